From an optimization exercise on the open Yosys and OpenROAD flow, aimed at small area and a short achievable clock period; shortcuts taken in it are not production practice. At most, simulation tests tie the RTL to the original design; equivalence was not proved. Order is by start time. A run may have started before the one above it ended, and the first run may already hold edits. The series may have gaps, and a smaller design here may also do less where the tests do not look. Only the layout flow was run in runs 2 to 5, 10 to 13, 17 to 19, 21, 26, 29, 30 and 44 to 47; the RTL was not checked for function there.

==> design/flow/design.v <==
`timescale 1ns/1ps
module pipeline_control (
  input  logic general_clk,
  input  logic reset,
  input  logic in_valid,
  output logic en_12,
  output logic en_23,
  output logic en_final,
  output logic out_valid
);
  localparam int DEPTH = 3;
  logic [DEPTH-1:0] vld_q;
  always_ff @(posedge general_clk) begin
    if (reset) begin
      vld_q <= '0;
    end else begin
      vld_q <= {vld_q[DEPTH-2:0], in_valid};
    end
  end
  assign en_12 = in_valid;
  assign en_23    = vld_q[0];
  assign en_final = vld_q[1];
  assign out_valid = vld_q[DEPTH-1];   
endmodule
`timescale 1ns/1ps
module probability_stage #(
  parameter int SYMBOL_WIDTH = 4
) (
  input  logic                    general_clk,
  input  logic                    en_12,
  input  logic [15:0]             fl,
  input  logic [15:0]             fh,
  input  logic [SYMBOL_WIDTH-1:0] symbol,
  input  logic [SYMBOL_WIDTH:0]   nsyms,
  input  logic                    bool_mode,
  output logic                    link_bool_mode,
  output logic                    link_sym_bit,     
  output logic                    link_first_sym,   
  output logic [9:0]              link_fl_scaled,
  output logic [9:0]              link_fh_scaled,
  output logic [SYMBOL_WIDTH+2:0] link_offset_u,
  output logic [SYMBOL_WIDTH+2:0] link_offset_v    
);
  localparam int RANGE_WIDTH  = 16;
  localparam int PROB_SHIFT   = 6;
  localparam int EC_MIN_PROB  = 4;
  localparam int OFFSET_WIDTH = SYMBOL_WIDTH + 3;   
  localparam logic [RANGE_WIDTH-1:0] CDF_TOP = {1'b1, {(RANGE_WIDTH-1){1'b0}}};
  logic [OFFSET_WIDTH-1:0] offset_u_next;
  logic [OFFSET_WIDTH-1:0] offset_v_next;
  always_comb begin
    offset_u_next = '0;
    offset_v_next = '0;
    if (nsyms > {1'b0, symbol}) begin
      offset_u_next = OFFSET_WIDTH'(EC_MIN_PROB * (nsyms - {1'b0, symbol}));
    end
    if (nsyms > {1'b0, symbol} + 1'b1) begin
      offset_v_next = OFFSET_WIDTH'(EC_MIN_PROB * (nsyms - {1'b0, symbol} - 1'b1));
    end
    if (bool_mode) begin
      offset_v_next = OFFSET_WIDTH'(EC_MIN_PROB);
    end
  end
  always_ff @(posedge general_clk) begin
    if (en_12) begin
      link_bool_mode <= bool_mode;
      link_sym_bit   <= symbol[0];
      link_first_sym <= (fl == CDF_TOP);
      link_fl_scaled <= fl[RANGE_WIDTH-1:PROB_SHIFT];   
      link_fh_scaled <= fh[RANGE_WIDTH-1:PROB_SHIFT];
      link_offset_u  <= offset_u_next;
      link_offset_v  <= offset_v_next;
    end
  end
endmodule
`timescale 1ns/1ps
module interval_update #(
  parameter int SYMBOL_WIDTH = 4
) (
  input  logic                    general_clk,
  input  logic                    reset,
  input  logic                    en_23,
  input  logic                    in_bool_mode,
  input  logic                    in_sym_bit,
  input  logic                    in_first_sym,
  input  logic [9:0]              in_fl_scaled,
  input  logic [9:0]              in_fh_scaled,
  input  logic [SYMBOL_WIDTH+2:0] in_offset_u,
  input  logic [SYMBOL_WIDTH+2:0] in_offset_v,
  output logic [15:0]             out_low_add,   
  output logic [4:0]              out_d,         
  output logic [15:0]             out_range      
);
  localparam int RANGE_WIDTH = 16;
  localparam int CNT_WIDTH   = 5;
  localparam int PROB_SHIFT  = 6;
  localparam logic [RANGE_WIDTH-1:0] RANGE_RESET = 16'd32768;
  localparam int TOP_WIDTH  = 8;
  localparam int PROD_WIDTH = TOP_WIDTH + RANGE_WIDTH - PROB_SHIFT;
  localparam int WIDE       = RANGE_WIDTH + 1;
  logic [RANGE_WIDTH-1:0] range_q;
  logic [TOP_WIDTH-1:0]   range_top;
  logic [PROD_WIDTH-1:0]  prod_fl;
  logic [PROD_WIDTH-1:0]  prod_fh;
  logic [WIDE-1:0]        u_val;
  logic [WIDE-1:0]        v_val;
  logic [RANGE_WIDTH-1:0] u_low;
  logic [RANGE_WIDTH-1:0] v_low;
  logic [RANGE_WIDTH-1:0] low_add_next;
  logic [RANGE_WIDTH-1:0] range_raw;
  logic [CNT_WIDTH-1:0]   d_next;
  assign range_top = range_q[RANGE_WIDTH-1 -: TOP_WIDTH];   
  assign prod_fl   = range_top * in_fl_scaled;
  assign prod_fh   = range_top * in_fh_scaled;
  assign u_val = WIDE'(prod_fl >> 1) + WIDE'(in_offset_u);
  assign v_val = WIDE'(prod_fh >> 1) + WIDE'(in_offset_v);
  assign u_low = u_val[RANGE_WIDTH-1:0];
  assign v_low = v_val[RANGE_WIDTH-1:0];
  always_comb begin
    low_add_next = '0;
    range_raw    = range_q - v_low;   
    if (in_bool_mode) begin
      if (in_sym_bit) begin
        low_add_next = range_q - v_low;
        range_raw    = v_low;
      end
    end else if (!in_first_sym) begin
      low_add_next = range_q - u_low;
      range_raw    = u_low - v_low;
    end
  end
  always_comb begin
    d_next = '0;
    for (int i = 0; i < RANGE_WIDTH; i++) begin
      if (range_raw[i]) begin
        d_next = CNT_WIDTH'(RANGE_WIDTH - 1 - i);
      end
    end
  end
  always_ff @(posedge general_clk) begin
    if (reset) begin
      range_q <= RANGE_RESET;
    end else begin
      if (en_23) begin
        range_q <= range_raw << d_next;   
      end
    end
  end
  always_ff @(posedge general_clk) begin
    if (en_23) begin
      out_low_add <= low_add_next;
      out_d       <= d_next;
    end
  end
  assign out_range = range_q;
endmodule
`timescale 1ns/1ps
module renormalizer (
  input  logic        general_clk,
  input  logic        reset,
  input  logic        en_final,
  input  logic [15:0] in_low_add,
  input  logic [4:0]  in_d,
  input  logic [15:0] in_range,
  output logic [15:0] range_out,
  output logic [23:0] low_out,
  output logic [4:0]  cnt_out,
  output logic [1:0]  bit_flag,
  output logic [15:0] out_bit_1,
  output logic [15:0] out_bit_2
);
  localparam int RANGE_WIDTH = 16;
  localparam int LOW_WIDTH   = 24;
  localparam int CNT_WIDTH   = 5;
  localparam logic [RANGE_WIDTH-1:0]      RANGE_RESET = 16'd32768;
  localparam logic signed [CNT_WIDTH-1:0] CNT_RESET   = -9;
  localparam logic [1:0] EMIT_NONE = 2'd0;
  localparam logic [1:0] EMIT_ONE  = 2'd1;
  localparam logic [1:0] EMIT_TWO  = 2'd2;
  localparam int SUM_WIDTH = CNT_WIDTH + 1;   
  logic [LOW_WIDTH-1:0]        low_q;
  logic signed [CNT_WIDTH-1:0] cnt_q;
  logic signed [SUM_WIDTH-1:0] cnt_ext;
  logic signed [SUM_WIDTH-1:0] d_ext;
  logic signed [SUM_WIDTH-1:0] s_sum;
  logic signed [SUM_WIDTH-1:0] c_shift;
  logic [LOW_WIDTH-1:0]        low_sum;
  logic [LOW_WIDTH-1:0]        mask;
  logic [LOW_WIDTH-1:0]        low_rem;
  logic [RANGE_WIDTH-1:0]      word_1;
  logic [RANGE_WIDTH-1:0]      word_2;
  logic signed [CNT_WIDTH-1:0] cnt_next;
  logic [1:0]                  flag_next;
  assign cnt_ext = cnt_q;                       
  assign d_ext   = $signed({1'b0, in_d});
  assign s_sum   = cnt_ext + d_ext;
  assign low_sum = low_q + LOW_WIDTH'(in_low_add);
  always_comb begin
    c_shift   = cnt_ext + SUM_WIDTH'(RANGE_WIDTH);
    mask      = (LOW_WIDTH'(1) << c_shift) - 1'b1;
    low_rem   = low_sum;
    word_1    = '0;
    word_2    = '0;
    flag_next = EMIT_NONE;
    cnt_next  = s_sum[CNT_WIDTH-1:0];   
    if (s_sum >= 0) begin
      word_1    = RANGE_WIDTH'(low_sum >> c_shift);
      low_rem   = low_sum & mask;
      flag_next = EMIT_ONE;
      if (s_sum >= 8) begin
        c_shift   = c_shift - 8;
        mask      = mask >> 8;
        word_2    = RANGE_WIDTH'(low_rem >> c_shift);
        low_rem   = low_rem & mask;
        flag_next = EMIT_TWO;
      end
      cnt_next = CNT_WIDTH'(c_shift + d_ext - 24);
    end
  end
  always_ff @(posedge general_clk) begin
    if (reset) begin
      low_q     <= '0;
      cnt_q     <= CNT_RESET;
      range_out <= RANGE_RESET;
      bit_flag  <= EMIT_NONE;
    end else if (en_final) begin
      low_q     <= low_rem << in_d;   
      cnt_q     <= cnt_next;
      range_out <= in_range;
      bit_flag  <= flag_next;
    end
  end
  always_ff @(posedge general_clk) begin
    if (en_final) begin
      out_bit_1 <= word_1;
      out_bit_2 <= word_2;
    end
  end
  assign low_out = low_q;
  assign cnt_out = cnt_q;
endmodule
`timescale 1ns/1ps
module arith_encoder #(
  parameter int SYMBOL_WIDTH = 4
) (
  input  logic                    general_clk,
  input  logic                    reset,
  input  logic                    in_valid,
  input  logic [15:0]             fl,
  input  logic [15:0]             fh,
  input  logic [SYMBOL_WIDTH-1:0] symbol,
  input  logic [SYMBOL_WIDTH:0]   nsyms,
  input  logic                    bool_mode,
  output logic                    out_valid,
  output logic [15:0]             range_out,
  output logic [23:0]             low_out,
  output logic [4:0]              cnt_out,
  output logic [1:0]              bit_flag,    
  output logic [15:0]             out_bit_1,
  output logic [15:0]             out_bit_2
);
  logic en_12;
  logic en_23;
  logic en_final;
  logic                    s12_bool_mode;
  logic                    s12_sym_bit;
  logic                    s12_first_sym;
  logic [9:0]              s12_fl_scaled;
  logic [9:0]              s12_fh_scaled;
  logic [SYMBOL_WIDTH+2:0] s12_offset_u;
  logic [SYMBOL_WIDTH+2:0] s12_offset_v;
  logic [15:0] s23_low_add;
  logic [4:0]  s23_d;
  logic [15:0] s23_range;
  pipeline_control u_control (
    .general_clk (general_clk),
    .reset       (reset),
    .in_valid    (in_valid),
    .en_12       (en_12),
    .en_23       (en_23),
    .en_final    (en_final),
    .out_valid   (out_valid)
  );
  probability_stage #(
    .SYMBOL_WIDTH (SYMBOL_WIDTH)
  ) u_stage_1 (
    .general_clk    (general_clk),
    .en_12          (en_12),
    .fl             (fl),
    .fh             (fh),
    .symbol         (symbol),
    .nsyms          (nsyms),
    .bool_mode      (bool_mode),
    .link_bool_mode (s12_bool_mode),
    .link_sym_bit   (s12_sym_bit),
    .link_first_sym (s12_first_sym),
    .link_fl_scaled (s12_fl_scaled),
    .link_fh_scaled (s12_fh_scaled),
    .link_offset_u  (s12_offset_u),
    .link_offset_v  (s12_offset_v)
  );
  interval_update #(
    .SYMBOL_WIDTH (SYMBOL_WIDTH)
  ) u_stage_2 (
    .general_clk  (general_clk),
    .reset        (reset),
    .en_23        (en_23),
    .in_bool_mode (s12_bool_mode),
    .in_sym_bit   (s12_sym_bit),
    .in_first_sym (s12_first_sym),
    .in_fl_scaled (s12_fl_scaled),
    .in_fh_scaled (s12_fh_scaled),
    .in_offset_u  (s12_offset_u),
    .in_offset_v  (s12_offset_v),
    .out_low_add  (s23_low_add),
    .out_d        (s23_d),
    .out_range    (s23_range)
  );
  renormalizer u_stage_3 (
    .general_clk (general_clk),
    .reset       (reset),
    .en_final    (en_final),
    .in_low_add  (s23_low_add),
    .in_d        (s23_d),
    .in_range    (s23_range),
    .range_out   (range_out),
    .low_out     (low_out),
    .cnt_out     (cnt_out),
    .bit_flag    (bit_flag),
    .out_bit_1   (out_bit_1),   
    .out_bit_2   (out_bit_2)
  );
endmodule
==> design/flow/run.sh <==
#!/bin/bash
# synth_recipe.tcl (not shown) runs the flow's synth.tcl, then flattens the netlist and writes it again
# the make line also repeats each setting of config.mk as NAME=value (left out here)
make -C /OpenROAD-flow-scripts/flow DESIGN_CONFIG=/design/flow/config.mk WORK_HOME=/design/flow/orfs CLKGATE_MAP_FILE= SYNTH_SCRIPT=/design/flow/synth_recipe.tcl finish
==> design/flow/config.mk <==
export PLATFORM = sky130hd
export DESIGN_NAME = arith_encoder
export DESIGN_NICKNAME = arith_encoder
export VERILOG_FILES = /design/flow/design.v
export SDC_FILE = /design/flow/constraint.sdc
export NUM_CORES = 4
export LEC_CHECK = 0
export CAP_MARGIN = 20
export CORE_MARGIN = 2
export CORE_UTILIZATION = 40
export SLEW_MARGIN = 20
==> design/flow/constraint.sdc <==
create_clock -name core_clock -period 9.0 [get_ports {general_clk}]
set_input_delay 1.8000 -clock core_clock [delete_from_list [all_inputs] [get_ports {general_clk}]]
set_output_delay 1.8000 -clock core_clock [all_outputs]
set_load 0.01 [all_outputs]
==> flow_summary.json, run 1 <==
{
  "numCtsBuffers": 17,
  "nNetsFinal": 2800,
  "yosysUniqueCellTypes": 103,
  "worstPathArrival_ns": 9.07,
  "ant_nets": 0,
  "cts.clk_slew.worst_paths_ns": 0.08,
  "root_buffer": "clkbuf_16",
  "slowest_stage": "or4_4",
  "ys_seq_area_frac": 0.198,
  "synthArstFlopShare": 0,
  "crit_path_max_incr_delay_ns": 0.56,
  "cts_sinks": 151,
  "status": "no timing/DRC/antenna violations",
  "drive_above_1_share": 0.105,
  "period_share": 0.966,
  "place_area_um2": 21800,
  "final_common_cell": "nor2_1",
  "reg2reg_depth": 30,
  "antenna_found_initial": 0,
  "final_max_slew_viol_count": 0,
  "wl_per_cell_um": 20.5,
  "initial_core_util": 0.407,
  "maxCapViolCount": 0,
  "worstSkewPairLatency_ns": 0.49,
  "slew_headroom": 0.400,
  "design_area_um2": 22700,
  "synth_edf_count": 85,
  "hpwl_mm": 50.2,
  "overflow": 0,
  "gp_congestion": 0.955,
  "endpoint_kind": "flop",
  "vias": 18200,
  "fp.coreArea_um2": 47900,
  "synth_area_leaders": "edfxtp_1, fa_1, ha_1",
  "cts_tree": "done",
  "synth_cells": 2365,
  "syn_to_final_growth_pct": 16.0,
  "fp.dieArea_um2": 50600,
  "cpMostUsedCell": "fa_1",
  "grt_pass1_wl_mm": 99.7,
  "fill_cells": 4718,
  "yosysWarnings": 4,
  "setup_viol": 0,
  "io_pins": 125,
  "cts_max_level": 4,
  "grt_max_degree": 73,
  "tightest_slew_ns": 0.893,
  "max_clock_freq_mhz": 115,
  "die_w_um": 225,
  "drc": 0,
  "min_path_cells": 2,
  "period_needed_ns": 8.70,
  "first_global_vias": 18200,
  "crit_path_start_kind": "flop",
  "yosys.area.top_type": "edfxtp_1",
  "fp.dieH_um": 225,
  "drt-initial-drc-count": 1346,
  "io_buffers": 118,
  "vias_per_cell": 5.82,
  "layout_common_cells": "nor2_1, nand2_1, inv_1",
  "finalWirelength_mm": 63.9,
  "hold_path.class": "reg -> reg",
  "required_ns": 9.38,
  "avgSynthCellArea_um2": 8.26,
  "rows": 80,
  "synthFlopType": "edfxtp_1",
  "synth-seq-cells": 151,
  "final_hold_viol_count": 0,
  "path_max_fanout": 8,
  "syn_area_um2": 19500,
  "critPathKind": "reg -> reg",
  "grt.total_usage": 0.254,
  "first_pass_iters": 7,
  "netlist.area_leader.share": 0.131,
  "clk_path_buf_depth": 2,
  "clock_skew_ns": 0.0151,
  "postCtsHoldBufs": 0
}
[state kept, by name (all words and copies together), names as in the netlist]
signal                    cells
u_control.vld_q               3
u_stage_1.link_bool_mode      1
u_stage_1.link_fh_scaled     10
u_stage_1.link_first_sym      1
u_stage_1.link_fl_scaled     10
u_stage_1.link_offset_u       5
u_stage_1.link_offset_v       5
u_stage_1.link_sym_bit        1
u_stage_2.out_d               4
u_stage_2.out_low_add        16
u_stage_2.range_q            16
u_stage_3.bit_flag            2
u_stage_3.cnt_q               5
u_stage_3.low_q              24
u_stage_3.out_bit_1          16
u_stage_3.out_bit_2          16
u_stage_3.range_out          16
[path summary, 6_finish.rpt]
path / start / end / slack, ns
min reg2reg: u_stage_3.range_out[15] / u_stage_3.range_out[15] / 0.48
max reg2reg: u_stage_1.link_fh_scaled[1] / u_stage_2.range_q[12] / 0.30
max: u_stage_1.link_fh_scaled[1] / u_stage_2.range_q[12] / 0.30
min: u_stage_3.range_out[15] / u_stage_3.range_out[15] / 0.48
[cells by family (layout without fill, tap and decap cells)]
logic type               after synthesis  count (layout)  share of synthesized area
AO/OA/AOI/OAI                        610             610                      0.206
multiplexers                         122             122                     0.0659
buffers and inverters                288             430                     0.0567
other                                  0               1                          0
AND/OR/NAND/NOR                      801             801                      0.202
flip-flops                           151             151                      0.198
adder cells (fa/ha/maj)              270             270                      0.212
XOR/XNOR                             123             123                     0.0585
[stage by stage]
step | setup TNS (ns) | hold WS (ns) | setup WS, ns | util | std cells
2_1_floorplan | 0 | 0.458 | 0.353 | - | 2365
3_3_place_gp | 0 | 0.460 | 0.0740 | 0.456 | 3085
3_5_place_dp | 0 | 0.466 | 0.0601 | 0.456 | 3085
4_1_cts | 0 | 0.482 | 0.0790 | 0.467 | 3117
5_1_grt | -0.0421 | 0.513 | -0.0421 | 0.473 | 3122
6_report | 0 | 0.475 | 0.304 | 0.473 | 3123
[worst max-delay path, delay by kind of cell, from the launching register on]
family	cells	cell delay, ns
adders and majority gates	7	2.99
AOI/OAI and AO/OA	10	2.34
and+or+nand+nor	4	1.25
buffers and inverters	5	0.54
DFF	1	0.53
muxes	2	0.52
xor gates and xnor gates	2	0.40
[what timing repair did]
action / 4_1_cts / 5_1_grt
resized for setup: 1 / 43
endpoints found under the setup margin: 1 / 15
pin swaps: 0 / 7
setup buffers: 0 / 5
gates cloned: 0 / 0
[Yosys cell counts, types with 32 or more instances]
library cell / count
o21ai_0: 131
and2_1: 133
a21o_1: 44
xor2_1: 35
nand2_1: 209
dfxtp_1: 66
nor3_1: 56
xnor2_1: 82
clkbuf_1: 95
inv_1: 157
nor2_1: 219
fa_1: 104
a21oi_1: 149
a211oi_1: 37
nand3_1: 44
mux2_2: 32
ha_1: 157
mux2i_1: 85
edfxtp_1: 85
[area by class of cell]
type | count | area [um^2] | share of cell area
Tap cell | 615 | 769 | 0.0340
Timing Repair Buffer | 232 | 2080 | 0.0918
Clock buffer | 20 | 460 | 0.0203
Antenna cell | 1 | 2.50 | 0.000110
Inverter | 166 | 623 | 0.0275
Sequential cell | 151 | 3890 | 0.172
Multi-Input combinational cell | 1926 | 14700 | 0.651
Clock inverter | 12 | 90.1 | 0.00398
[per-layer routing]
layer / wire (um) / global-route usage
met1: 26400 / 0.299
met2: 32400 / 0.454
met3: 2520 / 0.0375
met4: 2680 / 0.115
met5: 0 / 0
Power of run 1 is not shown: default switching activity piles up to over one toggle a cycle in this logic, so the estimate is an artifact.
--- run 2: outline of the changes from run 1 ---
design/flow/design.v: 333 -> 677 lines; modules unchanged: 0
  arith_encoder: edited, 91 -> 676 lines, shown in part
  removed: pipeline_control, probability_stage, interval_update, renormalizer
  code outside the modules changed too, not shown
==> module arith_encoder as of run 2, first 48 of 676 lines <==
module arith_encoder #(
  parameter int SYMBOL_WIDTH = 4
) (
  input  logic                    general_clk,
  input  logic                    reset,
  input  logic                    in_valid,
  input  logic [15:0]             fl,
  input  logic [15:0]             fh,
  input  logic [SYMBOL_WIDTH-1:0] symbol,
  input  logic [SYMBOL_WIDTH:0]   nsyms,
  input  logic                    bool_mode,
  output logic                    out_valid,
  output logic [15:0]             range_out,
  output logic [23:0]             low_out,
  output logic [4:0]              cnt_out,
  output logic [1:0]              bit_flag,
  output logic [15:0]             out_bit_1,
  output logic [15:0]             out_bit_2
);
  logic              vin;
  logic [9:0]        fl6, fh6;
  logic              first, sel_a, sel_c, sel_q;
  logic [5:0]        kd;        
  logic [4:0]        kdiff;     
  logic              kpos;
  logic [9:0]        m_p, m_q;
  logic              i_x, i_en, i_z;
  logic [10:0]       i_m2;
  logic [5:0]        i_k;
  logic [9:0]        i_n;
  logic [4:0]        i_o2;
  assign vin   = in_valid & ~reset;
  assign fl6   = fl[15:6];
  assign fh6   = fh[15:6];
  assign first = (fl == 16'h8000);
  assign sel_a = vin & bool_mode & symbol[0];
  assign sel_c = vin & ~bool_mode & ~first;
  assign sel_q = vin & ~(bool_mode & symbol[0]);    
  assign kd    = {1'b0, nsyms} - {2'b00, symbol};
  assign kpos  = ~kd[5] & (kd[4:0] != 5'd0);
  assign kdiff = kd[5] ? 5'd0 : kd[4:0];
  assign m_p  = sel_a ? fh6 : (sel_c ? fl6 : 10'd0);
  assign m_q  = sel_q ? fh6 : 10'd0;
  assign i_m2 = {1'b0, m_p} - {1'b0, m_q};
  assign i_x  = ~sel_a & ~sel_c;
  assign i_z  = ~sel_a & ~sel_c;
  assign i_en = sel_q & fh6[0] & ~(sel_c & fl6[0]);
  assign i_n  = sel_c ? fl6 : fh6;
==> run 2 against run 1 <==
  * Sequential share of layout area is 5.1 points lower
  * Critical path depth is 16 lower
  * Critical endpoint is now out_bit_1[4]
  * Still clean
  * Highest routed layer unchanged
  * Largest cell class unchanged
  * Non-clock buffer count fell by 107
  * Sequential cell count decreased by 51
  * Die area decreased by 23%
  * Clock-buffer cell count is 11 lower
  * Global-route usage fell by 2.4 points
  * Final cell count down 19%
  * Worst hold slack got worse by 0.0054 ns
==> flow_summary.json, run 2 <==
{
  "status": "no timing/DRC/antenna violations",
  "slew_headroom": 0.352,
  "busiest_layer": "met2",
  "postCtsSetupBuffers": 0,
  "gp_congestion": 0.912,
  "hold_path.class": "reg -> reg",
  "die_w_um": 198,
  "first_pass_iters": 6,
  "setup_viol": 0,
  "crit_path_start_kind": "flop",
  "path_max_fanout": 7,
  "period_needed_ns": 7.09,
  "tightest_slew_ns": 0.964,
  "drc": 0,
  "worstSkewPairLatency_ns": 0.37,
  "worstPathArrival_ns": 5.29,
  "synthFlopType": "dfxtp_1",
  "drive_above_1_share": 0.0467,
  "fp.dieArea_um2": 39100,
  "largest_reg_flops": 24,
  "layout_common_cells": "nand2_1, xnor2_1, nor2_1",
  "use_met2": 0.392,
  "yosys.area.top_type": "dfxtp_1",
  "endpoint_kind": "output pin",
  "io_pins": 125,
  "cts.clk_slew.worst_paths_ns": 0.08,
  "synth_area_leaders": "dfxtp_1, xnor2_1, ha_1",
  "grt_max_degree": 33,
  "cts_tree": "done",
  "ys_seq_area_frac": 0.133,
  "avgSynthCellArea_um2": 7.44,
  "synthMostInstantiatedCell": "nand2_1",
  "clock_skew_ns": 0.0122,
  "grt_pass1_wl_mm": 72.7,
  "ant_nets": 0,
  "synth-seq-cells": 100,
  "vias": 14400,
  "final_common_cell": "nand2_1",
  "drt-initial-drc-count": 961,
  "syn_to_final_growth_pct": 11.1,
  "maxCapViolCount": 0,
  "synth_cells": 2015,
  "antenna_found_initial": 0,
  "cts_max_level": 3,
  "nNetsFinal": 2204,
  "clk_path_buf_depth": 2,
  "yosys-top-cells-count": "nand2_1, xnor2_1, nor2_1",
  "postCtsHoldBufs": 0,
  "grt.total_usage": 0.230,
  "io_buffers": 110,
  "synth_compound_area_frac": 0.205,
  "netlist.area_leader.share": 0.133,
  "use_met1": 0.300,
  "reg.largest.list": "low_q x24, add_q x16, range_q x16",
  "rows": 70,
  "synth-simple-area-share": 0.204,
  "whs_ns": 0.470,
  "final_core_util": 0.453,
  "vias_per_cell": 5.70,
  "fp.coreArea_um2": 36800,
  "initial_core_util": 0.408,
  "post_synth_fa_ha_maj_area_fraction": 0.151,
  "syn_area_um2": 15000,
  "gr-usage-met3": 0.0217,
  "cts_sinks": 100,
  "critPathKind": "reg -> out",
  "required_ns": 7.20,
  "overflow": 0,
  "r2r_slack_ns": 2.02,
  "final_max_slew_viol_count": 0,
  "antenna_cells": 0,
  "synth_edf_count": 0,
  "period_share": 0.788,
  "grt_setup_unrepaired": "false",
  "fp.dieH_um": 198,
  "wl_per_cell_um": 17.7,
  "max_clock_freq_mhz": 141,
  "finalWirelength_mm": 44.7,
  "yosysWarnings": 1,
  "largest-register": "low_q",
  "muxShareOfSynthArea": 0.0597,
  "hpwl_mm": 35.1,
  "fill_cells": 3767,
  "first_global_vias": 14100,
  "synth_xor_area_frac": 0.194,
  "numCtsBuffers": 9,
  "synth_comb_area_leader": "compound AO/OA/AOI/OAI gates",
  "root_buffer": "clkbuf_16",
  "final_hold_viol_count": 0,
  "cts_resized": 0,
  "synthArstFlopShare": 0,
  "yosysUniqueCellTypes": 94,
  "tns_ns": 0
}
run 2: cell count changes after synthesis, sizes merged, moves of 34 or more:
cell | before | now
and2 | 134 | 44
dfxtp | 66 | 100
edfxtp | 85 | 0
fa | 104 | 9
ha | 157 | 98
inv | 159 | 83
maj3 | 9 | 86
mux2i | 85 | 41
nand2 | 211 | 319
nor2 | 220 | 160
o21ai | 135 | 78
xnor2 | 85 | 228
xor2 | 35 | 91
run 2: final cells by class:
class	count	area, um^2	area share
flip-flops and latches	100	2000	0.120
clock inverters	7	82.6	0.00496
inverters	84	315	0.0189
multi-input cells	1732	12200	0.734
clock buffers	9	225	0.0135
well taps	468	586	0.0352
repair buffers	125	1210	0.0729
run 2: final timing paths:
check / startpoint / end / cells after the start
max: add_q[0] / out_bit_1[4] / 14
min: v1 / v2 / 1
max reg2reg: p_x / range_q[6] / 20
min reg2reg: v1 / v2 / 1
run 2: kinds of logic after synthesis:
family,count (synthesis)
DFF,100
buffers and inverters,190
adders and majority gates,193
AOI/OAI and AO/OA,458
xor gates and xnor gates,324
other,1
and+or+nand+nor,682
muxes,67
run 2: critical path, stage by stage (launching register included):
cell and delay [ns]:
dfxtp_1 0.31, ha_1 0.22, fa_1 0.42, a21o_1 0.18, a21oi_1 0.35, o21ai_0 0.21
a31o_2 0.31, a211oi_1 0.51, o31ai_1 0.34, and3_1 0.32, xnor2_1 0.21, a311oi_1 0.56
a21oi_1 0.20, a22oi_1 0.24, clkdlybuf4s50_1 0.56
run 2: metrics by stage:
stage	cell area (um^2)	std cells	setup slack (ns)
floorplan	15000	2022	2.77
global placement	16400	2509	2.15
detailed placement	16400	2509	2.15
CTS	16700	2525	1.94
global route	16700	2525	1.39
finish	16700	2525	1.91
run 2: per-layer routing:
| metal | vias to the layer above | wire length, um |
|---|---|---|
| met3 | 86 | 2080 |
| li1 | 7104 | - |
| met1 | 6807 | 20300 |
| met2 | 408 | 20700 |
| met5 | - | 0 |
| met4 | 0 | 1550 |
Power of run 2 is left out for the same reason.
==> inputs of run 3 (changes only) <==
--- a/design/flow/config.mk
+++ b/design/flow/config.mk
@@ -6,4 +6,6 @@
 export NUM_CORES = 4
 export LEC_CHECK = 0
+export ABC_AREA = 1
+export ABC_CLOCK_PERIOD_IN_PS = 6000
 export CAP_MARGIN = 20
 export CORE_MARGIN = 2
==> run 3 against run 2 <==
  * Worst setup slack improved by 0.63 ns
  * Clock skew increased by 0.0031 ns
  * Largest cell class unchanged
  * Core utilization about the same
  * Non-clock buffer count decreased by 3
  * Critical path depth increased by 22
  * Still clean on timing, DRC and antenna
  * Die area decreased by 3.7%
  * Sequential cell count unchanged
  * Worst hold slack improved by 0.046 ns
==> flow_summary.json, run 3 <==
{
  "gp_congestion": 0.934,
  "postCtsSetupBuffers": 0,
  "drt-initial-drc-count": 858,
  "postCtsHoldBufs": 0,
  "io_buffers": 110,
  "syn_area_um2": 14400,
  "initial_core_util": 0.406,
  "path_max_fanout": 22,
  "final_hold_viol_count": 0,
  "period_share": 0.718,
  "synth_area_leaders": "nand2_1, dfxtp_1, ha_1",
  "layout_common_cells": "nand2_1, inv_1, o21ai_0",
  "final_common_cell": "nand2_1",
  "yosys-top-cells-count": "nand2_1, inv_1, o21ai_0",
  "wl_per_cell_um": 14.5,
  "slew_headroom": 0.274,
  "ant_nets": 0,
  "numCtsBuffers": 9,
  "largest_reg_flops": 24,
  "synth_edf_count": 0,
  "cts.clk_slew.worst_paths_ns": 0.08,
  "maxCapViolCount": 0,
  "synth_cells": 2465,
  "fp.dieH_um": 194,
  "cts_max_level": 3,
  "antenna_found_initial": 0,
  "grt_setup_unrepaired": "false",
  "die_w_um": 194,
  "root_buffer": "clkbuf_16",
  "clk_path_buf_depth": 2,
  "yosysUniqueCellTypes": 57,
  "final_max_slew_viol_count": 0,
  "first_pass_iters": 6,
  "grt_pass1_wl_mm": 71.7,
  "nNetsFinal": 2670,
  "first_global_vias": 14800,
  "multi_input_area_um2": 10800,
  "avgSynthCellArea_um2": 5.85,
  "largest-register": "low_q",
  "crit_path_max_incr_delay_ns": 0.45,
  "cts_resized": 0,
  "required_ns": 9.30,
  "grt_max_degree": 31,
  "cts_sinks": 100,
  "endpoint_kind": "flop",
  "synthArstFlopShare": 0,
  "setup_viol": 0,
  "worstSkewPairLatency_ns": 0.37,
  "yosys.area.top_type": "nand2_1",
  "tns_ns": 0,
  "cts_tree": "done",
  "crit_path_start_kind": "flop",
  "status": "no timing/DRC/antenna violations",
  "critPathKind": "reg -> reg",
  "seq_area_um2": 2000,
  "tightest_slew_ns": 1.09,
  "overflow": 0,
  "vias_per_cell": 5.15,
  "synthMostInstantiatedCell": "nand2_1",
  "hpwl_mm": 35.0,
  "yosysWarnings": 1,
  "cpMostUsedCell": "nand2_1",
  "grt.total_usage": 0.230,
  "max_clock_freq_mhz": 155,
  "fill_cells": 3790,
  "fp.dieArea_um2": 37600,
  "worstPathArrival_ns": 6.76,
  "vias": 15400,
  "reg.largest.list": "low_q x24, add_q x16, range_q x16",
  "rows": 69,
  "finalWirelength_mm": 43.3,
  "ys_seq_area_frac": 0.139,
  "syn_to_final_growth_pct": 11.6,
  "clock_skew_ns": 0.0153,
  "drive_above_1_share": 0.0432,
  "synth-seq-cells": 100,
  "synthFlopType": "dfxtp_1",
  "slowest_stage": "nor2_2",
  "io_pins": 125,
  "period_needed_ns": 6.46,
  "drc": 0,
  "hold_path.class": "reg -> reg",
  "netlist.area_leader.share": 0.190,
  "fp.coreArea_um2": 35600,
  "antenna_cells": 0
}
run 3: cell types whose count changed after synthesis, moves of 74 or more:
cell,before,now
o21ai_0,76,203
nand2_1,315,730
nand3_1,24,173
xnor2_1,228,53
maj3_1,86,12
inv_1,81,316
run 3: critical path, delay by kind of cell (launching register included):
family	cells	cell delay [ns]
and+or+nand+nor	21	2.91
xor gates and xnor gates	6	1.16
buffers and inverters	5	0.97
adders and majority gates	2	0.60
AOI/OAI and AO/OA	2	0.42
DFF	1	0.31
run 3: cell families (layout without fill, tap and decap cells):
group	count (synthesis)	in the layout	synth area share
flip-flops	100	100	0.139
multiplexers	9	9	0.00625
adder cells (fa/ha/maj)	119	119	0.106
AND/OR/NAND/NOR	1210	1210	0.360
other	1	8	0.000260
AO/OA/AOI/OAI	431	431	0.165
buffers and inverters	415	466	0.115
XOR/XNOR	180	180	0.109
run 3: through the flow:
stage	worst slack (ns)	utilization	area [um^2]	cells	hold slack, ns
after floorplan	3.49	-	14500	2472	0.388
after global placement	2.58	0.444	15800	2968	0.534
after detailed placement	2.56	0.444	15800	2968	0.531
after CTS	2.57	0.452	16100	2984	0.537
after global routing	1.80	0.452	16100	2984	0.542
final	2.54	0.452	16100	2984	0.515
run 3: layout make-up:
| class | instances | share of cell area |
|---|---|---|
| Clock buffer | 9 | 0.0140 |
| Timing Repair Buffer | 122 | 0.0740 |
| Clock inverter | 7 | 0.00435 |
| Sequential cell | 100 | 0.124 |
| Inverter | 328 | 0.0765 |
| Tap cell | 461 | 0.0358 |
| Multi-Input combinational cell | 1957 | 0.671 |
run 3: layer usage:
metal	GRT usage	up-vias	part of all wire
met2	0.406	327	0.47
li1	-	8044	-
met1	0.293	6924	0.46
met5	0	-	0
met3	0.0193	68	0.041
met4	0.0825	0	0.031
run 3: path summary, 6_finish.rpt:
kind / endpoint / slack, ns / depth (start not counted) / start
hold reg to reg: v2 / 0.52 / 2 / v1
setup reg to reg: range_q[9] / 2.54 / 36 / range_q[14]
hold / removal: v2 / 0.52 / 2 / v1
setup / recovery: range_q[9] / 2.54 / 36 / range_q[14]
Power of run 3 is left out for the same reason.
==> inputs of run 4 (changes only) <==
--- a/design/flow/config.mk
+++ b/design/flow/config.mk
@@ -7,5 +7,5 @@
 export LEC_CHECK = 0
 export ABC_AREA = 1
-export ABC_CLOCK_PERIOD_IN_PS = 6000
+export ABC_CLOCK_PERIOD_IN_PS = 4500
 export CAP_MARGIN = 20
 export CORE_MARGIN = 2
==> run 4 against run 3 <==
  * Worst setup slack unchanged
  * Core utilization unchanged
  * Synthesized area unchanged
  * Sequential share of layout area unchanged
  * Global-route usage unchanged
  * Synthesized cell count unchanged
  * Cell area unchanged
==> flow_summary.json, run 4 <==
{
  "status": "no timing/DRC/antenna violations",
  "grt.total_usage": 0.230,
  "slew_headroom": 0.274,
  "overflow": 0,
  "syn_area_um2": 14400,
  "crit_path_max_incr_delay_ns": 0.45,
  "cts.clk_slew.worst_paths_ns": 0.08,
  "maxCapViolCount": 0,
  "largest_reg_flops": 24,
  "synth-seq-cells": 100,
  "gr-usage-met3": 0.0193,
  "endpoint_kind": "flop",
  "r2r-end": "range_q[9]",
  "use_met1": 0.293,
  "synth_area_leaders": "nand2_1, dfxtp_1, ha_1",
  "wl_per_cell_um": 14.5,
  "period_share": 0.718,
  "required_ns": 9.30,
  "vias": 15400,
  "reg2reg_from": "range_q[14]",
  "syn_to_final_growth_pct": 11.6,
  "io_buffers": 110,
  "reg.largest.list": "low_q x24, add_q x16, range_q x16",
  "clk_path_buf_depth": 2,
  "cp-endpoint": "range_q[9]",
  "use_met2": 0.406,
  "avgSynthCellArea_um2": 5.85,
  "fp.coreArea_um2": 35600,
  "numCtsBuffers": 9,
  "die_w_um": 194,
  "tns_ns": 0,
  "drc": 0,
  "grt_max_degree": 31,
  "ant_nets": 0,
  "cts_sinks": 100,
  "yosys-top-cells-count": "nand2_1, inv_1, o21ai_0",
  "largest-register": "low_q",
  "netlist.area_leader.share": 0.190,
  "cpMostUsedCell": "nand2_1",
  "max_clock_freq_mhz": 155,
  "postCtsSetupBuffers": 0,
  "layout_common_cells": "nand2_1, inv_1, o21ai_0",
  "initial_core_util": 0.406,
  "worstSkewPairLatency_ns": 0.37,
  "final_max_slew_viol_count": 0,
  "path_max_fanout": 22,
  "antenna_cells": 0,
  "nNetsFinal": 2670,
  "synthFlopType": "dfxtp_1",
  "clock_skew_ns": 0.0153,
  "fp.dieH_um": 194,
  "grt_setup_unrepaired": "false",
  "r2r_slack_ns": 2.54,
  "first_pass_iters": 6,
  "final_hold_viol_count": 0,
  "critPathKind": "reg -> reg",
  "vias_per_cell": 5.15,
  "synthMostInstantiatedCell": "nand2_1",
  "busiest_layer": "met2",
  "final_common_cell": "nand2_1",
  "drive_above_1_share": 0.0432,
  "synth_edf_count": 0,
  "antenna_found_initial": 0,
  "drt-initial-drc-count": 858,
  "slowest_stage": "nor2_2",
  "synthArstFlopShare": 0,
  "io_pins": 125,
  "tightest_slew_ns": 1.09,
  "synth_cells": 2465,
  "finalWirelength_mm": 43.3,
  "cts_resized": 0,
  "root_buffer": "clkbuf_16",
  "grt_pass1_wl_mm": 71.7,
  "cp-startpoint": "range_q[14]",
  "yosysUniqueCellTypes": 57,
  "setup_viol": 0,
  "hpwl_mm": 35.0,
  "reg2reg_depth": 36,
  "cts_max_level": 3,
  "gp_congestion": 0.934,
  "period_needed_ns": 6.46,
  "rows": 69,
  "first_global_vias": 14800,
  "postCtsHoldBufs": 0,
  "ys_seq_area_frac": 0.139,
  "worstPathArrival_ns": 6.76,
  "crit_path_start_kind": "flop",
  "yosysWarnings": 1,
  "yosys.area.top_type": "nand2_1",
  "fp.dieArea_um2": 37600,
  "hold_path.class": "reg -> reg",
  "cts_tree": "done"
}
run 4: cell counts after synthesis:
Identical to the previous run, type by type.
run 4: kinds of logic (layout without fill, tap and decap cells):
group | Yosys count | after routing | share of synthesized area
multiplexers | 9 | 9 | 0.00625
buffers and inverters | 415 | 466 | 0.115
flip-flops | 100 | 100 | 0.139
AO/OA/AOI/OAI | 431 | 431 | 0.165
XOR/XNOR | 180 | 180 | 0.109
other | 1 | 8 | 0.000260
AND/OR/NAND/NOR | 1210 | 1210 | 0.360
adder cells (fa/ha/maj) | 119 | 119 | 0.106
run 4: worst min path at each step:
stage / cells past startpoint / end / startpoint / slack [ns]
finish: 2 / v2 / v1 / 0.52
global placement: 2 / v2 / v1 / 0.53
floorplan: 2 / v2 / v1 / 0.39
global route: 2 / v2 / v1 / 0.54
CTS: 2 / v2 / v1 / 0.54
detailed placement: 2 / v2 / v1 / 0.53
run 4: area by class of cell:
cell class	count	area, um^2
Fill cell	3790	19500
Multi-Input combinational cell	1957	10800
Sequential cell	100	2000
Inverter	328	1230
Timing Repair Buffer	122	1190
Tap cell	461	577
Clock buffer	9	225
Clock inverter	7	70.1
run 4: worst max-delay path: cells and delay by family, from the launching register on:
kind / cells / cell delay (ns)
adder cells (fa/ha/maj): 2 / 0.60
AND/OR/NAND/NOR: 21 / 2.91
buffers and inverters: 5 / 0.97
flip-flops: 1 / 0.31
AO/OA/AOI/OAI: 2 / 0.42
XOR/XNOR: 6 / 1.16
run 4: per-layer routing:
metal,part of all wire,up-vias
met5,0,-
met4,0.031,0
met3,0.041,68
met2,0.47,327
met1,0.46,6924
li1,-,8044
run 4: metrics by stage:
stage,hold WS (ns),worst slack (ns),util,cell area [um^2],instances
5_1_grt,0.542,1.80,0.452,16100,2984
6_report,0.515,2.54,0.452,16100,2984
4_1_cts,0.537,2.57,0.452,16100,2984
3_3_place_gp,0.534,2.58,0.444,15800,2968
3_5_place_dp,0.531,2.56,0.444,15800,2968
2_1_floorplan,0.388,3.49,-,14500,2472
Power of run 4 is left out for the same reason.
==> inputs of run 5 (changes only) <==
--- a/design/flow/design.v
+++ b/design/flow/design.v
@@ -598,5 +598,5 @@
   assign at_b = {at_166, at_164, at_162, at_160, at_158, at_156, at_154, at_152, at_150, at_148, at_146, at_144, at_142, at_140, at_138, at_137, 1'b0};
   assign sum2n    = at_a + at_b;
-  assign add_next = (p_z | reset) ? 16'd0 : sum2n[16:1];
+  assign add_next = p_z ? 16'd0 : sum2n[16:1];
   logic       z8, z4, z2, z1, raw_zero;
   logic [15:0] t1, t2, t3, range_next;
@@ -612,15 +612,12 @@
   assign raw_zero = ~|raw;
   assign d_next = (raw_zero | reset) ? 4'd0 : {z8, z4, z2, z1};
-  logic [15:0] add_q;
   logic [3:0]  d_q;
   always_ff @(posedge general_clk) begin
     if (reset) range_q <= 16'd32768;
     else       range_q <= range_next;
-    add_q <= add_next;
-    d_q   <= d_next;
+    d_q <= d_next;
   end
-  logic [23:0] low_q;
+  logic [23:0] sum_q;
   logic [3:0]  cq;
-  logic [23:0] low_sum;
   logic [4:0]  e_sum;        
   logic        emit1, emit2;
@@ -628,14 +625,13 @@
   logic [23:0] low_shl;
   logic [23:0] low_next;
+  logic [23:0] sum_next;
   logic [3:0]  cq_next;
   logic [7:0]  keep_hi;
   logic [24:0] win_src;
   logic [23:0] win;
-  assign low_sum = low_q + {8'd0, add_q};
   assign e_sum   = {1'b0, cq} + {1'b0, d_q};
   assign emit1   = e_sum >= 5'd9;
   assign emit2   = e_sum >= 5'd17;
   assign f_sum   = e_sum[2:0] - 3'd1;    
-  assign low_shl = low_sum << d_q;
   always_comb begin
     case (f_sum)
@@ -651,16 +647,18 @@
     if (!emit1) keep_hi = 8'hff;
   end
+  assign low_shl  = sum_q << d_q;
   assign low_next = low_shl & {keep_hi, 16'hffff};
   assign cq_next  = emit1 ? {1'b0, f_sum} + 4'd1 : e_sum[3:0];
-  assign win_src = {low_sum, 1'b0};
+  assign sum_next = low_next + {8'd0, add_next};
+  assign win_src = {sum_q, 1'b0};
   assign win     = 24'(win_src >> cq);
   always_ff @(posedge general_clk) begin
     if (reset) begin
-      low_q <= '0;
+      sum_q <= '0;
       cq    <= '0;
       v1    <= 1'b0;
       v2    <= 1'b0;
     end else begin
-      low_q <= low_next;
+      sum_q <= sum_next;
       cq    <= cq_next;
       v1    <= vin;
--- a/design/flow/config.mk
+++ b/design/flow/config.mk
@@ -7,5 +7,4 @@
 export LEC_CHECK = 0
 export ABC_AREA = 1
-export ABC_CLOCK_PERIOD_IN_PS = 4500
 export CAP_MARGIN = 20
 export CORE_MARGIN = 2
==> run 5 against run 4 <==
  * Critical endpoint is now range_q[1]
  * Sequential share of layout area is 1.6 points lower
  * Clock-buffer cell count stayed put
  * Clock skew is 0.0027 ns lower
  * First-iteration DRC count is 4.8% higher
  * Highest routed layer unchanged
  * Worst setup slack worse by 0.32 ns
  * Final cell count is 3.6% lower
==> flow_summary.json, run 5 <==
{
  "final_common_cell": "nand2_1",
  "antenna_found_initial": 0,
  "rows": 68,
  "grt.total_usage": 0.233,
  "initial_core_util": 0.403,
  "grt_setup_unrepaired": "false",
  "fp.coreArea_um2": 34300,
  "die_w_um": 190,
  "first_pass_iters": 5,
  "reg.largest.list": "sum_q x24, range_q x16, p_m2 x11",
  "min_path_cells": 2,
  "tightest_slew_ns": 1.05,
  "cts.clk_slew.worst_paths_ns": 0.06,
  "reg2reg_depth": 30,
  "crit_path_start_kind": "flop",
  "endpoint_kind": "flop",
  "yosys.area.top_type": "nand2_1",
  "numCtsBuffers": 9,
  "fp.dieH_um": 190,
  "antenna_cells": 0,
  "syn_to_final_growth_pct": 12.2,
  "vias": 14900,
  "nNetsFinal": 2569,
  "r2r_slack_ns": 2.21,
  "critPathBufInv": 2,
  "cp_top_family": "simple AND/OR/NAND/NOR gates",
  "synth_cells": 2365,
  "largest-register": "sum_q",
  "io_buffers": 110,
  "grt_pass1_wl_mm": 68.0,
  "drive_above_1_share": 0.0458,
  "synth_area_leaders": "nand2_1, dfxtp_1, ha_1",
  "final_max_slew_viol_count": 0,
  "drc": 0,
  "synth-seq-cells": 84,
  "synthArstFlopShare": 0,
  "cpMostUsedCell": "nand2_1",
  "wl_per_cell_um": 14.3,
  "slowest_stage": "dfxtp_1",
  "postCtsSetupBuffers": 0,
  "clk_path_buf_depth": 2,
  "path_max_fanout": 19,
  "io_pins": 125,
  "setup_viol": 0,
  "largest_reg_flops": 24,
  "gp_congestion": 0.912,
  "clock_skew_ns": 0.0127,
  "holdCritStartpoint": "v1",
  "drt-initial-drc-count": 899,
  "netlist.area_leader.share": 0.187,
  "tns_ns": 0,
  "slew_headroom": 0.299,
  "final_hold_viol_count": 0,
  "ys_seq_area_frac": 0.122,
  "crit_path_max_incr_delay_ns": 1.01,
  "synth_edf_count": 0,
  "syn_area_um2": 13800,
  "cts_sinks": 84,
  "first_global_vias": 14000,
  "max_clock_freq_mhz": 147,
  "status": "no timing/DRC/antenna violations",
  "ant_nets": 0,
  "cts_tree": "done",
  "hpwl_mm": 33.5,
  "overflow": 0,
  "hold_path.class": "reg -> reg",
  "worstPathArrival_ns": 7.07,
  "required_ns": 9.29,
  "cts_max_level": 3,
  "synthFlopType": "dfxtp_1",
  "avgSynthCellArea_um2": 5.85,
  "yosysUniqueCellTypes": 62,
  "yosysWarnings": 1,
  "vias_per_cell": 5.16,
  "maxCapViolCount": 0,
  "synthMostInstantiatedCell": "nand2_1",
  "yosys-top-cells-count": "nand2_1, inv_1, o21ai_0",
  "critPathKind": "reg -> reg",
  "worstHoldEndpoint": "v2",
  "period_share": 0.754,
  "worstSkewPairLatency_ns": 0.36,
  "fp.dieArea_um2": 36100,
  "root_buffer": "clkbuf_16",
  "postCtsHoldBufs": 0,
  "cts_resized": 0,
  "layout_common_cells": "nand2_1, inv_1, o21ai_0",
  "period_needed_ns": 6.79,
  "r2r-end": "range_q[1]",
  "finalWirelength_mm": 41.1,
  "reg2reg_from": "range_q[14]",
  "grt_max_degree": 47
}
-- run 5: changes by cell type after synthesis, sizes merged, moves of 8 or more --
cell   delta
nand3    -65
inv      -28
a21oi    +24
nor2     +13
o21ai    +23
nand2    -32
xor2      -8
or2      -13
mux2i    +18
dfxtp    -16
nor3      -8
-- run 5: final cells by class --
cell class                      count  area (um^2)
Timing Repair Buffer              122         1190
Tap cell                          455          569
Clock buffer                        9          225
Multi-Input combinational cell   1902        10600
Inverter                          299         1120
Fill cell                        3628        18800
Sequential cell                    84         1680
Clock inverter                      7         96.3
-- run 5: kinds of logic after synthesis --
logic type	after synthesis	share of synthesized area
mux	27	0.0195
xor+xnor	174	0.111
compound gates	469	0.186
fa+ha+maj	115	0.107
other cells	1	0.000271
buf+inv	386	0.112
simple gates	1109	0.342
flops	84	0.122
-- run 5: worst max path at each step --
stage           startpoint         end  slack [ns]  cells past startpoint
2_1_floorplan  range_q[11]   sum_q[22]        3.20                     39
3_3_place_gp   range_q[14]  range_q[4]        2.31                     32
3_5_place_dp   range_q[14]  range_q[1]        2.23                     30
4_1_cts        range_q[14]  range_q[1]        2.20                     30
5_1_grt        range_q[11]   sum_q[22]        1.49                     37
6_report       range_q[14]  range_q[1]        2.21                     30
-- run 5: worst reg2reg max path: cells and delay by family, from the launching register on --
| kind | cells | cell delay [ns] |
|---|---|---|
| fa+ha+maj | 2 | 0.86 |
| flops | 1 | 1.01 |
| compound gates | 5 | 1.53 |
| buf+inv | 2 | 0.46 |
| xor+xnor | 3 | 0.57 |
| simple gates | 18 | 2.28 |
-- run 5: metal layers --
layer	GRT usage	part of all wire
met4	0.0921	0.033
met1	0.295	0.46
met2	0.400	0.46
met3	0.0303	0.050
met5	0	0
-- run 5: metrics by stage --
stage	hold slack (ns)	instance area (um^2)	setup WS [ns]	util	std cells
2_1_floorplan	0.388	13900	3.20	-	2372
3_3_place_gp	0.414	15200	2.31	0.443	2862
3_5_place_dp	0.425	15200	2.23	0.443	2862
4_1_cts	0.434	15500	2.20	0.452	2878
5_1_grt	0.455	15500	1.49	0.452	2878
6_report	0.430	15500	2.21	0.452	2878
Power of run 5 is left out for the same reason.
--- run 6: outline of the changes from run 5 ---
design/flow/design.v: 675 -> 675 lines; modules unchanged: 0
  arith_encoder: edited, 674 -> 674 lines, shown in part
==> module arith_encoder, changes in run 6, first 30 of 631 lines <==
@@ -83,5 +83,5 @@
   wire lt_3, lt_4;
   assign lt_3 = (r8[7] & p_m2[1]) ^ (r8[6] & p_m2[2]) ^ (r8[5] & p_m2[3]);
-  assign lt_4 = ((r8[7] & p_m2[1]) ^ (r8[6] & p_m2[2])) ? (r8[5] & p_m2[3]) : (r8[7] & p_m2[1]);
+  assign lt_4 = ((r8[7] & p_m2[1]) & (r8[6] & p_m2[2])) | ((r8[7] & p_m2[1]) & (r8[5] & p_m2[3])) | ((r8[6] & p_m2[2]) & (r8[5] & p_m2[3]));
   wire lt_5, lt_6;
   assign lt_5 = (r8[4] & p_m2[4]) ^ (r8[3] & p_m2[5]);
@@ -89,5 +89,5 @@
   wire lt_7, lt_8;
   assign lt_7 = (r8[7] & p_m2[2]) ^ (r8[6] & p_m2[3]) ^ (r8[5] & p_m2[4]);
-  assign lt_8 = ((r8[7] & p_m2[2]) ^ (r8[6] & p_m2[3])) ? (r8[5] & p_m2[4]) : (r8[7] & p_m2[2]);
+  assign lt_8 = ((r8[7] & p_m2[2]) & (r8[6] & p_m2[3])) | ((r8[7] & p_m2[2]) & (r8[5] & p_m2[4])) | ((r8[6] & p_m2[3]) & (r8[5] & p_m2[4]));
   wire lt_9, lt_10;
   assign lt_9 = (r8[4] & p_m2[5]) ^ (r8[3] & p_m2[6]);
@@ -95,5 +95,5 @@
   wire lt_11, lt_12;
   assign lt_11 = (r8[7] & p_m2[3]) ^ (r8[6] & p_m2[4]) ^ (r8[5] & p_m2[5]);
-  assign lt_12 = ((r8[7] & p_m2[3]) ^ (r8[6] & p_m2[4])) ? (r8[5] & p_m2[5]) : (r8[7] & p_m2[3]);
+  assign lt_12 = ((r8[7] & p_m2[3]) & (r8[6] & p_m2[4])) | ((r8[7] & p_m2[3]) & (r8[5] & p_m2[5])) | ((r8[6] & p_m2[4]) & (r8[5] & p_m2[5]));
   wire lt_13, lt_14;
   assign lt_13 = (r8[4] & p_m2[0]) ^ (r8[3] & p_m2[1]);
@@ -101,5 +101,5 @@
   wire lt_15, lt_16;
   assign lt_15 = (r8[5] & p_m2[0]) ^ (r8[4] & p_m2[1]) ^ (r8[3] & p_m2[2]);
-  assign lt_16 = ((r8[5] & p_m2[0]) ^ (r8[4] & p_m2[1])) ? (r8[3] & p_m2[2]) : (r8[5] & p_m2[0]);
+  assign lt_16 = ((r8[5] & p_m2[0]) & (r8[4] & p_m2[1])) | ((r8[5] & p_m2[0]) & (r8[3] & p_m2[2])) | ((r8[4] & p_m2[1]) & (r8[3] & p_m2[2]));
   wire lt_17, lt_18;
   assign lt_17 = (r8[2] & p_m2[3]) ^ (r8[1] & p_m2[4]);
@@ -107,8 +107,8 @@
   wire lt_19, lt_20;
==> run 6 against run 5 <==
  * Core utilization increased by 0.10 points
  * Critical path depth shrank 3
  * Still clean
  * Synthesized cell count down 13%
  * Worst hold slack gained 0.051 ns
  * Sequential share of layout area grew 0.30 points
  * Final cell count down 11%
  * Critical path type unchanged
==> flow_summary.json, run 6 <==
{
  "status": "no timing/DRC/antenna violations",
  "dp_slack_ns": 2.01,
  "yosysUniqueCellTypes": 49,
  "vias": 12400,
  "hpwl_mm": 29.3,
  "grt.total_usage": 0.210,
  "period_share": 0.782,
  "reg.largest.list": "sum_q x24, range_q x16, p_m2 x11",
  "crit_path_start_kind": "flop",
  "syn_area_um2": 13400,
  "max_clock_freq_mhz": 142,
  "crit_path_max_incr_delay_ns": 1.03,
  "ant_nets": 0,
  "cpMostUsedCell": "nand2_1",
  "grt_pass1_wl_mm": 59.8,
  "synth_comb_area_leader": "adder cells",
  "nNetsFinal": 2393,
  "layout_common_cells": "nand2_1, inv_1, o21ai_0",
  "period_needed_ns": 7.03,
  "fp.coreArea_um2": 33300,
  "critPathKind": "reg -> reg",
  "maxCapViolCount": 0,
  "fill_cells": 3499,
  "final_max_slew_viol_count": 0,
  "yosysWarnings": 1,
  "finalWirelength_mm": 36.1,
  "wl_per_cell_um": 14.1,
  "synth-simple-area-share": 0.253,
  "yosys-top-cells-count": "nand2_1, inv_1, o21ai_0",
  "fp.dieArea_um2": 35000,
  "drc": 0,
  "tightest_slew_ns": 1.09,
  "synth-seq-cells": 84,
  "final_core_util": 0.453,
  "netlist.area_leader.share": 0.215,
  "tns_ns": 0,
  "die_w_um": 187,
  "antenna_cells": 0,
  "synth_xor_area_frac": 0.0163,
  "io_pins": 125,
  "multi_input_area_um2": 9620,
  "slowest_stage": "dfxtp_1",
  "vias_per_cell": 4.84,
  "antenna_found_initial": 0,
  "synth_edf_count": 0,
  "post_synth_fa_ha_maj_area_fraction": 0.307,
  "largest_reg_flops": 24,
  "cp_top_family": "adder cells",
  "syn_to_final_growth_pct": 12.6,
  "yosys.area.top_type": "fa_1",
  "dp_cells": 2543,
  "rows": 67,
  "instances_no_fill": 2559,
  "seq_area_um2": 1680,
  "ys_seq_area_frac": 0.125,
  "fp.dieH_um": 187,
  "synth_compound_area_frac": 0.121,
  "grt_setup_unrepaired": "false",
  "initial_core_util": 0.403,
  "clk_path_buf_depth": 2,
  "root_buffer": "clkbuf_16",
  "cts_max_level": 3,
  "drive_above_1_share": 0.0336,
  "synth_cells": 2053,
  "largest-register": "sum_q",
  "avgSynthCellArea_um2": 6.53,
  "synthMostInstantiatedCell": "nand2_1",
  "drt-initial-drc-count": 702,
  "endpoint_kind": "flop",
  "numCtsBuffers": 9,
  "required_ns": 9.23,
  "worstPathArrival_ns": 7.26,
  "critPathBufInv": 2,
  "final_common_cell": "nand2_1",
  "cts_tree": "done",
  "cts_sinks": 84,
  "synth_area_leaders": "fa_1, nand2_1, dfxtp_1",
  "hold_path.class": "reg -> reg",
  "first_global_vias": 12100,
  "overflow": 0,
  "clock_skew_ns": 0.0151,
  "first_pass_iters": 7,
  "muxShareOfSynthArea": 0.0187,
  "slew_headroom": 0.271,
  "cts_resized": 0,
  "cts.clk_slew.worst_paths_ns": 0.06,
  "gp_congestion": 0.896,
  "postCtsHoldBufs": 0,
  "final_hold_viol_count": 0,
  "worstSkewPairLatency_ns": 0.36,
  "setup_viol": 0,
  "path_max_fanout": 20,
  "grt_max_degree": 48,
  "synthFlopType": "dfxtp_1",
  "synthArstFlopShare": 0,
  "fin_ws_ns": 1.97,
  "io_buffers": 110,
  "postCtsSetupBuffers": 0
}
run 6: worst paths after layout:
kind / slack, ns / to / from / cells past startpoint
worst min register to register: 0.48 / v2 / v1 / 2
worst max register to register: 1.97 / sum_q[23] / range_q[13] / 27
worst max-delay path: 1.97 / sum_q[23] / range_q[13] / 27
worst min-delay path: 0.48 / v2 / v1 / 2
run 6: worst register-to-register path, stage by stage (launching register included):
cell and delay, ns:
dfxtp_1 1.03, nand2_1 0.19, fa_1 0.53, fa_1 0.54
fa_1 0.58, fa_1 0.42, ha_1 0.37, nand2_1 0.09
a21oi_1 0.12, a211oi_1 0.09, o311ai_0 0.57, nand2_1 0.13
inv_1 0.11, nor2_1 0.04, o21bai_1 0.16, o21ai_0 0.10
a21oi_1 0.21, ha_1 0.32, inv_1 0.11, nor3_1 0.06
a2111oi_0 0.36, nand2_1 0.15, nand3_1 0.09, nand2_1 0.15
nand2_1 0.15, nor2_1 0.06, o21ai_0 0.14, a21oi_1 0.05
run 6: stage by stage:
stage / hold slack (ns) / area [um^2]
2_1_floorplan: 0.388 / 13400
3_3_place_gp: 0.496 / 14800
3_5_place_dp: 0.491 / 14800
4_1_cts: 0.489 / 15100
5_1_grt: 0.496 / 15100
6_report: 0.482 / 15100
run 6: final cells by class:
cell class,count,area share
multi-input combinational,1433,0.637
inverter,456,0.114
sequential,84,0.111
timing repair buffer,122,0.0789
tap,448,0.0371
clock buffer,12,0.0177
clock inverter,4,0.00348
run 6: cell families after synthesis:
group,count (synthesis)
multiplexers,25
other,1
AND/OR/NAND/NOR,828
buffers and inverters,543
XOR/XNOR,25
adder cells (fa/ha/maj),242
AO/OA/AOI/OAI,305
flip-flops,84
run 6: per-layer routing:
metal | global-route usage | up-vias | wire [um]
met5 | 0 | - | 0
met4 | 0.0656 | 0 | 887
met3 | 0.0197 | 55 | 1140
met2 | 0.378 | 244 | 17600
met1 | 0.266 | 5775 | 16400
li1 | - | 6310 | -
Power of run 6 is left out for the same reason.
==> inputs of run 7 (changes only) <==
--- a/design/flow/config.mk
+++ b/design/flow/config.mk
@@ -10,3 +10,4 @@
 export CORE_MARGIN = 2
 export CORE_UTILIZATION = 40
+export SETUP_SLACK_MARGIN = 3.0
 export SLEW_MARGIN = 20
==> run 7 against run 6 <==
  * Still clean on timing, DRC and antenna
  * Final cell count rose by 2.3%
  * Sequential cell count did not move
  * First-iteration DRC count rose by 7.8%
  * Core utilization rose by 4.0 points
  * Synthesized cell count did not move
  * Worst hold slack improved by 0.0063 ns
  * Clock skew fell by 0.0014 ns
  * Wire length rose by 6.1%
  * Global-route usage rose by 0.60 points
  * Fmax rose by 19%
  * Critical endpoint unchanged
  * Largest cell class unchanged
==> flow_summary.json, run 7 <==
{
  "reg2reg_from": "range_q[13]",
  "antenna_cells": 0,
  "fp.coreArea_um2": 33300,
  "io_buffers": 110,
  "path_max_fanout": 7,
  "max_clock_freq_mhz": 168,
  "vias": 12800,
  "netlist.area_leader.share": 0.215,
  "clk_path_buf_depth": 2,
  "synth_edf_count": 0,
  "fp.dieArea_um2": 35000,
  "final_max_slew_viol_count": 0,
  "synth-simple-area-share": 0.253,
  "finalWirelength_mm": 38.3,
  "muxShareOfSynthArea": 0.0187,
  "synth_cells": 2053,
  "required_ns": 9.23,
  "drive_above_1_share": 0.109,
  "first_pass_iters": 7,
  "antenna_found_initial": 0,
  "drt-initial-drc-count": 757,
  "yosysUniqueCellTypes": 49,
  "post_synth_fa_ha_maj_area_fraction": 0.307,
  "cts_sinks": 84,
  "grt_setup_unrepaired": "true",
  "final_common_cell": "nand2_1",
  "slew_headroom": 0.407,
  "holdCritStartpoint": "v1",
  "synth_compound_area_frac": 0.121,
  "slowest_stage": "fa_1",
  "ant_nets": 0,
  "crit_path_max_incr_delay_ns": 0.60,
  "gp_congestion": 0.870,
  "die_w_um": 187,
  "synthMostInstantiatedCell": "nand2_1",
  "wl_per_cell_um": 14.6,
  "postCtsHoldBufs": 0,
  "drc": 0,
  "overflow": 0,
  "setup_viol": 0,
  "numCtsBuffers": 9,
  "synthFlopType": "dfxtp_1",
  "synthArstFlopShare": 0,
  "final_core_util": 0.493,
  "dp_slack_ns": 2.17,
  "nNetsFinal": 2453,
  "avgSynthCellArea_um2": 6.53,
  "ys_seq_area_frac": 0.125,
  "first_global_vias": 12400,
  "cpMostUsedCell": "fa_1",
  "yosys.area.top_type": "fa_1",
  "io_pins": 125,
  "crit_path_start_kind": "flop",
  "cts.clk_slew.worst_paths_ns": 0.07,
  "largest_reg_flops": 24,
  "hold_path.class": "reg -> reg",
  "synth_comb_area_leader": "adder cells",
  "yosys-top-cells-count": "nand2_1, inv_1, o21ai_0",
  "grt_max_degree": 48,
  "fin_ws_ns": 3.06,
  "syn_area_um2": 13400,
  "initial_core_util": 0.403,
  "syn_to_final_growth_pct": 22.4,
  "cp-startpoint": "range_q[13]",
  "cts_max_level": 3,
  "tns_ns": 0,
  "cts_tree": "done",
  "period_needed_ns": 5.94,
  "worstSkewPairLatency_ns": 0.36,
  "clock_skew_ns": 0.0137,
  "maxCapViolCount": 0,
  "critPathKind": "reg -> reg",
  "endpoint_kind": "flop",
  "synth-seq-cells": 84,
  "largest-register": "sum_q",
  "grt.total_usage": 0.216,
  "synth_area_leaders": "fa_1, nand2_1, dfxtp_1",
  "synth_xor_area_frac": 0.0163,
  "worstPathArrival_ns": 6.17,
  "vias_per_cell": 4.88,
  "reg.largest.list": "sum_q x24, range_q x16, p_m2 x11",
  "period_share": 0.660,
  "rows": 67,
  "final_hold_viol_count": 0,
  "layout_common_cells": "nand2_1, inv_1, o21ai_0",
  "status": "no timing/DRC/antenna violations",
  "fp.dieH_um": 187,
  "tightest_slew_ns": 0.889,
  "yosysWarnings": 1,
  "hpwl_mm": 29.5,
  "grt_pass1_wl_mm": 61.3,
  "root_buffer": "clkbuf_16"
}
-- run 7: cell count changes in the layout (fill, tap and decap cells not counted), sizes merged --
| cell | previous run | this run |
|---|---|---|
| buf | 12 | 67 |
| inv | 456 | 452 |
| bufinv | 1 | 4 |
| clkinvlp | 0 | 3 |
| bufbuf | 0 | 1 |
| clkbuf | 12 | 13 |
| dlymetal6s2s | 0 | 1 |
-- run 7: per-layer routing --
layer / vias to the layer above / track usage / share of wire
met1: 5950 / 0.268 / 0.44
met5: - / 0 / 0
li1: 6444 / - / -
met4: 0 / 0.0763 / 0.030
met2: 311 / 0.390 / 0.50
met3: 73 / 0.0210 / 0.037
-- run 7: timing repair --
action                                  CTS  global route
setup buffers                             8            47
hold endpoints to repair                  0             0
pin swaps                                13            70
endpoints found under the setup margin   31            29
gates cloned                              2             2
gates resized for setup                  42           129
-- run 7: critical path: cells and delay by family, from the launching register on --
kind,cells,cell delay (ns)
fa+ha+maj,6,2.69
compound gates,9,1.44
simple gates,11,0.84
buf+inv,4,0.47
flops,1,0.36
-- run 7: stage by stage --
stage / hold slack (ns) / instance area [um^2] / cells
global placement: 0.473 / 14800 / 2544
finish: 0.488 / 16400 / 2619
global route: 0.495 / 16400 / 2619
floorplan: 0.388 / 13400 / 2060
detailed placement: 0.482 / 14800 / 2544
CTS: 0.483 / 15400 / 2570
-- run 7: final cells by class --
class / count / area (um^2)
clock inverter: 5 / 131
inverter: 456 / 1730
timing repair buffer: 181 / 1840
multi-input combinational: 1433 / 10200
sequential: 84 / 1710
tap: 448 / 561
clock buffer: 11 / 243
fill: 3340 / 16900
timing repair inverter: 1 / 5.00
-- run 7: cells by family after synthesis --
logic type,after synthesis
XOR/XNOR,25
flip-flops,84
adder cells (fa/ha/maj),242
other,1
buffers and inverters,543
AO/OA/AOI/OAI,305
multiplexers,25
AND/OR/NAND/NOR,828
-- run 7: path summary, 6_finish.rpt --
kind	cells after the start	to	slack, ns
max reg2reg	30	sum_q[23]	3.06
min	2	v2	0.49
min reg2reg	2	v2	0.49
max	30	sum_q[23]	3.06
Power of run 7 is left out for the same reason.
==> inputs of run 8 (changes only) <==
--- a/design/flow/config.mk
+++ b/design/flow/config.mk
@@ -10,4 +10,4 @@
 export CORE_MARGIN = 2
 export CORE_UTILIZATION = 40
-export SETUP_SLACK_MARGIN = 3.0
+export SETUP_SLACK_MARGIN = 2.0
 export SLEW_MARGIN = 20
==> run 8 against run 7 <==
  * Clock-buffer cell count up 1
  * Register-to-register slack worse by 0.50 ns
  * Worst hold slack got worse by 0.0034 ns
  * Critical path type unchanged
  * Critical endpoint is now range_q[7]
==> flow_summary.json, run 8 <==
{
  "status": "no timing/DRC/antenna violations",
  "critPathKind": "reg -> reg",
  "root_buffer": "clkbuf_16",
  "synthFlopType": "dfxtp_1",
  "grt.total_usage": 0.210,
  "syn_area_um2": 13400,
  "synth-simple-area-share": 0.253,
  "slew_headroom": 0.399,
  "final_common_cell": "nand2_1",
  "die_w_um": 187,
  "max_clock_freq_mhz": 155,
  "setup_viol": 0,
  "fp.dieH_um": 187,
  "worstHoldEndpoint": "v2",
  "syn_to_final_growth_pct": 12.9,
  "hpwl_mm": 29.3,
  "wl_met1_mm": 16.2,
  "clock_skew_ns": 0.0137,
  "met3WireLength_mm": 1.41,
  "gp_congestion": 0.896,
  "rows": 67,
  "min_path_cells": 2,
  "numCtsBuffers": 9,
  "first_global_vias": 12100,
  "fp.coreArea_um2": 33300,
  "synth_xor_area_frac": 0.0163,
  "antenna_found_initial": 0,
  "final_hold_viol_count": 0,
  "initial_core_util": 0.403,
  "grt_max_degree": 48,
  "largest_reg_flops": 24,
  "tightest_slew_ns": 0.900,
  "synth-seq-cells": 84,
  "antenna_cells": 0,
  "r2r-end": "range_q[7]",
  "maxCapViolCount": 0,
  "layout_common_cells": "nand2_1, inv_1, o21ai_0",
  "synth_edf_count": 0,
  "yosys.area.top_type": "fa_1",
  "yosysWarnings": 1,
  "synth_area_leaders": "fa_1, nand2_1, dfxtp_1",
  "wl_met2_mm": 17.8,
  "crit_path_max_incr_delay_ns": 0.55,
  "vias_per_cell": 4.84,
  "clk_path_buf_depth": 2,
  "reg2reg_from": "range_q[15]",
  "hold_path.class": "reg -> reg",
  "period_needed_ns": 6.43,
  "fp.dieArea_um2": 35000,
  "endpoint_kind": "flop",
  "synth_compound_area_frac": 0.121,
  "yosys-top-cells-count": "nand2_1, inv_1, o21ai_0",
  "period_share": 0.715,
  "worstSkewPairLatency_ns": 0.36,
  "cts.clk_slew.worst_paths_ns": 0.07,
  "ys_seq_area_frac": 0.125,
  "cts_sinks": 84,
  "drt-initial-drc-count": 735,
  "holdCritStartpoint": "v1",
  "cts_tree": "done",
  "largest-register": "sum_q",
  "netlist.area_leader.share": 0.215,
  "vias": 12400,
  "yosysUniqueCellTypes": 49,
  "top_layer": "met4",
  "avgSynthCellArea_um2": 6.53,
  "post_synth_fa_ha_maj_area_fraction": 0.307,
  "r2r_slack_ns": 2.57,
  "tns_ns": 0,
  "final_max_slew_viol_count": 0,
  "grt_setup_unrepaired": "false",
  "cts_max_level": 3,
  "slowest_stage": "fa_1",
  "fill_cells": 3497,
  "required_ns": 9.29,
  "drive_above_1_share": 0.0369,
  "crit_path_start_kind": "flop",
  "wl_per_cell_um": 14.2,
  "ant_nets": 0,
  "first_pass_iters": 7,
  "io_pins": 125,
  "synthArstFlopShare": 0,
  "cpMostUsedCell": "nand2_1",
  "synth_comb_area_leader": "adder cells",
  "finalWirelength_mm": 36.3,
  "reg2reg_depth": 31,
  "reg.largest.list": "sum_q x24, range_q x16, p_m2 x11",
  "grt_pass1_wl_mm": 59.8,
  "worstPathArrival_ns": 6.73,
  "drc": 0,
  "postCtsHoldBufs": 0,
  "synth_cells": 2053,
  "path_max_fanout": 15,
  "synthMostInstantiatedCell": "nand2_1",
  "nNetsFinal": 2394,
  "muxShareOfSynthArea": 0.0187,
  "io_buffers": 110,
  "overflow": 0
}
-- run 8: cell counts after synthesis --
Identical to the previous run, type by type.
-- run 8: stage by stage --
stage | util | std cells | hold WS [ns] | instance area, um^2 | setup slack, ns
6_report | 0.454 | 2560 | 0.485 | 15100 | 2.57
5_1_grt | 0.454 | 2560 | 0.496 | 15100 | 2.01
4_1_cts | 0.453 | 2559 | 0.489 | 15100 | 2.00
3_5_place_dp | 0.444 | 2543 | 0.491 | 14800 | 2.01
3_3_place_gp | 0.444 | 2543 | 0.496 | 14800 | 2.08
2_1_floorplan | - | 2060 | 0.388 | 13400 | 2.78
-- run 8: kinds of logic after synthesis --
kind of cell / Yosys count
flops: 84
xor+xnor: 25
simple gates: 828
mux: 25
compound gates: 305
other cells: 1
buf+inv: 543
fa+ha+maj: 242
-- run 8: timing repair --
action	in CTS	in global routing
setup buffers	0	1
resized for setup	0	10
setup endpoints to repair	0	26
-- run 8: final cells by class --
| cell class | instances | area, um^2 | area share |
|---|---|---|---|
| multi-input cells | 1433 | 9630 | 0.637 |
| clock inverters | 4 | 52.6 | 0.00347 |
| clock buffers | 12 | 267 | 0.0176 |
| well taps | 448 | 561 | 0.0371 |
| repair buffers | 123 | 1200 | 0.0795 |
| flip-flops and latches | 84 | 1690 | 0.112 |
| inverters | 456 | 1720 | 0.114 |
-- run 8: how the worst max path moves through the flow --
stage                            from         end  slack (ns)
final                     range_q[15]  range_q[7]        2.57
after global routing      range_q[15]   sum_q[23]        2.01
after CTS                 range_q[13]   sum_q[23]        2.00
after detailed placement  range_q[13]   sum_q[23]        2.01
after global placement    range_q[13]  range_q[7]        2.08
after floorplan           range_q[15]   sum_q[23]        2.78
-- run 8: critical path, delay by kind of cell, from the launching register on --
family,cells,cell delay [ns]
DFF,1,0.50
buffers and inverters,6,0.70
adders and majority gates,6,2.94
AOI/OAI and AO/OA,1,0.26
and+or+nand+nor,18,1.94
-- run 8: layer usage --
metal,GRT usage,up-vias
li1,-,6314
met1,0.266,5747
met2,0.378,276
met3,0.0197,53
met4,0.0656,0
met5,0,-
Power of run 8 is left out for the same reason.
==> inputs of run 9 (changes only) <==
==> design/flow/flow/run.sh (new file) <==
#!/bin/bash
# The standard layout, with the smallest buffer on the ports instead of the
# delay buffer that buffer_ports picks by default. All output goes to
# run_standard.log in this folder; ORFS keeps its own logs under orfs/logs.
set -euo pipefail
export BUFFER_PORTS_ARGS="-buffer_cell sky130_fd_sc_hd__buf_1"
bash standard.sh > run_standard.log 2>&1
==> design/flow/standard.sh (new file) <==
#!/bin/bash
# synth_recipe.tcl (not shown) runs the flow's synth.tcl, then flattens the netlist and writes it again
# the make line also repeats each setting of config.mk as NAME=value (left out here)
make -C /OpenROAD-flow-scripts/flow DESIGN_CONFIG=/design/flow/config.mk WORK_HOME=/design/flow/orfs CLKGATE_MAP_FILE= SYNTH_SCRIPT=/design/flow/synth_recipe.tcl "${@:-finish}"
removed: design/flow/run.sh
==> run 9 against run 8 <==
  * Clock skew is 0.0022 ns higher
  * Largest cell class unchanged
  * Global-route usage is 0.24 points lower
  * Critical path type unchanged
  * Via count hardly changed
  * Sequential cell count stayed put
  * Clock-buffer cell count stayed put
==> flow_summary.json, run 9 <==
{
  "avgSynthCellArea_um2": 6.53,
  "root_buffer": "clkbuf_16",
  "setup_viol": 0,
  "postCtsHoldBufs": 0,
  "cts_resized": 0,
  "largest-register": "sum_q",
  "period_share": 0.723,
  "cp-endpoint": "sum_q[23]",
  "hpwl_mm": 29.0,
  "largest_reg_flops": 24,
  "cpMostUsedCell": "nand2_1",
  "fp.dieArea_um2": 35000,
  "grt_max_degree": 47,
  "holdCritStartpoint": "v1",
  "syn_area_um2": 13400,
  "nNetsFinal": 2394,
  "clk_path_buf_depth": 2,
  "ant_nets": 0,
  "slowest_stage": "fa_1",
  "cts.clk_slew.worst_paths_ns": 0.06,
  "wl_per_cell_um": 13.8,
  "slew_headroom": 0.403,
  "die_w_um": 187,
  "yosys.area.top_type": "fa_1",
  "rows": 67,
  "yosys-top-cells-count": "nand2_1, inv_1, o21ai_0",
  "period_needed_ns": 6.51,
  "synth_edf_count": 0,
  "synthMostInstantiatedCell": "nand2_1",
  "cp_top_family": "adder cells",
  "initial_core_util": 0.403,
  "grt.total_usage": 0.208,
  "cts_max_level": 3,
  "final_max_slew_viol_count": 0,
  "hold_path.class": "reg -> reg",
  "vias": 12400,
  "io_buffers": 110,
  "critPathBufInv": 5,
  "synth_area_leaders": "fa_1, nand2_1, dfxtp_1",
  "postCtsSetupBuffers": 0,
  "r2r_slack_ns": 2.49,
  "antenna_cells": 0,
  "first_global_vias": 12200,
  "tns_ns": 0,
  "final_hold_viol_count": 0,
  "crit_path_start_kind": "flop",
  "critPathKind": "reg -> reg",
  "fill_cells": 3619,
  "required_ns": 9.23,
  "endpoint_kind": "flop",
  "path_max_fanout": 21,
  "numCtsBuffers": 9,
  "cts_tree": "done",
  "drt-initial-drc-count": 685,
  "first_pass_iters": 5,
  "gp_congestion": 0.885,
  "vias_per_cell": 4.84,
  "cts_sinks": 84,
  "r2r-end": "sum_q[23]",
  "layout_common_cells": "nand2_1, inv_1, o21ai_0",
  "fp.dieH_um": 187,
  "maxCapViolCount": 0,
  "ys_seq_area_frac": 0.125,
  "max_clock_freq_mhz": 154,
  "grt_setup_unrepaired": "true",
  "synthFlopType": "dfxtp_1",
  "crit_cells": 31,
  "drive_above_1_share": 0.0346,
  "final_common_cell": "nand2_1",
  "tightest_slew_ns": 0.894,
  "netlist.area_leader.share": 0.215,
  "yosysWarnings": 1,
  "fp.coreArea_um2": 33300,
  "reg.largest.list": "sum_q x24, range_q x16, p_m2 x11",
  "syn_to_final_growth_pct": 7.32,
  "worstPathArrival_ns": 6.73,
  "status": "no timing/DRC/antenna violations",
  "grt_pass1_wl_mm": 59.6,
  "io_pins": 125,
  "antenna_found_initial": 0,
  "yosysUniqueCellTypes": 49,
  "crit_path_max_incr_delay_ns": 0.58,
  "overflow": 0,
  "synth_cells": 2053,
  "synth-seq-cells": 84,
  "synthArstFlopShare": 0,
  "cp-startpoint": "range_q[15]",
  "finalWirelength_mm": 35.4,
  "worstSkewPairLatency_ns": 0.35,
  "reg2reg_from": "range_q[15]",
  "reg2reg_depth": 31,
  "drc": 0,
  "clock_skew_ns": 0.0159
}
run 9: worst min path at each step:
stage / slack [ns] / cells past startpoint / end
after floorplan: 0.39 / 2 / v2
after global placement: 0.50 / 2 / v2
after CTS: 0.50 / 2 / v2
after global routing: 0.51 / 2 / v2
after detailed placement: 0.50 / 2 / v2
final: 0.51 / 2 / v2
run 9: per-layer routing:
layer / track usage / up-vias / part of all wire
li1: - / 6305 / -
met1: 0.262 / 5770 / 0.45
met2: 0.374 / 248 / 0.50
met3: 0.0182 / 57 / 0.032
met4: 0.0678 / 0 / 0.026
met5: 0 / - / 0
run 9: through the flow:
| stage | cell area, um^2 | hold WS, ns | instances | util | setup WS (ns) |
|---|---|---|---|---|---|
| final | 14400 | 0.507 | 2559 | 0.432 | 2.49 |
| after global routing | 14400 | 0.511 | 2559 | 0.432 | 1.99 |
| after CTS | 14400 | 0.501 | 2559 | 0.432 | 2.03 |
| after detailed placement | 14100 | 0.499 | 2544 | 0.423 | 2.05 |
| after global placement | 14100 | 0.499 | 2544 | 0.423 | 2.16 |
| after floorplan | 13400 | 0.388 | 2060 | - | 2.78 |
run 9: cell type report:
type                    instances  area (um^2)  area share
flip-flops and latches         84         1690       0.117
clock buffers                  12          256      0.0178
multi-input cells            1433         9620       0.669
repair buffers                123          514      0.0358
well taps                     448          561      0.0390
clock inverters                 3         21.3     0.00148
inverters                     456         1720       0.120
run 9: cell families after synthesis:
kind of cell,share of synthesized area
xor+xnor,0.0163
compound gates,0.121
fa+ha+maj,0.307
mux,0.0187
simple gates,0.253
flops,0.125
other cells,0.000280
buf+inv,0.159
run 9: worst reg2reg max path: cells and delay by family, from the launching register on:
kind                     cells  cell delay, ns
flip-flops                   1            0.32
AND/OR/NAND/NOR             10            0.99
buffers and inverters        5            0.54
adder cells (fa/ha/maj)      7            2.93
AO/OA/AOI/OAI                9            1.62
Power of run 9 is left out for the same reason.
==> run 10: too many edits to list; what changed since run 9 <==
design/flow/design.v: 675 -> 748 lines; modules unchanged: 0
  pipeline_control: new, 18 lines
  probability_stage: new, 55 lines, not shown
  interval_update: new, 534 lines, shown in part
  renormalizer: new, 61 lines
  arith_encoder: edited, 674 -> 75 lines, not shown
  code outside the modules changed too, not shown
==> module pipeline_control as of run 10 <==
module pipeline_control (
  input  logic general_clk,
  input  logic reset,
  input  logic in_valid,
  output logic out_valid
);
  logic v1, v2;
  always_ff @(posedge general_clk) begin
    if (reset) begin
      v1 <= 1'b0;
      v2 <= 1'b0;
    end else begin
      v1 <= in_valid;
      v2 <= v1;
    end
  end
  assign out_valid = v2;
endmodule
==> module interval_update as of run 10, first 41 of 534 lines <==
module interval_update (
  input  logic        general_clk,
  input  logic        reset,
  input  logic        p_x,
  input  logic        p_en,
  input  logic        p_z,
  input  logic [10:0] p_m2,
  input  logic [5:0]  p_k,
  input  logic [9:0]  p_n,
  input  logic [4:0]  p_o2,
  output logic [15:0] range_q,
  output logic [3:0]  d_q,
  output logic [15:0] add_next
);
  logic [7:0]  r8;
  logic [16:0] sum2;
  logic [16:0] sum2n;
  logic [15:0] raw;
  assign r8 = range_q[15:8];
  wire lt_1, lt_2;
  assign lt_1 = (r8[7] & p_m2[0]) ^ (r8[6] & p_m2[1]);
  assign lt_2 = (r8[7] & p_m2[0]) & (r8[6] & p_m2[1]);
  wire lt_3, lt_4;
  assign lt_3 = (r8[7] & p_m2[1]) ^ (r8[6] & p_m2[2]) ^ (r8[5] & p_m2[3]);
  assign lt_4 = ((r8[7] & p_m2[1]) & (r8[6] & p_m2[2])) | ((r8[7] & p_m2[1]) & (r8[5] & p_m2[3])) | ((r8[6] & p_m2[2]) & (r8[5] & p_m2[3]));
  wire lt_5, lt_6;
  assign lt_5 = (r8[4] & p_m2[4]) ^ (r8[3] & p_m2[5]);
  assign lt_6 = (r8[4] & p_m2[4]) & (r8[3] & p_m2[5]);
  wire lt_7, lt_8;
  assign lt_7 = (r8[7] & p_m2[2]) ^ (r8[6] & p_m2[3]) ^ (r8[5] & p_m2[4]);
  assign lt_8 = ((r8[7] & p_m2[2]) & (r8[6] & p_m2[3])) | ((r8[7] & p_m2[2]) & (r8[5] & p_m2[4])) | ((r8[6] & p_m2[3]) & (r8[5] & p_m2[4]));
  wire lt_9, lt_10;
  assign lt_9 = (r8[4] & p_m2[0]) ^ (r8[3] & p_m2[1]);
  assign lt_10 = (r8[4] & p_m2[0]) & (r8[3] & p_m2[1]);
  wire lt_11, lt_12;
  assign lt_11 = (r8[5] & p_m2[0]) ^ (r8[4] & p_m2[1]) ^ (r8[3] & p_m2[2]);
  assign lt_12 = ((r8[5] & p_m2[0]) & (r8[4] & p_m2[1])) | ((r8[5] & p_m2[0]) & (r8[3] & p_m2[2])) | ((r8[4] & p_m2[1]) & (r8[3] & p_m2[2]));
  wire lt_13, lt_14;
  assign lt_13 = (r8[2] & p_m2[3]) ^ (r8[1] & p_m2[4]);
  assign lt_14 = (r8[2] & p_m2[3]) & (r8[1] & p_m2[4]);
  wire lt_15, lt_16;
==> module renormalizer as of run 10 <==
module renormalizer (
  input  logic        general_clk,
  input  logic        reset,
  input  logic [15:0] add_next,
  input  logic [3:0]  d_q,
  output logic [23:0] low_out,
  output logic [4:0]  cnt_out,
  output logic [1:0]  bit_flag,
  output logic [15:0] out_bit_1,
  output logic [15:0] out_bit_2
);
  logic [23:0] sum_q;
  logic [3:0]  cq;
  logic [4:0]  e_sum;        
  logic        emit1, emit2;
  logic [2:0]  f_sum;        
  logic [23:0] low_shl;
  logic [23:0] low_next;
  logic [23:0] sum_next;
  logic [3:0]  cq_next;
  logic [7:0]  keep_hi;
  logic [24:0] win_src;
  logic [23:0] win;
  assign e_sum = {1'b0, cq} + {1'b0, d_q};
  assign emit1 = e_sum >= 5'd9;
  assign emit2 = e_sum >= 5'd17;
  assign f_sum = e_sum[2:0] - 3'd1;    
  always_comb begin
    case (f_sum)
      3'd0: keep_hi = 8'h00;
      3'd1: keep_hi = 8'h01;
      3'd2: keep_hi = 8'h03;
      3'd3: keep_hi = 8'h07;
      3'd4: keep_hi = 8'h0f;
      3'd5: keep_hi = 8'h1f;
      3'd6: keep_hi = 8'h3f;
      default: keep_hi = 8'h7f;
    endcase
    if (!emit1) keep_hi = 8'hff;
  end
  assign low_shl  = sum_q << d_q;
  assign low_next = low_shl & {keep_hi, 16'hffff};
  assign cq_next  = emit1 ? {1'b0, f_sum} + 4'd1 : e_sum[3:0];
  assign sum_next = low_next + {8'd0, add_next};
  assign win_src = {sum_q, 1'b0};
  assign win     = 24'(win_src >> cq);
  always_ff @(posedge general_clk) begin
    if (reset) begin
      sum_q <= '0;
      cq    <= '0;
    end else begin
      sum_q <= sum_next;
      cq    <= cq_next;
    end
  end
  assign low_out   = low_next;
  assign cnt_out   = {1'b0, cq_next} - 5'd9;
  assign bit_flag  = {emit2, emit1 & ~emit2};
  assign out_bit_1 = win[23:8];
  assign out_bit_2 = {8'd0, win[7:0]};
endmodule
==> design/flow/flow/run.sh (replaced) <==
#!/bin/bash
# The standard layout with two changes: adders use Yosys's Sklansky carry
# network instead of Kogge-Stone, and the ports get the smallest buffer
# instead of the delay buffer that buffer_ports picks by default. All output
# goes to run_standard.log in this folder; ORFS keeps its logs under orfs/logs.
set -euo pipefail
export SYNTH_OPERATIONS_ARGS="-extra-map +/choices/sklansky.v"
export BUFFER_PORTS_ARGS="-buffer_cell sky130_fd_sc_hd__buf_1"
bash standard.sh > run_standard.log 2>&1
==> run 10 against run 9 <==
  * Via count shrank 8.7%
  * Synthesized area shrank 4.1%
  * Core utilization grew 0.43 points
  * Global-route usage shrank 0.76 points
==> flow_summary.json, run 10 <==
{
  "status": "no timing/DRC/antenna violations",
  "final_hold_viol_count": 0,
  "clock_skew_ns": 0.0144,
  "grt_max_degree": 46,
  "synth-simple-area-share": 0.228,
  "hpwl_mm": 27.1,
  "ant_nets": 0,
  "grt.total_usage": 0.200,
  "slowest_stage": "fa_1",
  "crit_path_max_incr_delay_ns": 0.55,
  "muxShareOfSynthArea": 0.0179,
  "io_pins": 125,
  "setup_viol": 0,
  "first_pass_iters": 5,
  "fp.dieArea_um2": 33600,
  "cts_sinks": 84,
  "synth_area_leaders": "fa_1, nand2_1, inv_1",
  "reg2reg_from": "u_stage_2.range_q[15]",
  "design_area_um2": 13800,
  "drive_above_1_share": 0.0349,
  "yosysUniqueCellTypes": 49,
  "grt_pass1_wl_mm": 53.7,
  "yosys-top-cells-count": "nand2_1, inv_1, fa_1",
  "cts_max_level": 3,
  "final_common_cell": "nand2_1",
  "antenna_cells": 0,
  "synthFlopType": "dfxtp_1",
  "period_needed_ns": 6.57,
  "final_core_util": 0.436,
  "max_clock_freq_mhz": 152,
  "holdCritStartpoint": "u_control.v1",
  "wl_per_cell_um": 13.8,
  "final_max_slew_viol_count": 0,
  "synthArstFlopShare": 0,
  "endpoint_kind": "flop",
  "fp.coreArea_um2": 31600,
  "largest-register": "u_stage_3.sum_q",
  "layout_common_cells": "nand2_1, inv_1, fa_1",
  "reg.largest.list": "u_stage_3.sum_q x24, u_stage_2.range_q x16, u_stage_1.p_m2 x11",
  "whs_ns": 0.406,
  "cpMostUsedCell": "nand2_1",
  "netlist.area_leader.share": 0.237,
  "post_synth_fa_ha_maj_area_fraction": 0.330,
  "cp-startpoint": "u_stage_2.range_q[15]",
  "clk_path_buf_depth": 2,
  "tightest_slew_ns": 0.924,
  "maxCapViolCount": 0,
  "die_w_um": 183,
  "nNetsFinal": 2240,
  "avgSynthCellArea_um2": 6.79,
  "worstSkewPairLatency_ns": 0.36,
  "period_share": 0.729,
  "initial_core_util": 0.406,
  "antenna_found_initial": 0,
  "synthMostInstantiatedCell": "nand2_1",
  "required_ns": 9.24,
  "cts_tree": "done",
  "grt_setup_unrepaired": "false",
  "cts.clk_slew.worst_paths_ns": 0.07,
  "synth_cells": 1893,
  "overflow": 0,
  "drt-initial-drc-count": 758,
  "tns_ns": 0,
  "place_area_um2": 13500,
  "first_global_vias": 10900,
  "syn_to_final_growth_pct": 7.40,
  "fp.dieH_um": 183,
  "worstPathArrival_ns": 6.80,
  "root_buffer": "clkbuf_16",
  "gp_congestion": 0.884,
  "vias": 11300,
  "finalWirelength_mm": 32.5,
  "ys_seq_area_frac": 0.131,
  "synth_compound_area_frac": 0.100,
  "critPathKind": "reg -> reg",
  "synth-seq-cells": 84,
  "largest_reg_flops": 24,
  "synth_comb_area_leader": "adder cells",
  "vias_per_cell": 4.80,
  "rows": 65,
  "path_max_fanout": 15,
  "postCtsHoldBufs": 0,
  "yosys.area.top_type": "fa_1",
  "syn_area_um2": 12900,
  "synth_xor_area_frac": 0.0232,
  "crit_path_start_kind": "flop",
  "drc": 0,
  "synth_edf_count": 0,
  "yosysWarnings": 4,
  "hold_path.class": "reg -> reg",
  "io_buffers": 110,
  "slew_headroom": 0.378,
  "numCtsBuffers": 9
}
==> run 10: path summary, 6_finish.rpt <==
path / endpoint / slack [ns] / cells after the start
hold / removal: u_control.v2 / 0.41 / 2
hold reg to reg: u_control.v2 / 0.41 / 2
setup / recovery: u_stage_2.range_q[14] / 2.43 / 32
setup reg to reg: u_stage_2.range_q[14] / 2.43 / 32
==> run 10: worst max-delay path, delay by kind of cell, from the launching register on <==
kind / cells / cell delay [ns]
simple gates: 18 / 1.96
flops: 1 / 0.44
fa+ha+maj: 7 / 3.39
buf+inv: 7 / 0.65
==> run 10: metrics by stage <==
stage	cells	setup WS (ns)
final	2353	2.43
after detailed placement	2338	1.92
after global routing	2353	2.00
after global placement	2338	2.00
after CTS	2353	2.09
after floorplan	1900	2.99
==> run 10: logic make-up (layout without fill, tap and decap cells) <==
logic type,Yosys count,after routing
muxes,23,23
other,1,8
AOI/OAI and AO/OA,228,228
and+or+nand+nor,724,724
buffers and inverters,551,602
DFF,84,84
xor gates and xnor gates,34,34
adders and majority gates,248,248
==> run 10: layout make-up <==
| cell class | instances | area (um^2) |
|---|---|---|
| Timing Repair Buffer | 122 | 503 |
| Fill cell | 3361 | 17800 |
| Clock inverter | 4 | 72.6 |
| Multi-Input combinational cell | 1265 | 9050 |
| Tap cell | 402 | 503 |
| Sequential cell | 84 | 1690 |
| Inverter | 465 | 1750 |
| Clock buffer | 11 | 253 |
==> run 10: timing repair <==
item                                    CTS  global route
setup buffers                             0             0
endpoints found under the setup margin    2            24
resized for setup                         1             9
==> run 10: per-layer routing <==
metal	part of all wire	global-route usage
met1	0.44	0.253
met5	0	0
met2	0.49	0.354
met4	0.033	0.0749
met3	0.033	0.0203
Power of run 10 is left out for the same reason.
==> inputs of run 11 (changes only) <==
==> design/flow/flow/run.sh (replaced) <==
#!/bin/bash
# The standard layout, with the smallest buffer on the ports instead of the
# delay buffer that buffer_ports picks by default. All output goes to
# run_standard.log in this folder; ORFS keeps its own logs under orfs/logs.
set -euo pipefail
export BUFFER_PORTS_ARGS="-buffer_cell sky130_fd_sc_hd__buf_1"
bash standard.sh > run_standard.log 2>&1
==> run 11 against run 10 <==
  * First-iteration DRC count grew 1.6%
  * Synthesized cell count grew 8.2%
  * Clock skew grew 0.00063 ns
  * Register-to-register slack gained 0.08 ns
  * Worst setup slack gained 0.085 ns
  * Via count grew 8.4%
  * Worst hold slack gained 0.098 ns
  * Critical path type unchanged
  * Critical path depth grew 2
==> flow_summary.json, run 11 <==
{
  "status": "no timing/DRC/antenna violations",
  "io_pins": 125,
  "numCtsBuffers": 9,
  "wl_per_cell_um": 13.8,
  "r2r-end": "u_stage_3.sum_q[23]",
  "nNetsFinal": 2378,
  "syn_area_um2": 13400,
  "synthArstFlopShare": 0,
  "grt.total_usage": 0.207,
  "rows": 66,
  "initial_core_util": 0.408,
  "antenna_cells": 0,
  "drive_above_1_share": 0.0333,
  "fp.dieH_um": 187,
  "synth_cells": 2049,
  "path_max_fanout": 22,
  "hpwl_mm": 28.7,
  "worstPathArrival_ns": 6.77,
  "endpoint_kind": "flop",
  "ant_nets": 0,
  "avgSynthCellArea_um2": 6.52,
  "period_needed_ns": 6.48,
  "hold_path.class": "reg -> reg",
  "reg2reg_from": "u_stage_2.range_q[15]",
  "critPathKind": "reg -> reg",
  "multi_input_area_um2": 9490,
  "io_buffers": 110,
  "yosysWarnings": 4,
  "required_ns": 9.29,
  "overflow": 0,
  "slew_headroom": 0.397,
  "reg.largest.list": "u_stage_3.sum_q x24, u_stage_2.range_q x16, u_stage_1.p_m2 x11",
  "cts_max_level": 3,
  "cpMostUsedCell": "nand2_1",
  "worstSkewPairLatency_ns": 0.35,
  "cts_tree": "done",
  "layout_common_cells": "nand2_1, inv_1, o21ai_0",
  "tns_ns": 0,
  "max_clock_freq_mhz": 154,
  "slowest_stage": "fa_1",
  "crit_path_start_kind": "flop",
  "synth-seq-cells": 84,
  "setup_viol": 0,
  "largest_reg_flops": 24,
  "postCtsSetupBuffers": 0,
  "synth_area_leaders": "fa_1, nand2_1, inv_1",
  "crit_path_max_incr_delay_ns": 0.52,
  "vias": 12300,
  "gp_congestion": 0.888,
  "holdCritStartpoint": "u_control.v1",
  "drt-initial-drc-count": 770,
  "reg2reg_depth": 34,
  "yosysUniqueCellTypes": 48,
  "fp.dieArea_um2": 34900,
  "fill_cells": 3545,
  "period_share": 0.720,
  "cp-startpoint": "u_stage_2.range_q[15]",
  "clock_skew_ns": 0.0150,
  "cts_sinks": 84,
  "synthMostInstantiatedCell": "nand2_1",
  "largest-register": "u_stage_3.sum_q",
  "yosys.area.top_type": "fa_1",
  "grt_setup_unrepaired": "true",
  "clk_path_buf_depth": 2,
  "cts.clk_slew.worst_paths_ns": 0.07,
  "cts_resized": 0,
  "first_pass_iters": 6,
  "r2r_slack_ns": 2.52,
  "drc": 0,
  "final_common_cell": "nand2_1",
  "synthFlopType": "dfxtp_1",
  "final_max_slew_viol_count": 0,
  "antenna_found_initial": 0,
  "grt_max_degree": 47,
  "die_w_um": 187,
  "vias_per_cell": 4.82,
  "syn_to_final_growth_pct": 7.00,
  "ys_seq_area_frac": 0.126,
  "grt_pass1_wl_mm": 59.4,
  "synth_edf_count": 0,
  "cp-endpoint": "u_stage_3.sum_q[23]",
  "first_global_vias": 12200,
  "netlist.area_leader.share": 0.207,
  "root_buffer": "clkbuf_16",
  "seq_area_um2": 1680,
  "fp.coreArea_um2": 32700,
  "maxCapViolCount": 0,
  "tightest_slew_ns": 0.904,
  "yosys-top-cells-count": "nand2_1, inv_1, o21ai_0",
  "final_hold_viol_count": 0,
  "postCtsHoldBufs": 0,
  "finalWirelength_mm": 35.0
}
[run 11: per-layer routing]
metal / part of all wire / vias up / track usage
li1: - / 6259 / -
met1: 0.44 / 5714 / 0.261
met2: 0.50 / 239 / 0.376
met3: 0.035 / 44 / 0.0196
met4: 0.021 / 0 / 0.0601
met5: 0 / - / 0
[run 11: area by class of cell]
cell class,count,area share
Sequential cell,84,0.118
Clock buffer,10,0.0167
Multi-Input combinational cell,1407,0.664
Tap cell,442,0.0387
Clock inverter,5,0.00263
Timing Repair Buffer,122,0.0352
Inverter,475,0.125
[run 11: logic make-up (layout without fill, tap and decap cells)]
kind of cell | count (synthesis) | after routing | synth area share
muxes | 31 | 31 | 0.0232
DFF | 84 | 84 | 0.126
AOI/OAI and AO/OA | 285 | 285 | 0.117
and+or+nand+nor | 815 | 815 | 0.249
other | 1 | 8 | 0.000281
xor gates and xnor gates | 34 | 34 | 0.0223
buffers and inverters | 565 | 612 | 0.166
adders and majority gates | 234 | 234 | 0.297
[run 11: worst min path at each step]
stage	end	depth (start not counted)	slack, ns
CTS	u_control.v2	2	0.51
floorplan	u_control.v2	2	0.39
finish	u_control.v2	2	0.50
global route	u_control.v2	2	0.49
global placement	u_control.v2	2	0.51
detailed placement	u_control.v2	2	0.51
[run 11: per-stage QoR]
stage / hold WS [ns] / instances / utilization / setup WS [ns] / instance area (um^2)
floorplan: 0.388 / 2056 / - / 2.73 / 13400
global placement: 0.514 / 2530 / 0.428 / 2.43 / 14000
detailed placement: 0.510 / 2530 / 0.428 / 2.44 / 14000
CTS: 0.511 / 2545 / 0.437 / 2.42 / 14300
global route: 0.495 / 2545 / 0.437 / 1.99 / 14300
finish: 0.504 / 2545 / 0.437 / 2.52 / 14300
[run 11: worst max-delay path, delay by kind of cell, from the launching register on]
family,cells,cell delay (ns)
buffers and inverters,5,0.53
AO/OA/AOI/OAI,6,0.86
adder cells (fa/ha/maj),7,2.96
XOR/XNOR,1,0.15
flip-flops,1,0.31
AND/OR/NAND/NOR,15,1.62
Power of run 11 is left out for the same reason.
==> inputs of run 12 (changes only) <==
==> design/flow/flow/run.sh (replaced) <==
#!/bin/bash
# The standard layout with three changes: synthesis skips the quick ABC pass
# inside Yosys's synth (the final ABC mapping still runs), adders use Yosys's
# Sklansky carry network instead of Kogge-Stone, and the ports get the
# smallest buffer instead of the delay buffer that buffer_ports picks by
# default. All output goes to run_standard.log in this folder; ORFS keeps its
# own logs under orfs/logs.
set -euo pipefail
export SYNTH_ARGS="-noabc"
export SYNTH_OPERATIONS_ARGS="-extra-map +/choices/sklansky.v"
export BUFFER_PORTS_ARGS="-buffer_cell sky130_fd_sc_hd__buf_1"
bash standard.sh > run_standard.log 2>&1
==> run 12 against run 11 <==
  * Fmax fell by 0.15%
  * Core utilization fell by 0.47 points
  * Global-route usage fell by 0.47 points
  * Register-to-register slack barely moved
  * Cell area fell by 4.1%
  * Worst hold slack got worse by 0.024 ns
  * Sequential share of layout area rose by 0.56 points
  * Critical path depth fell by 5
  * Worst setup slack got worse by 0.0098 ns
==> flow_summary.json, run 12 <==
{
  "status": "no timing/DRC/antenna violations",
  "cts.clk_slew.worst_paths_ns": 0.08,
  "avgSynthCellArea_um2": 6.86,
  "die_w_um": 184,
  "crit_path_max_incr_delay_ns": 0.67,
  "overflow": 0,
  "final_hold_viol_count": 0,
  "nNetsFinal": 2216,
  "clock_skew_ns": 0.0163,
  "yosys-top-cells-count": "nand2_1, inv_1, fa_1",
  "tightest_slew_ns": 0.837,
  "path_max_fanout": 16,
  "endpoint_kind": "flop",
  "critPathKind": "reg -> reg",
  "hpwl_mm": 27.1,
  "synth_cells": 1883,
  "slowest_stage": "dfxtp_2",
  "final_max_slew_viol_count": 0,
  "synth_comb_area_leader": "adder cells",
  "root_buffer": "clkbuf_16",
  "antenna_cells": 0,
  "syn_area_um2": 12900,
  "vias": 11200,
  "hold_path.class": "reg -> reg",
  "postCtsHoldBufs": 0,
  "finalWirelength_mm": 33.4,
  "largest_reg_flops": 24,
  "yosysWarnings": 4,
  "antenna_found_initial": 0,
  "initial_core_util": 0.407,
  "cts_sinks": 84,
  "first_pass_iters": 7,
  "synthArstFlopShare": 0,
  "grt_setup_unrepaired": "false",
  "largest-register": "u_stage_3.sum_q",
  "numCtsBuffers": 9,
  "vias_per_cell": 4.84,
  "drc": 0,
  "grt_max_degree": 44,
  "io_buffers": 110,
  "first_global_vias": 11100,
  "clk_path_buf_depth": 2,
  "grt_pass1_wl_mm": 54.7,
  "io_pins": 125,
  "slew_headroom": 0.436,
  "crit_path_start_kind": "flop",
  "worstPathArrival_ns": 6.79,
  "wl_per_cell_um": 14.4,
  "fp.coreArea_um2": 31700,
  "worstSkewPairLatency_ns": 0.36,
  "synth_compound_area_frac": 0.104,
  "final_common_cell": "nand2_1",
  "yosys.area.top_type": "fa_1",
  "period_needed_ns": 6.49,
  "tns_ns": 0,
  "fp.dieH_um": 184,
  "cts_tree": "done",
  "reg.largest.list": "u_stage_3.sum_q x24, u_stage_2.range_q x16, u_stage_1.p_m2 x11",
  "synth-simple-area-share": 0.232,
  "drt-initial-drc-count": 636,
  "rows": 65,
  "fill_cells": 3356,
  "max_clock_freq_mhz": 154,
  "yosysUniqueCellTypes": 53,
  "cts_max_level": 3,
  "layout_common_cells": "nand2_1, inv_1, fa_1",
  "syn_to_final_growth_pct": 6.14,
  "grt.total_usage": 0.203,
  "muxShareOfSynthArea": 0.0132,
  "required_ns": 9.30,
  "seq_area_um2": 1690,
  "synth_xor_area_frac": 0.0217,
  "ys_seq_area_frac": 0.130,
  "setup_viol": 0,
  "synthMostInstantiatedCell": "nand2_1",
  "maxCapViolCount": 0,
  "synth-seq-cells": 84,
  "synth_area_leaders": "fa_1, nand2_1, dfxtp_1",
  "period_share": 0.721,
  "post_synth_fa_ha_maj_area_fraction": 0.336,
  "ant_nets": 0,
  "netlist.area_leader.share": 0.236,
  "synth_edf_count": 0,
  "multi_input_area_um2": 9180,
  "synthFlopType": "dfxtp_1",
  "gp_congestion": 0.892,
  "drive_above_1_share": 0.0385,
  "fp.dieArea_um2": 33700,
  "cp_top_family": "adder cells",
  "critPathBufInv": 5
}
==> run 12: per-layer routing <==
layer / GRT usage / wire length, um
met5: 0 / 0
met4: 0.0621 / 945
met2: 0.363 / 16100
met1: 0.255 / 14800
met3: 0.0236 / 1480
==> run 12: final timing paths <==
check,start,to,slack (ns),depth (start not counted)
max,u_stage_2.range_q[13],u_stage_2.range_q[4],2.51,29
max reg2reg,u_stage_2.range_q[13],u_stage_2.range_q[4],2.51,29
min,u_control.v1,u_control.v2,0.48,2
min reg2reg,u_control.v1,u_control.v2,0.48,2
==> run 12: worst min-delay path, stage by stage, from the launching register on <==
cell     delay [ns]
dfxtp_1        0.30
inv_1          0.09
nor2_1         0.06
==> run 12: what timing repair did <==
| item | CTS | global route |
|---|---|---|
| resized for setup | 0 | 11 |
| setup endpoints to repair | 0 | 21 |
| endpoints found under the hold margin | 0 | 0 |
| setup buffers | 0 | 0 |
==> run 12: layout make-up <==
type / instances / share of cell area
inverters: 410 / 0.113
repair buffers: 121 / 0.0364
multi-input cells: 1289 / 0.669
flip-flops and latches: 84 / 0.123
clock buffers: 9 / 0.0164
clock inverters: 7 / 0.00547
well taps: 402 / 0.0367
==> run 12: per-stage QoR <==
stage / std cells / setup WS [ns] / area [um^2] / utilization / hold slack [ns]
after global placement: 2306 / 2.20 / 13400 / 0.422 / 0.495
after detailed placement: 2306 / 2.11 / 13400 / 0.422 / 0.492
after CTS: 2322 / 2.10 / 13700 / 0.431 / 0.485
after floorplan: 1890 / 2.69 / 12900 / - / 0.388
after global routing: 2322 / 2.02 / 13700 / 0.432 / 0.510
final: 2322 / 2.51 / 13700 / 0.432 / 0.479
==> run 12: kinds of logic after synthesis <==
group | after synthesis
AO/OA/AOI/OAI | 239
XOR/XNOR | 32
adder cells (fa/ha/maj) | 256
buffers and inverters | 517
flip-flops | 84
multiplexers | 17
other | 1
AND/OR/NAND/NOR | 737
Power of run 12 is left out for the same reason.
==> inputs of run 13 (changes only) <==
--- a/design/flow/config.mk
+++ b/design/flow/config.mk
@@ -10,4 +10,4 @@
 export CORE_MARGIN = 2
 export CORE_UTILIZATION = 40
-export SETUP_SLACK_MARGIN = 2.0
+export SETUP_SLACK_MARGIN = 2.5
 export SLEW_MARGIN = 20
==> run 13 against run 12 <==
  * Sequential share of layout area is 0.10 points lower
  * Cell area is 1.5% higher
  * Critical path type unchanged
  * Still clean on timing, DRC and antenna
  * Core utilization is 0.64 points higher
  * Die area stayed put
==> flow_summary.json, run 13 <==
{
  "synth-seq-cells": 84,
  "tns_ns": 0,
  "synth_edf_count": 0,
  "largest_reg_flops": 24,
  "top_layer": "met4",
  "status": "no timing/DRC/antenna violations",
  "postCtsHoldBufs": 0,
  "seq_area_um2": 1700,
  "maxCapViolCount": 0,
  "reg.largest.list": "u_stage_3.sum_q x24, u_stage_2.range_q x16, u_stage_1.p_m2 x11",
  "synth_cells": 1883,
  "grt.total_usage": 0.203,
  "required_ns": 9.26,
  "layout_common_cells": "nand2_1, inv_1, fa_1",
  "fill_cells": 3345,
  "crit_path_max_incr_delay_ns": 0.50,
  "slew_headroom": 0.437,
  "avgSynthCellArea_um2": 6.86,
  "die_w_um": 184,
  "grt_setup_unrepaired": "false",
  "ant_nets": 0,
  "fp.dieArea_um2": 33700,
  "path_max_fanout": 18,
  "cpMostUsedCell": "nand2_1",
  "worstPathArrival_ns": 6.38,
  "initial_core_util": 0.407,
  "multi_input_area_um2": 9240,
  "design_area_um2": 13900,
  "numCtsBuffers": 9,
  "grt_max_degree": 44,
  "synthMostInstantiatedCell": "nand2_1",
  "vias": 11300,
  "clock_skew_ns": 0.0163,
  "gp_congestion": 0.892,
  "drive_above_1_share": 0.0502,
  "yosys-top-cells-count": "nand2_1, inv_1, fa_1",
  "crit_path_start_kind": "flop",
  "tightest_slew_ns": 0.843,
  "synth_xor_area_frac": 0.0217,
  "clk_path_buf_depth": 2,
  "drc": 0,
  "synthArstFlopShare": 0,
  "syn_to_final_growth_pct": 7.72,
  "cts.clk_slew.worst_paths_ns": 0.08,
  "cts_max_level": 3,
  "fp.dieH_um": 184,
  "antenna_found_initial": 0,
  "synth_area_leaders": "fa_1, nand2_1, dfxtp_1",
  "place_area_um2": 13400,
  "rows": 65,
  "slowest_stage": "fa_1",
  "hold_path.class": "reg -> reg",
  "muxShareOfSynthArea": 0.0132,
  "synth_comb_area_leader": "adder cells",
  "first_global_vias": 11100,
  "met3WireLength_mm": 1.61,
  "reg2reg_depth": 31,
  "final_hold_viol_count": 0,
  "netlist.area_leader.share": 0.236,
  "nNetsFinal": 2228,
  "first_pass_iters": 7,
  "max_clock_freq_mhz": 163,
  "final_max_slew_viol_count": 0,
  "synth_compound_area_frac": 0.104,
  "yosysWarnings": 4,
  "worstSkewPairLatency_ns": 0.36,
  "wl_met2_mm": 16.4,
  "cts_tree": "done",
  "endpoint_kind": "flop",
  "final_common_cell": "nand2_1",
  "finalWirelength_mm": 33.7,
  "io_pins": 125,
  "largest-register": "u_stage_3.sum_q",
  "synth-simple-area-share": 0.232,
  "root_buffer": "clkbuf_16",
  "io_buffers": 110,
  "period_share": 0.680,
  "dp_cells": 2306,
  "grt_pass1_wl_mm": 54.8,
  "ys_seq_area_frac": 0.130,
  "wl_met1_mm": 14.8,
  "hpwl_mm": 27.1,
  "fp.coreArea_um2": 31700,
  "setup_viol": 0,
  "overflow": 0,
  "critPathKind": "reg -> reg",
  "vias_per_cell": 4.86,
  "instances_no_fill": 2334,
  "cts_sinks": 84,
  "wl_per_cell_um": 14.5,
  "yosysUniqueCellTypes": 53,
  "antenna_cells": 0,
  "min_path_cells": 2,
  "r2r_slack_ns": 2.88,
  "syn_area_um2": 12900,
  "drt-initial-drc-count": 649,
  "post_synth_fa_ha_maj_area_fraction": 0.336,
  "period_needed_ns": 6.12,
  "synthFlopType": "dfxtp_1",
  "yosys.area.top_type": "fa_1"
}
## run 13: cell count changes in the layout (fill, tap and decap cells not counted), sizes merged
cell	previous run	this run
buf	121	132
nor2	122	123
## run 13: cells by family (layout without fill, tap and decap cells)
family,Yosys count,after routing
adder cells (fa/ha/maj),256,256
other,1,8
flip-flops,84,84
buffers and inverters,517,558
AO/OA/AOI/OAI,239,239
multiplexers,17,17
XOR/XNOR,32,32
AND/OR/NAND/NOR,737,738
## run 13: path summary, 6_finish.rpt
| check | from | end |
|---|---|---|
| hold reg to reg | u_control.v1 | u_control.v2 |
| setup reg to reg | u_stage_1.p_x | u_stage_3.sum_q[23] |
| setup / recovery | u_stage_1.p_x | u_stage_3.sum_q[23] |
| hold / removal | u_control.v1 | u_control.v2 |
## run 13: layer usage
metal	GRT usage	up-vias
met5	0	-
met4	0.0621	0
met3	0.0236	49
met2	0.363	326
met1	0.255	5275
li1	-	5694
## run 13: what timing repair did
| action | 4_1_cts | 5_1_grt |
|---|---|---|
| pin swaps | 1 | 6 |
| setup buffers | 1 | 10 |
| setup endpoints to repair | 27 | 28 |
| cloned | 0 | 1 |
| resized for setup | 10 | 26 |
## run 13: area by class of cell
class	instances	share of cell area
clock buffer	9	0.0162
clock inverter	7	0.00539
inverter	410	0.111
multi-input combinational	1290	0.664
sequential	84	0.122
tap	402	0.0361
timing repair buffer	132	0.0444
## run 13: metrics by stage
stage | utilization | worst slack, ns | hold WS, ns
global route | 0.439 | 2.47 | 0.510
global placement | 0.422 | 2.20 | 0.495
detailed placement | 0.422 | 2.11 | 0.492
CTS | 0.433 | 2.52 | 0.485
finish | 0.439 | 2.88 | 0.478
floorplan | - | 2.69 | 0.388
## run 13: worst max-delay path: cells and delay by family (launching register included)
| kind | cells | cell delay, ns |
|---|---|---|
| buffers and inverters | 6 | 0.57 |
| AND/OR/NAND/NOR | 12 | 1.07 |
| adder cells (fa/ha/maj) | 7 | 2.97 |
| flip-flops | 1 | 0.36 |
| AO/OA/AOI/OAI | 5 | 0.87 |
| XOR/XNOR | 1 | 0.15 |
Power of run 13 is left out for the same reason.
==> run 14: too many edits to list; what changed since run 13 <==
design/flow/design.v: 748 -> 748 lines; modules unchanged: 2
  probability_stage: edited, 55 -> 55 lines
  interval_update: edited, 534 -> 534 lines, shown in part
  arith_encoder: edited, 75 -> 75 lines
==> module probability_stage, changes in run 14 <==
@@ -11,7 +11,7 @@
   output logic        p_en,
   output logic        p_z,
-  output logic [10:0] p_m2,
+  output logic [10:0] p_m2n,      
   output logic [5:0]  p_k,
-  output logic [9:0]  p_n,
+  output logic [9:0]  p_nn,       
   output logic [4:0]  p_o2
 );
@@ -48,7 +48,7 @@
     p_z  <= ~sel_a & ~sel_c;
     p_en <= sel_q & fh6[0] & ~(sel_c & fl6[0]);
-    p_m2 <= {1'b0, m_p} - {1'b0, m_q};
+    p_m2n <= ~({1'b0, m_p} - {1'b0, m_q});    
     p_k  <= k_next;
-    p_n  <= sel_c ? fl6 : (sel_a ? fh6 : 10'd0);
+    p_nn  <= ~(sel_c ? fl6 : (sel_a ? fh6 : 10'd0));    
     p_o2 <= sel_c ? kdiff : {4'd0, sel_a};
   end
==> module interval_update, changes in run 14, first 32 of 464 lines <==
@@ -5,7 +5,7 @@
   input  logic        p_en,
   input  logic        p_z,
-  input  logic [10:0] p_m2,
+  input  logic [10:0] p_m2n,
   input  logic [5:0]  p_k,
-  input  logic [9:0]  p_n,
+  input  logic [9:0]  p_nn,
   input  logic [4:0]  p_o2,
   output logic [15:0] range_q,
@@ -19,45 +19,45 @@
   assign r8 = range_q[15:8];
   wire lt_1, lt_2;
-  assign lt_1 = (r8[7] & p_m2[0]) ^ (r8[6] & p_m2[1]);
-  assign lt_2 = (r8[7] & p_m2[0]) & (r8[6] & p_m2[1]);
+  assign lt_1 = (r8[7] & ~p_m2n[0]) ^ (r8[6] & ~p_m2n[1]);
+  assign lt_2 = (r8[7] & ~p_m2n[0]) & (r8[6] & ~p_m2n[1]);
   wire lt_3, lt_4;
-  assign lt_3 = (r8[7] & p_m2[1]) ^ (r8[6] & p_m2[2]) ^ (r8[5] & p_m2[3]);
-  assign lt_4 = ((r8[7] & p_m2[1]) & (r8[6] & p_m2[2])) | ((r8[7] & p_m2[1]) & (r8[5] & p_m2[3])) | ((r8[6] & p_m2[2]) & (r8[5] & p_m2[3]));
+  assign lt_3 = (r8[7] & ~p_m2n[1]) ^ (r8[6] & ~p_m2n[2]) ^ (r8[5] & ~p_m2n[3]);
+  assign lt_4 = ((r8[7] & ~p_m2n[1]) & (r8[6] & ~p_m2n[2])) | ((r8[7] & ~p_m2n[1]) & (r8[5] & ~p_m2n[3])) | ((r8[6] & ~p_m2n[2]) & (r8[5] & ~p_m2n[3]));
   wire lt_5, lt_6;
-  assign lt_5 = (r8[4] & p_m2[4]) ^ (r8[3] & p_m2[5]);
-  assign lt_6 = (r8[4] & p_m2[4]) & (r8[3] & p_m2[5]);
+  assign lt_5 = (r8[4] & ~p_m2n[4]) ^ (r8[3] & ~p_m2n[5]);
+  assign lt_6 = (r8[4] & ~p_m2n[4]) & (r8[3] & ~p_m2n[5]);
   wire lt_7, lt_8;
-  assign lt_7 = (r8[7] & p_m2[2]) ^ (r8[6] & p_m2[3]) ^ (r8[5] & p_m2[4]);
-  assign lt_8 = ((r8[7] & p_m2[2]) & (r8[6] & p_m2[3])) | ((r8[7] & p_m2[2]) & (r8[5] & p_m2[4])) | ((r8[6] & p_m2[3]) & (r8[5] & p_m2[4]));
+  assign lt_7 = (r8[7] & ~p_m2n[2]) ^ (r8[6] & ~p_m2n[3]) ^ (r8[5] & ~p_m2n[4]);
+  assign lt_8 = ((r8[7] & ~p_m2n[2]) & (r8[6] & ~p_m2n[3])) | ((r8[7] & ~p_m2n[2]) & (r8[5] & ~p_m2n[4])) | ((r8[6] & ~p_m2n[3]) & (r8[5] & ~p_m2n[4]));
==> module arith_encoder, changes in run 14 <==
@@ -19,7 +19,7 @@
 );
   logic        p_x, p_en, p_z;
-  logic [10:0] p_m2;
+  logic [10:0] p_m2n;
   logic [5:0]  p_k;
-  logic [9:0]  p_n;
+  logic [9:0]  p_nn;
   logic [4:0]  p_o2;
   logic [15:0] add_next;
@@ -43,7 +43,7 @@
     .p_en        (p_en),
     .p_z         (p_z),
-    .p_m2        (p_m2),
+    .p_m2n        (p_m2n),
     .p_k         (p_k),
-    .p_n         (p_n),
+    .p_nn         (p_nn),
     .p_o2        (p_o2)
   );
@@ -54,7 +54,7 @@
     .p_en        (p_en),
     .p_z         (p_z),
-    .p_m2        (p_m2),
+    .p_m2n        (p_m2n),
     .p_k         (p_k),
-    .p_n         (p_n),
+    .p_nn         (p_nn),
     .p_o2        (p_o2),
     .range_q     (range_out),
--- a/design/flow/config.mk
+++ b/design/flow/config.mk
@@ -10,4 +10,4 @@
 export CORE_MARGIN = 2
 export CORE_UTILIZATION = 40
-export SETUP_SLACK_MARGIN = 2.5
+export SETUP_SLACK_MARGIN = 3.0
 export SLEW_MARGIN = 20
==> run 14 against run 13 <==
  * Clock-buffer cell count stayed put
  * Global-route usage up 1.0 points
  * Synthesized area is 4.1% lower
  * Critical path type unchanged
  * Sequential cell count did not move
  * Fmax up 1.8%
  * Critical endpoint is now u_stage_3.sum_q[17]
  * Die area shrank 4.1%
  * Core utilization grew 2.6 points
==> flow_summary.json, run 14 <==
{
  "status": "no timing/DRC/antenna violations",
  "io_pins": 125,
  "fp.coreArea_um2": 30500,
  "slew_headroom": 0.415,
  "instances_no_fill": 2226,
  "drc": 0,
  "critPathKind": "reg -> reg",
  "ys_seq_area_frac": 0.136,
  "period_share": 0.668,
  "synth_area_leaders": "fa_1, dfxtp_1, nand2_1",
  "worstPathArrival_ns": 6.25,
  "crit_path_max_incr_delay_ns": 0.54,
  "antenna_found_initial": 0,
  "synth-seq-cells": 84,
  "root_buffer": "clkbuf_16",
  "fp.dieH_um": 180,
  "clk_path_buf_depth": 2,
  "first_pass_iters": 6,
  "netlist.area_leader.share": 0.246,
  "cts.clk_slew.worst_paths_ns": 0.08,
  "io_buffers": 110,
  "wl_per_cell_um": 15.7,
  "fin_ws_ns": 2.99,
  "ant_nets": 0,
  "dp_slack_ns": 1.75,
  "slowest_stage": "fa_1",
  "tightest_slew_ns": 0.876,
  "largest-register": "u_stage_3.sum_q",
  "vias_per_cell": 5.01,
  "grt.total_usage": 0.213,
  "crit_path_start_kind": "flop",
  "syn_area_um2": 12400,
  "fp.dieArea_um2": 32400,
  "reg.largest.list": "u_stage_3.sum_q x24, u_stage_2.range_q x16, u_stage_1.p_m2n x11",
  "yosys-top-cells-count": "nand2_1, inv_1, nor2_1",
  "setup_viol": 0,
  "grt_setup_unrepaired": "true",
  "final_common_cell": "nand2_1",
  "overflow": 0,
  "design_area_um2": 14200,
  "first_global_vias": 10900,
  "tns_ns": 0,
  "grt_pass1_wl_mm": 55.1,
  "nNetsFinal": 2126,
  "yosysUniqueCellTypes": 52,
  "cts_max_level": 3,
  "place_area_um2": 12900,
  "layout_common_cells": "nand2_1, inv_1, nor2_1",
  "rows": 64,
  "antenna_cells": 0,
  "synthArstFlopShare": 0,
  "synth_edf_count": 0,
  "die_w_um": 180,
  "maxCapViolCount": 0,
  "clock_skew_ns": 0.0193,
  "final_hold_viol_count": 0,
  "worstSkewPairLatency_ns": 0.37,
  "avgSynthCellArea_um2": 7.13,
  "period_needed_ns": 6.01,
  "grt_max_degree": 39,
  "synth_cells": 1737,
  "numCtsBuffers": 9,
  "yosys.area.top_type": "fa_1",
  "largest_reg_flops": 24,
  "cpMostUsedCell": "fa_1",
  "path_max_fanout": 4,
  "finalWirelength_mm": 35.0,
  "endpoint_kind": "flop",
  "max_clock_freq_mhz": 166,
  "cts_tree": "done",
  "initial_core_util": 0.406,
  "required_ns": 9.23,
  "hpwl_mm": 26.9,
  "drive_above_1_share": 0.120,
  "syn_to_final_growth_pct": 14.5,
  "dp_cells": 2159,
  "synthFlopType": "dfxtp_1",
  "vias": 11200,
  "hold_path.class": "reg -> reg",
  "synthMostInstantiatedCell": "nand2_1",
  "cts_sinks": 84,
  "gp_congestion": 0.881,
  "yosysWarnings": 4,
  "final_max_slew_viol_count": 0,
  "drt-initial-drc-count": 599
}
[run 14: cell count changes after synthesis, moves of 5 or more]
cell      before  now
a21oi_1       44   50
clkbuf_2      11    0
clkinv_1       0    6
inv_1        405  272
inv_2          4    9
nand2_1      533  384
nor2_1       114  244
nor4_1         2    7
o21ai_1        6   11
or2_2          3    9
[run 14: timing repair]
action / 4_1_cts / 5_1_grt
endpoints found under the hold margin: 0 / 0
pin swaps: 12 / 76
gates resized for setup: 51 / 100
hold buffers: 0 / 0
setup buffers: 20 / 24
cloned: 5 / 2
endpoints found under the setup margin: 36 / 37
[run 14: metrics by stage]
step                utilization  hold WS (ns)
finish                    0.465         0.492
global route              0.465         0.523
CTS                       0.444         0.496
detailed placement        0.421         0.493
global placement          0.421         0.511
floorplan                     -         0.388
[run 14: cells by family after synthesis]
family	Yosys count	share of synthesized area
fa+ha+maj	256	0.351
flops	84	0.136
mux	15	0.0121
xor+xnor	33	0.0233
simple gates	722	0.242
compound gates	242	0.108
buf+inv	384	0.128
other cells	1	0.000303
[run 14: final timing paths]
path                                            start             endpoint  slack (ns)  cells after the start
worst max register to register  u_stage_2.range_q[14]  u_stage_3.sum_q[17]        2.99                     28
worst min-delay path                     u_control.v1         u_control.v2        0.49                      2
worst min register to register           u_control.v1         u_control.v2        0.49                      2
worst max-delay path            u_stage_2.range_q[14]  u_stage_3.sum_q[17]        2.99                     28
[run 14: critical path: cells and delay by family, from the launching register on]
family	cells	cell delay (ns)
and+or+nand+nor	5	0.48
xor gates and xnor gates	1	0.15
buffers and inverters	6	0.70
DFF	1	0.38
AOI/OAI and AO/OA	8	1.09
adders and majority gates	8	3.05
[run 14: cell type report]
type / count / area [um^2]
repair buffers: 159 / 891
clock inverters: 7 / 81.3
inverters: 289 / 1160
well taps: 396 / 495
repair inverters: 4 / 25.0
multi-input cells: 1278 / 9580
fillers: 3106 / 16300
clock buffers: 9 / 225
flip-flops and latches: 84 / 1720
[run 14: layer usage]
layer | track usage | wire (um) | part of all wire
met5 | 0 | 0 | 0
met4 | 0.0761 | 1200 | 0.034
met3 | 0.0383 | 2040 | 0.058
met2 | 0.365 | 16800 | 0.48
met1 | 0.268 | 14900 | 0.43
Power of run 14 is left out for the same reason.
==> inputs of run 15 (changes only) <==
--- a/design/flow/config.mk
+++ b/design/flow/config.mk
@@ -10,4 +10,4 @@
 export CORE_MARGIN = 2
 export CORE_UTILIZATION = 40
-export SETUP_SLACK_MARGIN = 3.0
+export SETUP_SLACK_MARGIN = 2.5
 export SLEW_MARGIN = 20
==> run 15 against run 14 <==
  * Critical endpoint is now u_stage_2.range_q[0]
  * Final cell count shrank 1.3%
  * Core utilization shrank 2.3 points
  * Die area is the same
  * Largest cell class unchanged
  * First-iteration DRC count grew 5.3%
  * Critical path depth grew 1
  * Via count shrank 1.6%
  * Register-to-register slack lost 0.15 ns
==> flow_summary.json, run 15 <==
{
  "synth-seq-cells": 84,
  "use_met2": 0.363,
  "maxCapViolCount": 0,
  "busiest_layer": "met2",
  "cts_tree": "done",
  "cts.clk_slew.worst_paths_ns": 0.08,
  "largest_reg_flops": 24,
  "fp.coreArea_um2": 30500,
  "fp.dieH_um": 180,
  "numCtsBuffers": 9,
  "synth-simple-area-share": 0.242,
  "grt_setup_unrepaired": "false",
  "avgSynthCellArea_um2": 7.13,
  "root_buffer": "clkbuf_16",
  "ys_seq_area_frac": 0.136,
  "grt_max_degree": 39,
  "hpwl_mm": 26.8,
  "required_ns": 9.30,
  "fp.dieArea_um2": 32400,
  "syn_to_final_growth_pct": 8.79,
  "crit_path_max_incr_delay_ns": 0.63,
  "hold_path.class": "reg -> reg",
  "final_max_slew_viol_count": 0,
  "cp-endpoint": "u_stage_2.range_q[0]",
  "clock_skew_ns": 0.0172,
  "path_max_fanout": 12,
  "critPathBufInv": 6,
  "use_met1": 0.265,
  "r2r_slack_ns": 2.83,
  "cp-startpoint": "u_stage_2.range_q[15]",
  "grt.total_usage": 0.208,
  "max_clock_freq_mhz": 162,
  "cpMostUsedCell": "fa_1",
  "synthFlopType": "dfxtp_1",
  "antenna_cells": 0,
  "reg.largest.list": "u_stage_3.sum_q x24, u_stage_2.range_q x16, u_stage_1.p_m2n x11",
  "period_share": 0.685,
  "drive_above_1_share": 0.0633,
  "worstSkewPairLatency_ns": 0.36,
  "gp_congestion": 0.887,
  "reg2reg_from": "u_stage_2.range_q[15]",
  "endpoint_kind": "flop",
  "ant_nets": 0,
  "nNetsFinal": 2096,
  "final_common_cell": "nand2_1",
  "io_pins": 125,
  "synthMostInstantiatedCell": "nand2_1",
  "netlist.area_leader.share": 0.246,
  "cts_sinks": 84,
  "gr-usage-met3": 0.0365,
  "cts_max_level": 3,
  "crit_cells": 29,
  "drc": 0,
  "clk_path_buf_depth": 2,
  "wl_per_cell_um": 15.3,
  "slew_headroom": 0.355,
  "synth_comb_area_leader": "adder cells",
  "syn_area_um2": 12400,
  "first_global_vias": 10800,
  "crit_path_start_kind": "flop",
  "cp_top_family": "adder cells",
  "tightest_slew_ns": 0.967,
  "period_needed_ns": 6.17,
  "status": "no timing/DRC/antenna violations",
  "r2r-end": "u_stage_2.range_q[0]",
  "vias_per_cell": 5.00,
  "post_synth_fa_ha_maj_area_fraction": 0.351,
  "antenna_found_initial": 0,
  "layout_common_cells": "nand2_1, inv_1, nor2_1",
  "die_w_um": 180,
  "drt-initial-drc-count": 631,
  "yosys.area.top_type": "fa_1",
  "final_hold_viol_count": 0,
  "synth_compound_area_frac": 0.108,
  "synth_cells": 1737,
  "reg2reg_depth": 29,
  "setup_viol": 0,
  "muxShareOfSynthArea": 0.0121,
  "rows": 64,
  "vias": 11000,
  "synthArstFlopShare": 0,
  "final_core_util": 0.442,
  "overflow": 0,
  "initial_core_util": 0.406,
  "critPathKind": "reg -> reg",
  "io_buffers": 110,
  "synth_edf_count": 0,
  "yosysWarnings": 4,
  "worstPathArrival_ns": 6.47,
  "tns_ns": 0,
  "synth_xor_area_frac": 0.0233,
  "finalWirelength_mm": 33.6,
  "grt_pass1_wl_mm": 54.2,
  "first_pass_iters": 6,
  "postCtsHoldBufs": 0,
  "synth_area_leaders": "fa_1, dfxtp_1, nand2_1",
  "largest-register": "u_stage_3.sum_q",
  "yosysUniqueCellTypes": 52,
  "yosys-top-cells-count": "nand2_1, inv_1, nor2_1",
  "slowest_stage": "fa_1"
}
## run 15: cell counts after synthesis
Identical to the previous run, type by type.
## run 15: tightest hold or removal path, delay by kind of cell, from the launching register on
| kind | cells | cell delay, ns |
|---|---|---|
| and+or+nand+nor | 1 | 0.06 |
| buffers and inverters | 1 | 0.07 |
| DFF | 1 | 0.30 |
## run 15: per-stage QoR
stage               std cells  setup slack (ns)  area [um^2]  hold slack, ns
finish                   2196              2.83        13500           0.455
global route             2196              2.50        13500           0.484
CTS                      2185              2.51        13300           0.461
detailed placement       2163              1.81        12900           0.464
global placement         2163              1.88        12900           0.466
floorplan                1744              2.88        12400           0.388
## run 15: worst min-delay path by stage
stage | startpoint | endpoint | cells after the start
4_1_cts | u_control.v1 | u_control.v2 | 2
3_3_place_gp | u_control.v1 | u_control.v2 | 2
6_report | u_control.v1 | u_control.v2 | 2
2_1_floorplan | u_control.v1 | u_control.v2 | 2
3_5_place_dp | u_control.v1 | u_control.v2 | 2
5_1_grt | u_control.v1 | u_control.v2 | 2
## run 15: timing repair
action | CTS | global route
endpoints found under the setup margin | 31 | 23
resized for setup | 15 | 23
setup buffers | 4 | 11
endpoints found under the hold margin | 0 | 0
gates cloned | 2 | 0
pin swaps | 0 | 6
## run 15: cell type report
class / count / area, um^2
Timing Repair Buffer: 133 / 617
Clock inverter: 7 / 103
Inverter: 289 / 1110
Sequential cell: 84 / 1700
Multi-Input combinational cell: 1276 / 9210
Tap cell: 396 / 495
Timing Repair inverter: 2 / 10.0
Fill cell: 3165 / 17000
Clock buffer: 9 / 225
## run 15: logic make-up (layout without fill, tap and decap cells)
family,after synthesis,in the layout
DFF,84,84
AOI/OAI and AO/OA,242,242
xor gates and xnor gates,33,33
muxes,15,15
adders and majority gates,256,256
buffers and inverters,384,440
other,1,8
and+or+nand+nor,722,722
## run 15: layer usage
metal,part of all wire,vias to the layer above
met5,0,-
met4,0.023,0
met3,0.057,43
met2,0.48,331
met1,0.44,5173
li1,-,5424
Power of run 15 is left out for the same reason.
--- run 16: outline of the changes from run 15 ---
design/flow/design.v: 748 -> 750 lines; modules unchanged: 2
  probability_stage: edited, 55 -> 56 lines
  interval_update: edited, 534 -> 532 lines, shown in part
  arith_encoder: edited, 75 -> 78 lines
==> module probability_stage, changes in run 16 <==
@@ -11,5 +11,6 @@
   output logic        p_en,
   output logic        p_z,
-  output logic [10:0] p_m2n,      
+  output logic        p_s,         
+  output logic [9:0]  p_m2n,       
   output logic [5:0]  p_k,
   output logic [9:0]  p_nn,       
@@ -48,8 +49,8 @@
     p_z  <= ~sel_a & ~sel_c;
     p_en <= sel_q & fh6[0] & ~(sel_c & fl6[0]);
-    p_m2n <= ~({1'b0, m_p} - {1'b0, m_q});    
+    {p_s, p_m2n} <= ({1'b0, m_p} - {1'b0, m_q}) ^ 11'h3ff;    
     p_k  <= k_next;
-    p_nn  <= ~(sel_c ? fl6 : (sel_a ? fh6 : 10'd0));    
-    p_o2 <= sel_c ? kdiff : {4'd0, sel_a};
+    p_nn  <= ~(sel_c ? fl6 : fh6);    
+    p_o2 <= sel_c ? kdiff : 5'd1;
   end
 endmodule
==> module interval_update, changes in run 16, first 37 of 794 lines <==
@@ -5,7 +5,8 @@
   input  logic        p_en,
   input  logic        p_z,
-  input  logic [10:0] p_m2n,
+  input  logic        p_s,         
+  input  logic [9:0]  p_m2n,       
   input  logic [5:0]  p_k,
-  input  logic [9:0]  p_nn,
+  input  logic [9:0]  p_nn,        
   input  logic [4:0]  p_o2,
   output logic [15:0] range_q,
@@ -17,5 +18,8 @@
   logic [16:0] sum2n;
   logic [15:0] raw;
+  logic [15:0] rn;
   assign r8 = range_q[15:8];
+  assign rn = ~range_q;
+  wire [7:0] r8n = rn[15:8];
   wire lt_1, lt_2;
   assign lt_1 = (r8[7] & ~p_m2n[0]) ^ (r8[6] & ~p_m2n[1]);
@@ -25,9 +29,9 @@
   assign lt_4 = ((r8[7] & ~p_m2n[1]) & (r8[6] & ~p_m2n[2])) | ((r8[7] & ~p_m2n[1]) & (r8[5] & ~p_m2n[3])) | ((r8[6] & ~p_m2n[2]) & (r8[5] & ~p_m2n[3]));
   wire lt_5, lt_6;
-  assign lt_5 = (r8[4] & ~p_m2n[4]) ^ (r8[3] & ~p_m2n[5]);
-  assign lt_6 = (r8[4] & ~p_m2n[4]) & (r8[3] & ~p_m2n[5]);
+  assign lt_5 = (r8[7] & ~p_m2n[2]) ^ (r8[6] & ~p_m2n[3]);
+  assign lt_6 = (r8[7] & ~p_m2n[2]) & (r8[6] & ~p_m2n[3]);
   wire lt_7, lt_8;
-  assign lt_7 = (r8[7] & ~p_m2n[2]) ^ (r8[6] & ~p_m2n[3]) ^ (r8[5] & ~p_m2n[4]);
-  assign lt_8 = ((r8[7] & ~p_m2n[2]) & (r8[6] & ~p_m2n[3])) | ((r8[7] & ~p_m2n[2]) & (r8[5] & ~p_m2n[4])) | ((r8[6] & ~p_m2n[3]) & (r8[5] & ~p_m2n[4]));
+  assign lt_7 = (r8[7] & ~p_m2n[3]) ^ (r8[6] & ~p_m2n[4]) ^ (r8[5] & ~p_m2n[5]);
+  assign lt_8 = ((r8[7] & ~p_m2n[3]) & (r8[6] & ~p_m2n[4])) | ((r8[7] & ~p_m2n[3]) & (r8[5] & ~p_m2n[5])) | ((r8[6] & ~p_m2n[4]) & (r8[5] & ~p_m2n[5]));
   wire lt_9, lt_10;
   assign lt_9 = (r8[4] & ~p_m2n[0]) ^ (r8[3] & ~p_m2n[1]);
@@ -58,30 +62,30 @@
   assign lt_26 = ((range_q[6] & p_x) & p_k[4]) | ((range_q[6] & p_x) & lt_1) | (p_k[4] & lt_1);
   wire lt_27, lt_28;
==> module arith_encoder, changes in run 16 <==
@@ -19,5 +19,6 @@
 );
   logic        p_x, p_en, p_z;
-  logic [10:0] p_m2n;
+  logic        p_s;
+  logic [9:0]  p_m2n;
   logic [5:0]  p_k;
   logic [9:0]  p_nn;
@@ -43,5 +44,6 @@
     .p_en        (p_en),
     .p_z         (p_z),
-    .p_m2n        (p_m2n),
+    .p_s         (p_s),
+    .p_m2n       (p_m2n),
     .p_k         (p_k),
     .p_nn         (p_nn),
@@ -54,5 +56,6 @@
     .p_en        (p_en),
     .p_z         (p_z),
-    .p_m2n        (p_m2n),
+    .p_s         (p_s),
+    .p_m2n       (p_m2n),
     .p_k         (p_k),
     .p_nn         (p_nn),
==> run 16 against run 15 <==
  * Global-route usage is essentially flat
  * Fmax grew 0.73%
  * Sequential cell count is the same
  * Sequential share of layout area is essentially flat
  * Clock skew shrank 0.011 ns
  * Register-to-register slack gained 0.04 ns
  * Cell area shrank 0.82%
==> flow_summary.json, run 16 <==
{
  "layout_common_cells": "nand2_1, nor2_1, inv_1",
  "worstSkewPairLatency_ns": 0.35,
  "grt_setup_unrepaired": "true",
  "finalWirelength_mm": 32.7,
  "dp_cells": 2142,
  "antenna_cells": 0,
  "clock_skew_ns": 0.00631,
  "initial_core_util": 0.404,
  "path_max_fanout": 19,
  "vias": 10800,
  "fp.dieArea_um2": 32200,
  "nNetsFinal": 2071,
  "yosysUniqueCellTypes": 52,
  "critPathKind": "reg -> reg",
  "fp.dieH_um": 179,
  "largest-register": "u_stage_3.sum_q",
  "synthFlopType": "dfxtp_1",
  "postCtsHoldBufs": 0,
  "cts_tree": "done",
  "synth_edf_count": 0,
  "die_w_um": 179,
  "cts_sinks": 84,
  "tns_ns": 0,
  "yosys.area.top_type": "fa_1",
  "syn_area_um2": 12300,
  "cts.clk_slew.worst_paths_ns": 0.07,
  "first_global_vias": 10700,
  "required_ns": 9.29,
  "synthArstFlopShare": 0,
  "final_max_slew_viol_count": 0,
  "drt-initial-drc-count": 609,
  "synthMostInstantiatedCell": "nand2_1",
  "syn_to_final_growth_pct": 8.66,
  "final_hold_viol_count": 0,
  "grt_pass1_wl_mm": 52.7,
  "fill_cells": 3190,
  "status": "no timing/DRC/antenna violations",
  "io_pins": 125,
  "avgSynthCellArea_um2": 7.17,
  "final_core_util": 0.439,
  "crit_path_max_incr_delay_ns": 0.57,
  "drc": 0,
  "critPathBufInv": 7,
  "gp_congestion": 0.874,
  "cp_top_family": "adder cells",
  "endpoint_kind": "flop",
  "ys_seq_area_frac": 0.137,
  "ant_nets": 0,
  "crit_path_start_kind": "flop",
  "fp.coreArea_um2": 30400,
  "grt_max_degree": 48,
  "wl_per_cell_um": 15.0,
  "synth_cells": 1716,
  "period_needed_ns": 6.12,
  "overflow": 0,
  "maxCapViolCount": 0,
  "first_pass_iters": 5,
  "worstPathArrival_ns": 6.41,
  "grt.total_usage": 0.208,
  "yosys-top-cells-count": "nand2_1, nor2_1, inv_1",
  "vias_per_cell": 4.97,
  "instances_no_fill": 2175,
  "io_buffers": 110,
  "final_common_cell": "nand2_1",
  "netlist.area_leader.share": 0.260,
  "rows": 64,
  "drive_above_1_share": 0.0590,
  "setup_viol": 0,
  "yosysWarnings": 4,
  "root_buffer": "clkbuf_16",
  "reg.largest.list": "u_stage_3.sum_q x24, u_stage_2.range_q x16",
  "hold_path.class": "reg -> reg",
  "slew_headroom": 0.333,
  "hpwl_mm": 26.3,
  "synth-seq-cells": 84,
  "slowest_stage": "fa_1",
  "largest_reg_flops": 24,
  "cpMostUsedCell": "fa_1",
  "cts_max_level": 3,
  "tightest_slew_ns": 0.999,
  "max_clock_freq_mhz": 163,
  "period_share": 0.680,
  "antenna_found_initial": 0,
  "numCtsBuffers": 9,
  "synth_area_leaders": "fa_1, dfxtp_1, nand2_1",
  "clk_path_buf_depth": 2
}
==> run 16: changes by cell type after synthesis, sizes merged, moves of 6 or more <==
cell,change
ha,-12
fa,+8
nand2,+28
o22ai,-7
inv,-59
buf,+6
o21ai,+12
==> run 16: layout make-up <==
cell class | instances | area, um^2 | share of cell area
Clock inverter | 7 | 73.8 | 0.00552
Tap cell | 396 | 495 | 0.0371
Sequential cell | 84 | 1690 | 0.127
Timing Repair Buffer | 132 | 614 | 0.0460
Multi-Input combinational cell | 1316 | 9360 | 0.700
Inverter | 228 | 891 | 0.0667
Clock buffer | 9 | 225 | 0.0169
Timing Repair inverter | 3 | 15.0 | 0.00112
==> run 16: worst reg2reg max path, delay by kind of cell (launching register included) <==
family | cells | cell delay (ns)
AOI/OAI and AO/OA | 2 | 0.35
adders and majority gates | 7 | 3.11
buffers and inverters | 7 | 0.84
xor gates and xnor gates | 1 | 0.17
DFF | 1 | 0.33
and+or+nand+nor | 13 | 1.27
==> run 16: through the flow <==
stage                     area, um^2  hold slack [ns]  worst slack, ns
after global placement         12800            0.478             2.15
after floorplan                12300            0.388             2.89
final                          13400            0.462             2.88
after detailed placement       12800            0.459             2.08
after CTS                      13200            0.461             2.49
after global routing           13400            0.494             2.48
==> run 16: path summary, 6_finish.rpt <==
| kind | start | to | slack (ns) | depth (start not counted) |
|---|---|---|---|---|
| setup reg to reg | u_stage_2.range_q[13] | u_stage_2.range_q[5] | 2.88 | 30 |
| setup / recovery | u_stage_2.range_q[13] | u_stage_2.range_q[5] | 2.88 | 30 |
| hold / removal | u_control.v1 | u_control.v2 | 0.46 | 2 |
| hold reg to reg | u_control.v1 | u_control.v2 | 0.46 | 2 |
==> run 16: layer usage <==
metal | track usage | share of wire | up-vias
li1 | - | - | 5417
met2 | 0.380 | 0.51 | 258
met4 | 0.0585 | 0.017 | 0
met5 | 0 | 0 | -
met1 | 0.261 | 0.44 | 5118
met3 | 0.0196 | 0.038 | 27
==> run 16: what timing repair did <==
item | 4_1_cts | 5_1_grt
pin swaps | 1 | 7
setup buffers | 3 | 10
endpoints found under the setup margin | 27 | 28
cloned | 1 | 3
resized for setup | 8 | 24
==> run 16: cell families (layout without fill, tap and decap cells) <==
kind of cell / count (synthesis) / count (layout) / synth area share
buf+inv: 324 / 379 / 0.110
xor+xnor: 29 / 29 / 0.0207
fa+ha+maj: 252 / 252 / 0.354
other cells: 1 / 8 / 0.000305
simple gates: 760 / 761 / 0.255
flops: 84 / 84 / 0.137
mux: 17 / 17 / 0.0138
compound gates: 249 / 249 / 0.110
Power of run 16 is left out for the same reason.
==> inputs of run 17 (changes only) <==
--- a/design/flow/design.v
+++ b/design/flow/design.v
@@ -39,26 +39,29 @@
   logic        vin;
   logic [9:0]  fl6, fh6;
-  logic        first, sel_a, sel_c, sel_q;
+  logic        first, mode_a, mode_c;
   logic [5:0]  kd;        
   logic [4:0]  kdiff;     
   logic        kpos;
   logic [9:0]  m_p, m_q;
+  logic [10:0] m_d;
+  logic [10:0] m2;
   logic [5:0]  k_next;
-  assign vin   = in_valid & ~reset;
-  assign fl6   = fl[15:6];
-  assign fh6   = fh[15:6];
-  assign first = (fl == 16'h8000);
-  assign sel_a = vin & bool_mode & symbol[0];
-  assign sel_c = vin & ~bool_mode & ~first;
-  assign sel_q = vin & ~(bool_mode & symbol[0]);    
-  assign kd    = {1'b0, nsyms} - {2'b00, symbol};
-  assign kpos  = ~kd[5] & (kd[4:0] != 5'd0);
-  assign kdiff = kd[5] ? 5'd0 : kd[4:0];
-  assign m_p = sel_a ? fh6 : (sel_c ? fl6 : 10'd512);
-  assign m_q = sel_q ? fh6 : 10'd0;
+  assign vin    = in_valid & ~reset;
+  assign fl6    = fl[15:6];
+  assign fh6    = fh[15:6];
+  assign first  = (fl == 16'h8000);
+  assign mode_a = bool_mode & symbol[0];
+  assign mode_c = ~bool_mode & ~first;
+  assign kd     = {1'b0, nsyms} - {2'b00, symbol};
+  assign kpos   = ~kd[5] & (kd[4:0] != 5'd0);
+  assign kdiff  = kd[5] ? 5'd0 : kd[4:0];
+  assign m_p = bool_mode ? (symbol[0] ? fh6 : 10'd512) : fl6;
+  assign m_q = mode_a ? 10'd0 : fh6;
+  assign m_d = {1'b0, m_p} - {1'b0, m_q};
+  assign m2  = vin ? m_d : 11'd512;
   always_comb begin
-    if (sel_a)          k_next = 6'd1;
-    else if (sel_c)     k_next = {5'd0, kpos};
-    else if (!vin)      k_next = 6'd0;
+    if (!vin)           k_next = 6'd0;
+    else if (mode_a)    k_next = 6'd1;
+    else if (mode_c)    k_next = {5'd0, kpos};
     else if (bool_mode) k_next = 6'h3f;
     else if (kpos)      k_next = 6'd1 - {1'b0, kdiff};
@@ -66,11 +69,12 @@
   end
   always_ff @(posedge general_clk) begin
-    p_x  <= ~sel_a & ~sel_c;
-    p_z  <= ~sel_a & ~sel_c;
-    p_en <= sel_q & fh6[0] & ~(sel_c & fl6[0]);
-    {p_s, p_m2n} <= ({1'b0, m_p} - {1'b0, m_q}) ^ 11'h3ff;    
-    p_k  <= k_next;
-    p_nn  <= ~(sel_c ? fl6 : fh6);    
-    p_o2 <= sel_c ? kdiff : 5'd1;
+    p_x   <= ~vin | ~(mode_a | mode_c);
+    p_z   <= ~vin | ~(mode_a | mode_c);
+    p_en  <= vin & fh6[0] & (bool_mode ? ~symbol[0] : ~fl6[0]);
+    p_s   <= m2[10];
+    p_m2n <= ~m2[9:0];              
+    p_k   <= k_next;
+    p_nn  <= ~(bool_mode ? fh6 : fl6);    
+    p_o2  <= bool_mode ? 5'd1 : kdiff;
   end
 endmodule
--- a/design/flow/config.mk
+++ b/design/flow/config.mk
@@ -10,4 +10,5 @@
 export CORE_MARGIN = 2
 export CORE_UTILIZATION = 40
+export CTS_BUF_LIST = sky130_fd_sc_hd__clkbuf_8
 export SETUP_SLACK_MARGIN = 2.5
 export SLEW_MARGIN = 20
==> run 17 against run 16 <==
  * Global-route usage shrank 0.25 points
  * Wire length up 2.2%
  * Register-to-register slack worse by 0.12 ns
  * Clock skew grew 0.012 ns
  * Synthesized cell count is 1.0% higher
  * Non-clock buffer count up 5
  * Critical endpoint is now u_stage_3.sum_q[23]
  * Largest cell class unchanged
==> flow_summary.json, run 17 <==
{
  "status": "no timing/DRC/antenna violations",
  "path_max_fanout": 7,
  "nNetsFinal": 2088,
  "reg2reg_from": "u_stage_2.range_q[15]",
  "initial_core_util": 0.404,
  "fin_ws_ns": 2.75,
  "first_global_vias": 10700,
  "io_pins": 125,
  "grt.total_usage": 0.206,
  "maxCapViolCount": 0,
  "antenna_cells": 0,
  "dp_slack_ns": 2.00,
  "holdCritStartpoint": "u_control.v1",
  "drt-initial-drc-count": 542,
  "ant_nets": 0,
  "max_clock_freq_mhz": 160,
  "numCtsBuffers": 9,
  "slew_headroom": 0.415,
  "cts_max_level": 3,
  "reg.largest.list": "u_stage_3.sum_q x24, u_stage_2.range_q x16",
  "rows": 64,
  "netlist.area_leader.share": 0.260,
  "yosysUniqueCellTypes": 50,
  "design_area_um2": 13300,
  "first_pass_iters": 7,
  "die_w_um": 179,
  "yosysWarnings": 4,
  "period_needed_ns": 6.25,
  "largest_reg_flops": 24,
  "grt_setup_unrepaired": "false",
  "fp.dieArea_um2": 32200,
  "clk_path_buf_depth": 2,
  "synthMostInstantiatedCell": "nand2_1",
  "clock_skew_ns": 0.0185,
  "final_hold_viol_count": 0,
  "tightest_slew_ns": 0.877,
  "ys_seq_area_frac": 0.137,
  "wl_per_cell_um": 15.3,
  "grt_max_degree": 45,
  "min_path_cells": 2,
  "vias_per_cell": 5.09,
  "cts_sinks": 84,
  "final_max_slew_viol_count": 0,
  "final_common_cell": "nand2_1",
  "synthFlopType": "dfxtp_1",
  "syn_area_um2": 12300,
  "yosys.area.top_type": "fa_1",
  "required_ns": 9.33,
  "setup_viol": 0,
  "cts_tree": "done",
  "hpwl_mm": 27.3,
  "drive_above_1_share": 0.0618,
  "overflow": 0,
  "tns_ns": 0,
  "synth_edf_count": 0,
  "cts.clk_slew.worst_paths_ns": 0.10,
  "antenna_found_initial": 0,
  "r2r-end": "u_stage_3.sum_q[23]",
  "r2r_slack_ns": 2.75,
  "avgSynthCellArea_um2": 7.10,
  "worstHoldEndpoint": "u_control.v2",
  "vias": 11200,
  "layout_common_cells": "nand2_1, nor2_1, inv_1",
  "place_area_um2": 12800,
  "crit_path_start_kind": "flop",
  "io_buffers": 110,
  "syn_to_final_growth_pct": 8.08,
  "worstSkewPairLatency_ns": 0.39,
  "largest-register": "u_stage_3.sum_q",
  "period_share": 0.694,
  "synth_cells": 1734,
  "gp_congestion": 0.883,
  "worstPathArrival_ns": 6.57,
  "yosys-top-cells-count": "nand2_1, nor2_1, inv_1",
  "fp.dieH_um": 179,
  "endpoint_kind": "flop",
  "synth-seq-cells": 84,
  "critPathKind": "reg -> reg",
  "whs_ns": 0.526,
  "hold_path.class": "reg -> reg",
  "synth_area_leaders": "fa_1, dfxtp_1, nand2_1",
  "finalWirelength_mm": 33.4,
  "drc": 0,
  "reg2reg_depth": 22,
  "grt_pass1_wl_mm": 53.9,
  "fp.coreArea_um2": 30400,
  "postCtsHoldBufs": 0,
  "root_buffer": "clkbuf_8",
  "synthArstFlopShare": 0
}
==> run 17: worst max-delay path by stage <==
| stage | to | startpoint | slack (ns) | cells past startpoint |
|---|---|---|---|---|
| floorplan | u_stage_2.range_q[3] | u_stage_2.range_q[13] | 2.86 | 29 |
| global placement | u_stage_3.sum_q[22] | u_stage_2.range_q[11] | 2.08 | 29 |
| detailed placement | u_stage_3.sum_q[22] | u_stage_2.range_q[11] | 2.00 | 29 |
| CTS | u_stage_3.sum_q[22] | u_stage_2.range_q[15] | 2.48 | 26 |
| global route | u_stage_3.sum_q[23] | u_stage_2.range_q[11] | 2.49 | 24 |
| finish | u_stage_3.sum_q[23] | u_stage_2.range_q[15] | 2.75 | 22 |
==> run 17: area by class of cell <==
class                           instances  area, um^2
Sequential cell                        84        1690
Tap cell                              396         495
Fill cell                            3222       17100
Timing Repair Buffer                  137         656
Clock buffer                            9         124
Clock inverter                          7        57.6
Inverter                              223         867
Multi-Input combinational cell       1334        9400
Timing Repair inverter                  2        10.0
==> run 17: what timing repair did <==
item                       in CTS  in global routing
setup buffers                   1                 17
setup endpoints to repair      26                 27
pin swaps                       0                 13
gates cloned                    2                  1
gates resized for setup        15                 26
hold endpoints to repair        0                  0
==> run 17: critical path, cell delays in order (launching register included) <==
cell and delay (ns):
dfxtp_1 0.35, buf_8 0.15, clkinvlp_4 0.17, buf_12 0.17
nor2_1 0.08, ha_1 0.25, fa_1 0.49, fa_1 0.59
fa_1 0.47, fa_1 0.53, ha_1 0.35, a21o_1 0.26
fa_1 0.39, xor2_1 0.18, nor2_1 0.07, ha_1 0.34
a21oi_1 0.08, o211ai_1 0.32, nand2_1 0.17, a21oi_4 0.24
nand4_1 0.19, or2_1 0.25, a21oi_1 0.11
==> run 17: per-stage QoR <==
step           utilization  cells
5_1_grt              0.437   2192
6_report             0.437   2192
3_5_place_dp         0.420   2155
4_1_cts              0.428   2174
3_3_place_gp         0.420   2155
2_1_floorplan            -   1741
==> run 17: cell families after synthesis <==
logic type	after synthesis	synth area share
other cells	1	0.000305
fa+ha+maj	252	0.354
simple gates	781	0.257
mux	14	0.0114
buf+inv	324	0.111
flops	84	0.137
xor+xnor	28	0.0199
compound gates	250	0.110
==> run 17: routing by layer <==
layer / global-route usage / share of wire / vias up
met4: 0.0520 / 0.020 / 0
met3: 0.0328 / 0.056 / 50
met2: 0.362 / 0.50 / 337
li1: - / - / 5487
met1: 0.262 / 0.43 / 5281
met5: 0 / 0 / -
Power of run 17 is not shown: the default activity estimate is doubtful for this run.
==> inputs of run 18 (changes only) <==
--- a/design/flow/config.mk
+++ b/design/flow/config.mk
@@ -6,5 +6,5 @@
 export NUM_CORES = 4
 export LEC_CHECK = 0
-export ABC_AREA = 1
+export ABC_AREA = 0
 export CAP_MARGIN = 20
 export CORE_MARGIN = 2
==> run 18 against run 17 <==
  * Clock skew barely moved
  * Wire length fell by 0.71%
  * Sequential share of layout area fell by 0.64 points
  * Non-clock buffer count rose by 32
  * Register-to-register slack got worse by 0.12 ns
  * Die area rose by 2.3%
  * Cell area rose by 6.5%
  * Synthesized area rose by 2.4%
  * Final cell count fell by 16%
  * Via count fell by 9.7%
  * Synthesized cell count fell by 23%
  * Largest cell class unchanged
  * Highest routed layer unchanged
==> flow_summary.json, run 18 <==
{
  "fp.dieArea_um2": 32900,
  "period_needed_ns": 6.37,
  "io_pins": 125,
  "grt_max_degree": 37,
  "final_hold_viol_count": 0,
  "reg.largest.list": "u_stage_3.sum_q x24, u_stage_2.range_q x16",
  "endpoint_kind": "flop",
  "largest_reg_flops": 24,
  "wl_per_cell_um": 18.0,
  "yosys.area.top_type": "fa_1",
  "overflow": 0,
  "root_buffer": "clkbuf_8",
  "postCtsHoldBufs": 0,
  "drc": 0,
  "muxShareOfSynthArea": 0.104,
  "antenna_found_initial": 0,
  "synth_comb_area_leader": "adder cells",
  "maxCapViolCount": 0,
  "numCtsBuffers": 9,
  "grt.total_usage": 0.201,
  "status": "no timing/DRC/antenna violations",
  "final_common_cell": "fa_1",
  "period_share": 0.707,
  "cts_sinks": 84,
  "yosysWarnings": 4,
  "layout_common_cells": "fa_1, nor2b_1, nor2_1",
  "cts_tree": "done",
  "fill_cells": 2982,
  "vias": 10100,
  "yosys-top-cells-count": "fa_1, nor2b_1, nor2_1",
  "synth_area_leaders": "fa_1, dfxtp_1, ha_1",
  "finalWirelength_mm": 33.2,
  "avgSynthCellArea_um2": 9.42,
  "slew_headroom": 0.449,
  "gp_congestion": 0.863,
  "worstSkewPairLatency_ns": 0.38,
  "initial_core_util": 0.409,
  "netlist.area_leader.share": 0.254,
  "synth-simple-area-share": 0.198,
  "nNetsFinal": 1738,
  "fp.coreArea_um2": 30800,
  "hold_path.class": "reg -> reg",
  "synth-seq-cells": 84,
  "path_max_fanout": 10,
  "synth_xor_area_frac": 0.0346,
  "fin_ws_ns": 2.63,
  "yosysUniqueCellTypes": 79,
  "drt-initial-drc-count": 607,
  "fp.dieH_um": 181,
  "grt_setup_unrepaired": "true",
  "worstPathArrival_ns": 6.68,
  "drive_above_1_share": 0.145,
  "largest-register": "u_stage_3.sum_q",
  "tightest_slew_ns": 0.826,
  "die_w_um": 181,
  "synthArstFlopShare": 0,
  "tns_ns": 0,
  "grt_pass1_wl_mm": 53.3,
  "synth_compound_area_frac": 0.122,
  "syn_area_um2": 12600,
  "io_buffers": 110,
  "hpwl_mm": 25.9,
  "cts_max_level": 3,
  "required_ns": 9.31,
  "dp_slack_ns": 1.31,
  "final_max_slew_viol_count": 0,
  "ant_nets": 0,
  "ys_seq_area_frac": 0.133,
  "clk_path_buf_depth": 2,
  "first_pass_iters": 5,
  "vias_per_cell": 5.47,
  "synth_cells": 1338,
  "max_clock_freq_mhz": 157,
  "setup_viol": 0,
  "critPathKind": "reg -> reg",
  "clock_skew_ns": 0.0186,
  "synth_edf_count": 0,
  "post_synth_fa_ha_maj_area_fraction": 0.346,
  "antenna_cells": 0,
  "rows": 64,
  "synthMostInstantiatedCell": "fa_1",
  "synthFlopType": "dfxtp_1",
  "cts.clk_slew.worst_paths_ns": 0.10,
  "first_global_vias": 10200,
  "crit_path_start_kind": "flop",
  "syn_to_final_growth_pct": 12.5
}
## run 18: cell types whose count changed in the layout (fill, tap and decap cells not counted), sizes merged, moves of 22 or more
cell    delta
nor2b    +148
nor2     -146
a211oi    +22
nand2    -359
mux4      +27
nand3     -43
mux2i     +42
o21ai    -131
inv      -126
buf       +28
nand2b    +24
## run 18: logic make-up (layout without fill, tap and decap cells)
kind of cell    count (synthesis)  after routing
buf+inv                       177            278
simple gates                  470            470
compound gates                211            211
mux                            95             95
fa+ha+maj                     252            252
flops                          84             84
xor+xnor                       48             48
other cells                     1              8
## run 18: area by class of cell
type,count,area [um^2],area share
clock inverters,7,83.8,0.00592
clock buffers,9,124,0.00874
repair buffers,169,948,0.0669
multi-input cells,1084,10400,0.737
well taps,396,495,0.0350
inverters,93,358,0.0252
flip-flops and latches,84,1710,0.121
## run 18: worst max-delay path, cell delays in order, from the launching register on
cell      delay [ns]
dfxtp_4         0.37
buf_4           0.16
nor2b_2         0.16
fa_1            0.50
fa_1            0.43
fa_1            0.53
fa_1            0.53
fa_1            0.56
ha_2            0.34
nor2b_1         0.19
a221oi_2        0.29
o21ai_2         0.12
nor4b_4         0.33
nor4b_4         0.28
buf_4           0.17
a221oi_1        0.10
o31ai_4         0.34
a311oi_4        0.20
buf_4           0.20
or3_1           0.34
o22ai_1         0.17
## run 18: repair_timing
item / CTS / global route
gates cloned: 0 / 2
pin swaps: 7 / 38
setup endpoints to repair: 30 / 26
setup buffers: 18 / 24
gates resized for setup: 27 / 68
## run 18: metal layers
metal	wire length, um	track usage	up-vias	share of wire
li1	-	-	4747	-
met1	15300	0.278	4992	0.46
met2	15900	0.340	302	0.48
met3	1580	0.0263	28	0.048
met4	452	0.0380	0	0.014
met5	0	0	-	0
## run 18: worst paths after layout
| check | startpoint | endpoint | slack, ns | depth (start not counted) |
|---|---|---|---|---|
| worst min register to register | u_control.v1 | u_control.v2 | 0.45 | 1 |
| worst max register to register | u_stage_2.range_q[13] | u_stage_2.range_q[5] | 2.63 | 20 |
| worst max-delay path | u_stage_2.range_q[13] | u_stage_2.range_q[5] | 2.63 | 20 |
| worst min-delay path | u_control.v1 | u_control.v2 | 0.45 | 1 |
## run 18: metrics by stage
| step | cell area [um^2] | util | std cells | hold WS (ns) |
|---|---|---|---|---|
| 5_1_grt | 14200 | 0.460 | 1842 | 0.465 |
| 3_3_place_gp | 13200 | 0.428 | 1782 | 0.419 |
| 2_1_floorplan | 12600 | - | 1345 | 0.414 |
| 6_report | 14200 | 0.460 | 1842 | 0.446 |
| 3_5_place_dp | 13200 | 0.428 | 1782 | 0.423 |
| 4_1_cts | 13600 | 0.442 | 1816 | 0.447 |
Power of run 18 is not shown: the default activity estimate is doubtful for this run.
==> inputs of run 19 (changes only) <==
--- a/design/flow/config.mk
+++ b/design/flow/config.mk
@@ -6,9 +6,9 @@
 export NUM_CORES = 4
 export LEC_CHECK = 0
-export ABC_AREA = 0
+export ABC_AREA = 1
 export CAP_MARGIN = 20
 export CORE_MARGIN = 2
 export CORE_UTILIZATION = 40
 export CTS_BUF_LIST = sky130_fd_sc_hd__clkbuf_8
-export SETUP_SLACK_MARGIN = 2.5
+export SETUP_SLACK_MARGIN = 2.3
 export SLEW_MARGIN = 20
==> run 19 against run 18 <==
  * Sequential cell count is the same
  * Wire length about the same
  * Synthesized area fell by 2.3%
  * Fmax increased by 0.53%
  * Core utilization shrank 2.9 points
  * Register-to-register slack improved by 0.03 ns
  * Largest cell class unchanged
  * Die area shrank 2.3%
  * Clock-buffer cell count is the same
  * Non-clock buffer count shrank 43
==> flow_summary.json, run 19 <==
{
  "status": "no timing/DRC/antenna violations",
  "ant_nets": 0,
  "synth-seq-cells": 84,
  "synthArstFlopShare": 0,
  "clock_skew_ns": 0.0178,
  "design_area_um2": 13100,
  "period_needed_ns": 6.33,
  "synth_area_leaders": "fa_1, dfxtp_1, nand2_1",
  "first_pass_iters": 5,
  "hold_path.class": "reg -> reg",
  "cts_max_level": 3,
  "syn_to_final_growth_pct": 6.60,
  "drt-initial-drc-count": 635,
  "vias": 11100,
  "numCtsBuffers": 9,
  "largest_reg_flops": 24,
  "tightest_slew_ns": 0.958,
  "cts_tree": "done",
  "period_share": 0.704,
  "die_w_um": 179,
  "io_buffers": 110,
  "yosys.area.top_type": "fa_1",
  "reg.largest.list": "u_stage_3.sum_q x24, u_stage_2.range_q x16",
  "synth_cells": 1734,
  "min_path_cells": 2,
  "crit_path_start_kind": "flop",
  "reg2reg_from": "u_stage_2.range_q[14]",
  "critPathKind": "reg -> reg",
  "fp.dieH_um": 179,
  "critPathBufInv": 5,
  "yosysUniqueCellTypes": 50,
  "avgSynthCellArea_um2": 7.10,
  "overflow": 0,
  "crit_path_max_incr_delay_ns": 0.58,
  "r2r-end": "u_stage_2.range_q[0]",
  "vias_per_cell": 5.07,
  "final_max_slew_viol_count": 0,
  "clk_path_buf_depth": 2,
  "grt.total_usage": 0.204,
  "grt_setup_unrepaired": "false",
  "initial_core_util": 0.404,
  "root_buffer": "clkbuf_8",
  "antenna_found_initial": 0,
  "required_ns": 9.33,
  "largest-register": "u_stage_3.sum_q",
  "cpMostUsedCell": "fa_1",
  "postCtsHoldBufs": 0,
  "yosys-top-cells-count": "nand2_1, nor2_1, inv_1",
  "layout_common_cells": "nand2_1, nor2_1, inv_1",
  "r2r_slack_ns": 2.67,
  "antenna_cells": 0,
  "synthMostInstantiatedCell": "nand2_1",
  "synth_edf_count": 0,
  "fill_cells": 3237,
  "cts_sinks": 84,
  "setup_viol": 0,
  "final_common_cell": "nand2_1",
  "drive_above_1_share": 0.0515,
  "rows": 64,
  "worstPathArrival_ns": 6.66,
  "syn_area_um2": 12300,
  "ys_seq_area_frac": 0.137,
  "grt_max_degree": 45,
  "worstSkewPairLatency_ns": 0.38,
  "slowest_stage": "fa_1",
  "gp_congestion": 0.883,
  "endpoint_kind": "flop",
  "holdCritStartpoint": "u_control.v1",
  "cts.clk_slew.worst_paths_ns": 0.10,
  "maxCapViolCount": 0,
  "io_pins": 125,
  "fp.coreArea_um2": 30400,
  "synthFlopType": "dfxtp_1",
  "reg2reg_depth": 26,
  "drc": 0,
  "first_global_vias": 10600,
  "netlist.area_leader.share": 0.260,
  "nNetsFinal": 2077,
  "slew_headroom": 0.361,
  "max_clock_freq_mhz": 158,
  "cp_top_family": "adder cells",
  "grt_pass1_wl_mm": 53.7,
  "final_hold_viol_count": 0,
  "path_max_fanout": 16,
  "wl_per_cell_um": 15.2,
  "hpwl_mm": 27.3,
  "fp.dieArea_um2": 32200,
  "worstHoldEndpoint": "u_control.v2",
  "yosysWarnings": 4,
  "place_area_um2": 12800,
  "finalWirelength_mm": 33.2,
  "tns_ns": 0
}
run 19: cell count changes in the layout (fill, tap and decap cells not counted), sizes merged, moves of 18 or more:
cell / delta
nand2: +359
mux2i: -42
a211oi: -22
nor2: +146
nor2b: -148
xnor2: -18
nand3: +43
mux4: -27
inv: +126
o21ai: +131
o22ai: -18
nand2b: -24
buf: -39
run 19: area by class of cell:
type | instances | area (um^2) | area share
repair inverters | 2 | 10.0 | 0.000763
multi-input cells | 1334 | 9350 | 0.713
clock inverters | 7 | 57.6 | 0.00439
clock buffers | 9 | 124 | 0.00944
repair buffers | 126 | 537 | 0.0409
flip-flops and latches | 84 | 1690 | 0.129
inverters | 223 | 856 | 0.0652
well taps | 396 | 495 | 0.0378
run 19: layer usage:
layer / share of wire / global-route usage / wire [um]
met4: 0.024 / 0.0520 / 800
met1: 0.43 / 0.262 / 14100
met3: 0.057 / 0.0320 / 1900
met2: 0.49 / 0.359 / 16400
met5: 0 / 0 / 0
run 19: kinds of logic (layout without fill, tap and decap cells):
logic type / count (synthesis) / in the layout / share of synthesized area
AOI/OAI and AO/OA: 250 / 250 / 0.110
and+or+nand+nor: 781 / 782 / 0.257
adders and majority gates: 252 / 252 / 0.354
muxes: 14 / 14 / 0.0114
xor gates and xnor gates: 28 / 28 / 0.0199
other: 1 / 8 / 0.000305
buffers and inverters: 324 / 367 / 0.111
DFF: 84 / 84 / 0.137
run 19: worst max-delay path by stage:
stage / start / to / slack (ns) / cells past startpoint
final: u_stage_2.range_q[14] / u_stage_2.range_q[0] / 2.67 / 26
after global routing: u_stage_2.range_q[15] / u_stage_2.range_q[11] / 2.30 / 28
after CTS: u_stage_2.range_q[9] / u_stage_3.sum_q[22] / 2.29 / 28
after detailed placement: u_stage_2.range_q[11] / u_stage_3.sum_q[22] / 2.00 / 29
after global placement: u_stage_2.range_q[11] / u_stage_3.sum_q[22] / 2.08 / 29
after floorplan: u_stage_2.range_q[13] / u_stage_2.range_q[3] / 2.86 / 29
run 19: what timing repair did:
item,4_1_cts,5_1_grt
cloned,0,3
gates resized for setup,4,20
pin swaps,0,3
setup buffers,0,7
setup endpoints to repair,17,26
run 19: metrics by stage:
stage,std cells,utilization,hold WS (ns),worst slack [ns]
after global routing,2181,0.431,0.564,2.30
after detailed placement,2155,0.420,0.504,2.00
final,2181,0.431,0.523,2.67
after floorplan,1741,-,0.388,2.86
after global placement,2155,0.420,0.498,2.08
after CTS,2171,0.426,0.514,2.29
run 19: worst register-to-register path, cell delays in order (launching register included):
cell,delay [ns]
dfxtp_4,0.40
inv_2,0.29
nor2_1,0.11
fa_1,0.54
fa_1,0.44
fa_1,0.58
fa_1,0.45
fa_1,0.51
ha_1,0.34
nand2_1,0.10
inv_1,0.07
a21oi_2,0.18
nand2_4,0.11
fa_1,0.38
xor2_1,0.16
nor2_1,0.13
inv_1,0.08
nor2_4,0.16
nand2_4,0.13
clkinv_2,0.10
nand2_1,0.07
nand2_1,0.10
nand3_1,0.08
nand2_1,0.15
inv_2,0.12
a21oi_4,0.34
and2_1,0.17
Power of run 19 is not shown: the default activity estimate is doubtful for this run.
==> inputs of run 20 (changes only) <==
--- a/design/flow/design.v
+++ b/design/flow/design.v
@@ -39,29 +39,26 @@
   logic        vin;
   logic [9:0]  fl6, fh6;
-  logic        first, mode_a, mode_c;
+  logic        first, sel_a, sel_c, sel_q;
   logic [5:0]  kd;        
   logic [4:0]  kdiff;     
   logic        kpos;
   logic [9:0]  m_p, m_q;
-  logic [10:0] m_d;
-  logic [10:0] m2;
   logic [5:0]  k_next;
-  assign vin    = in_valid & ~reset;
-  assign fl6    = fl[15:6];
-  assign fh6    = fh[15:6];
-  assign first  = (fl == 16'h8000);
-  assign mode_a = bool_mode & symbol[0];
-  assign mode_c = ~bool_mode & ~first;
-  assign kd     = {1'b0, nsyms} - {2'b00, symbol};
-  assign kpos   = ~kd[5] & (kd[4:0] != 5'd0);
-  assign kdiff  = kd[5] ? 5'd0 : kd[4:0];
-  assign m_p = bool_mode ? (symbol[0] ? fh6 : 10'd512) : fl6;
-  assign m_q = mode_a ? 10'd0 : fh6;
-  assign m_d = {1'b0, m_p} - {1'b0, m_q};
-  assign m2  = vin ? m_d : 11'd512;
+  assign vin   = in_valid & ~reset;
+  assign fl6   = fl[15:6];
+  assign fh6   = fh[15:6];
+  assign first = (fl == 16'h8000);
+  assign sel_a = vin & bool_mode & symbol[0];
+  assign sel_c = vin & ~bool_mode & ~first;
+  assign sel_q = vin & ~(bool_mode & symbol[0]);    
+  assign kd    = {1'b0, nsyms} - {2'b00, symbol};
+  assign kpos  = ~kd[5] & (kd[4:0] != 5'd0);
+  assign kdiff = kd[5] ? 5'd0 : kd[4:0];
+  assign m_p = sel_a ? fh6 : (sel_c ? fl6 : 10'd512);
+  assign m_q = sel_q ? fh6 : 10'd0;
   always_comb begin
-    if (!vin)           k_next = 6'd0;
-    else if (mode_a)    k_next = 6'd1;
-    else if (mode_c)    k_next = {5'd0, kpos};
+    if (sel_a)          k_next = 6'd1;
+    else if (sel_c)     k_next = {5'd0, kpos};
+    else if (!vin)      k_next = 6'd0;
     else if (bool_mode) k_next = 6'h3f;
     else if (kpos)      k_next = 6'd1 - {1'b0, kdiff};
@@ -69,12 +66,11 @@
   end
   always_ff @(posedge general_clk) begin
-    p_x   <= ~vin | ~(mode_a | mode_c);
-    p_z   <= ~vin | ~(mode_a | mode_c);
-    p_en  <= vin & fh6[0] & (bool_mode ? ~symbol[0] : ~fl6[0]);
-    p_s   <= m2[10];
-    p_m2n <= ~m2[9:0];              
-    p_k   <= k_next;
-    p_nn  <= ~(bool_mode ? fh6 : fl6);    
-    p_o2  <= bool_mode ? 5'd1 : kdiff;
+    p_x  <= ~sel_a & ~sel_c;
+    p_z  <= ~sel_a & ~sel_c;
+    p_en <= sel_q & fh6[0] & ~(sel_c & fl6[0]);
+    {p_s, p_m2n} <= ({1'b0, m_p} - {1'b0, m_q}) ^ 11'h3ff;    
+    p_k  <= k_next;
+    p_nn  <= ~(sel_c ? fl6 : fh6);    
+    p_o2 <= sel_c ? kdiff : 5'd1;
   end
 endmodule
--- a/design/flow/config.mk
+++ b/design/flow/config.mk
@@ -11,4 +11,4 @@
 export CORE_UTILIZATION = 40
 export CTS_BUF_LIST = sky130_fd_sc_hd__clkbuf_8
-export SETUP_SLACK_MARGIN = 2.3
+export SETUP_SLACK_MARGIN = 2.5
 export SLEW_MARGIN = 20
==> run 20 against run 19 <==
  * Fmax rose by 2.8%
  * Worst hold slack got worse by 0.064 ns
  * Worst setup slack better by 0.17 ns
  * Still clean on timing, DRC and antenna
  * Die area hardly changed
  * Non-clock buffer count rose by 5
  * Highest routed layer unchanged
  * Sequential share of layout area fell by 0.13 points
==> flow_summary.json, run 20 <==
{
  "tightest_slew_ns": 0.991,
  "cts.clk_slew.worst_paths_ns": 0.09,
  "cpMostUsedCell": "fa_1",
  "fp.dieArea_um2": 32200,
  "yosysUniqueCellTypes": 52,
  "seq_area_um2": 1690,
  "synth_area_leaders": "fa_1, dfxtp_1, nand2_1",
  "vias_per_cell": 4.99,
  "synthArstFlopShare": 0,
  "largest-register": "u_stage_3.sum_q",
  "max_clock_freq_mhz": 162,
  "root_buffer": "clkbuf_8",
  "antenna_found_initial": 0,
  "wl_per_cell_um": 15.0,
  "rows": 64,
  "reg2reg_depth": 28,
  "numCtsBuffers": 9,
  "worstSkewPairLatency_ns": 0.38,
  "yosys.area.top_type": "fa_1",
  "maxCapViolCount": 0,
  "io_buffers": 110,
  "multi_input_area_um2": 9370,
  "clk_path_buf_depth": 2,
  "synth-simple-area-share": 0.255,
  "nNetsFinal": 2070,
  "post_synth_fa_ha_maj_area_fraction": 0.354,
  "hpwl_mm": 26.3,
  "grt_setup_unrepaired": "true",
  "overflow": 0,
  "fp.dieH_um": 179,
  "slew_headroom": 0.338,
  "io_pins": 125,
  "synthMostInstantiatedCell": "nand2_1",
  "vias": 10900,
  "synthFlopType": "dfxtp_1",
  "ys_seq_area_frac": 0.137,
  "drive_above_1_share": 0.0585,
  "first_pass_iters": 5,
  "path_max_fanout": 19,
  "initial_core_util": 0.404,
  "ant_nets": 0,
  "crit_cells": 28,
  "clock_skew_ns": 0.0111,
  "cts_tree": "done",
  "gp_congestion": 0.874,
  "layout_common_cells": "nand2_1, nor2_1, inv_1",
  "synth_comb_area_leader": "adder cells",
  "grt.total_usage": 0.207,
  "cp_top_family": "adder cells",
  "finalWirelength_mm": 32.5,
  "netlist.area_leader.share": 0.260,
  "tns_ns": 0,
  "yosysWarnings": 4,
  "final_common_cell": "nand2_1",
  "cts_max_level": 3,
  "status": "no timing/DRC/antenna violations",
  "drc": 0,
  "reg.largest.list": "u_stage_3.sum_q x24, u_stage_2.range_q x16",
  "synth-seq-cells": 84,
  "synth_cells": 1716,
  "fp.coreArea_um2": 30400,
  "crit_path_start_kind": "flop",
  "min_path_cells": 2,
  "endpoint_kind": "flop",
  "worstPathArrival_ns": 6.42,
  "critPathBufInv": 6,
  "drt-initial-drc-count": 592,
  "first_global_vias": 10600,
  "period_share": 0.685,
  "grt_max_degree": 48,
  "period_needed_ns": 6.16,
  "fill_cells": 3206,
  "syn_area_um2": 12300,
  "required_ns": 9.26,
  "muxShareOfSynthArea": 0.0138,
  "setup_viol": 0,
  "synth_xor_area_frac": 0.0207,
  "final_max_slew_viol_count": 0,
  "critPathKind": "reg -> reg",
  "synth_edf_count": 0,
  "yosys-top-cells-count": "nand2_1, nor2_1, inv_1",
  "final_hold_viol_count": 0,
  "crit_path_max_incr_delay_ns": 0.58,
  "slowest_stage": "fa_1",
  "grt_pass1_wl_mm": 52.6,
  "largest_reg_flops": 24,
  "antenna_cells": 0,
  "synth_compound_area_frac": 0.110,
  "cts_sinks": 84,
  "die_w_um": 179,
  "syn_to_final_growth_pct": 7.85,
  "avgSynthCellArea_um2": 7.17,
  "hold_path.class": "reg -> reg"
}
==> run 20: cell families after synthesis <==
group,after synthesis
other,1
xor gates and xnor gates,29
AOI/OAI and AO/OA,249
adders and majority gates,252
muxes,17
buffers and inverters,324
DFF,84
and+or+nand+nor,760
==> run 20: timing repair <==
| item | 4_1_cts | 5_1_grt |
|---|---|---|
| pin swaps | 1 | 8 |
| gates cloned | 1 | 3 |
| gates resized for setup | 8 | 24 |
| endpoints found under the hold margin | 0 | 0 |
| hold buffers | 0 | 0 |
| setup buffers | 3 | 9 |
| setup endpoints to repair | 27 | 27 |
==> run 20: metal layers <==
metal | routed length, um | part of all wire | global-route usage | up-vias
met4 | 714 | 0.022 | 0.0568 | 0
met2 | 16400 | 0.50 | 0.378 | 264
met5 | 0 | 0 | 0 | -
met3 | 1300 | 0.040 | 0.0228 | 38
li1 | - | - | - | 5406
met1 | 14100 | 0.43 | 0.259 | 5148
==> run 20: worst paths after layout <==
path	start	to	slack (ns)
hold reg to reg	u_control.v1	u_control.v2	0.46
setup reg to reg	u_stage_2.range_q[13]	u_stage_2.range_q[15]	2.84
hold / removal	u_control.v1	u_control.v2	0.46
setup / recovery	u_stage_2.range_q[13]	u_stage_2.range_q[15]	2.84
==> run 20: metrics by stage <==
step           worst slack, ns   util  hold WS [ns]  area [um^2]  std cells
4_1_cts                   2.49  0.429         0.460        13100       2162
3_5_place_dp              2.08  0.421         0.459        12800       2142
2_1_floorplan             2.89      -         0.388        12300       1723
3_3_place_gp              2.15  0.421         0.478        12800       2142
6_report                  2.84  0.436         0.459        13300       2174
5_1_grt                   2.48  0.436         0.496        13300       2174
==> run 20: area by class of cell <==
| type | instances | share of cell area |
|---|---|---|
| multi-input cells | 1316 | 0.706 |
| well taps | 396 | 0.0374 |
| repair buffers | 131 | 0.0458 |
| flip-flops and latches | 84 | 0.128 |
| clock inverters | 7 | 0.00557 |
| inverters | 228 | 0.0669 |
| clock buffers | 9 | 0.00934 |
| repair inverters | 3 | 0.00113 |
==> run 20: worst register-to-register path: cells and delay by family, from the launching register on <==
family / cells / cell delay [ns]
xor gates and xnor gates: 1 / 0.17
buffers and inverters: 6 / 0.67
AOI/OAI and AO/OA: 3 / 0.44
DFF: 1 / 0.34
adders and majority gates: 7 / 3.13
and+or+nand+nor: 11 / 1.29
Power of run 20 is not shown: default switching activity piles up to over one toggle a cycle in this logic, so the estimate is an artifact.
==> inputs of run 21 (changes only) <==
--- a/design/flow/design.v
+++ b/design/flow/design.v
@@ -39,26 +39,29 @@
   logic        vin;
   logic [9:0]  fl6, fh6;
-  logic        first, sel_a, sel_c, sel_q;
+  logic        first, mode_a, mode_c;
   logic [5:0]  kd;        
   logic [4:0]  kdiff;     
   logic        kpos;
   logic [9:0]  m_p, m_q;
+  logic [10:0] m_d;
+  logic [10:0] m2;
   logic [5:0]  k_next;
-  assign vin   = in_valid & ~reset;
-  assign fl6   = fl[15:6];
-  assign fh6   = fh[15:6];
-  assign first = (fl == 16'h8000);
-  assign sel_a = vin & bool_mode & symbol[0];
-  assign sel_c = vin & ~bool_mode & ~first;
-  assign sel_q = vin & ~(bool_mode & symbol[0]);    
-  assign kd    = {1'b0, nsyms} - {2'b00, symbol};
-  assign kpos  = ~kd[5] & (kd[4:0] != 5'd0);
-  assign kdiff = kd[5] ? 5'd0 : kd[4:0];
-  assign m_p = sel_a ? fh6 : (sel_c ? fl6 : 10'd512);
-  assign m_q = sel_q ? fh6 : 10'd0;
+  assign vin    = in_valid & ~reset;
+  assign fl6    = fl[15:6];
+  assign fh6    = fh[15:6];
+  assign first  = (fl == 16'h8000);
+  assign mode_a = bool_mode & symbol[0];
+  assign mode_c = ~bool_mode & ~first;
+  assign kd     = {1'b0, nsyms} - {2'b00, symbol};
+  assign kpos   = ~kd[5] & (kd[4:0] != 5'd0);
+  assign kdiff  = kd[5] ? 5'd0 : kd[4:0];
+  assign m_p = bool_mode ? (symbol[0] ? fh6 : 10'd512) : fl6;
+  assign m_q = mode_a ? 10'd0 : fh6;
+  assign m_d = {1'b0, m_p} - {1'b0, m_q};
+  assign m2  = vin ? m_d : 11'd512;
   always_comb begin
-    if (sel_a)          k_next = 6'd1;
-    else if (sel_c)     k_next = {5'd0, kpos};
-    else if (!vin)      k_next = 6'd0;
+    if (!vin)           k_next = 6'd0;
+    else if (mode_a)    k_next = 6'd1;
+    else if (mode_c)    k_next = {5'd0, kpos};
     else if (bool_mode) k_next = 6'h3f;
     else if (kpos)      k_next = 6'd1 - {1'b0, kdiff};
@@ -66,11 +69,12 @@
   end
   always_ff @(posedge general_clk) begin
-    p_x  <= ~sel_a & ~sel_c;
-    p_z  <= ~sel_a & ~sel_c;
-    p_en <= sel_q & fh6[0] & ~(sel_c & fl6[0]);
-    {p_s, p_m2n} <= ({1'b0, m_p} - {1'b0, m_q}) ^ 11'h3ff;    
-    p_k  <= k_next;
-    p_nn  <= ~(sel_c ? fl6 : fh6);    
-    p_o2 <= sel_c ? kdiff : 5'd1;
+    p_x   <= ~vin | ~(mode_a | mode_c);
+    p_z   <= ~vin | ~(mode_a | mode_c);
+    p_en  <= vin & fh6[0] & (bool_mode ? ~symbol[0] : ~fl6[0]);
+    p_s   <= m2[10];
+    p_m2n <= ~m2[9:0];              
+    p_k   <= k_next;
+    p_nn  <= ~(bool_mode ? fh6 : fl6);    
+    p_o2  <= bool_mode ? 5'd1 : kdiff;
   end
 endmodule
--- a/design/flow/config.mk
+++ b/design/flow/config.mk
@@ -11,4 +11,4 @@
 export CORE_UTILIZATION = 40
 export CTS_BUF_LIST = sky130_fd_sc_hd__clkbuf_8
-export SETUP_SLACK_MARGIN = 2.5
+export SETUP_SLACK_MARGIN = 2.75
 export SLEW_MARGIN = 20
==> run 21 against run 20 <==
  * Non-clock buffer count grew 17
  * Core utilization grew 0.93 points
  * Critical path depth shrank 5
  * Global-route usage grew 0.22 points
  * First-iteration DRC count grew 2.0%
  * Critical path type unchanged
  * Largest cell class unchanged
==> flow_summary.json, run 21 <==
{
  "root_buffer": "clkbuf_8",
  "synthMostInstantiatedCell": "nand2_1",
  "yosys.area.top_type": "fa_1",
  "ys_seq_area_frac": 0.137,
  "period_share": 0.666,
  "layout_common_cells": "nand2_1, nor2_1, inv_1",
  "path_max_fanout": 5,
  "reg.largest.list": "u_stage_3.sum_q x24, u_stage_2.range_q x16",
  "drt-initial-drc-count": 604,
  "endpoint_kind": "flop",
  "final_common_cell": "nand2_1",
  "dp_slack_ns": 2.00,
  "clk_path_buf_depth": 2,
  "tns_ns": 0,
  "first_global_vias": 10800,
  "grt_pass1_wl_mm": 54.8,
  "synthFlopType": "dfxtp_1",
  "cts_tree": "done",
  "cts.clk_slew.worst_paths_ns": 0.11,
  "hpwl_mm": 27.3,
  "synthArstFlopShare": 0,
  "yosys-top-cells-count": "nand2_1, nor2_1, inv_1",
  "ant_nets": 0,
  "worstPathArrival_ns": 6.33,
  "synth-seq-cells": 84,
  "drc": 0,
  "final_hold_viol_count": 0,
  "rows": 64,
  "syn_area_um2": 12300,
  "critPathKind": "reg -> reg",
  "hold_path.class": "reg -> reg",
  "postCtsHoldBufs": 0,
  "yosysWarnings": 4,
  "period_needed_ns": 6.00,
  "antenna_cells": 0,
  "maxCapViolCount": 0,
  "fin_ws_ns": 3.00,
  "synth_area_leaders": "fa_1, dfxtp_1, nand2_1",
  "max_clock_freq_mhz": 167,
  "wl_per_cell_um": 15.6,
  "nNetsFinal": 2100,
  "initial_core_util": 0.404,
  "netlist.area_leader.share": 0.260,
  "grt_setup_unrepaired": "false",
  "gr-usage-met3": 0.0328,
  "use_met1": 0.266,
  "grt_max_degree": 45,
  "cts_sinks": 84,
  "vias": 11200,
  "fp.dieArea_um2": 32200,
  "busiest_layer": "met2",
  "clock_skew_ns": 0.0194,
  "drive_above_1_share": 0.0791,
  "die_w_um": 179,
  "io_pins": 125,
  "yosysUniqueCellTypes": 50,
  "largest_reg_flops": 24,
  "worstSkewPairLatency_ns": 0.39,
  "cts_max_level": 3,
  "antenna_found_initial": 0,
  "largest-register": "u_stage_3.sum_q",
  "avgSynthCellArea_um2": 7.10,
  "first_pass_iters": 6,
  "setup_viol": 0,
  "fp.coreArea_um2": 30400,
  "use_met2": 0.369,
  "gp_congestion": 0.883,
  "synth_cells": 1734,
  "whs_ns": 0.518,
  "fp.dieH_um": 179,
  "grt.total_usage": 0.209,
  "numCtsBuffers": 9,
  "crit_path_start_kind": "flop",
  "finalWirelength_mm": 34.4,
  "slew_headroom": 0.423,
  "status": "no timing/DRC/antenna violations",
  "io_buffers": 110,
  "required_ns": 9.33,
  "tightest_slew_ns": 0.864,
  "vias_per_cell": 5.08,
  "final_core_util": 0.445,
  "syn_to_final_growth_pct": 10.1,
  "synth_edf_count": 0,
  "overflow": 0,
  "final_max_slew_viol_count": 0
}
[run 21: changes by cell type after synthesis, moves of 5 or more]
cell / change
nand3_1: +14
nor3_1: +5
nor2_1: +9
clkbuf_1: +7
o21ai_0: -6
a21oi_1: +5
inv_1: -8
[run 21: final timing paths]
path | from | endpoint | slack, ns | cells past startpoint
min | u_control.v1 | u_control.v2 | 0.52 | 2
max reg2reg | u_stage_2.range_q[15] | u_stage_3.sum_q[23] | 3.00 | 23
min reg2reg | u_control.v1 | u_control.v2 | 0.52 | 2
max | u_stage_2.range_q[15] | u_stage_3.sum_q[23] | 3.00 | 23
[run 21: logic make-up (layout without fill, tap and decap cells)]
family / after synthesis / in the layout / share of synthesized area
and+or+nand+nor: 781 / 783 / 0.257
buffers and inverters: 324 / 389 / 0.111
adders and majority gates: 252 / 252 / 0.354
AOI/OAI and AO/OA: 250 / 250 / 0.110
DFF: 84 / 84 / 0.137
xor gates and xnor gates: 28 / 28 / 0.0199
muxes: 14 / 14 / 0.0114
other: 1 / 8 / 0.000305
[run 21: cell type report]
cell class / count / area, um^2
inverter: 223 / 876
fill: 3193 / 16900
clock buffer: 9 / 124
timing repair buffer: 148 / 768
multi-input combinational: 1335 / 9510
tap: 396 / 495
clock inverter: 7 / 57.6
timing repair inverter: 2 / 12.5
sequential: 84 / 1700
[run 21: timing repair]
action	4_1_cts	5_1_grt
pin swaps	9	43
resized for setup	26	42
setup endpoints to repair	30	28
gates cloned	4	1
setup buffers	8	20
[run 21: routing by layer]
metal	vias to the layer above	wire, um
met5	-	0
met3	51	2040
met1	5282	14500
met4	0	918
li1	5506	-
met2	349	17000
[run 21: critical path, stage by stage (launching register included)]
cell,delay (ns)
dfxtp_1,0.34
buf_6,0.13
clkinvlp_4,0.15
buf_12,0.16
nor2_1,0.11
fa_1,0.45
fa_1,0.49
fa_1,0.52
fa_1,0.51
ha_1,0.32
nand2_1,0.09
nand2_1,0.08
a21o_1,0.25
fa_1,0.39
xor2_1,0.19
nor2_1,0.06
ha_1,0.33
a21oi_1,0.08
o211ai_1,0.29
nand2_1,0.17
a21oi_4,0.25
nand4_1,0.19
or2_1,0.27
a21oi_1,0.11
[run 21: stage by stage]
step / cells / instance area [um^2]
finish: 2204 / 13500
global route: 2204 / 13500
CTS: 2183 / 13200
detailed placement: 2155 / 12800
global placement: 2155 / 12800
floorplan: 1741 / 12300
Power of run 21 is not shown: the default activity estimate is doubtful for this run.
==> inputs of run 22 (changes only) <==
--- a/design/flow/design.v
+++ b/design/flow/design.v
@@ -39,29 +39,26 @@
   logic        vin;
   logic [9:0]  fl6, fh6;
-  logic        first, mode_a, mode_c;
+  logic        first, sel_a, sel_c, sel_q;
   logic [5:0]  kd;        
   logic [4:0]  kdiff;     
   logic        kpos;
   logic [9:0]  m_p, m_q;
-  logic [10:0] m_d;
-  logic [10:0] m2;
   logic [5:0]  k_next;
-  assign vin    = in_valid & ~reset;
-  assign fl6    = fl[15:6];
-  assign fh6    = fh[15:6];
-  assign first  = (fl == 16'h8000);
-  assign mode_a = bool_mode & symbol[0];
-  assign mode_c = ~bool_mode & ~first;
-  assign kd     = {1'b0, nsyms} - {2'b00, symbol};
-  assign kpos   = ~kd[5] & (kd[4:0] != 5'd0);
-  assign kdiff  = kd[5] ? 5'd0 : kd[4:0];
-  assign m_p = bool_mode ? (symbol[0] ? fh6 : 10'd512) : fl6;
-  assign m_q = mode_a ? 10'd0 : fh6;
-  assign m_d = {1'b0, m_p} - {1'b0, m_q};
-  assign m2  = vin ? m_d : 11'd512;
+  assign vin   = in_valid & ~reset;
+  assign fl6   = fl[15:6];
+  assign fh6   = fh[15:6];
+  assign first = (fl == 16'h8000);
+  assign sel_a = vin & bool_mode & symbol[0];
+  assign sel_c = vin & ~bool_mode & ~first;
+  assign sel_q = vin & ~(bool_mode & symbol[0]);    
+  assign kd    = {1'b0, nsyms} - {2'b00, symbol};
+  assign kpos  = ~kd[5] & (kd[4:0] != 5'd0);
+  assign kdiff = kd[5] ? 5'd0 : kd[4:0];
+  assign m_p = sel_a ? fh6 : (sel_c ? fl6 : 10'd512);
+  assign m_q = sel_q ? fh6 : 10'd0;
   always_comb begin
-    if (!vin)           k_next = 6'd0;
-    else if (mode_a)    k_next = 6'd1;
-    else if (mode_c)    k_next = {5'd0, kpos};
+    if (sel_a)          k_next = 6'd1;
+    else if (sel_c)     k_next = {5'd0, kpos};
+    else if (!vin)      k_next = 6'd0;
     else if (bool_mode) k_next = 6'h3f;
     else if (kpos)      k_next = 6'd1 - {1'b0, kdiff};
@@ -69,12 +66,11 @@
   end
   always_ff @(posedge general_clk) begin
-    p_x   <= ~vin | ~(mode_a | mode_c);
-    p_z   <= ~vin | ~(mode_a | mode_c);
-    p_en  <= vin & fh6[0] & (bool_mode ? ~symbol[0] : ~fl6[0]);
-    p_s   <= m2[10];
-    p_m2n <= ~m2[9:0];              
-    p_k   <= k_next;
-    p_nn  <= ~(bool_mode ? fh6 : fl6);    
-    p_o2  <= bool_mode ? 5'd1 : kdiff;
+    p_x  <= ~sel_a & ~sel_c;
+    p_z  <= ~sel_a & ~sel_c;
+    p_en <= sel_q & fh6[0] & ~(sel_c & fl6[0]);
+    {p_s, p_m2n} <= ({1'b0, m_p} - {1'b0, m_q}) ^ 11'h3ff;    
+    p_k  <= k_next;
+    p_nn  <= ~(sel_c ? fl6 : fh6);    
+    p_o2 <= sel_c ? kdiff : 5'd1;
   end
 endmodule
--- a/design/flow/config.mk
+++ b/design/flow/config.mk
@@ -9,6 +9,7 @@
 export CAP_MARGIN = 20
 export CORE_MARGIN = 2
-export CORE_UTILIZATION = 40
+export CORE_UTILIZATION = 55
 export CTS_BUF_LIST = sky130_fd_sc_hd__clkbuf_8
-export SETUP_SLACK_MARGIN = 2.75
+export PLACE_DENSITY = 0.7
+export SETUP_SLACK_MARGIN = 2.5
 export SLEW_MARGIN = 20
==> run 22 against run 21 <==
  * Still clean
  * Final cell count shrank 6.6%
  * Via count down 1.8%
  * Sequential share of layout area up 0.39 points
  * Sequential cell count unchanged
  * Clock-buffer cell count unchanged
  * Global-route usage is 6.0 points higher
  * Worst setup slack lost 0.17 ns
  * Critical path type unchanged
  * Critical endpoint is now u_stage_2.range_q[15]
  * Largest cell class unchanged
==> flow_summary.json, run 22 <==
{
  "seq_area_um2": 1700,
  "final_max_slew_viol_count": 0,
  "gp_congestion": 0.870,
  "grt_max_degree": 48,
  "cts_tree": "done",
  "synthFlopType": "dfxtp_1",
  "crit_path_max_incr_delay_ns": 0.58,
  "numCtsBuffers": 9,
  "vias_per_cell": 5.33,
  "largest_reg_flops": 24,
  "synth_edf_count": 0,
  "nNetsFinal": 2071,
  "endpoint_kind": "flop",
  "yosys-top-cells-count": "nand2_1, nor2_1, inv_1",
  "overflow": 0,
  "synth-seq-cells": 84,
  "worstPathArrival_ns": 6.44,
  "largest-register": "u_stage_3.sum_q",
  "fin_ws_ns": 2.83,
  "grt_pass1_wl_mm": 51.2,
  "fp.coreArea_um2": 21900,
  "synthArstFlopShare": 0,
  "clk_path_buf_depth": 2,
  "max_clock_freq_mhz": 162,
  "avgSynthCellArea_um2": 7.17,
  "wl_per_cell_um": 15.5,
  "cp_top_family": "adder cells",
  "die_w_um": 154,
  "layout_common_cells": "nand2_1, nor2_1, inv_1",
  "final_hold_viol_count": 0,
  "initial_core_util": 0.562,
  "grt.total_usage": 0.270,
  "slowest_stage": "fa_1",
  "cts.clk_slew.worst_paths_ns": 0.11,
  "first_pass_iters": 5,
  "reg.largest.list": "u_stage_3.sum_q x24, u_stage_2.range_q x16",
  "multi_input_area_um2": 9340,
  "slew_headroom": 0.424,
  "maxCapViolCount": 0,
  "syn_to_final_growth_pct": 6.57,
  "yosysUniqueCellTypes": 52,
  "rows": 54,
  "yosysWarnings": 4,
  "synthMostInstantiatedCell": "nand2_1",
  "fp.dieH_um": 154,
  "netlist.area_leader.share": 0.260,
  "tns_ns": 0,
  "antenna_cells": 0,
  "dp_slack_ns": 1.81,
  "critPathBufInv": 5,
  "hold_path.class": "reg -> reg",
  "drt-initial-drc-count": 708,
  "period_needed_ns": 6.17,
  "final_common_cell": "nand2_1",
  "finalWirelength_mm": 31.9,
  "fp.dieArea_um2": 23600,
  "required_ns": 9.27,
  "yosys.area.top_type": "fa_1",
  "path_max_fanout": 19,
  "io_pins": 125,
  "fill_cells": 2084,
  "synth_area_leaders": "fa_1, dfxtp_1, nand2_1",
  "worstSkewPairLatency_ns": 0.40,
  "io_buffers": 110,
  "first_global_vias": 10600,
  "antenna_found_initial": 0,
  "critPathKind": "reg -> reg",
  "vias": 11000,
  "grt_setup_unrepaired": "true",
  "status": "no timing/DRC/antenna violations",
  "tightest_slew_ns": 0.863,
  "ys_seq_area_frac": 0.137,
  "syn_area_um2": 12300,
  "cts_max_level": 3,
  "cpMostUsedCell": "fa_1",
  "setup_viol": 0,
  "period_share": 0.685,
  "hpwl_mm": 25.6,
  "synth_cells": 1716,
  "root_buffer": "clkbuf_8",
  "whs_ns": 0.425,
  "drive_above_1_share": 0.0585,
  "ant_nets": 0,
  "drc": 0,
  "cts_sinks": 84,
  "clock_skew_ns": 0.0275,
  "crit_path_start_kind": "flop"
}
[run 22: metal layers]
layer	part of all wire	global-route usage
met1	0.41	0.340
met2	0.49	0.454
met3	0.051	0.0383
met4	0.049	0.136
met5	0	0
[run 22: what timing repair did]
action	in CTS	in global routing
endpoints found under the hold margin	0	0
setup endpoints to repair	29	28
setup buffers	0	17
pin swaps	0	7
hold buffers	0	0
resized for setup	11	23
gates cloned	1	4
[run 22: worst register-to-register path, stage by stage (launching register included)]
cell	delay, ns
dfxtp_1	0.33
buf_6	0.18
clkinv_8	0.14
nor2_2	0.14
fa_1	0.43
fa_1	0.48
fa_1	0.58
fa_1	0.45
fa_1	0.49
ha_1	0.36
nand2_1	0.10
inv_1	0.05
a21oi_2	0.17
nand2_4	0.11
fa_1	0.38
xor2_1	0.17
nor2_2	0.15
inv_1	0.09
nor2_4	0.16
nand2_4	0.10
o21ai_2	0.18
nand3_2	0.11
nand2_4	0.10
inv_2	0.07
nand2_4	0.08
nand2_4	0.10
nor2_4	0.23
o21ai_1	0.09
[run 22: area by class of cell]
| class | count | share of cell area |
|---|---|---|
| clock inverter | 7 | 0.00640 |
| inverter | 228 | 0.0686 |
| multi-input combinational | 1317 | 0.712 |
| clock buffer | 9 | 0.00945 |
| sequential | 84 | 0.130 |
| timing repair inverter | 3 | 0.00115 |
| tap | 280 | 0.0267 |
| timing repair buffer | 131 | 0.0457 |
[run 22: final timing paths]
check	endpoint	cells after the start	slack (ns)	from
worst max-delay path	u_stage_2.range_q[15]	27	2.83	u_stage_2.range_q[13]
worst min-delay path	u_control.v2	2	0.43	u_control.v1
worst max register to register	u_stage_2.range_q[15]	27	2.83	u_stage_2.range_q[13]
worst min register to register	u_control.v2	2	0.43	u_control.v1
[run 22: cells by family (layout without fill, tap and decap cells)]
logic type | count (synthesis) | after routing | synth area share
flops | 84 | 84 | 0.137
fa+ha+maj | 252 | 252 | 0.354
simple gates | 760 | 762 | 0.255
compound gates | 249 | 249 | 0.110
buf+inv | 324 | 378 | 0.110
mux | 17 | 17 | 0.0138
xor+xnor | 29 | 29 | 0.0207
other cells | 1 | 8 | 0.000305
[run 22: per-stage QoR]
step / utilization / instances / cell area [um^2]
floorplan: - / 1723 / 12300
global placement: 0.576 / 2021 / 12600
detailed placement: 0.576 / 2021 / 12600
CTS: 0.587 / 2038 / 12900
global route: 0.599 / 2059 / 13100
finish: 0.599 / 2059 / 13100
Power of run 22 is left out: the tool's default activity adds up to more than one toggle a clock period on the data nets, which glitch-free logic cannot reach.
==> inputs of run 23 (changes only) <==
--- a/design/flow/config.mk
+++ b/design/flow/config.mk
@@ -9,7 +9,6 @@
 export CAP_MARGIN = 20
 export CORE_MARGIN = 2
-export CORE_UTILIZATION = 55
+export CORE_UTILIZATION = 40
 export CTS_BUF_LIST = sky130_fd_sc_hd__clkbuf_8
-export PLACE_DENSITY = 0.7
-export SETUP_SLACK_MARGIN = 2.5
+export SETUP_SLACK_MARGIN = 2.75
 export SLEW_MARGIN = 20
==> run 23 against run 22 <==
  * Still clean on timing, DRC and antenna
  * Synthesized cell count stayed put
  * Critical path depth is 5 lower
  * Clock skew is 0.015 ns lower
  * Non-clock buffer count is 11 higher
  * Global-route usage is 5.9 points lower
  * Worst setup slack better by 0.22 ns
  * Clock-buffer cell count stayed put
  * Final cell count is 6.1% higher
  * Largest cell class unchanged
==> flow_summary.json, run 23 <==
{
  "synthArstFlopShare": 0,
  "period_share": 0.661,
  "first_global_vias": 10700,
  "synth_edf_count": 0,
  "yosysWarnings": 4,
  "yosys-top-cells-count": "nand2_1, nor2_1, inv_1",
  "netlist.area_leader.share": 0.260,
  "io_buffers": 110,
  "grt_pass1_wl_mm": 53.2,
  "slew_headroom": 0.476,
  "crit_path_start_kind": "flop",
  "final_common_cell": "nand2_1",
  "nNetsFinal": 2081,
  "fill_cells": 3195,
  "ys_seq_area_frac": 0.137,
  "worstHoldEndpoint": "u_control.v2",
  "reg2reg_from": "u_stage_2.range_q[15]",
  "initial_core_util": 0.404,
  "syn_to_final_growth_pct": 9.45,
  "cts_max_level": 3,
  "path_max_fanout": 7,
  "fp.dieArea_um2": 32200,
  "maxCapViolCount": 0,
  "worstPathArrival_ns": 6.22,
  "overflow": 0,
  "tightest_slew_ns": 0.785,
  "drt-initial-drc-count": 598,
  "final_max_slew_viol_count": 0,
  "reg2reg_depth": 22,
  "endpoint_kind": "flop",
  "grt_max_degree": 48,
  "slowest_stage": "fa_1",
  "clock_skew_ns": 0.0122,
  "drc": 0,
  "hold_path.class": "reg -> reg",
  "vias_per_cell": 5.02,
  "synth_cells": 1716,
  "synth-seq-cells": 84,
  "numCtsBuffers": 9,
  "holdCritStartpoint": "u_control.v1",
  "r2r_slack_ns": 3.05,
  "synthMostInstantiatedCell": "nand2_1",
  "worstSkewPairLatency_ns": 0.38,
  "setup_viol": 0,
  "clk_path_buf_depth": 2,
  "hpwl_mm": 26.3,
  "cts_tree": "done",
  "synth_area_leaders": "fa_1, dfxtp_1, nand2_1",
  "cpMostUsedCell": "fa_1",
  "yosys.area.top_type": "fa_1",
  "io_pins": 125,
  "largest-register": "u_stage_3.sum_q",
  "fp.coreArea_um2": 30400,
  "max_clock_freq_mhz": 168,
  "path_cells": "clkinvlp_4 > nor2_1 > ha_1 > fa_1 > fa_1 > fa_1 > fa_1 > ha_1 > a21o_1 > fa_1 > xor2_1 > nor2_1 > ha_1 > a21oi_1 > o211ai_1 > nand2_1 > a21oi_4 > nand3_4 > nor2_2 > nand2_1 > nand2_1 > nor2_1",
  "grt_setup_unrepaired": "true",
  "root_buffer": "clkbuf_8",
  "largest_reg_flops": 24,
  "critPathKind": "reg -> reg",
  "status": "no timing/DRC/antenna violations",
  "first_pass_iters": 5,
  "rows": 64,
  "antenna_cells": 0,
  "finalWirelength_mm": 32.9,
  "required_ns": 9.27,
  "drive_above_1_share": 0.0743,
  "r2r-end": "u_stage_3.sum_q[22]",
  "yosysUniqueCellTypes": 52,
  "fp.dieH_um": 179,
  "period_needed_ns": 5.95,
  "dp_cells": 2142,
  "final_hold_viol_count": 0,
  "vias": 11000,
  "tns_ns": 0,
  "gp_congestion": 0.874,
  "wl_per_cell_um": 15.0,
  "die_w_um": 179,
  "cts.clk_slew.worst_paths_ns": 0.09,
  "reg.largest.list": "u_stage_3.sum_q x24, u_stage_2.range_q x16",
  "min_path_cells": 2,
  "antenna_found_initial": 0,
  "cts_sinks": 84,
  "syn_area_um2": 12300,
  "cp-startpoint": "u_stage_2.range_q[15]",
  "ant_nets": 0,
  "crit_path_max_incr_delay_ns": 0.60,
  "avgSynthCellArea_um2": 7.17,
  "instances_no_fill": 2185,
  "synthFlopType": "dfxtp_1",
  "layout_common_cells": "nand2_1, nor2_1, inv_1",
  "grt.total_usage": 0.211
}
[run 23: layer usage]
layer / share of wire / wire, um / up-vias / GRT usage
met1: 0.43 / 14100 / 5215 / 0.261
met3: 0.044 / 1460 / 41 / 0.0272
met2: 0.50 / 16500 / 273 / 0.382
met4: 0.023 / 743 / 0 / 0.0598
met5: 0 / 0 / - / 0
li1: - / - / 5438 / -
[run 23: final cells by class]
type,count,area (um^2),share of cell area
Timing Repair Buffer,142,702,0.0522
Inverter,228,901,0.0669
Tap cell,396,495,0.0368
Timing Repair inverter,3,15.0,0.00112
Clock inverter,7,73.8,0.00548
Sequential cell,84,1700,0.126
Clock buffer,9,124,0.00920
Multi-Input combinational cell,1316,9450,0.702
[run 23: through the flow]
step	hold WS, ns	util	setup WS, ns	instance area (um^2)
after floorplan	0.388	-	2.89	12300
after global placement	0.478	0.421	2.15	12800
after detailed placement	0.459	0.421	2.08	12800
after CTS	0.460	0.434	2.76	13200
after global routing	0.496	0.442	2.70	13500
final	0.458	0.442	3.05	13500
[run 23: worst max-delay path by stage]
| stage | to | slack [ns] | cells past startpoint |
|---|---|---|---|
| floorplan | u_stage_2.range_q[2] | 2.89 | 30 |
| global route | u_stage_3.sum_q[22] | 2.70 | 24 |
| detailed placement | u_stage_3.sum_q[22] | 2.08 | 26 |
| CTS | u_stage_2.range_q[5] | 2.76 | 31 |
| finish | u_stage_3.sum_q[22] | 3.05 | 22 |
| global placement | u_stage_3.sum_q[22] | 2.15 | 26 |
[run 23: what timing repair did]
item                                    4_1_cts  5_1_grt
gates resized for setup                      24       36
hold buffers                                  0        0
endpoints found under the setup margin       31       30
pin swaps                                     3       17
setup buffers                                 9       14
gates cloned                                  4        0
[run 23: critical path: cells and delay by family (launching register included)]
| kind | cells | cell delay, ns |
|---|---|---|
| buffers and inverters | 1 | 0.17 |
| AOI/OAI and AO/OA | 4 | 0.87 |
| DFF | 1 | 0.42 |
| adders and majority gates | 8 | 3.44 |
| xor gates and xnor gates | 1 | 0.13 |
| and+or+nand+nor | 8 | 0.81 |
[run 23: cells by family (layout without fill, tap and decap cells)]
family          after synthesis  after routing  synth area share
flops                        84             84             0.137
simple gates                760            761             0.255
xor+xnor                     29             29            0.0207
compound gates              249            249             0.110
mux                          17             17            0.0138
other cells                   1              8          0.000305
fa+ha+maj                   252            252             0.354
buf+inv                     324            389             0.110
Power of run 23 is left out for the same reason.
==> inputs of run 24 (changes only) <==
--- a/design/flow/config.mk
+++ b/design/flow/config.mk
@@ -11,4 +11,4 @@
 export CORE_UTILIZATION = 40
 export CTS_BUF_LIST = sky130_fd_sc_hd__clkbuf_8
-export SETUP_SLACK_MARGIN = 2.75
+export SETUP_SLACK_MARGIN = 3.25
 export SLEW_MARGIN = 20
==> run 24 against run 23 <==
  * Core utilization rose by 2.9 points
  * Register-to-register slack improved by 0.03 ns
  * Worst hold slack improved by 0.045 ns
  * Cell area rose by 6.5%
  * Sequential cell count did not move
  * Wire length rose by 5.0%
  * Global-route usage rose by 0.44 points
  * Critical path type unchanged
==> flow_summary.json, run 24 <==
{
  "drt-initial-drc-count": 655,
  "final_max_slew_viol_count": 0,
  "slowest_stage": "fa_1",
  "synthFlopType": "dfxtp_1",
  "status": "no timing/DRC/antenna violations",
  "synthMostInstantiatedCell": "nand2_1",
  "min_path_cells": 2,
  "drc": 0,
  "yosys.area.top_type": "fa_1",
  "avgSynthCellArea_um2": 7.17,
  "ant_nets": 0,
  "worstSkewPairLatency_ns": 0.39,
  "reg2reg_from": "u_stage_2.range_q[13]",
  "netlist.area_leader.share": 0.260,
  "tightest_slew_ns": 0.820,
  "crit_path_max_incr_delay_ns": 0.56,
  "cts_sinks": 84,
  "fill_cells": 3070,
  "synth_cells": 1716,
  "endpoint_kind": "flop",
  "largest_reg_flops": 24,
  "synth-seq-cells": 84,
  "antenna_cells": 0,
  "vias": 11200,
  "hold_path.class": "reg -> reg",
  "required_ns": 9.33,
  "finalWirelength_mm": 34.5,
  "yosys-top-cells-count": "nand2_1, nor2_1, inv_1",
  "final_core_util": 0.471,
  "first_global_vias": 10700,
  "syn_area_um2": 12300,
  "gr-usage-met3": 0.0270,
  "root_buffer": "clkbuf_8",
  "layout_common_cells": "nand2_1, nor2_1, inv_1",
  "final_common_cell": "nand2_1",
  "initial_core_util": 0.404,
  "fp.dieH_um": 179,
  "reg.largest.list": "u_stage_3.sum_q x24, u_stage_2.range_q x16",
  "slew_headroom": 0.453,
  "fp.dieArea_um2": 32200,
  "maxCapViolCount": 0,
  "yosysWarnings": 4,
  "reg2reg_depth": 30,
  "io_pins": 125,
  "whs_ns": 0.503,
  "fp.coreArea_um2": 30400,
  "cts_tree": "done",
  "die_w_um": 179,
  "vias_per_cell": 5.05,
  "use_met2": 0.390,
  "overflow": 0,
  "cts.clk_slew.worst_paths_ns": 0.10,
  "syn_to_final_growth_pct": 16.6,
  "synthArstFlopShare": 0,
  "clk_path_buf_depth": 2,
  "grt.total_usage": 0.215,
  "setup_viol": 0,
  "max_clock_freq_mhz": 169,
  "path_max_fanout": 5,
  "final_hold_viol_count": 0,
  "ys_seq_area_frac": 0.137,
  "crit_path_start_kind": "flop",
  "hpwl_mm": 26.6,
  "cpMostUsedCell": "fa_1",
  "postCtsHoldBufs": 0,
  "cts_max_level": 3,
  "clock_skew_ns": 0.00890,
  "antenna_found_initial": 0,
  "worstPathArrival_ns": 6.25,
  "grt_setup_unrepaired": "true",
  "yosysUniqueCellTypes": 52,
  "period_needed_ns": 5.92,
  "synth_area_leaders": "fa_1, dfxtp_1, nand2_1",
  "grt_pass1_wl_mm": 53.9,
  "nNetsFinal": 2116,
  "use_met1": 0.264,
  "busiest_layer": "met2",
  "r2r-end": "u_stage_2.range_q[10]",
  "tns_ns": 0,
  "gp_congestion": 0.907,
  "largest-register": "u_stage_3.sum_q",
  "grt_max_degree": 48,
  "worstHoldEndpoint": "u_control.v2",
  "period_share": 0.658,
  "rows": 64,
  "io_buffers": 110,
  "r2r_slack_ns": 3.08,
  "first_pass_iters": 6,
  "critPathKind": "reg -> reg",
  "holdCritStartpoint": "u_control.v1",
  "wl_per_cell_um": 15.6,
  "numCtsBuffers": 9,
  "synth_edf_count": 0,
  "drive_above_1_share": 0.149
}
-- run 24: worst max-delay path by stage --
stage / from / to / slack (ns)
2_1_floorplan: u_stage_2.range_q[15] / u_stage_2.range_q[2] / 3.26
3_3_place_gp: u_stage_2.range_q[11] / u_stage_3.sum_q[22] / 2.43
3_5_place_dp: u_stage_2.range_q[11] / u_stage_3.sum_q[22] / 2.33
4_1_cts: u_stage_2.range_q[15] / u_stage_3.sum_q[22] / 3.13
5_1_grt: u_stage_2.range_q[13] / u_stage_2.range_q[12] / 2.85
6_report: u_stage_2.range_q[13] / u_stage_2.range_q[10] / 3.08
-- run 24: cell type report --
class / count / area [um^2] / area share
Clock buffer: 9 / 124 / 0.00864
Clock inverter: 7 / 65.1 / 0.00454
Inverter: 228 / 921 / 0.0643
Multi-Input combinational cell: 1316 / 9900 / 0.690
Sequential cell: 84 / 1720 / 0.120
Tap cell: 396 / 495 / 0.0346
Timing Repair Buffer: 177 / 1090 / 0.0764
Timing Repair inverter: 3 / 17.5 / 0.00122
-- run 24: what timing repair did --
item	in CTS	in global routing
gates cloned	4	2
pin swaps	38	54
endpoints found under the hold margin	0	0
resized for setup	72	140
setup endpoints to repair	36	37
setup buffers	38	21
-- run 24: through the flow --
step	cells	setup slack (ns)	instance area, um^2
2_1_floorplan	1723	3.26	12400
3_3_place_gp	2139	2.43	12800
3_5_place_dp	2139	2.33	12800
4_1_cts	2197	3.13	13600
5_1_grt	2220	2.85	14300
6_report	2220	3.08	14300
-- run 24: critical path: cells and delay by family, from the launching register on --
| kind | cells | cell delay [ns] |
|---|---|---|
| simple gates | 13 | 1.11 |
| flops | 1 | 0.47 |
| fa+ha+maj | 7 | 3.01 |
| compound gates | 2 | 0.38 |
| xor+xnor | 1 | 0.17 |
| buf+inv | 7 | 0.70 |
-- run 24: logic make-up (layout without fill, tap and decap cells) --
logic type      Yosys count  count (layout)  synth area share
buf+inv                 324             424             0.110
flops                    84              84             0.137
xor+xnor                 29              29            0.0207
other cells               1               8          0.000305
fa+ha+maj               252             252             0.354
compound gates          249             249             0.110
mux                      17              17            0.0138
simple gates            760             761             0.255
-- run 24: routing by layer --
metal  wire (um)  up-vias
met3        1520       54
met5           0        -
met4         889        0
met1       14500     5345
met2       17600      303
li1            -     5513
Power of run 24 is left out for the same reason.
==> inputs of run 25 (changes only) <==
--- a/design/flow/config.mk
+++ b/design/flow/config.mk
@@ -11,4 +11,4 @@
 export CORE_UTILIZATION = 40
 export CTS_BUF_LIST = sky130_fd_sc_hd__clkbuf_8
-export SETUP_SLACK_MARGIN = 3.25
+export SETUP_SLACK_MARGIN = 3.0
 export SLEW_MARGIN = 20
==> run 25 against run 24 <==
  * Still clean on timing, DRC and antenna
  * Register-to-register slack gained 0.16 ns
  * Final cell count shrank 0.90%
  * Sequential share of layout area grew 0.55 points
  * Critical path depth shrank 6
  * Die area is the same
  * Worst setup slack gained 0.16 ns
  * Clock skew grew 0.0081 ns
  * Worst hold slack lost 0.029 ns
  * Critical path type unchanged
  * Highest routed layer unchanged
==> flow_summary.json, run 25 <==
{
  "first_pass_iters": 5,
  "layout_common_cells": "nand2_1, nor2_1, inv_1",
  "design_area_um2": 13700,
  "io_pins": 125,
  "finalWirelength_mm": 33.9,
  "worstSkewPairLatency_ns": 0.37,
  "antenna_cells": 0,
  "endpoint_kind": "flop",
  "setup_viol": 0,
  "gp_congestion": 0.876,
  "final_hold_viol_count": 0,
  "synthMostInstantiatedCell": "nand2_1",
  "netlist.area_leader.share": 0.260,
  "grt_setup_unrepaired": "true",
  "die_w_um": 179,
  "yosysWarnings": 4,
  "largest_reg_flops": 24,
  "fp.dieH_um": 179,
  "hpwl_mm": 26.6,
  "cts.clk_slew.worst_paths_ns": 0.09,
  "drt-initial-drc-count": 552,
  "first_global_vias": 10700,
  "final_max_slew_viol_count": 0,
  "initial_core_util": 0.404,
  "vias_per_cell": 5.03,
  "crit_path_start_kind": "flop",
  "synthArstFlopShare": 0,
  "required_ns": 9.24,
  "clock_skew_ns": 0.0170,
  "synth-seq-cells": 84,
  "fp.coreArea_um2": 30400,
  "tightest_slew_ns": 0.820,
  "yosys.area.top_type": "fa_1",
  "synth_xor_area_frac": 0.0207,
  "rows": 64,
  "path_cells": "clkinvlp_4 > buf_4 > nor2_1 > ha_1 > fa_1 > fa_1 > fa_1 > fa_1 > ha_4 > a21o_1 > buf_4 > a21oi_1 > inv_1 > a21oi_2 > xnor2_1 > nor2_1 > ha_1 > nand2_1 > a21oi_2 > nor3_2 > a21oi_4 > ha_2 > inv_1 > nor2_1",
  "place_area_um2": 12800,
  "final_common_cell": "nand2_1",
  "synth_edf_count": 0,
  "max_clock_freq_mhz": 174,
  "clk_path_buf_depth": 2,
  "overflow": 0,
  "drc": 0,
  "ys_seq_area_frac": 0.137,
  "grt_pass1_wl_mm": 53.6,
  "grt.total_usage": 0.212,
  "slowest_stage": "fa_1",
  "antenna_found_initial": 0,
  "reg.largest.list": "u_stage_3.sum_q x24, u_stage_2.range_q x16",
  "yosysUniqueCellTypes": 52,
  "cts_tree": "done",
  "yosys-top-cells-count": "nand2_1, nor2_1, inv_1",
  "slew_headroom": 0.452,
  "path_max_fanout": 5,
  "critPathKind": "reg -> reg",
  "root_buffer": "clkbuf_8",
  "synthFlopType": "dfxtp_1",
  "crit_path_max_incr_delay_ns": 0.58,
  "vias": 11100,
  "maxCapViolCount": 0,
  "status": "no timing/DRC/antenna violations",
  "post_synth_fa_ha_maj_area_fraction": 0.354,
  "largest-register": "u_stage_3.sum_q",
  "critPathBufInv": 5,
  "worstPathArrival_ns": 6.00,
  "syn_to_final_growth_pct": 11.6,
  "period_share": 0.640,
  "synth-simple-area-share": 0.255,
  "period_needed_ns": 5.76,
  "hold_path.class": "reg -> reg",
  "synth_comb_area_leader": "adder cells",
  "grt_max_degree": 48,
  "avgSynthCellArea_um2": 7.17,
  "muxShareOfSynthArea": 0.0138,
  "syn_area_um2": 12300,
  "ant_nets": 0,
  "drive_above_1_share": 0.0992,
  "wl_per_cell_um": 15.4,
  "nNetsFinal": 2096,
  "synth_compound_area_frac": 0.110,
  "cp_top_family": "adder cells",
  "io_buffers": 110,
  "fp.dieArea_um2": 32200,
  "cpMostUsedCell": "fa_1",
  "numCtsBuffers": 9,
  "synth_cells": 1716,
  "tns_ns": 0,
  "cts_sinks": 84,
  "cts_max_level": 3,
  "postCtsHoldBufs": 0,
  "synth_area_leaders": "fa_1, dfxtp_1, nand2_1"
}
run 25: cell counts after synthesis:
No cell type changed its count.
run 25: layout make-up:
type | count | area [um^2]
sequential | 84 | 1720
tap | 396 | 495
inverter | 228 | 928
timing repair buffer | 155 | 782
timing repair inverter | 4 | 25.0
clock inverter | 7 | 45.0
multi-input combinational | 1317 | 9600
fill | 3176 | 16700
clock buffer | 9 | 124
run 25: stage by stage:
stage               hold WS, ns  instances  setup slack [ns]   util
finish                    0.475       2200              3.24  0.451
global route              0.535       2200              2.92  0.451
CTS                       0.474       2174              2.99  0.435
detailed placement        0.463       2137              1.77  0.420
global placement          0.478       2137              1.83  0.420
floorplan                 0.388       1723              3.04      -
run 25: worst paths after layout:
path                    startpoint             endpoint  slack (ns)  depth (start not counted)
max          u_stage_2.range_q[15]  u_stage_3.sum_q[16]        3.24                         24
min                   u_control.v1         u_control.v2        0.47                          2
min reg2reg           u_control.v1         u_control.v2        0.47                          2
max reg2reg  u_stage_2.range_q[15]  u_stage_3.sum_q[16]        3.24                         24
run 25: cells by family after synthesis:
group / count (synthesis)
compound gates: 249
other cells: 1
fa+ha+maj: 252
simple gates: 760
flops: 84
mux: 17
buf+inv: 324
xor+xnor: 29
run 25: repair_timing:
item                                    4_1_cts  5_1_grt
pin swaps                                     7       47
setup buffers                                17       24
cloned                                        4        2
gates resized for setup                      38       71
endpoints found under the setup margin       37       31
hold endpoints to repair                      0        0
run 25: tightest hold or removal path: stages (launching register included):
cell,delay [ns]
dfxtp_1,0.31
inv_1,0.07
nor2_1,0.05
run 25: routing by layer:
metal	up-vias	track usage	wire length [um]	part of all wire
li1	5473	-	-	-
met1	5305	0.257	14000	0.41
met2	253	0.396	17600	0.52
met3	39	0.0295	1610	0.048
met4	0	0.0507	700	0.021
met5	-	0	0	0
Power of run 25 is left out for the same reason.
==> inputs of run 26 (changes only) <==
--- a/design/flow/design.v
+++ b/design/flow/design.v
@@ -39,26 +39,29 @@
   logic        vin;
   logic [9:0]  fl6, fh6;
-  logic        first, sel_a, sel_c, sel_q;
+  logic        first, mode_a, mode_c;
   logic [5:0]  kd;        
   logic [4:0]  kdiff;     
   logic        kpos;
   logic [9:0]  m_p, m_q;
+  logic [10:0] m_d;
+  logic [10:0] m2;
   logic [5:0]  k_next;
-  assign vin   = in_valid & ~reset;
-  assign fl6   = fl[15:6];
-  assign fh6   = fh[15:6];
-  assign first = (fl == 16'h8000);
-  assign sel_a = vin & bool_mode & symbol[0];
-  assign sel_c = vin & ~bool_mode & ~first;
-  assign sel_q = vin & ~(bool_mode & symbol[0]);    
-  assign kd    = {1'b0, nsyms} - {2'b00, symbol};
-  assign kpos  = ~kd[5] & (kd[4:0] != 5'd0);
-  assign kdiff = kd[5] ? 5'd0 : kd[4:0];
-  assign m_p = sel_a ? fh6 : (sel_c ? fl6 : 10'd512);
-  assign m_q = sel_q ? fh6 : 10'd0;
+  assign vin    = in_valid & ~reset;
+  assign fl6    = fl[15:6];
+  assign fh6    = fh[15:6];
+  assign first  = (fl == 16'h8000);
+  assign mode_a = bool_mode & symbol[0];
+  assign mode_c = ~bool_mode & ~first;
+  assign kd     = {1'b0, nsyms} - {2'b00, symbol};
+  assign kpos   = ~kd[5] & (kd[4:0] != 5'd0);
+  assign kdiff  = kd[5] ? 5'd0 : kd[4:0];
+  assign m_p = bool_mode ? (symbol[0] ? fh6 : 10'd512) : fl6;
+  assign m_q = mode_a ? 10'd0 : fh6;
+  assign m_d = {1'b0, m_p} - {1'b0, m_q};
+  assign m2  = vin ? m_d : 11'd512;
   always_comb begin
-    if (sel_a)          k_next = 6'd1;
-    else if (sel_c)     k_next = {5'd0, kpos};
-    else if (!vin)      k_next = 6'd0;
+    if (!vin)           k_next = 6'd0;
+    else if (mode_a)    k_next = 6'd1;
+    else if (mode_c)    k_next = {5'd0, kpos};
     else if (bool_mode) k_next = 6'h3f;
     else if (kpos)      k_next = 6'd1 - {1'b0, kdiff};
@@ -66,11 +69,12 @@
   end
   always_ff @(posedge general_clk) begin
-    p_x  <= ~sel_a & ~sel_c;
-    p_z  <= ~sel_a & ~sel_c;
-    p_en <= sel_q & fh6[0] & ~(sel_c & fl6[0]);
-    {p_s, p_m2n} <= ({1'b0, m_p} - {1'b0, m_q}) ^ 11'h3ff;    
-    p_k  <= k_next;
-    p_nn  <= ~(sel_c ? fl6 : fh6);    
-    p_o2 <= sel_c ? kdiff : 5'd1;
+    p_x   <= ~vin | ~(mode_a | mode_c);
+    p_z   <= ~vin | ~(mode_a | mode_c);
+    p_en  <= vin & fh6[0] & (bool_mode ? ~symbol[0] : ~fl6[0]);
+    p_s   <= m2[10];
+    p_m2n <= ~m2[9:0];              
+    p_k   <= k_next;
+    p_nn  <= ~(bool_mode ? fh6 : fl6);    
+    p_o2  <= bool_mode ? 5'd1 : kdiff;
   end
 endmodule
==> run 26 against run 25 <==
  * Register-to-register slack worse by 0.20 ns
  * Clock skew is 0.0014 ns lower
  * Largest cell class unchanged
  * First-iteration DRC count is 5.4% higher
  * Critical path depth stayed put
  * Final cell count is 1.0% higher
  * Die area hardly changed
  * Still clean on timing, DRC and antenna
  * Wire length is 3.8% higher
  * Critical endpoint is now u_stage_3.sum_q[22]
==> flow_summary.json, run 26 <==
{
  "status": "no timing/DRC/antenna violations",
  "first_pass_iters": 5,
  "initial_core_util": 0.404,
  "clock_skew_ns": 0.0156,
  "period_share": 0.662,
  "max_clock_freq_mhz": 168,
  "yosys-top-cells-count": "nand2_1, nor2_1, inv_1",
  "clk_path_buf_depth": 2,
  "cts_sinks": 84,
  "fp.dieArea_um2": 32200,
  "drt-initial-drc-count": 582,
  "ant_nets": 0,
  "wl_met1_mm": 14.8,
  "whs_ns": 0.505,
  "critPathKind": "reg -> reg",
  "slew_headroom": 0.405,
  "syn_area_um2": 12300,
  "yosys.area.top_type": "fa_1",
  "synthFlopType": "dfxtp_1",
  "cts_max_level": 3,
  "endpoint_kind": "flop",
  "antenna_found_initial": 0,
  "worstPathArrival_ns": 6.29,
  "fp.coreArea_um2": 30400,
  "setup_viol": 0,
  "grt_pass1_wl_mm": 55.9,
  "synthArstFlopShare": 0,
  "final_common_cell": "nand2_1",
  "vias_per_cell": 5.09,
  "grt.total_usage": 0.214,
  "worstSkewPairLatency_ns": 0.38,
  "rows": 64,
  "grt_max_degree": 45,
  "maxCapViolCount": 0,
  "met3WireLength_mm": 1.87,
  "wl_per_cell_um": 15.8,
  "nNetsFinal": 2119,
  "vias": 11300,
  "tightest_slew_ns": 0.891,
  "synth_area_leaders": "fa_1, dfxtp_1, nand2_1",
  "cts_tree": "done",
  "synth_edf_count": 0,
  "ys_seq_area_frac": 0.137,
  "syn_to_final_growth_pct": 13.1,
  "die_w_um": 179,
  "avgSynthCellArea_um2": 7.10,
  "required_ns": 9.33,
  "tns_ns": 0,
  "drc": 0,
  "largest-register": "u_stage_3.sum_q",
  "multi_input_area_um2": 9700,
  "reg2reg_depth": 24,
  "synth-seq-cells": 84,
  "final_max_slew_viol_count": 0,
  "crit_path_start_kind": "flop",
  "finalWirelength_mm": 35.2,
  "gp_congestion": 0.910,
  "fill_cells": 3117,
  "top_layer": "met4",
  "wl_met2_mm": 17.7,
  "reg.largest.list": "u_stage_3.sum_q x24, u_stage_2.range_q x16",
  "io_buffers": 110,
  "path_max_fanout": 12,
  "netlist.area_leader.share": 0.260,
  "first_global_vias": 10900,
  "largest_reg_flops": 24,
  "cts.clk_slew.worst_paths_ns": 0.10,
  "hold_path.class": "reg -> reg",
  "numCtsBuffers": 9,
  "min_path_cells": 2,
  "hpwl_mm": 27.3,
  "instances_no_fill": 2223,
  "drive_above_1_share": 0.110,
  "dp_cells": 2155,
  "layout_common_cells": "nand2_1, nor2_1, inv_1",
  "grt_setup_unrepaired": "true",
  "io_pins": 125,
  "root_buffer": "clkbuf_8",
  "final_hold_viol_count": 0,
  "antenna_cells": 0,
  "overflow": 0,
  "period_needed_ns": 5.96,
  "synthMostInstantiatedCell": "nand2_1",
  "yosysWarnings": 4,
  "yosysUniqueCellTypes": 50,
  "seq_area_um2": 1710,
  "synth_cells": 1734,
  "fp.dieH_um": 179
}
[run 26: through the flow]
stage | area, um^2 | setup WS, ns | utilization
after CTS | 13400 | 3.00 | 0.440
after floorplan | 12300 | 3.01 | -
after global routing | 13900 | 2.82 | 0.458
final | 13900 | 3.04 | 0.458
after global placement | 12800 | 2.16 | 0.420
after detailed placement | 12800 | 2.12 | 0.420
[run 26: final timing paths]
kind	start	endpoint	slack (ns)
worst min register to register	u_control.v1	u_control.v2	0.51
worst max-delay path	u_stage_2.range_q[15]	u_stage_3.sum_q[22]	3.04
worst min-delay path	u_control.v1	u_control.v2	0.51
worst max register to register	u_stage_2.range_q[15]	u_stage_3.sum_q[22]	3.04
[run 26: per-layer routing]
| layer | global-route usage | vias up |
|---|---|---|
| met3 | 0.0282 | 50 |
| met4 | 0.0576 | 0 |
| li1 | - | 5543 |
| met5 | 0 | - |
| met2 | 0.379 | 345 |
| met1 | 0.274 | 5371 |
[run 26: cell families after synthesis]
group | synth area share
buffers and inverters | 0.111
adder cells (fa/ha/maj) | 0.354
XOR/XNOR | 0.0199
AND/OR/NAND/NOR | 0.257
AO/OA/AOI/OAI | 0.110
multiplexers | 0.0114
other | 0.000305
flip-flops | 0.137
[run 26: final cells by class]
type / instances / share of cell area
Timing Repair Buffer: 166 / 0.0656
Clock buffer: 9 / 0.00890
Timing Repair inverter: 3 / 0.00162
Clock inverter: 7 / 0.00404
Multi-Input combinational cell: 1335 / 0.697
Inverter: 223 / 0.0646
Sequential cell: 84 / 0.123
Tap cell: 396 / 0.0356
[run 26: repair_timing]
item / in CTS / in global routing
gates cloned: 5 / 0
setup buffers: 22 / 25
pin swaps: 30 / 65
hold buffers: 0 / 0
setup endpoints to repair: 34 / 27
resized for setup: 49 / 92
[run 26: critical path: stages (launching register included)]
cell and delay, ns:
dfxtp_2 0.33, buf_6 0.13, clkinvlp_4 0.13, buf_6 0.18
nor2_2 0.09, ha_1 0.24, fa_1 0.47, fa_1 0.54
fa_2 0.47, fa_2 0.59, ha_4 0.21, a21o_4 0.24
fa_2 0.35, xor2_1 0.17, nor2_1 0.07, ha_1 0.34
a21oi_1 0.09, o211ai_1 0.30, nand2_1 0.18, a21oi_4 0.22
buf_6 0.13, nand3_4 0.09, nor3_4 0.20, nor2_1 0.05
nor2_1 0.09
Power of run 26 is not shown: the default activity estimate is doubtful for this run.
==> inputs of run 27 (changes only) <==
--- a/design/flow/design.v
+++ b/design/flow/design.v
@@ -39,29 +39,26 @@
   logic        vin;
   logic [9:0]  fl6, fh6;
-  logic        first, mode_a, mode_c;
+  logic        first, sel_a, sel_c, sel_q;
   logic [5:0]  kd;        
   logic [4:0]  kdiff;     
   logic        kpos;
   logic [9:0]  m_p, m_q;
-  logic [10:0] m_d;
-  logic [10:0] m2;
   logic [5:0]  k_next;
-  assign vin    = in_valid & ~reset;
-  assign fl6    = fl[15:6];
-  assign fh6    = fh[15:6];
-  assign first  = (fl == 16'h8000);
-  assign mode_a = bool_mode & symbol[0];
-  assign mode_c = ~bool_mode & ~first;
-  assign kd     = {1'b0, nsyms} - {2'b00, symbol};
-  assign kpos   = ~kd[5] & (kd[4:0] != 5'd0);
-  assign kdiff  = kd[5] ? 5'd0 : kd[4:0];
-  assign m_p = bool_mode ? (symbol[0] ? fh6 : 10'd512) : fl6;
-  assign m_q = mode_a ? 10'd0 : fh6;
-  assign m_d = {1'b0, m_p} - {1'b0, m_q};
-  assign m2  = vin ? m_d : 11'd512;
+  assign vin   = in_valid & ~reset;
+  assign fl6   = fl[15:6];
+  assign fh6   = fh[15:6];
+  assign first = (fl == 16'h8000);
+  assign sel_a = vin & bool_mode & symbol[0];
+  assign sel_c = vin & ~bool_mode & ~first;
+  assign sel_q = vin & ~(bool_mode & symbol[0]);    
+  assign kd    = {1'b0, nsyms} - {2'b00, symbol};
+  assign kpos  = ~kd[5] & (kd[4:0] != 5'd0);
+  assign kdiff = kd[5] ? 5'd0 : kd[4:0];
+  assign m_p = sel_a ? fh6 : (sel_c ? fl6 : 10'd512);
+  assign m_q = sel_q ? fh6 : 10'd0;
   always_comb begin
-    if (!vin)           k_next = 6'd0;
-    else if (mode_a)    k_next = 6'd1;
-    else if (mode_c)    k_next = {5'd0, kpos};
+    if (sel_a)          k_next = 6'd1;
+    else if (sel_c)     k_next = {5'd0, kpos};
+    else if (!vin)      k_next = 6'd0;
     else if (bool_mode) k_next = 6'h3f;
     else if (kpos)      k_next = 6'd1 - {1'b0, kdiff};
@@ -69,12 +66,11 @@
   end
   always_ff @(posedge general_clk) begin
-    p_x   <= ~vin | ~(mode_a | mode_c);
-    p_z   <= ~vin | ~(mode_a | mode_c);
-    p_en  <= vin & fh6[0] & (bool_mode ? ~symbol[0] : ~fl6[0]);
-    p_s   <= m2[10];
-    p_m2n <= ~m2[9:0];              
-    p_k   <= k_next;
-    p_nn  <= ~(bool_mode ? fh6 : fl6);    
-    p_o2  <= bool_mode ? 5'd1 : kdiff;
+    p_x  <= ~sel_a & ~sel_c;
+    p_z  <= ~sel_a & ~sel_c;
+    p_en <= sel_q & fh6[0] & ~(sel_c & fl6[0]);
+    {p_s, p_m2n} <= ({1'b0, m_p} - {1'b0, m_q}) ^ 11'h3ff;    
+    p_k  <= k_next;
+    p_nn  <= ~(sel_c ? fl6 : fh6);    
+    p_o2 <= sel_c ? kdiff : 5'd1;
   end
 endmodule
--- a/design/flow/config.mk
+++ b/design/flow/config.mk
@@ -11,4 +11,5 @@
 export CORE_UTILIZATION = 40
 export CTS_BUF_LIST = sky130_fd_sc_hd__clkbuf_8
+export PLACE_DENSITY = 0.7
 export SETUP_SLACK_MARGIN = 3.0
 export SLEW_MARGIN = 20
==> run 27 against run 26 <==
  * Sequential share of layout area about the same
  * Still clean
  * Worst setup slack improved by 0.16 ns
  * Register-to-register slack better by 0.16 ns
  * Cell area rose by 0.34%
  * Critical path type unchanged
  * Global-route usage is 0.55 points lower
  * Fmax increased by 2.7%
  * Synthesized cell count decreased by 1.0%
  * Final cell count down 0.49%
  * Critical endpoint is now u_stage_3.sum_q[23]
==> flow_summary.json, run 27 <==
{
  "yosysUniqueCellTypes": 52,
  "layout_common_cells": "nand2_1, nor2_1, inv_1",
  "crit_path_start_kind": "flop",
  "ys_seq_area_frac": 0.137,
  "final_common_cell": "nand2_1",
  "synth_edf_count": 0,
  "antenna_found_initial": 0,
  "antenna_cells": 0,
  "netlist.area_leader.share": 0.260,
  "cts_tree": "done",
  "wl_per_cell_um": 15.2,
  "crit_path_max_incr_delay_ns": 0.57,
  "io_buffers": 110,
  "worstSkewPairLatency_ns": 0.38,
  "r2r-end": "u_stage_3.sum_q[23]",
  "wl_met1_mm": 14.0,
  "slew_headroom": 0.472,
  "fp.dieArea_um2": 32200,
  "largest_reg_flops": 24,
  "final_max_slew_viol_count": 0,
  "setup_viol": 0,
  "cts_sinks": 84,
  "instances_no_fill": 2212,
  "clk_path_buf_depth": 2,
  "fp.dieH_um": 179,
  "period_needed_ns": 5.80,
  "ant_nets": 0,
  "vias_per_cell": 5.09,
  "synth-seq-cells": 84,
  "grt_setup_unrepaired": "true",
  "synthArstFlopShare": 0,
  "finalWirelength_mm": 33.7,
  "fp.coreArea_um2": 30400,
  "yosysWarnings": 4,
  "tightest_slew_ns": 0.791,
  "synth_cells": 1716,
  "clock_skew_ns": 0.0152,
  "cts_max_level": 3,
  "drt-initial-drc-count": 690,
  "initial_core_util": 0.404,
  "max_clock_freq_mhz": 172,
  "vias": 11300,
  "synthFlopType": "dfxtp_1",
  "required_ns": 9.31,
  "reg2reg_depth": 25,
  "gp_congestion": 0.877,
  "cts.clk_slew.worst_paths_ns": 0.09,
  "syn_to_final_growth_pct": 13.6,
  "cp-endpoint": "u_stage_3.sum_q[23]",
  "cp-startpoint": "u_stage_2.range_q[12]",
  "grt_max_degree": 48,
  "die_w_um": 179,
  "avgSynthCellArea_um2": 7.17,
  "holdCritStartpoint": "u_control.v1",
  "wl_met2_mm": 16.7,
  "status": "no timing/DRC/antenna violations",
  "syn_area_um2": 12300,
  "drive_above_1_share": 0.116,
  "critPathKind": "reg -> reg",
  "endpoint_kind": "flop",
  "met3WireLength_mm": 2.13,
  "hpwl_mm": 26.0,
  "worstPathArrival_ns": 6.12,
  "drc": 0,
  "overflow": 0,
  "slowest_stage": "fa_1",
  "yosys.area.top_type": "fa_1",
  "synth_area_leaders": "fa_1, dfxtp_1, nand2_1",
  "rows": 64,
  "nNetsFinal": 2108,
  "reg.largest.list": "u_stage_3.sum_q x24, u_stage_2.range_q x16",
  "largest-register": "u_stage_3.sum_q",
  "top_layer": "met4",
  "io_pins": 125,
  "yosys-top-cells-count": "nand2_1, nor2_1, inv_1",
  "period_share": 0.645,
  "tns_ns": 0,
  "dp_cells": 2138,
  "root_buffer": "clkbuf_8",
  "grt.total_usage": 0.208,
  "grt_pass1_wl_mm": 53.1,
  "first_global_vias": 10900,
  "reg2reg_from": "u_stage_2.range_q[12]",
  "numCtsBuffers": 9,
  "synthMostInstantiatedCell": "nand2_1",
  "path_max_fanout": 10,
  "final_hold_viol_count": 0,
  "maxCapViolCount": 0,
  "first_pass_iters": 5,
  "fill_cells": 3036,
  "hold_path.class": "reg -> reg",
  "r2r_slack_ns": 3.20
}
==> run 27: cells by family after synthesis <==
kind of cell             count (synthesis)  share of synthesized area
multiplexers                            17                     0.0138
AND/OR/NAND/NOR                        760                      0.255
AO/OA/AOI/OAI                          249                      0.110
adder cells (fa/ha/maj)                252                      0.354
flip-flops                              84                      0.137
buffers and inverters                  324                      0.110
XOR/XNOR                                29                     0.0207
other                                    1                   0.000305
==> run 27: timing repair <==
| action | 4_1_cts | 5_1_grt |
|---|---|---|
| pin swaps | 9 | 67 |
| cloned | 2 | 5 |
| setup buffers | 21 | 30 |
| setup endpoints to repair | 36 | 30 |
| hold buffers | 0 | 0 |
| gates resized for setup | 40 | 94 |
| endpoints found under the hold margin | 0 | 0 |
==> run 27: final cells by class <==
cell class / instances / area (um^2) / area share
multi-input combinational: 1317 / 9660 / 0.691
timing repair buffer: 168 / 947 / 0.0678
sequential: 84 / 1720 / 0.123
clock buffer: 10 / 138 / 0.00985
timing repair inverter: 3 / 20.0 / 0.00143
inverter: 228 / 931 / 0.0666
clock inverter: 6 / 63.8 / 0.00457
tap: 396 / 495 / 0.0355
==> run 27: per-layer routing <==
layer,track usage,vias up
li1,-,5494
met2,0.369,362
met5,0,-
met1,0.258,5351
met4,0.0615,0
met3,0.0382,56
==> run 27: worst min path at each step <==
stage | end | slack [ns] | depth (start not counted)
CTS | u_control.v2 | 0.51 | 2
detailed placement | u_control.v2 | 0.49 | 2
floorplan | u_control.v2 | 0.39 | 2
finish | u_control.v2 | 0.51 | 2
global route | u_control.v2 | 0.54 | 2
global placement | u_control.v2 | 0.49 | 2
==> run 27: worst max-delay path: cells and delay by family, from the launching register on <==
kind / cells / cell delay [ns]
AND/OR/NAND/NOR: 8 / 0.80
buffers and inverters: 3 / 0.38
XOR/XNOR: 1 / 0.16
flip-flops: 1 / 0.38
AO/OA/AOI/OAI: 6 / 1.10
adder cells (fa/ha/maj): 7 / 2.89
==> run 27: stage by stage <==
step	worst slack [ns]	utilization	area, um^2	hold WS, ns
after floorplan	3.04	-	12300	0.388
after global placement	2.06	0.420	12800	0.486
after detailed placement	1.89	0.420	12800	0.492
after CTS	3.01	0.437	13300	0.510
after global routing	2.90	0.459	14000	0.540
final	3.20	0.459	14000	0.507
Power of run 27 is not shown: default switching activity piles up to over one toggle a cycle in this logic, so the estimate is an artifact.
==> inputs of run 28 (changes only) <==
--- a/design/flow/config.mk
+++ b/design/flow/config.mk
@@ -11,5 +11,4 @@
 export CORE_UTILIZATION = 40
 export CTS_BUF_LIST = sky130_fd_sc_hd__clkbuf_8
-export PLACE_DENSITY = 0.7
-export SETUP_SLACK_MARGIN = 3.0
+export SETUP_SLACK_MARGIN = 2.9
 export SLEW_MARGIN = 20
==> run 28 against run 27 <==
  * Largest cell class unchanged
  * First-iteration DRC count decreased by 14%
  * Highest routed layer unchanged
  * Core utilization shrank 1.1 points
  * Critical endpoint is now u_stage_2.range_q[6]
  * Still clean on timing, DRC and antenna
  * Clock-buffer cell count fell by 1
==> flow_summary.json, run 28 <==
{
  "clk_path_buf_depth": 2,
  "period_needed_ns": 5.78,
  "tns_ns": 0,
  "avgSynthCellArea_um2": 7.17,
  "syn_area_um2": 12300,
  "initial_core_util": 0.404,
  "synth_cells": 1716,
  "yosysWarnings": 4,
  "yosysUniqueCellTypes": 52,
  "hpwl_mm": 26.4,
  "path_max_fanout": 9,
  "hold_path.class": "reg -> reg",
  "antenna_cells": 0,
  "grt_max_degree": 48,
  "reg2reg_depth": 29,
  "final_max_slew_viol_count": 0,
  "seq_area_um2": 1710,
  "setup_viol": 0,
  "gr-usage-met3": 0.0304,
  "dp_cells": 2140,
  "yosys.area.top_type": "fa_1",
  "clock_skew_ns": 0.0130,
  "worstPathArrival_ns": 6.09,
  "overflow": 0,
  "finalWirelength_mm": 33.4,
  "r2r_slack_ns": 3.22,
  "period_share": 0.642,
  "crit_path_start_kind": "flop",
  "cp-endpoint": "u_stage_2.range_q[6]",
  "slowest_stage": "fa_1",
  "largest-register": "u_stage_3.sum_q",
  "endpoint_kind": "flop",
  "drive_above_1_share": 0.0881,
  "netlist.area_leader.share": 0.260,
  "cts_tree": "done",
  "reg2reg_from": "u_stage_2.range_q[13]",
  "use_met2": 0.376,
  "vias": 10900,
  "multi_input_area_um2": 9440,
  "yosys-top-cells-count": "nand2_1, nor2_1, inv_1",
  "use_met1": 0.260,
  "synth-seq-cells": 84,
  "required_ns": 9.31,
  "first_pass_iters": 5,
  "cts_sinks": 84,
  "grt.total_usage": 0.212,
  "synth_edf_count": 0,
  "fp.dieH_um": 179,
  "vias_per_cell": 4.96,
  "final_hold_viol_count": 0,
  "r2r-end": "u_stage_2.range_q[6]",
  "slew_headroom": 0.465,
  "syn_to_final_growth_pct": 10.9,
  "tightest_slew_ns": 0.801,
  "drt-initial-drc-count": 590,
  "grt_setup_unrepaired": "false",
  "layout_common_cells": "nand2_1, nor2_1, inv_1",
  "cts.clk_slew.worst_paths_ns": 0.10,
  "io_pins": 125,
  "grt_pass1_wl_mm": 53.4,
  "final_common_cell": "nand2_1",
  "fp.coreArea_um2": 30400,
  "cp-startpoint": "u_stage_2.range_q[13]",
  "maxCapViolCount": 0,
  "crit_path_max_incr_delay_ns": 0.57,
  "worstSkewPairLatency_ns": 0.38,
  "first_global_vias": 10700,
  "synthArstFlopShare": 0,
  "drc": 0,
  "instances_no_fill": 2200,
  "synthMostInstantiatedCell": "nand2_1",
  "root_buffer": "clkbuf_8",
  "cts_max_level": 3,
  "wl_per_cell_um": 15.2,
  "ant_nets": 0,
  "die_w_um": 179,
  "synthFlopType": "dfxtp_1",
  "synth_area_leaders": "fa_1, dfxtp_1, nand2_1",
  "ys_seq_area_frac": 0.137,
  "busiest_layer": "met2",
  "numCtsBuffers": 9,
  "reg.largest.list": "u_stage_3.sum_q x24, u_stage_2.range_q x16",
  "fp.dieArea_um2": 32200,
  "max_clock_freq_mhz": 173,
  "status": "no timing/DRC/antenna violations",
  "io_buffers": 110,
  "critPathKind": "reg -> reg",
  "antenna_found_initial": 0,
  "rows": 64,
  "fill_cells": 3134,
  "gp_congestion": 0.871,
  "holdCritStartpoint": "u_control.v1",
  "nNetsFinal": 2096,
  "largest_reg_flops": 24
}
-- run 28: metrics by stage --
stage	hold slack, ns	utilization	setup WS (ns)	area, um^2
final	0.500	0.448	3.22	13600
after global routing	0.554	0.448	2.88	13600
after CTS	0.502	0.435	2.91	13200
after detailed placement	0.486	0.420	2.06	12800
after global placement	0.484	0.420	2.11	12800
after floorplan	0.388	-	2.97	12300
-- run 28: critical path: cells and delay by family, from the launching register on --
kind                     cells  cell delay, ns
AO/OA/AOI/OAI                2            0.33
XOR/XNOR                     1            0.18
adder cells (fa/ha/maj)      7            3.05
buffers and inverters        6            0.54
flip-flops                   1            0.37
AND/OR/NAND/NOR             13            1.24
-- run 28: layout make-up --
type / count / area share
multi-input combinational: 1315 / 0.693
sequential: 84 / 0.125
inverter: 228 / 0.0679
timing repair buffer: 157 / 0.0616
tap: 396 / 0.0363
clock buffer: 9 / 0.00909
clock inverter: 7 / 0.00486
timing repair inverter: 4 / 0.00202
-- run 28: per-layer routing --
layer,vias to the layer above,routed length [um],part of all wire
met4,0,1150,0.035
li1,5472,-,-
met1,5115,14200,0.42
met3,58,1570,0.047
met5,-,0,0
met2,271,16500,0.49
-- run 28: worst min-delay path by stage --
| stage | cells past startpoint | to | slack (ns) |
|---|---|---|---|
| floorplan | 2 | u_control.v2 | 0.39 |
| global placement | 2 | u_control.v2 | 0.48 |
| detailed placement | 2 | u_control.v2 | 0.49 |
| CTS | 2 | u_control.v2 | 0.50 |
| global route | 2 | u_control.v2 | 0.55 |
| finish | 2 | u_control.v2 | 0.50 |
-- run 28: cells by family (layout without fill, tap and decap cells) --
logic type / after synthesis / count (layout) / share of synthesized area
and+or+nand+nor: 760 / 760 / 0.255
buffers and inverters: 324 / 405 / 0.110
adders and majority gates: 252 / 252 / 0.354
AOI/OAI and AO/OA: 249 / 249 / 0.110
DFF: 84 / 84 / 0.137
xor gates and xnor gates: 29 / 29 / 0.0207
muxes: 17 / 17 / 0.0138
other: 1 / 8 / 0.000305
-- run 28: what timing repair did --
action                     CTS  global route
setup endpoints to repair   33            31
gates cloned                 3             2
resized for setup           35            41
setup buffers               15            24
pin swaps                    6            30
hold buffers                 0             0
Power of run 28 is left out for the same reason.
==> inputs of run 29 (changes only) <==
--- a/design/flow/design.v
+++ b/design/flow/design.v
@@ -354,6 +354,7 @@
   assign lt_a = {lt_167, lt_165, lt_163, lt_161, lt_159, lt_157, lt_155, lt_153, lt_151, lt_149, lt_147, lt_145, lt_143, lt_141, lt_139, lt_105, 1'b0};
   assign lt_b = {lt_166, lt_164, lt_162, lt_160, lt_158, lt_156, lt_154, lt_152, lt_150, lt_148, lt_146, lt_144, lt_142, lt_140, lt_138, lt_137, 1'b0};
-  assign sum2 = lt_a + lt_b;
-  assign raw  = sum2[16:1];
+  logic [16:0] ks_s;
+  ks_add16 u_loop_add (.a(lt_a[16:1]), .b(lt_b[16:1]), .s(ks_s));
+  assign raw = ks_s[15:0];
   wire at_1, at_2;
   assign at_1 = rn[6] ^ p_o2[4];
@@ -587,6 +588,6 @@
   assign at_a = {at_151, at_149, at_147, at_145, at_143, at_141, at_139, at_137, at_135, at_133, at_131, at_129, at_127, at_125, at_123, (r8[0] & ~p_nn[1]), 1'b0};
   assign at_b = {at_150, at_148, at_146, at_144, at_142, at_140, at_138, at_136, at_134, at_132, at_130, at_128, at_126, at_124, at_122, at_121, 1'b0};
-  assign sum2n    = at_a + at_b;
-  assign add_next = ~(sum2n[16:1] | {16{p_z}});
+  ks_add16 u_add_add (.a(at_a[16:1]), .b(at_b[16:1]), .s(sum2n));
+  assign add_next = ~(sum2n[15:0] | {16{p_z}});
   logic        z8, z4, z2, z1, raw_zero;
   logic [15:0] t1, t2, t3, range_next;
@@ -608,4 +609,73 @@
   end
 endmodule
+module ks_add16(input [15:0] a, input [15:0] b, output [16:0] s);
+ wire [15:0] g0 = a & b; wire [15:0] p0 = a ^ b;
+ wire g_1 = g0[1] | (p0[1] & g0[0]); wire p_1 = p0[1] & p0[0];
+ wire g_2 = g0[2] | (p0[2] & g0[1]); wire p_2 = p0[2] & p0[1];
+ wire g_3 = g0[3] | (p0[3] & g0[2]); wire p_3 = p0[3] & p0[2];
+ wire g_4 = g0[4] | (p0[4] & g0[3]); wire p_4 = p0[4] & p0[3];
+ wire g_5 = g0[5] | (p0[5] & g0[4]); wire p_5 = p0[5] & p0[4];
+ wire g_6 = g0[6] | (p0[6] & g0[5]); wire p_6 = p0[6] & p0[5];
+ wire g_7 = g0[7] | (p0[7] & g0[6]); wire p_7 = p0[7] & p0[6];
+ wire g_8 = g0[8] | (p0[8] & g0[7]); wire p_8 = p0[8] & p0[7];
+ wire g_9 = g0[9] | (p0[9] & g0[8]); wire p_9 = p0[9] & p0[8];
+ wire g_10 = g0[10] | (p0[10] & g0[9]); wire p_10 = p0[10] & p0[9];
+ wire g_11 = g0[11] | (p0[11] & g0[10]); wire p_11 = p0[11] & p0[10];
+ wire g_12 = g0[12] | (p0[12] & g0[11]); wire p_12 = p0[12] & p0[11];
+ wire g_13 = g0[13] | (p0[13] & g0[12]); wire p_13 = p0[13] & p0[12];
+ wire g_14 = g0[14] | (p0[14] & g0[13]); wire p_14 = p0[14] & p0[13];
+ wire g_15 = g0[15] | (p0[15] & g0[14]); wire p_15 = p0[15] & p0[14];
+ wire g_16 = g_2 | (p_2 & g0[0]); wire p_16 = p_2 & p0[0];
+ wire g_17 = g_3 | (p_3 & g_1); wire p_17 = p_3 & p_1;
+ wire g_18 = g_4 | (p_4 & g_2); wire p_18 = p_4 & p_2;
+ wire g_19 = g_5 | (p_5 & g_3); wire p_19 = p_5 & p_3;
+ wire g_20 = g_6 | (p_6 & g_4); wire p_20 = p_6 & p_4;
+ wire g_21 = g_7 | (p_7 & g_5); wire p_21 = p_7 & p_5;
+ wire g_22 = g_8 | (p_8 & g_6); wire p_22 = p_8 & p_6;
+ wire g_23 = g_9 | (p_9 & g_7); wire p_23 = p_9 & p_7;
+ wire g_24 = g_10 | (p_10 & g_8); wire p_24 = p_10 & p_8;
+ wire g_25 = g_11 | (p_11 & g_9); wire p_25 = p_11 & p_9;
+ wire g_26 = g_12 | (p_12 & g_10); wire p_26 = p_12 & p_10;
+ wire g_27 = g_13 | (p_13 & g_11); wire p_27 = p_13 & p_11;
+ wire g_28 = g_14 | (p_14 & g_12); wire p_28 = p_14 & p_12;
+ wire g_29 = g_15 | (p_15 & g_13); wire p_29 = p_15 & p_13;
+ wire g_30 = g_18 | (p_18 & g0[0]); wire p_30 = p_18 & p0[0];
+ wire g_31 = g_19 | (p_19 & g_1); wire p_31 = p_19 & p_1;
+ wire g_32 = g_20 | (p_20 & g_16); wire p_32 = p_20 & p_16;
+ wire g_33 = g_21 | (p_21 & g_17); wire p_33 = p_21 & p_17;
+ wire g_34 = g_22 | (p_22 & g_18); wire p_34 = p_22 & p_18;
+ wire g_35 = g_23 | (p_23 & g_19); wire p_35 = p_23 & p_19;
+ wire g_36 = g_24 | (p_24 & g_20); wire p_36 = p_24 & p_20;
+ wire g_37 = g_25 | (p_25 & g_21); wire p_37 = p_25 & p_21;
+ wire g_38 = g_26 | (p_26 & g_22); wire p_38 = p_26 & p_22;
+ wire g_39 = g_27 | (p_27 & g_23); wire p_39 = p_27 & p_23;
+ wire g_40 = g_28 | (p_28 & g_24); wire p_40 = p_28 & p_24;
+ wire g_41 = g_29 | (p_29 & g_25); wire p_41 = p_29 & p_25;
+ wire g_42 = g_34 | (p_34 & g0[0]); wire p_42 = p_34 & p0[0];
+ wire g_43 = g_35 | (p_35 & g_1); wire p_43 = p_35 & p_1;
+ wire g_44 = g_36 | (p_36 & g_16); wire p_44 = p_36 & p_16;
+ wire g_45 = g_37 | (p_37 & g_17); wire p_45 = p_37 & p_17;
+ wire g_46 = g_38 | (p_38 & g_30); wire p_46 = p_38 & p_30;
+ wire g_47 = g_39 | (p_39 & g_31); wire p_47 = p_39 & p_31;
+ wire g_48 = g_40 | (p_40 & g_32); wire p_48 = p_40 & p_32;
+ wire g_49 = g_41 | (p_41 & g_33); wire p_49 = p_41 & p_33;
+ assign s[0] = p0[0];
+ assign s[1] = p0[1] ^ g0[0];
+ assign s[2] = p0[2] ^ g_1;
+ assign s[3] = p0[3] ^ g_16;
+ assign s[4] = p0[4] ^ g_17;
+ assign s[5] = p0[5] ^ g_30;
+ assign s[6] = p0[6] ^ g_31;
+ assign s[7] = p0[7] ^ g_32;
+ assign s[8] = p0[8] ^ g_33;
+ assign s[9] = p0[9] ^ g_42;
+ assign s[10] = p0[10] ^ g_43;
+ assign s[11] = p0[11] ^ g_44;
+ assign s[12] = p0[12] ^ g_45;
+ assign s[13] = p0[13] ^ g_46;
+ assign s[14] = p0[14] ^ g_47;
+ assign s[15] = p0[15] ^ g_48;
+ assign s[16] = g_49;
+endmodule
 `timescale 1ns/1ps
 module renormalizer (
--- a/design/flow/config.mk
+++ b/design/flow/config.mk
@@ -11,4 +11,4 @@
 export CORE_UTILIZATION = 40
 export CTS_BUF_LIST = sky130_fd_sc_hd__clkbuf_8
-export SETUP_SLACK_MARGIN = 2.9
+export SETUP_SLACK_MARGIN = 3.0
 export SLEW_MARGIN = 20
==> run 29 against run 28 <==
  * Non-clock buffer count decreased by 17
  * Sequential share of layout area decreased by 0.28 points
  * Clock-buffer cell count unchanged
  * Final cell count increased by 4.5%
==> flow_summary.json, run 29 <==
{
  "status": "no timing/DRC/antenna violations",
  "ant_nets": 0,
  "netlist.area_leader.share": 0.244,
  "drt-initial-drc-count": 769,
  "fp.dieH_um": 182,
  "first_pass_iters": 5,
  "period_needed_ns": 5.81,
  "crit_path_max_incr_delay_ns": 0.57,
  "yosys-top-cells-count": "nand2_1, nor2_1, inv_1",
  "worstPathArrival_ns": 6.16,
  "vias_per_cell": 5.08,
  "wl_per_cell_um": 16.0,
  "yosys.area.top_type": "fa_1",
  "numCtsBuffers": 9,
  "overflow": 0,
  "slowest_stage": "fa_1",
  "largest_reg_flops": 24,
  "required_ns": 9.34,
  "drive_above_1_share": 0.0864,
  "final_hold_viol_count": 0,
  "instances_no_fill": 2300,
  "maxCapViolCount": 0,
  "path_max_fanout": 5,
  "hold_path.class": "reg -> reg",
  "cts.clk_slew.worst_paths_ns": 0.11,
  "final_common_cell": "nand2_1",
  "reg.largest.list": "u_stage_3.sum_q x24, u_stage_2.range_q x16",
  "synthMostInstantiatedCell": "nand2_1",
  "largest-register": "u_stage_3.sum_q",
  "endpoint_kind": "flop",
  "die_w_um": 182,
  "vias": 11700,
  "nNetsFinal": 2186,
  "setup_viol": 0,
  "cts_max_level": 3,
  "cpMostUsedCell": "fa_1",
  "max_clock_freq_mhz": 172,
  "antenna_found_initial": 0,
  "grt_setup_unrepaired": "true",
  "antenna_cells": 0,
  "io_pins": 125,
  "crit_path_start_kind": "flop",
  "clk_path_buf_depth": 2,
  "final_core_util": 0.446,
  "clock_skew_ns": 0.0220,
  "grt_max_degree": 47,
  "tns_ns": 0,
  "root_buffer": "clkbuf_8",
  "fp.coreArea_um2": 31400,
  "cts_sinks": 84,
  "rows": 65,
  "hpwl_mm": 28.9,
  "critPathKind": "reg -> reg",
  "period_share": 0.646,
  "gp_congestion": 0.911,
  "synth-seq-cells": 84,
  "io_buffers": 110,
  "grt.total_usage": 0.224,
  "fp.dieArea_um2": 33100,
  "synth_cells": 1829,
  "cts_tree": "done",
  "dp_cells": 2253,
  "synthFlopType": "dfxtp_1",
  "yosysWarnings": 4,
  "avgSynthCellArea_um2": 6.92,
  "layout_common_cells": "nand2_1, nor2_1, inv_1",
  "synthArstFlopShare": 0,
  "yosysUniqueCellTypes": 48,
  "tightest_slew_ns": 0.904,
  "slew_headroom": 0.396,
  "place_area_um2": 13100,
  "finalWirelength_mm": 36.9,
  "postCtsHoldBufs": 0,
  "syn_to_final_growth_pct": 10.7,
  "design_area_um2": 14000,
  "synth_edf_count": 0,
  "final_max_slew_viol_count": 0,
  "grt_pass1_wl_mm": 58.7,
  "worstSkewPairLatency_ns": 0.40,
  "ys_seq_area_frac": 0.133,
  "synth_area_leaders": "fa_1, nand2_1, dfxtp_1",
  "drc": 0,
  "syn_area_um2": 12700,
  "first_global_vias": 11400,
  "initial_core_util": 0.403
}
-- run 29: changes by cell type after synthesis, moves of 6 or more --
cell / before / now
clkbuf_1: 47 / 59
o21ai_0: 155 / 165
nand2_1: 413 / 453
nor2_1: 250 / 258
a21oi_1: 50 / 62
inv_1: 216 / 252
fa_1: 160 / 154
-- run 29: final timing paths --
kind                          to  cells past startpoint                   from  slack (ns)
max          u_stage_3.sum_q[22]                     28  u_stage_2.range_q[15]        3.19
min                 u_control.v2                      2           u_control.v1        0.46
max reg2reg  u_stage_3.sum_q[22]                     28  u_stage_2.range_q[15]        3.19
min reg2reg         u_control.v2                      2           u_control.v1        0.46
-- run 29: metal layers --
layer,track usage,share of wire,vias to the layer above
li1,-,-,5776
met3,0.0417,0.056,49
met2,0.395,0.49,341
met5,0,0,-
met1,0.284,0.43,5521
met4,0.0555,0.021,0
-- run 29: cell type report --
class                      count  area [um^2]
clock buffer                   9          124
clock inverter                 7          106
fill                        3275        17400
inverter                     265         1050
multi-input combinational   1389         9800
sequential                    84         1720
tap                          402          503
timing repair buffer         140          679
timing repair inverter         4         22.5
-- run 29: cells by family (layout without fill, tap and decap cells) --
logic type      Yosys count  in the layout  share of synthesized area
fa+ha+maj               248            248                      0.336
simple gates            818            818                      0.266
compound gates          273            273                      0.116
other cells               1              8                   0.000296
flops                    84             84                      0.133
mux                      17             17                     0.0134
xor+xnor                 25             25                     0.0173
buf+inv                 363            425                      0.118
-- run 29: metrics by stage --
| step | hold slack [ns] | setup slack, ns |
|---|---|---|
| floorplan | 0.388 | 3.31 |
| global placement | 0.454 | 2.09 |
| detailed placement | 0.445 | 2.02 |
| CTS | 0.451 | 3.04 |
| global route | 0.477 | 2.92 |
| finish | 0.457 | 3.19 |
-- run 29: timing repair --
item / CTS / global route
setup buffers: 10 / 17
pin swaps: 2 / 36
resized for setup: 37 / 73
endpoints found under the setup margin: 36 / 32
cloned: 3 / 1
-- run 29: critical path, delay by kind of cell (launching register included) --
| family | cells | cell delay (ns) |
|---|---|---|
| compound gates | 8 | 1.02 |
| flops | 1 | 0.42 |
| fa+ha+maj | 6 | 2.57 |
| simple gates | 11 | 1.38 |
| buf+inv | 3 | 0.36 |
Power of run 29 is left out for the same reason.
==> inputs of run 30 (changes only) <==
--- a/design/flow/config.mk
+++ b/design/flow/config.mk
@@ -11,4 +11,4 @@
 export CORE_UTILIZATION = 40
 export CTS_BUF_LIST = sky130_fd_sc_hd__clkbuf_8
-export SETUP_SLACK_MARGIN = 3.0
+export SETUP_SLACK_MARGIN = 2.75
 export SLEW_MARGIN = 20
==> run 30 against run 29 <==
  * Still clean
  * Final cell count fell by 0.48%
  * Core utilization fell by 0.98 points
  * Die area did not move
==> flow_summary.json, run 30 <==
{
  "status": "no timing/DRC/antenna violations",
  "worstSkewPairLatency_ns": 0.40,
  "avgSynthCellArea_um2": 6.92,
  "vias": 11500,
  "first_global_vias": 11400,
  "seq_area_um2": 1710,
  "antenna_found_initial": 0,
  "io_buffers": 110,
  "cts_sinks": 84,
  "reg.largest.list": "u_stage_3.sum_q x24, u_stage_2.range_q x16",
  "period_share": 0.661,
  "numCtsBuffers": 9,
  "synth_edf_count": 0,
  "hpwl_mm": 28.9,
  "yosysUniqueCellTypes": 48,
  "drc": 0,
  "vias_per_cell": 5.04,
  "slew_headroom": 0.397,
  "finalWirelength_mm": 36.2,
  "drt-initial-drc-count": 741,
  "clk_path_buf_depth": 2,
  "path_max_fanout": 5,
  "root_buffer": "clkbuf_8",
  "endpoint_kind": "flop",
  "cts.clk_slew.worst_paths_ns": 0.11,
  "cts_max_level": 3,
  "nNetsFinal": 2175,
  "period_needed_ns": 5.95,
  "tns_ns": 0,
  "drive_above_1_share": 0.0604,
  "grt_setup_unrepaired": "true",
  "yosys-top-cells-count": "nand2_1, nor2_1, inv_1",
  "setup_viol": 0,
  "fp.dieArea_um2": 33100,
  "wl_met2_mm": 17.8,
  "initial_core_util": 0.403,
  "layout_common_cells": "nand2_1, nor2_1, inv_1",
  "syn_area_um2": 12700,
  "rows": 65,
  "wl_met1_mm": 15.3,
  "grt_pass1_wl_mm": 58.4,
  "die_w_um": 182,
  "syn_to_final_growth_pct": 8.26,
  "final_max_slew_viol_count": 0,
  "multi_input_area_um2": 9620,
  "postCtsHoldBufs": 0,
  "max_clock_freq_mhz": 168,
  "final_common_cell": "nand2_1",
  "top_layer": "met4",
  "yosysWarnings": 4,
  "ant_nets": 0,
  "gp_congestion": 0.911,
  "hold_path.class": "reg -> reg",
  "r2r_slack_ns": 3.05,
  "io_pins": 125,
  "synthArstFlopShare": 0,
  "fp.dieH_um": 182,
  "final_hold_viol_count": 0,
  "wl_per_cell_um": 15.8,
  "maxCapViolCount": 0,
  "fp.coreArea_um2": 31400,
  "critPathKind": "reg -> reg",
  "antenna_cells": 0,
  "met3WireLength_mm": 2.32,
  "overflow": 0,
  "ys_seq_area_frac": 0.133,
  "synth_area_leaders": "fa_1, nand2_1, dfxtp_1",
  "grt_max_degree": 47,
  "synthFlopType": "dfxtp_1",
  "synth-seq-cells": 84,
  "synthMostInstantiatedCell": "nand2_1",
  "fill_cells": 3310,
  "first_pass_iters": 7,
  "tightest_slew_ns": 0.903,
  "worstPathArrival_ns": 6.29,
  "synth_cells": 1829,
  "yosys.area.top_type": "fa_1",
  "grt.total_usage": 0.223,
  "required_ns": 9.34,
  "netlist.area_leader.share": 0.244,
  "crit_path_start_kind": "flop",
  "largest_reg_flops": 24,
  "cts_tree": "done",
  "largest-register": "u_stage_3.sum_q",
  "clock_skew_ns": 0.0206
}
==> run 30: metrics by stage <==
stage	std cells	setup WS [ns]	util	hold WS [ns]	area [um^2]
after floorplan	1836	3.31	-	0.388	12700
after global placement	2253	2.09	0.418	0.454	13100
after detailed placement	2253	2.02	0.418	0.445	13100
after CTS	2279	2.76	0.429	0.451	13500
after global routing	2289	2.72	0.437	0.478	13700
final	2289	3.05	0.437	0.458	13700
==> run 30: cell families after synthesis <==
logic type,synth area share
AND/OR/NAND/NOR,0.266
buffers and inverters,0.118
AO/OA/AOI/OAI,0.116
adder cells (fa/ha/maj),0.336
flip-flops,0.133
XOR/XNOR,0.0173
multiplexers,0.0134
other,0.000296
==> run 30: what timing repair did <==
item,in CTS,in global routing
pin swaps,0,15
cloned,3,1
setup buffers,7,9
gates resized for setup,20,30
setup endpoints to repair,31,28
==> run 30: layout make-up <==
cell class              count  area share
multi-input cells        1390       0.702
flip-flops and latches     84       0.125
inverters                 265      0.0757
repair buffers            129      0.0424
well taps                 402      0.0367
clock buffers               9     0.00904
clock inverters             7     0.00776
repair inverters            3     0.00128
==> run 30: worst max-delay path: stages, from the launching register on <==
cell and delay (ns):
dfxtp_2 0.41, inv_1 0.10, ha_1 0.33, fa_1 0.48, fa_1 0.52, fa_1 0.54, fa_1 0.46, ha_4 0.31
nand2_1 0.07, o21a_1 0.18, nand2_1 0.10, a21oi_1 0.09, o21bai_1 0.23, nand3_1 0.10, nand2_1 0.12, a31oi_2 0.11
o21ai_1 0.18, o21ai_0 0.10, a21oi_1 0.22, ha_1 0.20, inv_1 0.07, nor4_1 0.25, nand2_1 0.15, nand2_2 0.13
nand3_2 0.12, nor3_2 0.17, nor2_1 0.06, nor2_1 0.10
==> run 30: path summary, 6_finish.rpt <==
path                                            end  cells after the start                 start
worst max-delay path            u_stage_3.sum_q[22]                     27  u_stage_2.range_q[6]
worst min register to register         u_control.v2                      2          u_control.v1
worst max register to register  u_stage_3.sum_q[22]                     27  u_stage_2.range_q[6]
worst min-delay path                   u_control.v2                      2          u_control.v1
==> run 30: per-layer routing <==
layer / GRT usage / up-vias
met1: 0.285 / 5393
met2: 0.393 / 354
li1: - / 5750
met5: 0 / -
met4: 0.0529 / 0
met3: 0.0387 / 50
Power of run 30 is left out for the same reason.
==> inputs of run 31 (changes only) <==
==> design/flow/design.v: back to that of run 16 <==
--- a/design/flow/config.mk
+++ b/design/flow/config.mk
@@ -11,4 +11,5 @@
 export CORE_UTILIZATION = 40
 export CTS_BUF_LIST = sky130_fd_sc_hd__clkbuf_8
-export SETUP_SLACK_MARGIN = 2.75
+export GPL_ROUTABILITY_DRIVEN = 0
+export SETUP_SLACK_MARGIN = 3.0
 export SLEW_MARGIN = 20
==> run 31 against run 30 <==
  * Still clean on timing, DRC and antenna
  * First-iteration DRC count down 26%
  * Die area down 2.8%
  * Critical path depth down 3
  * Clock skew down 0.0036 ns
  * Sequential share of layout area up 0.052 points
  * Worst hold slack better by 0.016 ns
  * Register-to-register slack better by 0.20 ns
  * Critical path type unchanged
==> flow_summary.json, run 31 <==
{
  "status": "no timing/DRC/antenna violations",
  "hpwl_mm": 26.6,
  "vias": 11100,
  "rows": 64,
  "avgSynthCellArea_um2": 7.17,
  "overflow": 0,
  "busiest_layer": "met2",
  "drt-initial-drc-count": 552,
  "numCtsBuffers": 9,
  "max_clock_freq_mhz": 174,
  "syn_to_final_growth_pct": 11.6,
  "io_pins": 125,
  "ys_seq_area_frac": 0.137,
  "syn_area_um2": 12300,
  "required_ns": 9.24,
  "cts_tree": "done",
  "yosysUniqueCellTypes": 52,
  "largest-register": "u_stage_3.sum_q",
  "first_global_vias": 10700,
  "synth_edf_count": 0,
  "period_share": 0.640,
  "path_max_fanout": 5,
  "cts.clk_slew.worst_paths_ns": 0.09,
  "slew_headroom": 0.452,
  "yosysWarnings": 4,
  "period_needed_ns": 5.76,
  "wl_per_cell_um": 15.4,
  "use_met2": 0.396,
  "cts_sinks": 84,
  "first_pass_iters": 5,
  "drive_above_1_share": 0.0992,
  "reg.largest.list": "u_stage_3.sum_q x24, u_stage_2.range_q x16",
  "critPathKind": "reg -> reg",
  "antenna_cells": 0,
  "ant_nets": 0,
  "fill_cells": 3176,
  "cts_max_level": 3,
  "maxCapViolCount": 0,
  "antenna_found_initial": 0,
  "endpoint_kind": "flop",
  "fp.coreArea_um2": 30400,
  "synthFlopType": "dfxtp_1",
  "io_buffers": 110,
  "tns_ns": 0,
  "finalWirelength_mm": 33.9,
  "crit_path_max_incr_delay_ns": 0.58,
  "critPathBufInv": 5,
  "die_w_um": 179,
  "grt_pass1_wl_mm": 53.6,
  "initial_core_util": 0.404,
  "grt_max_degree": 48,
  "root_buffer": "clkbuf_8",
  "drc": 0,
  "cpMostUsedCell": "fa_1",
  "fp.dieArea_um2": 32200,
  "yosys.area.top_type": "fa_1",
  "setup_viol": 0,
  "synth_area_leaders": "fa_1, dfxtp_1, nand2_1",
  "netlist.area_leader.share": 0.260,
  "grt_setup_unrepaired": "true",
  "synthArstFlopShare": 0,
  "synthMostInstantiatedCell": "nand2_1",
  "fp.dieH_um": 179,
  "vias_per_cell": 5.03,
  "cp_top_family": "adder cells",
  "synth-seq-cells": 84,
  "clk_path_buf_depth": 2,
  "final_common_cell": "nand2_1",
  "clock_skew_ns": 0.0170,
  "path_cells": "clkinvlp_4 > buf_4 > nor2_1 > ha_1 > fa_1 > fa_1 > fa_1 > fa_1 > ha_4 > a21o_1 > buf_4 > a21oi_1 > inv_1 > a21oi_2 > xnor2_1 > nor2_1 > ha_1 > nand2_1 > a21oi_2 > nor3_2 > a21oi_4 > ha_2 > inv_1 > nor2_1",
  "slowest_stage": "fa_1",
  "use_met1": 0.257,
  "layout_common_cells": "nand2_1, nor2_1, inv_1",
  "grt.total_usage": 0.212,
  "worstPathArrival_ns": 6.00,
  "tightest_slew_ns": 0.820,
  "gr-usage-met3": 0.0295,
  "final_max_slew_viol_count": 0,
  "final_hold_viol_count": 0,
  "hold_path.class": "reg -> reg",
  "synth_cells": 1716,
  "yosys-top-cells-count": "nand2_1, nor2_1, inv_1",
  "largest_reg_flops": 24,
  "crit_path_start_kind": "flop",
  "nNetsFinal": 2096,
  "worstSkewPairLatency_ns": 0.37
}
## run 31: changes by cell type after synthesis, sizes merged, moves of 3 or more
cell,change
o21ai,-13
nand3,-6
inv,-37
nand2,-35
a211oi,-3
clkbuf,-12
buf,+10
nor2,-9
fa,+6
nand4,-5
nor3,-4
a21oi,-11
o211ai,+4
## run 31: layout make-up
type / count / area [um^2] / area share
flip-flops and latches: 84 / 1720 / 0.125
well taps: 396 / 495 / 0.0361
repair inverters: 4 / 25.0 / 0.00182
clock inverters: 7 / 45.0 / 0.00328
repair buffers: 155 / 782 / 0.0570
multi-input cells: 1317 / 9600 / 0.700
clock buffers: 9 / 124 / 0.00902
inverters: 228 / 928 / 0.0676
## run 31: metrics by stage
| step | worst slack [ns] | hold slack [ns] | std cells | util | cell area (um^2) |
|---|---|---|---|---|---|
| finish | 3.24 | 0.475 | 2200 | 0.451 | 13700 |
| CTS | 2.99 | 0.474 | 2174 | 0.435 | 13200 |
| global placement | 1.83 | 0.478 | 2137 | 0.420 | 12800 |
| floorplan | 3.04 | 0.388 | 1723 | - | 12300 |
| global route | 2.92 | 0.535 | 2200 | 0.451 | 13700 |
| detailed placement | 1.77 | 0.463 | 2137 | 0.420 | 12800 |
## run 31: final timing paths
path	start	endpoint	slack, ns	cells after the start
max	u_stage_2.range_q[15]	u_stage_3.sum_q[16]	3.24	24
min	u_control.v1	u_control.v2	0.47	2
max reg2reg	u_stage_2.range_q[15]	u_stage_3.sum_q[16]	3.24	24
min reg2reg	u_control.v1	u_control.v2	0.47	2
## run 31: layer usage
| metal | wire (um) | share of wire | vias up |
|---|---|---|---|
| li1 | - | - | 5473 |
| met1 | 14000 | 0.41 | 5305 |
| met2 | 17600 | 0.52 | 253 |
| met3 | 1610 | 0.048 | 39 |
| met4 | 700 | 0.021 | 0 |
| met5 | 0 | 0 | - |
## run 31: worst reg2reg max path: stages (launching register included)
cell	delay, ns
dfxtp_4	0.41
clkinvlp_4	0.15
buf_4	0.18
nor2_1	0.10
ha_1	0.25
fa_1	0.47
fa_1	0.52
fa_1	0.43
fa_1	0.58
ha_4	0.22
a21o_1	0.19
buf_4	0.15
a21oi_1	0.20
inv_1	0.11
a21oi_2	0.15
xnor2_1	0.13
nor2_1	0.06
ha_1	0.36
nand2_1	0.09
a21oi_2	0.18
nor3_2	0.08
a21oi_4	0.24
ha_2	0.33
inv_1	0.05
nor2_1	0.03
## run 31: repair_timing
| action | CTS | global route |
|---|---|---|
| setup endpoints to repair | 37 | 31 |
| setup buffers | 17 | 24 |
| pin swaps | 7 | 47 |
| hold buffers | 0 | 0 |
| resized for setup | 38 | 71 |
| endpoints found under the hold margin | 0 | 0 |
| cloned | 4 | 2 |
## run 31: kinds of logic (layout without fill, tap and decap cells)
family                   after synthesis  after routing  synth area share
XOR/XNOR                              29             29            0.0207
flip-flops                            84             84             0.137
AO/OA/AOI/OAI                        249            249             0.110
other                                  1              8          0.000305
AND/OR/NAND/NOR                      760            762             0.255
adder cells (fa/ha/maj)              252            252             0.354
multiplexers                          17             17            0.0138
buffers and inverters                324            403             0.110
Power of run 31 is left out for the same reason.
==> inputs of run 32 (changes only) <==
--- a/design/flow/config.mk
+++ b/design/flow/config.mk
@@ -11,5 +11,6 @@
 export CORE_UTILIZATION = 40
 export CTS_BUF_LIST = sky130_fd_sc_hd__clkbuf_8
-export GPL_ROUTABILITY_DRIVEN = 0
+export CTS_CLUSTER_DIAMETER = 60
+export CTS_CLUSTER_SIZE = 20
 export SETUP_SLACK_MARGIN = 3.0
 export SLEW_MARGIN = 20
==> run 32 against run 31 <==
  * Still clean
  * Sequential share of layout area stayed put
  * Critical path depth unchanged
  * Cell area unchanged
  * Core utilization unchanged
  * Final cell count unchanged
  * Clock-buffer cell count stayed put
  * Wire length is the same
  * Sequential cell count unchanged
  * Worst hold slack unchanged
  * Non-clock buffer count stayed put
  * Largest cell class unchanged
==> flow_summary.json, run 32 <==
{
  "status": "no timing/DRC/antenna violations",
  "final_common_cell": "nand2_1",
  "final_max_slew_viol_count": 0,
  "drc": 0,
  "cts.clk_slew.worst_paths_ns": 0.09,
  "final_hold_viol_count": 0,
  "final_core_util": 0.451,
  "clk_path_buf_depth": 2,
  "vias": 11100,
  "path_max_fanout": 5,
  "largest-register": "u_stage_3.sum_q",
  "syn_to_final_growth_pct": 11.6,
  "hpwl_mm": 26.6,
  "nNetsFinal": 2096,
  "synthArstFlopShare": 0,
  "cts_max_level": 3,
  "avgSynthCellArea_um2": 7.17,
  "numCtsBuffers": 9,
  "required_ns": 9.24,
  "synth-seq-cells": 84,
  "fp.coreArea_um2": 30400,
  "gp_congestion": 0.876,
  "max_clock_freq_mhz": 174,
  "hold_path.class": "reg -> reg",
  "largest_reg_flops": 24,
  "synthMostInstantiatedCell": "nand2_1",
  "worstSkewPairLatency_ns": 0.37,
  "netlist.area_leader.share": 0.260,
  "first_global_vias": 10700,
  "yosys-top-cells-count": "nand2_1, nor2_1, inv_1",
  "ys_seq_area_frac": 0.137,
  "cts_tree": "done",
  "yosysWarnings": 4,
  "wl_met1_mm": 14.0,
  "synthFlopType": "dfxtp_1",
  "maxCapViolCount": 0,
  "dp_cells": 2137,
  "postCtsHoldBufs": 0,
  "grt_max_degree": 48,
  "antenna_found_initial": 0,
  "io_buffers": 110,
  "instances_no_fill": 2200,
  "wl_met2_mm": 17.6,
  "fp.dieH_um": 179,
  "synth_edf_count": 0,
  "finalWirelength_mm": 33.9,
  "syn_area_um2": 12300,
  "top_layer": "met4",
  "worstPathArrival_ns": 6.00,
  "reg.largest.list": "u_stage_3.sum_q x24, u_stage_2.range_q x16",
  "die_w_um": 179,
  "drt-initial-drc-count": 552,
  "period_share": 0.640,
  "root_buffer": "clkbuf_8",
  "crit_path_start_kind": "flop",
  "layout_common_cells": "nand2_1, nor2_1, inv_1",
  "yosysUniqueCellTypes": 52,
  "synth_area_leaders": "fa_1, dfxtp_1, nand2_1",
  "fp.dieArea_um2": 32200,
  "first_pass_iters": 5,
  "vias_per_cell": 5.03,
  "grt_pass1_wl_mm": 53.6,
  "period_needed_ns": 5.76,
  "ant_nets": 0,
  "tightest_slew_ns": 0.820,
  "endpoint_kind": "flop",
  "synth_cells": 1716,
  "overflow": 0,
  "slew_headroom": 0.452,
  "met3WireLength_mm": 1.61,
  "antenna_cells": 0,
  "critPathKind": "reg -> reg",
  "yosys.area.top_type": "fa_1",
  "cts_sinks": 84,
  "rows": 64,
  "wl_per_cell_um": 15.4,
  "grt.total_usage": 0.212,
  "initial_core_util": 0.404,
  "drive_above_1_share": 0.0992,
  "setup_viol": 0,
  "io_pins": 125,
  "clock_skew_ns": 0.0170,
  "tns_ns": 0,
  "grt_setup_unrepaired": "true"
}
==> run 32: cell counts after synthesis <==
No cell type changed its count.
==> run 32: area by class of cell <==
type | instances | area (um^2)
Multi-Input combinational cell | 1317 | 9600
Clock buffer | 9 | 124
Timing Repair inverter | 4 | 25.0
Tap cell | 396 | 495
Sequential cell | 84 | 1720
Clock inverter | 7 | 45.0
Fill cell | 3176 | 16700
Timing Repair Buffer | 155 | 782
Inverter | 228 | 928
==> run 32: repair_timing <==
item / in CTS / in global routing
setup buffers: 17 / 24
pin swaps: 7 / 47
endpoints found under the setup margin: 37 / 31
endpoints found under the hold margin: 0 / 0
cloned: 4 / 2
gates resized for setup: 38 / 71
==> run 32: logic make-up after synthesis <==
logic type / count (synthesis) / share of synthesized area
buffers and inverters: 324 / 0.110
adder cells (fa/ha/maj): 252 / 0.354
AO/OA/AOI/OAI: 249 / 0.110
AND/OR/NAND/NOR: 760 / 0.255
XOR/XNOR: 29 / 0.0207
other: 1 / 0.000305
multiplexers: 17 / 0.0138
flip-flops: 84 / 0.137
==> run 32: per-stage QoR <==
| step | worst slack [ns] | area, um^2 | hold WS [ns] |
|---|---|---|---|
| final | 3.24 | 13700 | 0.475 |
| after global routing | 2.92 | 13700 | 0.535 |
| after CTS | 2.99 | 13200 | 0.474 |
| after detailed placement | 1.77 | 12800 | 0.463 |
| after global placement | 1.83 | 12800 | 0.478 |
| after floorplan | 3.04 | 12300 | 0.388 |
==> run 32: critical path, cell delays in order (launching register included) <==
cell and delay, ns:
dfxtp_4 0.41, clkinvlp_4 0.15, buf_4 0.18, nor2_1 0.10
ha_1 0.25, fa_1 0.47, fa_1 0.52, fa_1 0.43
fa_1 0.58, ha_4 0.22, a21o_1 0.19, buf_4 0.15
a21oi_1 0.20, inv_1 0.11, a21oi_2 0.14, xnor2_1 0.13
nor2_1 0.06, ha_1 0.36, nand2_1 0.08, a21oi_2 0.18
nor3_2 0.08, a21oi_4 0.24, ha_2 0.32, inv_1 0.05
nor2_1 0.03
==> run 32: routing by layer <==
layer	vias to the layer above	GRT usage
met4	0	0.0507
met5	-	0
met2	253	0.396
li1	5473	-
met1	5305	0.257
met3	39	0.0295
==> run 32: final timing paths <==
check | cells after the start | from | slack, ns | end
max | 24 | u_stage_2.range_q[15] | 3.24 | u_stage_3.sum_q[16]
min | 2 | u_control.v1 | 0.47 | u_control.v2
max reg2reg | 24 | u_stage_2.range_q[15] | 3.24 | u_stage_3.sum_q[16]
min reg2reg | 2 | u_control.v1 | 0.47 | u_control.v2
Power of run 32 is left out for the same reason.
==> inputs of run 33 (changes only) <==
--- a/design/flow/config.mk
+++ b/design/flow/config.mk
@@ -11,6 +11,4 @@
 export CORE_UTILIZATION = 40
 export CTS_BUF_LIST = sky130_fd_sc_hd__clkbuf_8
-export CTS_CLUSTER_DIAMETER = 60
-export CTS_CLUSTER_SIZE = 20
-export SETUP_SLACK_MARGIN = 3.0
+export SETUP_SLACK_MARGIN = 2.8
 export SLEW_MARGIN = 20
==> run 33 against run 32 <==
  * Worst setup slack worse by 0.18 ns
  * Critical path depth rose by 5
  * Wire length is 2.6% lower
  * First-iteration DRC count rose by 18%
  * Synthesized area unchanged
  * Clock-buffer cell count unchanged
  * Non-clock buffer count is 10 lower
  * Cell area fell by 1.6%
  * Die area did not move
  * Synthesized cell count is the same
  * Clock skew shrank 0.0063 ns
==> flow_summary.json, run 33 <==
{
  "required_ns": 9.31,
  "grt.total_usage": 0.211,
  "synthFlopType": "dfxtp_1",
  "critPathKind": "reg -> reg",
  "seq_area_um2": 1700,
  "slew_headroom": 0.474,
  "vias": 11000,
  "antenna_found_initial": 0,
  "first_pass_iters": 5,
  "synth-seq-cells": 84,
  "endpoint_kind": "flop",
  "yosysUniqueCellTypes": 52,
  "fp.dieArea_um2": 32200,
  "antenna_cells": 0,
  "final_hold_viol_count": 0,
  "ys_seq_area_frac": 0.137,
  "overflow": 0,
  "io_buffers": 110,
  "fp.coreArea_um2": 30400,
  "grt_pass1_wl_mm": 53.2,
  "synthArstFlopShare": 0,
  "tightest_slew_ns": 0.788,
  "layout_common_cells": "nand2_1, nor2_1, inv_1",
  "first_global_vias": 10700,
  "cts_max_level": 3,
  "fp.dieH_um": 179,
  "synth_area_leaders": "fa_1, dfxtp_1, nand2_1",
  "drt-initial-drc-count": 652,
  "yosys.area.top_type": "fa_1",
  "syn_to_final_growth_pct": 9.84,
  "reg.largest.list": "u_stage_3.sum_q x24, u_stage_2.range_q x16",
  "worstSkewPairLatency_ns": 0.38,
  "drive_above_1_share": 0.0776,
  "io_pins": 125,
  "final_max_slew_viol_count": 0,
  "tns_ns": 0,
  "netlist.area_leader.share": 0.260,
  "yosysWarnings": 4,
  "rows": 64,
  "largest_reg_flops": 24,
  "finalWirelength_mm": 33.0,
  "clock_skew_ns": 0.0107,
  "cts.clk_slew.worst_paths_ns": 0.10,
  "multi_input_area_um2": 9460,
  "cts_tree": "done",
  "crit_path_start_kind": "flop",
  "ant_nets": 0,
  "cts_sinks": 84,
  "status": "no timing/DRC/antenna violations",
  "syn_area_um2": 12300,
  "max_clock_freq_mhz": 169,
  "root_buffer": "clkbuf_8",
  "reg2reg_depth": 29,
  "clk_path_buf_depth": 2,
  "hpwl_mm": 26.3,
  "yosys-top-cells-count": "nand2_1, nor2_1, inv_1",
  "final_common_cell": "nand2_1",
  "numCtsBuffers": 9,
  "crit_path_max_incr_delay_ns": 0.58,
  "avgSynthCellArea_um2": 7.17,
  "synth_cells": 1716,
  "wl_per_cell_um": 15.1,
  "die_w_um": 179,
  "synth_edf_count": 0,
  "slowest_stage": "fa_1",
  "period_share": 0.659,
  "fill_cells": 3187,
  "setup_viol": 0,
  "period_needed_ns": 5.93,
  "min_path_cells": 2,
  "grt_setup_unrepaired": "true",
  "drc": 0,
  "largest-register": "u_stage_3.sum_q",
  "grt_max_degree": 48,
  "hold_path.class": "reg -> reg",
  "vias_per_cell": 5.01,
  "synthMostInstantiatedCell": "nand2_1",
  "maxCapViolCount": 0,
  "worstPathArrival_ns": 6.25,
  "gp_congestion": 0.874,
  "initial_core_util": 0.404,
  "nNetsFinal": 2084,
  "path_max_fanout": 10
}
-- run 33: cell types whose count changed in the layout (fill, tap and decap cells not counted), sizes merged --
cell / delta
inv: +1
bufinv: +1
buf: -10
clkinvlp: -1
nor2: -1
clkinv: -2
-- run 33: metrics by stage --
stage | utilization | cell area, um^2 | hold WS, ns | setup WS [ns] | cells
3_5_place_dp | 0.421 | 12800 | 0.459 | 2.08 | 2142
4_1_cts | 0.434 | 13200 | 0.460 | 2.82 | 2171
3_3_place_gp | 0.421 | 12800 | 0.478 | 2.15 | 2142
5_1_grt | 0.444 | 13500 | 0.496 | 2.76 | 2188
2_1_floorplan | - | 12300 | 0.388 | 2.89 | 1723
6_report | 0.444 | 13500 | 0.474 | 3.07 | 2188
-- run 33: worst paths after layout --
kind                                to             startpoint  slack (ns)
setup reg to reg  u_stage_2.range_q[6]  u_stage_2.range_q[13]        3.07
hold reg to reg           u_control.v2           u_control.v1        0.47
setup / recovery  u_stage_2.range_q[6]  u_stage_2.range_q[13]        3.07
hold / removal            u_control.v2           u_control.v1        0.47
-- run 33: routing by layer --
metal	GRT usage	part of all wire	vias to the layer above
met3	0.0253	0.043	43
met4	0.0598	0.023	0
met1	0.263	0.43	5199
met2	0.382	0.50	279
met5	0	0	-
li1	-	-	5439
-- run 33: cell type report --
type / count / area share
timing repair inverter: 3 / 0.00111
tap: 396 / 0.0367
clock buffer: 9 / 0.00917
sequential: 84 / 0.126
multi-input combinational: 1316 / 0.700
inverter: 228 / 0.0669
timing repair buffer: 145 / 0.0545
clock inverter: 7 / 0.00547
-- run 33: logic make-up (layout without fill, tap and decap cells) --
logic type               after synthesis  count (layout)  share of synthesized area
AND/OR/NAND/NOR                      760             761                      0.255
buffers and inverters                324             392                      0.110
adder cells (fa/ha/maj)              252             252                      0.354
AO/OA/AOI/OAI                        249             249                      0.110
flip-flops                            84              84                      0.137
XOR/XNOR                              29              29                     0.0207
multiplexers                          17              17                     0.0138
other                                  1               8                   0.000305
-- run 33: repair_timing --
action	in CTS	in global routing
cloned	4	0
setup endpoints to repair	32	31
hold buffers	0	0
resized for setup	26	38
pin swaps	5	24
setup buffers	9	17
-- run 33: worst max-delay path, delay by kind of cell (launching register included) --
family,cells,cell delay [ns]
adder cells (fa/ha/maj),7,3.13
AND/OR/NAND/NOR,13,1.36
buffers and inverters,6,0.55
AO/OA/AOI/OAI,2,0.34
flip-flops,1,0.33
XOR/XNOR,1,0.16
Power of run 33 is left out for the same reason.
==> inputs of run 34 (changes only) <==
--- a/design/flow/config.mk
+++ b/design/flow/config.mk
@@ -11,4 +11,4 @@
 export CORE_UTILIZATION = 40
 export CTS_BUF_LIST = sky130_fd_sc_hd__clkbuf_8
-export SETUP_SLACK_MARGIN = 2.8
+export SETUP_SLACK_MARGIN = 3.1
 export SLEW_MARGIN = 20
==> run 34 against run 33 <==
  * Sequential cell count stayed put
  * Clock skew is 0.0048 ns higher
  * Worst setup slack better by 0.10 ns
  * Core utilization is 2.2 points higher
  * Final cell count is 1.2% higher
  * Critical path type unchanged
  * Critical path depth is 3 lower
  * Still clean on timing, DRC and antenna
  * Register-to-register slack better by 0.10 ns
  * Non-clock buffer count is 26 higher
  * Wire length is 4.5% higher
  * Critical endpoint is now u_stage_2.range_q[15]
==> flow_summary.json, run 34 <==
{
  "status": "no timing/DRC/antenna violations",
  "met3WireLength_mm": 1.85,
  "cts_max_level": 3,
  "tightest_slew_ns": 0.815,
  "cp-startpoint": "u_stage_2.range_q[15]",
  "critPathKind": "reg -> reg",
  "drc": 0,
  "wl_met2_mm": 17.3,
  "endpoint_kind": "flop",
  "syn_area_um2": 12300,
  "vias_per_cell": 5.05,
  "yosysUniqueCellTypes": 52,
  "gp_congestion": 0.861,
  "antenna_cells": 0,
  "overflow": 0,
  "clk_path_buf_depth": 2,
  "drt-initial-drc-count": 599,
  "grt.total_usage": 0.216,
  "syn_to_final_growth_pct": 15.2,
  "initial_core_util": 0.404,
  "postCtsHoldBufs": 0,
  "first_pass_iters": 5,
  "synth-seq-cells": 84,
  "clock_skew_ns": 0.0156,
  "synth_cells": 1716,
  "io_buffers": 110,
  "grt_max_degree": 48,
  "first_global_vias": 10600,
  "top_layer": "met4",
  "reg.largest.list": "u_stage_3.sum_q x24, u_stage_2.range_q x16",
  "final_max_slew_viol_count": 0,
  "final_hold_viol_count": 0,
  "slowest_stage": "fa_1",
  "crit_path_max_incr_delay_ns": 0.56,
  "fp.dieH_um": 179,
  "ys_seq_area_frac": 0.137,
  "worstSkewPairLatency_ns": 0.38,
  "numCtsBuffers": 9,
  "cts_sinks": 84,
  "wl_per_cell_um": 15.6,
  "synthArstFlopShare": 0,
  "ant_nets": 0,
  "synthFlopType": "dfxtp_1",
  "io_pins": 125,
  "rows": 64,
  "synth_area_leaders": "fa_1, dfxtp_1, nand2_1",
  "yosysWarnings": 4,
  "synth_edf_count": 0,
  "avgSynthCellArea_um2": 7.17,
  "largest_reg_flops": 24,
  "layout_common_cells": "nand2_1, nor2_1, inv_1",
  "cts.clk_slew.worst_paths_ns": 0.10,
  "path_max_fanout": 7,
  "fp.dieArea_um2": 32200,
  "required_ns": 9.26,
  "netlist.area_leader.share": 0.260,
  "grt_setup_unrepaired": "true",
  "largest-register": "u_stage_3.sum_q",
  "fp.coreArea_um2": 30400,
  "nNetsFinal": 2111,
  "yosys.area.top_type": "fa_1",
  "slew_headroom": 0.456,
  "worstPathArrival_ns": 6.09,
  "cts_tree": "done",
  "hold_path.class": "reg -> reg",
  "yosys-top-cells-count": "nand2_1, nor2_1, inv_1",
  "reg2reg_from": "u_stage_2.range_q[15]",
  "drive_above_1_share": 0.134,
  "grt_pass1_wl_mm": 54.0,
  "root_buffer": "clkbuf_8",
  "wl_met1_mm": 14.2,
  "cpMostUsedCell": "fa_1",
  "synthMostInstantiatedCell": "nand2_1",
  "holdCritStartpoint": "u_control.v1",
  "crit_path_start_kind": "flop",
  "period_share": 0.648,
  "die_w_um": 179,
  "antenna_found_initial": 0,
  "period_needed_ns": 5.83,
  "maxCapViolCount": 0,
  "max_clock_freq_mhz": 172,
  "hpwl_mm": 26.5,
  "final_common_cell": "nand2_1",
  "vias": 11200,
  "setup_viol": 0,
  "finalWirelength_mm": 34.5,
  "fill_cells": 3070,
  "tns_ns": 0
}
## run 34: cell counts after synthesis
No cell type changed its count.
## run 34: critical path, delay by kind of cell (launching register included)
family,cells,cell delay [ns]
fa+ha+maj,7,3.03
xor+xnor,1,0.19
simple gates,12,1.39
compound gates,3,0.42
flops,1,0.43
buf+inv,3,0.26
## run 34: kinds of logic (layout without fill, tap and decap cells)
family / Yosys count / in the layout / synth area share
compound gates: 249 / 249 / 0.110
xor+xnor: 29 / 29 / 0.0207
fa+ha+maj: 252 / 252 / 0.354
buf+inv: 324 / 418 / 0.110
flops: 84 / 84 / 0.137
mux: 17 / 17 / 0.0138
other cells: 1 / 8 / 0.000305
simple gates: 760 / 762 / 0.255
## run 34: layout make-up
cell class                 instances  area (um^2)  share of cell area
tap                              396          495              0.0350
timing repair inverter             3         15.0             0.00106
inverter                         228          927              0.0655
multi-input combinational       1317         9780               0.690
sequential                        84         1720               0.121
clock buffer                       9          124             0.00875
clock inverter                     7          128             0.00901
timing repair buffer             171          977              0.0690
## run 34: per-stage QoR
step	cells	utilization	worst slack, ns	hold slack [ns]	instance area, um^2
global placement	2139	0.420	1.87	0.485	12800
floorplan	1723	-	3.12	0.388	12300
global route	2215	0.465	2.90	0.529	14200
finish	2215	0.465	3.17	0.519	14200
CTS	2179	0.442	3.07	0.498	13500
detailed placement	2139	0.420	1.83	0.493	12800
## run 34: routing by layer
layer | up-vias | GRT usage
li1 | 5500 | -
met1 | 5330 | 0.271
met2 | 313 | 0.379
met3 | 49 | 0.0306
met4 | 0 | 0.0763
met5 | - | 0
## run 34: timing repair
item | in CTS | in global routing
pin swaps | 19 | 96
setup buffers | 20 | 34
gates resized for setup | 55 | 114
endpoints found under the setup margin | 37 | 33
gates cloned | 4 | 2
## run 34: path summary, 6_finish.rpt
kind	endpoint	slack, ns	cells past startpoint
min	u_control.v2	0.52	2
max	u_stage_2.range_q[15]	3.17	26
max reg2reg	u_stage_2.range_q[15]	3.17	26
min reg2reg	u_control.v2	0.52	2
Power of run 34 is left out for the same reason.
==> inputs of run 35 (changes only) <==
--- a/design/flow/config.mk
+++ b/design/flow/config.mk
@@ -10,5 +10,5 @@
 export CORE_MARGIN = 2
 export CORE_UTILIZATION = 40
-export CTS_BUF_LIST = sky130_fd_sc_hd__clkbuf_8
-export SETUP_SLACK_MARGIN = 3.1
+export CTS_BUF_LIST = sky130_fd_sc_hd__clkbuf_4 sky130_fd_sc_hd__clkbuf_8
+export SETUP_SLACK_MARGIN = 2.9
 export SLEW_MARGIN = 20
==> run 35 against run 34 <==
  * Die area did not move
  * Sequential share of layout area rose by 0.42 points
  * Worst setup slack better by 0.049 ns
  * Cell area is 3.8% lower
  * Sequential cell count did not move
  * Worst hold slack got worse by 0.019 ns
  * First-iteration DRC count shrank 1.5%
  * Final cell count shrank 0.68%
  * Critical endpoint is now u_stage_2.range_q[6]
  * Highest routed layer unchanged
==> flow_summary.json, run 35 <==
{
  "status": "no timing/DRC/antenna violations",
  "synthMostInstantiatedCell": "nand2_1",
  "grt_setup_unrepaired": "false",
  "crit_path_max_incr_delay_ns": 0.57,
  "syn_to_final_growth_pct": 10.9,
  "yosysUniqueCellTypes": 52,
  "postCtsHoldBufs": 0,
  "wl_per_cell_um": 15.2,
  "final_hold_viol_count": 0,
  "clk_path_buf_depth": 2,
  "tns_ns": 0,
  "endpoint_kind": "flop",
  "period_needed_ns": 5.78,
  "setup_viol": 0,
  "die_w_um": 179,
  "vias": 10900,
  "antenna_found_initial": 0,
  "initial_core_util": 0.404,
  "vias_per_cell": 4.96,
  "rows": 64,
  "tightest_slew_ns": 0.801,
  "io_buffers": 110,
  "numCtsBuffers": 9,
  "dp_cells": 2140,
  "grt.total_usage": 0.212,
  "yosysWarnings": 4,
  "grt_pass1_wl_mm": 53.4,
  "crit_cells": 29,
  "drt-initial-drc-count": 590,
  "hold_path.class": "reg -> reg",
  "synth-seq-cells": 84,
  "ant_nets": 0,
  "critPathKind": "reg -> reg",
  "slowest_stage": "fa_1",
  "layout_common_cells": "nand2_1, nor2_1, inv_1",
  "finalWirelength_mm": 33.4,
  "largest_reg_flops": 24,
  "first_global_vias": 10700,
  "syn_area_um2": 12300,
  "drc": 0,
  "fp.dieH_um": 179,
  "largest-register": "u_stage_3.sum_q",
  "path_max_fanout": 9,
  "cts_max_level": 3,
  "critPathBufInv": 6,
  "reg.largest.list": "u_stage_3.sum_q x24, u_stage_2.range_q x16",
  "root_buffer": "clkbuf_8",
  "cp_top_family": "adder cells",
  "worstPathArrival_ns": 6.09,
  "io_pins": 125,
  "min_path_cells": 2,
  "max_clock_freq_mhz": 173,
  "final_core_util": 0.448,
  "ys_seq_area_frac": 0.137,
  "instances_no_fill": 2200,
  "yosys-top-cells-count": "nand2_1, nor2_1, inv_1",
  "first_pass_iters": 5,
  "final_common_cell": "nand2_1",
  "whs_ns": 0.500,
  "avgSynthCellArea_um2": 7.17,
  "clock_skew_ns": 0.0130,
  "cts_tree": "done",
  "drive_above_1_share": 0.0881,
  "reg2reg_depth": 29,
  "grt_max_degree": 48,
  "overflow": 0,
  "final_max_slew_viol_count": 0,
  "worstSkewPairLatency_ns": 0.38,
  "synth_area_leaders": "fa_1, dfxtp_1, nand2_1",
  "cts_sinks": 84,
  "yosys.area.top_type": "fa_1",
  "crit_path_start_kind": "flop",
  "fp.dieArea_um2": 32200,
  "synth_edf_count": 0,
  "antenna_cells": 0,
  "period_share": 0.642,
  "gp_congestion": 0.871,
  "hpwl_mm": 26.4,
  "nNetsFinal": 2096,
  "slew_headroom": 0.465,
  "maxCapViolCount": 0,
  "synth_cells": 1716,
  "netlist.area_leader.share": 0.260,
  "r2r_slack_ns": 3.22,
  "synthArstFlopShare": 0,
  "synthFlopType": "dfxtp_1",
  "required_ns": 9.31,
  "cts.clk_slew.worst_paths_ns": 0.10,
  "fp.coreArea_um2": 30400
}
==> run 35: cell counts after synthesis <==
Identical to the previous run, type by type.
==> run 35: cell families (layout without fill, tap and decap cells) <==
kind of cell / after synthesis / after routing / share of synthesized area
AND/OR/NAND/NOR: 760 / 760 / 0.255
buffers and inverters: 324 / 405 / 0.110
adder cells (fa/ha/maj): 252 / 252 / 0.354
AO/OA/AOI/OAI: 249 / 249 / 0.110
flip-flops: 84 / 84 / 0.137
XOR/XNOR: 29 / 29 / 0.0207
multiplexers: 17 / 17 / 0.0138
other: 1 / 8 / 0.000305
==> run 35: final cells by class <==
class	count	area, um^2
Clock inverter	7	66.3
Timing Repair Buffer	157	840
Tap cell	396	495
Sequential cell	84	1710
Multi-Input combinational cell	1315	9440
Clock buffer	9	124
Timing Repair inverter	4	27.5
Inverter	228	926
Fill cell	3134	16800
==> run 35: worst paths after layout <==
check / from / end
worst max-delay path: u_stage_2.range_q[13] / u_stage_2.range_q[6]
worst min-delay path: u_control.v1 / u_control.v2
worst max register to register: u_stage_2.range_q[13] / u_stage_2.range_q[6]
worst min register to register: u_control.v1 / u_control.v2
==> run 35: metrics by stage <==
step / cell area (um^2) / setup WS [ns]
after global routing: 13600 / 2.88
final: 13600 / 3.22
after floorplan: 12300 / 2.97
after CTS: 13200 / 2.91
after global placement: 12800 / 2.11
after detailed placement: 12800 / 2.06
==> run 35: worst reg2reg max path: cells and delay by family, from the launching register on <==
| family | cells | cell delay (ns) |
|---|---|---|
| adder cells (fa/ha/maj) | 7 | 3.06 |
| XOR/XNOR | 1 | 0.18 |
| flip-flops | 1 | 0.37 |
| AND/OR/NAND/NOR | 13 | 1.24 |
| AO/OA/AOI/OAI | 2 | 0.33 |
| buffers and inverters | 6 | 0.54 |
==> run 35: per-layer routing <==
metal | global-route usage | share of wire | vias to the layer above
met5 | 0 | 0 | -
met4 | 0.0793 | 0.035 | 0
met3 | 0.0304 | 0.047 | 58
met2 | 0.376 | 0.49 | 271
met1 | 0.260 | 0.42 | 5115
li1 | - | - | 5472
==> run 35: repair_timing <==
item,in CTS,in global routing
setup buffers,15,24
pin swaps,6,30
gates cloned,3,2
endpoints found under the setup margin,33,31
gates resized for setup,35,41
Power of run 35 is left out for the same reason.
==> inputs of run 36 (changes only) <==
--- a/design/flow/config.mk
+++ b/design/flow/config.mk
@@ -9,6 +9,6 @@
 export CAP_MARGIN = 20
 export CORE_MARGIN = 2
-export CORE_UTILIZATION = 40
-export CTS_BUF_LIST = sky130_fd_sc_hd__clkbuf_4 sky130_fd_sc_hd__clkbuf_8
+export CORE_UTILIZATION = 50
+export CTS_BUF_LIST = sky130_fd_sc_hd__clkbuf_8
 export SETUP_SLACK_MARGIN = 2.9
 export SLEW_MARGIN = 20
==> run 36 against run 35 <==
  * Non-clock buffer count fell by 11
  * Wire length rose by 0.66%
  * Critical path depth fell by 2
  * Core utilization rose by 11 points
  * Synthesized cell count did not move
  * Via count rose by 0.93%
  * Global-route usage rose by 5.2 points
  * Clock-buffer cell count did not move
  * Register-to-register slack got worse by 0.08 ns
  * First-iteration DRC count rose by 5.1%
  * Critical path type unchanged
  * Highest routed layer unchanged
==> flow_summary.json, run 36 <==
{
  "status": "no timing/DRC/antenna violations",
  "root_buffer": "clkbuf_8",
  "final_common_cell": "nand2_1",
  "critPathBufInv": 5,
  "synthMostInstantiatedCell": "nand2_1",
  "tns_ns": 0,
  "r2r-end": "u_stage_2.range_q[7]",
  "place_area_um2": 12700,
  "drive_above_1_share": 0.0820,
  "crit_cells": 27,
  "min_path_cells": 2,
  "vias": 11000,
  "cpMostUsedCell": "fa_1",
  "antenna_cells": 0,
  "maxCapViolCount": 0,
  "layout_common_cells": "nand2_1, nor2_1, inv_1",
  "vias_per_cell": 5.20,
  "yosys.area.top_type": "fa_1",
  "cts_max_level": 3,
  "io_pins": 125,
  "synth-seq-cells": 84,
  "largest-register": "u_stage_3.sum_q",
  "hold_path.class": "reg -> reg",
  "io_buffers": 110,
  "finalWirelength_mm": 33.6,
  "yosysWarnings": 4,
  "synth_area_leaders": "fa_1, dfxtp_1, nand2_1",
  "synthFlopType": "dfxtp_1",
  "fp.coreArea_um2": 24200,
  "max_clock_freq_mhz": 171,
  "yosys-top-cells-count": "nand2_1, nor2_1, inv_1",
  "required_ns": 9.33,
  "worstPathArrival_ns": 6.19,
  "fill_cells": 2473,
  "final_hold_viol_count": 0,
  "worstHoldEndpoint": "u_control.v2",
  "overflow": 0,
  "first_global_vias": 10500,
  "antenna_found_initial": 0,
  "ant_nets": 0,
  "fp.dieH_um": 161,
  "crit_path_max_incr_delay_ns": 0.58,
  "hpwl_mm": 26.9,
  "tightest_slew_ns": 0.798,
  "drc": 0,
  "nNetsFinal": 2085,
  "reg.largest.list": "u_stage_3.sum_q x24, u_stage_2.range_q x16",
  "r2r_slack_ns": 3.14,
  "avgSynthCellArea_um2": 7.17,
  "ys_seq_area_frac": 0.137,
  "grt_setup_unrepaired": "false",
  "largest_reg_flops": 24,
  "reg2reg_depth": 27,
  "endpoint_kind": "flop",
  "cts_sinks": 84,
  "yosysUniqueCellTypes": 52,
  "crit_path_start_kind": "flop",
  "path_max_fanout": 19,
  "syn_area_um2": 12300,
  "grt.total_usage": 0.263,
  "first_pass_iters": 5,
  "cts_tree": "done",
  "die_w_um": 161,
  "whs_ns": 0.409,
  "setup_viol": 0,
  "rows": 57,
  "initial_core_util": 0.507,
  "synth_edf_count": 0,
  "clk_path_buf_depth": 2,
  "grt_max_degree": 48,
  "syn_to_final_growth_pct": 9.38,
  "slowest_stage": "fa_1",
  "wl_per_cell_um": 15.9,
  "worstSkewPairLatency_ns": 0.40,
  "cts.clk_slew.worst_paths_ns": 0.11,
  "critPathKind": "reg -> reg",
  "design_area_um2": 13500,
  "fp.dieArea_um2": 25900,
  "synthArstFlopShare": 0,
  "drt-initial-drc-count": 620,
  "synth_cells": 1716,
  "holdCritStartpoint": "u_control.v1",
  "slew_headroom": 0.467,
  "period_needed_ns": 5.86,
  "final_max_slew_viol_count": 0,
  "gp_congestion": 0.857,
  "period_share": 0.651,
  "grt_pass1_wl_mm": 53.6,
  "clock_skew_ns": 0.0236,
  "numCtsBuffers": 9,
  "netlist.area_leader.share": 0.260,
  "cp_top_family": "adder cells",
  "reg2reg_from": "u_stage_2.range_q[13]"
}
==> run 36: cell types whose count changed in the layout (fill, tap and decap cells not counted), moves of 3 or more <==
cell        previous run  this run
ha_1                  87        84
fa_1                 156       159
clkinvlp_4            11         7
inv_4                  2         5
buf_4                 40        32
fa_2                   4         1
==> run 36: worst reg2reg max path, delay by kind of cell, from the launching register on <==
family / cells / cell delay, ns
compound gates: 3 / 0.56
buf+inv: 5 / 0.54
flops: 1 / 0.33
xor+xnor: 1 / 0.16
simple gates: 11 / 1.12
fa+ha+maj: 7 / 3.06
==> run 36: per-stage QoR <==
stage	utilization	worst slack (ns)	cells
after CTS	0.542	2.88	2102
final	0.555	3.14	2117
after global placement	0.523	2.21	2067
after floorplan	-	2.97	1723
after global routing	0.555	2.89	2117
after detailed placement	0.523	2.22	2067
==> run 36: layer usage <==
metal | GRT usage | routed length, um | up-vias
met4 | 0.0933 | 1050 | 0
met3 | 0.0424 | 1630 | 59
met5 | 0 | 0 | -
li1 | - | - | 5451
met2 | 0.458 | 16700 | 302
met1 | 0.333 | 14200 | 5206
==> run 36: area by class of cell <==
type                    instances  area [um^2]  share of cell area
flip-flops and latches         84         1710               0.127
repair inverters                3         20.0             0.00149
clock inverters                 7         78.8             0.00586
multi-input cells            1316         9480               0.705
repair buffers                146          716              0.0532
inverters                     228          910              0.0676
well taps                     324          405              0.0301
clock buffers                   9          124             0.00921
==> run 36: kinds of logic after synthesis <==
logic type / count (synthesis) / share of synthesized area
flip-flops: 84 / 0.137
adder cells (fa/ha/maj): 252 / 0.354
other: 1 / 0.000305
multiplexers: 17 / 0.0138
buffers and inverters: 324 / 0.110
AO/OA/AOI/OAI: 249 / 0.110
AND/OR/NAND/NOR: 760 / 0.255
XOR/XNOR: 29 / 0.0207
==> run 36: worst max-delay path by stage <==
stage / end / slack, ns / start
after floorplan: u_stage_2.range_q[2] / 2.97 / u_stage_2.range_q[13]
after global placement: u_stage_3.sum_q[22] / 2.21 / u_stage_2.range_q[8]
after detailed placement: u_stage_3.sum_q[22] / 2.22 / u_stage_2.range_q[8]
after CTS: u_stage_3.sum_q[22] / 2.88 / u_stage_2.range_q[11]
after global routing: u_stage_3.sum_q[23] / 2.89 / u_stage_2.range_q[15]
final: u_stage_2.range_q[7] / 3.14 / u_stage_2.range_q[13]
==> run 36: what timing repair did <==
| item | in CTS | in global routing |
|---|---|---|
| endpoints found under the setup margin | 31 | 30 |
| resized for setup | 29 | 44 |
| setup buffers | 16 | 14 |
| hold buffers | 0 | 0 |
| pin swaps | 3 | 34 |
| cloned | 3 | 1 |
Power of run 36 is left out for the same reason.
--- run 37: outline of the changes from run 36 ---
design/flow/design.v: 750 -> 717 lines; modules unchanged: 4
  interval_update: edited, 532 -> 499 lines, shown in part
==> module interval_update, changes in run 37, first 25 of 794 lines <==
@@ -23,491 +23,458 @@
   wire [7:0] r8n = rn[15:8];
   wire lt_1, lt_2;
-  assign lt_1 = (r8[7] & ~p_m2n[0]) ^ (r8[6] & ~p_m2n[1]);
-  assign lt_2 = (r8[7] & ~p_m2n[0]) & (r8[6] & ~p_m2n[1]);
+  assign lt_1 = (range_q[0] & p_x) ^ (r8[1] & ~p_m2n[0]) ^ (r8[0] & ~p_m2n[1]);
+  assign lt_2 = ((range_q[0] & p_x) & (r8[1] & ~p_m2n[0])) | ((range_q[0] & p_x) & (r8[0] & ~p_m2n[1])) | ((r8[1] & ~p_m2n[0]) & (r8[0] & ~p_m2n[1]));
   wire lt_3, lt_4;
-  assign lt_3 = (r8[7] & ~p_m2n[1]) ^ (r8[6] & ~p_m2n[2]) ^ (r8[5] & ~p_m2n[3]);
-  assign lt_4 = ((r8[7] & ~p_m2n[1]) & (r8[6] & ~p_m2n[2])) | ((r8[7] & ~p_m2n[1]) & (r8[5] & ~p_m2n[3])) | ((r8[6] & ~p_m2n[2]) & (r8[5] & ~p_m2n[3]));
+  assign lt_3 = (range_q[1] & p_x) ^ (r8[2] & ~p_m2n[0]) ^ (r8[1] & ~p_m2n[1]);
+  assign lt_4 = ((range_q[1] & p_x) & (r8[2] & ~p_m2n[0])) | ((range_q[1] & p_x) & (r8[1] & ~p_m2n[1])) | ((r8[2] & ~p_m2n[0]) & (r8[1] & ~p_m2n[1]));
   wire lt_5, lt_6;
-  assign lt_5 = (r8[7] & ~p_m2n[2]) ^ (r8[6] & ~p_m2n[3]);
-  assign lt_6 = (r8[7] & ~p_m2n[2]) & (r8[6] & ~p_m2n[3]);
+  assign lt_5 = (r8[0] & ~p_m2n[2]) ^ lt_2 ^ lt_3;
+  assign lt_6 = ((r8[0] & ~p_m2n[2]) & lt_2) | ((r8[0] & ~p_m2n[2]) & lt_3) | (lt_2 & lt_3);
   wire lt_7, lt_8;
-  assign lt_7 = (r8[7] & ~p_m2n[3]) ^ (r8[6] & ~p_m2n[4]) ^ (r8[5] & ~p_m2n[5]);
-  assign lt_8 = ((r8[7] & ~p_m2n[3]) & (r8[6] & ~p_m2n[4])) | ((r8[7] & ~p_m2n[3]) & (r8[5] & ~p_m2n[5])) | ((r8[6] & ~p_m2n[4]) & (r8[5] & ~p_m2n[5]));
+  assign lt_7 = p_k[0] ^ (range_q[2] & p_x) ^ (r8[3] & ~p_m2n[0]);
+  assign lt_8 = (p_k[0] & (range_q[2] & p_x)) | (p_k[0] & (r8[3] & ~p_m2n[0])) | ((range_q[2] & p_x) & (r8[3] & ~p_m2n[0]));
   wire lt_9, lt_10;
-  assign lt_9 = (r8[4] & ~p_m2n[0]) ^ (r8[3] & ~p_m2n[1]);
-  assign lt_10 = (r8[4] & ~p_m2n[0]) & (r8[3] & ~p_m2n[1]);
--- a/design/flow/config.mk
+++ b/design/flow/config.mk
@@ -9,5 +9,5 @@
 export CAP_MARGIN = 20
 export CORE_MARGIN = 2
-export CORE_UTILIZATION = 50
+export CORE_UTILIZATION = 40
 export CTS_BUF_LIST = sky130_fd_sc_hd__clkbuf_8
 export SETUP_SLACK_MARGIN = 2.9
==> run 37 against run 36 <==
  * Still clean on timing, DRC and antenna
  * Non-clock buffer count shrank 17
  * Cell area shrank 2.8%
  * Worst setup slack gained 0.018 ns
  * Via count shrank 4.0%
  * Largest cell class unchanged
  * Highest routed layer unchanged
==> flow_summary.json, run 37 <==
{
  "postCtsHoldBufs": 0,
  "holdCritStartpoint": "u_control.v1",
  "required_ns": 9.33,
  "slew_headroom": 0.441,
  "root_buffer": "clkbuf_8",
  "worstPathArrival_ns": 6.17,
  "final_common_cell": "nand2_1",
  "fp.dieArea_um2": 31400,
  "drt-initial-drc-count": 610,
  "synthFlopType": "dfxtp_1",
  "wl_per_cell_um": 15.0,
  "reg2reg_from": "u_stage_2.range_q[14]",
  "drive_above_1_share": 0.0787,
  "grt_setup_unrepaired": "true",
  "layout_common_cells": "nand2_1, nor2_1, inv_1",
  "vias": 10600,
  "slowest_stage": "fa_1",
  "synthMostInstantiatedCell": "nand2_1",
  "io_pins": 125,
  "tns_ns": 0,
  "tightest_slew_ns": 0.837,
  "avgSynthCellArea_um2": 7.20,
  "numCtsBuffers": 9,
  "ys_seq_area_frac": 0.140,
  "cts_tree": "done",
  "max_clock_freq_mhz": 171,
  "ant_nets": 0,
  "status": "no timing/DRC/antenna violations",
  "r2r-end": "u_stage_2.range_q[12]",
  "maxCapViolCount": 0,
  "io_buffers": 110,
  "syn_to_final_growth_pct": 9.07,
  "initial_core_util": 0.405,
  "cts.clk_slew.worst_paths_ns": 0.11,
  "final_max_slew_viol_count": 0,
  "critPathKind": "reg -> reg",
  "fp.coreArea_um2": 29600,
  "cpMostUsedCell": "nand2_1",
  "synth_edf_count": 0,
  "period_needed_ns": 5.84,
  "largest-register": "u_stage_3.sum_q",
  "endpoint_kind": "flop",
  "synth-seq-cells": 84,
  "rows": 63,
  "yosysUniqueCellTypes": 52,
  "r2r_slack_ns": 3.16,
  "worstSkewPairLatency_ns": 0.39,
  "reg2reg_depth": 30,
  "synthArstFlopShare": 0,
  "largest_reg_flops": 24,
  "hpwl_mm": 25.7,
  "worstHoldEndpoint": "u_control.v2",
  "crit_path_max_incr_delay_ns": 0.50,
  "clk_path_buf_depth": 2,
  "overflow": 0,
  "yosys-top-cells-count": "nand2_1, nor2_1, inv_1",
  "cts_max_level": 3,
  "clock_skew_ns": 0.0222,
  "drc": 0,
  "setup_viol": 0,
  "syn_area_um2": 12000,
  "first_pass_iters": 5,
  "netlist.area_leader.share": 0.274,
  "vias_per_cell": 5.00,
  "grt.total_usage": 0.204,
  "synth_area_leaders": "fa_1, dfxtp_1, nand2_1",
  "antenna_cells": 0,
  "finalWirelength_mm": 31.7,
  "path_max_fanout": 9,
  "die_w_um": 177,
  "crit_path_start_kind": "flop",
  "final_hold_viol_count": 0,
  "reg.largest.list": "u_stage_3.sum_q x24, u_stage_2.range_q x16",
  "yosys.area.top_type": "fa_1",
  "gp_congestion": 0.904,
  "min_path_cells": 2,
  "hold_path.class": "reg -> reg",
  "grt_max_degree": 45,
  "grt_pass1_wl_mm": 50.1,
  "antenna_found_initial": 0,
  "yosysWarnings": 4,
  "first_global_vias": 9995,
  "cts_sinks": 84,
  "synth_cells": 1664,
  "nNetsFinal": 2003,
  "fp.dieH_um": 177,
  "period_share": 0.649
}
run 37: worst max-delay path, delay by kind of cell, from the launching register on:
family	cells	cell delay, ns
AOI/OAI and AO/OA	1	0.19
adders and majority gates	7	2.83
buffers and inverters	5	0.60
DFF	1	0.44
and+or+nand+nor	17	1.70
run 37: worst max path at each step:
stage,startpoint,to,slack [ns],depth (start not counted)
2_1_floorplan,u_stage_2.range_q[11],u_stage_2.range_q[12],3.24,30
3_3_place_gp,u_stage_2.range_q[12],u_stage_3.sum_q[21],2.09,27
3_5_place_dp,u_stage_2.range_q[13],u_stage_3.sum_q[17],2.01,26
4_1_cts,u_stage_2.range_q[13],u_stage_3.sum_q[17],2.90,26
5_1_grt,u_stage_2.range_q[14],u_stage_2.range_q[12],2.86,30
6_report,u_stage_2.range_q[14],u_stage_2.range_q[12],3.16,30
run 37: final cells by class:
class / instances / area [um^2]
clock buffer: 10 / 138
fill: 3112 / 16500
multi-input combinational: 1266 / 9140
clock inverter: 6 / 75.1
timing repair buffer: 129 / 572
sequential: 84 / 1710
tap: 390 / 488
inverter: 232 / 946
run 37: logic make-up (layout without fill, tap and decap cells):
group	Yosys count	in the layout	share of synthesized area
other	1	8	0.000313
xor gates and xnor gates	23	23	0.0168
DFF	84	84	0.140
muxes	18	18	0.0150
and+or+nand+nor	739	741	0.255
adders and majority gates	236	236	0.349
buffers and inverters	323	377	0.114
AOI/OAI and AO/OA	240	240	0.110
run 37: layer usage:
metal | global-route usage | vias to the layer above | wire [um]
met5 | 0 | - | 0
met4 | 0.0492 | 0 | 579
met3 | 0.0238 | 34 | 1460
met2 | 0.343 | 279 | 14900
met1 | 0.280 | 5026 | 14800
li1 | - | 5238 | -
run 37: timing repair:
item | CTS | global route
pin swaps | 1 | 17
setup buffers | 6 | 9
endpoints found under the setup margin | 33 | 25
gates resized for setup | 25 | 50
cloned | 0 | 2
run 37: per-stage QoR:
stage | setup WS, ns | cell area, um^2 | hold WS (ns) | util | instances
finish | 3.16 | 13100 | 0.445 | 0.442 | 2117
floorplan | 3.24 | 12000 | 0.388 | - | 1671
global placement | 2.09 | 12500 | 0.448 | 0.421 | 2084
detailed placement | 2.01 | 12500 | 0.444 | 0.421 | 2084
CTS | 2.90 | 12800 | 0.444 | 0.432 | 2106
global route | 2.86 | 13100 | 0.473 | 0.442 | 2117
Power of run 37 is left out for the same reason.
==> inputs of run 38 (changes only) <==
--- a/design/flow/config.mk
+++ b/design/flow/config.mk
@@ -11,4 +11,4 @@
 export CORE_UTILIZATION = 40
 export CTS_BUF_LIST = sky130_fd_sc_hd__clkbuf_8
-export SETUP_SLACK_MARGIN = 2.9
+export SETUP_SLACK_MARGIN = 3.0
 export SLEW_MARGIN = 20
==> run 38 against run 37 <==
  * Non-clock buffer count grew 8
  * Register-to-register slack gained 0.06 ns
  * Largest cell class unchanged
  * Fmax increased by 0.97%
==> flow_summary.json, run 38 <==
{
  "status": "no timing/DRC/antenna violations",
  "synth_cells": 1664,
  "cts_max_level": 3,
  "drive_above_1_share": 0.0905,
  "cpMostUsedCell": "nand2_1",
  "synthFlopType": "dfxtp_1",
  "ys_seq_area_frac": 0.140,
  "yosys-top-cells-count": "nand2_1, nor2_1, inv_1",
  "max_clock_freq_mhz": 173,
  "clock_skew_ns": 0.0200,
  "syn_to_final_growth_pct": 10.0,
  "final_max_slew_viol_count": 0,
  "synthMostInstantiatedCell": "nand2_1",
  "wl_met2_mm": 14.9,
  "syn_area_um2": 12000,
  "fill_cells": 3091,
  "critPathBufInv": 5,
  "worstSkewPairLatency_ns": 0.39,
  "fp.dieArea_um2": 31400,
  "tns_ns": 0,
  "first_pass_iters": 5,
  "cts.clk_slew.worst_paths_ns": 0.11,
  "nNetsFinal": 2010,
  "grt_setup_unrepaired": "true",
  "antenna_cells": 0,
  "period_share": 0.643,
  "io_pins": 125,
  "hpwl_mm": 25.7,
  "wl_met1_mm": 14.9,
  "synthArstFlopShare": 0,
  "root_buffer": "clkbuf_8",
  "ant_nets": 0,
  "die_w_um": 177,
  "largest-register": "u_stage_3.sum_q",
  "grt.total_usage": 0.204,
  "overflow": 0,
  "layout_common_cells": "nand2_1, nor2_1, inv_1",
  "fp.coreArea_um2": 29600,
  "grt_max_degree": 45,
  "cts_tree": "done",
  "setup_viol": 0,
  "period_needed_ns": 5.79,
  "numCtsBuffers": 9,
  "vias": 10500,
  "postCtsHoldBufs": 0,
  "io_buffers": 110,
  "slew_headroom": 0.443,
  "yosysWarnings": 4,
  "synth_area_leaders": "fa_1, dfxtp_1, nand2_1",
  "required_ns": 9.32,
  "synth-seq-cells": 84,
  "top_layer": "met4",
  "clk_path_buf_depth": 2,
  "cts_sinks": 84,
  "maxCapViolCount": 0,
  "final_common_cell": "nand2_1",
  "first_global_vias": 10000,
  "reg.largest.list": "u_stage_3.sum_q x24, u_stage_2.range_q x16",
  "antenna_found_initial": 0,
  "rows": 63,
  "cp_top_family": "adder cells",
  "drt-initial-drc-count": 597,
  "initial_core_util": 0.405,
  "grt_pass1_wl_mm": 50.1,
  "finalWirelength_mm": 31.7,
  "critPathKind": "reg -> reg",
  "netlist.area_leader.share": 0.274,
  "final_hold_viol_count": 0,
  "gp_congestion": 0.904,
  "hold_path.class": "reg -> reg",
  "vias_per_cell": 4.97,
  "path_max_fanout": 8,
  "slowest_stage": "fa_1",
  "fp.dieH_um": 177,
  "met3WireLength_mm": 1.35,
  "synth_edf_count": 0,
  "yosysUniqueCellTypes": 52,
  "yosys.area.top_type": "fa_1",
  "worstPathArrival_ns": 6.11,
  "largest_reg_flops": 24,
  "crit_path_max_incr_delay_ns": 0.50,
  "avgSynthCellArea_um2": 7.20,
  "tightest_slew_ns": 0.835,
  "crit_path_start_kind": "flop",
  "drc": 0,
  "wl_per_cell_um": 14.9,
  "endpoint_kind": "flop"
}
-- run 38: logic make-up after synthesis --
kind of cell / count (synthesis) / synth area share
simple gates: 739 / 0.255
buf+inv: 323 / 0.114
compound gates: 240 / 0.110
fa+ha+maj: 236 / 0.349
flops: 84 / 0.140
xor+xnor: 23 / 0.0168
mux: 18 / 0.0150
other cells: 1 / 0.000313
-- run 38: worst register-to-register path, delay by kind of cell, from the launching register on --
kind                       cells  cell delay, ns
buffers and inverters          5            0.59
and+or+nand+nor               17            1.68
adders and majority gates      7            2.83
AOI/OAI and AO/OA              1            0.19
DFF                            1            0.44
-- run 38: final cells by class --
cell class | instances | area [um^2] | share of cell area
Multi-Input combinational cell | 1265 | 9170 | 0.696
Sequential cell | 84 | 1720 | 0.130
Inverter | 232 | 951 | 0.0721
Timing Repair Buffer | 137 | 644 | 0.0489
Tap cell | 390 | 488 | 0.0370
Clock buffer | 10 | 138 | 0.0104
Clock inverter | 6 | 75.1 | 0.00569
-- run 38: path summary, 6_finish.rpt --
| path | start | end | slack [ns] | cells past startpoint |
|---|---|---|---|---|
| max | u_stage_2.range_q[14] | u_stage_2.range_q[12] | 3.21 | 30 |
| min | u_control.v1 | u_control.v2 | 0.45 | 2 |
| max reg2reg | u_stage_2.range_q[14] | u_stage_2.range_q[12] | 3.21 | 30 |
| min reg2reg | u_control.v1 | u_control.v2 | 0.45 | 2 |
-- run 38: routing by layer --
metal | vias to the layer above | GRT usage
met4 | 0 | 0.0492
met5 | - | 0
met1 | 4999 | 0.280
li1 | 5248 | -
met2 | 266 | 0.343
met3 | 34 | 0.0238
-- run 38: repair_timing --
action                                  in CTS  in global routing
pin swaps                                    1                 25
setup buffers                                6                 17
endpoints found under the hold margin        0                  0
endpoints found under the setup margin      33                 29
resized for setup                           30                 58
gates cloned                                 0                  1
-- run 38: through the flow --
step / area (um^2) / instances / utilization / setup slack (ns) / hold slack, ns
2_1_floorplan: 12000 / 1671 / - / 3.24 / 0.388
3_3_place_gp: 12500 / 2084 / 0.421 / 2.09 / 0.448
3_5_place_dp: 12500 / 2084 / 0.421 / 2.01 / 0.444
4_1_cts: 12800 / 2106 / 0.433 / 3.00 / 0.444
5_1_grt: 13200 / 2124 / 0.446 / 2.95 / 0.473
6_report: 13200 / 2124 / 0.446 / 3.21 / 0.446
Power of run 38 is left out for the same reason.
==> inputs of run 39 (changes only) <==
--- a/design/flow/config.mk
+++ b/design/flow/config.mk
@@ -11,4 +11,4 @@
 export CORE_UTILIZATION = 40
 export CTS_BUF_LIST = sky130_fd_sc_hd__clkbuf_8
-export SETUP_SLACK_MARGIN = 3.0
+export SETUP_SLACK_MARGIN = 3.2
 export SLEW_MARGIN = 20
==> run 39 against run 38 <==
  * Sequential share of layout area fell by 0.32 points
  * Sequential cell count is the same
  * Critical endpoint unchanged
  * Wire length increased by 2.0%
  * Clock-buffer cell count unchanged
  * Highest routed layer unchanged
  * Register-to-register slack improved by 0.09 ns
  * Cell area increased by 2.9%
  * Synthesized cell count unchanged
  * Worst setup slack improved by 0.086 ns
  * Clock skew is 0.0030 ns higher
==> flow_summary.json, run 39 <==
{
  "status": "no timing/DRC/antenna violations",
  "hpwl_mm": 25.7,
  "hold_path.class": "reg -> reg",
  "worstSkewPairLatency_ns": 0.39,
  "vias": 10700,
  "numCtsBuffers": 9,
  "rows": 63,
  "grt_setup_unrepaired": "true",
  "final_max_slew_viol_count": 0,
  "first_global_vias": 10100,
  "dp_slack_ns": 2.01,
  "fp.coreArea_um2": 29600,
  "max_clock_freq_mhz": 175,
  "ys_seq_area_frac": 0.140,
  "grt_max_degree": 45,
  "fin_ws_ns": 3.30,
  "final_common_cell": "nand2_1",
  "ant_nets": 0,
  "synth_cells": 1664,
  "crit_path_start_kind": "flop",
  "design_area_um2": 13600,
  "drt-initial-drc-count": 664,
  "largest-register": "u_stage_3.sum_q",
  "clock_skew_ns": 0.0230,
  "root_buffer": "clkbuf_8",
  "cts_tree": "done",
  "finalWirelength_mm": 32.3,
  "crit_path_max_incr_delay_ns": 0.50,
  "slowest_stage": "fa_1",
  "required_ns": 9.33,
  "io_buffers": 110,
  "drc": 0,
  "fp.dieH_um": 177,
  "cpMostUsedCell": "nand2_2",
  "synthArstFlopShare": 0,
  "final_hold_viol_count": 0,
  "maxCapViolCount": 0,
  "io_pins": 125,
  "yosys-top-cells-count": "nand2_1, nor2_1, inv_1",
  "grt.total_usage": 0.208,
  "fp.dieArea_um2": 31400,
  "syn_to_final_growth_pct": 13.3,
  "period_share": 0.633,
  "synthMostInstantiatedCell": "nand2_1",
  "yosysUniqueCellTypes": 52,
  "tightest_slew_ns": 0.834,
  "period_needed_ns": 5.70,
  "first_pass_iters": 5,
  "reg.largest.list": "u_stage_3.sum_q x24, u_stage_2.range_q x16",
  "cts_sinks": 84,
  "vias_per_cell": 5.02,
  "drive_above_1_share": 0.133,
  "avgSynthCellArea_um2": 7.20,
  "final_core_util": 0.459,
  "yosys.area.top_type": "fa_1",
  "gp_congestion": 0.904,
  "grt_pass1_wl_mm": 50.9,
  "cts_max_level": 3,
  "yosysWarnings": 4,
  "critPathKind": "reg -> reg",
  "largest_reg_flops": 24,
  "setup_viol": 0,
  "nNetsFinal": 2021,
  "initial_core_util": 0.405,
  "netlist.area_leader.share": 0.274,
  "wl_per_cell_um": 15.1,
  "die_w_um": 177,
  "place_area_um2": 12500,
  "endpoint_kind": "flop",
  "antenna_found_initial": 1,
  "syn_area_um2": 12000,
  "overflow": 0,
  "path_max_fanout": 8,
  "worstPathArrival_ns": 6.03,
  "layout_common_cells": "nand2_1, nor2_1, inv_1",
  "synth_edf_count": 0,
  "slew_headroom": 0.443,
  "fill_cells": 3042,
  "synth-seq-cells": 84,
  "synthFlopType": "dfxtp_1",
  "cts.clk_slew.worst_paths_ns": 0.11,
  "tns_ns": 0,
  "clk_path_buf_depth": 2,
  "synth_area_leaders": "fa_1, dfxtp_1, nand2_1"
}
==> run 39: layout make-up <==
cell class | instances | area [um^2] | area share
timing repair buffer | 148 | 763 | 0.0562
inverter | 232 | 965 | 0.0711
multi-input combinational | 1265 | 9420 | 0.694
tap | 390 | 488 | 0.0360
sequential | 84 | 1730 | 0.127
antenna | 1 | 2.50 | 0.000184
clock inverter | 6 | 75.1 | 0.00553
clock buffer | 10 | 138 | 0.0101
==> run 39: worst paths after layout <==
path / slack, ns / cells after the start / startpoint / endpoint
worst min-delay path: 0.45 / 2 / u_control.v1 / u_control.v2
worst min register to register: 0.45 / 2 / u_control.v1 / u_control.v2
worst max register to register: 3.30 / 30 / u_stage_2.range_q[14] / u_stage_2.range_q[12]
worst max-delay path: 3.30 / 30 / u_stage_2.range_q[14] / u_stage_2.range_q[12]
==> run 39: kinds of logic after synthesis <==
kind of cell	count (synthesis)	share of synthesized area
and+or+nand+nor	739	0.255
buffers and inverters	323	0.114
AOI/OAI and AO/OA	240	0.110
adders and majority gates	236	0.349
DFF	84	0.140
xor gates and xnor gates	23	0.0168
muxes	18	0.0150
other	1	0.000313
==> run 39: routing by layer <==
metal  vias up  wire length, um  share of wire  track usage
met4         0              614          0.019       0.0537
li1       5272                -              -            -
met3        43             1900          0.059       0.0299
met1      5091            14300           0.44        0.276
met5         -                0              0            0
met2       315            15500           0.48        0.355
==> run 39: what timing repair did <==
item,4_1_cts,5_1_grt
setup buffers,12,21
gates resized for setup,49,124
hold buffers,0,0
gates cloned,1,1
endpoints found under the setup margin,36,34
pin swaps,8,67
==> run 39: metrics by stage <==
stage          instances  hold WS (ns)
2_1_floorplan       1671         0.388
3_3_place_gp        2084         0.448
3_5_place_dp        2084         0.444
4_1_cts             2113         0.443
5_1_grt             2135         0.471
6_report            2136         0.448
==> run 39: worst max-delay path: cells and delay by family (launching register included) <==
kind	cells	cell delay [ns]
compound gates	1	0.25
fa+ha+maj	7	2.76
buf+inv	5	0.59
flops	1	0.44
simple gates	17	1.57
Power of run 39 is left out for the same reason.
==> inputs of run 40 (changes only) <==
--- a/design/flow/config.mk
+++ b/design/flow/config.mk
@@ -11,4 +11,4 @@
 export CORE_UTILIZATION = 40
 export CTS_BUF_LIST = sky130_fd_sc_hd__clkbuf_8
-export SETUP_SLACK_MARGIN = 3.2
+export SETUP_SLACK_MARGIN = 3.1
 export SLEW_MARGIN = 20
==> run 40 against run 39 <==
  * Still clean on timing, DRC and antenna
  * Non-clock buffer count is 4 lower
  * Global-route usage is 0.22 points lower
  * Via count is 1.3% lower
  * Fmax shrank 0.50%
  * Core utilization down 0.86 points
  * Synthesized area unchanged
  * Critical path depth is 1 higher
  * Clock skew down 0.0027 ns
  * Critical path type unchanged
  * Critical endpoint is now u_stage_2.range_q[9]
  * Largest cell class unchanged
==> flow_summary.json, run 40 <==
{
  "status": "no timing/DRC/antenna violations",
  "fp.dieArea_um2": 31400,
  "maxCapViolCount": 0,
  "finalWirelength_mm": 31.9,
  "first_pass_iters": 6,
  "cts_sinks": 84,
  "reg.largest.list": "u_stage_3.sum_q x24, u_stage_2.range_q x16",
  "cts.clk_slew.worst_paths_ns": 0.11,
  "hold_path.class": "reg -> reg",
  "synth_cells": 1664,
  "syn_to_final_growth_pct": 11.2,
  "clk_path_buf_depth": 2,
  "critPathBufInv": 6,
  "grt.total_usage": 0.206,
  "period_needed_ns": 5.73,
  "cts_max_level": 3,
  "yosysWarnings": 4,
  "crit_path_start_kind": "flop",
  "synth-seq-cells": 84,
  "initial_core_util": 0.405,
  "io_buffers": 110,
  "worstSkewPairLatency_ns": 0.39,
  "slew_headroom": 0.448,
  "required_ns": 9.33,
  "grt_pass1_wl_mm": 50.4,
  "largest-register": "u_stage_3.sum_q",
  "ant_nets": 0,
  "netlist.area_leader.share": 0.274,
  "numCtsBuffers": 9,
  "cpMostUsedCell": "nand2_1",
  "drive_above_1_share": 0.103,
  "wl_per_cell_um": 15.0,
  "vias": 10600,
  "tns_ns": 0,
  "fp.coreArea_um2": 29600,
  "synthArstFlopShare": 0,
  "synth_edf_count": 0,
  "syn_area_um2": 12000,
  "crit_path_max_incr_delay_ns": 0.48,
  "die_w_um": 177,
  "final_max_slew_viol_count": 0,
  "first_global_vias": 10100,
  "critPathKind": "reg -> reg",
  "root_buffer": "clkbuf_8",
  "slowest_stage": "fa_1",
  "setup_viol": 0,
  "vias_per_cell": 4.97,
  "gr-usage-met3": 0.0275,
  "reg2reg_depth": 31,
  "cp_top_family": "adder cells",
  "crit_cells": 31,
  "max_clock_freq_mhz": 175,
  "endpoint_kind": "flop",
  "use_met2": 0.347,
  "rows": 63,
  "antenna_cells": 0,
  "min_path_cells": 2,
  "worstPathArrival_ns": 6.05,
  "use_met1": 0.277,
  "hpwl_mm": 25.7,
  "fp.dieH_um": 177,
  "yosys-top-cells-count": "nand2_1, nor2_1, inv_1",
  "antenna_found_initial": 0,
  "clock_skew_ns": 0.0203,
  "drt-initial-drc-count": 546,
  "synthMostInstantiatedCell": "nand2_1",
  "io_pins": 125,
  "overflow": 0,
  "avgSynthCellArea_um2": 7.20,
  "largest_reg_flops": 24,
  "grt_setup_unrepaired": "true",
  "tightest_slew_ns": 0.827,
  "postCtsHoldBufs": 0,
  "period_share": 0.636,
  "gp_congestion": 0.904,
  "drc": 0,
  "final_hold_viol_count": 0,
  "yosys.area.top_type": "fa_1",
  "cts_tree": "done",
  "layout_common_cells": "nand2_1, nor2_1, inv_1",
  "yosysUniqueCellTypes": 52,
  "final_common_cell": "nand2_1",
  "nNetsFinal": 2017,
  "busiest_layer": "met2",
  "synth_area_leaders": "fa_1, dfxtp_1, nand2_1",
  "grt_max_degree": 45,
  "ys_seq_area_frac": 0.140,
  "path_max_fanout": 9,
  "synthFlopType": "dfxtp_1"
}
run 40: cell counts after synthesis:
No cell type changed its count.
run 40: final timing paths:
kind / from / endpoint / slack, ns
max: u_stage_2.range_q[14] / u_stage_2.range_q[9] / 3.27
min: u_control.v1 / u_control.v2 / 0.45
max reg2reg: u_stage_2.range_q[14] / u_stage_2.range_q[9] / 3.27
min reg2reg: u_control.v1 / u_control.v2 / 0.45
run 40: cells by family (layout without fill, tap and decap cells):
family          after synthesis  after routing  share of synthesized area
fa+ha+maj                   236            236                      0.349
buf+inv                     323            392                      0.114
simple gates                739            740                      0.255
flops                        84             84                      0.140
compound gates              240            240                      0.110
xor+xnor                     23             23                     0.0168
other cells                   1              8                   0.000313
mux                          18             18                     0.0150
run 40: cell type report:
type / count / area (um^2)
clock buffer: 10 / 138
inverter: 232 / 960
fill: 3071 / 16200
clock inverter: 6 / 75.1
tap: 390 / 488
multi-input combinational: 1265 / 9220
timing repair buffer: 144 / 716
sequential: 84 / 1720
run 40: tightest hold or removal path: stages (launching register included):
cell     delay, ns
dfxtp_1       0.34
inv_1         0.05
nor2_1        0.03
run 40: timing repair:
action,CTS,global route
pin swaps,2,32
setup endpoints to repair,34,31
cloned,1,0
endpoints found under the hold margin,0,0
gates resized for setup,39,76
setup buffers,8,22
run 40: metal layers:
metal | vias up | wire [um] | part of all wire
met5 | - | 0 | 0
met4 | 0 | 587 | 0.018
met3 | 35 | 1390 | 0.043
met2 | 248 | 15200 | 0.47
met1 | 5032 | 14800 | 0.46
li1 | 5268 | - | -
run 40: stage by stage:
step	instances	setup WS (ns)	util	cell area, um^2	hold slack [ns]
6_report	2131	3.27	0.451	13300	0.450
5_1_grt	2131	3.06	0.451	13300	0.474
4_1_cts	2109	3.10	0.435	12900	0.443
3_5_place_dp	2084	2.01	0.421	12500	0.444
3_3_place_gp	2084	2.09	0.421	12500	0.448
2_1_floorplan	1671	3.24	-	12000	0.388
Power of run 40 is left out for the same reason.
==> inputs of run 41 (changes only) <==
--- a/design/flow/config.mk
+++ b/design/flow/config.mk
@@ -11,4 +11,4 @@
 export CORE_UTILIZATION = 40
 export CTS_BUF_LIST = sky130_fd_sc_hd__clkbuf_8
-export SETUP_SLACK_MARGIN = 3.1
+export SETUP_SLACK_MARGIN = 2.8
 export SLEW_MARGIN = 20
==> run 41 against run 40 <==
  * Sequential cell count is the same
  * Highest routed layer unchanged
  * Clock skew grew 0.0029 ns
  * Largest cell class unchanged
  * Core utilization shrank 1.3 points
==> flow_summary.json, run 41 <==
{
  "die_w_um": 177,
  "r2r_slack_ns": 3.13,
  "drc": 0,
  "netlist.area_leader.share": 0.274,
  "min_path_cells": 2,
  "crit_path_max_incr_delay_ns": 0.51,
  "final_max_slew_viol_count": 0,
  "synthArstFlopShare": 0,
  "grt_pass1_wl_mm": 49.9,
  "cpMostUsedCell": "nand2_1",
  "synthMostInstantiatedCell": "nand2_1",
  "vias": 10500,
  "crit_path_start_kind": "flop",
  "endpoint_kind": "flop",
  "required_ns": 9.31,
  "max_clock_freq_mhz": 170,
  "clock_skew_ns": 0.0232,
  "layout_common_cells": "nand2_1, nor2_1, inv_1",
  "root_buffer": "clkbuf_8",
  "wl_per_cell_um": 14.8,
  "reg.largest.list": "u_stage_3.sum_q x24, u_stage_2.range_q x16",
  "yosysWarnings": 4,
  "critPathBufInv": 4,
  "fp.coreArea_um2": 29600,
  "synth-seq-cells": 84,
  "avgSynthCellArea_um2": 7.20,
  "reg2reg_from": "u_stage_2.range_q[12]",
  "ant_nets": 0,
  "largest_reg_flops": 24,
  "status": "no timing/DRC/antenna violations",
  "antenna_cells": 0,
  "worstPathArrival_ns": 6.18,
  "period_needed_ns": 5.87,
  "slowest_stage": "fa_1",
  "cts_tree": "done",
  "reg2reg_depth": 31,
  "io_buffers": 110,
  "slew_headroom": 0.448,
  "largest-register": "u_stage_3.sum_q",
  "syn_to_final_growth_pct": 7.83,
  "ys_seq_area_frac": 0.140,
  "period_share": 0.652,
  "grt_setup_unrepaired": "true",
  "cp_top_family": "adder cells",
  "finalWirelength_mm": 31.2,
  "cts.clk_slew.worst_paths_ns": 0.11,
  "setup_viol": 0,
  "overflow": 0,
  "tightest_slew_ns": 0.827,
  "yosys.area.top_type": "fa_1",
  "syn_area_um2": 12000,
  "synth_edf_count": 0,
  "fp.dieArea_um2": 31400,
  "drt-initial-drc-count": 643,
  "fill_cells": 3116,
  "cts_sinks": 84,
  "holdCritStartpoint": "u_control.v1",
  "numCtsBuffers": 9,
  "io_pins": 125,
  "dp_slack_ns": 2.01,
  "grt.total_usage": 0.203,
  "rows": 63,
  "worstSkewPairLatency_ns": 0.40,
  "critPathKind": "reg -> reg",
  "initial_core_util": 0.405,
  "clk_path_buf_depth": 2,
  "final_common_cell": "nand2_1",
  "maxCapViolCount": 0,
  "final_hold_viol_count": 0,
  "fin_ws_ns": 3.13,
  "r2r-end": "u_stage_2.range_q[13]",
  "synthFlopType": "dfxtp_1",
  "synth_area_leaders": "fa_1, dfxtp_1, nand2_1",
  "yosys-top-cells-count": "nand2_1, nor2_1, inv_1",
  "antenna_found_initial": 0,
  "yosysUniqueCellTypes": 52,
  "worstHoldEndpoint": "u_control.v2",
  "grt_max_degree": 45,
  "drive_above_1_share": 0.0646,
  "vias_per_cell": 5.00,
  "cts_max_level": 3,
  "synth_cells": 1664,
  "final_core_util": 0.437,
  "gp_congestion": 0.904,
  "first_global_vias": 9974,
  "nNetsFinal": 1994,
  "tns_ns": 0,
  "first_pass_iters": 5,
  "path_max_fanout": 19,
  "hpwl_mm": 25.7,
  "fp.dieH_um": 177,
  "hold_path.class": "reg -> reg"
}
[run 41: cell counts after synthesis]
No cell type changed its count.
[run 41: timing repair]
action                                  in CTS  in global routing
endpoints found under the setup margin      31                 25
cloned                                       0                  1
hold buffers                                 0                  0
resized for setup                           20                 34
pin swaps                                    0                  7
setup buffers                                2                  5
[run 41: worst min-delay path: stages (launching register included)]
cell and delay (ns):
dfxtp_1 0.34, inv_1 0.05, nor2_1 0.03
[run 41: layer usage]
layer  global-route usage  wire, um  vias up
met5                    0         0        -
met3               0.0238      1380       32
met2                0.339     14600      281
li1                     -         -     5222
met4               0.0492       554        0
met1                0.280     14700     5001
[run 41: layout make-up]
class / instances / area, um^2 / area share
repair buffers: 121 / 520 / 0.0403
inverters: 232 / 930 / 0.0719
clock buffers: 10 / 138 / 0.0107
clock inverters: 6 / 75.1 / 0.00581
multi-input cells: 1265 / 9060 / 0.701
flip-flops and latches: 84 / 1710 / 0.133
well taps: 390 / 488 / 0.0378
[run 41: cell families after synthesis]
kind of cell / Yosys count / share of synthesized area
AND/OR/NAND/NOR: 739 / 0.255
AO/OA/AOI/OAI: 240 / 0.110
adder cells (fa/ha/maj): 236 / 0.349
flip-flops: 84 / 0.140
other: 1 / 0.000313
XOR/XNOR: 23 / 0.0168
buffers and inverters: 323 / 0.114
multiplexers: 18 / 0.0150
[run 41: per-stage QoR]
| stage | area [um^2] | std cells | hold slack [ns] |
|---|---|---|---|
| global placement | 12500 | 2084 | 0.448 |
| finish | 12900 | 2108 | 0.447 |
| global route | 12900 | 2108 | 0.473 |
| detailed placement | 12500 | 2084 | 0.444 |
| floorplan | 12000 | 1671 | 0.388 |
| CTS | 12700 | 2102 | 0.444 |
[run 41: worst max path at each step]
stage,start,endpoint,slack (ns),cells past startpoint
6_report,u_stage_2.range_q[12],u_stage_2.range_q[13],3.13,31
3_5_place_dp,u_stage_2.range_q[13],u_stage_3.sum_q[17],2.01,26
5_1_grt,u_stage_2.range_q[12],u_stage_2.range_q[13],2.76,31
4_1_cts,u_stage_2.range_q[10],u_stage_3.sum_q[17],2.77,23
3_3_place_gp,u_stage_2.range_q[12],u_stage_3.sum_q[21],2.09,27
2_1_floorplan,u_stage_2.range_q[11],u_stage_2.range_q[12],3.24,30
Power of run 41 is left out for the same reason.
==> inputs of run 42 (changes only) <==
--- a/design/flow/config.mk
+++ b/design/flow/config.mk
@@ -11,4 +11,5 @@
 export CORE_UTILIZATION = 40
 export CTS_BUF_LIST = sky130_fd_sc_hd__clkbuf_8
-export SETUP_SLACK_MARGIN = 2.8
+export SETUP_SLACK_MARGIN = 3.0
 export SLEW_MARGIN = 20
+export TNS_END_PERCENT = 30
==> run 42 against run 41 <==
  * Wire length up 1.6%
  * Worst hold slack better by 0.0093 ns
  * Worst setup slack better by 0.059 ns
  * Register-to-register slack better by 0.06 ns
  * Non-clock buffer count up 16
  * Sequential share of layout area down 0.22 points
  * First-iteration DRC count down 7.6%
  * Core utilization up 0.88 points
  * Clock-buffer cell count unchanged
  * Clock skew down 0.0035 ns
==> flow_summary.json, run 42 <==
{
  "status": "no timing/DRC/antenna violations",
  "grt_pass1_wl_mm": 50.1,
  "r2r_slack_ns": 3.19,
  "reg2reg_from": "u_stage_2.range_q[14]",
  "slowest_stage": "fa_1",
  "clock_skew_ns": 0.0197,
  "layout_common_cells": "nand2_1, nor2_1, inv_1",
  "slew_headroom": 0.447,
  "period_share": 0.646,
  "io_pins": 125,
  "postCtsHoldBufs": 0,
  "reg2reg_depth": 30,
  "ys_seq_area_frac": 0.140,
  "crit_path_start_kind": "flop",
  "min_path_cells": 2,
  "antenna_cells": 0,
  "largest-register": "u_stage_3.sum_q",
  "root_buffer": "clkbuf_8",
  "cts_max_level": 3,
  "yosysWarnings": 4,
  "final_common_cell": "nand2_1",
  "drive_above_1_share": 0.0900,
  "maxCapViolCount": 0,
  "grt_setup_unrepaired": "true",
  "yosys-top-cells-count": "nand2_1, nor2_1, inv_1",
  "final_core_util": 0.446,
  "hpwl_mm": 25.7,
  "hold_path.class": "reg -> reg",
  "fp.dieArea_um2": 31400,
  "finalWirelength_mm": 31.7,
  "max_clock_freq_mhz": 172,
  "first_global_vias": 10000,
  "rows": 63,
  "place_area_um2": 12500,
  "synth-seq-cells": 84,
  "tightest_slew_ns": 0.828,
  "path_max_fanout": 8,
  "setup_viol": 0,
  "synth_comb_area_leader": "adder cells",
  "grt.total_usage": 0.204,
  "post_synth_fa_ha_maj_area_fraction": 0.349,
  "cts.clk_slew.worst_paths_ns": 0.11,
  "fp.coreArea_um2": 29600,
  "ant_nets": 0,
  "synthArstFlopShare": 0,
  "clk_path_buf_depth": 2,
  "whs_ns": 0.456,
  "synth-simple-area-share": 0.255,
  "overflow": 0,
  "synthFlopType": "dfxtp_1",
  "initial_core_util": 0.405,
  "crit_path_max_incr_delay_ns": 0.50,
  "grt_max_degree": 45,
  "yosys.area.top_type": "fa_1",
  "nNetsFinal": 2010,
  "endpoint_kind": "flop",
  "cpMostUsedCell": "nand2_1",
  "drc": 0,
  "avgSynthCellArea_um2": 7.20,
  "critPathKind": "reg -> reg",
  "period_needed_ns": 5.81,
  "synthMostInstantiatedCell": "nand2_1",
  "worstPathArrival_ns": 6.14,
  "design_area_um2": 13200,
  "numCtsBuffers": 9,
  "muxShareOfSynthArea": 0.0150,
  "syn_to_final_growth_pct": 10.0,
  "die_w_um": 177,
  "yosysUniqueCellTypes": 52,
  "synth_xor_area_frac": 0.0168,
  "holdCritStartpoint": "u_control.v1",
  "syn_area_um2": 12000,
  "final_hold_viol_count": 0,
  "drt-initial-drc-count": 594,
  "synth_area_leaders": "fa_1, dfxtp_1, nand2_1",
  "reg.largest.list": "u_stage_3.sum_q x24, u_stage_2.range_q x16",
  "synth_compound_area_frac": 0.110,
  "cts_tree": "done",
  "netlist.area_leader.share": 0.274,
  "first_pass_iters": 5,
  "antenna_found_initial": 0,
  "cp-endpoint": "u_stage_2.range_q[12]",
  "r2r-end": "u_stage_2.range_q[12]",
  "synth_cells": 1664,
  "final_max_slew_viol_count": 0,
  "worstSkewPairLatency_ns": 0.39,
  "vias": 10600,
  "required_ns": 9.32,
  "gp_congestion": 0.904,
  "fp.dieH_um": 177,
  "cp-startpoint": "u_stage_2.range_q[14]",
  "io_buffers": 110,
  "synth_edf_count": 0,
  "cts_sinks": 84,
  "vias_per_cell": 4.97,
  "largest_reg_flops": 24,
  "wl_per_cell_um": 14.9,
  "tns_ns": 0
}
## run 42: layout make-up
cell class	instances	area, um^2
Fill cell	3093	16400
Multi-Input combinational cell	1265	9170
Sequential cell	84	1720
Inverter	232	951
Timing Repair Buffer	137	644
Tap cell	390	488
Clock buffer	10	138
Clock inverter	6	75.1
## run 42: worst min-delay path by stage
stage	endpoint
CTS	u_control.v2
detailed placement	u_control.v2
finish	u_control.v2
floorplan	u_control.v2
global placement	u_control.v2
global route	u_control.v2
## run 42: logic make-up (layout without fill, tap and decap cells)
group                      count (synthesis)  count (layout)
AOI/OAI and AO/OA                        240             240
xor gates and xnor gates                  23              23
adders and majority gates                236             236
buffers and inverters                    323             385
DFF                                       84              84
muxes                                     18              18
other                                      1               8
and+or+nand+nor                          739             740
## run 42: metal layers
metal,vias to the layer above,GRT usage,share of wire
met3,36,0.0238,0.048
li1,5244,-,-
met5,-,0,0
met4,0,0.0492,0.018
met2,268,0.343,0.47
met1,5004,0.280,0.46
## run 42: timing repair
action | in CTS | in global routing
resized for setup | 30 | 57
setup buffers | 6 | 17
endpoints found under the setup margin | 33 | 29
cloned | 0 | 1
endpoints found under the hold margin | 0 | 0
pin swaps | 1 | 25
## run 42: worst max-delay path: cells and delay by family (launching register included)
kind | cells | cell delay [ns]
DFF | 1 | 0.44
buffers and inverters | 5 | 0.60
AOI/OAI and AO/OA | 1 | 0.19
adders and majority gates | 7 | 2.83
and+or+nand+nor | 17 | 1.69
## run 42: metrics by stage
stage               setup WS, ns  std cells
floorplan                   3.24       1671
global placement            2.09       2084
detailed placement          2.01       2084
CTS                         3.00       2106
global route                2.94       2124
finish                      3.19       2124
Power of run 42 is left out for the same reason.
==> inputs of run 43 (changes only) <==
--- a/design/flow/config.mk
+++ b/design/flow/config.mk
@@ -13,3 +13,3 @@
 export SETUP_SLACK_MARGIN = 3.0
 export SLEW_MARGIN = 20
-export TNS_END_PERCENT = 30
+export TNS_END_PERCENT = 60
==> run 43 against run 42 <==
  * Still clean
  * Critical path depth unchanged
  * Register-to-register slack better by 0.02 ns
  * Cell area about the same
  * Clock skew about the same
  * Largest cell class unchanged
==> flow_summary.json, run 43 <==
{
  "largest-register": "u_stage_3.sum_q",
  "cts_sinks": 84,
  "endpoint_kind": "flop",
  "first_pass_iters": 5,
  "finalWirelength_mm": 31.7,
  "layout_common_cells": "nand2_1, nor2_1, inv_1",
  "cts_tree": "done",
  "io_pins": 125,
  "syn_to_final_growth_pct": 10.0,
  "period_needed_ns": 5.79,
  "synth_cells": 1664,
  "nNetsFinal": 2010,
  "synthMostInstantiatedCell": "nand2_1",
  "avgSynthCellArea_um2": 7.20,
  "antenna_found_initial": 0,
  "worstHoldEndpoint": "u_control.v2",
  "final_max_slew_viol_count": 0,
  "grt.total_usage": 0.204,
  "period_share": 0.643,
  "fp.coreArea_um2": 29600,
  "path_max_fanout": 8,
  "slowest_stage": "fa_1",
  "grt_max_degree": 45,
  "die_w_um": 177,
  "drt-initial-drc-count": 597,
  "netlist.area_leader.share": 0.274,
  "first_global_vias": 10000,
  "ys_seq_area_frac": 0.140,
  "synth_edf_count": 0,
  "drive_above_1_share": 0.0905,
  "ant_nets": 0,
  "critPathKind": "reg -> reg",
  "wl_per_cell_um": 14.9,
  "largest_reg_flops": 24,
  "yosysUniqueCellTypes": 52,
  "synthFlopType": "dfxtp_1",
  "final_common_cell": "nand2_1",
  "cts_max_level": 3,
  "synth_area_leaders": "fa_1, dfxtp_1, nand2_1",
  "min_path_cells": 2,
  "initial_core_util": 0.405,
  "syn_area_um2": 12000,
  "fp.dieArea_um2": 31400,
  "whs_ns": 0.446,
  "drc": 0,
  "grt_setup_unrepaired": "true",
  "synth-seq-cells": 84,
  "yosys-top-cells-count": "nand2_1, nor2_1, inv_1",
  "yosysWarnings": 4,
  "vias": 10500,
  "required_ns": 9.32,
  "worstPathArrival_ns": 6.11,
  "worstSkewPairLatency_ns": 0.39,
  "io_buffers": 110,
  "hold_path.class": "reg -> reg",
  "fp.dieH_um": 177,
  "crit_path_max_incr_delay_ns": 0.50,
  "setup_viol": 0,
  "numCtsBuffers": 9,
  "slew_headroom": 0.443,
  "status": "no timing/DRC/antenna violations",
  "overflow": 0,
  "clk_path_buf_depth": 2,
  "reg2reg_depth": 30,
  "root_buffer": "clkbuf_8",
  "synthArstFlopShare": 0,
  "tns_ns": 0,
  "maxCapViolCount": 0,
  "fill_cells": 3091,
  "max_clock_freq_mhz": 173,
  "cpMostUsedCell": "nand2_1",
  "antenna_cells": 0,
  "reg2reg_from": "u_stage_2.range_q[14]",
  "crit_path_start_kind": "flop",
  "r2r_slack_ns": 3.21,
  "hpwl_mm": 25.7,
  "final_hold_viol_count": 0,
  "vias_per_cell": 4.97,
  "holdCritStartpoint": "u_control.v1",
  "rows": 63,
  "clock_skew_ns": 0.0200,
  "tightest_slew_ns": 0.835,
  "yosys.area.top_type": "fa_1",
  "r2r-end": "u_stage_2.range_q[12]",
  "cts.clk_slew.worst_paths_ns": 0.11,
  "gp_congestion": 0.904,
  "grt_pass1_wl_mm": 50.1,
  "reg.largest.list": "u_stage_3.sum_q x24, u_stage_2.range_q x16"
}
-- run 43: cell counts after synthesis --
No cell type changed its count.
-- run 43: what timing repair did --
| action | 4_1_cts | 5_1_grt |
|---|---|---|
| hold buffers | 0 | 0 |
| pin swaps | 1 | 25 |
| cloned | 0 | 1 |
| gates resized for setup | 30 | 58 |
| endpoints found under the setup margin | 33 | 29 |
| setup buffers | 6 | 17 |
-- run 43: cell families after synthesis --
group / synth area share
flip-flops: 0.140
multiplexers: 0.0150
buffers and inverters: 0.114
AND/OR/NAND/NOR: 0.255
adder cells (fa/ha/maj): 0.349
XOR/XNOR: 0.0168
AO/OA/AOI/OAI: 0.110
other: 0.000313
-- run 43: metal layers --
layer,global-route usage,up-vias,share of wire
met4,0.0492,0,0.017
met5,0,-,0
met1,0.280,4999,0.47
met3,0.0238,34,0.043
met2,0.343,266,0.47
li1,-,5248,-
-- run 43: worst max-delay path by stage --
stage                           from                     to  slack (ns)  cells after the start
4_1_cts        u_stage_2.range_q[11]  u_stage_2.range_q[13]        3.00                     29
2_1_floorplan  u_stage_2.range_q[11]  u_stage_2.range_q[12]        3.24                     30
5_1_grt        u_stage_2.range_q[14]  u_stage_2.range_q[12]        2.95                     30
3_3_place_gp   u_stage_2.range_q[12]    u_stage_3.sum_q[21]        2.09                     27
6_report       u_stage_2.range_q[14]  u_stage_2.range_q[12]        3.21                     30
3_5_place_dp   u_stage_2.range_q[13]    u_stage_3.sum_q[17]        2.01                     26
-- run 43: per-stage QoR --
| step | cell area [um^2] | utilization | std cells | worst slack (ns) |
|---|---|---|---|---|
| global placement | 12500 | 0.421 | 2084 | 2.09 |
| global route | 13200 | 0.446 | 2124 | 2.95 |
| detailed placement | 12500 | 0.421 | 2084 | 2.01 |
| floorplan | 12000 | - | 1671 | 3.24 |
| finish | 13200 | 0.446 | 2124 | 3.21 |
| CTS | 12800 | 0.433 | 2106 | 3.00 |
-- run 43: critical path: cells and delay by family, from the launching register on --
kind / cells / cell delay (ns)
simple gates: 17 / 1.67
fa+ha+maj: 7 / 2.83
compound gates: 1 / 0.19
flops: 1 / 0.44
buf+inv: 5 / 0.58
-- run 43: final cells by class --
cell class              instances  area, um^2  area share
inverters                     232         951      0.0721
clock inverters                 6        75.1     0.00569
multi-input cells            1265        9170       0.696
clock buffers                  10         138      0.0104
flip-flops and latches         84        1720       0.130
repair buffers                137         644      0.0489
well taps                     390         488      0.0370
Power of run 43 is left out for the same reason.
==> inputs of run 44 (changes only) <==
--- a/design/flow/design.v
+++ b/design/flow/design.v
@@ -556,17 +556,22 @@
   assign sum2n    = at_a + at_b;
   assign add_next = ~(sum2n[16:1] | {16{p_z}});
-  logic        z8, z4, z2, z1, raw_zero;
-  logic [15:0] t1, t2, t3, range_next;
-  logic [3:0]  d_next;
-  assign z8 = ~|raw[15:8];
-  assign t1 = z8 ? {raw[7:0], 8'd0} : raw;
-  assign z4 = ~|t1[15:12];
-  assign t2 = z4 ? {t1[11:0], 4'd0} : t1;
-  assign z2 = ~|t2[15:14];
-  assign t3 = z2 ? {t2[13:0], 2'd0} : t2;
-  assign z1 = ~t3[15];
-  assign range_next = z1 ? {t3[14:0], 1'b0} : t3;
-  assign raw_zero = ~|raw;
-  assign d_next = (raw_zero | reset) ? 4'd0 : {z8, z4, z2, z1};
+  logic [15:0] range_next;
+  logic [3:0]  d_next, lz;
+  logic        raw_zero;
+  logic [3:0]  z4;           
+  logic [1:0]  lz4 [4];      
+  always_comb begin
+    for (int k = 0; k < 4; k++) begin
+      z4[k]  = ~|raw[4*k +: 4];
+      lz4[k] = raw[4*k+3] ? 2'd0 : raw[4*k+2] ? 2'd1 : raw[4*k+1] ? 2'd2 : 2'd3;
+    end
+    if (!z4[3])      lz = {2'd0, lz4[3]};
+    else if (!z4[2]) lz = {2'd1, lz4[2]};
+    else if (!z4[1]) lz = {2'd2, lz4[1]};
+    else             lz = {2'd3, lz4[0]};
+  end
+  assign raw_zero   = &z4;
+  assign range_next = raw << lz;
+  assign d_next     = (raw_zero | reset) ? 4'd0 : lz;
   always_ff @(posedge general_clk) begin
     if (reset) range_q <= 16'd32768;
--- a/design/flow/config.mk
+++ b/design/flow/config.mk
@@ -11,5 +11,4 @@
 export CORE_UTILIZATION = 40
 export CTS_BUF_LIST = sky130_fd_sc_hd__clkbuf_8
-export SETUP_SLACK_MARGIN = 3.0
+export SETUP_SLACK_MARGIN = 2.8
 export SLEW_MARGIN = 20
-export TNS_END_PERCENT = 60
==> run 44 against run 43 <==
  * Final cell count is 0.52% higher
  * First-iteration DRC count is 8.0% higher
  * Synthesized area is 1.5% higher
  * Critical endpoint is now u_stage_3.sum_q[17]
  * Global-route usage is 0.62 points higher
  * Non-clock buffer count is 10 lower
  * Clock-buffer cell count is 2 higher
  * Core utilization is 0.37 points lower
  * Synthesized cell count is 1.2% higher
  * Fmax is 1.3% lower
  * Worst hold slack better by 0.080 ns
  * Cell area hardly changed
==> flow_summary.json, run 44 <==
{
  "drt-initial-drc-count": 645,
  "clock_skew_ns": 0.00944,
  "io_buffers": 110,
  "critPathKind": "reg -> reg",
  "required_ns": 9.27,
  "crit_path_max_incr_delay_ns": 0.49,
  "maxCapViolCount": 0,
  "hpwl_mm": 26.5,
  "cts_max_level": 3,
  "synth_edf_count": 0,
  "synth-seq-cells": 84,
  "die_w_um": 178,
  "vias_per_cell": 5.06,
  "synthMostInstantiatedCell": "nand2_1",
  "fp.coreArea_um2": 29800,
  "vias": 10800,
  "drc": 0,
  "worstHoldEndpoint": "u_control.v2",
  "synthFlopType": "dfxtp_1",
  "grt_pass1_wl_mm": 52.5,
  "holdCritStartpoint": "u_control.v1",
  "syn_to_final_growth_pct": 8.33,
  "synth_area_leaders": "fa_1, dfxtp_1, nand2_1",
  "path_max_fanout": 19,
  "finalWirelength_mm": 32.6,
  "synth_cells": 1684,
  "largest-register": "u_stage_3.sum_q",
  "endpoint_kind": "flop",
  "tns_ns": 0,
  "numCtsBuffers": 9,
  "wl_per_cell_um": 15.3,
  "r2r-end": "u_stage_3.sum_q[17]",
  "ys_seq_area_frac": 0.138,
  "final_max_slew_viol_count": 0,
  "rows": 63,
  "root_buffer": "clkbuf_8",
  "status": "no timing/DRC/antenna violations",
  "yosysWarnings": 5,
  "period_share": 0.652,
  "clk_path_buf_depth": 2,
  "worstSkewPairLatency_ns": 0.38,
  "yosys.area.top_type": "fa_1",
  "avgSynthCellArea_um2": 7.23,
  "cts_tree": "done",
  "yosys-top-cells-count": "nand2_1, nor2_1, inv_1",
  "worstPathArrival_ns": 6.13,
  "final_common_cell": "nand2_1",
  "fp.dieArea_um2": 31800,
  "synthArstFlopShare": 0,
  "period_needed_ns": 5.86,
  "initial_core_util": 0.408,
  "antenna_cells": 0,
  "final_hold_viol_count": 0,
  "first_global_vias": 10300,
  "antenna_found_initial": 0,
  "first_pass_iters": 5,
  "ant_nets": 0,
  "io_pins": 125,
  "drive_above_1_share": 0.0756,
  "fp.dieH_um": 178,
  "grt_setup_unrepaired": "true",
  "grt_max_degree": 44,
  "reg2reg_depth": 24,
  "nNetsFinal": 2021,
  "syn_area_um2": 12200,
  "cts_sinks": 84,
  "min_path_cells": 2,
  "reg2reg_from": "u_stage_2.range_q[10]",
  "layout_common_cells": "nand2_1, nor2_1, inv_1",
  "yosysUniqueCellTypes": 52,
  "cts.clk_slew.worst_paths_ns": 0.08,
  "gp_congestion": 0.934,
  "cp_top_family": "adder cells",
  "largest_reg_flops": 24,
  "hold_path.class": "reg -> reg",
  "r2r_slack_ns": 3.14,
  "netlist.area_leader.share": 0.270,
  "max_clock_freq_mhz": 171,
  "grt.total_usage": 0.210,
  "tightest_slew_ns": 0.773,
  "path_cells": "inv_8 > nor2_1 > fa_1 > fa_1 > fa_1 > fa_1 > fa_1 > ha_1 > a21oi_2 > o21ai_2 > a21oi_2 > o21bai_1 > or2_2 > a21oi_4 > ha_1 > inv_2 > a21oi_1 > nor2_1 > nor2_1 > a211oi_2 > o21ai_4 > ha_1 > o21ai_1 > a21oi_1",
  "crit_path_start_kind": "flop",
  "reg.largest.list": "u_stage_3.sum_q x24, u_stage_2.range_q x16",
  "setup_viol": 0,
  "slew_headroom": 0.484,
  "critPathBufInv": 2,
  "slowest_stage": "dfxtp_2",
  "overflow": 0,
  "cpMostUsedCell": "fa_1",
  "fill_cells": 3101
}
[run 44: changes by cell type in the layout (fill, tap and decap cells not counted), sizes merged, moves of 3 or more]
cell / change
inv: +3
buf: -10
nor3: +3
o21ai: -6
nor2: +6
xor2: -3
a21oi: +7
or2: +4
nand3: +68
nand2: -65
[run 44: worst max-delay path by stage]
stage | start | end | depth (start not counted)
2_1_floorplan | u_stage_2.range_q[13] | u_stage_3.sum_q[16] | 24
5_1_grt | u_stage_2.range_q[11] | u_stage_3.sum_q[17] | 27
6_report | u_stage_2.range_q[10] | u_stage_3.sum_q[17] | 24
4_1_cts | u_stage_2.range_q[12] | u_stage_3.sum_q[17] | 26
3_5_place_dp | u_stage_2.range_q[12] | u_stage_3.sum_q[17] | 24
3_3_place_gp | u_stage_2.range_q[12] | u_stage_3.sum_q[16] | 24
[run 44: cell type report]
class	instances	area, um^2	share of cell area
clock buffers	12	165	0.0125
clock inverters	4	71.3	0.00541
inverters	238	946	0.0718
multi-input cells	1280	9260	0.702
flip-flops and latches	84	1700	0.129
well taps	390	488	0.0370
repair buffers	127	552	0.0419
[run 44: timing repair]
item | CTS | global route
resized for setup | 28 | 33
setup endpoints to repair | 29 | 31
hold buffers | 0 | 0
cloned | 0 | 2
setup buffers | 3 | 9
pin swaps | 1 | 7
[run 44: stage by stage]
stage	util	std cells	cell area, um^2	hold slack [ns]	worst slack, ns
3_3_place_gp	0.424	2105	12600	0.515	1.66
5_1_grt	0.442	2135	13200	0.545	2.78
2_1_floorplan	-	1691	12200	0.388	3.17
6_report	0.442	2135	13200	0.526	3.14
4_1_cts	0.435	2124	13000	0.526	2.79
3_5_place_dp	0.424	2105	12600	0.513	1.54
[run 44: kinds of logic after synthesis]
group                    Yosys count  share of synthesized area
buffers and inverters            329                      0.115
AND/OR/NAND/NOR                  756                      0.265
XOR/XNOR                          21                     0.0151
flip-flops                        84                      0.138
AO/OA/AOI/OAI                    241                      0.109
adder cells (fa/ha/maj)          236                      0.344
multiplexers                      16                     0.0132
other                              1                   0.000308
[run 44: routing by layer]
layer	up-vias	track usage	part of all wire
li1	5356	-	-
met1	5150	0.293	0.47
met2	278	0.352	0.47
met3	25	0.0294	0.047
met4	0	0.0349	0.011
met5	-	0	0
[run 44: tightest hold or removal path, stage by stage (launching register included)]
cell and delay, ns:
dfxtp_1 0.38, inv_1 0.07, nor2_1 0.04
Power of run 44 is left out for the same reason.
==> inputs of run 45 (changes only) <==
--- a/design/flow/config.mk
+++ b/design/flow/config.mk
@@ -11,4 +11,4 @@
 export CORE_UTILIZATION = 40
 export CTS_BUF_LIST = sky130_fd_sc_hd__clkbuf_8
-export SETUP_SLACK_MARGIN = 2.8
+export SETUP_SLACK_MARGIN = 3.0
 export SLEW_MARGIN = 20
==> run 45 against run 44 <==
  * Final cell count is 0.70% higher
  * Worst setup slack improved by 0.076 ns
  * Wire length up 0.81%
  * Worst hold slack gained 0.017 ns
  * First-iteration DRC count up 11%
  * Sequential cell count stayed put
  * Critical path depth increased by 3
  * Global-route usage grew 0.14 points
  * Via count is 0.36% higher
  * Highest routed layer unchanged
==> flow_summary.json, run 45 <==
{
  "path_max_fanout": 10,
  "reg.largest.list": "u_stage_3.sum_q x24, u_stage_2.range_q x16",
  "worstHoldEndpoint": "u_control.v2",
  "min_path_cells": 2,
  "clk_path_buf_depth": 2,
  "drive_above_1_share": 0.102,
  "reg2reg_from": "u_stage_2.range_q[13]",
  "crit_path_max_incr_delay_ns": 0.50,
  "critPathKind": "reg -> reg",
  "ys_seq_area_frac": 0.138,
  "initial_core_util": 0.408,
  "fp.coreArea_um2": 29800,
  "hpwl_mm": 26.5,
  "synthMostInstantiatedCell": "nand2_1",
  "grt_setup_unrepaired": "true",
  "root_buffer": "clkbuf_8",
  "ant_nets": 0,
  "yosys-top-cells-count": "nand2_1, nor2_1, inv_1",
  "maxCapViolCount": 0,
  "cts_max_level": 3,
  "numCtsBuffers": 9,
  "synthArstFlopShare": 0,
  "synthFlopType": "dfxtp_1",
  "vias_per_cell": 5.05,
  "fp.dieH_um": 178,
  "holdCritStartpoint": "u_control.v1",
  "cts_tree": "done",
  "slowest_stage": "fa_1",
  "synth_cells": 1684,
  "first_global_vias": 10300,
  "whs_ns": 0.543,
  "synth_edf_count": 0,
  "io_buffers": 110,
  "period_share": 0.643,
  "grt.total_usage": 0.212,
  "overflow": 0,
  "finalWirelength_mm": 32.9,
  "syn_to_final_growth_pct": 10.5,
  "final_core_util": 0.451,
  "hold_path.class": "reg -> reg",
  "fp.dieArea_um2": 31800,
  "r2r_slack_ns": 3.21,
  "clock_skew_ns": 0.0119,
  "netlist.area_leader.share": 0.270,
  "largest-register": "u_stage_3.sum_q",
  "gp_congestion": 0.934,
  "final_common_cell": "nand2_1",
  "antenna_cells": 0,
  "crit_path_start_kind": "flop",
  "final_hold_viol_count": 0,
  "io_pins": 125,
  "setup_viol": 0,
  "endpoint_kind": "flop",
  "r2r-end": "u_stage_2.range_q[14]",
  "nNetsFinal": 2036,
  "drt-initial-drc-count": 717,
  "vias": 10800,
  "largest_reg_flops": 24,
  "layout_common_cells": "nand2_1, nor2_1, inv_1",
  "antenna_found_initial": 0,
  "postCtsHoldBufs": 0,
  "grt_max_degree": 44,
  "synth_area_leaders": "fa_1, dfxtp_1, nand2_1",
  "design_area_um2": 13400,
  "syn_area_um2": 12200,
  "status": "no timing/DRC/antenna violations",
  "grt_pass1_wl_mm": 52.8,
  "yosysWarnings": 5,
  "worstSkewPairLatency_ns": 0.38,
  "wl_per_cell_um": 15.3,
  "worstPathArrival_ns": 6.08,
  "reg2reg_depth": 27,
  "synth-seq-cells": 84,
  "period_needed_ns": 5.79,
  "slew_headroom": 0.482,
  "tns_ns": 0,
  "place_area_um2": 12600,
  "cts.clk_slew.worst_paths_ns": 0.08,
  "drc": 0,
  "yosysUniqueCellTypes": 52,
  "rows": 63,
  "yosys.area.top_type": "fa_1",
  "required_ns": 9.29,
  "die_w_um": 178,
  "final_max_slew_viol_count": 0,
  "avgSynthCellArea_um2": 7.23,
  "cts_sinks": 84,
  "first_pass_iters": 5,
  "max_clock_freq_mhz": 173,
  "tightest_slew_ns": 0.777
}
-- run 45: cell counts after synthesis --
No cell type changed its count.
-- run 45: area by class of cell --
type | instances | area [um^2]
clock buffer | 12 | 165
clock inverter | 4 | 71.3
fill | 3079 | 16300
inverter | 238 | 968
multi-input combinational | 1279 | 9350
sequential | 84 | 1720
tap | 390 | 488
timing repair buffer | 143 | 688
-- run 45: how the worst max path moves through the flow --
stage                               start                     to  slack (ns)  cells after the start
floorplan           u_stage_2.range_q[13]    u_stage_3.sum_q[16]        3.17                     24
global placement    u_stage_2.range_q[12]    u_stage_3.sum_q[16]        1.66                     24
detailed placement  u_stage_2.range_q[12]    u_stage_3.sum_q[17]        1.54                     24
CTS                  u_stage_2.range_q[8]    u_stage_3.sum_q[17]        3.01                     24
global route        u_stage_2.range_q[14]    u_stage_3.sum_q[17]        2.92                     28
finish              u_stage_2.range_q[13]  u_stage_2.range_q[14]        3.21                     27
-- run 45: repair_timing --
item / CTS / global route
endpoints found under the hold margin: 0 / 0
pin swaps: 3 / 27
setup endpoints to repair: 33 / 31
gates cloned: 0 / 1
setup buffers: 9 / 19
gates resized for setup: 45 / 58
-- run 45: logic make-up (layout without fill, tap and decap cells) --
| group | after synthesis | after routing | share of synthesized area |
|---|---|---|---|
| AND/OR/NAND/NOR | 756 | 757 | 0.265 |
| buffers and inverters | 329 | 397 | 0.115 |
| AO/OA/AOI/OAI | 241 | 241 | 0.109 |
| adder cells (fa/ha/maj) | 236 | 236 | 0.344 |
| flip-flops | 84 | 84 | 0.138 |
| XOR/XNOR | 21 | 21 | 0.0151 |
| multiplexers | 16 | 16 | 0.0132 |
| other | 1 | 8 | 0.000308 |
-- run 45: metal layers --
metal  GRT usage  vias to the layer above  share of wire
met3      0.0281                       26          0.043
met2       0.354                      264           0.47
met1       0.296                     5179           0.48
li1            -                     5379              -
met4      0.0352                        0          0.012
met5           0                        -              0
-- run 45: worst max-delay path, delay by kind of cell (launching register included) --
| family | cells | cell delay, ns |
|---|---|---|
| adders and majority gates | 7 | 3.00 |
| buffers and inverters | 4 | 0.58 |
| and+or+nand+nor | 16 | 1.76 |
| DFF | 1 | 0.36 |
-- run 45: per-stage QoR --
step                      worst slack, ns  instances
after CTS                            3.01       2130
after detailed placement             1.54       2105
after floorplan                      3.17       1691
final                                3.21       2150
after global routing                 2.92       2150
after global placement               1.66       2105
Power of run 45 is left out for the same reason.
==> inputs of run 46 (changes only) <==
--- a/design/flow/design.v
+++ b/design/flow/design.v
@@ -106,6 +106,6 @@
   assign lt_4 = ((range_q[1] & p_x) & (r8[2] & ~p_m2n[0])) | ((range_q[1] & p_x) & (r8[1] & ~p_m2n[1])) | ((r8[2] & ~p_m2n[0]) & (r8[1] & ~p_m2n[1]));
   wire lt_5, lt_6;
-  assign lt_5 = (r8[0] & ~p_m2n[2]) ^ lt_2 ^ lt_3;
-  assign lt_6 = ((r8[0] & ~p_m2n[2]) & lt_2) | ((r8[0] & ~p_m2n[2]) & lt_3) | (lt_2 & lt_3);
+  assign lt_5 = (r8[0] & ~p_m2n[2]) ^ lt_2;
+  assign lt_6 = (r8[0] & ~p_m2n[2]) & lt_2;
   wire lt_7, lt_8;
   assign lt_7 = p_k[0] ^ (range_q[2] & p_x) ^ (r8[3] & ~p_m2n[0]);
@@ -205,6 +205,6 @@
   assign lt_70 = (lt_63 & lt_65) | (lt_63 & lt_54) | (lt_65 & lt_54);
   wire lt_71, lt_72;
-  assign lt_71 = lt_67 ^ lt_69 ^ lt_56;
-  assign lt_72 = (lt_67 & lt_69) | (lt_67 & lt_56) | (lt_69 & lt_56);
+  assign lt_71 = lt_67 ^ lt_69;
+  assign lt_72 = lt_67 & lt_69;
   wire lt_73, lt_74;
   assign lt_73 = p_k[5] ^ (r8[7] & ~p_m2n[2]) ^ (r8[6] & ~p_m2n[3]);
@@ -229,6 +229,6 @@
   assign lt_86 = (lt_81 & lt_68) | (lt_81 & lt_83) | (lt_68 & lt_83);
   wire lt_87, lt_88;
-  assign lt_87 = lt_70 ^ lt_85 ^ lt_72;
-  assign lt_88 = (lt_70 & lt_85) | (lt_70 & lt_72) | (lt_85 & lt_72);
+  assign lt_87 = lt_70 ^ lt_85;
+  assign lt_88 = lt_70 & lt_85;
   wire lt_89, lt_90;
   assign lt_89 = p_s ^ p_k[5] ^ (r8[7] & ~p_m2n[3]);
@@ -337,17 +337,17 @@
   assign lt_158 = (lt_150 & lt_155) | (lt_150 & lt_152) | (lt_155 & lt_152);
   wire [16:0] lt_a, lt_b;
-  assign lt_a = {lt_154, lt_148, lt_140, lt_130, lt_118, lt_104, lt_88, lt_87, lt_71, lt_42, lt_30, lt_20, lt_17, lt_6, lt_5, (p_en & r8[0]), 1'b0};
-  assign lt_b = {lt_157, lt_153, lt_147, lt_139, lt_129, lt_117, lt_103, 1'b0, 1'b0, lt_55, lt_41, lt_29, lt_19, lt_11, 1'b0, lt_1, 1'b0};
+  assign lt_a = {lt_154, lt_148, lt_140, lt_130, lt_118, lt_104, lt_88, lt_72, lt_56, lt_42, lt_30, lt_20, lt_17, lt_6, lt_3, (p_en & r8[0]), 1'b0};
+  assign lt_b = {lt_157, lt_153, lt_147, lt_139, lt_129, lt_117, lt_103, lt_87, lt_71, lt_55, lt_41, lt_29, lt_19, lt_11, lt_5, lt_1, 1'b0};
   assign sum2 = lt_a + lt_b;
   assign raw  = sum2[16:1];
   wire at_1, at_2;
-  assign at_1 = rn[0] ^ (r8[1] & ~p_nn[0]) ^ (r8[0] & ~p_nn[1]);
-  assign at_2 = (rn[0] & (r8[1] & ~p_nn[0])) | (rn[0] & (r8[0] & ~p_nn[1])) | ((r8[1] & ~p_nn[0]) & (r8[0] & ~p_nn[1]));
+  assign at_1 = rn[0] ^ (r8[1] & ~p_nn[0]);
+  assign at_2 = rn[0] & (r8[1] & ~p_nn[0]);
   wire at_3, at_4;
   assign at_3 = rn[1] ^ (r8[2] & ~p_nn[0]) ^ (r8[1] & ~p_nn[1]);
   assign at_4 = (rn[1] & (r8[2] & ~p_nn[0])) | (rn[1] & (r8[1] & ~p_nn[1])) | ((r8[2] & ~p_nn[0]) & (r8[1] & ~p_nn[1]));
   wire at_5, at_6;
-  assign at_5 = (r8[0] & ~p_nn[2]) ^ at_2 ^ at_3;
-  assign at_6 = ((r8[0] & ~p_nn[2]) & at_2) | ((r8[0] & ~p_nn[2]) & at_3) | (at_2 & at_3);
+  assign at_5 = (r8[0] & ~p_nn[2]) ^ at_2;
+  assign at_6 = (r8[0] & ~p_nn[2]) & at_2;
   wire at_7, at_8;
   assign at_7 = p_o2[0] ^ rn[2] ^ (r8[3] & ~p_nn[0]);
@@ -486,6 +486,6 @@
   assign at_96 = (at_89 & at_91) | (at_89 & at_82) | (at_91 & at_82);
   wire at_97, at_98;
-  assign at_97 = at_93 ^ at_95 ^ at_84;
-  assign at_98 = (at_93 & at_95) | (at_93 & at_84) | (at_95 & at_84);
+  assign at_97 = at_93 ^ at_95;
+  assign at_98 = at_93 & at_95;
   wire at_99, at_100;
   assign at_99 = rn[10] ^ (r8[7] & ~p_nn[4]) ^ (r8[6] & ~p_nn[5]);
@@ -552,26 +552,21 @@
   assign at_140 = (rn[15] & (r8[7] & ~p_nn[9])) | (rn[15] & at_136) | ((r8[7] & ~p_nn[9]) & at_136);
   wire [16:0] at_a, at_b;
-  assign at_a = {at_138, at_134, at_128, at_120, at_110, at_98, at_97, at_70, at_56, at_42, at_30, at_20, at_17, at_6, at_5, at_1, 1'b0};
-  assign at_b = {at_139, at_137, at_133, at_127, at_119, at_109, 1'b0, at_83, at_69, at_55, at_41, at_29, at_19, at_11, 1'b0, 1'b0, 1'b0};
+  assign at_a = {at_138, at_134, at_128, at_120, at_110, at_98, at_84, at_70, at_56, at_42, at_30, at_20, at_17, at_6, at_3, (r8[0] & ~p_nn[1]), 1'b0};
+  assign at_b = {at_139, at_137, at_133, at_127, at_119, at_109, at_97, at_83, at_69, at_55, at_41, at_29, at_19, at_11, at_5, at_1, 1'b0};
   assign sum2n    = at_a + at_b;
   assign add_next = ~(sum2n[16:1] | {16{p_z}});
-  logic [15:0] range_next;
-  logic [3:0]  d_next, lz;
-  logic        raw_zero;
-  logic [3:0]  z4;           
-  logic [1:0]  lz4 [4];      
-  always_comb begin
-    for (int k = 0; k < 4; k++) begin
-      z4[k]  = ~|raw[4*k +: 4];
-      lz4[k] = raw[4*k+3] ? 2'd0 : raw[4*k+2] ? 2'd1 : raw[4*k+1] ? 2'd2 : 2'd3;
-    end
-    if (!z4[3])      lz = {2'd0, lz4[3]};
-    else if (!z4[2]) lz = {2'd1, lz4[2]};
-    else if (!z4[1]) lz = {2'd2, lz4[1]};
-    else             lz = {2'd3, lz4[0]};
-  end
-  assign raw_zero   = &z4;
-  assign range_next = raw << lz;
-  assign d_next     = (raw_zero | reset) ? 4'd0 : lz;
+  logic        z8, z4, z2, z1, raw_zero;
+  logic [15:0] t1, t2, t3, range_next;
+  logic [3:0]  d_next;
+  assign z8 = ~|raw[15:8];
+  assign t1 = z8 ? {raw[7:0], 8'd0} : raw;
+  assign z4 = ~|t1[15:12];
+  assign t2 = z4 ? {t1[11:0], 4'd0} : t1;
+  assign z2 = ~|t2[15:14];
+  assign t3 = z2 ? {t2[13:0], 2'd0} : t2;
+  assign z1 = ~t3[15];
+  assign range_next = z1 ? {t3[14:0], 1'b0} : t3;
+  assign raw_zero = ~|raw;
+  assign d_next = (raw_zero | reset) ? 4'd0 : {z8, z4, z2, z1};
   always_ff @(posedge general_clk) begin
     if (reset) range_q <= 16'd32768;
--- a/design/flow/config.mk
+++ b/design/flow/config.mk
@@ -11,4 +11,4 @@
 export CORE_UTILIZATION = 40
 export CTS_BUF_LIST = sky130_fd_sc_hd__clkbuf_8
-export SETUP_SLACK_MARGIN = 3.0
+export SETUP_SLACK_MARGIN = 2.8
 export SLEW_MARGIN = 20
==> run 46 against run 45 <==
  * Still clean
  * Sequential cell count unchanged
  * Non-clock buffer count decreased by 14
  * Wire length decreased by 1.4%
  * Clock-buffer cell count decreased by 3
  * Register-to-register slack got worse by 0.06 ns
  * Cell area decreased by 1.8%
  * Critical path type unchanged
  * Largest cell class unchanged
==> flow_summary.json, run 46 <==
{
  "status": "no timing/DRC/antenna violations",
  "synthMostInstantiatedCell": "nand2_1",
  "finalWirelength_mm": 32.4,
  "required_ns": 9.32,
  "hpwl_mm": 26.8,
  "muxShareOfSynthArea": 0.0115,
  "synth_compound_area_frac": 0.111,
  "wl_per_cell_um": 14.9,
  "yosysWarnings": 4,
  "critPathBufInv": 5,
  "synth_comb_area_leader": "adder cells",
  "period_share": 0.650,
  "final_core_util": 0.443,
  "syn_area_um2": 12200,
  "postCtsHoldBufs": 0,
  "clk_path_buf_depth": 2,
  "path_max_fanout": 13,
  "crit_path_max_incr_delay_ns": 0.47,
  "critPathKind": "reg -> reg",
  "reg2reg_depth": 27,
  "period_needed_ns": 5.85,
  "fin_ws_ns": 3.15,
  "max_clock_freq_mhz": 171,
  "fp.dieH_um": 178,
  "final_common_cell": "nand2_1",
  "synthArstFlopShare": 0,
  "nNetsFinal": 2070,
  "grt_max_degree": 46,
  "ant_nets": 0,
  "antenna_cells": 0,
  "dp_slack_ns": 1.91,
  "layout_common_cells": "nand2_1, nor2_1, inv_1",
  "numCtsBuffers": 9,
  "crit_cells": 27,
  "slew_headroom": 0.484,
  "hold_path.class": "reg -> reg",
  "cts_max_level": 3,
  "cp_top_family": "adder cells",
  "vias": 10900,
  "drive_above_1_share": 0.0637,
  "synth_edf_count": 0,
  "largest_reg_flops": 24,
  "endpoint_kind": "flop",
  "ys_seq_area_frac": 0.138,
  "final_max_slew_viol_count": 0,
  "io_buffers": 110,
  "die_w_um": 178,
  "synth_area_leaders": "fa_1, dfxtp_1, nand2_1",
  "tns_ns": 0,
  "slowest_stage": "fa_1",
  "antenna_found_initial": 0,
  "worstSkewPairLatency_ns": 0.38,
  "vias_per_cell": 5.01,
  "post_synth_fa_ha_maj_area_fraction": 0.346,
  "synth-seq-cells": 84,
  "grt_pass1_wl_mm": 52.6,
  "io_pins": 125,
  "cpMostUsedCell": "nand2_1",
  "crit_path_start_kind": "flop",
  "final_hold_viol_count": 0,
  "synth_xor_area_frac": 0.0173,
  "clock_skew_ns": 0.0186,
  "reg.largest.list": "u_stage_3.sum_q x24, u_stage_2.range_q x16",
  "fp.coreArea_um2": 29800,
  "maxCapViolCount": 0,
  "gp_congestion": 0.874,
  "rows": 63,
  "drt-initial-drc-count": 657,
  "synthFlopType": "dfxtp_1",
  "tightest_slew_ns": 0.773,
  "cts.clk_slew.worst_paths_ns": 0.10,
  "yosysUniqueCellTypes": 51,
  "synth_cells": 1729,
  "worstPathArrival_ns": 6.17,
  "yosys-top-cells-count": "nand2_1, nor2_1, inv_1",
  "initial_core_util": 0.408,
  "cts_tree": "done",
  "grt_setup_unrepaired": "true",
  "grt.total_usage": 0.209,
  "largest-register": "u_stage_3.sum_q",
  "cts_sinks": 84,
  "drc": 0,
  "min_path_cells": 2,
  "fp.dieArea_um2": 31800,
  "syn_to_final_growth_pct": 8.47,
  "root_buffer": "clkbuf_8",
  "synth-simple-area-share": 0.261,
  "netlist.area_leader.share": 0.263,
  "first_global_vias": 10800,
  "yosys.area.top_type": "fa_1",
  "first_pass_iters": 5,
  "setup_viol": 0,
  "overflow": 0,
  "whs_ns": 0.410,
  "avgSynthCellArea_um2": 7.04
}
run 46: cell type report:
class | count | area [um^2]
fill | 3209 | 16600
timing repair buffer | 129 | 559
sequential | 84 | 1720
multi-input combinational | 1318 | 9260
clock buffer | 9 | 124
tap | 390 | 488
clock inverter | 7 | 104
inverter | 242 | 946
run 46: cell families after synthesis:
kind of cell    Yosys count
buf+inv                 335
fa+ha+maj               241
compound gates          251
flops                    84
other cells               1
simple gates            779
mux                      14
xor+xnor                 24
run 46: tightest hold or removal path: cells and delay by family (launching register included):
kind	cells	cell delay [ns]
flip-flops	1	0.30
buffers and inverters	1	0.04
AND/OR/NAND/NOR	1	0.03
run 46: metal layers:
| layer | GRT usage | up-vias | routed length [um] |
|---|---|---|---|
| met1 | 0.269 | 5169 | 14600 |
| met2 | 0.355 | 264 | 15200 |
| met3 | 0.0424 | 46 | 1880 |
| met5 | 0 | - | 0 |
| li1 | - | 5434 | - |
| met4 | 0.0596 | 0 | 794 |
run 46: final timing paths:
kind	from	to	slack [ns]
worst max-delay path	u_stage_2.range_q[14]	u_stage_2.range_q[13]	3.15
worst min-delay path	u_control.v1	u_control.v2	0.41
worst max register to register	u_stage_2.range_q[14]	u_stage_2.range_q[13]	3.15
worst min register to register	u_control.v1	u_control.v2	0.41
run 46: what timing repair did:
item,CTS,global route
cloned,0,1
pin swaps,0,11
setup buffers,3,8
resized for setup,21,43
setup endpoints to repair,30,28
run 46: per-stage QoR:
step	instances	instance area (um^2)
2_1_floorplan	1736	12200
3_3_place_gp	2151	12700
3_5_place_dp	2151	12700
4_1_cts	2170	13000
5_1_grt	2179	13200
6_report	2179	13200
Power of run 46 is left out for the same reason.
==> inputs of run 47 (changes only) <==
--- a/design/flow/config.mk
+++ b/design/flow/config.mk
@@ -11,4 +11,4 @@
 export CORE_UTILIZATION = 40
 export CTS_BUF_LIST = sky130_fd_sc_hd__clkbuf_8
-export SETUP_SLACK_MARGIN = 2.8
+export SETUP_SLACK_MARGIN = 3.0
 export SLEW_MARGIN = 20
==> run 47 against run 46 <==
  * Global-route usage is 0.091 points higher
  * Fmax rose by 3.0%
  * Clock-buffer cell count unchanged
  * Core utilization increased by 0.73 points
  * Via count rose by 0.29%
  * Final cell count is 0.55% higher
==> flow_summary.json, run 47 <==
{
  "status": "no timing/DRC/antenna violations",
  "largest-register": "u_stage_3.sum_q",
  "synthArstFlopShare": 0,
  "tightest_slew_ns": 0.788,
  "synthMostInstantiatedCell": "nand2_1",
  "synth_edf_count": 0,
  "slowest_stage": "fa_2",
  "cts_max_level": 3,
  "reg.largest.list": "u_stage_3.sum_q x24, u_stage_2.range_q x16",
  "clk_path_buf_depth": 2,
  "yosysUniqueCellTypes": 51,
  "drive_above_1_share": 0.0800,
  "first_global_vias": 10700,
  "critPathKind": "reg -> reg",
  "final_hold_viol_count": 0,
  "io_buffers": 110,
  "antenna_found_initial": 0,
  "largest_reg_flops": 24,
  "vias_per_cell": 5.00,
  "overflow": 0,
  "drc": 0,
  "cts_sinks": 84,
  "synth_cells": 1729,
  "synth_area_leaders": "fa_1, dfxtp_1, nand2_1",
  "syn_to_final_growth_pct": 10.3,
  "slew_headroom": 0.474,
  "vias": 10900,
  "syn_area_um2": 12200,
  "wl_per_cell_um": 14.9,
  "fp.coreArea_um2": 29800,
  "cpMostUsedCell": "nand2_1",
  "crit_path_max_incr_delay_ns": 0.46,
  "hold_path.class": "reg -> reg",
  "grt.total_usage": 0.210,
  "grt_max_degree": 46,
  "required_ns": 9.32,
  "tns_ns": 0,
  "yosys.area.top_type": "fa_1",
  "finalWirelength_mm": 32.7,
  "clock_skew_ns": 0.0186,
  "max_clock_freq_mhz": 176,
  "cts_tree": "done",
  "initial_core_util": 0.408,
  "yosys-top-cells-count": "nand2_1, nor2_1, inv_1",
  "yosysWarnings": 4,
  "crit_path_start_kind": "flop",
  "final_max_slew_viol_count": 0,
  "nNetsFinal": 2082,
  "fp.dieH_um": 178,
  "setup_viol": 0,
  "numCtsBuffers": 9,
  "grt_setup_unrepaired": "true",
  "first_pass_iters": 5,
  "gp_congestion": 0.874,
  "synthFlopType": "dfxtp_1",
  "endpoint_kind": "flop",
  "antenna_cells": 0,
  "rows": 63,
  "worstSkewPairLatency_ns": 0.38,
  "worstPathArrival_ns": 6.00,
  "root_buffer": "clkbuf_8",
  "io_pins": 125,
  "period_share": 0.631,
  "postCtsHoldBufs": 0,
  "die_w_um": 178,
  "period_needed_ns": 5.68,
  "maxCapViolCount": 0,
  "layout_common_cells": "nand2_1, nor2_1, inv_1",
  "final_common_cell": "nand2_1",
  "synth-seq-cells": 84,
  "drt-initial-drc-count": 593,
  "path_max_fanout": 13,
  "hpwl_mm": 26.8,
  "fp.dieArea_um2": 31800,
  "ys_seq_area_frac": 0.138,
  "netlist.area_leader.share": 0.263,
  "ant_nets": 0,
  "grt_pass1_wl_mm": 52.8,
  "cts.clk_slew.worst_paths_ns": 0.09,
  "avgSynthCellArea_um2": 7.04
}
## run 47: changes by cell type in the layout (fill, tap and decap cells not counted), sizes merged
cell | previous run | this run
clkinv | 7 | 8
nor2 | 252 | 251
clkinvlp | 3 | 4
inv | 237 | 235
buf | 129 | 142
## run 47: what timing repair did
action | 4_1_cts | 5_1_grt
endpoints found under the setup margin | 33 | 31
cloned | 0 | 0
setup buffers | 6 | 18
gates resized for setup | 35 | 60
pin swaps | 2 | 21
## run 47: critical path, delay by kind of cell (launching register included)
kind / cells / cell delay [ns]
compound gates: 1 / 0.17
xor+xnor: 1 / 0.18
fa+ha+maj: 7 / 2.69
buf+inv: 6 / 0.64
flops: 1 / 0.40
simple gates: 15 / 1.51
## run 47: worst paths after layout
| path | from | to | slack [ns] | cells past startpoint |
|---|---|---|---|---|
| worst max-delay path | u_stage_2.range_q[14] | u_stage_2.range_q[1] | 3.32 | 30 |
| worst min-delay path | u_control.v1 | u_control.v2 | 0.41 | 2 |
| worst max register to register | u_stage_2.range_q[14] | u_stage_2.range_q[1] | 3.32 | 30 |
| worst min register to register | u_control.v1 | u_control.v2 | 0.41 | 2 |
## run 47: per-layer routing
metal | wire (um) | GRT usage | vias up
li1 | - | - | 5459
met1 | 14600 | 0.270 | 5166
met2 | 15400 | 0.356 | 278
met3 | 1920 | 0.0441 | 42
met4 | 763 | 0.0596 | 0
met5 | 0 | 0 | -
## run 47: metrics by stage
stage / hold WS, ns / utilization / cell area (um^2) / std cells / setup slack [ns]
2_1_floorplan: 0.388 / - / 12200 / 1736 / 3.32
3_3_place_gp: 0.395 / 0.425 / 12700 / 2151 / 1.97
3_5_place_dp: 0.402 / 0.425 / 12700 / 2151 / 1.91
4_1_cts: 0.414 / 0.438 / 13100 / 2173 / 3.01
5_1_grt: 0.428 / 0.450 / 13400 / 2191 / 2.93
6_report: 0.410 / 0.450 / 13400 / 2191 / 3.32
## run 47: area by class of cell
type	instances	area (um^2)
multi-input combinational	1317	9330
fill	3185	16400
clock inverter	7	104
timing repair buffer	142	689
tap	390	488
inverter	242	965
sequential	84	1720
clock buffer	9	124
## run 47: cells by family after synthesis
family | Yosys count | synth area share
AND/OR/NAND/NOR | 779 | 0.261
buffers and inverters | 335 | 0.115
AO/OA/AOI/OAI | 251 | 0.111
adder cells (fa/ha/maj) | 241 | 0.346
flip-flops | 84 | 0.138
XOR/XNOR | 24 | 0.0173
multiplexers | 14 | 0.0115
other | 1 | 0.000308
Power of run 47 is left out for the same reason.

## port drivers added, routing unchanged
The results above use ideal ports. As a check the final layouts listed here were re-extracted and re-timed, cells and wires unchanged. Step 1, drivers: a clkbuf_16 drives general_clk and a buf_2 each remaining input, both assumed. Step 2 moves the port delays by t, midway between the first and last clock arrival at a register: inputs arrive t later, outputs are due t later. That takes back most of the time a late clock gives input paths. Slacks: no drivers / after step 1 / after step 2; pairs: no drivers / after step 1.
| run | shift t [ns] | slack for setup (ns) | cell pins on the clock port's net |
|---|---|---|---|
| run 1 | 0.546 | 0.304 / 0.304 / 0.304 | 1 |
| run 2 | 0.413 | 1.905 / 1.855 / 2.019 | 1 |
| run 3 | 0.407 | 2.537 / 2.537 / 2.537 | 1 |
| run 4 | 0.407 | 2.537 / 2.537 / 2.537 | 1 |
| run 5 | 0.400 | 2.213 / 2.213 / 2.213 | 1 |
| run 6 | 0.399 | 1.965 / 1.965 / 1.965 | 1 |
| run 7 | 0.403 | 3.064 / 3.064 / 3.064 | 1 |
| run 8 | 0.400 | 2.567 / 2.567 / 2.355 | 1 |
| run 9 | 0.397 | 2.495 / 2.495 / 2.495 | 1 |
| run 10 | 0.399 | 2.435 / 2.435 / 2.435 | 1 |
| run 11 | 0.398 | 2.520 / 2.520 / 2.466 | 1 |
| run 12 | 0.385 | 2.510 / 2.510 / 2.510 | 1 |
| run 13 | 0.386 | 2.880 / 2.880 / 2.662 | 1 |
| run 14 | 0.397 | 2.988 / 2.988 / 2.988 | 1 |
| run 15 | 0.390 | 2.835 / 2.835 / 2.636 | 1 |
| run 16 | 0.398 | 2.879 / 2.879 / 2.801 | 1 |
| run 17 | 0.409 | 2.755 / 2.755 / 2.755 | 1 |
| run 18 | 0.409 | 2.633 / 2.633 / 2.633 | 1 |
| run 19 | 0.410 | 2.667 / 2.667 / 2.667 | 1 |
| run 20 | 0.418 | 2.839 / 2.839 / 2.628 | 1 |
| run 21 | 0.412 | 3.003 / 3.003 / 3.003 | 1 |
| run 22 | 0.427 | 2.831 / 2.831 / 2.632 | 1 |
| run 23 | 0.419 | 3.054 / 3.054 / 2.821 | 1 |
| run 24 | 0.425 | 3.080 / 3.080 / 2.901 | 1 |
| run 25 | 0.413 | 3.244 / 3.244 / 3.171 | 1 |
| run 26 | 0.410 | 3.040 / 3.040 / 3.040 | 1 |
| run 27 | 0.411 | 3.198 / 3.198 / 2.944 | 1 |
| run 28 | 0.416 | 3.221 / 3.221 / 3.047 | 1 |
| run 29 | 0.426 | 3.186 / 3.186 / 2.991 | 1 |
| run 30 | 0.427 | 3.047 / 3.047 / 2.853 | 1 |
| run 31 | 0.413 | 3.244 / 3.244 / 3.171 | 1 |
| run 32 | 0.413 | 3.244 / 3.244 / 3.171 | 1 |
| run 33 | 0.417 | 3.068 / 3.068 / 3.016 | 1 |
| run 34 | 0.421 | 3.171 / 3.171 / 2.955 | 1 |
| run 35 | 0.416 | 3.221 / 3.221 / 3.047 | 1 |
| run 36 | 0.435 | 3.140 / 3.140 / 2.871 | 1 |
| run 37 | 0.424 | 3.158 / 3.158 / 3.076 | 1 |
| run 38 | 0.423 | 3.214 / 3.214 / 3.098 | 1 |
| run 39 | 0.423 | 3.300 / 3.300 / 3.267 | 1 |
| run 40 | 0.422 | 3.272 / 3.272 / 3.061 | 1 |
| run 41 | 0.425 | 3.130 / 3.130 / 2.847 | 1 |
| run 42 | 0.424 | 3.189 / 3.189 / 3.100 | 1 |
| run 43 | 0.423 | 3.214 / 3.214 / 3.098 | 1 |
| run 44 | 0.415 | 3.135 / 3.135 / 2.973 | 1 |
| run 45 | 0.415 | 3.211 / 3.211 / 3.211 | 1 |
| run 46 | 0.408 | 3.152 / 3.152 / 2.843 | 1 |
| run 47 | 0.407 | 3.324 / 3.324 / 3.141 | 1 |
After both steps every run listed still meets setup and hold. The setup slack of run 46, which loses most, moves by 0.000 ns with the drivers and by -0.309 ns with both steps.
